Source: an optimization exercise on an open RTL-to-GDS flow (aim: small area, a short achievable clock period and few clock cycles). Production flows keep margins and buffers that such runs may drop.
At most, simulation tests tie the RTL to the original design; equivalence was not proved.
Order is by start time. A run may have started before the one above it ended, and the first run may already hold edits.
Not every run is shown, and edits may drop behaviour that the tests do not exercise.
For runs 2 to 14, 16 to 18, 22 to 24 and 31, only the layout was checked, not whether the RTL still works.

**run.sh**
```bash
#!/bin/bash
# synth_recipe.tcl (not shown) runs the flow's synth.tcl, then flattens the netlist and writes it again
# the make line also repeats each setting of config.mk as NAME=value (left out here)
make -C /OpenROAD-flow-scripts/flow DESIGN_CONFIG=/design/flow/config.mk WORK_HOME=/design/flow/orfs CLKGATE_MAP_FILE= SYNTH_SCRIPT=/design/flow/synth_recipe.tcl finish
```
**config.mk**
```make
export PLATFORM = sky130hd
export DESIGN_NAME = hdc_encoder_top
export DESIGN_NICKNAME = hdc_encoder_top
export VERILOG_FILES = /design/flow/design.v
export SDC_FILE = /design/flow/constraint.sdc
export NUM_CORES = 4
export LEC_CHECK = 0
export CAP_MARGIN = 20
export CORE_MARGIN = 2
export CORE_UTILIZATION = 40
export SLEW_MARGIN = 20
```
**constraint.sdc**
```tcl
create_clock -name core_clock -period 5.0 [get_ports {clk_i}]
set_input_delay 1.0000 -clock core_clock [delete_from_list [all_inputs] [get_ports {clk_i}]]
set_output_delay 1.0000 -clock core_clock [all_outputs]
set_load 0.01 [all_outputs]
```
**design.v**
```verilog
`default_nettype none
package hdc_pkg;
  localparam int unsigned HV_DIM     = 32;
  localparam int unsigned IM_DEPTH   = 16;
  localparam int unsigned IM_ADDR_W  = 4;
  localparam int unsigned COUNT_W    = 8;
  localparam int unsigned CSR_ADDR_W = 8;
  localparam int unsigned CSR_DATA_W = 32;
  typedef logic [HV_DIM-1:0]     hv_t;
  typedef logic [IM_ADDR_W-1:0]  im_addr_t;
  typedef logic [COUNT_W-1:0]    count_t;
  typedef logic [CSR_DATA_W-1:0] csr_data_t;
  typedef logic [CSR_ADDR_W-1:0] csr_addr_t;
  localparam csr_addr_t REG_CTRL      = 8'h00;
  localparam csr_addr_t REG_NUM_ITEMS = 8'h01;
  localparam csr_addr_t REG_BASE_A    = 8'h02;
  localparam csr_addr_t REG_BASE_B    = 8'h03;
  localparam csr_addr_t REG_STATUS    = 8'h04;
  localparam csr_addr_t REG_RESULT    = 8'h05;
  localparam csr_addr_t IM_WIN_BASE   = 8'h10;
  localparam int unsigned CTRL_START_BIT  = 0;
  localparam int unsigned STATUS_BUSY_BIT = 0;
  localparam int unsigned STATUS_DONE_BIT = 1;
endpackage
`default_nettype wire
`default_nettype none
module hdc_csr (
  input  logic      clk_i,
  input  logic      rst_i,
  input  logic      csr_we_i,
  input  logic      csr_re_i,
  input  hdc_pkg::csr_addr_t csr_addr_i,
  input  hdc_pkg::csr_data_t csr_wdata_i,
  input  logic      busy_i,
  input  logic      done_i,
  input  hdc_pkg::hv_t       result_i,
  output hdc_pkg::csr_data_t csr_rdata_o,
  output logic      csr_rvalid_o,
  output logic      start_req_o,
  output hdc_pkg::count_t    num_items_o,
  output hdc_pkg::im_addr_t  base_a_o,
  output hdc_pkg::im_addr_t  base_b_o,
  output logic      im_wr_en_o,
  output hdc_pkg::im_addr_t  im_wr_addr_o,
  output hdc_pkg::hv_t       im_wr_data_o
);
  logic      win_hit;
  hdc_pkg::csr_data_t rdata_d;
  assign win_hit = (csr_addr_i[hdc_pkg::CSR_ADDR_W-1:hdc_pkg::IM_ADDR_W] ==
                    hdc_pkg::IM_WIN_BASE[hdc_pkg::CSR_ADDR_W-1:hdc_pkg::IM_ADDR_W]);
  always_ff @(posedge clk_i) begin
    if (rst_i) begin
      num_items_o <= '0;
      base_a_o    <= '0;
      base_b_o    <= '0;
    end else if (csr_we_i) begin
      case (csr_addr_i)
        hdc_pkg::REG_NUM_ITEMS: num_items_o <= csr_wdata_i[hdc_pkg::COUNT_W-1:0];
        hdc_pkg::REG_BASE_A:    base_a_o    <= csr_wdata_i[hdc_pkg::IM_ADDR_W-1:0];
        hdc_pkg::REG_BASE_B:    base_b_o    <= csr_wdata_i[hdc_pkg::IM_ADDR_W-1:0];
        default: ;
      endcase
    end
  end
  always_ff @(posedge clk_i) begin
    if (rst_i) begin
      start_req_o  <= 1'b0;
      im_wr_en_o   <= 1'b0;
      csr_rvalid_o <= 1'b0;
    end else begin
      start_req_o  <= csr_we_i && (csr_addr_i == hdc_pkg::REG_CTRL) && csr_wdata_i[hdc_pkg::CTRL_START_BIT];
      im_wr_en_o   <= csr_we_i && win_hit;
      csr_rvalid_o <= csr_re_i;
    end
  end
  always_comb begin
    rdata_d = '0;
    case (csr_addr_i)
      hdc_pkg::REG_NUM_ITEMS: rdata_d = hdc_pkg::csr_data_t'(num_items_o);
      hdc_pkg::REG_BASE_A:    rdata_d = hdc_pkg::csr_data_t'(base_a_o);
      hdc_pkg::REG_BASE_B:    rdata_d = hdc_pkg::csr_data_t'(base_b_o);
      hdc_pkg::REG_STATUS: begin
        rdata_d[hdc_pkg::STATUS_BUSY_BIT] = busy_i;
        rdata_d[hdc_pkg::STATUS_DONE_BIT] = done_i;
      end
      hdc_pkg::REG_RESULT:    rdata_d = result_i;
      default: ;
    endcase
  end
  always_ff @(posedge clk_i) begin
    im_wr_addr_o <= csr_addr_i[hdc_pkg::IM_ADDR_W-1:0];
    im_wr_data_o <= csr_wdata_i;
    if (csr_re_i) begin
      csr_rdata_o <= rdata_d;
    end
  end
endmodule
`default_nettype wire
`default_nettype none
module im_fetcher (
  input  logic     clk_i,
  input  logic     rst_i,
  input  logic     run_start_i,
  input  hdc_pkg::im_addr_t base_i,
  input  hdc_pkg::count_t   num_items_i,
  input  logic     gnt_i,
  input  logic     rvalid_i,
  input  hdc_pkg::hv_t      rdata_i,
  input  logic     pop_i,
  output logic     req_o,
  output hdc_pkg::im_addr_t addr_o,
  output hdc_pkg::hv_t      hv_o,
  output logic     full_o
);
  hdc_pkg::count_t left_q;
  logic   pending_q;
  assign req_o = !full_o && !pending_q && (left_q != '0);
  always_ff @(posedge clk_i) begin
    if (rst_i) begin
      left_q    <= '0;
      addr_o    <= '0;
      pending_q <= 1'b0;
      full_o    <= 1'b0;
    end else begin
      if (run_start_i) begin
        left_q <= num_items_i;
        addr_o <= base_i;
      end else if (gnt_i) begin
        left_q <= left_q - hdc_pkg::count_t'(1);
        addr_o <= (addr_o == hdc_pkg::im_addr_t'(hdc_pkg::IM_DEPTH - 1)) ? '0 : addr_o + hdc_pkg::im_addr_t'(1);
      end
      if (gnt_i) begin
        pending_q <= 1'b1;
      end else if (rvalid_i) begin
        pending_q <= 1'b0;
      end
      if (rvalid_i) begin
        full_o <= 1'b1;
      end else if (pop_i) begin
        full_o <= 1'b0;
      end
    end
  end
  always_ff @(posedge clk_i) begin
    if (rvalid_i) begin
      hv_o <= rdata_i;
    end
  end
endmodule
`default_nettype wire
`default_nettype none
module im_shared_mem (
  input  logic     clk_i,
  input  logic     rst_i,
  input  logic     wr_en_i,
  input  hdc_pkg::im_addr_t wr_addr_i,
  input  hdc_pkg::hv_t      wr_data_i,
  input  logic     a_req_i,
  input  hdc_pkg::im_addr_t a_addr_i,
  input  logic     b_req_i,
  input  hdc_pkg::im_addr_t b_addr_i,
  output logic     a_gnt_o,
  output logic     a_rvalid_o,
  output logic     b_gnt_o,
  output logic     b_rvalid_o,
  output hdc_pkg::hv_t      rdata_o
);
  hdc_pkg::hv_t      mem_q [hdc_pkg::IM_DEPTH];
  logic     last_b_q;
  hdc_pkg::im_addr_t rd_addr;
  assign a_gnt_o = !wr_en_i && a_req_i && (!b_req_i || last_b_q);
  assign b_gnt_o = !wr_en_i && b_req_i && (!a_req_i || !last_b_q);
  assign rd_addr = a_gnt_o ? a_addr_i : b_addr_i;
  always_ff @(posedge clk_i) begin
    if (rst_i) begin
      last_b_q   <= 1'b0;
      a_rvalid_o <= 1'b0;
      b_rvalid_o <= 1'b0;
    end else begin
      a_rvalid_o <= a_gnt_o;
      b_rvalid_o <= b_gnt_o;
      if (a_gnt_o) begin
        last_b_q <= 1'b0;
      end else if (b_gnt_o) begin
        last_b_q <= 1'b1;
      end
    end
  end
  always_ff @(posedge clk_i) begin
    if (wr_en_i) begin
      mem_q[wr_addr_i] <= wr_data_i;
    end
  end
  always_ff @(posedge clk_i) begin
    if (a_gnt_o || b_gnt_o) begin
      rdata_o <= mem_q[rd_addr];
    end
  end
endmodule
`default_nettype wire
`default_nettype none
module hv_bundler (
  input  logic   clk_i,
  input  logic   rst_i,
  input  logic   start_req_i,
  input  hdc_pkg::count_t num_items_i,
  input  hdc_pkg::hv_t    a_hv_i,
  input  logic   a_full_i,
  input  hdc_pkg::hv_t    b_hv_i,
  input  logic   b_full_i,
  output logic   run_start_o,
  output logic   pop_o,
  output logic   busy_o,
  output logic   done_o,
  output hdc_pkg::hv_t    qhv_o,
  output logic   qhv_valid_o
);
  hdc_pkg::count_t cnt_q [hdc_pkg::HV_DIM];
  hdc_pkg::count_t cnt_d [hdc_pkg::HV_DIM];
  hdc_pkg::count_t items_q;
  hdc_pkg::count_t left_q;
  hdc_pkg::hv_t    bind_hv;
  hdc_pkg::hv_t    majority;
  logic   last_pop;
  assign run_start_o = start_req_i && !busy_o && (num_items_i != '0);
  assign pop_o       = busy_o && a_full_i && b_full_i;
  assign last_pop    = pop_o && (left_q == hdc_pkg::count_t'(1));
  assign bind_hv     = a_hv_i ^ b_hv_i;
  always_comb begin
    for (int i = 0; i < hdc_pkg::HV_DIM; i++) begin
      cnt_d[i]    = cnt_q[i] + hdc_pkg::count_t'(bind_hv[i]);
      majority[i] = ({cnt_d[i], 1'b0} > {1'b0, items_q});
    end
  end
  always_ff @(posedge clk_i) begin
    if (rst_i || run_start_o) begin
      for (int i = 0; i < hdc_pkg::HV_DIM; i++) begin
        cnt_q[i] <= '0;
      end
    end else if (pop_o) begin
      for (int i = 0; i < hdc_pkg::HV_DIM; i++) begin
        cnt_q[i] <= cnt_d[i];
      end
    end
  end
  always_ff @(posedge clk_i) begin
    if (rst_i) begin
      busy_o      <= 1'b0;
      done_o      <= 1'b0;
      qhv_valid_o <= 1'b0;
      items_q     <= '0;
      left_q      <= '0;
    end else begin
      qhv_valid_o <= last_pop;
      if (run_start_o) begin
        busy_o  <= 1'b1;
        done_o  <= 1'b0;
        items_q <= num_items_i;
        left_q  <= num_items_i;
      end else if (pop_o) begin
        left_q <= left_q - hdc_pkg::count_t'(1);
        if (last_pop) begin
          busy_o <= 1'b0;
          done_o <= 1'b1;
        end
      end
    end
  end
  always_ff @(posedge clk_i) begin
    if (last_pop) begin
      qhv_o <= majority;
    end
  end
endmodule
`default_nettype wire
`default_nettype none
module hdc_encoder_top (
  input  logic      clk_i,
  input  logic      rst_i,
  input  logic      csr_we_i,
  input  logic      csr_re_i,
  input  hdc_pkg::csr_addr_t csr_addr_i,
  input  hdc_pkg::csr_data_t csr_wdata_i,
  output hdc_pkg::csr_data_t csr_rdata_o,
  output logic      csr_rvalid_o,
  output hdc_pkg::hv_t       qhv_o,
  output logic      qhv_valid_o
);
  logic     start_req, run_start, pop, busy, done;
  hdc_pkg::count_t   num_items;
  hdc_pkg::im_addr_t base_a, base_b;
  logic     im_wr_en;
  hdc_pkg::im_addr_t im_wr_addr;
  hdc_pkg::hv_t      im_wr_data, im_rdata;
  logic     a_req, a_gnt, a_rvalid, a_full;
  logic     b_req, b_gnt, b_rvalid, b_full;
  hdc_pkg::im_addr_t a_addr, b_addr;
  hdc_pkg::hv_t      a_hv, b_hv;
  hdc_csr u_csr (
    .clk_i        ( clk_i        ), .rst_i        ( rst_i        ),
    .csr_we_i     ( csr_we_i     ), .csr_re_i     ( csr_re_i     ),
    .csr_addr_i   ( csr_addr_i   ), .csr_wdata_i  ( csr_wdata_i  ),
    .busy_i       ( busy         ), .done_i       ( done         ),
    .result_i     ( qhv_o        ), .csr_rdata_o  ( csr_rdata_o  ),
    .csr_rvalid_o ( csr_rvalid_o ), .start_req_o  ( start_req    ),
    .num_items_o  ( num_items    ), .base_a_o     ( base_a       ),
    .base_b_o     ( base_b       ), .im_wr_en_o   ( im_wr_en     ),
    .im_wr_addr_o ( im_wr_addr   ), .im_wr_data_o ( im_wr_data   )
  );
  im_fetcher u_fetch_a (
    .clk_i ( clk_i ), .rst_i ( rst_i ), .run_start_i ( run_start ),
    .base_i ( base_a ), .num_items_i ( num_items ), .gnt_i ( a_gnt ),
    .rvalid_i ( a_rvalid ), .rdata_i ( im_rdata ), .pop_i ( pop ),
    .req_o ( a_req ), .addr_o ( a_addr ), .hv_o ( a_hv ), .full_o ( a_full )
  );
  im_fetcher u_fetch_b (
    .clk_i ( clk_i ), .rst_i ( rst_i ), .run_start_i ( run_start ),
    .base_i ( base_b ), .num_items_i ( num_items ), .gnt_i ( b_gnt ),
    .rvalid_i ( b_rvalid ), .rdata_i ( im_rdata ), .pop_i ( pop ),
    .req_o ( b_req ), .addr_o ( b_addr ), .hv_o ( b_hv ), .full_o ( b_full )
  );
  im_shared_mem u_mem (
    .clk_i ( clk_i ), .rst_i ( rst_i ), .wr_en_i ( im_wr_en ),
    .wr_addr_i ( im_wr_addr ), .wr_data_i ( im_wr_data ),
    .a_req_i ( a_req ), .a_addr_i ( a_addr ), .b_req_i ( b_req ), .b_addr_i ( b_addr ),
    .a_gnt_o ( a_gnt ), .a_rvalid_o ( a_rvalid ), .b_gnt_o ( b_gnt ),
    .b_rvalid_o ( b_rvalid ), .rdata_o ( im_rdata )
  );
  hv_bundler u_bundler (
    .clk_i ( clk_i ), .rst_i ( rst_i ), .start_req_i ( start_req ),
    .num_items_i ( num_items ), .a_hv_i ( a_hv ), .a_full_i ( a_full ),
    .b_hv_i ( b_hv ), .b_full_i ( b_full ), .run_start_o ( run_start ),
    .pop_o ( pop ), .busy_o ( busy ), .done_o ( done ),
    .qhv_o ( qhv_o ), .qhv_valid_o ( qhv_valid_o )
  );
endmodule
`default_nettype wire
```
==> impl_metrics.csv, run 1 <==
group,metric,value,unit
synth,synthArstFlopShare,0,%
synth,ys_seq_area_share,50.4,%
setup_path,slowest_stage,"buf_4",
setup_path,crit_type,"flop to flop",
final_layout,fin_area,0.0610,mm2
detailed_routing,drt_wl_total,151,mm
placed_design,place.gp.congestion,0.788,
clock_tree,post_cts_buffers,0,
final_layout,drive_above_1_share,6.02,%
floorplanning,core_area,0.135,mm2
detailed_routing,wl_met1,68.8,mm
grt,antenna_found_initial,5,
floorplanning,design.portCount,110,
setup_path,rr_startpoint,"u_fetch_b.left_q[0]$_SDFFE_PP0P_",
clock_tree,clk_latency,0.74,ns
sta,report.final.slew_viol_count,0,
final_layout,final_common_cell,"edfxtp_1",
setup_path,crit_path_max_incr_delay,0.63,ns
detailed_routing,highest_layer,"met4",
detailed_routing,met3_length,9.68,mm
grt,grt_first_pass_wirelength,231,mm
setup_path,r2r-end,"u_mem.rdata_o[27]$_DFFE_PP_",
sta,period_needed,3.96,ns
sta,hold_viol,0,
sta,fin_tns_setup,0,ns
grt,grt-ovfl-total,0,
setup_path,reg2reg_depth,10,
placed_design,placed_area,0.0573,mm2
setup_path,arrival,4.44,ns
grt,grt_pass1_vias,39500,
synth,synthTopCellsByArea,"edfxtp_1 37%, dfxtp_1 13%, ha_1 6.9%",
min_path,hold_path_end,"u_bundler.items_q[0]$_SDFFE_PP0P_",
sta,tightest_slew,1.13,ns
detailed_routing,drt_iter0_markers,3663,
sta,slew_headroom,24.3,%
synth,syn_area,0.0544,mm2
min_path,hp-start,"u_bundler.items_q[0]$_SDFFE_PP0P_",
synth,synth-main-ff-cell,"edfxtp_1",
clock_tree,cts_sinks,1033,
floorplanning,die_y,373,um
synth,synth.distinct_cells,52,
detailed_routing,drc,0,
setup_path,start_kind,"flop",
sta,fmax,252,MHz
clock_tree,cts_tree,"built",
setup_path,path_cells,"inv_1 -> ha_1 -> or3b_2 -> o21ai_4 -> buf_4 -> buf_4 -> a21oi_1 -> a311oi_1 -> o22ai_1 -> or4_1",
detailed_routing,drt-pass1-iter-count,6,
synth,synth_cells,5298,
detailed_routing,vias,41100,
synth,syn_avg_cell_area,10.3,um2
detailed_routing,met2_length,68.5,mm
placed_design,hpwl,82.6,mm
clock_tree,cts_root_buffer,"clkbuf_16",
job,maxCapViolCount,0,
min_path,worstHoldPathCells,2,
floorplanning,core.rowCount,135,
synth,synth-edff-count,672,
final_layout,area_growth,12.0,%
detailed_routing,postRouteAntennaNets,0,
setup_path,end_kind,"flop",
setup_path,path_max_fanout,58,
final_layout,final_cell_mix,"672 x edfxtp_1, 574 x nand2_1, 517 x nand2b_1, 438 x a21oi_1, 357 x dfxtp_1",
setup_path,critPathMostFrequentCell,"buf_4",
setup_path,critical_path_buf_inv_count,3,
final_layout,final_nets,5562,
synth,yosysWarnings,6,
grt,grt_max_degree,202,
floorplanning,die_x,373,um
sta,setup_viol,0,
sta,rsz0062_at_grt,"false",
status,status,"no timing/DRC/antenna violations",
clock_tree,cts_hold_buf,0,
synth,synthDominantCellAreaShare,37.1,%
sta,period_share,79.2,%
floorplanning,initial_utilization,40.2,%
clock_tree,ctsLongestPathBuffers,3,
sta,finClkSkew,0.0234,ns
setup_path,crit_family,"buffers and inverters",
min_path,min_path_type,"flop to flop",
synth,yosysTopAreaCell,"edfxtp_1",
clock_tree,htree_levels,3,
setup_path,worstPathRequired,5.47,ns
grt,track_usage,21.0,%
clock_tree,cts_resized,0,
detailed_routing,via_per_inst,5.80,
setup_path,reg2reg_slack,1.04,ns
placed_design,port_buffers,109,
clock_tree,cts_buffers,112,
floorplanning,die_area,0.139,mm2
synth,ys_ff_latch,1033,
detailed_routing,wl_per_cell,21.3,um
clock_tree,clk_pin_slew,0.06,ns
[flip-flops by register name, summed over array words and instances, names as in the netlist, 4 cells and up]
signal and count:
u_fetch_b.addr_o 4, u_csr.csr_rdata_o 32, u_bundler.left_q 8, u_mem.mem_q 512, u_bundler.items_q 8, u_csr.im_wr_data_o 32, u_csr.base_b_o 4, u_bundler.qhv_o 32
u_fetch_b.hv_o 32, u_fetch_b.left_q 8, u_csr.base_a_o 4, u_csr.num_items_o 8, u_mem.rdata_o 32, u_bundler.cnt_q 256, u_fetch_a.left_q 8, u_fetch_a.hv_o 32
u_fetch_a.addr_o 4, u_csr.im_wr_addr_o 4
[synthesized netlist by cell type (all sizes together) (5+ instances only)]
cell type and number:
a211oi 293, a21o 129, a21oi 441, a22oi 8, a311oi 258, a31oi 8
and2 24, buf 80, clkbuf 303, dfxtp 361, edfxtp 672, ha 300
inv 19, nand2 576, nand2b 518, nand3 132, nand3b 7, nand4 28
nand4b 31, nor2 276, nor2b 5, nor3 17, nor4 7, o21ai 107
o21bai 7, o22ai 150, or2 32, or3 64, or4 36, xnor2 171
xor2 205
[final cells by class]
cell class	instances	area, um2
Fill cell	12500	74300
Sequential cell	1033	27400
Multi-Input combinational cell	3863	25700
Clock buffer	154	3100
Inverter	19	71.3
Clock inverter	56	536
Antenna cell	1	2.50
Timing Repair Buffer	189	1910
Tap cell	1781	2230
[kinds of logic (layout without fill, tap and decap cells)]
kind of cell	count (synthesis)	count (layout)	synth area share, %
compound gates	1420	1420	17.4
xor+xnor	376	376	6.05
fa+ha+maj	300	300	6.90
buf+inv	402	418	2.96
flops	1033	1033	50.4
mux	2	2	0.0368
other cells	0	1	0
simple gates	1765	1765	16.3
[tightest hold or removal path, stage by stage (launching register included)]
cell and delay (ns):
dfxtp_1 0.31, nand2_1 0.05, a21oi_1 0.05
[worst max-delay path by stage]
stage                                           from                          end  slack (ns)  depth (start not counted)
floorplan                u_csr.im_wr_en_o$_SDFF_PP0_  u_mem.mem_q[0][0]$_DFFE_PP_        1.46                          2
global placement    u_fetch_b.left_q[0]$_SDFFE_PP0P_  u_mem.rdata_o[25]$_DFFE_PP_        1.12                         10
detailed placement  u_fetch_b.left_q[0]$_SDFFE_PP0P_  u_mem.rdata_o[27]$_DFFE_PP_        1.10                         10
CTS                 u_fetch_b.left_q[0]$_SDFFE_PP0P_  u_mem.rdata_o[20]$_DFFE_PP_        1.06                         10
global route        u_fetch_b.left_q[1]$_SDFFE_PP0P_  u_mem.rdata_o[29]$_DFFE_PP_        0.86                         10
finish              u_fetch_b.left_q[0]$_SDFFE_PP0P_  u_mem.rdata_o[27]$_DFFE_PP_        1.04                         10
[metal layers]
| metal | vias to the layer above | track usage [%] |
|---|---|---|
| li1 | 19400 | - |
| met4 | 0 | 6.30 |
| met2 | 1338 | 34.0 |
| met5 | - | 0 |
| met3 | 259 | 3.11 |
| met1 | 20100 | 29.2 |
[stage by stage]
step / cells / util, % / setup WS [ns] / hold WS (ns)
floorplan: 5298 / - / 1.46 / 0.421
global placement: 6882 / 42.3 / 1.12 / 0.434
detailed placement: 6885 / 42.4 / 1.10 / 0.449
CTS: 7095 / 45.1 / 1.06 / 0.458
global route: 7095 / 45.1 / 0.859 / 0.477
finish: 7096 / 45.1 / 1.04 / 0.453
Testbench counts, summed over its fixed seeds: cycles 98,356.
Power of run 1 is not shown: the default activity estimate is doubtful for this run.
==> inputs of run 2 (changes only) <==
==> design.v (replaced) <==
`default_nettype none
package hdc_pkg;
  localparam int unsigned HV_DIM     = 32;
  localparam int unsigned IM_DEPTH   = 16;
  localparam int unsigned IM_ADDR_W  = 4;
  localparam int unsigned COUNT_W    = 8;
  localparam int unsigned CSR_ADDR_W = 8;
  localparam int unsigned CSR_DATA_W = 32;
  typedef logic [HV_DIM-1:0]     hv_t;
  typedef logic [IM_ADDR_W-1:0]  im_addr_t;
  typedef logic [COUNT_W-1:0]    count_t;
  typedef logic [CSR_DATA_W-1:0] csr_data_t;
  typedef logic [CSR_ADDR_W-1:0] csr_addr_t;
  localparam csr_addr_t REG_CTRL      = 8'h00;
  localparam csr_addr_t REG_NUM_ITEMS = 8'h01;
  localparam csr_addr_t REG_BASE_A    = 8'h02;
  localparam csr_addr_t REG_BASE_B    = 8'h03;
  localparam csr_addr_t REG_STATUS    = 8'h04;
  localparam csr_addr_t REG_RESULT    = 8'h05;
  localparam csr_addr_t IM_WIN_BASE   = 8'h10;
  localparam int unsigned CTRL_START_BIT  = 0;
  localparam int unsigned STATUS_BUSY_BIT = 0;
  localparam int unsigned STATUS_DONE_BIT = 1;
endpackage
`default_nettype wire
`default_nettype none
module hdc_csr (
  input  logic      clk_i,
  input  logic      rst_i,
  input  logic      csr_we_i,
  input  logic      csr_re_i,
  input  hdc_pkg::csr_addr_t csr_addr_i,
  input  hdc_pkg::csr_data_t csr_wdata_i,
  input  logic      busy_i,
  input  logic      done_i,
  input  hdc_pkg::hv_t       result_i,
  output hdc_pkg::csr_data_t csr_rdata_o,
  output logic      csr_rvalid_o,
  output logic      start_o,         
  output logic      n_zero_o,        
  output hdc_pkg::count_t    num_items_o,
  output hdc_pkg::im_addr_t  base_a_o,
  output hdc_pkg::im_addr_t  dist_o
);
  hdc_pkg::im_addr_t  base_b_q;
  hdc_pkg::im_addr_t  wdata_a;
  hdc_pkg::csr_data_t rdata_d;
  assign wdata_a  = csr_wdata_i[hdc_pkg::IM_ADDR_W-1:0];
  assign start_o  = csr_we_i && (csr_addr_i == hdc_pkg::REG_CTRL) &&
                    csr_wdata_i[hdc_pkg::CTRL_START_BIT];
  assign n_zero_o = (num_items_o == '0);
  always_ff @(posedge clk_i) begin
    if (rst_i) begin
      num_items_o <= '0;
      base_a_o    <= '0;
      base_b_q    <= '0;
      dist_o      <= '0;
    end else if (csr_we_i) begin
      case (csr_addr_i)
        hdc_pkg::REG_NUM_ITEMS: num_items_o <= csr_wdata_i[hdc_pkg::COUNT_W-1:0];
        hdc_pkg::REG_BASE_A: begin
          base_a_o <= wdata_a;
          dist_o   <= base_b_q - wdata_a;
        end
        hdc_pkg::REG_BASE_B: begin
          base_b_q <= wdata_a;
          dist_o   <= wdata_a - base_a_o;
        end
        default: ;
      endcase
    end
  end
  always_comb begin
    rdata_d = '0;
    case (csr_addr_i)
      hdc_pkg::REG_NUM_ITEMS: rdata_d = hdc_pkg::csr_data_t'(num_items_o);
      hdc_pkg::REG_BASE_A:    rdata_d = hdc_pkg::csr_data_t'(base_a_o);
      hdc_pkg::REG_BASE_B:    rdata_d = hdc_pkg::csr_data_t'(base_b_q);
      hdc_pkg::REG_STATUS: begin
        rdata_d[hdc_pkg::STATUS_BUSY_BIT] = busy_i;
        rdata_d[hdc_pkg::STATUS_DONE_BIT] = done_i;
      end
      hdc_pkg::REG_RESULT:    rdata_d = result_i;
      default: ;
    endcase
  end
  always_ff @(posedge clk_i) begin
    if (rst_i) begin
      csr_rvalid_o <= 1'b0;
    end else begin
      csr_rvalid_o <= csr_re_i;
    end
  end
  always_ff @(posedge clk_i) begin
    csr_rdata_o <= rdata_d;
  end
endmodule
`default_nettype wire
`default_nettype none
module im_fetcher #(
  parameter int unsigned LANES = 16
) (
  input  logic [hdc_pkg::IM_DEPTH*hdc_pkg::HV_DIM-1:0] mem_i,
  input  logic               grp_i,      
  input  hdc_pkg::count_t    num_items_i,
  input  hdc_pkg::im_addr_t  base_a_i,
  input  hdc_pkg::im_addr_t  dist_i,
  output logic [LANES*hdc_pkg::IM_DEPTH-1:0] y_o,
  output logic [hdc_pkg::IM_DEPTH-1:0]       mask_o
);
  localparam int unsigned D = hdc_pkg::IM_DEPTH;
  for (genvar m = 0; m < D; m++) begin : g_mask
    hdc_pkg::im_addr_t off;
    assign off       = hdc_pkg::im_addr_t'(m) - base_a_i;
    assign mask_o[m] = (off < num_items_i[hdc_pkg::IM_ADDR_W-1:0]);
  end
  for (genvar l = 0; l < LANES; l++) begin : g_lane
    logic [D-1:0] col, r1, r2, r4, r8;
    for (genvar m = 0; m < D; m++) begin : g_col
      assign col[m] = grp_i ? mem_i[m*hdc_pkg::HV_DIM + LANES + l]
                            : mem_i[m*hdc_pkg::HV_DIM + l];
    end
    for (genvar m = 0; m < D; m++) begin : g_rot
      assign r1[m] = dist_i[0] ? col[(m + 1) % D] : col[m];
      assign r2[m] = dist_i[1] ? r1[(m + 2) % D]  : r1[m];
      assign r4[m] = dist_i[2] ? r2[(m + 4) % D]  : r2[m];
      assign r8[m] = dist_i[3] ? r4[(m + 8) % D]  : r4[m];
    end
    assign y_o[l*D +: D] = col ^ r8;
  end
endmodule
`default_nettype wire
`default_nettype none
module im_shared_mem (
  input  logic     clk_i,
  input  logic     csr_we_i,
  input  hdc_pkg::csr_addr_t csr_addr_i,
  input  hdc_pkg::csr_data_t csr_wdata_i,
  output logic [hdc_pkg::IM_DEPTH*hdc_pkg::HV_DIM-1:0] mem_o
);
  logic win_we;
  assign win_we = csr_we_i &&
                  (csr_addr_i[hdc_pkg::CSR_ADDR_W-1:hdc_pkg::IM_ADDR_W] ==
                   hdc_pkg::IM_WIN_BASE[hdc_pkg::CSR_ADDR_W-1:hdc_pkg::IM_ADDR_W]);
  for (genvar k = 0; k < hdc_pkg::IM_DEPTH; k++) begin : g_word
    always_ff @(posedge clk_i) begin
      if (win_we && (csr_addr_i[hdc_pkg::IM_ADDR_W-1:0] == k)) begin
        mem_o[k*hdc_pkg::HV_DIM +: hdc_pkg::HV_DIM] <= csr_wdata_i;
      end
    end
  end
endmodule
`default_nettype wire
`default_nettype none
module hv_bundler #(
  parameter int unsigned LANES = 16
) (
  input  logic   clk_i,
  input  logic   rst_i,
  input  logic   start_i,
  input  logic   n_zero_i,
  input  hdc_pkg::count_t num_items_i,
  input  logic [LANES*hdc_pkg::IM_DEPTH-1:0] y_i,
  input  logic [hdc_pkg::IM_DEPTH-1:0]       mask_i,
  output logic   grp_o,
  output logic   busy_o,
  output logic   done_o,
  output hdc_pkg::hv_t    qhv_o,
  output logic   qhv_valid_o
);
  localparam int unsigned D = hdc_pkg::IM_DEPTH;
  logic [1:0] ph_q;
  logic       accept;
  logic [LANES*D-1:0] y_q;
  logic [D-1:0]       mask_q;
  logic [2:0]         qcap_1q;   
  logic [2:0]         rhalf_1q;  
  logic [4:0]         thr_q [9];   
  logic [LANES*4-1:0] sh_q;      
  logic [LANES*4-1:0] ext_q;     
  logic [LANES-1:0]   maj;
  logic [LANES-1:0]   part_q;
  assign accept = start_i && !n_zero_i && ((ph_q == 2'd0) || (ph_q == 2'd3));
  assign busy_o = (ph_q != 2'd0);
  assign grp_o  = (ph_q == 2'd1);
  always_ff @(posedge clk_i) begin
    if (rst_i) begin
      ph_q        <= 2'd0;
      done_o      <= 1'b0;
      qhv_valid_o <= 1'b0;
    end else begin
      qhv_valid_o <= (ph_q == 2'd3);
      if (accept) begin
        ph_q   <= 2'd1;
        done_o <= 1'b0;
      end else if (ph_q == 2'd3) begin
        ph_q   <= 2'd0;
        done_o <= 1'b1;
      end else if (ph_q != 2'd0) begin
        ph_q   <= ph_q + 2'd1;
      end
    end
  end
  function automatic logic [2:0] popcount4(input logic [3:0] v);
    case (v)
      4'b0000:                                                popcount4 = 3'd0;
      4'b0001, 4'b0010, 4'b0100, 4'b1000:                     popcount4 = 3'd1;
      4'b0011, 4'b0101, 4'b0110, 4'b1001, 4'b1010, 4'b1100: popcount4 = 3'd2;
      4'b1111:                                                popcount4 = 3'd4;
      default:                                                popcount4 = 3'd3;
    endcase
  endfunction
  function automatic logic [4:0] popcount16(input logic [15:0] v);
    logic [3:0] h0, h1;
    h0 = {1'b0, popcount4(v[3:0])}  + {1'b0, popcount4(v[7:4])};
    h1 = {1'b0, popcount4(v[11:8])} + {1'b0, popcount4(v[15:12])};
    popcount16 = {1'b0, h0} + {1'b0, h1};
  endfunction
  always_ff @(posedge clk_i) begin
    y_q      <= y_i;
    mask_q   <= mask_i;
    qcap_1q  <= (num_items_i[7:6] != 2'd0) ? 3'd4 : {1'b0, num_items_i[5:4]};
    rhalf_1q <= num_items_i[3:1];
  end
  for (genvar h = 0; h < 9; h++) begin : g_thr
    logic signed [7:0] t;
    assign t = $signed({5'b0, rhalf_1q}) + 8'sd1 +
               $signed({5'b0, qcap_1q}) * $signed(8'(8 - 2 * h));
    always_ff @(posedge clk_i) begin
      thr_q[h] <= (t < 0) ? 5'd0 : (t > 8'sd16) ? 5'd16 : t[4:0];
    end
  end
  for (genvar l = 0; l < LANES; l++) begin : g_lane
    logic [D-1:0] y;
    logic [4:0]   s_all, s_ext;
    assign y     = y_q[l*D +: D];
    assign s_all = popcount16(y);
    assign s_ext = popcount16(y & mask_q);
    always_ff @(posedge clk_i) begin
      sh_q[l*4 +: 4]  <= s_all[4:1];
      ext_q[l*4 +: 4] <= s_ext[3:0];
    end
    assign maj[l] = ({1'b0, ext_q[l*4 +: 4]} >= thr_q[sh_q[l*4 +: 4]]);
  end
  always_ff @(posedge clk_i) begin
    if (ph_q == 2'd2) part_q <= maj;
  end
  always_ff @(posedge clk_i) begin
    if (ph_q == 2'd3) qhv_o <= {maj, part_q};
  end
endmodule
`default_nettype wire
`default_nettype none
module hdc_encoder_top (
  input  logic      clk_i,
  input  logic      rst_i,
  input  logic      csr_we_i,
  input  logic      csr_re_i,
  input  hdc_pkg::csr_addr_t csr_addr_i,
  input  hdc_pkg::csr_data_t csr_wdata_i,
  output hdc_pkg::csr_data_t csr_rdata_o,
  output logic      csr_rvalid_o,
  output hdc_pkg::hv_t       qhv_o,
  output logic      qhv_valid_o
);
  localparam int unsigned LANES = hdc_pkg::HV_DIM / 2;
  logic     start, n_zero, busy, done, grp;
  hdc_pkg::count_t   num_items;
  hdc_pkg::im_addr_t base_a, ab_dist;
  logic [hdc_pkg::IM_DEPTH*hdc_pkg::HV_DIM-1:0] mem;
  logic [LANES*hdc_pkg::IM_DEPTH-1:0] y;
  logic [hdc_pkg::IM_DEPTH-1:0] mask;
  hdc_csr u_csr (
    .clk_i        ( clk_i        ), .rst_i        ( rst_i        ),
    .csr_we_i     ( csr_we_i     ), .csr_re_i     ( csr_re_i     ),
    .csr_addr_i   ( csr_addr_i   ), .csr_wdata_i  ( csr_wdata_i  ),
    .busy_i       ( busy         ), .done_i       ( done         ),
    .result_i     ( qhv_o        ), .csr_rdata_o  ( csr_rdata_o  ),
    .csr_rvalid_o ( csr_rvalid_o ), .start_o      ( start        ),
    .n_zero_o     ( n_zero       ), .num_items_o  ( num_items    ),
    .base_a_o     ( base_a       ), .dist_o       ( ab_dist         )
  );
  im_shared_mem u_mem (
    .clk_i ( clk_i ), .csr_we_i ( csr_we_i ), .csr_addr_i ( csr_addr_i ),
    .csr_wdata_i ( csr_wdata_i ), .mem_o ( mem )
  );
  im_fetcher #(.LANES(LANES)) u_fetch (
    .mem_i ( mem ), .grp_i ( grp ), .num_items_i ( num_items ),
    .base_a_i ( base_a ), .dist_i ( ab_dist ), .y_o ( y ), .mask_o ( mask )
  );
  hv_bundler #(.LANES(LANES)) u_bundler (
    .clk_i ( clk_i ), .rst_i ( rst_i ), .start_i ( start ),
    .n_zero_i ( n_zero ), .num_items_i ( num_items ), .y_i ( y ),
    .mask_i ( mask ), .grp_o ( grp ), .busy_o ( busy ), .done_o ( done ),
    .qhv_o ( qhv_o ), .qhv_valid_o ( qhv_valid_o )
  );
endmodule
`default_nettype wire
==> run 2 against run 1 <==
  * Still clean
  * Synthesized cell count grew 27%
  * Cell count up 33%
  * Global-route usage is 2.8 points higher
  * Fmax down 1.9%
  * First-iteration DRC count up 40%
  * Via count rose by 31%
  * Sequential share of layout area is 9.5 points lower
  * Flip-flop and latch count up 226
  * Cell area up 43%
  * Highest routed layer is now met5
==> impl_metrics.csv, run 2 <==
group,metric,value,unit
setup_path,path_max_fanout,26,
setup_path,worstPathRequired,5.72,ns
clock_tree,cts_resized,0,
detailed_routing,wl_per_cell,25.2,um
grt,antenna_found_initial,26,
floorplanning,core_area,0.192,mm2
synth,synthMuxAreaShare,19.5,%
sta,period_share,80.7,%
detailed_routing,drt_wl_total,238,mm
detailed_routing,via_per_inst,5.69,
floorplanning,core.rowCount,161,
synth,synthTopCellsByArea,"edfxtp_1 22%, dfxtp_1 18%, mux4_2 11%",
sta,tightest_slew,1.19,ns
synth,synth_fa_ha_area_share,14.5,%
synth,synth_cells,6714,
placed_design,hpwl,170,mm
detailed_routing,drt_iter0_markers,5124,
placed_design,place.gp.congestion,0.924,
sta,hold_viol,0,
synth,synth-edff-count,560,
detailed_routing,drt-pass1-iter-count,6,
synth,synth_top_cells_by_count,"699 x dfxtp_1, 638 x nand2_1, 591 x mux2i_1",
clock_tree,cts_buffers,141,
clock_tree,clk_pin_slew,0.06,ns
clock_tree,cts_tree,"built",
clock_tree,htree_levels,4,
synth,ys_seq_area_share,39.8,%
final_layout,num-fill-cells,17200,
sta,report.final.slew_viol_count,0,
clock_tree,cts_sinks,1259,
setup_path,crit_type,"flop to flop",
clock_tree,post_cts_buffers,0,
job,maxCapViolCount,0,
synth,yosysTopAreaCell,"edfxtp_1",
final_layout,final_nets,7615,
final_layout,area_growth,12.3,%
sta,fin_tns_setup,0,ns
synth,synth-compound-area-share,7.59,%
sta,period_needed,4.04,ns
sta,setup_viol,0,
synth,synth.distinct_cells,68,
final_layout,drive_above_1_share,12.9,%
floorplanning,design.portCount,110,
sta,fmax,248,MHz
grt,grt_max_degree,94,
detailed_routing,postRouteAntennaNets,0,
detailed_routing,vias,53700,
floorplanning,die_y,444,um
sta,rsz0062_at_grt,"false",
synth,synthXorXnorAreaFrac,6.59,%
grt,track_usage,23.8,%
synth,synth.most_common_cell,"dfxtp_1",
floorplanning,die_x,444,um
final_layout,final_cell_mix,"686 x dfxtp_1, 638 x nand2_1, 591 x mux2i_1, 578 x ha_1, 560 x edfxtp_1",
clock_tree,cts_root_buffer,"clkbuf_16",
clock_tree,ctsLongestPathBuffers,3,
detailed_routing,drc,0,
clock_tree,cts_hold_buf,0,
placed_design,port_buffers,109,
synth,yosysWarnings,4,
setup_path,arrival,4.75,ns
min_path,min_path_type,"flop to flop",
status,status,"no timing/DRC/antenna violations",
synth,synthDominantCellAreaShare,21.7,%
setup_path,end_kind,"flop",
synth,syn_avg_cell_area,11.5,um2
floorplanning,initial_utilization,40.2,%
grt,grt_first_pass_wirelength,350,mm
sta,slew_headroom,20.3,%
synth,syn_area,0.0774,mm2
floorplanning,die_area,0.197,mm2
synth,ys_ff_latch,1259,
synth,synth-simple-area-share,7.53,%
sta,finClkSkew,0.0411,ns
synth,synth-main-ff-cell,"dfxtp_1",
final_layout,final_common_cell,"dfxtp_1",
setup_path,start_kind,"flop",
synth,synthArstFlopShare,0,%
synth,synth_comb_area_leader,"multiplexers",
clock_tree,clk_latency,0.82,ns
grt,grt-ovfl-total,0,
grt,grt_pass1_vias,53900,
run 2: cell count changes in the layout (fill, tap and decap cells not counted), moves of 264 or more:
cell      change
mux2i_1     +589
nand2b_1    -486
inv_1       +520
mux4_2      +380
a211oi_1    -264
ha_1        +278
dfxtp_1     +329
a21oi_1     -278
run 2: path summary, 6_finish.rpt:
kind | slack (ns) | cells after the start | from | end
max reg2reg | 0.96 | 13 | u_bundler.ph_q[0]$_SDFFE_PP0P_ | flop
min | 0.40 | 0 | u_bundler.part_q[6]$_DFFE_PN_ | u_bundler.qhv_o[6]$_DFFE_PP_
min reg2reg | 0.40 | 0 | u_bundler.part_q[6]$_DFFE_PN_ | u_bundler.qhv_o[6]$_DFFE_PP_
max | 0.96 | 13 | u_bundler.ph_q[0]$_SDFFE_PP0P_ | flop
run 2: cell families after synthesis:
kind of cell / count (synthesis)
simple gates: 1330
flops: 1259
mux: 1028
buf+inv: 876
compound gates: 866
fa+ha+maj: 778
xor+xnor: 577
run 2: metrics by stage:
step / instance area (um2) / utilization, % / setup WS, ns / instances / hold slack (ns)
after floorplan: 77400 / - / 0.448 / 6714 / 0.376
after global placement: 82000 / 42.6 / 1.12 / 9177 / 0.401
after detailed placement: 82000 / 42.6 / 1.05 / 9177 / 0.405
after CTS: 86900 / 45.2 / 1.04 / 9435 / 0.404
after global routing: 86900 / 45.2 / 0.748 / 9437 / 0.422
final: 86900 / 45.2 / 0.963 / 9439 / 0.404
run 2: final cells by class:
cell class / count / area, um2 / area share [%]
multi-input combinational: 4579 / 43300 / 49.8
antenna: 4 / 10.0 / 0.0115
sequential: 1259 / 30800 / 35.5
clock buffer: 180 / 3980 / 4.57
inverter: 534 / 2030 / 2.33
timing repair buffer: 279 / 2730 / 3.14
tap: 2526 / 3160 / 3.64
clock inverter: 78 / 892 / 1.03
run 2: critical path, cell delays in order (launching register included):
cell	delay [ns]
dfxtp_1	0.45
ha_4	0.42
buf_12	0.26
buf_4	0.31
mux2i_1	0.73
a22o_1	0.24
nor2_1	0.08
a21oi_1	0.23
mux2i_1	0.13
xor2_1	0.32
inv_1	0.13
ha_1	0.20
and3_1	0.14
a211oi_1	0.23
run 2: metal layers:
layer  vias to the layer above  global-route usage [%]  share of wire [%]
li1                      24200                       -                  -
met1                     26800                    31.2                 42
met2                      2194                    37.0                 45
met5                         -                       0              0.068
met3                       507                    5.70                8.1
met4                        26                    11.8                5.1
Power of run 2 is not shown: the default activity estimate is doubtful for this run.
==> inputs of run 3 (changes only) <==
--- a/config.mk
+++ b/config.mk
@@ -10,2 +10,3 @@
 export CORE_UTILIZATION = 40
+export SETUP_SLACK_MARGIN = 2.5
 export SLEW_MARGIN = 20
==> run 3 against run 2 <==
  * Still clean
  * Critical path depth did not move
  * Cell count rose by 9.7%
  * Hold slack got worse by 0.00078 ns
  * Clock skew fell by 0.0026 ns
  * Synthesized cell count did not move
  * Flip-flop and latch count did not move
  * Non-clock buffer count rose by 924
  * Routed wire length rose by 15%
  * Fmax rose by 17%
  * Highest routed layer unchanged
==> impl_metrics.csv, run 3 <==
group,metric,value,unit
detailed_routing,drt_wl_total,274,mm
clock_tree,cts_tree,"built",
sta,period_needed,3.44,ns
synth,synth-edff-count,560,
floorplanning,die_area,0.197,mm2
clock_tree,clk_latency,0.82,ns
synth,syn_avg_cell_area,11.5,um2
synth,synth_top_cells_by_count,"699 x dfxtp_1, 638 x nand2_1, 591 x mux2i_1",
setup_path,slowest_stage,"mux4_2",
grt,grt_pass1_vias,59200,
floorplanning,core_area,0.192,mm2
synth,syn_area,0.0774,mm2
final_layout,seqCellArea,0.0311,mm2
synth,synth_cells,6714,
sta,rsz0062_at_grt,"true",
floorplanning,design.portCount,110,
synth,ys_seq_area_share,39.8,%
final_layout,num-fill-cells,14500,
clock_tree,htree_levels,4,
grt,grt_first_pass_wirelength,392,mm
synth,synthArstFlopShare,0,%
sta,tightest_slew,1.12,ns
setup_path,rr_startpoint,"u_bundler.ph_q[1]$_SDFFE_PP0P_",
min_path,hp-start,"u_bundler.part_q[1]$_DFFE_PN_",
detailed_routing,vias,60000,
sta,period_share,68.9,%
floorplanning,core.rowCount,161,
detailed_routing,drt_iter0_markers,6843,
sta,hold_viol,0,
status,status,"no timing/DRC/antenna violations",
sta,setup_viol,0,
setup_path,arrival,4.12,ns
final_layout,final_cell_mix,"617 x buf_4, 603 x dfxtp_1, 560 x edfxtp_1, 449 x nand2_1, 401 x ha_1",
clock_tree,cts_hold_buf,0,
clock_tree,clk_pin_slew,0.06,ns
job,maxCapViolCount,0,
synth,synth.most_common_cell,"dfxtp_1",
synth,synth-main-ff-cell,"dfxtp_1",
setup_path,reg2reg_slack,1.56,ns
setup_path,path_cells,"inv_2 -> ha_4 -> buf_12 -> buf_12 -> buf_16 -> buf_16 -> mux2i_4 -> buf_4 -> mux4_2 -> mux4_2 -> xor2_4 -> xnor2_2 -> o221ai_1",
final_layout,area_growth,42.2,%
final_layout,final_common_cell,"buf_4",
floorplanning,initial_utilization,40.2,%
sta,fmax,290,MHz
final_layout,multiInputGateArea,0.0562,mm2
synth,synthTopCellsByArea,"edfxtp_1 22%, dfxtp_1 18%, mux4_2 11%",
min_path,min_path_type,"flop to flop",
sta,slew_headroom,25.1,%
setup_path,crit_type,"flop to flop",
placed_design,port_buffers,109,
min_path,worstHoldPathCells,0,
min_path,hold_path_end,"u_bundler.qhv_o[1]$_DFFE_PP_",
floorplanning,die_x,444,um
detailed_routing,drt-pass1-iter-count,8,
final_layout,drive_above_1_share,46.4,%
final_layout,final_nets,8539,
detailed_routing,via_per_inst,5.79,
clock_tree,cts_buffers,140,
setup_path,end_kind,"flop",
setup_path,start_kind,"flop",
setup_path,reg2reg_depth,13,
setup_path,worstPathRequired,5.67,ns
grt,grt_max_degree,97,
clock_tree,cts_root_buffer,"clkbuf_16",
placed_design,place.gp.congestion,0.939,
detailed_routing,postRouteAntennaNets,0,
grt,antenna_found_initial,18,
synth,synth.distinct_cells,68,
clock_tree,cts_sinks,1259,
sta,report.final.slew_viol_count,0,
synth,yosysTopAreaCell,"edfxtp_1",
setup_path,startpoint,"u_bundler.ph_q[1]$_SDFFE_PP0P_",
grt,track_usage,26.6,%
placed_design,hpwl,174,mm
detailed_routing,drc,0,
synth,synthDominantCellAreaShare,21.7,%
floorplanning,die_y,444,um
detailed_routing,wl_per_cell,26.5,um
synth,yosysWarnings,4,
setup_path,crit_path_max_incr_delay,0.54,ns
sta,fin_tns_setup,0,ns
sta,finClkSkew,0.0386,ns
setup_path,path_max_fanout,6,
synth,ys_ff_latch,1259,
grt,grt-ovfl-total,0,
clock_tree,ctsLongestPathBuffers,3,
run 3: kinds of logic (layout without fill, tap and decap cells):
kind of cell	Yosys count	in the layout	synth area share, %
fa+ha+maj	778	778	14.5
flops	1259	1259	39.8
xor+xnor	577	577	6.59
simple gates	1330	1330	7.53
compound gates	866	866	7.59
mux	1028	1028	19.5
other cells	0	2	0
buf+inv	876	1989	4.45
run 3: repair_timing:
action,CTS,global route
hold endpoints to repair,0,0
gates resized for setup,2004,745
endpoints found under the setup margin,1170,988
setup buffers,718,188
cloned,37,4
pin swaps,380,368
run 3: layout make-up:
type	count	area share, %
tap	2526	2.87
multi-input combinational	4579	51.1
sequential	1259	28.3
inverter	534	2.00
clock buffer	185	3.50
timing repair buffer	1203	11.6
clock inverter	66	0.680
antenna	2	0.00455
timing repair inverter	1	0.00796
run 3: worst max-delay path by stage:
stage                                 to  slack (ns)
2_1_floorplan  u_mem.mem_o[64]$_DFFE_PP_        1.91
3_3_place_gp                        flop        1.04
3_5_place_dp                        flop        1.02
4_1_cts                             flop        1.66
5_1_grt                             flop        1.47
6_report                            flop        1.56
run 3: per-layer routing:
metal | vias up | GRT usage (%) | part of all wire, %
met5 | - | 0 | 0.012
met4 | 6 | 11.5 | 5.1
met3 | 669 | 5.05 | 8.7
met2 | 3023 | 40.2 | 45
met1 | 30200 | 37.3 | 42
li1 | 26100 | - | -
run 3: critical path, delay by kind of cell, from the launching register on:
family | cells | cell delay [ns]
buf+inv | 6 | 0.85
mux | 3 | 1.26
fa+ha+maj | 1 | 0.18
xor+xnor | 2 | 0.50
flops | 1 | 0.33
compound gates | 1 | 0.15
run 3: metrics by stage:
step	instances	setup slack [ns]	instance area [um2]	hold slack [ns]	utilization [%]
4_1_cts	10200	1.66	105000	0.393	54.5
3_5_place_dp	9154	1.02	83900	0.405	43.6
6_report	10400	1.56	110000	0.403	57.2
2_1_floorplan	6714	1.91	80300	0.376	-
3_3_place_gp	9154	1.04	83900	0.402	43.6
5_1_grt	10400	1.47	110000	0.416	57.2
Power of run 3 is not shown: the default activity estimate is doubtful for this run.
==> inputs of run 4 (changes only) <==
--- a/config.mk
+++ b/config.mk
@@ -10,3 +10,3 @@
 export CORE_UTILIZATION = 40
-export SETUP_SLACK_MARGIN = 2.5
+export SETUP_SLACK_MARGIN = 1.5
 export SLEW_MARGIN = 20
==> run 4 against run 3 <==
  * Core utilization shrank 10 points
  * Critical path depth is the same
  * Synthesized cell count is the same
  * Clock skew grew 0.0030 ns
  * Cell area shrank 17%
  * Hold slack gained 0.015 ns
  * Routed wire length shrank 12%
  * Clock-buffer cell count shrank 5
  * Global-route usage shrank 2.8 points
  * Cell count shrank 8.3%
  * Sequential share of layout area grew 5.8 points
  * Via count shrank 9.8%
  * Highest routed layer unchanged
==> impl_metrics.csv, run 4 <==
group,metric,value,unit
status,status,"no timing/DRC/antenna violations",
final_layout,final_util,47.2,%
clock_tree,clk_pin_slew,0.06,ns
grt,grt_max_degree,86,
floorplanning,design.portCount,110,
final_layout,multiInputGateArea,0.0460,mm2
final_layout,final_cell_mix,"667 x dfxtp_1, 630 x nand2_1, 576 x ha_1, 560 x edfxtp_1, 525 x inv_1",
setup_path,end_kind,"flop",
synth,ys_ff_latch,1259,
grt,track_usage,23.8,%
floorplanning,die_x,444,um
clock_tree,cts_hold_buf,0,
floorplanning,core.rowCount,161,
floorplanning,initial_utilization,40.2,%
setup_path,start_kind,"flop",
detailed_routing,drt-pass1-iter-count,8,
synth,synthDominantCellAreaShare,21.7,%
setup_path,worstPathRequired,5.67,ns
floorplanning,die_y,444,um
detailed_routing,wl_per_cell,25.5,um
synth,synth_top_cells_by_count,"699 x dfxtp_1, 638 x nand2_1, 591 x mux2i_1",
clock_tree,ctsLongestPathBuffers,3,
grt,grt_first_pass_wirelength,350,mm
min_path,min_path_type,"flop to flop",
synth,yosysWarnings,4,
final_layout,drive_above_1_share,19.7,%
synth,yosysTopAreaCell,"edfxtp_1",
synth,synth.most_common_cell,"dfxtp_1",
placed_design,place.gp.congestion,0.917,
synth,ys_seq_area_share,39.8,%
sta,fmax,289,MHz
setup_path,path_max_fanout,17,
grt,antenna_found_initial,18,
synth,synth.distinct_cells,68,
final_layout,area_growth,17.3,%
sta,finClkSkew,0.0416,ns
sta,rsz0062_at_grt,"true",
sta,whs,0.418,ns
detailed_routing,vias,54100,
final_layout,seqCellArea,0.0309,mm2
synth,syn_avg_cell_area,11.5,um2
clock_tree,cts_buffers,142,
detailed_routing,postRouteAntennaNets,0,
detailed_routing,via_per_inst,5.70,
detailed_routing,drt_iter0_markers,5538,
synth,synth-edff-count,560,
job,maxCapViolCount,0,
sta,fin_tns_setup,0,ns
clock_tree,cts_tree,"built",
placed_design,hpwl,169,mm
clock_tree,cts_root_buffer,"clkbuf_16",
placed_design,preCtsSetupSlack,0.953,ns
synth,synth_cells,6714,
setup_path,crit_type,"flop to flop",
sta,tightest_slew,1.19,ns
final_layout,num-fill-cells,16800,
detailed_routing,drc,0,
setup_path,arrival,4.13,ns
synth,syn_area,0.0774,mm2
grt,grt-ovfl-total,0,
sta,hold_viol,0,
clock_tree,clk_latency,0.82,ns
final_layout,final_common_cell,"dfxtp_1",
sta,worst_slack,1.54,ns
synth,synthArstFlopShare,0,%
sta,slew_headroom,20.4,%
sta,setup_viol,0,
detailed_routing,drt_wl_total,242,mm
clock_tree,cts_sinks,1259,
sta,period_share,69.1,%
grt,grt_pass1_vias,53900,
floorplanning,core_area,0.192,mm2
placed_design,port_buffers,109,
synth,synth-main-ff-cell,"dfxtp_1",
sta,report.final.slew_viol_count,0,
final_layout,final_nets,7668,
floorplanning,die_area,0.197,mm2
synth,synthTopCellsByArea,"edfxtp_1 22%, dfxtp_1 18%, mux4_2 11%",
sta,period_needed,3.46,ns
clock_tree,htree_levels,4,
-- run 4: cell count changes in the layout (fill, tap and decap cells not counted), sizes merged, moves of 6 or more --
cell,delta
buf,-893
clkdlybuf4s50,+70
dlygate4sd2,-36
clkdlybuf4s15,-9
inv,+9
diode,+7
clkinv,+6
-- run 4: worst paths after layout --
check / from / end / slack, ns / cells past startpoint
max: u_bundler.ph_q[1]$_SDFFE_PP0P_ / flop / 1.54 / 13
min: u_bundler.part_q[12]$_DFFE_PN_ / u_bundler.qhv_o[12]$_DFFE_PP_ / 0.42 / 0
max reg2reg: u_bundler.ph_q[1]$_SDFFE_PP0P_ / flop / 1.54 / 13
min reg2reg: u_bundler.part_q[12]$_DFFE_PN_ / u_bundler.qhv_o[12]$_DFFE_PP_ / 0.42 / 0
-- run 4: kinds of logic after synthesis --
kind of cell | Yosys count | synth area share (%)
xor+xnor | 577 | 6.59
flops | 1259 | 39.8
compound gates | 866 | 7.59
buf+inv | 876 | 4.45
mux | 1028 | 19.5
simple gates | 1330 | 7.53
fa+ha+maj | 778 | 14.5
-- run 4: metrics by stage --
step                instances  cell area (um2)
floorplan                6714            77400
global placement         9175            82100
detailed placement       9175            82100
CTS                      9451            88500
global route             9493            90800
finish                   9500            90800
-- run 4: area by class of cell --
class                           instances  share of cell area [%]
Multi-Input combinational cell       4579                    50.7
Sequential cell                      1259                    34.0
Clock buffer                          180                    4.42
Timing Repair Buffer                  331                    4.11
Tap cell                             2526                    3.48
Inverter                              534                    2.24
Clock inverter                         82                    1.02
Antenna cell                            9                  0.0248
-- run 4: worst max-delay path, cell delays in order (launching register included) --
cell	delay (ns)
dfxtp_2	0.34
inv_2	0.08
ha_4	0.18
buf_12	0.17
buf_16	0.22
buf_16	0.26
mux2i_2	0.45
mux4_2	0.38
mux2i_1	0.11
mux2i_1	0.28
xnor2_2	0.18
inv_1	0.13
ha_1	0.32
xnor2_1	0.12
-- run 4: timing repair --
action / CTS / global route
gates resized for setup: 249 / 352
hold endpoints to repair: 0 / 0
gates cloned: 3 / 9
pin swaps: 4 / 29
setup buffers: 11 / 31
endpoints found under the setup margin: 228 / 186
-- run 4: layer usage --
metal	wire length, um	GRT usage, %	up-vias
met2	110000	37.9	2390
met5	37	0	-
met1	102000	32.0	26900
li1	-	-	24300
met4	9770	8.79	6
met3	19200	4.65	479
Power of run 4 is not shown: the default activity estimate is doubtful for this run.
==> inputs of run 5 (changes only) <==
--- a/design.v
+++ b/design.v
@@ -111,6 +111,9 @@
   localparam int unsigned D = hdc_pkg::IM_DEPTH;
+  logic [D-1:0] therm, m1, m2, m4;
   for (genvar m = 0; m < D; m++) begin : g_mask
-    hdc_pkg::im_addr_t off;
-    assign off       = hdc_pkg::im_addr_t'(m) - base_a_i;
-    assign mask_o[m] = (off < num_items_i[hdc_pkg::IM_ADDR_W-1:0]);
+    assign therm[m]  = (num_items_i[hdc_pkg::IM_ADDR_W-1:0] > m);
+    assign m1[m]     = base_a_i[0] ? therm[(m + D - 1) % D] : therm[m];
+    assign m2[m]     = base_a_i[1] ? m1[(m + D - 2) % D]    : m1[m];
+    assign m4[m]     = base_a_i[2] ? m2[(m + D - 4) % D]    : m2[m];
+    assign mask_o[m] = base_a_i[3] ? m4[(m + D - 8) % D]    : m4[m];
   end
@@ -171,19 +174,17 @@
   localparam int unsigned D = hdc_pkg::IM_DEPTH;
-  logic [1:0] ph_q;
+  logic       ph1_q, ph2_q, ph3_q;
   logic       accept;
-  logic [LANES*D-1:0] y_q;
-  logic [D-1:0]       mask_q;
-  logic [2:0]         qcap_1q;   
-  logic [2:0]         rhalf_1q;  
+  logic [2:0]         qcap_q;    
+  logic [2:0]         rhalf_q;   
   logic [4:0]         thr_q [9];   
-  logic [LANES*4-1:0] sh_q;      
-  logic [LANES*4-1:0] ext_q;     
   logic [LANES-1:0]   maj;
   logic [LANES-1:0]   part_q;
-  assign accept = start_i && !n_zero_i && ((ph_q == 2'd0) || (ph_q == 2'd3));
-  assign busy_o = (ph_q != 2'd0);
-  assign grp_o  = (ph_q == 2'd1);
+  assign accept = start_i && !n_zero_i && !ph1_q && !ph2_q;
+  assign busy_o = ph1_q || ph2_q || ph3_q;
+  assign grp_o  = ph1_q;
   always_ff @(posedge clk_i) begin
     if (rst_i) begin
-      ph_q        <= 2'd0;
+      ph1_q       <= 1'b0;
+      ph2_q       <= 1'b0;
+      ph3_q       <= 1'b0;
       done_o      <= 1'b0;
@@ -191,11 +192,10 @@
     end else begin
-      qhv_valid_o <= (ph_q == 2'd3);
+      ph1_q       <= accept;
+      ph2_q       <= ph1_q;
+      ph3_q       <= ph2_q;
+      qhv_valid_o <= ph3_q;
       if (accept) begin
-        ph_q   <= 2'd1;
         done_o <= 1'b0;
-      end else if (ph_q == 2'd3) begin
-        ph_q   <= 2'd0;
+      end else if (ph3_q) begin
         done_o <= 1'b1;
-      end else if (ph_q != 2'd0) begin
-        ph_q   <= ph_q + 2'd1;
       end
@@ -204,21 +204,13 @@
   function automatic logic [2:0] popcount4(input logic [3:0] v);
-    case (v)
-      4'b0000:                                                popcount4 = 3'd0;
-      4'b0001, 4'b0010, 4'b0100, 4'b1000:                     popcount4 = 3'd1;
-      4'b0011, 4'b0101, 4'b0110, 4'b1001, 4'b1010, 4'b1100: popcount4 = 3'd2;
-      4'b1111:                                                popcount4 = 3'd4;
-      default:                                                popcount4 = 3'd3;
-    endcase
-  endfunction
-  function automatic logic [4:0] popcount16(input logic [15:0] v);
-    logic [3:0] h0, h1;
-    h0 = {1'b0, popcount4(v[3:0])}  + {1'b0, popcount4(v[7:4])};
-    h1 = {1'b0, popcount4(v[11:8])} + {1'b0, popcount4(v[15:12])};
-    popcount16 = {1'b0, h0} + {1'b0, h1};
+    logic a, b, ac, bc, c;
+    a  = v[0] ^ v[1];
+    ac = v[0] & v[1];
+    b  = v[2] ^ v[3];
+    bc = v[2] & v[3];
+    c  = a & b;
+    popcount4 = {ac & bc, (ac ^ bc) | c, a ^ b};
   endfunction
   always_ff @(posedge clk_i) begin
-    y_q      <= y_i;
-    mask_q   <= mask_i;
-    qcap_1q  <= (num_items_i[7:6] != 2'd0) ? 3'd4 : {1'b0, num_items_i[5:4]};
-    rhalf_1q <= num_items_i[3:1];
+    qcap_q  <= (num_items_i[7:6] != 2'd0) ? 3'd4 : {1'b0, num_items_i[5:4]};
+    rhalf_q <= num_items_i[3:1];
   end
@@ -226,4 +218,4 @@
     logic signed [7:0] t;
-    assign t = $signed({5'b0, rhalf_1q}) + 8'sd1 +
-               $signed({5'b0, qcap_1q}) * $signed(8'(8 - 2 * h));
+    assign t = $signed({5'b0, rhalf_q}) + 8'sd1 +
+               $signed({5'b0, qcap_q}) * $signed(8'(8 - 2 * h));
     always_ff @(posedge clk_i) begin
@@ -233,18 +225,36 @@
   for (genvar l = 0; l < LANES; l++) begin : g_lane
-    logic [D-1:0] y;
-    logic [4:0]   s_all, s_ext;
-    assign y     = y_q[l*D +: D];
-    assign s_all = popcount16(y);
-    assign s_ext = popcount16(y & mask_q);
+    logic [D-1:0] y, ym;
+    logic [11:0]  all4_q, ext4_q;   
+    logic [4:0]   s_all;
+    logic [3:0]   s_ext;
+    logic [8:0]   half_q;           
+    logic [3:0]   ext_q;            
+    logic [4:0]   thr;
+    assign y  = y_i[l*D +: D];
+    assign ym = y & mask_i;
     always_ff @(posedge clk_i) begin
-      sh_q[l*4 +: 4]  <= s_all[4:1];
-      ext_q[l*4 +: 4] <= s_ext[3:0];
+      for (int g = 0; g < 4; g++) begin
+        all4_q[3*g +: 3] <= popcount4(y[4*g +: 4]);
+        ext4_q[3*g +: 3] <= popcount4(ym[4*g +: 4]);
+      end
+    end
+    assign s_all = ({2'b0, all4_q[2:0]} + {2'b0, all4_q[5:3]}) +
+                   ({2'b0, all4_q[8:6]} + {2'b0, all4_q[11:9]});
+    assign s_ext = ({1'b0, ext4_q[2:0]} + {1'b0, ext4_q[5:3]}) +
+                   ({1'b0, ext4_q[8:6]} + {1'b0, ext4_q[11:9]});
+    always_ff @(posedge clk_i) begin
+      for (int h = 0; h < 9; h++) half_q[h] <= (s_all[4:1] == 4'(h));
+      ext_q <= s_ext;
+    end
+    always_comb begin
+      thr = '0;
+      for (int h = 0; h < 9; h++) thr = thr | (half_q[h] ? thr_q[h] : 5'd0);
     end
-    assign maj[l] = ({1'b0, ext_q[l*4 +: 4]} >= thr_q[sh_q[l*4 +: 4]]);
+    assign maj[l] = ({1'b0, ext_q} >= thr);
   end
   always_ff @(posedge clk_i) begin
-    if (ph_q == 2'd2) part_q <= maj;
+    if (ph2_q) part_q <= maj;
   end
   always_ff @(posedge clk_i) begin
-    if (ph_q == 2'd3) qhv_o <= {maj, part_q};
+    if (ph3_q) qhv_o <= {maj, part_q};
   end
==> run 5 against run 4 <==
  * Clock skew is 0.0032 ns higher
  * Cell area is 2.6% lower
  * Core utilization is 0.74 points lower
  * Synthesized cell count is 12% lower
  * Hold slack worse by 0.016 ns
  * First-iteration DRC count is 8.3% higher
==> impl_metrics.csv, run 5 <==
group,metric,value,unit
status,status,"no timing/DRC/antenna violations",
floorplanning,core.rowCount,160,
floorplanning,core_area,0.190,mm2
sta,fmax,287,MHz
synth,syn_avg_cell_area,13.0,um2
detailed_routing,drc,0,
synth,synthMuxAreaShare,22.5,%
grt,grt_pass1_vias,51300,
clock_tree,cts_sinks,1260,
synth,synth_comb_area_leader,"multiplexers",
clock_tree,cts_buffers,141,
clock_tree,clk_latency,0.80,ns
min_path,hp-start,"u_bundler.part_q[6]$_DFFE_PP_",
final_layout,final_nets,7000,
final_layout,largest-register,"u_mem.mem_o",
final_layout,drive_above_1_share,22.2,%
synth,synth_cells,5890,
synth,synth.most_common_cell,"ha_1",
synth,synth_top_cells_by_count,"780 x ha_1, 700 x dfxtp_1, 560 x edfxtp_1",
sta,tightest_slew,1.32,ns
synth,ys_seq_area_share,40.2,%
setup_path,crit_path_max_incr_delay,0.68,ns
sta,finClkSkew,0.0448,ns
synth,yosysWarnings,4,
floorplanning,die_area,0.195,mm2
setup_path,start_kind,"flop",
sta,period_share,69.7,%
synth,synth_fa_ha_area_share,16.8,%
final_layout,area_growth,15.2,%
detailed_routing,drt_iter0_markers,5995,
floorplanning,initial_utilization,40.3,%
floorplanning,design.portCount,110,
detailed_routing,via_per_inst,5.93,
final_layout,reg_top3,"u_mem.mem_o x512, u_bundler.g_lane.all4_q x192, u_bundler.g_lane.ext4_q x192",
synth,synth-compound-area-share,6.09,%
grt,grt-ovfl-total,0,
synth,synth-edff-count,560,
setup_path,path_cells,"a22oi_1 -> nand3_1 -> a221oi_1 -> ha_1 -> a21o_1 -> a21o_1 -> a21oi_1 -> nor2_2",
placed_design,port_buffers,109,
setup_path,worstPathRequired,5.47,ns
clock_tree,cts_hold_buf,0,
detailed_routing,postRouteAntennaNets,0,
synth,synthDominantCellAreaShare,21.9,%
setup_path,critPathMostFrequentCell,"a21o_1",
grt,grt_first_pass_wirelength,342,mm
sta,fin_tns_setup,0,ns
clock_tree,htree_levels,4,
setup_path,crit_type,"flop to flop",
min_path,worstHoldPathCells,0,
clock_tree,clk_pin_slew,0.07,ns
sta,rsz0062_at_grt,"true",
synth,syn_area,0.0768,mm2
synth,synthXorXnorAreaFrac,4.21,%
min_path,hold_path_end,"u_bundler.qhv_o[6]$_DFFE_PP_",
sta,hold_viol,0,
synth,synthTopCellsByArea,"edfxtp_1 22%, dfxtp_1 18%, mux4_2 15%",
synth,synth-main-ff-cell,"dfxtp_1",
final_layout,final_common_cell,"ha_1",
synth,ys_ff_latch,1260,
job,maxCapViolCount,0,
sta,report.final.slew_viol_count,0,
final_layout,final_cell_mix,"780 x ha_1, 689 x dfxtp_1, 560 x edfxtp_1, 512 x mux4_2, 373 x mux2i_1",
clock_tree,ctsLongestPathBuffers,3,
final_layout,largest_reg_flops,512,
detailed_routing,wl_per_cell,27.3,um
floorplanning,die_y,442,um
sta,setup_viol,0,
setup_path,end_kind,"flop",
synth,synthArstFlopShare,0,%
sta,period_needed,3.48,ns
setup_path,slowest_stage,"a221oi_1",
grt,antenna_found_initial,21,
synth,yosysTopAreaCell,"edfxtp_1",
synth,synth-simple-area-share,6.80,%
setup_path,r2r-end,"u_bundler.part_q[6]$_DFFE_PP_",
floorplanning,die_x,442,um
clock_tree,cts_root_buffer,"clkbuf_16",
min_path,min_path_type,"flop to flop",
sta,slew_headroom,11.7,%
clock_tree,cts_tree,"built",
setup_path,path_max_fanout,12,
placed_design,hpwl,167,mm
detailed_routing,vias,51300,
detailed_routing,drt-pass1-iter-count,14,
detailed_routing,drt_wl_total,236,mm
grt,track_usage,23.6,%
setup_path,arrival,3.95,ns
setup_path,rr_startpoint,"u_bundler.thr_q[2][1]$_SDFF_PN0_",
setup_path,reg2reg_depth,8,
synth,synth.distinct_cells,65,
setup_path,startpoint,"u_bundler.thr_q[2][1]$_SDFF_PN0_",
grt,grt_max_degree,89,
placed_design,place.gp.congestion,0.946,
setup_path,reg2reg_slack,1.52,ns
[run 5: area by class of cell]
type	count	area [um2]
diodes	4	10.0
clock buffers	191	4010
clock inverters	68	716
fillers	16600	102000
inverters	340	1280
multi-input cells	3978	45000
flip-flops and latches	1260	30900
well taps	2511	3140
repair buffers	303	3380
[run 5: stage by stage]
stage | hold WS, ns | instances | worst slack [ns] | cell area, um2 | utilization, %
final | 0.402 | 8655 | 1.52 | 88400 | 46.5
after global routing | 0.420 | 8652 | 1.42 | 88400 | 46.5
after CTS | 0.406 | 8645 | 1.47 | 87000 | 45.7
after detailed placement | 0.405 | 8369 | 1.12 | 81700 | 42.9
after global placement | 0.402 | 8369 | 1.17 | 81700 | 42.9
after floorplan | 0.326 | 5890 | 1.42 | 76800 | -
[run 5: worst max-delay path, delay by kind of cell (launching register included)]
kind / cells / cell delay (ns)
compound gates: 5 / 1.73
fa+ha+maj: 1 / 0.35
flops: 1 / 0.66
simple gates: 2 / 0.37
[run 5: per-layer routing]
layer | wire length (um) | part of all wire (%) | GRT usage, %
met3 | 21700 | 9.2 | 5.61
met4 | 11200 | 4.7 | 9.77
met2 | 108000 | 46 | 37.8
met5 | 43 | 0.018 | 0.244
met1 | 94700 | 40 | 30.7
[run 5: worst max-delay path by stage]
stage / endpoint / slack (ns)
6_report: u_bundler.part_q[6]$_DFFE_PP_ / 1.52
5_1_grt: u_bundler.g_lane[9].ext4_q[4]$_DFF_P_ / 1.42
4_1_cts: u_bundler.g_lane[1].ext4_q[1]$_DFF_P_ / 1.47
3_5_place_dp: u_bundler.g_lane[6].ext4_q[7]$_DFF_P_ / 1.12
3_3_place_gp: u_bundler.g_lane[6].ext4_q[7]$_DFF_P_ / 1.17
2_1_floorplan: u_mem.mem_o[352]$_DFFE_PP_ / 1.42
[run 5: repair_timing]
item	in CTS	in global routing
setup endpoints to repair	164	96
endpoints found under the hold margin	0	0
setup buffers	9	3
pin swaps	1	0
resized for setup	65	240
cloned	8	3
[run 5: cell families (layout without fill, tap and decap cells)]
logic type | count (synthesis) | count (layout)
XOR/XNOR | 369 | 369
adder cells (fa/ha/maj) | 938 | 938
multiplexers | 1087 | 1087
AND/OR/NAND/NOR | 967 | 967
buffers and inverters | 652 | 902
other | 0 | 4
AO/OA/AOI/OAI | 617 | 617
flip-flops | 1260 | 1260
Power of run 5 is not shown: the default activity estimate is doubtful for this run.
==> inputs of run 6 (changes only) <==
--- a/config.mk
+++ b/config.mk
@@ -10,3 +10,3 @@
 export CORE_UTILIZATION = 40
-export SETUP_SLACK_MARGIN = 1.5
+export SETUP_SLACK_MARGIN = 2.0
 export SLEW_MARGIN = 20
==> run 6 against run 5 <==
  * Critical path depth is 6 higher
  * Via count up 5.7%
  * Still clean
  * Die area is the same
  * First-iteration DRC count grew 4.6%
  * Clock skew is 0.0050 ns lower
  * Critical endpoint is now u_bundler.g_lane[11].ext4_q[4]$_DFF_P_
  * Setup slack improved by 0.076 ns
==> impl_metrics.csv, run 6 <==
group,metric,value,unit
synth,synth-edff-count,560,
detailed_routing,drt-pass1-iter-count,12,
setup_path,rr_startpoint,"u_bundler.ph1_q$_SDFF_PP0_",
setup_path,critical_path_buf_inv_count,6,
floorplanning,die_area,0.195,mm2
setup_path,slowest_stage,"mux4_2",
sta,worst_slack,1.59,ns
min_path,hold_path_end,"u_bundler.qhv_o[4]$_DFFE_PP_",
grt,grt_pass1_vias,53500,
synth,ys_ff_latch,1260,
placed_design,port_buffers,109,
clock_tree,cts_root_buffer,"clkbuf_16",
placed_design,placedCellCount,8378,
sta,hold_viol,0,
final_layout,largest-register,"u_mem.mem_o",
setup_path,critPathMostFrequentCell,"buf_12",
grt,grt_first_pass_wirelength,357,mm
setup_path,arrival,4.09,ns
detailed_routing,postRouteAntennaNets,0,
synth,synthTopCellsByArea,"edfxtp_1 22%, dfxtp_1 18%, mux4_2 15%",
detailed_routing,drt_iter0_markers,6268,
placed_design,preCtsSetupSlack,1.05,ns
floorplanning,die_y,442,um
setup_path,reg2reg_depth,14,
final_layout,final_nets,7342,
synth,synthArstFlopShare,0,%
status,status,"no timing/DRC/antenna violations",
final_layout,drive_above_1_share,42.1,%
final_layout,final_cell_mix,"667 x dfxtp_1, 560 x edfxtp_1, 512 x mux4_2, 443 x ha_4, 343 x buf_4",
synth,synth_top_cells_by_count,"780 x ha_1, 700 x dfxtp_1, 560 x edfxtp_1",
sta,setup_viol,0,
detailed_routing,wl_per_cell,28.4,um
synth,synth-main-ff-cell,"dfxtp_1",
grt,track_usage,24.5,%
final_layout,final_common_cell,"dfxtp_1",
floorplanning,core_area,0.190,mm2
min_path,min_path_type,"flop to flop",
job,maxCapViolCount,0,
sta,rsz0062_at_grt,"true",
setup_path,r2r-end,"u_bundler.g_lane[11].ext4_q[4]$_DFF_P_",
sta,fin_tns_setup,0,ns
final_layout,final_cells,9012,
synth,synth_cells,5890,
synth,ys_seq_area_share,40.2,%
detailed_routing,drc,0,
grt,grt_max_degree,114,
placed_design,hpwl,166,mm
min_path,hp-start,"u_bundler.part_q[4]$_DFFE_PP_",
setup_path,worstPathRequired,5.68,ns
final_layout,reg_top3,"u_mem.mem_o x512, u_bundler.g_lane.all4_q x192, u_bundler.g_lane.ext4_q x192",
setup_path,end_kind,"flop",
grt,grt-ovfl-total,0,
detailed_routing,drt_wl_total,256,mm
sta,period_needed,3.41,ns
clock_tree,clk_latency,0.80,ns
floorplanning,design.portCount,110,
setup_path,crit_family,"multiplexers",
synth,synthDominantCellAreaShare,21.9,%
floorplanning,initial_utilization,40.3,%
sta,tightest_slew,1.31,ns
floorplanning,die_x,442,um
synth,yosysTopAreaCell,"edfxtp_1",
clock_tree,htree_levels,4,
setup_path,crit_type,"flop to flop",
setup_path,start_kind,"flop",
sta,fmax,293,MHz
clock_tree,ctsLongestPathBuffers,3,
setup_path,path_cells,"buf_12 -> buf_12 -> buf_16 -> buf_12 -> buf_16 -> mux4_2 -> mux2i_4 -> buf_6 -> mux4_2 -> xor2_2 -> nor2b_2 -> ha_4 -> ha_4 -> or2_4",
setup_path,reg2reg_slack,1.59,ns
synth,synth.distinct_cells,65,
detailed_routing,vias,54300,
clock_tree,cts_tree,"built",
detailed_routing,via_per_inst,6.02,
sta,finClkSkew,0.0398,ns
floorplanning,core.rowCount,160,
sta,whs,0.418,ns
min_path,worstHoldPathCells,0,
sta,report.final.slew_viol_count,0,
synth,syn_avg_cell_area,13.0,um2
sta,period_share,68.2,%
setup_path,path_max_fanout,8,
final_layout,area_growth,35.7,%
sta,slew_headroom,12.6,%
clock_tree,cts_hold_buf,0,
final_layout,largest_reg_flops,512,
synth,syn_area,0.0768,mm2
synth,yosysWarnings,4,
placed_design,place.gp.congestion,0.910,
clock_tree,cts_sinks,1260,
clock_tree,cts_buffers,142,
clock_tree,clk_pin_slew,0.06,ns
synth,synth.most_common_cell,"ha_1",
setup_path,crit_path_max_incr_delay,0.58,ns
grt,antenna_found_initial,27,
## run 6: cell counts after synthesis
Identical to the previous run, type by type.
## run 6: metal layers
metal  vias up  GRT usage, %  wire length, um
li1      23200             -                -
met1     27400          30.5            97400
met2      2840          40.1           122000
met3       799          6.46            22600
met4         6          10.5            14300
met5         -         0.147               38
## run 6: layout make-up
type,instances,area (um2)
Fill cell,14500,86200
Multi-Input combinational cell,3978,56800
Sequential cell,1260,30900
Timing Repair Buffer,644,7180
Clock buffer,183,3890
Tap cell,2511,3140
Inverter,340,1290
Clock inverter,81,937
Antenna cell,15,37.5
## run 6: worst max path at each step
stage                                                         end  depth (start not counted)  slack (ns)                         startpoint
after floorplan                        u_mem.mem_o[128]$_DFFE_PP_                          3        1.65                      csr_addr_i[2]
after global placement    u_bundler.g_lane[11].ext4_q[10]$_DFF_P_                          9        1.04  u_csr.num_items_o[1]$_SDFFE_PP0P_
after detailed placement                u_mem.mem_o[79]$_DFFE_PP_                          6        1.05                           csr_we_i
after CTS                 u_bundler.g_lane[11].ext4_q[10]$_DFF_P_                         13        1.65         u_bundler.ph1_q$_SDFF_PP0_
after global routing       u_bundler.g_lane[3].ext4_q[10]$_DFF_P_                         12        1.56         u_bundler.ph1_q$_SDFF_PP0_
final                      u_bundler.g_lane[11].ext4_q[4]$_DFF_P_                         14        1.59         u_bundler.ph1_q$_SDFF_PP0_
## run 6: logic make-up (layout without fill, tap and decap cells)
group,Yosys count,after routing,synth area share (%)
other,0,15,0
buffers and inverters,652,1248,3.45
muxes,1087,1087,22.5
DFF,1260,1260,40.2
AOI/OAI and AO/OA,617,617,6.09
and+or+nand+nor,967,967,6.80
xor gates and xnor gates,369,369,4.21
adders and majority gates,938,938,16.8
## run 6: what timing repair did
action | 4_1_cts | 5_1_grt
cloned | 26 | 4
setup buffers | 175 | 150
pin swaps | 170 | 414
gates resized for setup | 1106 | 1117
endpoints found under the setup margin | 494 | 523
## run 6: through the flow
stage          util [%]  cell area (um2)
2_1_floorplan         -            76800
3_3_place_gp       42.9            81600
3_5_place_dp       42.9            81600
4_1_cts            50.2            95600
5_1_grt            54.7           104000
6_report           54.7           104000
Power of run 6 is not shown: the default activity estimate is doubtful for this run.
==> inputs of run 7 (changes only) <==
--- a/config.mk
+++ b/config.mk
@@ -9,4 +9,4 @@
 export CORE_MARGIN = 2
-export CORE_UTILIZATION = 40
-export SETUP_SLACK_MARGIN = 2.0
+export CORE_UTILIZATION = 65
+export SETUP_SLACK_MARGIN = 1.5
 export SLEW_MARGIN = 20
==> run 7 against run 6 <==
  * Still clean
  * Cell count fell by 15%
  * Non-clock buffer count fell by 340
  * Die area fell by 38%
  * Synthesized cell count did not move
  * Via count fell by 3.5%
  * Routed wire length fell by 11%
  * Critical path depth fell by 4
  * Critical path type unchanged
  * Critical endpoint is now u_bundler.g_lane[15].ext4_q[4]$_DFF_P_
==> impl_metrics.csv, run 7 <==
group,metric,value,unit
status,status,"no timing/DRC/antenna violations",
setup_path,crit_type,"flop to flop",
floorplanning,initial_utilization,65.3,%
sta,setup_viol,0,
detailed_routing,drt_iter0_markers,7306,
synth,ys_ff_latch,1260,
synth,yosysWarnings,4,
synth,synthTopCellsByArea,"edfxtp_1 22%, dfxtp_1 18%, mux4_2 15%",
floorplanning,core_area,0.118,mm2
synth,synthArstFlopShare,0,%
grt,antenna_found_initial,9,
setup_path,slowest_stage,"mux4_2",
setup_path,path_cells,"buf_16 -> buf_12 -> mux4_2 -> mux2i_1 -> mux4_2 -> xor2_2 -> nor2b_1 -> ha_1 -> ha_1 -> or2_2",
clock_tree,cts_buffers,137,
synth,syn_avg_cell_area,13.0,um2
setup_path,worstPathRequired,5.63,ns
synth,synth_top_cells_by_count,"780 x ha_1, 700 x dfxtp_1, 560 x edfxtp_1",
sta,report.final.slew_viol_count,0,
sta,fin_tns_setup,0,ns
setup_path,start_kind,"flop",
sta,finClkSkew,0.0342,ns
sta,slew_headroom,15.3,%
synth,synth-edff-count,560,
synth,synth.most_common_cell,"ha_1",
final_layout,final_nets,6997,
clock_tree,cts_hold_buf,0,
sta,period_needed,3.54,ns
placed_design,port_buffers,109,
floorplanning,die_x,348,um
final_layout,num-fill-cells,7699,
setup_path,end_kind,"flop",
clock_tree,ctsLongestPathBuffers,3,
final_layout,largest-register,"u_mem.mem_o",
clock_tree,cts_tree,"built",
final_layout,multiInputGateArea,0.0450,mm2
floorplanning,die_y,348,um
floorplanning,die_area,0.121,mm2
synth,synth-main-ff-cell,"dfxtp_1",
floorplanning,design.portCount,110,
placed_design,place.gp.congestion,0.995,
final_layout,drive_above_1_share,22.4,%
final_layout,seqCellArea,0.0309,mm2
detailed_routing,postRouteAntennaNets,0,
detailed_routing,vias,52400,
detailed_routing,via_per_inst,6.83,
setup_path,crit_path_max_incr_delay,0.58,ns
final_layout,reg_top3,"u_mem.mem_o x512, u_bundler.g_lane.all4_q x192, u_bundler.g_lane.ext4_q x192",
grt,grt_first_pass_wirelength,331,mm
synth,ys_seq_area_share,40.2,%
detailed_routing,wl_per_cell,29.7,um
grt,grt_pass1_vias,50800,
clock_tree,cts_root_buffer,"clkbuf_16",
setup_path,path_max_fanout,34,
synth,syn_area,0.0768,mm2
setup_path,arrival,4.17,ns
placed_design,hpwl,162,mm
setup_path,crit_family,"multiplexers",
clock_tree,clk_latency,0.76,ns
synth,synth_cells,5890,
final_layout,final_cell_mix,"780 x ha_1, 691 x dfxtp_1, 560 x edfxtp_1, 512 x mux4_2, 383 x mux2i_1",
setup_path,critical_path_buf_inv_count,2,
min_path,min_path_type,"flop to flop",
sta,rsz0062_at_grt,"true",
clock_tree,htree_levels,4,
synth,yosysTopAreaCell,"edfxtp_1",
final_layout,final_common_cell,"ha_1",
final_layout,largest_reg_flops,512,
detailed_routing,drc,0,
grt,grt-ovfl-total,0,
synth,synth.distinct_cells,65,
sta,tightest_slew,1.27,ns
detailed_routing,drt_wl_total,228,mm
detailed_routing,drt-pass1-iter-count,14,
clock_tree,clk_pin_slew,0.06,ns
floorplanning,core.rowCount,126,
synth,synthDominantCellAreaShare,21.9,%
clock_tree,cts_sinks,1260,
grt,track_usage,37.3,%
job,maxCapViolCount,0,
sta,period_share,70.8,%
grt,grt_max_degree,83,
final_layout,area_growth,13.4,%
sta,hold_viol,0,
sta,fmax,283,MHz
-- run 7: cell counts after synthesis --
No cell type changed its count.
-- run 7: cells by family (layout without fill, tap and decap cells) --
| kind of cell | after synthesis | in the layout | share of synthesized area (%) |
|---|---|---|---|
| mux | 1087 | 1087 | 22.5 |
| buf+inv | 652 | 895 | 3.45 |
| compound gates | 617 | 617 | 6.09 |
| fa+ha+maj | 938 | 938 | 16.8 |
| xor+xnor | 369 | 369 | 4.21 |
| simple gates | 967 | 967 | 6.80 |
| flops | 1260 | 1260 | 40.2 |
| other cells | 0 | 4 | 0 |
-- run 7: final timing paths --
check                                                 to  depth (start not counted)                           from  slack (ns)
setup reg to reg  u_bundler.g_lane[15].ext4_q[4]$_DFF_P_                         10     u_bundler.ph1_q$_SDFF_PP0_        1.46
hold / removal              u_bundler.qhv_o[7]$_DFFE_PP_                          0  u_bundler.part_q[7]$_DFFE_PP_        0.42
hold reg to reg             u_bundler.qhv_o[7]$_DFFE_PP_                          0  u_bundler.part_q[7]$_DFFE_PP_        0.42
setup / recovery  u_bundler.g_lane[15].ext4_q[4]$_DFF_P_                         10     u_bundler.ph1_q$_SDFF_PP0_        1.46
-- run 7: metal layers --
metal	part of all wire, %	vias to the layer above	track usage, %	wire length (um)
li1	-	22500	-	-
met1	39	25800	52.3	89800
met2	43	3272	53.9	97000
met3	13	757	11.4	29000
met4	5.2	12	16.3	11800
met5	0.035	-	0	80
-- run 7: per-stage QoR --
step	std cells	worst slack [ns]	util [%]	cell area (um2)	hold slack, ns
2_1_floorplan	5890	1.42	-	76800	0.326
3_3_place_gp	7381	1.09	68.3	80300	0.402
3_5_place_dp	7381	1.11	68.3	80300	0.405
4_1_cts	7640	1.42	72.7	85500	0.414
5_1_grt	7669	1.32	74.0	87000	0.419
6_report	7673	1.46	74.0	87000	0.415
-- run 7: repair_timing --
action                     CTS  global route
cloned                       3             8
gates resized for setup     59           227
setup buffers                5            21
setup endpoints to repair  110           117
pin swaps                    1             0
-- run 7: layout make-up --
class	instances	area share (%)
multi-input cells	3978	51.7
flip-flops and latches	1260	35.4
clock buffers	192	4.58
repair buffers	304	3.81
well taps	1536	2.21
inverters	340	1.47
clock inverters	59	0.778
diodes	4	0.0115
Power of run 7 is not shown: the default activity estimate is doubtful for this run.
==> inputs of run 8 (changes only) <==
--- a/design.v
+++ b/design.v
@@ -103,3 +103,3 @@
   input  logic [hdc_pkg::IM_DEPTH*hdc_pkg::HV_DIM-1:0] mem_i,
-  input  logic               grp_i,      
+  input  logic [LANES-1:0]   grp_i,      
   input  hdc_pkg::count_t    num_items_i,
@@ -122,3 +122,3 @@
     for (genvar m = 0; m < D; m++) begin : g_col
-      assign col[m] = grp_i ? mem_i[m*hdc_pkg::HV_DIM + LANES + l]
+      assign col[m] = grp_i[l] ? mem_i[m*hdc_pkg::HV_DIM + LANES + l]
                             : mem_i[m*hdc_pkg::HV_DIM + l];
@@ -167,3 +167,3 @@
   input  logic [hdc_pkg::IM_DEPTH-1:0]       mask_i,
-  output logic   grp_o,
+  output logic [LANES-1:0] grp_o,
   output logic   busy_o,
@@ -183,3 +183,14 @@
   assign busy_o = ph1_q || ph2_q || ph3_q;
-  assign grp_o  = ph1_q;
+  logic [LANES-1:0] par_q;
+  logic             par_dec_q;
+  always_ff @(posedge clk_i) begin
+    if (rst_i) begin
+      par_q     <= '0;
+      par_dec_q <= 1'b0;
+    end else begin
+      par_q     <= ~par_q;
+      par_dec_q <= ~par_dec_q;
+    end
+  end
+  assign grp_o = par_q;
   always_ff @(posedge clk_i) begin
@@ -258,3 +269,3 @@
   always_ff @(posedge clk_i) begin
-    if (ph3_q) qhv_o <= {maj, part_q};
+    if (ph3_q) qhv_o <= par_dec_q ? {maj, part_q} : {part_q, maj};
   end
@@ -276,3 +287,4 @@
   localparam int unsigned LANES = hdc_pkg::HV_DIM / 2;
-  logic     start, n_zero, busy, done, grp;
+  logic     start, n_zero, busy, done;
+  logic [hdc_pkg::HV_DIM/2-1:0] grp;
   hdc_pkg::count_t   num_items;
--- a/config.mk
+++ b/config.mk
@@ -9,3 +9,3 @@
 export CORE_MARGIN = 2
-export CORE_UTILIZATION = 65
+export CORE_UTILIZATION = 40
 export SETUP_SLACK_MARGIN = 1.5
==> run 8 against run 7 <==
  * Clock-buffer cell count decreased by 3
  * Cell area decreased by 3.4%
  * Flip-flop and latch count rose by 17
  * Routed wire length is 5.1% lower
  * Clock skew increased by 0.0048 ns
  * Fmax is 0.87% higher
  * Core utilization down 29 points
  * Critical path depth down 1
==> impl_metrics.csv, run 8 <==
group,metric,value,unit
synth,synth_top_cells_by_count,"781 x ha_1, 717 x dfxtp_1, 560 x edfxtp_1",
synth,synthTopCellsByArea,"edfxtp_1 22%, dfxtp_1 19%, ha_1 13%",
grt,grtUsageMet3,5.17,%
synth,syn_area,0.0750,mm2
synth,syn_avg_cell_area,12.7,um2
placed_design,hpwl,156,mm
floorplanning,initial_utilization,40.3,%
status,status,"no timing/DRC/antenna violations",
grt,grt_first_pass_wirelength,320,mm
setup_path,path_cells,"buf_4 -> a222oi_1 -> nand3_1 -> a221oi_1 -> ha_1 -> a21o_1 -> a21oi_1 -> nor2_1 -> mux2_2",
detailed_routing,vias,48300,
clock_tree,htree_levels,4,
synth,synth.distinct_cells,64,
final_layout,final_common_cell,"ha_1",
detailed_routing,wl_per_cell,25.1,um
sta,setup_viol,0,
grt,grt_max_degree,97,
detailed_routing,drt_iter0_markers,5853,
setup_path,slowest_stage,"a221oi_1",
floorplanning,core_area,0.186,mm2
clock_tree,cts_buffers,144,
grt,track_usage,22.3,%
clock_tree,cts_sinks,1277,
clock_tree,cts_tree,"built",
sta,rsz0062_at_grt,"false",
grt,antenna_found_initial,13,
floorplanning,core.rowCount,158,
setup_path,startpoint,"u_bundler.thr_q[4][2]$_DFF_P_",
final_layout,largest_reg_flops,512,
setup_path,crit_type,"flop to flop",
sta,hold_viol,0,
min_path,hp-start,"u_bundler.g_lane[11].ext4_q[9]$_DFF_P_",
grt,met2_usage,35.1,%
synth,ys_seq_area_share,41.6,%
final_layout,largest-register,"u_mem.mem_o",
final_layout,area_growth,12.2,%
setup_path,crit_family,"compound AO/OA/AOI/OAI gates",
job,maxCapViolCount,0,
min_path,min_path_type,"flop to flop",
grt,met1_usage,30.2,%
grt,grt_busiest_layer,"met2",
clock_tree,ctsLongestPathBuffers,3,
setup_path,arrival,4.02,ns
synth,synthDominantCellAreaShare,22.4,%
synth,synth-main-ff-cell,"dfxtp_1",
placed_design,port_buffers,109,
clock_tree,clk_latency,0.81,ns
detailed_routing,drt_wl_total,216,mm
setup_path,critical_path_buf_inv_count,1,
floorplanning,die_x,437,um
setup_path,path_max_fanout,9,
detailed_routing,via_per_inst,5.62,
grt,grt_pass1_vias,48800,
floorplanning,die_y,437,um
final_layout,final_nets,6968,
clock_tree,cts_root_buffer,"clkbuf_16",
clock_tree,cts_hold_buf,0,
sta,period_share,70.2,%
setup_path,crit_path_max_incr_delay,0.56,ns
synth,yosysTopAreaCell,"edfxtp_1",
final_layout,final_cell_mix,"781 x ha_1, 689 x dfxtp_1, 560 x edfxtp_1, 419 x mux2i_1, 321 x inv_1",
floorplanning,design.portCount,110,
synth,synth-edff-count,560,
placed_design,place.gp.congestion,0.923,
sta,fmax,285,MHz
synth,synth.most_common_cell,"ha_1",
setup_path,rr_startpoint,"u_bundler.thr_q[4][2]$_DFF_P_",
sta,finClkSkew,0.0390,ns
detailed_routing,postRouteAntennaNets,0,
clock_tree,clk_pin_slew,0.07,ns
floorplanning,die_area,0.191,mm2
synth,synthArstFlopShare,0,%
synth,synth_cells,5885,
final_layout,drive_above_1_share,20.0,%
sta,tightest_slew,1.24,ns
detailed_routing,drc,0,
setup_path,start_kind,"flop",
synth,ys_ff_latch,1277,
synth,yosysWarnings,4,
sta,fin_tns_setup,0,ns
detailed_routing,drt-pass1-iter-count,15,
sta,period_needed,3.51,ns
sta,report.final.slew_viol_count,0,
final_layout,reg_top3,"u_mem.mem_o x512, u_bundler.g_lane.all4_q x192, u_bundler.g_lane.ext4_q x192",
sta,slew_headroom,17.3,%
setup_path,end_kind,"flop",
setup_path,worstPathRequired,5.51,ns
grt,grt-ovfl-total,0,
run 8: layer usage:
| layer | share of wire (%) | vias to the layer above |
|---|---|---|
| met5 | 0.085 | - |
| met4 | 3.8 | 13 |
| met2 | 45 | 2033 |
| li1 | - | 21900 |
| met3 | 8.0 | 496 |
| met1 | 43 | 23800 |
run 8: kinds of logic (layout without fill, tap and decap cells):
| family | Yosys count | in the layout | share of synthesized area [%] |
|---|---|---|---|
| buf+inv | 609 | 837 | 3.64 |
| fa+ha+maj | 937 | 937 | 17.1 |
| other cells | 0 | 3 | 0 |
| flops | 1277 | 1277 | 41.6 |
| compound gates | 659 | 659 | 6.63 |
| simple gates | 979 | 979 | 6.92 |
| mux | 1063 | 1063 | 19.8 |
| xor+xnor | 361 | 361 | 4.26 |
run 8: final timing paths:
check / end / slack [ns] / cells after the start
worst max-delay path: u_bundler.qhv_o[23]$_DFFE_PP_ / 1.49 / 9
worst min-delay path: u_bundler.g_lane[11].ext_q[0]$_DFF_P_ / 0.45 / 1
worst max register to register: u_bundler.qhv_o[23]$_DFFE_PP_ / 1.49 / 9
worst min register to register: u_bundler.g_lane[11].ext_q[0]$_DFF_P_ / 0.45 / 1
run 8: repair_timing:
item                       4_1_cts  5_1_grt
resized for setup               23       19
gates cloned                     0        0
setup buffers                    0        0
setup endpoints to repair       89       47
run 8: area by class of cell:
cell class                      count  area, um2
Fill cell                       16700     102000
Multi-Input combinational cell   3999      41400
Sequential cell                  1277      31200
Clock buffer                      189       4020
Tap cell                         2480       3100
Timing Repair Buffer              245       2380
Inverter                          324       1230
Clock inverter                     79        797
Antenna cell                        3       7.51
run 8: worst register-to-register path, stage by stage, from the launching register on:
cell and delay (ns):
dfxtp_1 0.55, buf_4 0.32, a222oi_1 0.27, nand3_1 0.12
a221oi_1 0.56, ha_1 0.35, a21o_1 0.16, a21oi_1 0.40
nor2_1 0.12, mux2_2 0.37
run 8: metrics by stage:
step                cells  area [um2]  hold slack [ns]  setup slack [ns]  util [%]
floorplan            5885       75000            0.329              1.38         -
global placement     8325       79200            0.433             0.916      42.6
detailed placement   8325       79200            0.439             0.969      42.6
CTS                  8593       84000            0.459              1.52      45.2
global route         8594       84100            0.476              1.51      45.3
finish               8596       84100            0.455              1.49      45.3
Power of run 8 is not shown: the default activity estimate is doubtful for this run.
==> inputs of run 9 (changes only) <==
--- a/config.mk
+++ b/config.mk
@@ -10,3 +10,3 @@
 export CORE_UTILIZATION = 40
-export SETUP_SLACK_MARGIN = 1.5
+export SETUP_SLACK_MARGIN = 1.8
 export SLEW_MARGIN = 20
==> run 9 against run 8 <==
  * Critical path depth decreased by 4
  * Synthesized cell count unchanged
  * Highest routed layer unchanged
  * Largest cell class unchanged
  * Critical endpoint is now u_mem.mem_o[145]$_DFFE_PP_
  * Still clean
  * Core utilization increased by 1.6 points
==> impl_metrics.csv, run 9 <==
group,metric,value,unit
status,status,"no timing/DRC/antenna violations",
floorplanning,core_area,0.186,mm2
detailed_routing,drt-pass1-iter-count,14,
floorplanning,core.rowCount,158,
sta,fin_tns_setup,0,ns
synth,synth.most_common_cell,"ha_1",
floorplanning,die_y,437,um
placed_design,hpwl,154,mm
synth,synth-edff-count,560,
grt,track_usage,23.2,%
detailed_routing,via_per_inst,5.75,
job,maxCapViolCount,0,
floorplanning,die_area,0.191,mm2
setup_path,arrival,3.65,ns
synth,synth_cells,5885,
setup_path,rr_startpoint,"u_bundler.thr_q[1][2]$_SDFF_PN0_",
synth,synth_top_cells_by_count,"781 x ha_1, 717 x dfxtp_1, 560 x edfxtp_1",
synth,yosysTopAreaCell,"edfxtp_1",
setup_path,worstPathRequired,5.43,ns
sta,period_needed,3.22,ns
synth,ys_seq_area_share,41.6,%
sta,slew_headroom,10.7,%
synth,synthDominantCellAreaShare,22.4,%
final_layout,final_nets,7109,
placed_design,port_buffers,109,
final_layout,area_growth,16.3,%
detailed_routing,drc,0,
detailed_routing,drt_iter0_markers,5805,
grt,antenna_found_initial,16,
final_layout,largest-register,"u_mem.mem_o",
synth,syn_avg_cell_area,12.7,um2
floorplanning,design.portCount,110,
clock_tree,htree_levels,4,
min_path,worstHoldPathCells,1,
final_layout,final_common_cell,"ha_1",
final_layout,final_cell_mix,"765 x ha_1, 668 x dfxtp_1, 560 x edfxtp_1, 344 x mux2i_1, 320 x inv_1",
synth,yosysWarnings,4,
floorplanning,die_x,437,um
setup_path,r2r-end,"u_bundler.qhv_o[18]$_DFFE_PP_",
synth,ys_ff_latch,1277,
sta,hold_viol,0,
clock_tree,cts_sinks,1277,
synth,synth-main-ff-cell,"dfxtp_1",
clock_tree,clk_latency,0.81,ns
clock_tree,cts_tree,"built",
grt,grt_max_degree,98,
synth,synthArstFlopShare,0,%
clock_tree,cts_root_buffer,"clkbuf_16",
clock_tree,cts_buffers,143,
final_layout,reg_top3,"u_mem.mem_o x512, u_bundler.g_lane.all4_q x192, u_bundler.g_lane.ext4_q x192",
final_layout,drive_above_1_share,24.6,%
detailed_routing,vias,50200,
synth,synth.distinct_cells,64,
min_path,hp-start,"u_bundler.g_lane[10].ext4_q[9]$_DFF_P_",
setup_path,start_kind,"primary input",
setup_path,path_cells,"clkdlybuf4s50_1 -> nor2_2 -> nand2_1 -> nor2_4 -> buf_4",
grt,grt-ovfl-total,0,
clock_tree,clk_pin_slew,0.06,ns
detailed_routing,wl_per_cell,26.7,um
grt,grt_pass1_vias,48900,
detailed_routing,postRouteAntennaNets,0,
min_path,hold_path_end,"u_bundler.g_lane[10].ext_q[0]$_DFF_P_",
placed_design,place.gp.congestion,0.916,
setup_path,crit_type,"primary input to flop",
sta,rsz0062_at_grt,"true",
setup_path,end_kind,"flop",
sta,fmax,310,MHz
final_layout,largest_reg_flops,512,
setup_path,crit_path_max_incr_delay,0.82,ns
sta,period_share,64.5,%
setup_path,reg2reg_depth,8,
synth,syn_area,0.0750,mm2
min_path,min_path_type,"flop to flop",
floorplanning,initial_utilization,40.3,%
clock_tree,cts_hold_buf,0,
clock_tree,ctsLongestPathBuffers,3,
detailed_routing,drt_wl_total,234,mm
setup_path,slowest_stage,"clkdlybuf4s50_1",
setup_path,reg2reg_slack,1.79,ns
sta,setup_viol,0,
sta,finClkSkew,0.0701,ns
sta,report.final.slew_viol_count,0,
grt,grt_first_pass_wirelength,328,mm
synth,synthTopCellsByArea,"edfxtp_1 22%, dfxtp_1 19%, ha_1 13%",
setup_path,path_max_fanout,32,
sta,tightest_slew,1.34,ns
==> run 9: cell types whose count changed in the layout (fill, tap and decap cells not counted), moves of 17 or more <==
cell / before / now
mux2i_1: 419 / 344
mux2i_2: 0 / 69
buf_4: 114 / 177
nor2b_1: 238 / 205
mux2_2: 240 / 211
mux2_4: 143 / 172
nor2b_2: 0 / 27
clkbuf_8: 10 / 34
dfxtp_1: 689 / 668
buf_6: 1 / 21
buf_12: 20 / 37
==> run 9: layer usage <==
layer	vias up	track usage (%)	wire length, um
met2	2509	35.6	104000
met4	14	7.80	9070
met1	25000	32.2	99500
li1	22200	-	-
met3	556	5.05	21400
met5	-	0	93
==> run 9: logic make-up after synthesis <==
group           after synthesis  synth area share (%)
mux                        1063                  19.8
xor+xnor                    361                  4.26
buf+inv                     609                  3.64
fa+ha+maj                   937                  17.1
simple gates                979                  6.92
flops                      1277                  41.6
compound gates              659                  6.63
==> run 9: how the worst max path moves through the flow <==
stage                                             start                                     end  slack, ns  depth (start not counted)
final                                     csr_addr_i[1]              u_mem.mem_o[145]$_DFFE_PP_       1.78                          5
after floorplan                           csr_addr_i[0]              u_mem.mem_o[480]$_DFFE_PP_       1.38                          4
after global routing      u_bundler.par_q[5]$_SDFF_PP0_  u_bundler.g_lane[5].ext4_q[10]$_DFF_P_       1.73                         10
after CTS                  u_csr.dist_o[0]$_SDFFE_PP0P_  u_bundler.g_lane[4].ext4_q[10]$_DFF_P_       1.78                         12
after detailed placement                  csr_addr_i[1]              u_mem.mem_o[155]$_DFFE_PP_       0.87                          5
after global placement                    csr_addr_i[1]              u_mem.mem_o[157]$_DFFE_PP_       0.87                          5
==> run 9: through the flow <==
step / setup slack, ns / instance area, um2 / instances / utilization (%) / hold slack (ns)
finish: 1.78 / 87200 / 8734 / 46.9 / 0.455
global route: 1.73 / 87200 / 8733 / 46.9 / 0.475
CTS: 1.78 / 84500 / 8572 / 45.5 / 0.458
detailed placement: 0.873 / 78600 / 8259 / 42.3 / 0.445
global placement: 0.868 / 78600 / 8259 / 42.3 / 0.445
floorplan: 1.38 / 75000 / 5885 / - / 0.329
==> run 9: cell type report <==
type | instances | area (um2)
clock inverter | 56 | 691
sequential | 1277 | 31300
clock buffer | 209 | 4220
multi-input combinational | 3999 | 42200
timing repair buffer | 383 | 4320
tap | 2480 | 3100
timing repair inverter | 4 | 71.3
fill | 16400 | 98700
inverter | 324 | 1250
antenna | 2 | 5.00
==> run 9: worst max-delay path: cells and delay by family <==
kind          cells  cell delay [ns]
simple gates      3             1.15
buf+inv           2             1.44
==> run 9: timing repair <==
item | in CTS | in global routing
setup buffers | 36 | 143
resized for setup | 95 | 255
endpoints found under the setup margin | 369 | 115
cloned | 12 | 17
pin swaps | 10 | 78
Power of run 9 is not shown: the default activity estimate is doubtful for this run.
==> inputs of run 10 (changes only) <==
--- a/config.mk
+++ b/config.mk
@@ -7,2 +7,3 @@
 export LEC_CHECK = 0
+export ABC_AREA = 1
 export CAP_MARGIN = 20
@@ -10,3 +11,3 @@
 export CORE_UTILIZATION = 40
-export SETUP_SLACK_MARGIN = 1.8
+export SETUP_SLACK_MARGIN = 1.5
 export SLEW_MARGIN = 20
==> run 10 against run 9 <==
  * Critical path type is now flop to flop
  * Clock skew is 0.042 ns lower
  * Largest cell class unchanged
  * Critical endpoint is now u_bundler.qhv_o[14]$_DFFE_PP_
  * First-iteration DRC count up 33%
  * Area after synthesis up 4.1%
  * Cell count is 42% higher
==> impl_metrics.csv, run 10 <==
group,metric,value,unit
floorplanning,die_x,446,um
clock_tree,htree_levels,4,
final_layout,reg_top3,"u_mem.mem_o x512, u_bundler.g_lane.all4_q x192, u_bundler.g_lane.ext4_q x192",
setup_path,path_cells,"inv_1 -> o22ai_1 -> a2111oi_0 -> ha_1 -> a21boi_0 -> o21ai_0 -> a21oi_1 -> nand2_1 -> o21ai_0",
synth,synthArstFlopShare,0,%
sta,period_needed,3.49,ns
synth,synth_comb_area_leader,"simple AND/OR/NAND/NOR gates",
setup_path,crit_type,"flop to flop",
detailed_routing,drt_wl_total,270,mm
setup_path,path_max_fanout,12,
setup_path,arrival,4.12,ns
sta,rsz0062_at_grt,"false",
clock_tree,cts_tree,"built",
grt,grt_pass1_vias,65000,
sta,tightest_slew,1.32,ns
sta,period_share,69.8,%
detailed_routing,drc,0,
setup_path,slowest_stage,"a21oi_1",
sta,setup_viol,0,
clock_tree,cts_hold_buf,0,
floorplanning,core_area,0.194,mm2
synth,synthMuxAreaShare,0.0257,%
final_layout,drive_above_1_share,5.66,%
final_layout,fin_area,0.0872,mm2
floorplanning,die_y,446,um
setup_path,critPathMostFrequentCell,"o21ai_0",
setup_path,start_kind,"flop",
min_path,min_path_type,"flop to flop",
placed_design,hpwl,195,mm
synth,synth.distinct_cells,45,
grt,grt_first_pass_wirelength,401,mm
placed_design,port_buffers,109,
final_layout,final_common_cell,"nand3_1",
grt,grt_max_degree,173,
final_layout,final_cell_mix,"2,423 x nand3_1, 2,281 x nand2_1, 1,044 x inv_1, 781 x ha_1, 699 x dfxtp_1",
placed_design,placed_area,0.0820,mm2
grt,met2_usage,41.5,%
grt,met1_usage,35.7,%
clock_tree,clk_latency,0.82,ns
clock_tree,cts_root_buffer,"clkbuf_16",
sta,worst_slack,1.51,ns
grt,grtUsageMet3,5.54,%
floorplanning,initial_utilization,40.1,%
final_layout,largest-register,"u_mem.mem_o",
synth,synth-compound-area-share,3.76,%
detailed_routing,wl_per_cell,21.8,um
synth,ys_ff_latch,1277,
clock_tree,cts_sinks,1277,
detailed_routing,drt-pass1-iter-count,9,
sta,fin_tns_setup,0,ns
synth,synthTopCellsByArea,"edfxtp_1 22%, dfxtp_1 18%, nand3_1 16%",
final_layout,largest_reg_flops,512,
detailed_routing,postRouteAntennaNets,0,
synth,synth-edff-count,560,
floorplanning,die_area,0.199,mm2
synth,synthDominantCellAreaShare,21.6,%
final_layout,final_util,44.9,%
setup_path,crit_family,"compound AO/OA/AOI/OAI gates",
detailed_routing,vias,68700,
synth,yosysWarnings,4,
sta,finClkSkew,0.0277,ns
synth,synth-simple-area-share,31.2,%
sta,hold_viol,0,
final_layout,area_growth,11.7,%
status,status,"no timing/DRC/antenna violations",
synth,synthXorXnorAreaFrac,1.28,%
setup_path,critical_path_buf_inv_count,1,
synth,synth.most_common_cell,"nand3_1",
sta,report.final.slew_viol_count,0,
synth,synth_top_cells_by_count,"2,423 x nand3_1, 2,281 x nand2_1, 1,046 x inv_1",
final_layout,final_nets,10700,
clock_tree,cts_buffers,148,
grt,antenna_found_initial,23,
grt,grt_busiest_layer,"met2",
setup_path,crit_path_max_incr_delay,0.90,ns
sta,fmax,287,MHz
sta,slew_headroom,12.0,%
floorplanning,design.portCount,110,
detailed_routing,via_per_inst,5.54,
synth,synth_fa_ha_area_share,16.4,%
grt,grt-ovfl-total,0,
placed_design,preCtsSetupSlack,1.42,ns
synth,synth-main-ff-cell,"dfxtp_1",
synth,syn_area,0.0780,mm2
grt,track_usage,26.8,%
clock_tree,clk_pin_slew,0.06,ns
floorplanning,core.rowCount,162,
detailed_routing,drt_iter0_markers,7710,
job,maxCapViolCount,0,
setup_path,end_kind,"flop",
setup_path,worstPathRequired,5.63,ns
clock_tree,ctsLongestPathBuffers,3,
synth,ys_seq_area_share,40.0,%
synth,syn_avg_cell_area,8.00,um2
placed_design,place.gp.congestion,0.979,
synth,synth_cells,9748,
synth,yosysTopAreaCell,"edfxtp_1",
-- run 10: cell count changes after synthesis, moves of 94 or more --
cell / change
a21o_1: -139
inv_1: +725
nand3_1: +2342
mux2_2: -241
mux4_2: -257
xnor2_1: -94
mux2i_1: -419
nand2_1: +2196
mux2_4: -142
a22oi_1: -178
nor2_1: +289
xor2_1: -149
nor2b_1: -238
-- run 10: layout make-up --
cell class / instances / area [um2]
multi-input combinational: 7019 / 41300
clock buffer: 206 / 4300
sequential: 1277 / 31200
tap: 2542 / 3180
clock inverter: 70 / 768
fill: 18800 / 107000
inverter: 1058 / 4010
antenna: 4 / 10.0
timing repair buffer: 228 / 2420
-- run 10: per-stage QoR --
| stage | hold slack [ns] | cells |
|---|---|---|
| after global placement | 0.419 | 12100 |
| after CTS | 0.427 | 12400 |
| after floorplan | 0.326 | 9748 |
| after detailed placement | 0.419 | 12100 |
| final | 0.429 | 12400 |
| after global routing | 0.449 | 12400 |
-- run 10: metal layers --
layer  wire, um  share of wire, %  vias to the layer above
met5         47             0.017                        -
met1     115000                42                    32200
li1           -                 -                    32700
met2     117000                43                     3155
met4      13300               4.9                        6
met3      24800               9.2                      610
-- run 10: logic make-up after synthesis --
kind of cell / count (synthesis)
AOI/OAI and AO/OA: 471
xor gates and xnor gates: 114
adders and majority gates: 933
buffers and inverters: 1452
DFF: 1277
muxes: 2
and+or+nand+nor: 5499
-- run 10: final timing paths --
path                                   end                             start  cells after the start  slack [ns]
max          u_bundler.qhv_o[14]$_DFFE_PP_  u_bundler.thr_q[1][2]$_SDFF_PN0_                      9        1.51
min             u_bundler.ph2_q$_SDFF_PP0_        u_bundler.ph1_q$_SDFF_PP0_                      2        0.43
max reg2reg  u_bundler.qhv_o[14]$_DFFE_PP_  u_bundler.thr_q[1][2]$_SDFF_PN0_                      9        1.51
min reg2reg     u_bundler.ph2_q$_SDFF_PP0_        u_bundler.ph1_q$_SDFF_PP0_                      2        0.43
-- run 10: tightest hold or removal path, delay by kind of cell (launching register included) --
family                 cells  cell delay, ns
buffers and inverters      1            0.06
flip-flops                 1            0.29
AND/OR/NAND/NOR            1            0.04
-- run 10: repair_timing --
| action | 4_1_cts | 5_1_grt |
|---|---|---|
| gates resized for setup | 1 | 17 |
| pin swaps | 0 | 1 |
| endpoints found under the setup margin | 16 | 75 |
| setup buffers | 0 | 2 |
Power of run 10 is not shown: the default activity estimate is doubtful for this run.
==> inputs of run 11 (changes only) <==
--- a/config.mk
+++ b/config.mk
@@ -11,3 +11,3 @@
 export CORE_UTILIZATION = 40
-export SETUP_SLACK_MARGIN = 1.5
+export SETUP_SLACK_MARGIN = 1.9
 export SLEW_MARGIN = 20
==> run 11 against run 10 <==
  * Core utilization increased by 0.44 points
  * Flip-flop and latch count did not move
  * Non-clock buffer count is 48 higher
  * Critical path depth up 2
  * Global-route usage up 0.23 points
  * Cell count is 0.39% higher
  * Cell area rose by 0.98%
==> impl_metrics.csv, run 11 <==
group,metric,value,unit
status,status,"no timing/DRC/antenna violations",
setup_path,path_cells,"buf_4 -> nand2_1 -> nand4_1 -> ha_1 -> inv_1 -> a21boi_0 -> o21a_1 -> o21ai_0 -> nand2_1 -> nand2_1 -> o21ai_0",
placed_design,hpwl,195,mm
clock_tree,clk_pin_slew,0.06,ns
setup_path,crit_family,"flip-flops",
sta,fmax,324,MHz
synth,synthDominantCellAreaShare,21.6,%
synth,syn_area,0.0780,mm2
detailed_routing,via_per_inst,5.54,
placed_design,place.gp.congestion,0.979,
sta,fin_tns_setup,0,ns
setup_path,slowest_stage,"dfxtp_1",
sta,rsz0062_at_grt,"false",
synth,synth_cells,9748,
setup_path,critPathMostFrequentCell,"nand2_1",
final_layout,largest_reg_flops,512,
synth,yosysWarnings,4,
detailed_routing,vias,68900,
placed_design,port_buffers,109,
floorplanning,initial_utilization,40.1,%
synth,syn_avg_cell_area,8.00,um2
detailed_routing,drt-pass1-iter-count,8,
grt,track_usage,27.0,%
detailed_routing,wl_per_cell,22.0,um
final_layout,drive_above_1_share,6.67,%
detailed_routing,drt_iter0_markers,7678,
final_layout,largest-register,"u_mem.mem_o",
final_layout,num-fill-cells,18700,
synth,synth-edff-count,560,
sta,tightest_slew,1.29,ns
setup_path,arrival,3.59,ns
clock_tree,ctsLongestPathBuffers,3,
sta,setup_viol,0,
synth,yosysTopAreaCell,"edfxtp_1",
setup_path,crit_path_max_incr_delay,1.03,ns
synth,ys_ff_latch,1277,
setup_path,end_kind,"flop",
floorplanning,die_x,446,um
synth,synth.distinct_cells,45,
grt,grt-ovfl-total,0,
synth,synthArstFlopShare,0,%
clock_tree,cts_buffers,148,
sta,period_share,61.7,%
synth,ys_seq_area_share,40.0,%
clock_tree,clk_latency,0.82,ns
setup_path,path_max_fanout,13,
setup_path,critical_path_buf_inv_count,2,
detailed_routing,drc,0,
clock_tree,htree_levels,4,
setup_path,start_kind,"flop",
setup_path,cp.depth,11,
grt,grt_first_pass_wirelength,404,mm
sta,slew_headroom,13.9,%
job,maxCapViolCount,0,
clock_tree,cts_sinks,1277,
synth,synth.most_common_cell,"nand3_1",
final_layout,final_common_cell,"nand3_1",
grt,grt_max_degree,173,
clock_tree,cts_tree,"built",
sta,hold_viol,0,
synth,synthTopCellsByArea,"edfxtp_1 22%, dfxtp_1 18%, nand3_1 16%",
sta,period_needed,3.08,ns
floorplanning,die_y,446,um
clock_tree,cts_hold_buf,0,
detailed_routing,drt_wl_total,274,mm
min_path,worstHoldPathCells,2,
detailed_routing,postRouteAntennaNets,0,
final_layout,final_nets,10800,
final_layout,area_growth,12.8,%
clock_tree,cts_root_buffer,"clkbuf_16",
grt,antenna_found_initial,25,
floorplanning,core_area,0.194,mm2
final_layout,reg_top3,"u_mem.mem_o x512, u_bundler.g_lane.all4_q x192, u_bundler.g_lane.ext4_q x192",
min_path,min_path_type,"flop to flop",
sta,finClkSkew,0.0271,ns
floorplanning,core.rowCount,162,
floorplanning,die_area,0.199,mm2
setup_path,crit_type,"flop to flop",
synth,synth_top_cells_by_count,"2,423 x nand3_1, 2,281 x nand2_1, 1,046 x inv_1",
floorplanning,design.portCount,110,
setup_path,reg2reg_depth,11,
final_layout,final_util,45.3,%
synth,synth-main-ff-cell,"dfxtp_1",
grt,grt_pass1_vias,65200,
setup_path,worstPathRequired,5.50,ns
final_layout,final_cell_mix,"2,423 x nand3_1, 2,279 x nand2_1, 1,027 x inv_1, 780 x ha_1, 680 x dfxtp_1",
sta,report.final.slew_viol_count,0,
-- run 11: cell count changes in the layout (fill, tap and decap cells not counted), moves of 3 or more --
cell	before	now
dfxtp_1	699	680
dfxtp_2	14	31
buf_6	2	9
xnor2_2	0	5
xnor2_1	87	82
inv_1	1044	1027
buf_12	33	40
clkinvlp_4	8	27
a211oi_1	27	23
a211oi_2	2	5
buf_4	83	111
-- run 11: logic make-up (layout without fill, tap and decap cells) --
family | after synthesis | count (layout) | synth area share, %
AND/OR/NAND/NOR | 5499 | 5499 | 31.2
AO/OA/AOI/OAI | 471 | 471 | 3.76
flip-flops | 1277 | 1277 | 40.0
other | 0 | 4 | 0
XOR/XNOR | 114 | 114 | 1.28
multiplexers | 2 | 2 | 0.0257
buffers and inverters | 1452 | 1610 | 7.35
adder cells (fa/ha/maj) | 933 | 933 | 16.4
-- run 11: routing by layer --
| metal | vias to the layer above | track usage [%] | share of wire, % |
|---|---|---|---|
| li1 | 32800 | - | - |
| met1 | 32400 | 35.9 | 42 |
| met2 | 3127 | 42.1 | 44 |
| met3 | 622 | 5.39 | 9.0 |
| met4 | 6 | 12.6 | 4.9 |
| met5 | - | 0 | 0.017 |
-- run 11: final cells by class --
| type | instances | area (um2) | share of cell area (%) |
|---|---|---|---|
| Clock buffer | 206 | 4300 | 4.88 |
| Antenna cell | 4 | 10.0 | 0.0114 |
| Sequential cell | 1277 | 31200 | 35.5 |
| Timing Repair Buffer | 276 | 3010 | 3.42 |
| Multi-Input combinational cell | 7019 | 41400 | 47.1 |
| Inverter | 1058 | 4110 | 4.66 |
| Tap cell | 2542 | 3180 | 3.61 |
| Clock inverter | 70 | 768 | 0.873 |
-- run 11: worst register-to-register path: cells and delay by family (launching register included) --
kind            cells  cell delay, ns
compound gates      4            0.50
fa+ha+maj           1            0.25
buf+inv             2            0.37
simple gates        4            0.64
flops               1            1.03
-- run 11: path summary, 6_finish.rpt --
check                              startpoint                            end  slack [ns]
max          u_bundler.thr_q[6][0]$_SDFF_PP0_  u_bundler.qhv_o[18]$_DFFE_PP_        1.92
min                u_bundler.ph1_q$_SDFF_PP0_     u_bundler.ph2_q$_SDFF_PP0_        0.43
max reg2reg  u_bundler.thr_q[6][0]$_SDFF_PP0_  u_bundler.qhv_o[18]$_DFFE_PP_        1.92
min reg2reg        u_bundler.ph1_q$_SDFF_PP0_     u_bundler.ph2_q$_SDFF_PP0_        0.43
-- run 11: stage by stage --
step	cells	setup slack (ns)	hold WS, ns	area (um2)
5_1_grt	12500	1.89	0.450	88000
3_5_place_dp	12100	1.42	0.419	82000
2_1_floorplan	9748	1.57	0.326	78000
6_report	12500	1.92	0.428	88000
3_3_place_gp	12100	1.48	0.419	82000
4_1_cts	12400	1.90	0.427	87500
-- run 11: what timing repair did --
item / CTS / global route
setup buffers: 16 / 31
endpoints found under the setup margin: 289 / 212
resized for setup: 48 / 61
pin swaps: 4 / 4
endpoints found under the hold margin: 0 / 0
gates cloned: 2 / 1
Power of run 11 is not shown: the default activity estimate is doubtful for this run.
==> inputs of run 12 (changes only) <==
--- a/config.mk
+++ b/config.mk
@@ -7,3 +7,2 @@
 export LEC_CHECK = 0
-export ABC_AREA = 1
 export CAP_MARGIN = 20
@@ -11,3 +10,3 @@
 export CORE_UTILIZATION = 40
-export SETUP_SLACK_MARGIN = 1.9
+export SETUP_SLACK_MARGIN = 2.1
 export SLEW_MARGIN = 20
==> run 12 against run 11 <==
  * Largest cell class unchanged
  * Cell area up 15%
  * Area after synthesis shrank 3.9%
  * Fmax decreased by 4.6%
  * Still clean
  * Core utilization up 9.4 points
  * Register-to-register slack got worse by 0.15 ns
  * Sequential share of layout area shrank 4.6 points
  * Cell count fell by 27%
  * First-iteration DRC count fell by 17%
  * Global-route usage shrank 2.4 points
==> impl_metrics.csv, run 12 <==
group,metric,value,unit
setup_path,crit_path_max_incr_delay,0.54,ns
final_layout,final_cell_mix,"654 x dfxtp_1, 560 x edfxtp_1, 446 x buf_4, 412 x ha_4, 350 x ha_1",
final_layout,area_growth,35.5,%
placed_design,port_buffers,109,
grt,antenna_found_initial,7,
floorplanning,initial_utilization,40.3,%
synth,synth-main-ff-cell,"dfxtp_1",
sta,fin_tns_setup,0,ns
synth,synthTopCellsByArea,"edfxtp_1 22%, dfxtp_1 19%, ha_1 13%",
synth,synth_top_cells_by_count,"781 x ha_1, 717 x dfxtp_1, 560 x edfxtp_1",
floorplanning,die_x,437,um
sta,report.final.slew_viol_count,0,
clock_tree,cts_sinks,1277,
final_layout,seqCellArea,0.0313,mm2
synth,synth.distinct_cells,64,
synth,synthDominantCellAreaShare,22.4,%
status,status,"no timing/DRC/antenna violations",
grt,grt_pass1_vias,52300,
final_layout,num-fill-cells,14600,
setup_path,worstPathRequired,5.68,ns
final_layout,final_nets,7520,
sta,period_needed,3.23,ns
final_layout,fin_area,0.102,mm2
grt,grt_max_degree,81,
final_layout,drive_above_1_share,43.5,%
synth,yosysTopAreaCell,"edfxtp_1",
final_layout,largest-register,"u_mem.mem_o",
setup_path,crit_type,"flop to flop",
final_layout,multiInputGateArea,0.0525,mm2
clock_tree,cts_buffers,141,
placed_design,preCtsSetupSlack,0.976,ns
grt,grt-ovfl-total,0,
sta,hold_viol,0,
sta,tightest_slew,1.29,ns
setup_path,slowest_stage,"mux4_2",
detailed_routing,via_per_inst,5.74,
synth,synthArstFlopShare,0,%
synth,synth.most_common_cell,"ha_1",
detailed_routing,drt_wl_total,245,mm
sta,setup_viol,0,
synth,synth_cells,5885,
final_layout,largest_reg_flops,512,
detailed_routing,drt-pass1-iter-count,12,
sta,finClkSkew,0.0324,ns
setup_path,path_max_fanout,8,
job,maxCapViolCount,0,
min_path,worstHoldPathCells,1,
clock_tree,clk_pin_slew,0.06,ns
sta,worst_slack,1.77,ns
clock_tree,clk_latency,0.81,ns
final_layout,final_cells,9143,
sta,rsz0062_at_grt,"true",
clock_tree,cts_tree,"built",
sta,fmax,310,MHz
placed_design,placedCellCount,8326,
floorplanning,core.rowCount,158,
detailed_routing,postRouteAntennaNets,0,
setup_path,end_kind,"flop",
final_layout,final_common_cell,"dfxtp_1",
detailed_routing,vias,52500,
floorplanning,die_y,437,um
placed_design,hpwl,165,mm
placed_design,placed_area,0.0791,mm2
final_layout,reg_top3,"u_mem.mem_o x512, u_bundler.g_lane.all4_q x192, u_bundler.g_lane.ext4_q x192",
clock_tree,cts_root_buffer,"clkbuf_16",
clock_tree,ctsLongestPathBuffers,3,
synth,ys_ff_latch,1277,
grt,grt_first_pass_wirelength,351,mm
setup_path,arrival,3.91,ns
clock_tree,htree_levels,4,
floorplanning,core_area,0.186,mm2
synth,syn_area,0.0750,mm2
floorplanning,die_area,0.191,mm2
synth,ys_seq_area_share,41.6,%
sta,period_share,64.6,%
synth,yosysWarnings,4,
synth,syn_avg_cell_area,12.7,um2
grt,track_usage,24.6,%
min_path,min_path_type,"flop to flop",
setup_path,start_kind,"flop",
setup_path,path_cells,"buf_12 -> mux2_4 -> mux4_2 -> mux2i_2 -> mux2i_1 -> xor2_2 -> nor2b_2 -> ha_2 -> ha_4 -> or2_4",
detailed_routing,wl_per_cell,26.8,um
setup_path,reg2reg_depth,10,
sta,slew_headroom,14.1,%
floorplanning,design.portCount,110,
detailed_routing,drc,0,
synth,synth-edff-count,560,
clock_tree,cts_hold_buf,0,
placed_design,place.gp.congestion,0.937,
detailed_routing,drt_iter0_markers,6352,
run 12: cell types whose count changed after synthesis, sizes merged, moves of 139 or more:
cell   delta
mux4    +257
a21o    +139
a22oi   +178
inv     -728
nand2  -2207
nor2    -293
mux2i   +419
mux2    +385
nor2b   +238
nand3  -2342
xor2    +149
run 12: area by class of cell:
class                      instances  area share, %
antenna                            2        0.00493
clock buffer                     186           3.86
clock inverter                    75          0.988
inverter                         324           1.22
multi-input combinational       4001           51.7
sequential                      1277           30.8
tap                             2480           3.06
timing repair buffer             795           8.25
timing repair inverter             3         0.0751
run 12: layer usage:
metal / routed length (um) / global-route usage (%) / share of wire (%)
met1: 110000 / 36.0 / 45
met2: 105000 / 36.1 / 43
met3: 20500 / 5.01 / 8.3
met4: 8980 / 8.19 / 3.7
met5: 13 / 0 / 0.0053
run 12: final timing paths:
kind	slack, ns	startpoint	endpoint
setup / recovery	1.77	u_bundler.par_q[5]$_SDFF_PP0_	u_bundler.g_lane[5].ext4_q[7]$_DFF_P_
hold reg to reg	0.46	u_bundler.g_lane[15].ext4_q[9]$_DFF_P_	u_bundler.g_lane[15].ext_q[0]$_DFF_P_
setup reg to reg	1.77	u_bundler.par_q[5]$_SDFF_PP0_	u_bundler.g_lane[5].ext4_q[7]$_DFF_P_
hold / removal	0.46	u_bundler.g_lane[15].ext4_q[9]$_DFF_P_	u_bundler.g_lane[15].ext_q[0]$_DFF_P_
run 12: critical path: cells and delay by family (launching register included):
family / cells / cell delay [ns]
muxes: 4 / 1.23
buffers and inverters: 1 / 0.16
xor gates and xnor gates: 1 / 0.37
adders and majority gates: 2 / 0.47
DFF: 1 / 0.41
and+or+nand+nor: 2 / 0.46
run 12: kinds of logic after synthesis:
family | after synthesis | synth area share [%]
fa+ha+maj | 937 | 17.1
flops | 1277 | 41.6
simple gates | 979 | 6.92
xor+xnor | 361 | 4.26
buf+inv | 609 | 3.64
compound gates | 659 | 6.63
mux | 1063 | 19.8
run 12: timing repair:
action | CTS | global route
setup buffers | 378 | 138
gates resized for setup | 1471 | 679
pin swaps | 489 | 367
gates cloned | 36 | 2
setup endpoints to repair | 698 | 751
run 12: metrics by stage:
| step | util, % | hold slack [ns] |
|---|---|---|
| after floorplan | - | 0.329 |
| after detailed placement | 42.6 | 0.401 |
| after CTS | 51.9 | 0.438 |
| after global routing | 54.7 | 0.473 |
| final | 54.7 | 0.463 |
| after global placement | 42.6 | 0.395 |
Power of run 12 is not shown: the default activity estimate is doubtful for this run.
==> inputs of run 13 (changes only) <==
--- a/config.mk
+++ b/config.mk
@@ -7,2 +7,3 @@
 export LEC_CHECK = 0
+export ABC_AREA = 1
 export CAP_MARGIN = 20
==> run 13 against run 12 <==
  * Routed wire length increased by 18%
  * Die area increased by 4.0%
  * Critical endpoint is now u_bundler.g_lane[6].ext4_q[7]$_DFF_P_
  * Largest cell class unchanged
  * Register-to-register slack improved by 0.23 ns
  * Cell area decreased by 9.9%
  * Still clean on timing, DRC and antenna
==> impl_metrics.csv, run 13 <==
group,metric,value,unit
final_layout,reg_top3,"u_mem.mem_o x512, u_bundler.g_lane.all4_q x192, u_bundler.g_lane.ext4_q x192",
placed_design,placed_area,0.0820,mm2
job,maxCapViolCount,0,
synth,synth-edff-count,560,
clock_tree,cts_buffers,144,
final_layout,area_growth,17.3,%
floorplanning,die_x,446,um
detailed_routing,drt_wl_total,289,mm
sta,setup_viol,0,
final_layout,final_cell_mix,"2,223 x nand2_1, 2,066 x nand3_1, 1,026 x inv_1, 780 x ha_1, 675 x dfxtp_1",
final_layout,final_common_cell,"nand2_1",
clock_tree,ctsLongestPathBuffers,3,
detailed_routing,vias,70800,
detailed_routing,drt_iter0_markers,7801,
detailed_routing,wl_per_cell,23.0,um
detailed_routing,postRouteAntennaNets,0,
placed_design,hpwl,190,mm
detailed_routing,drt-pass1-iter-count,9,
sta,report.final.slew_viol_count,0,
setup_path,arrival,3.70,ns
grt,track_usage,27.0,%
floorplanning,core.rowCount,162,
sta,hold_viol,0,
synth,syn_area,0.0780,mm2
grt,grt-ovfl-total,0,
synth,synthTopCellsByArea,"edfxtp_1 22%, dfxtp_1 18%, nand3_1 16%",
clock_tree,clk_latency,0.83,ns
clock_tree,cts_hold_buf,0,
final_layout,largest_reg_flops,512,
sta,fin_tns_setup,0,ns
clock_tree,cts_root_buffer,"clkbuf_16",
placed_design,preCtsSetupSlack,0.828,ns
sta,worst_slack,2.00,ns
final_layout,fin_area,0.0915,mm2
sta,slew_headroom,27.4,%
final_layout,num-fill-cells,18500,
synth,yosysWarnings,4,
final_layout,largest-register,"u_mem.mem_o",
placed_design,placedCellCount,12100,
synth,yosysTopAreaCell,"edfxtp_1",
synth,ys_ff_latch,1277,
setup_path,start_kind,"flop",
grt,grt_pass1_vias,66200,
synth,synthDominantCellAreaShare,21.6,%
final_layout,multiInputGateArea,0.0435,mm2
synth,syn_avg_cell_area,8.00,um2
grt,antenna_found_initial,12,
sta,rsz0062_at_grt,"true",
final_layout,seqCellArea,0.0313,mm2
setup_path,end_kind,"flop",
placed_design,place.gp.congestion,0.970,
synth,ys_seq_area_share,40.0,%
sta,period_needed,3.00,ns
clock_tree,clk_pin_slew,0.06,ns
floorplanning,die_area,0.199,mm2
floorplanning,initial_utilization,40.1,%
min_path,min_path_type,"flop to flop",
synth,synth.distinct_cells,45,
detailed_routing,via_per_inst,5.65,
synth,synth_top_cells_by_count,"2,423 x nand3_1, 2,281 x nand2_1, 1,046 x inv_1",
setup_path,crit_type,"flop to flop",
sta,finClkSkew,0.0363,ns
grt,grt_first_pass_wirelength,404,mm
final_layout,final_nets,10800,
sta,fmax,333,MHz
final_layout,final_cells,12500,
synth,synth-main-ff-cell,"dfxtp_1",
synth,synth_cells,9748,
placed_design,port_buffers,109,
sta,tightest_slew,1.09,ns
setup_path,path_max_fanout,80,
synth,synthArstFlopShare,0,%
status,status,"no timing/DRC/antenna violations",
sta,period_share,60.1,%
setup_path,reg2reg_slack,2.00,ns
floorplanning,design.portCount,110,
setup_path,worstPathRequired,5.70,ns
final_layout,drive_above_1_share,11.9,%
clock_tree,htree_levels,4,
grt,grt_max_degree,146,
floorplanning,die_y,446,um
detailed_routing,drc,0,
floorplanning,core_area,0.194,mm2
clock_tree,cts_tree,"built",
clock_tree,cts_sinks,1277,
synth,synth.most_common_cell,"nand3_1",
-- run 13: changes by cell type after synthesis, sizes merged, moves of 257 or more --
cell / before / now
mux2: 385 / 0
mux4: 257 / 0
inv: 324 / 1052
nor2: 227 / 520
mux2i: 421 / 2
nand3: 81 / 2423
nand2: 85 / 2292
-- run 13: kinds of logic after synthesis --
logic type / synth area share [%]
simple gates: 31.2
fa+ha+maj: 16.4
compound gates: 3.76
xor+xnor: 1.28
mux: 0.0257
flops: 40.0
buf+inv: 7.35
-- run 13: worst max-delay path, cell delays in order (launching register included) --
cell,delay (ns)
dfxtp_4,0.50
clkinv_8,0.33
buf_12,0.40
nand3_1,0.18
nand2_1,0.07
nand2_1,0.05
nand2_1,0.22
nor2_4,0.22
ha_1,0.25
ha_1,0.17
or2_2,0.29
-- run 13: final timing paths --
path	startpoint	endpoint	depth (start not counted)
max reg2reg	u_csr.dist_o[3]$_SDFFE_PP0P_	u_bundler.g_lane[6].ext4_q[7]$_DFF_P_	10
min	u_bundler.ph1_q$_SDFF_PP0_	u_bundler.ph2_q$_SDFF_PP0_	2
min reg2reg	u_bundler.ph1_q$_SDFF_PP0_	u_bundler.ph2_q$_SDFF_PP0_	2
max	u_csr.dist_o[3]$_SDFFE_PP0P_	u_bundler.g_lane[6].ext4_q[7]$_DFF_P_	10
-- run 13: through the flow --
step / hold slack (ns) / util (%)
2_1_floorplan: 0.326 / -
3_3_place_gp: 0.421 / 42.2
3_5_place_dp: 0.420 / 42.2
4_1_cts: 0.427 / 45.2
5_1_grt: 0.439 / 47.1
6_report: 0.425 / 47.1
-- run 13: timing repair --
item	4_1_cts	5_1_grt
setup buffers	34	52
setup endpoints to repair	903	302
pin swaps	10	51
gates cloned	11	31
resized for setup	118	546
-- run 13: cell type report --
type                            count  area share, %
Timing Repair inverter              8          0.107
Clock inverter                     72          0.874
Sequential cell                  1277           34.2
Antenna cell                        5         0.0137
Timing Repair Buffer              360           4.79
Tap cell                         2542           3.48
Inverter                         1058           4.49
Multi-Input combinational cell   7019           47.6
Clock buffer                      196           4.48
-- run 13: metal layers --
layer,GRT usage (%),vias to the layer above,wire length (um)
li1,-,33000,-
met1,34.2,33400,113000
met2,43.3,3561,128000
met3,5.95,855,28900
met4,13.9,6,18500
met5,0,-,39
Power of run 13 is not shown: the default activity estimate is doubtful for this run.
==> inputs of run 14 (changes only) <==
--- a/config.mk
+++ b/config.mk
@@ -11,3 +11,3 @@
 export CORE_UTILIZATION = 40
-export SETUP_SLACK_MARGIN = 2.1
+export SETUP_SLACK_MARGIN = 2.3
 export SLEW_MARGIN = 20
==> run 14 against run 13 <==
  * Routed wire length up 5.6%
  * Setup slack improved by 0.096 ns
  * Non-clock buffer count rose by 96
  * Hold slack hardly changed
  * Core utilization increased by 2.6 points
  * Synthesized cell count is the same
  * Register-to-register slack improved by 0.096 ns
  * First-iteration DRC count increased by 7.2%
  * Area after synthesis unchanged
  * Cell count grew 0.82%
  * Still clean
  * Sequential share of layout area down 1.7 points
  * Cell area is 5.4% higher
  * Critical path type unchanged
==> impl_metrics.csv, run 14 <==
group,metric,value,unit
status,status,"no timing/DRC/antenna violations",
grt,grt_first_pass_wirelength,425,mm
setup_path,crit_type,"flop to flop",
synth,yosysTopAreaCell,"edfxtp_1",
sta,fmax,344,MHz
sta,tightest_slew,1.08,ns
placed_design,place.gp.congestion,0.970,
synth,ys_seq_area_share,40.0,%
floorplanning,die_area,0.199,mm2
setup_path,path_cells,"buf_12 -> buf_16 -> buf_16 -> buf_12 -> buf_16 -> buf_12 -> nand3_4 -> nand3_4 -> nand3_4 -> nand3_2 -> nand2_1 -> nand2_1 -> nand2_2 -> inv_1 -> ha_1 -> ha_4 -> or2_2",
synth,synth_comb_area_leader,"simple AND/OR/NAND/NOR gates",
final_layout,largest-register,"u_mem.mem_o",
clock_tree,clk_latency,0.83,ns
min_path,worstHoldPathCells,2,
sta,finClkSkew,0.0360,ns
setup_path,slowest_stage,"dfxtp_4",
synth,yosysWarnings,4,
placed_design,port_buffers,109,
clock_tree,htree_levels,4,
synth,syn_area,0.0780,mm2
sta,period_needed,2.91,ns
setup_path,arrival,3.59,ns
setup_path,worstPathRequired,5.69,ns
setup_path,reg2reg_depth,17,
setup_path,reg2reg_slack,2.09,ns
detailed_routing,met3_length,30.5,mm
synth,synthXorXnorAreaFrac,1.28,%
floorplanning,core_area,0.194,mm2
final_layout,reg_top3,"u_mem.mem_o x512, u_bundler.g_lane.all4_q x192, u_bundler.g_lane.ext4_q x192",
final_layout,drive_above_1_share,17.8,%
synth,synth-main-ff-cell,"dfxtp_1",
detailed_routing,wl_met1,117,mm
sta,report.final.slew_viol_count,0,
setup_path,r2r-end,"u_bundler.g_lane[4].all4_q[10]$_DFF_P_",
final_layout,final_cell_mix,"2,120 x nand2_1, 1,881 x nand3_1, 996 x inv_1, 697 x ha_1, 664 x dfxtp_1",
setup_path,rr_startpoint,"u_csr.dist_o[0]$_SDFFE_PP0P_",
detailed_routing,highest_layer,"met5",
clock_tree,cts_root_buffer,"clkbuf_16",
sta,fin_tns_setup,0,ns
detailed_routing,drt-pass1-iter-count,7,
detailed_routing,drc,0,
clock_tree,ctsLongestPathBuffers,3,
grt,track_usage,28.7,%
synth,synth_fa_ha_area_share,16.4,%
sta,period_share,58.2,%
detailed_routing,wl_per_cell,24.1,um
synth,synth-simple-area-share,31.2,%
floorplanning,initial_utilization,40.1,%
placed_design,hpwl,190,mm
grt,antenna_found_initial,15,
synth,synth.most_common_cell,"nand3_1",
synth,synthMuxAreaShare,0.0257,%
detailed_routing,drt_wl_total,305,mm
setup_path,path_max_fanout,7,
setup_path,end_kind,"flop",
floorplanning,die_x,446,um
synth,synthArstFlopShare,0,%
synth,synthTopCellsByArea,"edfxtp_1 22%, dfxtp_1 18%, nand3_1 16%",
detailed_routing,vias,72500,
detailed_routing,drt_iter0_markers,8363,
sta,rsz0062_at_grt,"true",
final_layout,area_growth,23.6,%
synth,synth.distinct_cells,45,
sta,hold_viol,0,
setup_path,crit_path_max_incr_delay,0.38,ns
setup_path,start_kind,"flop",
floorplanning,die_y,446,um
synth,synth-compound-area-share,3.76,%
final_layout,largest_reg_flops,512,
job,maxCapViolCount,0,
detailed_routing,met2_length,134,mm
clock_tree,cts_buffers,144,
grt,grt-ovfl-total,0,
grt,grt_pass1_vias,68300,
clock_tree,cts_sinks,1277,
sta,setup_viol,0,
synth,synth_cells,9748,
min_path,min_path_type,"flop to flop",
min_path,hold_path_end,"u_bundler.ph2_q$_SDFF_PP0_",
synth,ys_ff_latch,1277,
detailed_routing,via_per_inst,5.74,
synth,synthDominantCellAreaShare,21.6,%
detailed_routing,postRouteAntennaNets,0,
final_layout,final_nets,10900,
synth,synth_top_cells_by_count,"2,423 x nand3_1, 2,281 x nand2_1, 1,046 x inv_1",
min_path,hp-start,"u_bundler.ph1_q$_SDFF_PP0_",
sta,slew_headroom,27.6,%
final_layout,final_common_cell,"nand2_1",
clock_tree,clk_pin_slew,0.06,ns
final_layout,final_util,49.6,%
synth,synth-edff-count,560,
floorplanning,design.portCount,110,
floorplanning,core.rowCount,162,
synth,syn_avg_cell_area,8.00,um2
grt,grt_max_degree,114,
final_layout,num-fill-cells,17900,
clock_tree,cts_tree,"built",
## run 14: cell counts after synthesis
Identical to the previous run, type by type.
## run 14: worst max-delay path: cells and delay by family, from the launching register on
kind	cells	cell delay [ns]
adder cells (fa/ha/maj)	2	0.47
flip-flops	1	0.38
buffers and inverters	7	0.96
AND/OR/NAND/NOR	8	0.92
## run 14: layout make-up
type | instances | area [um2] | share of cell area, %
Multi-Input combinational cell | 7020 | 46800 | 48.5
Sequential cell | 1277 | 31300 | 32.5
Timing Repair Buffer | 456 | 5990 | 6.21
Inverter | 1058 | 4150 | 4.30
Clock buffer | 196 | 4100 | 4.25
Tap cell | 2542 | 3180 | 3.30
Clock inverter | 72 | 800 | 0.829
Timing Repair inverter | 8 | 96.3 | 0.0999
Antenna cell | 11 | 27.5 | 0.0285
## run 14: how the worst max path moves through the flow
stage | slack, ns | depth (start not counted) | endpoint | from
6_report | 2.09 | 17 | u_bundler.g_lane[4].all4_q[10]$_DFF_P_ | u_csr.dist_o[0]$_SDFFE_PP0P_
5_1_grt | 2.03 | 15 | u_bundler.g_lane[4].ext4_q[1]$_DFF_P_ | u_csr.dist_o[0]$_SDFFE_PP0P_
4_1_cts | 2.18 | 17 | u_bundler.g_lane[3].all4_q[4]$_DFF_P_ | u_csr.dist_o[0]$_SDFFE_PP0P_
3_5_place_dp | 0.83 | 6 | u_mem.mem_o[262]$_DFFE_PP_ | csr_we_i
3_3_place_gp | 0.90 | 6 | u_mem.mem_o[262]$_DFFE_PP_ | csr_we_i
2_1_floorplan | 2.03 | 3 | u_mem.mem_o[128]$_DFFE_PP_ | csr_addr_i[7]
## run 14: metrics by stage
step | area, um2 | instances | hold slack (ns) | setup WS, ns
floorplan | 78100 | 9748 | 0.326 | 2.03
global placement | 82000 | 12100 | 0.421 | 0.898
detailed placement | 82000 | 12100 | 0.420 | 0.828
CTS | 91600 | 12500 | 0.427 | 2.18
global route | 96500 | 12600 | 0.439 | 2.03
finish | 96500 | 12600 | 0.425 | 2.09
## run 14: repair_timing
item | in CTS | in global routing
gates resized for setup | 738 | 773
setup endpoints to repair | 1060 | 316
pin swaps | 205 | 239
setup buffers | 87 | 75
gates cloned | 40 | 23
hold buffers | 0 | 0
## run 14: logic make-up after synthesis
| family | Yosys count |
|---|---|
| AND/OR/NAND/NOR | 5499 |
| multiplexers | 2 |
| AO/OA/AOI/OAI | 471 |
| adder cells (fa/ha/maj) | 933 |
| buffers and inverters | 1452 |
| flip-flops | 1277 |
| XOR/XNOR | 114 |
## run 14: per-layer routing
| layer | global-route usage [%] | vias up |
|---|---|---|
| li1 | - | 33200 |
| met1 | 35.5 | 34200 |
| met2 | 45.5 | 3980 |
| met3 | 6.48 | 1088 |
| met4 | 17.5 | 14 |
| met5 | 0 | - |
Power of run 14 is not shown: the default activity estimate is doubtful for this run.
==> inputs of run 15 (changes only) <==
--- a/design.v
+++ b/design.v
@@ -228,7 +228,16 @@
   for (genvar h = 0; h < 9; h++) begin : g_thr
-    logic signed [7:0] t;
-    assign t = $signed({5'b0, rhalf_q}) + 8'sd1 +
-               $signed({5'b0, qcap_q}) * $signed(8'(8 - 2 * h));
-    always_ff @(posedge clk_i) begin
-      thr_q[h] <= (t < 0) ? 5'd0 : (t > 8'sd16) ? 5'd16 : t[4:0];
+    logic [5:0] base, step, t;
+    assign base = {3'b0, rhalf_q} + 6'd1;
+    if (h <= 4) begin : g_up
+      assign step = 6'(qcap_q * (8 - 2 * h));
+      assign t    = base + step;
+      always_ff @(posedge clk_i) begin
+        thr_q[h] <= (t > 6'd16) ? 5'd16 : t[4:0];
+      end
+    end else begin : g_down
+      assign step = 6'(qcap_q * (2 * h - 8));
+      assign t    = base - step;
+      always_ff @(posedge clk_i) begin
+        thr_q[h] <= (base > step) ? t[4:0] : 5'd0;
+      end
     end
--- a/config.mk
+++ b/config.mk
@@ -11,3 +11,3 @@
 export CORE_UTILIZATION = 40
-export SETUP_SLACK_MARGIN = 2.3
+export SETUP_SLACK_MARGIN = 1.9
 export SLEW_MARGIN = 20
==> run 15 against run 14 <==
  * Setup slack got worse by 0.25 ns
  * Clock-buffer cell count rose by 4
  * Global-route usage fell by 2.0 points
  * Synthesized cell count barely moved
  * Cell area fell by 9.1%
  * Via count fell by 4.3%
  * Flip-flop and latch count did not move
  * First-iteration DRC count fell by 8.2%
==> impl_metrics.csv, run 15 <==
group,metric,value,unit
final_layout,largest_reg_flops,512,
job,maxCapViolCount,0,
final_layout,area_growth,12.5,%
grt,grt_max_degree,114,
final_layout,multiInputGateArea,0.0414,mm2
sta,report.final.slew_viol_count,0,
synth,ys_seq_area_share,40.0,%
floorplanning,core.rowCount,162,
synth,synth.distinct_cells,47,
setup_path,r2r-end,"u_bundler.g_lane[14].ext4_q[7]$_DFF_P_",
synth,synthArstFlopShare,0,%
setup_path,critPathMostFrequentCell,"nand3_1",
placed_design,port_buffers,109,
final_layout,final_cell_mix,"2,433 x nand3_1, 2,304 x nand2_1, 1,023 x inv_1, 780 x ha_1, 680 x dfxtp_1",
final_layout,seqCellArea,0.0312,mm2
final_layout,reg_top3,"u_mem.mem_o x512, u_bundler.g_lane.all4_q x192, u_bundler.g_lane.ext4_q x192",
setup_path,path_cells,"buf_12 -> clkinv_16 -> buf_16 -> nand3_1 -> nand3_1 -> nand3_1 -> nand3_1 -> nand2_1 -> nand2_1 -> nand2_1 -> nor2_1 -> ha_1 -> ha_1 -> or2_2",
detailed_routing,drt-pass1-iter-count,10,
setup_path,reg2reg_depth,14,
synth,syn_avg_cell_area,8.00,um2
grt,grt_pass1_vias,64900,
synth,ys_ff_latch,1277,
clock_tree,htree_levels,4,
min_path,hp-start,"u_csr.num_items_o[2]$_SDFFE_PP0P_",
sta,hold_viol,0,
sta,tightest_slew,1.27,ns
setup_path,startpoint,"u_csr.dist_o[0]$_SDFFE_PP0P_",
grt,grt_first_pass_wirelength,399,mm
status,status,"no timing/DRC/antenna violations",
placed_design,hpwl,189,mm
min_path,min_path_type,"flop to flop",
synth,yosysTopAreaCell,"edfxtp_1",
grt,antenna_found_initial,11,
setup_path,arrival,3.83,ns
synth,synth-main-ff-cell,"dfxtp_1",
floorplanning,design.portCount,110,
clock_tree,cts_sinks,1277,
grt,track_usage,26.7,%
setup_path,crit_path_max_incr_delay,0.38,ns
setup_path,reg2reg_slack,1.84,ns
synth,synth-simple-area-share,31.4,%
sta,rsz0062_at_grt,"true",
sta,finClkSkew,0.0286,ns
setup_path,start_kind,"flop",
floorplanning,die_y,445,um
floorplanning,core_area,0.194,mm2
synth,synth_comb_area_leader,"simple AND/OR/NAND/NOR gates",
placed_design,place.gp.congestion,0.959,
synth,synth_fa_ha_area_share,16.5,%
detailed_routing,wl_per_cell,21.9,um
detailed_routing,via_per_inst,5.59,
floorplanning,die_area,0.198,mm2
synth,synthMuxAreaShare,0.0257,%
setup_path,rr_startpoint,"u_csr.dist_o[0]$_SDFFE_PP0P_",
grt,grt-ovfl-total,0,
final_layout,num-fill-cells,18800,
detailed_routing,postRouteAntennaNets,0,
sta,setup_viol,0,
synth,syn_area,0.0779,mm2
detailed_routing,drc,0,
floorplanning,die_x,445,um
clock_tree,ctsLongestPathBuffers,3,
synth,synth_cells,9742,
synth,synthXorXnorAreaFrac,1.24,%
detailed_routing,vias,69400,
sta,fmax,316,MHz
final_layout,final_common_cell,"nand3_1",
clock_tree,clk_latency,0.81,ns
final_layout,final_nets,10700,
detailed_routing,drt_wl_total,272,mm
clock_tree,cts_tree,"built",
clock_tree,cts_root_buffer,"clkbuf_16",
setup_path,path_max_fanout,70,
min_path,worstHoldPathCells,0,
synth,synthDominantCellAreaShare,21.6,%
synth,yosysWarnings,4,
final_layout,drive_above_1_share,6.52,%
sta,period_needed,3.16,ns
setup_path,end_kind,"flop",
clock_tree,cts_buffers,143,
detailed_routing,drt_iter0_markers,7680,
clock_tree,clk_pin_slew,0.06,ns
synth,synth-compound-area-share,3.56,%
sta,period_share,63.2,%
sta,slew_headroom,15.2,%
floorplanning,initial_utilization,40.1,%
synth,synth-edff-count,560,
synth,synth.most_common_cell,"nand3_1",
sta,fin_tns_setup,0,ns
setup_path,crit_type,"flop to flop",
setup_path,slowest_stage,"dfxtp_4",
setup_path,worstPathRequired,5.68,ns
synth,synthTopCellsByArea,"edfxtp_1 22%, dfxtp_1 18%, nand3_1 16%",
synth,synth_top_cells_by_count,"2,437 x nand3_1, 2,306 x nand2_1, 1,042 x inv_1",
min_path,hold_path_end,"u_bundler.rhalf_q[1]$_DFF_P_",
final_layout,largest-register,"u_mem.mem_o",
run 15: timing repair:
| item | CTS | global route |
|---|---|---|
| gates cloned | 6 | 3 |
| hold buffers | 0 | 0 |
| gates resized for setup | 46 | 64 |
| endpoints found under the setup margin | 318 | 245 |
| pin swaps | 2 | 3 |
| setup buffers | 17 | 31 |
run 15: area by class of cell:
| cell class | instances | share of cell area [%] |
|---|---|---|
| Antenna cell | 5 | 0.0143 |
| Clock buffer | 200 | 4.81 |
| Clock inverter | 62 | 0.745 |
| Inverter | 1048 | 4.66 |
| Multi-Input combinational cell | 7016 | 47.2 |
| Sequential cell | 1277 | 35.6 |
| Tap cell | 2542 | 3.63 |
| Timing Repair Buffer | 264 | 3.26 |
| Timing Repair inverter | 2 | 0.0271 |
run 15: stage by stage:
stage	hold WS (ns)	setup WS [ns]	instance area [um2]	std cells	utilization, %
6_report	0.435	1.84	87700	12400	45.1
5_1_grt	0.440	1.83	87700	12400	45.1
4_1_cts	0.442	1.79	87000	12400	44.8
3_5_place_dp	0.433	1.18	81600	12100	42.0
3_3_place_gp	0.425	1.23	81600	12100	42.0
2_1_floorplan	0.330	1.60	77900	9742	-
run 15: cell families (layout without fill, tap and decap cells):
kind of cell             after synthesis  after routing
AO/OA/AOI/OAI                        441            441
XOR/XNOR                             110            110
adder cells (fa/ha/maj)              934            934
buffers and inverters               1449           1576
flip-flops                          1277           1277
multiplexers                           2              2
other                                  1              6
AND/OR/NAND/NOR                     5528           5528
run 15: worst max-delay path by stage:
stage	to	slack [ns]	cells after the start
2_1_floorplan	u_mem.mem_o[128]$_DFFE_PP_	1.60	5
3_3_place_gp	u_mem.mem_o[150]$_DFFE_PP_	1.23	6
3_5_place_dp	u_bundler.g_lane[9].ext4_q[1]$_DFF_P_	1.18	11
4_1_cts	u_bundler.g_lane[14].ext4_q[7]$_DFF_P_	1.79	12
5_1_grt	u_bundler.g_lane[14].ext4_q[7]$_DFF_P_	1.83	14
6_report	u_bundler.g_lane[14].ext4_q[7]$_DFF_P_	1.84	14
run 15: routing by layer:
metal | GRT usage [%] | part of all wire, % | wire length, um | vias to the layer above
li1 | - | - | - | 32700
met3 | 4.72 | 8.9 | 24100 | 699
met5 | 0 | 0 | 0 | -
met1 | 35.5 | 41 | 113000 | 32600
met4 | 11.8 | 5.2 | 14100 | 0
met2 | 42.3 | 45 | 121000 | 3352
run 15: worst max-delay path: cells and delay by family, from the launching register on:
family / cells / cell delay, ns
buffers and inverters: 3 / 0.54
AND/OR/NAND/NOR: 9 / 1.52
flip-flops: 1 / 0.38
adder cells (fa/ha/maj): 2 / 0.45
Testbench counts for the RTL of run 15, summed over its fixed seeds: cycles 2,576.
Power of run 15 is not shown: the default activity estimate is doubtful for this run.
==> inputs of run 16 (changes only) <==
--- a/design.v
+++ b/design.v
@@ -214,11 +214,2 @@
   end
-  function automatic logic [2:0] popcount4(input logic [3:0] v);
-    logic a, b, ac, bc, c;
-    a  = v[0] ^ v[1];
-    ac = v[0] & v[1];
-    b  = v[2] ^ v[3];
-    bc = v[2] & v[3];
-    c  = a & b;
-    popcount4 = {ac & bc, (ac ^ bc) | c, a ^ b};
-  endfunction
   always_ff @(posedge clk_i) begin
@@ -244,6 +235,27 @@
   end
+  function automatic logic [1:0] fadd(input logic a, input logic b, input logic c);
+    fadd = {(a & b) | (a & c) | (b & c), a ^ b ^ c};
+  endfunction
+  function automatic logic [7:0] csa16(input logic [15:0] v);
+    logic [1:0] f0, f1, f2, f3, f4, g0, g1, g2;
+    f0 = fadd(v[0],  v[1],  v[2]);
+    f1 = fadd(v[3],  v[4],  v[5]);
+    f2 = fadd(v[6],  v[7],  v[8]);
+    f3 = fadd(v[9],  v[10], v[11]);
+    f4 = fadd(v[12], v[13], v[14]);
+    g0 = fadd(f0[0], f1[0], f2[0]);
+    g1 = fadd(f3[0], f4[0], v[15]);
+    g2 = fadd(f0[1], f1[1], f2[1]);
+    csa16 = {g2[1], f4[1], f3[1], g2[0], g1[1], g0[1], g1[0], g0[0]};
+  endfunction
+  function automatic logic [2:0] count6(input logic [5:0] v);
+    logic [1:0] a, b;
+    a = fadd(v[0], v[1], v[2]);
+    b = fadd(v[3], v[4], v[5]);
+    count6 = {1'b0, a} + {1'b0, b};
+  endfunction
   for (genvar l = 0; l < LANES; l++) begin : g_lane
     logic [D-1:0] y, ym;
-    logic [11:0]  all4_q, ext4_q;   
-    logic [4:0]   s_all;
+    logic [7:0]   all_q, ext_c_q;   
+    logic [3:0]   half;             
     logic [3:0]   s_ext;
@@ -255,13 +267,10 @@
     always_ff @(posedge clk_i) begin
-      for (int g = 0; g < 4; g++) begin
-        all4_q[3*g +: 3] <= popcount4(y[4*g +: 4]);
-        ext4_q[3*g +: 3] <= popcount4(ym[4*g +: 4]);
-      end
+      all_q   <= csa16(y);
+      ext_c_q <= csa16(ym);
     end
-    assign s_all = ({2'b0, all4_q[2:0]} + {2'b0, all4_q[5:3]}) +
-                   ({2'b0, all4_q[8:6]} + {2'b0, all4_q[11:9]});
-    assign s_ext = ({1'b0, ext4_q[2:0]} + {1'b0, ext4_q[5:3]}) +
-                   ({1'b0, ext4_q[8:6]} + {1'b0, ext4_q[11:9]});
+    assign half  = 4'(count6({all_q[6:2], all_q[0]})) + {2'b0, all_q[7], 1'b0};
+    assign s_ext = 4'(ext_c_q[0]) + 4'(ext_c_q[1]) +
+                   {2'b0, count6({1'b0, ext_c_q[6:2]}), 1'b0} + {1'b0, ext_c_q[7], 2'b0};
     always_ff @(posedge clk_i) begin
-      for (int h = 0; h < 9; h++) half_q[h] <= (s_all[4:1] == 4'(h));
+      for (int h = 0; h < 9; h++) half_q[h] <= (half == 4'(h));
       ext_q <= s_ext;
==> run 16 against run 15 <==
  * Global-route usage up 2.0 points
  * Cell count down 15%
  * Clock-buffer cell count down 19
  * Non-clock buffer count up 120
  * Setup slack better by 0.030 ns
  * Synthesized cell count down 17%
  * Critical path type unchanged
==> impl_metrics.csv, run 16 <==
group,metric,value,unit
sta,finClkSkew,0.0676,ns
synth,synth-edff-count,560,
sta,period_needed,3.13,ns
clock_tree,cts_sinks,1133,
setup_path,path_max_fanout,59,
grt,grt_pass1_vias,57100,
floorplanning,core.rowCount,151,
floorplanning,die_x,417,um
setup_path,path_cells,"buf_12 -> clkinv_8 -> nand3_1 -> nand3_1 -> nand3_1 -> nand2_1 -> xnor2_2 -> nor2_1 -> fa_1 -> fa_1",
setup_path,slowest_stage,"fa_1",
final_layout,reg_top3,"u_mem.mem_o x512, u_bundler.g_lane.half_q x144, u_bundler.g_lane.ext_c_q x128",
synth,syn_area,0.0682,mm2
detailed_routing,drt_iter0_markers,8090,
floorplanning,design.portCount,110,
clock_tree,clk_latency,0.81,ns
setup_path,startpoint,"u_csr.dist_o[1]$_SDFFE_PP0P_",
synth,synth_top_cells_by_count,"2,270 x nand3_1, 1,855 x nand2_1, 641 x inv_1",
final_layout,final_cell_mix,"1,971 x nand3_1, 1,819 x nand2_1, 632 x inv_1, 560 x edfxtp_1, 542 x dfxtp_1",
min_path,min_path_type,"flop to flop",
synth,synth-compound-area-share,3.58,%
job,maxCapViolCount,0,
grt,grt_first_pass_wirelength,371,mm
sta,period_share,62.6,%
grt,grt_max_degree,158,
setup_path,worstPathRequired,5.63,ns
synth,synthTopCellsByArea,"edfxtp_1 25%, dfxtp_1 17%, nand3_1 17%",
synth,synthXorXnorAreaFrac,2.28,%
setup_path,end_kind,"flop",
synth,synth_fa_ha_area_share,14.2,%
sta,report.final.slew_viol_count,0,
floorplanning,die_area,0.174,mm2
final_layout,largest_reg_flops,512,
setup_path,reg2reg_slack,1.87,ns
setup_path,crit_path_max_incr_delay,0.53,ns
sta,slew_headroom,18.5,%
setup_path,crit_family,"adder cells",
detailed_routing,drt-pass1-iter-count,6,
placed_design,place.gp.congestion,0.954,
setup_path,arrival,3.75,ns
placed_design,port_buffers,109,
synth,synth.most_common_cell,"nand3_1",
clock_tree,cts_tree,"built",
final_layout,largest-register,"u_mem.mem_o",
synth,synth_comb_area_leader,"simple AND/OR/NAND/NOR gates",
synth,syn_avg_cell_area,8.39,um2
floorplanning,die_y,417,um
setup_path,reg2reg_depth,10,
final_layout,final_nets,8867,
sta,fin_tns_setup,0,ns
synth,ys_seq_area_share,41.5,%
detailed_routing,wl_per_cell,25.4,um
synth,synthDominantCellAreaShare,24.7,%
detailed_routing,vias,62200,
final_layout,final_common_cell,"nand3_1",
detailed_routing,drt_wl_total,269,mm
final_layout,drive_above_1_share,13.6,%
detailed_routing,postRouteAntennaNets,0,
clock_tree,clk_pin_slew,0.06,ns
synth,synthArstFlopShare,0,%
clock_tree,cts_root_buffer,"clkbuf_16",
synth,yosysWarnings,4,
synth,synth-main-ff-cell,"dfxtp_1",
floorplanning,core_area,0.169,mm2
synth,synth_cells,8130,
final_layout,num-fill-cells,15900,
clock_tree,cts_buffers,132,
detailed_routing,drc,0,
floorplanning,initial_utilization,40.3,%
setup_path,critPathMostFrequentCell,"nand3_1",
setup_path,cp.depth,10,
placed_design,hpwl,170,mm
sta,setup_viol,0,
setup_path,r2r-end,"u_bundler.g_lane[6].ext_c_q[1]$_DFF_P_",
sta,rsz0062_at_grt,"true",
sta,tightest_slew,1.22,ns
final_layout,area_growth,19.6,%
synth,synthMuxAreaShare,0,%
status,status,"no timing/DRC/antenna violations",
clock_tree,ctsLongestPathBuffers,3,
setup_path,critical_path_buf_inv_count,2,
sta,hold_viol,0,
sta,fmax,320,MHz
grt,grt-ovfl-total,0,
clock_tree,htree_levels,4,
detailed_routing,via_per_inst,5.87,
synth,synth-simple-area-share,31.6,%
setup_path,crit_type,"flop to flop",
synth,synth.distinct_cells,58,
setup_path,start_kind,"flop",
setup_path,rr_startpoint,"u_csr.dist_o[1]$_SDFFE_PP0P_",
grt,antenna_found_initial,13,
grt,track_usage,28.7,%
synth,yosysTopAreaCell,"edfxtp_1",
clock_tree,cts_hold_buf,0,
setup_path,crit_end,"u_bundler.g_lane[6].ext_c_q[1]$_DFF_P_",
synth,ys_ff_latch,1133,
==> run 16: how the worst min path moves through the flow <==
stage                                           start                      endpoint  slack, ns  cells past startpoint
floorplan           u_csr.num_items_o[3]$_SDFFE_PP0P_  u_bundler.rhalf_q[2]$_DFF_P_       0.33                      0
global placement           u_bundler.ph1_q$_SDFF_PP0_    u_bundler.ph2_q$_SDFF_PP0_       0.42                      2
detailed placement         u_bundler.ph1_q$_SDFF_PP0_    u_bundler.ph2_q$_SDFF_PP0_       0.42                      2
CTS                        u_bundler.ph1_q$_SDFF_PP0_    u_bundler.ph2_q$_SDFF_PP0_       0.43                      2
global route        u_csr.num_items_o[1]$_SDFFE_PP0P_  u_bundler.rhalf_q[0]$_DFF_P_       0.44                      0
finish                     u_bundler.ph1_q$_SDFF_PP0_    u_bundler.ph2_q$_SDFF_PP0_       0.43                      2
==> run 16: worst register-to-register path: cells and delay by family (launching register included) <==
| kind | cells | cell delay (ns) |
|---|---|---|
| adders and majority gates | 2 | 0.94 |
| and+or+nand+nor | 5 | 0.76 |
| DFF | 1 | 0.50 |
| buffers and inverters | 2 | 0.45 |
| xor gates and xnor gates | 1 | 0.31 |
==> run 16: repair_timing <==
item | 4_1_cts | 5_1_grt
gates cloned | 18 | 33
resized for setup | 204 | 506
endpoints found under the setup margin | 217 | 176
pin swaps | 20 | 105
setup buffers | 47 | 62
==> run 16: metal layers <==
layer	GRT usage (%)	vias up	wire length [um]
met5	0	-	40
met4	13.1	6	16300
met3	6.26	799	28900
met2	42.9	3671	115000
met1	39.5	29800	108000
li1	-	27900	-
==> run 16: cells by family after synthesis <==
kind of cell / Yosys count
XOR/XNOR: 177
AO/OA/AOI/OAI: 381
other: 1
flip-flops: 1133
adder cells (fa/ha/maj): 567
buffers and inverters: 1066
AND/OR/NAND/NOR: 4805
==> run 16: layout make-up <==
type | count | area (um2) | share of cell area, %
diodes | 4 | 10.0 | 0.0123
clock buffers | 181 | 3820 | 4.69
clock inverters | 61 | 637 | 0.781
inverters | 666 | 2640 | 3.23
multi-input cells | 5932 | 38500 | 47.1
flip-flops and latches | 1133 | 28400 | 34.8
well taps | 2218 | 2780 | 3.40
repair buffers | 384 | 4770 | 5.85
repair inverters | 7 | 98.8 | 0.121
==> run 16: stage by stage <==
stage / area (um2) / utilization (%) / std cells / setup WS [ns] / hold slack [ns]
final: 81600 / 48.2 / 10600 / 1.87 / 0.427
after global routing: 81600 / 48.2 / 10600 / 1.81 / 0.439
after CTS: 77900 / 46.0 / 10500 / 1.85 / 0.430
after detailed placement: 71300 / 42.1 / 10200 / 1.11 / 0.423
after global placement: 71300 / 42.1 / 10200 / 1.18 / 0.420
after floorplan: 68200 / - / 8130 / 1.73 / 0.332
Power of run 16 is not shown: the default activity estimate is doubtful for this run.
==> inputs of run 17 (changes only) <==
--- a/config.mk
+++ b/config.mk
@@ -11,3 +11,3 @@
 export CORE_UTILIZATION = 40
-export SETUP_SLACK_MARGIN = 1.9
+export SETUP_SLACK_MARGIN = 2.2
 export SLEW_MARGIN = 20
==> run 17 against run 16 <==
  * Global-route usage up 4.1 points
  * Hold slack about the same
  * Routed wire length up 12%
  * Critical path type unchanged
  * Area after synthesis unchanged
  * Setup slack worse by 0.024 ns
  * Critical path depth up 4
  * Synthesized cell count unchanged
  * Sequential share of layout area down 5.6 points
  * Clock-buffer cell count unchanged
  * Via count up 6.0%
  * Core utilization up 9.3 points
==> impl_metrics.csv, run 17 <==
group,metric,value,unit
clock_tree,ctsLongestPathBuffers,3,
clock_tree,cts_root_buffer,"clkbuf_16",
detailed_routing,vias,65900,
synth,ys_ff_latch,1133,
setup_path,crit_family,"adder cells",
grt,track_usage,32.8,%
status,status,"no timing/DRC/antenna violations",
synth,syn_avg_cell_area,8.39,um2
sta,fmax,317,MHz
synth,synth-main-ff-cell,"dfxtp_1",
floorplanning,design.portCount,110,
final_layout,area_growth,42.8,%
final_layout,largest_reg_flops,512,
placed_design,preCtsSetupSlack,1.11,ns
clock_tree,clk_latency,0.82,ns
setup_path,crit_path_max_incr_delay,0.57,ns
clock_tree,clk_pin_slew,0.06,ns
detailed_routing,via_per_inst,6.11,
synth,synth_top_cells_by_count,"2,270 x nand3_1, 1,855 x nand2_1, 641 x inv_1",
clock_tree,cts_sinks,1133,
final_layout,drive_above_1_share,36.4,%
synth,synthTopCellsByArea,"edfxtp_1 25%, dfxtp_1 17%, nand3_1 17%",
sta,report.final.slew_viol_count,0,
final_layout,final_util,57.5,%
sta,slew_headroom,19.8,%
detailed_routing,drt-pass1-iter-count,10,
clock_tree,htree_levels,4,
setup_path,arrival,3.86,ns
grt,grt_max_degree,80,
sta,hold_viol,0,
floorplanning,core.rowCount,151,
setup_path,critical_path_buf_inv_count,5,
final_layout,final_cell_mix,"1,620 x nand2_1, 1,019 x nand3_2, 768 x nand3_1, 560 x edfxtp_1, 539 x inv_1",
synth,synth_cells,8130,
synth,synth.most_common_cell,"nand3_1",
min_path,min_path_type,"flop to flop",
job,maxCapViolCount,0,
detailed_routing,wl_per_cell,27.8,um
final_layout,final_common_cell,"nand2_1",
detailed_routing,drt_iter0_markers,7656,
setup_path,slowest_stage,"fa_2",
synth,synth.distinct_cells,58,
synth,synth-edff-count,560,
grt,grt-ovfl-total,0,
final_layout,largest-register,"u_mem.mem_o",
final_layout,final_nets,9070,
synth,yosysWarnings,4,
setup_path,end_kind,"flop",
placed_design,hpwl,170,mm
floorplanning,initial_utilization,40.3,%
sta,rsz0062_at_grt,"true",
synth,yosysTopAreaCell,"edfxtp_1",
sta,tightest_slew,1.20,ns
final_layout,reg_top3,"u_mem.mem_o x512, u_bundler.g_lane.half_q x144, u_bundler.g_lane.ext_c_q x128",
grt,grt_first_pass_wirelength,421,mm
floorplanning,die_y,417,um
placed_design,port_buffers,109,
synth,synthArstFlopShare,0,%
setup_path,path_cells,"buf_12 -> inv_16 -> buf_16 -> buf_16 -> buf_12 -> nand3_4 -> nand3_4 -> nand3_2 -> nand3_2 -> nand2_4 -> xnor2_4 -> nor2_2 -> fa_1 -> fa_2",
clock_tree,cts_buffers,132,
synth,synthDominantCellAreaShare,24.7,%
sta,setup_viol,0,
sta,worst_slack,1.85,ns
detailed_routing,postRouteAntennaNets,0,
synth,syn_area,0.0682,mm2
setup_path,crit_type,"flop to flop",
detailed_routing,drt_wl_total,300,mm
setup_path,start_kind,"flop",
clock_tree,cts_hold_buf,0,
floorplanning,core_area,0.169,mm2
setup_path,worstPathRequired,5.70,ns
grt,grt_pass1_vias,63400,
sta,finClkSkew,0.0719,ns
clock_tree,cts_tree,"built",
detailed_routing,drc,0,
sta,fin_tns_setup,0,ns
placed_design,place.gp.congestion,0.954,
synth,ys_seq_area_share,41.5,%
sta,whs,0.427,ns
setup_path,path_max_fanout,8,
floorplanning,die_x,417,um
floorplanning,die_area,0.174,mm2
sta,period_share,63.1,%
grt,antenna_found_initial,8,
sta,period_needed,3.15,ns
==> run 17: worst register-to-register path, stage by stage, from the launching register on <==
cell and delay, ns:
dfxtp_4 0.37, buf_12 0.15, inv_16 0.08, buf_16 0.20, buf_16 0.19, buf_12 0.11
nand3_4 0.10, nand3_4 0.12, nand3_2 0.13, nand3_2 0.12, nand2_4 0.07, xnor2_4 0.24
nor2_2 0.09, fa_1 0.53, fa_2 0.57
==> run 17: kinds of logic (layout without fill, tap and decap cells) <==
logic type,Yosys count,count (layout),share of synthesized area (%)
DFF,1133,1133,41.5
AOI/OAI and AO/OA,381,381,3.58
other,1,4,0.00550
xor gates and xnor gates,177,177,2.28
and+or+nand+nor,4805,4805,31.6
adders and majority gates,567,567,14.2
buffers and inverters,1066,1503,6.80
==> run 17: metrics by stage <==
stage | cells | instance area [um2]
final | 10800 | 97400
after global routing | 10800 | 97400
after CTS | 10700 | 92100
after detailed placement | 10200 | 71300
after global placement | 10200 | 71300
after floorplan | 8130 | 68200
==> run 17: area by class of cell <==
class                   instances  area, um2
diodes                          3       7.51
clock buffers                 181       3820
clock inverters                61        637
fillers                     13800      71900
inverters                     666       2660
multi-input cells            5931      50800
flip-flops and latches       1133      28400
well taps                    2218       2780
repair buffers                577       8040
repair inverters               18        265
==> run 17: path summary, 6_finish.rpt <==
check,start,to,slack [ns],cells past startpoint
worst max-delay path,u_csr.dist_o[0]$_SDFFE_PP0P_,u_bundler.g_lane[6].ext_c_q[1]$_DFF_P_,1.85,14
worst min-delay path,u_bundler.ph1_q$_SDFF_PP0_,u_bundler.ph2_q$_SDFF_PP0_,0.43,2
worst max register to register,u_csr.dist_o[0]$_SDFFE_PP0P_,u_bundler.g_lane[6].ext_c_q[1]$_DFF_P_,1.85,14
worst min register to register,u_bundler.ph1_q$_SDFF_PP0_,u_bundler.ph2_q$_SDFF_PP0_,0.43,2
==> run 17: routing by layer <==
| layer | wire [um] | vias to the layer above | track usage (%) |
|---|---|---|---|
| met2 | 127000 | 4288 | 49.0 |
| met3 | 34200 | 1397 | 7.71 |
| met5 | 50 | - | 0 |
| li1 | - | 28500 | - |
| met4 | 27100 | 8 | 21.5 |
| met1 | 112000 | 31700 | 42.5 |
==> run 17: timing repair <==
item,4_1_cts,5_1_grt
pin swaps,827,455
resized for setup,2406,957
endpoints found under the setup margin,344,269
gates cloned,94,5
setup buffers,205,59
Power of run 17 is not shown: the default activity estimate is doubtful for this run.
==> inputs of run 18 (changes only) <==
--- a/design.v
+++ b/design.v
@@ -176,4 +176,2 @@
   logic       accept;
-  logic [2:0]         qcap_q;    
-  logic [2:0]         rhalf_q;   
   logic [4:0]         thr_q [9];   
@@ -214,11 +212,10 @@
   end
-  always_ff @(posedge clk_i) begin
-    qcap_q  <= (num_items_i[7:6] != 2'd0) ? 3'd4 : {1'b0, num_items_i[5:4]};
-    rhalf_q <= num_items_i[3:1];
-  end
+  logic [2:0] qcap, rhalf;
+  assign qcap  = (num_items_i[7:6] != 2'd0) ? 3'd4 : {1'b0, num_items_i[5:4]};
+  assign rhalf = num_items_i[3:1];
   for (genvar h = 0; h < 9; h++) begin : g_thr
     logic [5:0] base, step, t;
-    assign base = {3'b0, rhalf_q} + 6'd1;
+    assign base = {3'b0, rhalf} + 6'd1;
     if (h <= 4) begin : g_up
-      assign step = 6'(qcap_q * (8 - 2 * h));
+      assign step = 6'(qcap * (8 - 2 * h));
       assign t    = base + step;
@@ -228,3 +225,3 @@
     end else begin : g_down
-      assign step = 6'(qcap_q * (2 * h - 8));
+      assign step = 6'(qcap * (2 * h - 8));
       assign t    = base - step;
@@ -261,5 +258,4 @@
     logic [3:0]   s_ext;
-    logic [8:0]   half_q;           
+    logic [4:0]   thr, thr_sel_q;   
     logic [3:0]   ext_q;            
-    logic [4:0]   thr;
     assign y  = y_i[l*D +: D];
@@ -273,14 +269,14 @@
                    {2'b0, count6({1'b0, ext_c_q[6:2]}), 1'b0} + {1'b0, ext_c_q[7], 2'b0};
-    always_ff @(posedge clk_i) begin
-      for (int h = 0; h < 9; h++) half_q[h] <= (half == 4'(h));
-      ext_q <= s_ext;
-    end
     always_comb begin
       thr = '0;
-      for (int h = 0; h < 9; h++) thr = thr | (half_q[h] ? thr_q[h] : 5'd0);
+      for (int h = 0; h < 9; h++) thr = thr | ((half == 4'(h)) ? thr_q[h] : 5'd0);
+    end
+    always_ff @(posedge clk_i) begin
+      thr_sel_q <= thr;
+      ext_q     <= s_ext;
     end
-    assign maj[l] = ({1'b0, ext_q} >= thr);
+    assign maj[l] = ({1'b0, ext_q} >= thr_sel_q);
   end
   always_ff @(posedge clk_i) begin
-    if (ph2_q) part_q <= maj;
+    part_q <= maj;
   end
--- a/config.mk
+++ b/config.mk
@@ -11,3 +11,3 @@
 export CORE_UTILIZATION = 40
-export SETUP_SLACK_MARGIN = 2.2
+export SETUP_SLACK_MARGIN = 1.9
 export SLEW_MARGIN = 20
==> run 18 against run 17 <==
  * Via count is 5.4% lower
  * Die area decreased by 2.9%
  * Hold slack worse by 0.0065 ns
  * Global-route usage is 2.5 points lower
  * Fmax down 3.0%
  * Synthesized cell count decreased by 2.2%
  * Clock-buffer cell count shrank 8
  * Core utilization is 7.3 points lower
  * First-iteration DRC count grew 3.8%
  * Setup slack worse by 0.097 ns
  * Cell area down 15%
  * Sequential share of layout area is 3.3 points higher
  * Highest routed layer unchanged
==> impl_metrics.csv, run 18 <==
group,metric,value,unit
sta,slew_headroom,18.0,%
synth,ys_ff_latch,1063,
synth,ys_seq_area_share,40.4,%
grt,grt_pass1_vias,58200,
detailed_routing,vias,62300,
final_layout,largest-register,"u_mem.mem_o",
clock_tree,cts_tree,"built",
clock_tree,cts_root_buffer,"clkbuf_16",
sta,rsz0062_at_grt,"true",
grt,grt_first_pass_wirelength,378,mm
placed_design,port_buffers,109,
setup_path,reg2reg_slack,1.75,ns
sta,fmax,308,MHz
final_layout,drive_above_1_share,18.2,%
placed_design,place.gp.congestion,0.953,
setup_path,arrival,3.89,ns
placed_design,hpwl,165,mm
min_path,worstHoldPathCells,2,
final_layout,area_growth,24.8,%
synth,synth-main-ff-cell,"edfxtp_1",
floorplanning,core.rowCount,149,
detailed_routing,via_per_inst,5.97,
min_path,min_path_type,"flop to flop",
floorplanning,core_area,0.165,mm2
synth,synthTopCellsByArea,"edfxtp_1 25%, nand3_1 17%, dfxtp_1 16%",
synth,synth.distinct_cells,54,
final_layout,final_nets,8752,
final_layout,seqCellArea,0.0268,mm2
clock_tree,ctsLongestPathBuffers,3,
setup_path,rr_startpoint,"u_csr.dist_o[0]$_SDFFE_PP0P_",
detailed_routing,wl_per_cell,26.5,um
min_path,hold_path_end,"u_bundler.ph3_q$_SDFF_PP0_",
final_layout,final_cell_mix,"1,772 x nand3_1, 1,441 x nand2_1, 761 x inv_1, 544 x edfxtp_1, 494 x dfxtp_1",
final_layout,num-fill-cells,15100,
sta,period_share,65.0,%
sta,finClkSkew,0.0391,ns
synth,synth_cells,7952,
setup_path,start_kind,"flop",
grt,grt-ovfl-total,0,
clock_tree,htree_levels,3,
clock_tree,cts_buffers,119,
final_layout,largest_reg_flops,512,
floorplanning,die_x,411,um
min_path,hp-start,"u_bundler.ph2_q$_SDFF_PP0_",
floorplanning,design.portCount,110,
clock_tree,cts_sinks,1063,
final_layout,final_cells,10400,
synth,synth_top_cells_by_count,"2,270 x nand3_1, 1,540 x nand2_1, 775 x inv_1",
floorplanning,die_y,411,um
final_layout,reg_top3,"u_mem.mem_o x512, u_bundler.g_lane.ext_c_q x128, u_bundler.g_lane.all_q x112",
sta,period_needed,3.25,ns
floorplanning,initial_utilization,40.2,%
synth,syn_avg_cell_area,8.33,um2
synth,synth-edff-count,544,
sta,report.final.slew_viol_count,0,
job,maxCapViolCount,0,
sta,fin_tns_setup,0,ns
setup_path,end_kind,"flop",
sta,hold_viol,0,
synth,synthDominantCellAreaShare,24.7,%
final_layout,multiInputGateArea,0.0401,mm2
grt,track_usage,30.3,%
grt,antenna_found_initial,14,
setup_path,r2r-end,"u_bundler.g_lane[14].ext_c_q[0]$_DFF_P_",
clock_tree,clk_pin_slew,0.06,ns
sta,whs,0.421,ns
clock_tree,clk_latency,0.78,ns
detailed_routing,drt_wl_total,276,mm
setup_path,reg2reg_depth,15,
synth,syn_area,0.0662,mm2
detailed_routing,drc,0,
synth,synth.most_common_cell,"nand3_1",
placed_design,placedCellCount,9981,
placed_design,placed_area,0.0697,mm2
setup_path,path_max_fanout,8,
final_layout,final_common_cell,"nand3_1",
floorplanning,die_area,0.169,mm2
detailed_routing,postRouteAntennaNets,0,
sta,tightest_slew,1.23,ns
synth,yosysTopAreaCell,"edfxtp_1",
status,status,"no timing/DRC/antenna violations",
setup_path,crit_type,"flop to flop",
synth,synthArstFlopShare,0,%
detailed_routing,drt_iter0_markers,7944,
synth,yosysWarnings,4,
final_layout,fin_area,0.0826,mm2
grt,grt_max_degree,162,
sta,setup_viol,0,
setup_path,worstPathRequired,5.64,ns
detailed_routing,drt-pass1-iter-count,8,
[run 18: cell types whose count changed after synthesis, moves of 31 or more]
cell and change:
buf_4 -32, o22ai_1 +184, nor3_1 -68, nor2_1 +40, nand4_1 -56, a21oi_1 -45, inv_1 +134, nand2_1 -315
a221oi_1 -31, o2111ai_1 +31, dfxtp_1 -54
[run 18: kinds of logic after synthesis]
group,after synthesis,synth area share [%]
adder cells (fa/ha/maj),565,14.6
flip-flops,1063,40.4
multiplexers,3,0.0453
other,1,0.00566
buffers and inverters,1160,7.06
XOR/XNOR,174,2.30
AO/OA/AOI/OAI,542,5.25
AND/OR/NAND/NOR,4444,30.4
[run 18: area by class of cell]
class | count | share of cell area [%]
Timing Repair Buffer | 426 | 7.06
Timing Repair inverter | 7 | 0.0954
Sequential cell | 1063 | 32.4
Clock inverter | 53 | 0.687
Antenna cell | 5 | 0.0151
Multi-Input combinational cell | 5730 | 48.5
Inverter | 796 | 3.76
Tap cell | 2189 | 3.31
Clock buffer | 173 | 4.15
[run 18: stage by stage]
step                      worst slack, ns  util, %
after floorplan                      1.76        -
after global placement              0.908     42.3
after detailed placement            0.943     42.3
after CTS                            1.82     47.4
after global routing                 1.68     50.2
final                                1.75     50.2
[run 18: worst max-delay path by stage]
stage	startpoint	end	slack, ns
after floorplan	csr_addr_i[7]	u_mem.mem_o[160]$_DFFE_PP_	1.76
after global placement	u_csr.num_items_o[2]$_SDFFE_PP0P_	u_bundler.g_lane[13].ext_c_q[0]$_DFF_P_	0.91
after detailed placement	u_csr.base_a_o[3]$_SDFFE_PP0P_	u_bundler.g_lane[4].ext_c_q[0]$_DFF_P_	0.94
after CTS	u_csr.dist_o[0]$_SDFFE_PP0P_	u_bundler.g_lane[14].ext_c_q[0]$_DFF_P_	1.82
after global routing	u_csr.dist_o[0]$_SDFFE_PP0P_	u_bundler.g_lane[14].ext_c_q[0]$_DFF_P_	1.68
final	u_csr.dist_o[0]$_SDFFE_PP0P_	u_bundler.g_lane[14].ext_c_q[0]$_DFF_P_	1.75
[run 18: repair_timing]
| item | 4_1_cts | 5_1_grt |
|---|---|---|
| pin swaps | 142 | 190 |
| gates resized for setup | 497 | 650 |
| setup endpoints to repair | 214 | 168 |
| hold endpoints to repair | 0 | 0 |
| gates cloned | 32 | 31 |
| hold buffers | 0 | 0 |
| setup buffers | 94 | 72 |
[run 18: layer usage]
layer	wire length, um	GRT usage [%]	vias to the layer above
li1	-	-	27600
met1	108000	40.4	30100
met2	118000	45.7	3711
met3	30600	6.06	831
met4	20400	17.4	6
met5	46	0	-
[run 18: worst max-delay path, cell delays in order (launching register included)]
cell and delay [ns]:
dfxtp_4 0.40, buf_12 0.14, inv_16 0.04, buf_16 0.14
buf_16 0.16, buf_16 0.19, nand3_1 0.15, nand3_1 0.17
nand3_2 0.16, nand3_2 0.10, nand2_4 0.13, xor2_4 0.19
nand2_2 0.09, fa_1 0.53, inv_1 0.05, fa_1 0.42
Power of run 18 is not shown: the default activity estimate is doubtful for this run.
==> inputs of run 19 (changes only) <==
--- a/design.v
+++ b/design.v
@@ -176,2 +176,4 @@
   logic       accept;
+  logic [2:0]         qcap_q;    
+  logic [2:0]         rhalf_q;   
   logic [4:0]         thr_q [9];   
@@ -212,10 +214,11 @@
   end
-  logic [2:0] qcap, rhalf;
-  assign qcap  = (num_items_i[7:6] != 2'd0) ? 3'd4 : {1'b0, num_items_i[5:4]};
-  assign rhalf = num_items_i[3:1];
+  always_ff @(posedge clk_i) begin
+    qcap_q  <= (num_items_i[7:6] != 2'd0) ? 3'd4 : {1'b0, num_items_i[5:4]};
+    rhalf_q <= num_items_i[3:1];
+  end
   for (genvar h = 0; h < 9; h++) begin : g_thr
     logic [5:0] base, step, t;
-    assign base = {3'b0, rhalf} + 6'd1;
+    assign base = {3'b0, rhalf_q} + 6'd1;
     if (h <= 4) begin : g_up
-      assign step = 6'(qcap * (8 - 2 * h));
+      assign step = 6'(qcap_q * (8 - 2 * h));
       assign t    = base + step;
@@ -225,3 +228,3 @@
     end else begin : g_down
-      assign step = 6'(qcap * (2 * h - 8));
+      assign step = 6'(qcap_q * (2 * h - 8));
       assign t    = base - step;
@@ -235,4 +238,4 @@
   endfunction
-  function automatic logic [7:0] csa16(input logic [15:0] v);
-    logic [1:0] f0, f1, f2, f3, f4, g0, g1, g2;
+  function automatic logic [10:0] csa16(input logic [15:0] v);
+    logic [1:0] f0, f1, f2, f3, f4;
     f0 = fadd(v[0],  v[1],  v[2]);
@@ -242,6 +245,3 @@
     f4 = fadd(v[12], v[13], v[14]);
-    g0 = fadd(f0[0], f1[0], f2[0]);
-    g1 = fadd(f3[0], f4[0], v[15]);
-    g2 = fadd(f0[1], f1[1], f2[1]);
-    csa16 = {g2[1], f4[1], f3[1], g2[0], g1[1], g0[1], g1[0], g0[0]};
+    csa16 = {f4[1], f3[1], f2[1], f1[1], f0[1], v[15], f4[0], f3[0], f2[0], f1[0], f0[0]};
   endfunction
@@ -255,7 +255,9 @@
     logic [D-1:0] y, ym;
-    logic [7:0]   all_q, ext_c_q;   
+    logic [10:0]  all_q, ext_c_q;   
+    logic [2:0]   ones_all, ones_ext, twos_all, twos_ext;
     logic [3:0]   half;             
     logic [3:0]   s_ext;
-    logic [4:0]   thr, thr_sel_q;   
+    logic [8:0]   half_q;           
     logic [3:0]   ext_q;            
+    logic [4:0]   thr;
     assign y  = y_i[l*D +: D];
@@ -266,17 +268,20 @@
     end
-    assign half  = 4'(count6({all_q[6:2], all_q[0]})) + {2'b0, all_q[7], 1'b0};
-    assign s_ext = 4'(ext_c_q[0]) + 4'(ext_c_q[1]) +
-                   {2'b0, count6({1'b0, ext_c_q[6:2]}), 1'b0} + {1'b0, ext_c_q[7], 2'b0};
+    assign ones_all = count6(all_q[5:0]);
+    assign twos_all = count6({1'b0, all_q[10:6]});
+    assign ones_ext = count6(ext_c_q[5:0]);
+    assign twos_ext = count6({1'b0, ext_c_q[10:6]});
+    assign half  = {2'b0, ones_all[2:1]} + {1'b0, twos_all};
+    assign s_ext = {1'b0, ones_ext} + {twos_ext, 1'b0};
+    always_ff @(posedge clk_i) begin
+      for (int h = 0; h < 9; h++) half_q[h] <= (half == 4'(h));
+      ext_q <= s_ext;
+    end
     always_comb begin
       thr = '0;
-      for (int h = 0; h < 9; h++) thr = thr | ((half == 4'(h)) ? thr_q[h] : 5'd0);
-    end
-    always_ff @(posedge clk_i) begin
-      thr_sel_q <= thr;
-      ext_q     <= s_ext;
+      for (int h = 0; h < 9; h++) thr = thr | (half_q[h] ? thr_q[h] : 5'd0);
     end
-    assign maj[l] = ({1'b0, ext_q} >= thr_sel_q);
+    assign maj[l] = ({1'b0, ext_q} >= thr);
   end
   always_ff @(posedge clk_i) begin
-    part_q <= maj;
+    if (ph2_q) part_q <= maj;
   end
--- a/config.mk
+++ b/config.mk
@@ -11,3 +11,3 @@
 export CORE_UTILIZATION = 40
-export SETUP_SLACK_MARGIN = 1.9
+export SETUP_SLACK_MARGIN = 2.0
 export SLEW_MARGIN = 20
==> run 19 against run 18 <==
  * Synthesized cell count is 11% higher
  * Area after synthesis increased by 8.2%
  * Highest routed layer is now met4
  * Non-clock buffer count fell by 173
  * Cell count rose by 8.1%
  * Sequential share of layout area rose by 5.6 points
  * Register-to-register slack better by 0.30 ns
  * Hold slack worse by 0.0043 ns
  * Cell area fell by 2.8%
  * Fmax increased by 10%
  * Die area increased by 8.2%
  * Critical path depth decreased by 6
==> impl_metrics.csv, run 19 <==
group,metric,value,unit
status,status,"no timing/DRC/antenna violations",
setup_path,critical_path_buf_inv_count,2,
detailed_routing,drc,0,
clock_tree,cts_tree,"built",
sta,period_share,58.9,%
synth,synth.distinct_cells,49,
detailed_routing,met2_length,108,mm
final_layout,final_util,45.1,%
grt,antenna_found_initial,2,
detailed_routing,drt-pass1-iter-count,10,
synth,synthArstFlopShare,0,%
placed_design,port_buffers,109,
clock_tree,clk_latency,0.81,ns
clock_tree,cts_root_buffer,"clkbuf_16",
setup_path,path_max_fanout,70,
sta,slew_headroom,18.2,%
setup_path,reg2reg_depth,9,
min_path,min_path_type,"flop to flop",
setup_path,rr_startpoint,"u_csr.dist_o[2]$_SDFFE_PP0P_",
synth,synthTopCellsByArea,"edfxtp_1 23%, dfxtp_1 19%, nand3_1 17%",
final_layout,final_nets,9439,
setup_path,crit_family,"simple AND/OR/NAND/NOR gates",
detailed_routing,highest_layer,"met4",
detailed_routing,postRouteAntennaNets,0,
placed_design,hpwl,180,mm
grt,grt_pass1_vias,58600,
setup_path,start_kind,"flop",
synth,synth-main-ff-cell,"dfxtp_1",
sta,fmax,339,MHz
setup_path,end_kind,"flop",
grt,grt_first_pass_wirelength,373,mm
placed_design,preCtsSetupSlack,1.30,ns
grt,track_usage,27.3,%
floorplanning,core.rowCount,155,
setup_path,critPathMostFrequentCell,"nand2_1",
sta,hold_viol,0,
clock_tree,cts_sinks,1245,
placed_design,place.gp.congestion,0.994,
final_layout,drive_above_1_share,5.34,%
sta,setup_viol,0,
clock_tree,cts_hold_buf,0,
clock_tree,ctsLongestPathBuffers,3,
floorplanning,design.portCount,110,
synth,syn_avg_cell_area,8.13,um2
synth,synth-edff-count,560,
final_layout,largest_reg_flops,512,
clock_tree,cts_buffers,141,
synth,synthDominantCellAreaShare,23.5,%
synth,synth_top_cells_by_count,"2,412 x nand3_1, 2,180 x nand2_1, 950 x inv_1",
clock_tree,clk_pin_slew,0.06,ns
synth,ys_ff_latch,1245,
setup_path,reg2reg_slack,2.05,ns
final_layout,reg_top3,"u_mem.mem_o x512, u_bundler.g_lane.all_q x176, u_bundler.g_lane.ext_c_q x176",
sta,period_needed,2.95,ns
setup_path,arrival,3.61,ns
floorplanning,initial_utilization,40.2,%
detailed_routing,drt_iter0_markers,7545,
synth,synth_cells,8816,
floorplanning,core_area,0.178,mm2
sta,rsz0062_at_grt,"false",
synth,yosysTopAreaCell,"edfxtp_1",
final_layout,final_common_cell,"nand3_1",
sta,report.final.slew_viol_count,0,
setup_path,cp.depth,9,
synth,yosysWarnings,4,
detailed_routing,met3_length,25.3,mm
detailed_routing,wl_met1,109,mm
detailed_routing,via_per_inst,5.58,
setup_path,slowest_stage,"dfxtp_4",
floorplanning,die_y,427,um
setup_path,crit_end,"u_bundler.g_lane[11].ext_c_q[2]$_DFF_P_",
setup_path,startpoint,"u_csr.dist_o[2]$_SDFFE_PP0P_",
synth,ys_seq_area_share,42.6,%
floorplanning,die_area,0.183,mm2
setup_path,r2r-end,"u_bundler.g_lane[11].ext_c_q[2]$_DFF_P_",
synth,syn_area,0.0717,mm2
sta,fin_tns_setup,0,ns
sta,tightest_slew,1.23,ns
detailed_routing,vias,63000,
setup_path,path_cells,"inv_8 -> buf_12 -> nand3_1 -> nand3_1 -> nand2_1 -> nand2_1 -> nand2_1 -> nor2_1 -> fa_1",
setup_path,crit_type,"flop to flop",
final_layout,largest-register,"u_mem.mem_o",
clock_tree,htree_levels,4,
grt,grt_max_degree,135,
job,maxCapViolCount,0,
sta,worst_slack,2.05,ns
final_layout,final_cell_mix,"2,412 x nand3_1, 2,177 x nand2_1, 935 x inv_1, 656 x dfxtp_1, 560 x edfxtp_1",
synth,synth.most_common_cell,"nand3_1",
sta,finClkSkew,0.0322,ns
floorplanning,die_x,427,um
detailed_routing,drt_wl_total,254,mm
detailed_routing,wl_per_cell,22.5,um
final_layout,area_growth,12.0,%
final_layout,num-fill-cells,17200,
setup_path,worstPathRequired,5.66,ns
setup_path,crit_path_max_incr_delay,0.72,ns
grt,grt-ovfl-total,0,
## run 19: cell types whose count changed in the layout (fill, tap and decap cells not counted), moves of 62 or more
cell / delta
dfxtp_1: +162
nand3_1: +640
nand3_2: -460
nand2_1: +736
nor3_1: +89
o22ai_1: -179
inv_1: +174
nor2_1: +111
nor2_2: -62
xnor2_2: -111
nand2_2: -85
## run 19: worst min path at each step
| stage | startpoint | to | slack (ns) | depth (start not counted) |
|---|---|---|---|---|
| final | u_bundler.ph1_q$_SDFF_PP0_ | u_bundler.ph2_q$_SDFF_PP0_ | 0.42 | 2 |
| after floorplan | u_csr.num_items_o[3]$_SDFFE_PP0P_ | u_bundler.rhalf_q[2]$_DFF_P_ | 0.33 | 0 |
| after global routing | u_bundler.ph1_q$_SDFF_PP0_ | u_bundler.ph2_q$_SDFF_PP0_ | 0.45 | 2 |
| after global placement | u_bundler.ph1_q$_SDFF_PP0_ | u_bundler.ph2_q$_SDFF_PP0_ | 0.41 | 2 |
| after detailed placement | u_bundler.ph1_q$_SDFF_PP0_ | u_bundler.ph2_q$_SDFF_PP0_ | 0.41 | 2 |
| after CTS | u_bundler.ph1_q$_SDFF_PP0_ | u_bundler.ph2_q$_SDFF_PP0_ | 0.42 | 2 |
## run 19: repair_timing
action,in CTS,in global routing
pin swaps,4,0
setup buffers,11,19
gates cloned,0,3
endpoints found under the setup margin,217,151
hold endpoints to repair,0,0
gates resized for setup,28,37
## run 19: final cells by class
type	instances	area, um2	area share (%)
Tap cell	2355	2950	3.67
Timing Repair inverter	1	11.3	0.0140
Timing Repair Buffer	253	2550	3.18
Sequential cell	1245	30600	38.1
Inverter	960	3700	4.61
Clock inverter	70	704	0.877
Antenna cell	2	5.00	0.00623
Clock buffer	190	3950	4.92
Multi-Input combinational cell	6211	35800	44.6
## run 19: routing by layer
| metal | up-vias | track usage (%) |
|---|---|---|
| met5 | - | 0 |
| met4 | 0 | 11.3 |
| met3 | 653 | 5.96 |
| met2 | 3204 | 41.0 |
| met1 | 29800 | 38.2 |
| li1 | 29300 | - |
## run 19: stage by stage
stage | hold slack (ns) | cell area, um2 | std cells
finish | 0.416 | 80300 | 11300
global route | 0.448 | 80300 | 11300
CTS | 0.417 | 79900 | 11300
detailed placement | 0.409 | 75000 | 11000
global placement | 0.406 | 75000 | 11000
floorplan | 0.332 | 71700 | 8816
## run 19: cells by family (layout without fill, tap and decap cells)
| logic type | count (synthesis) | count (layout) | share of synthesized area (%) |
|---|---|---|---|
| AND/OR/NAND/NOR | 5253 | 5253 | 32.3 |
| buffers and inverters | 1360 | 1474 | 7.72 |
| flip-flops | 1245 | 1245 | 42.6 |
| adder cells (fa/ha/maj) | 582 | 582 | 14.0 |
| AO/OA/AOI/OAI | 345 | 345 | 3.08 |
| other | 1 | 3 | 0.00523 |
| XOR/XNOR | 30 | 30 | 0.367 |
## run 19: tightest hold or removal path, stage by stage (launching register included)
cell	delay (ns)
dfxtp_1	0.30
inv_1	0.04
nor2_1	0.03
Testbench counts for the RTL of run 19, summed over its fixed seeds: cycles 2,576.
Power of run 19 is not shown: the default activity estimate is doubtful for this run.
==> inputs of run 20 (changes only) <==
--- a/design.v
+++ b/design.v
@@ -35,2 +35,3 @@
   input  logic      done_i,
+  input  logic      hold_i,          
   input  hdc_pkg::hv_t       result_i,
@@ -40,7 +41,10 @@
   output logic      n_zero_o,        
-  output hdc_pkg::count_t    num_items_o,
-  output hdc_pkg::im_addr_t  base_a_o,
-  output hdc_pkg::im_addr_t  dist_o
+  output hdc_pkg::count_t    num_items_o,   
+  output hdc_pkg::im_addr_t  base_a_o,      
+  output hdc_pkg::im_addr_t  dist_o         
 );
-  hdc_pkg::im_addr_t  base_b_q;
+  hdc_pkg::count_t    num_items_q, num_items_d;
+  hdc_pkg::im_addr_t  base_a_q, base_a_d;
+  hdc_pkg::im_addr_t  base_b_q, base_b_d;
+  hdc_pkg::im_addr_t  dist_q, dist_d;
   hdc_pkg::im_addr_t  wdata_a;
@@ -50,19 +54,18 @@
                     csr_wdata_i[hdc_pkg::CTRL_START_BIT];
-  assign n_zero_o = (num_items_o == '0);
-  always_ff @(posedge clk_i) begin
-    if (rst_i) begin
-      num_items_o <= '0;
-      base_a_o    <= '0;
-      base_b_q    <= '0;
-      dist_o      <= '0;
-    end else if (csr_we_i) begin
+  assign n_zero_o = (num_items_q == '0);
+  always_comb begin
+    num_items_d = num_items_q;
+    base_a_d    = base_a_q;
+    base_b_d    = base_b_q;
+    dist_d      = dist_q;
+    if (csr_we_i) begin
       case (csr_addr_i)
-        hdc_pkg::REG_NUM_ITEMS: num_items_o <= csr_wdata_i[hdc_pkg::COUNT_W-1:0];
+        hdc_pkg::REG_NUM_ITEMS: num_items_d = csr_wdata_i[hdc_pkg::COUNT_W-1:0];
         hdc_pkg::REG_BASE_A: begin
-          base_a_o <= wdata_a;
-          dist_o   <= base_b_q - wdata_a;
+          base_a_d = wdata_a;
+          dist_d   = base_b_q - wdata_a;
         end
         hdc_pkg::REG_BASE_B: begin
-          base_b_q <= wdata_a;
-          dist_o   <= wdata_a - base_a_o;
+          base_b_d = wdata_a;
+          dist_d   = wdata_a - base_a_q;
         end
@@ -72,2 +75,23 @@
   end
+  always_ff @(posedge clk_i) begin
+    if (rst_i) begin
+      num_items_q <= '0;
+      base_a_q    <= '0;
+      base_b_q    <= '0;
+      dist_q      <= '0;
+      num_items_o <= '0;
+      base_a_o    <= '0;
+      dist_o      <= '0;
+    end else begin
+      num_items_q <= num_items_d;
+      base_a_q    <= base_a_d;
+      base_b_q    <= base_b_d;
+      dist_q      <= dist_d;
+      if (!hold_i) begin
+        num_items_o <= num_items_d;
+        base_a_o    <= base_a_d;
+        dist_o      <= dist_d;
+      end
+    end
+  end
   always_comb begin
@@ -75,4 +99,4 @@
     case (csr_addr_i)
-      hdc_pkg::REG_NUM_ITEMS: rdata_d = hdc_pkg::csr_data_t'(num_items_o);
-      hdc_pkg::REG_BASE_A:    rdata_d = hdc_pkg::csr_data_t'(base_a_o);
+      hdc_pkg::REG_NUM_ITEMS: rdata_d = hdc_pkg::csr_data_t'(num_items_q);
+      hdc_pkg::REG_BASE_A:    rdata_d = hdc_pkg::csr_data_t'(base_a_q);
       hdc_pkg::REG_BASE_B:    rdata_d = hdc_pkg::csr_data_t'(base_b_q);
@@ -138,2 +162,3 @@
   input  logic     clk_i,
+  input  logic     rst_i,
   input  logic     csr_we_i,
@@ -141,2 +166,3 @@
   input  hdc_pkg::csr_data_t csr_wdata_i,
+  output logic     wr_pend_o,
   output logic [hdc_pkg::IM_DEPTH*hdc_pkg::HV_DIM-1:0] mem_o
@@ -144,2 +170,4 @@
   logic win_we;
+  hdc_pkg::im_addr_t wr_addr_q;
+  hdc_pkg::hv_t      wr_data_q;
   assign win_we = csr_we_i &&
@@ -147,6 +175,17 @@
                    hdc_pkg::IM_WIN_BASE[hdc_pkg::CSR_ADDR_W-1:hdc_pkg::IM_ADDR_W]);
+  always_ff @(posedge clk_i) begin
+    if (rst_i) begin
+      wr_pend_o <= 1'b0;
+    end else begin
+      wr_pend_o <= win_we;
+    end
+  end
+  always_ff @(posedge clk_i) begin
+    wr_addr_q <= csr_addr_i[hdc_pkg::IM_ADDR_W-1:0];
+    wr_data_q <= csr_wdata_i;
+  end
   for (genvar k = 0; k < hdc_pkg::IM_DEPTH; k++) begin : g_word
     always_ff @(posedge clk_i) begin
-      if (win_we && (csr_addr_i[hdc_pkg::IM_ADDR_W-1:0] == k)) begin
-        mem_o[k*hdc_pkg::HV_DIM +: hdc_pkg::HV_DIM] <= csr_wdata_i;
+      if (wr_pend_o && (wr_addr_q == k)) begin
+        mem_o[k*hdc_pkg::HV_DIM +: hdc_pkg::HV_DIM] <= wr_data_q;
       end
@@ -164,2 +203,3 @@
   input  logic   n_zero_i,
+  input  logic   wr_pend_i,
   input  hdc_pkg::count_t num_items_i,
@@ -168,2 +208,3 @@
   output logic [LANES-1:0] grp_o,
+  output logic   hold_o,
   output logic   busy_o,
@@ -174,3 +215,3 @@
   localparam int unsigned D = hdc_pkg::IM_DEPTH;
-  logic       ph1_q, ph2_q, ph3_q;
+  logic       phl_q, ph1_q, ph2_q, ph3_q;
   logic       accept;
@@ -181,4 +222,5 @@
   logic [LANES-1:0]   part_q;
-  assign accept = start_i && !n_zero_i && !ph1_q && !ph2_q;
-  assign busy_o = ph1_q || ph2_q || ph3_q;
+  assign accept = start_i && !n_zero_i && !phl_q && !ph1_q && !ph2_q;
+  assign busy_o = phl_q || ph1_q || ph2_q || ph3_q;
+  assign hold_o = phl_q;
   logic [LANES-1:0] par_q;
@@ -197,2 +239,3 @@
     if (rst_i) begin
+      phl_q       <= 1'b0;
       ph1_q       <= 1'b0;
@@ -203,3 +246,4 @@
     end else begin
-      ph1_q       <= accept;
+      phl_q       <= accept && wr_pend_i;
+      ph1_q       <= (accept && !wr_pend_i) || phl_q;
       ph2_q       <= ph1_q;
@@ -306,3 +350,3 @@
   localparam int unsigned LANES = hdc_pkg::HV_DIM / 2;
-  logic     start, n_zero, busy, done;
+  logic     start, n_zero, busy, done, hold, wr_pend;
   logic [hdc_pkg::HV_DIM/2-1:0] grp;
@@ -318,2 +362,3 @@
     .busy_i       ( busy         ), .done_i       ( done         ),
+    .hold_i       ( hold         ),
     .result_i     ( qhv_o        ), .csr_rdata_o  ( csr_rdata_o  ),
@@ -324,4 +369,5 @@
   im_shared_mem u_mem (
-    .clk_i ( clk_i ), .csr_we_i ( csr_we_i ), .csr_addr_i ( csr_addr_i ),
-    .csr_wdata_i ( csr_wdata_i ), .mem_o ( mem )
+    .clk_i ( clk_i ), .rst_i ( rst_i ), .csr_we_i ( csr_we_i ),
+    .csr_addr_i ( csr_addr_i ), .csr_wdata_i ( csr_wdata_i ),
+    .wr_pend_o ( wr_pend ), .mem_o ( mem )
   );
@@ -333,3 +379,3 @@
     .clk_i ( clk_i ), .rst_i ( rst_i ), .start_i ( start ),
-    .n_zero_i ( n_zero ), .num_items_i ( num_items ), .y_i ( y ),
+    .n_zero_i ( n_zero ), .wr_pend_i ( wr_pend ), .hold_o ( hold ), .num_items_i ( num_items ), .y_i ( y ),
     .mask_i ( mask ), .grp_o ( grp ), .busy_o ( busy ), .done_o ( done ),
--- a/config.mk
+++ b/config.mk
@@ -11,3 +11,3 @@
 export CORE_UTILIZATION = 40
-export SETUP_SLACK_MARGIN = 2.0
+export SETUP_SLACK_MARGIN = 2.6
 export SLEW_MARGIN = 20
==> run 20 against run 19 <==
  * Via count rose by 15%
  * Synthesized cell count rose by 1.7%
  * Highest routed layer is now met5
  * Routed wire length rose by 32%
  * Still clean on timing, DRC and antenna
  * Clock skew rose by 0.0087 ns
==> impl_metrics.csv, run 20 <==
group,metric,value,unit
sta,fmax,348,MHz
sta,period_needed,2.87,ns
placed_design,port_buffers,109,
sta,hold_viol,0,
synth,synth.distinct_cells,48,
sta,tightest_slew,1.36,ns
clock_tree,cts_buffers,145,
detailed_routing,drt-pass1-iter-count,9,
synth,ys_seq_area_share,43.3,%
synth,syn_area,0.0730,mm2
min_path,min_path_type,"flop to flop",
synth,synthArstFlopShare,0,%
grt,grt_max_degree,98,
synth,synth.most_common_cell,"nand3_1",
synth,syn_avg_cell_area,8.14,um2
floorplanning,core.rowCount,156,
status,status,"no timing/DRC/antenna violations",
final_layout,drive_above_1_share,44.1,%
clock_tree,clk_latency,0.85,ns
floorplanning,initial_utilization,40.3,%
final_layout,num-fill-cells,13700,
placed_design,placed_area,0.0764,mm2
grt,grt_pass1_vias,69100,
final_layout,final_nets,9932,
clock_tree,cts_root_buffer,"clkbuf_16",
setup_path,path_max_fanout,7,
clock_tree,cts_tree,"built",
synth,synth_top_cells_by_count,"2,417 x nand3_1, 2,204 x nand2_1, 972 x inv_1",
sta,setup_viol,0,
final_layout,reg_top3,"u_mem.mem_o x512, u_bundler.g_lane.all_q x176, u_bundler.g_lane.ext_c_q x176",
sta,report.final.slew_viol_count,0,
setup_path,crit_path_max_incr_delay,0.44,ns
grt,grt-ovfl-total,0,
synth,synthDominantCellAreaShare,23.0,%
detailed_routing,drt_wl_total,335,mm
final_layout,area_growth,49.9,%
sta,rsz0062_at_grt,"true",
detailed_routing,wl_per_cell,28.4,um
synth,synth_cells,8968,
setup_path,slowest_stage,"fa_2",
detailed_routing,drt_iter0_markers,8740,
synth,synthTopCellsByArea,"edfxtp_1 23%, dfxtp_1 20%, nand3_1 17%",
grt,antenna_found_initial,13,
detailed_routing,vias,72600,
floorplanning,die_y,431,um
setup_path,path_cells,"buf_16 -> buf_16 -> buf_8 -> buf_16 -> nand3_1 -> nand3_4 -> nand3_4 -> nand3_4 -> nand2_2 -> nand2_2 -> nand2_4 -> nor2_2 -> fa_2",
sta,finClkSkew,0.0409,ns
final_layout,fin_area,0.109,mm2
placed_design,place.gp.congestion,0.987,
clock_tree,cts_hold_buf,0,
detailed_routing,drc,0,
setup_path,critical_path_buf_inv_count,4,
setup_path,start_kind,"flop",
synth,ys_ff_latch,1299,
synth,synth-edff-count,560,
floorplanning,die_x,431,um
clock_tree,clk_pin_slew,0.06,ns
floorplanning,die_area,0.186,mm2
setup_path,end_kind,"flop",
clock_tree,cts_sinks,1299,
sta,fin_tns_setup,0,ns
setup_path,crit_family,"simple AND/OR/NAND/NOR gates",
sta,period_share,57.5,%
grt,grt_first_pass_wirelength,453,mm
setup_path,arrival,3.58,ns
synth,synth-main-ff-cell,"dfxtp_1",
clock_tree,ctsLongestPathBuffers,3,
final_layout,largest_reg_flops,512,
final_layout,final_common_cell,"nand2_1",
job,maxCapViolCount,0,
final_layout,final_cell_mix,"1,793 x nand2_1, 1,026 x nand3_2, 856 x nand3_4, 781 x inv_1, 619 x dfxtp_1",
detailed_routing,postRouteAntennaNets,0,
synth,yosysTopAreaCell,"edfxtp_1",
clock_tree,htree_levels,4,
grt,track_usage,32.9,%
final_layout,final_util,60.5,%
setup_path,worstPathRequired,5.71,ns
synth,yosysWarnings,4,
sta,slew_headroom,9.48,%
placed_design,hpwl,177,mm
sta,worst_slack,2.13,ns
final_layout,largest-register,"u_mem.mem_o",
final_layout,multiInputGateArea,0.0574,mm2
floorplanning,core_area,0.181,mm2
placed_design,preCtsSetupSlack,1.53,ns
detailed_routing,via_per_inst,6.15,
final_layout,seqCellArea,0.0319,mm2
setup_path,crit_type,"flop to flop",
floorplanning,design.portCount,110,
## run 20: logic make-up after synthesis
logic type | count (synthesis) | synth area share (%)
AOI/OAI and AO/OA | 366 | 3.09
and+or+nand+nor | 5302 | 32.1
xor gates and xnor gates | 29 | 0.348
DFF | 1299 | 43.3
other | 1 | 0.00514
adders and majority gates | 583 | 13.7
buffers and inverters | 1387 | 7.44
muxes | 1 | 0.0137
## run 20: worst paths after layout
kind	startpoint	to	slack, ns	depth (start not counted)
min reg2reg	u_csr.num_items_o[2]$_SDFFE_PP0N_	u_bundler.rhalf_q[1]$_DFF_P_	0.43	0
max	u_csr.dist_o[0]$_SDFFE_PP0N_	u_bundler.g_lane[10].ext_c_q[1]$_DFF_P_	2.13	13
max reg2reg	u_csr.dist_o[0]$_SDFFE_PP0N_	u_bundler.g_lane[10].ext_c_q[1]$_DFF_P_	2.13	13
min	u_csr.num_items_o[2]$_SDFFE_PP0N_	u_bundler.rhalf_q[1]$_DFF_P_	0.43	0
## run 20: what timing repair did
| item | 4_1_cts | 5_1_grt |
|---|---|---|
| pin swaps | 1324 | 821 |
| setup endpoints to repair | 898 | 618 |
| gates resized for setup | 3789 | 1419 |
| setup buffers | 223 | 65 |
| cloned | 90 | 11 |
## run 20: worst register-to-register path, cell delays in order, from the launching register on
cell and delay (ns):
dfxtp_4 0.37, buf_16 0.15, buf_16 0.20, buf_8 0.17, buf_16 0.15, nand3_1 0.35
nand3_4 0.26, nand3_4 0.12, nand3_4 0.10, nand2_2 0.08, nand2_2 0.15, nand2_4 0.10
nor2_2 0.14, fa_2 0.44
## run 20: area by class of cell
class	instances	area share [%]
Timing Repair Buffer	572	7.04
Clock buffer	206	3.82
Multi-Input combinational cell	6282	52.4
Antenna cell	6	0.0137
Sequential cell	1299	29.1
Tap cell	2370	2.71
Inverter	981	3.77
Clock inverter	64	0.627
Timing Repair inverter	24	0.459
## run 20: routing by layer
layer	routed length, um	share of wire, %	global-route usage (%)
met1	120000	36	41.5
met2	144000	43	50.4
met3	39400	12	7.39
met4	30800	9.2	22.5
met5	83	0.025	0
## run 20: metrics by stage
stage,std cells,hold slack (ns)
after global placement,11100,0.461
after floorplan,8968,0.326
after CTS,11700,0.414
after detailed placement,11100,0.460
final,11800,0.433
after global routing,11800,0.435
Testbench counts for the RTL of run 20, summed over its fixed seeds: cycles 2,576.
Power of run 20 is not shown: the default activity estimate is doubtful for this run.
==> inputs of run 21 (changes only) <==
==> design.v: back to that of run 19 <==
--- a/config.mk
+++ b/config.mk
@@ -11,3 +11,3 @@
 export CORE_UTILIZATION = 40
-export SETUP_SLACK_MARGIN = 2.6
+export SETUP_SLACK_MARGIN = 2.3
 export SLEW_MARGIN = 20
==> run 21 against run 20 <==
  * Cell count down 3.8%
  * Core utilization shrank 14 points
  * Setup slack better by 0.039 ns
  * Synthesized cell count fell by 1.7%
  * Critical endpoint is now u_bundler.g_lane[11].ext_c_q[2]$_DFF_P_
==> impl_metrics.csv, run 21 <==
group,metric,value,unit
final_layout,final_nets,9500,
synth,synthDominantCellAreaShare,23.5,%
setup_path,start_kind,"flop",
synth,yosysTopAreaCell,"edfxtp_1",
detailed_routing,postRouteAntennaNets,0,
sta,report.final.slew_viol_count,0,
sta,tightest_slew,1.10,ns
final_layout,final_util,46.0,%
synth,synth.distinct_cells,49,
sta,hold_viol,0,
setup_path,path_cells,"clkinv_8 -> buf_16 -> nand3_1 -> nand3_1 -> nand3_1 -> nand3_1 -> nand2_1 -> nand2_1 -> nand2_1 -> nor2_1 -> fa_1",
floorplanning,die_x,427,um
placed_design,port_buffers,109,
setup_path,path_max_fanout,72,
synth,ys_ff_latch,1245,
setup_path,critPathMostFrequentCell,"nand3_1",
synth,synth.most_common_cell,"nand3_1",
synth,syn_avg_cell_area,8.13,um2
status,status,"no timing/DRC/antenna violations",
sta,setup_viol,0,
detailed_routing,drt_wl_total,257,mm
final_layout,final_cell_mix,"2,368 x nand3_1, 2,157 x nand2_1, 908 x inv_1, 629 x dfxtp_1, 560 x edfxtp_1",
detailed_routing,via_per_inst,5.63,
synth,syn_area,0.0717,mm2
setup_path,end_kind,"flop",
synth,synth_top_cells_by_count,"2,412 x nand3_1, 2,180 x nand2_1, 950 x inv_1",
clock_tree,cts_tree,"built",
grt,grt_pass1_vias,60200,
detailed_routing,vias,63900,
clock_tree,cts_root_buffer,"clkbuf_16",
detailed_routing,wl_per_cell,22.6,um
min_path,min_path_type,"flop to flop",
sta,finClkSkew,0.0281,ns
clock_tree,cts_sinks,1245,
final_layout,final_common_cell,"nand3_1",
final_layout,largest-register,"u_mem.mem_o",
detailed_routing,drt_iter0_markers,7851,
placed_design,hpwl,166,mm
floorplanning,initial_utilization,40.2,%
job,maxCapViolCount,0,
synth,ys_seq_area_share,42.6,%
sta,period_share,56.7,%
sta,rsz0062_at_grt,"true",
grt,grt-ovfl-total,0,
setup_path,crit_path_max_incr_delay,0.50,ns
setup_path,arrival,3.50,ns
synth,synthTopCellsByArea,"edfxtp_1 23%, dfxtp_1 19%, nand3_1 17%",
floorplanning,die_y,427,um
setup_path,crit_type,"flop to flop",
synth,yosysWarnings,4,
synth,synth_cells,8816,
placed_design,placed_area,0.0750,mm2
floorplanning,design.portCount,110,
clock_tree,ctsLongestPathBuffers,3,
clock_tree,htree_levels,4,
floorplanning,core.rowCount,155,
final_layout,area_growth,14.3,%
grt,grt_first_pass_wirelength,372,mm
setup_path,slowest_stage,"dfxtp_4",
synth,synth-main-ff-cell,"dfxtp_1",
floorplanning,die_area,0.183,mm2
clock_tree,cts_buffers,138,
placed_design,preCtsSetupSlack,1.26,ns
floorplanning,core_area,0.178,mm2
sta,period_needed,2.83,ns
final_layout,largest_reg_flops,512,
setup_path,worstPathRequired,5.67,ns
sta,slew_headroom,26.5,%
sta,fin_tns_setup,0,ns
sta,worst_slack,2.17,ns
synth,synthArstFlopShare,0,%
final_layout,reg_top3,"u_mem.mem_o x512, u_bundler.g_lane.all_q x176, u_bundler.g_lane.ext_c_q x176",
grt,track_usage,27.3,%
synth,synth-edff-count,560,
placed_design,place.gp.congestion,0.986,
final_layout,fin_area,0.0819,mm2
detailed_routing,drt-pass1-iter-count,7,
final_layout,drive_above_1_share,8.01,%
sta,fmax,353,MHz
clock_tree,clk_pin_slew,0.06,ns
detailed_routing,drc,0,
clock_tree,clk_latency,0.80,ns
grt,grt_max_degree,135,
grt,antenna_found_initial,8,
==> run 21: cell types whose count changed after synthesis, moves of 12 or more <==
cell      delta
buf_4       +65
dfxtp_1     -54
clkbuf_1    -30
buf_1       -24
nand2_1     -24
inv_1       -22
o21ai_0     -18
o211ai_1    -17
a21oi_1     -16
buf_2       -15
o21ai_2     +12
==> run 21: what timing repair did <==
action,in CTS,in global routing
pin swaps,2,9
hold buffers,0,0
setup buffers,41,40
gates cloned,7,9
gates resized for setup,173,216
setup endpoints to repair,610,492
==> run 21: metrics by stage <==
step / instances / hold WS, ns
3_3_place_gp: 11000 / 0.410
2_1_floorplan: 8816 / 0.332
3_5_place_dp: 11000 / 0.410
4_1_cts: 11300 / 0.418
6_report: 11400 / 0.417
5_1_grt: 11300 / 0.434
==> run 21: area by class of cell <==
type | instances | area, um2
diodes | 6 | 15.0
clock buffers | 190 | 3980
clock inverters | 65 | 707
fillers | 17100 | 96300
inverters | 960 | 3760
multi-input cells | 6211 | 36400
flip-flops and latches | 1245 | 30700
well taps | 2355 | 2950
repair buffers | 317 | 3470
repair inverters | 1 | 11.3
==> run 21: cells by family after synthesis <==
group                    Yosys count  synth area share (%)
XOR/XNOR                          30                 0.367
other                              1               0.00523
AND/OR/NAND/NOR                 5253                  32.3
flip-flops                      1245                  42.6
buffers and inverters           1360                  7.72
adder cells (fa/ha/maj)          582                  14.0
AO/OA/AOI/OAI                    345                  3.08
==> run 21: final timing paths <==
| kind | startpoint | to | slack, ns | cells after the start |
|---|---|---|---|---|
| max | u_csr.dist_o[0]$_SDFFE_PP0P_ | u_bundler.g_lane[11].ext_c_q[2]$_DFF_P_ | 2.17 | 11 |
| min | u_bundler.ph1_q$_SDFF_PP0_ | u_bundler.ph2_q$_SDFF_PP0_ | 0.42 | 2 |
| max reg2reg | u_csr.dist_o[0]$_SDFFE_PP0P_ | u_bundler.g_lane[11].ext_c_q[2]$_DFF_P_ | 2.17 | 11 |
| min reg2reg | u_bundler.ph1_q$_SDFF_PP0_ | u_bundler.ph2_q$_SDFF_PP0_ | 0.42 | 2 |
==> run 21: worst max-delay path, delay by kind of cell (launching register included) <==
family | cells | cell delay (ns)
adders and majority gates | 1 | 0.50
buffers and inverters | 2 | 0.34
DFF | 1 | 0.50
and+or+nand+nor | 8 | 1.08
==> run 21: routing by layer <==
metal  global-route usage (%)  up-vias  wire [um]
li1                         -    29500          -
met1                     35.4    30000     101000
met2                     42.7     3589     113000
met3                     6.58      764      28000
met4                     13.3        4      15000
met5                        0        -         28
Testbench counts for the RTL of run 21, summed over its fixed seeds: cycles 2,576.
Power of run 21 is not shown: the default activity estimate is doubtful for this run.
==> inputs of run 22 (changes only) <==
--- a/design.v
+++ b/design.v
@@ -35,2 +35,3 @@
   input  logic      done_i,
+  input  logic      hold_i,          
   input  hdc_pkg::hv_t       result_i,
@@ -40,7 +41,12 @@
   output logic      n_zero_o,        
-  output hdc_pkg::count_t    num_items_o,
-  output hdc_pkg::im_addr_t  base_a_o,
-  output hdc_pkg::im_addr_t  dist_o
+  output hdc_pkg::count_t    num_items_o,   
+  output hdc_pkg::im_addr_t  base_a_o,      
+  output hdc_pkg::im_addr_t  base_b_o,      
+  output hdc_pkg::im_addr_t  dist_o,        
+  output hdc_pkg::im_addr_t  ndist_o        
 );
-  hdc_pkg::im_addr_t  base_b_q;
+  hdc_pkg::count_t    num_items_q, num_items_d;
+  hdc_pkg::im_addr_t  base_a_q, base_a_d;
+  hdc_pkg::im_addr_t  base_b_q, base_b_d;
+  hdc_pkg::im_addr_t  dist_d, ndist_d;
   hdc_pkg::im_addr_t  wdata_a;
@@ -50,19 +56,21 @@
                     csr_wdata_i[hdc_pkg::CTRL_START_BIT];
-  assign n_zero_o = (num_items_o == '0);
-  always_ff @(posedge clk_i) begin
-    if (rst_i) begin
-      num_items_o <= '0;
-      base_a_o    <= '0;
-      base_b_q    <= '0;
-      dist_o      <= '0;
-    end else if (csr_we_i) begin
+  assign n_zero_o = (num_items_q == '0);
+  always_comb begin
+    num_items_d = num_items_q;
+    base_a_d    = base_a_q;
+    base_b_d    = base_b_q;
+    dist_d      = base_b_q - base_a_q;
+    ndist_d     = base_a_q - base_b_q;
+    if (csr_we_i) begin
       case (csr_addr_i)
-        hdc_pkg::REG_NUM_ITEMS: num_items_o <= csr_wdata_i[hdc_pkg::COUNT_W-1:0];
+        hdc_pkg::REG_NUM_ITEMS: num_items_d = csr_wdata_i[hdc_pkg::COUNT_W-1:0];
         hdc_pkg::REG_BASE_A: begin
-          base_a_o <= wdata_a;
-          dist_o   <= base_b_q - wdata_a;
+          base_a_d = wdata_a;
+          dist_d   = base_b_q - wdata_a;
+          ndist_d  = wdata_a - base_b_q;
         end
         hdc_pkg::REG_BASE_B: begin
-          base_b_q <= wdata_a;
-          dist_o   <= wdata_a - base_a_o;
+          base_b_d = wdata_a;
+          dist_d   = wdata_a - base_a_q;
+          ndist_d  = base_a_q - wdata_a;
         end
@@ -72,2 +80,25 @@
   end
+  always_ff @(posedge clk_i) begin
+    if (rst_i) begin
+      num_items_q <= '0;
+      base_a_q    <= '0;
+      base_b_q    <= '0;
+      base_b_o    <= '0;
+      ndist_o     <= '0;
+      num_items_o <= '0;
+      base_a_o    <= '0;
+      dist_o      <= '0;
+    end else begin
+      num_items_q <= num_items_d;
+      base_a_q    <= base_a_d;
+      base_b_q    <= base_b_d;
+      if (!hold_i) begin
+        num_items_o <= num_items_d;
+        base_a_o    <= base_a_d;
+        base_b_o    <= base_b_d;
+        dist_o      <= dist_d;
+        ndist_o     <= ndist_d;
+      end
+    end
+  end
   always_comb begin
@@ -75,4 +106,4 @@
     case (csr_addr_i)
-      hdc_pkg::REG_NUM_ITEMS: rdata_d = hdc_pkg::csr_data_t'(num_items_o);
-      hdc_pkg::REG_BASE_A:    rdata_d = hdc_pkg::csr_data_t'(base_a_o);
+      hdc_pkg::REG_NUM_ITEMS: rdata_d = hdc_pkg::csr_data_t'(num_items_q);
+      hdc_pkg::REG_BASE_A:    rdata_d = hdc_pkg::csr_data_t'(base_a_q);
       hdc_pkg::REG_BASE_B:    rdata_d = hdc_pkg::csr_data_t'(base_b_q);
@@ -106,14 +137,20 @@
   input  hdc_pkg::im_addr_t  base_a_i,
+  input  hdc_pkg::im_addr_t  base_b_i,
   input  hdc_pkg::im_addr_t  dist_i,
+  input  hdc_pkg::im_addr_t  ndist_i,
   output logic [LANES*hdc_pkg::IM_DEPTH-1:0] y_o,
-  output logic [hdc_pkg::IM_DEPTH-1:0]       mask_o
+  output logic [2*hdc_pkg::IM_DEPTH-1:0]     mask_o
 );
   localparam int unsigned D = hdc_pkg::IM_DEPTH;
-  logic [D-1:0] therm, m1, m2, m4;
+  logic [D-1:0] therm, a1, a2, a4, b1, b2, b4;
   for (genvar m = 0; m < D; m++) begin : g_mask
-    assign therm[m]  = (num_items_i[hdc_pkg::IM_ADDR_W-1:0] > m);
-    assign m1[m]     = base_a_i[0] ? therm[(m + D - 1) % D] : therm[m];
-    assign m2[m]     = base_a_i[1] ? m1[(m + D - 2) % D]    : m1[m];
-    assign m4[m]     = base_a_i[2] ? m2[(m + D - 4) % D]    : m2[m];
-    assign mask_o[m] = base_a_i[3] ? m4[(m + D - 8) % D]    : m4[m];
+    assign therm[m]      = (num_items_i[hdc_pkg::IM_ADDR_W-1:0] > m);
+    assign a1[m]         = base_a_i[0] ? therm[(m + D - 1) % D] : therm[m];
+    assign a2[m]         = base_a_i[1] ? a1[(m + D - 2) % D]    : a1[m];
+    assign a4[m]         = base_a_i[2] ? a2[(m + D - 4) % D]    : a2[m];
+    assign mask_o[m]     = base_a_i[3] ? a4[(m + D - 8) % D]    : a4[m];
+    assign b1[m]         = base_b_i[0] ? therm[(m + D - 1) % D] : therm[m];
+    assign b2[m]         = base_b_i[1] ? b1[(m + D - 2) % D]    : b1[m];
+    assign b4[m]         = base_b_i[2] ? b2[(m + D - 4) % D]    : b2[m];
+    assign mask_o[D + m] = base_b_i[3] ? b4[(m + D - 8) % D]    : b4[m];
   end
@@ -121,2 +158,4 @@
     logic [D-1:0] col, r1, r2, r4, r8;
+    hdc_pkg::im_addr_t rot;
+    assign rot = (l < LANES / 2) ? dist_i : ndist_i;
     for (genvar m = 0; m < D; m++) begin : g_col
@@ -126,6 +165,6 @@
     for (genvar m = 0; m < D; m++) begin : g_rot
-      assign r1[m] = dist_i[0] ? col[(m + 1) % D] : col[m];
-      assign r2[m] = dist_i[1] ? r1[(m + 2) % D]  : r1[m];
-      assign r4[m] = dist_i[2] ? r2[(m + 4) % D]  : r2[m];
-      assign r8[m] = dist_i[3] ? r4[(m + 8) % D]  : r4[m];
+      assign r1[m] = rot[0] ? col[(m + 1) % D] : col[m];
+      assign r2[m] = rot[1] ? r1[(m + 2) % D]  : r1[m];
+      assign r4[m] = rot[2] ? r2[(m + 4) % D]  : r2[m];
+      assign r8[m] = rot[3] ? r4[(m + 8) % D]  : r4[m];
     end
@@ -138,2 +177,3 @@
   input  logic     clk_i,
+  input  logic     rst_i,
   input  logic     csr_we_i,
@@ -141,2 +181,3 @@
   input  hdc_pkg::csr_data_t csr_wdata_i,
+  output logic     wr_pend_o,
   output logic [hdc_pkg::IM_DEPTH*hdc_pkg::HV_DIM-1:0] mem_o
@@ -144,2 +185,4 @@
   logic win_we;
+  hdc_pkg::im_addr_t wr_addr_q;
+  hdc_pkg::hv_t      wr_data_q;
   assign win_we = csr_we_i &&
@@ -147,6 +190,17 @@
                    hdc_pkg::IM_WIN_BASE[hdc_pkg::CSR_ADDR_W-1:hdc_pkg::IM_ADDR_W]);
+  always_ff @(posedge clk_i) begin
+    if (rst_i) begin
+      wr_pend_o <= 1'b0;
+    end else begin
+      wr_pend_o <= win_we;
+    end
+  end
+  always_ff @(posedge clk_i) begin
+    wr_addr_q <= csr_addr_i[hdc_pkg::IM_ADDR_W-1:0];
+    wr_data_q <= csr_wdata_i;
+  end
   for (genvar k = 0; k < hdc_pkg::IM_DEPTH; k++) begin : g_word
     always_ff @(posedge clk_i) begin
-      if (win_we && (csr_addr_i[hdc_pkg::IM_ADDR_W-1:0] == k)) begin
-        mem_o[k*hdc_pkg::HV_DIM +: hdc_pkg::HV_DIM] <= csr_wdata_i;
+      if (wr_pend_o && (wr_addr_q == k)) begin
+        mem_o[k*hdc_pkg::HV_DIM +: hdc_pkg::HV_DIM] <= wr_data_q;
       end
@@ -164,6 +218,8 @@
   input  logic   n_zero_i,
+  input  logic   wr_pend_i,
   input  hdc_pkg::count_t num_items_i,
   input  logic [LANES*hdc_pkg::IM_DEPTH-1:0] y_i,
-  input  logic [hdc_pkg::IM_DEPTH-1:0]       mask_i,
+  input  logic [2*hdc_pkg::IM_DEPTH-1:0]     mask_i,
   output logic [LANES-1:0] grp_o,
+  output logic   hold_o,
   output logic   busy_o,
@@ -174,3 +230,3 @@
   localparam int unsigned D = hdc_pkg::IM_DEPTH;
-  logic       ph1_q, ph2_q, ph3_q;
+  logic       phl_q, ph1_q, ph2_q, ph3_q;
   logic       accept;
@@ -181,4 +237,5 @@
   logic [LANES-1:0]   part_q;
-  assign accept = start_i && !n_zero_i && !ph1_q && !ph2_q;
-  assign busy_o = ph1_q || ph2_q || ph3_q;
+  assign accept = start_i && !n_zero_i && !phl_q && !ph1_q && !ph2_q;
+  assign busy_o = phl_q || ph1_q || ph2_q || ph3_q;
+  assign hold_o = phl_q;
   logic [LANES-1:0] par_q;
@@ -197,2 +254,3 @@
     if (rst_i) begin
+      phl_q       <= 1'b0;
       ph1_q       <= 1'b0;
@@ -203,3 +261,4 @@
     end else begin
-      ph1_q       <= accept;
+      phl_q       <= accept && wr_pend_i;
+      ph1_q       <= (accept && !wr_pend_i) || phl_q;
       ph2_q       <= ph1_q;
@@ -263,3 +322,3 @@
     assign y  = y_i[l*D +: D];
-    assign ym = y & mask_i;
+    assign ym = y & ((l < LANES / 2) ? mask_i[D-1:0] : mask_i[2*D-1:D]);
     always_ff @(posedge clk_i) begin
@@ -306,9 +365,9 @@
   localparam int unsigned LANES = hdc_pkg::HV_DIM / 2;
-  logic     start, n_zero, busy, done;
+  logic     start, n_zero, busy, done, hold, wr_pend;
   logic [hdc_pkg::HV_DIM/2-1:0] grp;
   hdc_pkg::count_t   num_items;
-  hdc_pkg::im_addr_t base_a, ab_dist;
+  hdc_pkg::im_addr_t base_a, base_b, ab_dist, ba_dist;
   logic [hdc_pkg::IM_DEPTH*hdc_pkg::HV_DIM-1:0] mem;
   logic [LANES*hdc_pkg::IM_DEPTH-1:0] y;
-  logic [hdc_pkg::IM_DEPTH-1:0] mask;
+  logic [2*hdc_pkg::IM_DEPTH-1:0] mask;
   hdc_csr u_csr (
@@ -318,2 +377,3 @@
     .busy_i       ( busy         ), .done_i       ( done         ),
+    .hold_i       ( hold         ),
     .result_i     ( qhv_o        ), .csr_rdata_o  ( csr_rdata_o  ),
@@ -321,7 +381,9 @@
     .n_zero_o     ( n_zero       ), .num_items_o  ( num_items    ),
-    .base_a_o     ( base_a       ), .dist_o       ( ab_dist         )
+    .base_a_o     ( base_a       ), .base_b_o     ( base_b       ),
+    .dist_o       ( ab_dist      ), .ndist_o      ( ba_dist      )
   );
   im_shared_mem u_mem (
-    .clk_i ( clk_i ), .csr_we_i ( csr_we_i ), .csr_addr_i ( csr_addr_i ),
-    .csr_wdata_i ( csr_wdata_i ), .mem_o ( mem )
+    .clk_i ( clk_i ), .rst_i ( rst_i ), .csr_we_i ( csr_we_i ),
+    .csr_addr_i ( csr_addr_i ), .csr_wdata_i ( csr_wdata_i ),
+    .wr_pend_o ( wr_pend ), .mem_o ( mem )
   );
@@ -329,3 +391,4 @@
     .mem_i ( mem ), .grp_i ( grp ), .num_items_i ( num_items ),
-    .base_a_i ( base_a ), .dist_i ( ab_dist ), .y_o ( y ), .mask_o ( mask )
+    .base_a_i ( base_a ), .base_b_i ( base_b ), .dist_i ( ab_dist ),
+    .ndist_i ( ba_dist ), .y_o ( y ), .mask_o ( mask )
   );
@@ -333,3 +396,3 @@
     .clk_i ( clk_i ), .rst_i ( rst_i ), .start_i ( start ),
-    .n_zero_i ( n_zero ), .num_items_i ( num_items ), .y_i ( y ),
+    .n_zero_i ( n_zero ), .wr_pend_i ( wr_pend ), .hold_o ( hold ), .num_items_i ( num_items ), .y_i ( y ),
     .mask_i ( mask ), .grp_o ( grp ), .busy_o ( busy ), .done_o ( done ),
--- a/config.mk
+++ b/config.mk
@@ -11,3 +11,3 @@
 export CORE_UTILIZATION = 40
-export SETUP_SLACK_MARGIN = 2.3
+export SETUP_SLACK_MARGIN = 2.4
 export SLEW_MARGIN = 20
==> run 22 against run 21 <==
  * Setup slack improved by 0.16 ns
  * Critical path depth fell by 2
  * Routed wire length rose by 12%
  * Core utilization rose by 2.9 points
  * Clock skew rose by 0.0057 ns
  * Via count rose by 6.2%
  * Sequential share of layout area fell by 2.3 points
  * First-iteration DRC count rose by 2.7%
  * Global-route usage rose by 0.34 points
  * Critical endpoint is now u_bundler.g_lane[2].ext_q[3]$_DFF_P_
==> impl_metrics.csv, run 22 <==
group,metric,value,unit
status,status,"no timing/DRC/antenna violations",
detailed_routing,drc,0,
synth,synth_top_cells_by_count,"2,443 x nand3_1, 2,318 x nand2_1, 983 x inv_1",
synth,syn_avg_cell_area,8.10,um2
sta,period_needed,2.68,ns
final_layout,largest-register,"u_mem.mem_o",
final_layout,drive_above_1_share,18.7,%
synth,synthTopCellsByArea,"edfxtp_1 23%, dfxtp_1 20%, nand3_1 16%",
final_layout,final_nets,9964,
grt,grt_pass1_vias,61500,
sta,period_share,53.5,%
setup_path,crit_type,"flop to flop",
detailed_routing,drt-pass1-iter-count,9,
grt,grt_max_degree,83,
synth,synth_cells,9217,
floorplanning,initial_utilization,40.3,%
synth,yosysTopAreaCell,"edfxtp_1",
setup_path,crit_family,"adder cells",
placed_design,preCtsSetupSlack,1.49,ns
clock_tree,cts_buffers,148,
final_layout,num-fill-cells,17500,
synth,ys_seq_area_share,42.4,%
sta,fmax,374,MHz
detailed_routing,postRouteAntennaNets,0,
setup_path,crit_path_max_incr_delay,0.55,ns
sta,setup_viol,0,
sta,tightest_slew,1.23,ns
clock_tree,cts_sinks,1302,
setup_path,path_max_fanout,1,
job,maxCapViolCount,0,
setup_path,start_kind,"flop",
floorplanning,design.portCount,110,
synth,yosysWarnings,4,
floorplanning,core_area,0.185,mm2
detailed_routing,drt_wl_total,287,mm
floorplanning,die_y,436,um
grt,grt_first_pass_wirelength,394,mm
floorplanning,die_x,436,um
sta,rsz0062_at_grt,"true",
placed_design,port_buffers,109,
final_layout,reg_top3,"u_mem.mem_o x512, u_bundler.g_lane.all_q x176, u_bundler.g_lane.ext_c_q x176",
detailed_routing,drt_iter0_markers,8060,
sta,worst_slack,2.32,ns
placed_design,hpwl,181,mm
grt,grt-ovfl-total,0,
detailed_routing,vias,67800,
grt,track_usage,27.7,%
synth,synth-edff-count,560,
floorplanning,core.rowCount,158,
final_layout,final_cell_mix,"2,187 x nand2_1, 1,999 x nand3_1, 866 x inv_1, 651 x dfxtp_1, 560 x edfxtp_1",
final_layout,largest_reg_flops,512,
sta,finClkSkew,0.0337,ns
detailed_routing,via_per_inst,5.69,
setup_path,end_kind,"flop",
clock_tree,cts_root_buffer,"clkbuf_16",
grt,antenna_found_initial,16,
synth,ys_ff_latch,1302,
synth,synthDominantCellAreaShare,22.5,%
setup_path,worstPathRequired,5.69,ns
sta,report.final.slew_viol_count,0,
clock_tree,htree_levels,4,
synth,synth.most_common_cell,"nand3_1",
setup_path,path_cells,"fa_1 -> ha_1 -> inv_1 -> fa_1 -> inv_1 -> ha_2 -> inv_2 -> fa_2 -> xor2_4",
setup_path,arrival,3.37,ns
clock_tree,clk_latency,0.83,ns
setup_path,critical_path_buf_inv_count,3,
placed_design,place.gp.congestion,0.959,
final_layout,area_growth,21.4,%
clock_tree,clk_pin_slew,0.06,ns
clock_tree,cts_tree,"built",
clock_tree,ctsLongestPathBuffers,3,
sta,hold_viol,0,
sta,slew_headroom,18.2,%
synth,syn_area,0.0747,mm2
sta,fin_tns_setup,0,ns
synth,synth.distinct_cells,53,
setup_path,slowest_stage,"fa_1",
final_layout,final_common_cell,"nand2_1",
synth,synth-main-ff-cell,"dfxtp_1",
synth,synthArstFlopShare,0,%
detailed_routing,wl_per_cell,24.1,um
floorplanning,die_area,0.190,mm2
min_path,min_path_type,"flop to flop",
[run 22: changes by cell type after synthesis, moves of 15 or more]
cell | previous run | this run
a21oi_1 | 79 | 94
buf_2 | 107 | 83
buf_4 | 71 | 48
clkbuf_1 | 180 | 197
dfxtp_1 | 685 | 742
inv_1 | 950 | 983
inv_2 | 7 | 24
nand2_1 | 2180 | 2318
nand3_1 | 2412 | 2443
nand3_2 | 1 | 22
o21ai_1 | 22 | 63
[run 22: logic make-up (layout without fill, tap and decap cells)]
group	after synthesis	count (layout)	synth area share (%)
other	1	4	0.00502
xor gates and xnor gates	39	39	0.457
AOI/OAI and AO/OA	390	390	3.22
DFF	1302	1302	42.4
buffers and inverters	1414	1643	7.76
adders and majority gates	600	600	13.7
and+or+nand+nor	5471	5471	32.4
[run 22: routing by layer]
| metal | up-vias | GRT usage [%] | part of all wire [%] |
|---|---|---|---|
| li1 | 30800 | - | - |
| met1 | 32500 | 37.9 | 41 |
| met2 | 3733 | 42.6 | 44 |
| met3 | 770 | 5.57 | 10 |
| met4 | 10 | 11.3 | 5.2 |
| met5 | - | 0 | 0.021 |
[run 22: worst paths after layout]
path	startpoint	endpoint	slack, ns	depth (start not counted)
setup / recovery	u_bundler.g_lane[2].ext_c_q[6]$_DFF_P_	u_bundler.g_lane[2].ext_q[3]$_DFF_P_	2.32	9
hold / removal	u_bundler.ph1_q$_SDFF_PP0_	u_bundler.ph2_q$_SDFF_PP0_	0.43	2
setup reg to reg	u_bundler.g_lane[2].ext_c_q[6]$_DFF_P_	u_bundler.g_lane[2].ext_q[3]$_DFF_P_	2.32	9
hold reg to reg	u_bundler.ph1_q$_SDFF_PP0_	u_bundler.ph2_q$_SDFF_PP0_	0.43	2
[run 22: metrics by stage]
step	hold slack [ns]	instance area, um2	std cells	utilization, %
CTS	0.425	84700	11800	45.7
global route	0.442	90700	11900	48.9
global placement	0.411	77700	11500	41.9
finish	0.427	90700	11900	48.9
floorplan	0.326	74700	9217	-
detailed placement	0.409	77700	11500	41.9
[run 22: layout make-up]
cell class | instances | area [um2] | share of cell area [%]
Tap cell | 2480 | 3100 | 3.42
Sequential cell | 1302 | 31900 | 35.1
Multi-Input combinational cell | 6501 | 42100 | 46.4
Inverter | 1012 | 4010 | 4.42
Timing Repair Buffer | 347 | 4430 | 4.88
Clock buffer | 202 | 4260 | 4.69
Antenna cell | 3 | 7.51 | 0.00828
Clock inverter | 74 | 766 | 0.844
Timing Repair inverter | 8 | 139 | 0.153
[run 22: worst register-to-register path, cell delays in order, from the launching register on]
cell	delay, ns
dfxtp_2	0.32
fa_1	0.55
ha_1	0.23
inv_1	0.07
fa_1	0.40
inv_1	0.08
ha_2	0.18
inv_2	0.04
fa_2	0.37
xor2_4	0.32
[run 22: timing repair]
| action | CTS | global route |
|---|---|---|
| setup buffers | 38 | 70 |
| gates cloned | 12 | 44 |
| endpoints found under the setup margin | 631 | 522 |
| pin swaps | 55 | 192 |
| hold buffers | 0 | 0 |
| resized for setup | 469 | 1132 |
Power of run 22 is not shown: the default activity estimate is doubtful for this run.
==> inputs of run 23 (changes only) <==
--- a/config.mk
+++ b/config.mk
@@ -11,3 +11,3 @@
 export CORE_UTILIZATION = 40
-export SETUP_SLACK_MARGIN = 2.4
+export SETUP_SLACK_MARGIN = 2.2
 export SLEW_MARGIN = 20
==> run 23 against run 22 <==
  * Area after synthesis unchanged
  * Highest routed layer unchanged
  * Still clean
  * Clock skew down 0.0034 ns
  * Flip-flop and latch count unchanged
  * Register-to-register slack worse by 0.10 ns
==> impl_metrics.csv, run 23 <==
group,metric,value,unit
sta,fmax,360,MHz
clock_tree,cts_buffers,151,
clock_tree,cts_tree,"built",
clock_tree,clk_pin_slew,0.06,ns
final_layout,num-fill-cells,18100,
setup_path,end_kind,"flop",
detailed_routing,via_per_inst,5.56,
grt,grt_first_pass_wirelength,388,mm
clock_tree,htree_levels,4,
floorplanning,die_x,436,um
sta,setup_viol,0,
min_path,min_path_type,"flop to flop",
min_path,worstHoldPathCells,2,
job,maxCapViolCount,0,
sta,finClkSkew,0.0304,ns
grt,track_usage,27.1,%
detailed_routing,vias,65700,
grt,grt-ovfl-total,0,
final_layout,final_common_cell,"nand3_1",
sta,period_share,55.6,%
detailed_routing,drt_iter0_markers,8145,
floorplanning,die_area,0.190,mm2
sta,rsz0062_at_grt,"true",
floorplanning,core.rowCount,158,
sta,report.final.slew_viol_count,0,
detailed_routing,drt_wl_total,266,mm
final_layout,multiInputGateArea,0.0377,mm2
final_layout,largest-register,"u_mem.mem_o",
setup_path,slowest_stage,"fa_1",
grt,antenna_found_initial,19,
setup_path,rr_startpoint,"u_bundler.g_lane[13].ext_c_q[6]$_DFF_P_",
floorplanning,design.portCount,110,
placed_design,place.gp.congestion,0.980,
setup_path,crit_path_max_incr_delay,0.50,ns
setup_path,arrival,3.41,ns
floorplanning,initial_utilization,40.3,%
setup_path,path_cells,"fa_1 -> ha_1 -> fa_1 -> ha_1 -> inv_1 -> fa_1 -> xor2_1",
setup_path,start_kind,"flop",
grt,grt_max_degree,130,
final_layout,final_nets,9840,
setup_path,startpoint,"u_bundler.g_lane[13].ext_c_q[6]$_DFF_P_",
detailed_routing,postRouteAntennaNets,0,
synth,yosysWarnings,4,
synth,synthTopCellsByArea,"edfxtp_1 23%, dfxtp_1 20%, nand3_1 16%",
clock_tree,cts_root_buffer,"clkbuf_16",
synth,synth.most_common_cell,"nand3_1",
synth,ys_seq_area_share,42.4,%
setup_path,critPathMostFrequentCell,"fa_1",
floorplanning,core_area,0.185,mm2
setup_path,path_max_fanout,1,
synth,synthArstFlopShare,0,%
grt,grt_pass1_vias,60900,
status,status,"no timing/DRC/antenna violations",
final_layout,reg_top3,"u_mem.mem_o x512, u_bundler.g_lane.all_q x176, u_bundler.g_lane.ext_c_q x176",
min_path,hp-start,"u_bundler.ph1_q$_SDFF_PP0_",
synth,synth_cells,9217,
sta,tightest_slew,1.25,ns
placed_design,port_buffers,109,
final_layout,final_cell_mix,"2,441 x nand3_1, 2,296 x nand2_1, 966 x inv_1, 691 x dfxtp_1, 560 x edfxtp_1",
sta,slew_headroom,16.9,%
setup_path,worstPathRequired,5.63,ns
detailed_routing,wl_per_cell,22.5,um
final_layout,largest_reg_flops,512,
synth,synth-main-ff-cell,"dfxtp_1",
synth,synth-edff-count,560,
placed_design,hpwl,185,mm
floorplanning,die_y,436,um
final_layout,drive_above_1_share,6.41,%
final_layout,seqCellArea,0.0318,mm2
synth,synth.distinct_cells,53,
detailed_routing,drc,0,
synth,synthDominantCellAreaShare,22.5,%
clock_tree,cts_sinks,1302,
final_layout,area_growth,12.7,%
sta,fin_tns_setup,0,ns
synth,yosysTopAreaCell,"edfxtp_1",
sta,period_needed,2.78,ns
placed_design,preCtsSetupSlack,1.59,ns
sta,hold_viol,0,
synth,ys_ff_latch,1302,
synth,syn_area,0.0747,mm2
synth,syn_avg_cell_area,8.10,um2
clock_tree,clk_latency,0.81,ns
setup_path,reg2reg_depth,7,
sta,worst_slack,2.22,ns
setup_path,crit_type,"flop to flop",
detailed_routing,drt-pass1-iter-count,7,
clock_tree,ctsLongestPathBuffers,3,
synth,synth_top_cells_by_count,"2,443 x nand3_1, 2,318 x nand2_1, 983 x inv_1",
## run 23: cell types whose count changed in the layout (fill, tap and decap cells not counted), sizes merged
cell and change:
clkbuf -27, diode +3, dlygate4sd2 -33, buf -97
bufbuf -3, clkinv -2, bufinv +11, clkdlybuf4s50 +46
clkinvlp -5, clkdlybuf4s15 -12
## run 23: cells by family after synthesis
family                   count (synthesis)  synth area share (%)
AND/OR/NAND/NOR                       5471                  32.4
XOR/XNOR                                39                 0.457
adder cells (fa/ha/maj)                600                  13.7
flip-flops                            1302                  42.4
AO/OA/AOI/OAI                          390                  3.22
other                                    1               0.00502
buffers and inverters                 1414                  7.76
## run 23: layout make-up
class,count,area share (%)
multi-input combinational,6501,44.8
sequential,1302,37.7
clock buffer,196,5.10
inverter,1012,4.59
tap,2480,3.69
timing repair buffer,227,2.84
clock inverter,85,1.24
antenna,6,0.0178
timing repair inverter,1,0.0134
## run 23: path summary, 6_finish.rpt
kind                                           end  slack, ns
min                     u_bundler.ph2_q$_SDFF_PP0_       0.42
min reg2reg             u_bundler.ph2_q$_SDFF_PP0_       0.42
max reg2reg  u_bundler.g_lane[13].ext_q[3]$_DFF_P_       2.22
max          u_bundler.g_lane[13].ext_q[3]$_DFF_P_       2.22
## run 23: layer usage
layer / global-route usage (%) / routed length, um
met5: 0 / 34
met3: 4.75 / 24400
met2: 41.9 / 117000
met4: 11.1 / 11600
met1: 37.4 / 113000
## run 23: through the flow
stage / utilization (%) / hold WS, ns / std cells / instance area (um2)
floorplan: - / 0.326 / 9217 / 74700
global placement: 41.9 / 0.410 / 11500 / 77800
detailed placement: 41.9 / 0.419 / 11500 / 77800
finish: 45.4 / 0.425 / 11800 / 84200
CTS: 45.0 / 0.425 / 11800 / 83500
global route: 45.4 / 0.439 / 11800 / 84200
## run 23: critical path, delay by kind of cell (launching register included)
kind                     cells  cell delay (ns)
XOR/XNOR                     1             0.42
adder cells (fa/ha/maj)      5             1.82
flip-flops                   1             0.32
buffers and inverters        1             0.05
## run 23: timing repair
action	4_1_cts	5_1_grt
endpoints found under the setup margin	406	382
cloned	1	5
pin swaps	0	4
setup buffers	13	9
hold buffers	0	0
resized for setup	108	124
hold endpoints to repair	0	0
Power of run 23 is not shown: the default activity estimate is doubtful for this run.
==> inputs of run 24 (changes only) <==
--- a/design.v
+++ b/design.v
@@ -185,3 +185,3 @@
   logic win_we;
-  hdc_pkg::im_addr_t wr_addr_q;
+  logic [hdc_pkg::IM_DEPTH-1:0] wr_word_q;    
   hdc_pkg::hv_t      wr_data_q;
@@ -198,3 +198,5 @@
   always_ff @(posedge clk_i) begin
-    wr_addr_q <= csr_addr_i[hdc_pkg::IM_ADDR_W-1:0];
+    for (int k = 0; k < hdc_pkg::IM_DEPTH; k++) begin
+      wr_word_q[k] <= win_we && (csr_addr_i[hdc_pkg::IM_ADDR_W-1:0] == k);
+    end
     wr_data_q <= csr_wdata_i;
@@ -203,3 +205,3 @@
     always_ff @(posedge clk_i) begin
-      if (wr_pend_o && (wr_addr_q == k)) begin
+      if (wr_word_q[k]) begin
         mem_o[k*hdc_pkg::HV_DIM +: hdc_pkg::HV_DIM] <= wr_data_q;
@@ -344,3 +346,3 @@
   always_ff @(posedge clk_i) begin
-    if (ph2_q) part_q <= maj;
+    part_q <= maj;
   end
--- a/config.mk
+++ b/config.mk
@@ -11,3 +11,3 @@
 export CORE_UTILIZATION = 40
-export SETUP_SLACK_MARGIN = 2.2
+export SETUP_SLACK_MARGIN = 2.3
 export SLEW_MARGIN = 20
==> run 24 against run 23 <==
  * First-iteration DRC count up 11%
  * Clock skew is 0.0041 ns lower
  * Register-to-register slack gained 0.12 ns
  * Still clean
  * Synthesized cell count hardly changed
  * Critical endpoint is now u_bundler.qhv_o[12]$_DFFE_PP_
  * Non-clock buffer count increased by 23
  * Core utilization up 0.10 points
  * Flip-flop and latch count is 12 higher
  * Cell count rose by 0.14%
  * Critical path depth is 2 higher
  * Hold slack improved by 0.0077 ns
==> impl_metrics.csv, run 24 <==
group,metric,value,unit
setup_path,crit_family,"compound AO/OA/AOI/OAI gates",
synth,synthArstFlopShare,0,%
min_path,min_path_type,"flop to flop",
detailed_routing,vias,66200,
setup_path,path_cells,"buf_4 -> a221oi_1 -> nand3_1 -> a21oi_1 -> ha_1 -> o21ai_0 -> nand2_1 -> nand2_2 -> o21ai_1",
setup_path,path_max_fanout,10,
final_layout,num-fill-cells,18000,
clock_tree,clk_pin_slew,0.06,ns
detailed_routing,via_per_inst,5.60,
sta,tightest_slew,1.37,ns
floorplanning,die_x,437,um
floorplanning,initial_utilization,40.3,%
sta,fin_tns_setup,0,ns
setup_path,start_kind,"flop",
floorplanning,die_area,0.191,mm2
synth,ys_ff_latch,1314,
grt,antenna_found_initial,15,
sta,fmax,376,MHz
clock_tree,cts_tree,"built",
final_layout,final_common_cell,"nand3_1",
placed_design,port_buffers,109,
clock_tree,ctsLongestPathBuffers,3,
synth,synth_cells,9214,
grt,grt_max_degree,130,
sta,period_share,53.1,%
synth,yosysTopAreaCell,"edfxtp_1",
clock_tree,clk_latency,0.83,ns
sta,report.final.slew_viol_count,0,
sta,finClkSkew,0.0263,ns
synth,yosysWarnings,4,
final_layout,multiInputGateArea,0.0379,mm2
final_layout,final_cell_mix,"2,414 x nand3_1, 2,287 x nand2_1, 936 x inv_1, 694 x dfxtp_1, 544 x edfxtp_1",
final_layout,reg_top3,"u_mem.mem_o x512, u_bundler.g_lane.all_q x176, u_bundler.g_lane.ext_c_q x176",
clock_tree,cts_buffers,147,
final_layout,final_nets,9862,
final_layout,largest_reg_flops,512,
clock_tree,cts_root_buffer,"clkbuf_16",
detailed_routing,drt_iter0_markers,9019,
setup_path,crit_path_max_incr_delay,0.62,ns
setup_path,critical_path_buf_inv_count,1,
setup_path,arrival,3.18,ns
clock_tree,cts_sinks,1314,
synth,synth_top_cells_by_count,"2,417 x nand3_1, 2,320 x nand2_1, 982 x inv_1",
synth,syn_area,0.0748,mm2
synth,synth.most_common_cell,"nand3_1",
synth,synth-main-ff-cell,"dfxtp_1",
setup_path,startpoint,"u_bundler.thr_q[5][3]$_SDFF_PP0_",
sta,period_needed,2.66,ns
final_layout,seqCellArea,0.0319,mm2
synth,synthTopCellsByArea,"edfxtp_1 22%, dfxtp_1 21%, nand3_1 16%",
placed_design,place.gp.congestion,0.968,
job,maxCapViolCount,0,
grt,grt_first_pass_wirelength,388,mm
sta,hold_viol,0,
setup_path,end_kind,"flop",
floorplanning,die_y,437,um
floorplanning,design.portCount,110,
min_path,hp-start,"u_bundler.ph2_q$_SDFF_PP0_",
grt,grt-ovfl-total,0,
setup_path,slowest_stage,"dfxtp_1",
floorplanning,core_area,0.186,mm2
synth,synth.distinct_cells,54,
final_layout,drive_above_1_share,7.48,%
final_layout,largest-register,"u_mem.mem_o",
placed_design,hpwl,181,mm
detailed_routing,drt-pass1-iter-count,14,
final_layout,area_growth,12.8,%
grt,grt_pass1_vias,61800,
sta,setup_viol,0,
grt,track_usage,27.0,%
setup_path,crit_type,"flop to flop",
synth,syn_avg_cell_area,8.12,um2
detailed_routing,drc,0,
sta,slew_headroom,8.43,%
detailed_routing,drt_wl_total,269,mm
synth,synthDominantCellAreaShare,21.8,%
status,status,"no timing/DRC/antenna violations",
detailed_routing,wl_per_cell,22.7,um
setup_path,worstPathRequired,5.52,ns
synth,ys_seq_area_share,42.4,%
synth,synth-edff-count,544,
setup_path,rr_startpoint,"u_bundler.thr_q[5][3]$_SDFF_PP0_",
floorplanning,core.rowCount,158,
sta,rsz0062_at_grt,"true",
detailed_routing,postRouteAntennaNets,0,
clock_tree,htree_levels,4,
## run 24: cell count changes in the layout (fill, tap and decap cells not counted), sizes merged, moves of 15 or more
| cell | change |
|---|---|
| clkdlybuf4s50 | -45 |
| o21ai | -15 |
| buf | +21 |
| edfxtp | -16 |
| dfxtp | +28 |
| dlygate4sd2 | +44 |
## run 24: worst min-delay path: cells and delay by family (launching register included)
kind | cells | cell delay (ns)
and+or+nand+nor | 1 | 0.04
DFF | 1 | 0.29
buffers and inverters | 1 | 0.06
## run 24: timing repair
action,in CTS,in global routing
pin swaps,0,24
hold buffers,0,0
setup buffers,15,31
cloned,5,11
endpoints found under the setup margin,489,383
gates resized for setup,184,203
## run 24: final cells by class
| type | instances | share of cell area [%] |
|---|---|---|
| clock inverter | 65 | 0.855 |
| timing repair inverter | 3 | 0.0370 |
| clock buffer | 208 | 4.90 |
| inverter | 1011 | 4.66 |
| tap | 2480 | 3.68 |
| multi-input combinational | 6491 | 44.9 |
| timing repair buffer | 250 | 3.16 |
| antenna | 5 | 0.0148 |
| sequential | 1314 | 37.8 |
## run 24: worst paths after layout
kind                            cells past startpoint                       endpoint  slack [ns]
worst max register to register                      9  u_bundler.qhv_o[12]$_DFFE_PP_        2.34
worst max-delay path                                9  u_bundler.qhv_o[12]$_DFFE_PP_        2.34
worst min-delay path                                2     u_bundler.ph3_q$_SDFF_PP0_        0.43
worst min register to register                      2     u_bundler.ph3_q$_SDFF_PP0_        0.43
## run 24: kinds of logic after synthesis
kind of cell    count (synthesis)  synth area share, %
buf+inv                      1409                 7.77
other cells                     1              0.00501
compound gates                391                 3.20
flops                        1314                 42.4
fa+ha+maj                     600                 13.7
mux                             1               0.0134
simple gates                 5459                 32.4
xor+xnor                       39                0.456
## run 24: through the flow
step                      std cells  util (%)  setup slack [ns]  area (um2)  hold slack [ns]
after floorplan                9214         -              2.43       74800            0.332
after global placement        11500      41.9              1.20       77800            0.415
after detailed placement      11500      41.9              1.20       77800            0.426
after CTS                     11800      44.9              2.29       83300            0.437
after global routing          11800      45.5              2.28       84400            0.442
final                         11800      45.5              2.34       84400            0.433
## run 24: metal layers
metal	vias to the layer above	part of all wire (%)	wire, um	GRT usage (%)
met5	-	0.0048	13	0
met4	2	4.3	11500	10.3
met3	644	10	27500	5.50
met2	3552	43	117000	41.1
met1	31400	42	113000	37.6
li1	30600	-	-	-
Power of run 24 is not shown: the default activity estimate is doubtful for this run.
==> inputs of run 25 (changes only) <==
==> design.v: back to that of run 20 <==
==> run 25 against run 24 <==
  * Hold slack hardly changed
  * First-iteration DRC count is 10% lower
  * Flip-flop and latch count is 15 lower
  * Still clean
  * Sequential share of layout area hardly changed
  * Cell count is 2.3% lower
  * Via count is 1.5% lower
  * Die area is 2.5% lower
  * Cell area is 0.50% lower
  * Setup slack worse by 0.076 ns
  * Synthesized cell count is 2.7% lower
==> impl_metrics.csv, run 25 <==
group,metric,value,unit
status,status,"no timing/DRC/antenna violations",
detailed_routing,via_per_inst,5.64,
synth,synth_comb_area_leader,"simple AND/OR/NAND/NOR gates",
clock_tree,cts_root_buffer,"clkbuf_16",
clock_tree,clk_pin_slew,0.06,ns
floorplanning,core_area,0.181,mm2
clock_tree,ctsLongestPathBuffers,3,
final_layout,final_cell_mix,"2,416 x nand3_1, 2,184 x nand2_1, 914 x inv_1, 691 x dfxtp_1, 560 x edfxtp_1",
synth,ys_ff_latch,1299,
placed_design,port_buffers,109,
sta,period_share,54.7,%
floorplanning,initial_utilization,40.3,%
grt,grt_first_pass_wirelength,385,mm
detailed_routing,vias,65200,
synth,synth.distinct_cells,48,
placed_design,place.gp.congestion,0.961,
floorplanning,core.rowCount,156,
synth,synthArstFlopShare,0,%
floorplanning,die_x,431,um
setup_path,worstPathRequired,5.67,ns
grt,grt_max_degree,191,
min_path,min_path_type,"flop to flop",
grt,antenna_found_initial,10,
synth,synthXorXnorAreaFrac,0.348,%
detailed_routing,drt_wl_total,269,mm
sta,fmax,366,MHz
setup_path,end_kind,"flop",
detailed_routing,drt_iter0_markers,8115,
grt,track_usage,27.6,%
final_layout,final_common_cell,"nand3_1",
synth,synthDominantCellAreaShare,23.0,%
final_layout,num-fill-cells,17100,
detailed_routing,drt-pass1-iter-count,8,
synth,syn_avg_cell_area,8.14,um2
sta,slew_headroom,16.3,%
synth,synth.most_common_cell,"nand3_1",
sta,rsz0062_at_grt,"true",
synth,synth_cells,8968,
sta,setup_viol,0,
synth,synthMuxAreaShare,0.0137,%
synth,synth-main-ff-cell,"dfxtp_1",
setup_path,path_max_fanout,128,
synth,ys_seq_area_share,43.3,%
sta,tightest_slew,1.25,ns
sta,hold_viol,0,
synth,synth-simple-area-share,32.1,%
synth,synth-compound-area-share,3.09,%
synth,synth-edff-count,560,
placed_design,hpwl,181,mm
detailed_routing,drc,0,
synth,yosysTopAreaCell,"edfxtp_1",
setup_path,start_kind,"flop",
clock_tree,htree_levels,4,
setup_path,reg2reg_slack,2.27,ns
final_layout,final_nets,9690,
detailed_routing,postRouteAntennaNets,0,
grt,grt_pass1_vias,60500,
synth,synth_top_cells_by_count,"2,417 x nand3_1, 2,204 x nand2_1, 972 x inv_1",
synth,synthTopCellsByArea,"edfxtp_1 23%, dfxtp_1 20%, nand3_1 17%",
sta,period_needed,2.73,ns
clock_tree,clk_latency,0.82,ns
synth,syn_area,0.0730,mm2
clock_tree,cts_tree,"built",
floorplanning,design.portCount,110,
grt,grt-ovfl-total,0,
final_layout,largest_reg_flops,512,
sta,report.final.slew_viol_count,0,
final_layout,drive_above_1_share,8.27,%
detailed_routing,wl_per_cell,23.3,um
sta,fin_tns_setup,0,ns
floorplanning,die_y,431,um
floorplanning,die_area,0.186,mm2
synth,yosysWarnings,4,
sta,finClkSkew,0.0388,ns
final_layout,reg_top3,"u_mem.mem_o x512, u_bundler.g_lane.all_q x176, u_bundler.g_lane.ext_c_q x176",
clock_tree,cts_sinks,1299,
synth,synth_fa_ha_area_share,13.7,%
job,maxCapViolCount,0,
final_layout,area_growth,15.1,%
setup_path,crit_type,"flop to flop",
final_layout,largest-register,"u_mem.mem_o",
setup_path,arrival,3.40,ns
clock_tree,cts_buffers,147,
run 25: changes by cell type in the layout (fill, tap and decap cells not counted), moves of 16 or more:
cell        change
buf_4          +75
nand2_1       -103
edfxtp_1       +16
inv_1          -22
ha_1           -17
dfxtp_2        -30
nand3_2        -45
inv_2          -16
o21ai_1        -23
clkinvlp_4     +24
nor2_1         -23
run 25: layout make-up:
| type | count | area (um2) | area share [%] |
|---|---|---|---|
| multi-input cells | 6283 | 36800 | 43.8 |
| repair buffers | 343 | 3660 | 4.36 |
| repair inverters | 8 | 93.8 | 0.112 |
| well taps | 2370 | 2970 | 3.53 |
| clock buffers | 201 | 4170 | 4.96 |
| diodes | 1 | 2.50 | 0.00298 |
| inverters | 981 | 3860 | 4.59 |
| flip-flops and latches | 1299 | 31700 | 37.8 |
| clock inverters | 68 | 724 | 0.862 |
run 25: what timing repair did:
item | in CTS | in global routing
setup endpoints to repair | 550 | 398
hold buffers | 0 | 0
setup buffers | 32 | 68
pin swaps | 9 | 42
gates resized for setup | 195 | 231
cloned | 9 | 17
run 25: worst paths after layout:
path | startpoint | end | cells after the start
setup / recovery | u_csr.dist_o[3]$_SDFFE_PP0N_ | u_bundler.g_lane[12].ext_c_q[3]$_DFF_P_ | 8
hold / removal | u_csr.num_items_o[1]$_SDFFE_PP0N_ | u_bundler.rhalf_q[0]$_DFF_P_ | 0
setup reg to reg | u_csr.dist_o[3]$_SDFFE_PP0N_ | u_bundler.g_lane[12].ext_c_q[3]$_DFF_P_ | 8
hold reg to reg | u_csr.num_items_o[1]$_SDFFE_PP0N_ | u_bundler.rhalf_q[0]$_DFF_P_ | 0
run 25: logic make-up after synthesis:
group,after synthesis
AO/OA/AOI/OAI,366
XOR/XNOR,29
adder cells (fa/ha/maj),583
buffers and inverters,1387
flip-flops,1299
multiplexers,1
other,1
AND/OR/NAND/NOR,5302
run 25: worst max-delay path: stages (launching register included):
cell and delay [ns]:
dfxtp_4 0.60, inv_16 0.19, buf_8 0.43, nand3_1 0.14
nand2_1 0.06, nand2_1 0.05, nand2_1 0.12, nor2_1 0.23
fa_1 0.45
run 25: layer usage:
layer | GRT usage, % | vias up | routed length (um)
met3 | 5.58 | 653 | 27300
met5 | 0 | - | 43
met2 | 43.0 | 3437 | 119000
li1 | - | 30000 | -
met1 | 37.1 | 31100 | 109000
met4 | 12.6 | 6 | 13700
run 25: metrics by stage:
step	setup WS [ns]	hold WS, ns	util (%)	cell area (um2)	std cells
CTS	2.25	0.433	45.5	82400	11500
global route	2.20	0.442	46.4	84000	11600
floorplan	1.78	0.326	-	73000	8968
detailed placement	1.56	0.449	42.3	76500	11200
global placement	1.63	0.446	42.2	76400	11200
finish	2.27	0.432	46.4	84000	11600
Testbench counts for the RTL of run 25, summed over its fixed seeds: cycles 2,576.
Power of run 25 is not shown: the default activity estimate is doubtful for this run.
==> inputs of run 26 (changes only) <==
--- a/design.v
+++ b/design.v
@@ -170,3 +170,3 @@
   logic win_we;
-  hdc_pkg::im_addr_t wr_addr_q;
+  logic [hdc_pkg::IM_DEPTH-1:0] wr_word_q;    
   hdc_pkg::hv_t      wr_data_q;
@@ -183,3 +183,5 @@
   always_ff @(posedge clk_i) begin
-    wr_addr_q <= csr_addr_i[hdc_pkg::IM_ADDR_W-1:0];
+    for (int k = 0; k < hdc_pkg::IM_DEPTH; k++) begin
+      wr_word_q[k] <= win_we && (csr_addr_i[hdc_pkg::IM_ADDR_W-1:0] == k);
+    end
     wr_data_q <= csr_wdata_i;
@@ -188,3 +190,3 @@
     always_ff @(posedge clk_i) begin
-      if (wr_pend_o && (wr_addr_q == k)) begin
+      if (wr_word_q[k]) begin
         mem_o[k*hdc_pkg::HV_DIM +: hdc_pkg::HV_DIM] <= wr_data_q;
@@ -329,3 +331,3 @@
   always_ff @(posedge clk_i) begin
-    if (ph2_q) part_q <= maj;
+    part_q <= maj;
   end
==> run 26 against run 25 <==
  * Still clean on timing, DRC and antenna
  * Register-to-register slack improved by 0.08 ns
  * Cell area decreased by 0.97%
  * Hold slack worse by 0.040 ns
  * Global-route usage shrank 0.73 points
  * Clock-buffer cell count rose by 6
  * Routed wire length down 2.7%
  * Flip-flop and latch count rose by 12
  * Critical path type unchanged
==> impl_metrics.csv, run 26 <==
group,metric,value,unit
status,status,"no timing/DRC/antenna violations",
setup_path,crit_path_max_incr_delay,0.46,ns
min_path,min_path_type,"flop to flop",
detailed_routing,postRouteAntennaNets,0,
sta,slew_headroom,18.5,%
clock_tree,cts_buffers,145,
sta,fin_tns_setup,0,ns
sta,report.final.slew_viol_count,0,
detailed_routing,wl_per_cell,22.8,um
floorplanning,core_area,0.181,mm2
synth,synth_cells,8969,
final_layout,final_common_cell,"nand3_1",
job,maxCapViolCount,0,
grt,grt-ovfl-total,0,
placed_design,hpwl,172,mm
floorplanning,core.rowCount,156,
synth,synth.most_common_cell,"nand3_1",
final_layout,diodes,0,
final_layout,area_growth,13.9,%
synth,synth_top_cells_by_count,"2,412 x nand3_1, 2,203 x nand2_1, 974 x inv_1",
final_layout,largest-register,"u_mem.mem_o",
detailed_routing,drt-pass1-iter-count,7,
final_layout,drive_above_1_share,7.44,%
floorplanning,die_y,431,um
final_layout,num-fill-cells,17400,
setup_path,crit_family,"compound AO/OA/AOI/OAI gates",
grt,grt_first_pass_wirelength,376,mm
placed_design,port_buffers,109,
final_layout,reg_top3,"u_mem.mem_o x512, u_bundler.g_lane.all_q x176, u_bundler.g_lane.ext_c_q x176",
setup_path,end_kind,"flop",
grt,antenna_found_initial,10,
clock_tree,cts_sinks,1311,
final_layout,final_util,45.9,%
detailed_routing,drt_wl_total,262,mm
setup_path,crit_type,"flop to flop",
synth,synthArstFlopShare,0,%
synth,ys_seq_area_share,43.4,%
detailed_routing,vias,64600,
grt,grt_pass1_vias,60300,
floorplanning,design.portCount,110,
placed_design,place.gp.congestion,1.00,
sta,period_needed,2.65,ns
sta,period_share,53.0,%
synth,synthDominantCellAreaShare,22.4,%
setup_path,arrival,3.17,ns
setup_path,start_kind,"flop",
clock_tree,cts_tree,"built",
sta,hold_viol,0,
synth,syn_avg_cell_area,8.14,um2
clock_tree,ctsLongestPathBuffers,3,
clock_tree,clk_latency,0.82,ns
sta,finClkSkew,0.0266,ns
clock_tree,cts_hold_buf,0,
setup_path,critical_path_buf_inv_count,1,
synth,synth.distinct_cells,44,
clock_tree,cts_root_buffer,"clkbuf_16",
grt,grt_max_degree,162,
detailed_routing,drt_iter0_markers,7734,
setup_path,path_max_fanout,10,
synth,synth-main-ff-cell,"dfxtp_1",
final_layout,final_cell_mix,"2,409 x nand3_1, 2,181 x nand2_1, 917 x inv_1, 693 x dfxtp_1, 544 x edfxtp_1",
clock_tree,clk_pin_slew,0.06,ns
setup_path,worstPathRequired,5.52,ns
synth,synth-edff-count,544,
synth,ys_ff_latch,1311,
synth,synthTopCellsByArea,"edfxtp_1 22%, dfxtp_1 21%, nand3_1 17%",
setup_path,path_cells,"buf_4 -> nand2_1 -> nand3_1 -> a2111oi_2 -> ha_1 -> nand2_1 -> o21ai_0 -> o21ai_0 -> nand2_1 -> nand2_2 -> o21ai_0",
sta,setup_viol,0,
synth,yosysTopAreaCell,"edfxtp_1",
synth,syn_area,0.0730,mm2
detailed_routing,via_per_inst,5.62,
sta,rsz0062_at_grt,"true",
clock_tree,htree_levels,4,
final_layout,largest_reg_flops,512,
floorplanning,die_area,0.186,mm2
grt,track_usage,26.9,%
detailed_routing,drc,0,
floorplanning,initial_utilization,40.3,%
sta,tightest_slew,1.22,ns
sta,fmax,377,MHz
setup_path,slowest_stage,"dfxtp_2",
synth,yosysWarnings,4,
final_layout,final_nets,9643,
floorplanning,die_x,431,um
==> run 26: changes by cell type in the layout (fill, tap and decap cells not counted), moves of 12 or more <==
cell	change
buf_4	-40
clkdlybuf4s50_1	+22
dfxtp_2	+22
dlygate4sd2_1	-20
nor2_1	+18
edfxtp_1	-16
nor2_2	-16
clkinv_2	-15
nor2_4	-15
a21oi_1	+12
==> run 26: logic make-up after synthesis <==
| kind of cell | Yosys count | share of synthesized area, % |
|---|---|---|
| fa+ha+maj | 585 | 13.7 |
| flops | 1311 | 43.4 |
| compound gates | 378 | 3.21 |
| buf+inv | 1386 | 7.47 |
| other cells | 1 | 0.00514 |
| simple gates | 5279 | 31.8 |
| xor+xnor | 29 | 0.348 |
==> run 26: per-stage QoR <==
| stage | instance area, um2 | hold WS [ns] | setup slack, ns | instances |
|---|---|---|---|---|
| floorplan | 73000 | 0.351 | 2.33 | 8969 |
| finish | 83200 | 0.392 | 2.35 | 11500 |
| CTS | 81800 | 0.431 | 2.27 | 11400 |
| global route | 83200 | 0.408 | 2.26 | 11500 |
| global placement | 76300 | 0.417 | 1.48 | 11100 |
| detailed placement | 76300 | 0.423 | 1.42 | 11100 |
==> run 26: final timing paths <==
check / start / end / slack [ns] / cells after the start
max: u_bundler.thr_q[7][2]$_SDFF_PP0_ / u_bundler.qhv_o[2]$_DFFE_PP_ / 2.35 / 11
min: u_csr.num_items_o[1]$_SDFFE_PP0N_ / u_bundler.rhalf_q[0]$_DFF_P_ / 0.39 / 0
max reg2reg: u_bundler.thr_q[7][2]$_SDFF_PP0_ / u_bundler.qhv_o[2]$_DFFE_PP_ / 2.35 / 11
min reg2reg: u_csr.num_items_o[1]$_SDFFE_PP0N_ / u_bundler.rhalf_q[0]$_DFF_P_ / 0.39 / 0
==> run 26: final cells by class <==
class / count / area [um2] / share of cell area (%)
multi-input cells: 6273 / 36500 / 43.9
well taps: 2370 / 2970 / 3.56
repair buffers: 295 / 3130 / 3.76
clock buffers: 207 / 4120 / 4.95
flip-flops and latches: 1311 / 31800 / 38.3
inverters: 981 / 3840 / 4.61
repair inverters: 7 / 90.1 / 0.108
clock inverters: 63 / 722 / 0.868
==> run 26: worst reg2reg max path: cells and delay by family, from the launching register on <==
family / cells / cell delay [ns]
adder cells (fa/ha/maj): 1 / 0.32
flip-flops: 1 / 0.46
AND/OR/NAND/NOR: 5 / 0.50
AO/OA/AOI/OAI: 4 / 0.81
buffers and inverters: 1 / 0.26
==> run 26: repair_timing <==
| item | 4_1_cts | 5_1_grt |
|---|---|---|
| cloned | 9 | 13 |
| resized for setup | 142 | 232 |
| endpoints found under the hold margin | 0 | 0 |
| setup buffers | 25 | 46 |
| endpoints found under the setup margin | 431 | 418 |
| pin swaps | 2 | 23 |
==> run 26: layer usage <==
layer	track usage (%)	up-vias	share of wire, %
met4	12.3	6	5.5
met3	5.11	667	9.9
li1	-	29900	-
met2	42.4	3413	44
met1	35.8	30600	40
met5	0	-	0.016
Testbench counts for the RTL of run 26, summed over its fixed seeds: cycles 2,576.
Power of run 26 is not shown: the default activity estimate is doubtful for this run.
==> inputs of run 27 (changes only) <==
--- a/config.mk
+++ b/config.mk
@@ -10,3 +10,3 @@
 export CORE_MARGIN = 2
-export CORE_UTILIZATION = 40
+export CORE_UTILIZATION = 55
 export SETUP_SLACK_MARGIN = 2.3
==> run 27 against run 26 <==
  * Routed wire length is 0.64% higher
  * Hold slack gained 0.032 ns
  * Cell area fell by 0.61%
  * Largest cell class unchanged
==> impl_metrics.csv, run 27 <==
group,metric,value,unit
setup_path,start_kind,"flop",
floorplanning,design.portCount,110,
floorplanning,initial_utilization,55.5,%
final_layout,final_cell_mix,"2,410 x nand3_1, 2,189 x nand2_1, 921 x inv_1, 699 x dfxtp_1, 544 x edfxtp_1",
synth,synthArstFlopShare,0,%
setup_path,crit_type,"flop to flop",
grt,grt_busiest_layer,"met2",
grt,grt_pass1_vias,60800,
floorplanning,core_area,0.132,mm2
sta,period_share,54.3,%
sta,tightest_slew,1.13,ns
final_layout,seqCellArea,0.0318,mm2
synth,yosysWarnings,4,
sta,rsz0062_at_grt,"true",
synth,synth.most_common_cell,"nand3_1",
synth,yosysTopAreaCell,"edfxtp_1",
final_layout,largest-register,"u_mem.mem_o",
detailed_routing,postRouteAntennaNets,0,
grt,track_usage,37.4,%
sta,setup_viol,0,
detailed_routing,drt_iter0_markers,8596,
grt,met2_usage,56.1,%
sta,fin_tns_setup,0,ns
detailed_routing,drt-pass1-iter-count,13,
detailed_routing,wl_per_cell,24.1,um
synth,synth_cells,8969,
floorplanning,die_area,0.136,mm2
sta,hold_viol,0,
synth,synth-main-ff-cell,"dfxtp_1",
floorplanning,die_y,368,um
placed_design,place.gp.congestion,1.01,
grt,grt_first_pass_wirelength,379,mm
synth,synth_top_cells_by_count,"2,412 x nand3_1, 2,203 x nand2_1, 974 x inv_1",
clock_tree,cts_buffers,144,
synth,synthTopCellsByArea,"edfxtp_1 22%, dfxtp_1 21%, nand3_1 17%",
placed_design,hpwl,176,mm
synth,synth.distinct_cells,44,
sta,period_needed,2.71,ns
clock_tree,htree_levels,4,
clock_tree,cts_hold_buf,0,
final_layout,num-fill-cells,11300,
sta,report.final.slew_viol_count,0,
detailed_routing,drc,0,
synth,ys_ff_latch,1311,
synth,syn_avg_cell_area,8.14,um2
grt,grt-ovfl-total,0,
clock_tree,cts_tree,"built",
sta,slew_headroom,24.6,%
sta,finClkSkew,0.0292,ns
detailed_routing,drt_wl_total,264,mm
setup_path,slowest_stage,"dfxtp_1",
final_layout,final_common_cell,"nand3_1",
setup_path,path_cells,"buf_4 -> a221oi_1 -> nand3_1 -> a21oi_1 -> ha_1 -> o21ai_0 -> nand2_1 -> nand2_2 -> o21ai_1",
final_layout,final_nets,9676,
clock_tree,clk_latency,0.79,ns
final_layout,reg_top3,"u_mem.mem_o x512, u_bundler.g_lane.all_q x176, u_bundler.g_lane.ext_c_q x176",
clock_tree,clk_pin_slew,0.06,ns
placed_design,port_buffers,109,
clock_tree,ctsLongestPathBuffers,3,
sta,fmax,369,MHz
synth,synth-edff-count,544,
grt,met1_usage,50.0,%
clock_tree,cts_sinks,1311,
floorplanning,die_x,368,um
setup_path,worstPathRequired,5.49,ns
setup_path,arrival,3.21,ns
synth,syn_area,0.0730,mm2
setup_path,end_kind,"flop",
setup_path,path_max_fanout,9,
grt,antenna_found_initial,11,
status,status,"no timing/DRC/antenna violations",
setup_path,crit_path_max_incr_delay,0.90,ns
synth,synthDominantCellAreaShare,22.4,%
final_layout,largest_reg_flops,512,
min_path,min_path_type,"flop to flop",
synth,ys_seq_area_share,43.4,%
job,maxCapViolCount,0,
final_layout,drive_above_1_share,7.59,%
clock_tree,cts_root_buffer,"clkbuf_16",
final_layout,area_growth,13.2,%
final_layout,multiInputGateArea,0.0364,mm2
floorplanning,core.rowCount,133,
grt,grt_max_degree,146,
detailed_routing,vias,65300,
detailed_routing,via_per_inst,5.97,
grt,grtUsageMet3,9.44,%
[run 27: cell counts after synthesis]
No cell type changed its count.
[run 27: path summary, 6_finish.rpt]
| check | from | endpoint | slack (ns) | depth (start not counted) |
|---|---|---|---|---|
| worst min-delay path | u_csr.num_items_o[1]$_SDFFE_PP0N_ | u_bundler.rhalf_q[0]$_DFF_P_ | 0.42 | 0 |
| worst min register to register | u_csr.num_items_o[1]$_SDFFE_PP0N_ | u_bundler.rhalf_q[0]$_DFF_P_ | 0.42 | 0 |
| worst max register to register | u_bundler.thr_q[4][3]$_DFF_P_ | u_bundler.qhv_o[27]$_DFFE_PP_ | 2.29 | 9 |
| worst max-delay path | u_bundler.thr_q[4][3]$_DFF_P_ | u_bundler.qhv_o[27]$_DFFE_PP_ | 2.29 | 9 |
[run 27: area by class of cell]
type | count | area share [%]
multi-input combinational | 6272 | 44.1
sequential | 1311 | 38.5
clock buffer | 204 | 5.00
inverter | 981 | 4.66
timing repair buffer | 331 | 4.23
tap | 1755 | 2.66
clock inverter | 65 | 0.800
timing repair inverter | 6 | 0.0802
antenna | 2 | 0.00605
[run 27: through the flow]
stage          util [%]  hold WS [ns]  setup WS, ns  instance area (um2)  instances
2_1_floorplan         -         0.351          2.33                73000       8969
3_3_place_gp       57.5         0.414          1.66                75600      10500
3_5_place_dp       57.5         0.421          1.60                75700      10600
4_1_cts            61.7         0.430          2.29                81300      10900
5_1_grt            62.8         0.433          2.24                82700      10900
6_report           62.8         0.424          2.29                82700      10900
[run 27: timing repair]
| item | CTS | global route |
|---|---|---|
| gates resized for setup | 138 | 213 |
| setup endpoints to repair | 412 | 365 |
| pin swaps | 7 | 25 |
| cloned | 10 | 15 |
| setup buffers | 33 | 48 |
[run 27: worst max-delay path, delay by kind of cell, from the launching register on]
family          cells  cell delay (ns)
fa+ha+maj           1             0.31
simple gates        3             0.46
buf+inv             1             0.37
flops               1             0.90
compound gates      4             0.35
[run 27: kinds of logic after synthesis]
group / share of synthesized area (%)
DFF: 43.4
adders and majority gates: 13.7
other: 0.00514
xor gates and xnor gates: 0.348
buffers and inverters: 7.47
AOI/OAI and AO/OA: 3.21
and+or+nand+nor: 31.8
[run 27: per-layer routing]
layer,vias to the layer above,part of all wire [%]
li1,30000,-
met4,10,6.3
met5,-,0.027
met2,3751,43
met1,30700,39
met3,815,12
Power of run 27 is not shown: the default activity estimate is doubtful for this run.
==> inputs of run 28 (changes only) <==
--- a/config.mk
+++ b/config.mk
@@ -10,4 +10,5 @@
 export CORE_MARGIN = 2
-export CORE_UTILIZATION = 55
+export CORE_UTILIZATION = 40
 export SETUP_SLACK_MARGIN = 2.3
 export SLEW_MARGIN = 20
+export TNS_END_PERCENT = 20
==> run 28 against run 27 <==
  * Still clean on timing, DRC and antenna
  * Die area up 37%
  * Flip-flop and latch count unchanged
  * Synthesized cell count unchanged
  * Cell area up 0.37%
  * Hold slack worse by 0.029 ns
  * Fmax down 4.9%
  * Clock-buffer cell count up 3
  * Non-clock buffer count down 34
  * Via count down 0.80%
  * Clock skew down 0.0033 ns
  * Setup slack worse by 0.14 ns
  * First-iteration DRC count down 13%
  * Largest cell class unchanged
  * Highest routed layer unchanged
==> impl_metrics.csv, run 28 <==
group,metric,value,unit
status,status,"no timing/DRC/antenna violations",
sta,tightest_slew,1.17,ns
clock_tree,cts_hold_buf,0,
setup_path,crit_end,"qhv_o[7]",
synth,yosysTopAreaCell,"edfxtp_1",
clock_tree,cts_tree,"built",
setup_path,startpoint,"u_bundler.qhv_o[7]$_DFFE_PP_",
detailed_routing,vias,64700,
floorplanning,core.rowCount,156,
setup_path,crit_path_max_incr_delay,0.59,ns
sta,slew_headroom,22.0,%
min_path,min_path_type,"flop to flop",
synth,synthTopCellsByArea,"edfxtp_1 22%, dfxtp_1 21%, nand3_1 17%",
synth,synth.most_common_cell,"nand3_1",
detailed_routing,drt-pass1-iter-count,14,
clock_tree,htree_levels,4,
grt,grt_max_degree,162,
final_layout,reg_top3,"u_mem.mem_o x512, u_bundler.g_lane.all_q x176, u_bundler.g_lane.ext_c_q x176",
clock_tree,clk_latency,0.81,ns
setup_path,cp.depth,1,
setup_path,worstPathRequired,4.00,ns
job,maxCapViolCount,0,
placed_design,hpwl,172,mm
sta,fmax,350,MHz
sta,hold_viol,0,
sta,report.final.slew_viol_count,0,
final_layout,final_nets,9644,
clock_tree,cts_buffers,145,
synth,synth_top_cells_by_count,"2,412 x nand3_1, 2,203 x nand2_1, 974 x inv_1",
placed_design,place.gp.congestion,1.00,
setup_path,reg2reg_slack,2.16,ns
detailed_routing,drt_iter0_markers,7491,
setup_path,r2r-end,"u_bundler.qhv_o[28]$_DFFE_PP_",
setup_path,arrival,1.85,ns
synth,synth-edff-count,544,
synth,yosysWarnings,4,
setup_path,end_kind,"output pin",
final_layout,final_cell_mix,"2,408 x nand3_1, 2,185 x nand2_1, 950 x inv_1, 694 x dfxtp_1, 544 x edfxtp_1",
sta,rsz0062_at_grt,"true",
sta,finClkSkew,0.0259,ns
min_path,worstHoldPathCells,0,
floorplanning,die_area,0.186,mm2
detailed_routing,drc,0,
final_layout,largest_reg_flops,512,
final_layout,largest-register,"u_mem.mem_o",
setup_path,critical_path_buf_inv_count,1,
setup_path,reg2reg_depth,12,
synth,ys_ff_latch,1311,
final_layout,final_common_cell,"nand3_1",
clock_tree,cts_root_buffer,"clkbuf_16",
synth,synth-main-ff-cell,"dfxtp_1",
setup_path,rr_startpoint,"u_bundler.thr_q[2][0]$_SDFF_PN0_",
setup_path,slowest_stage,"clkdlybuf4s50_1",
clock_tree,cts_sinks,1311,
floorplanning,die_x,431,um
synth,ys_seq_area_share,43.4,%
placed_design,port_buffers,109,
clock_tree,clk_pin_slew,0.06,ns
floorplanning,design.portCount,110,
synth,synth_cells,8969,
floorplanning,core_area,0.181,mm2
grt,grt_first_pass_wirelength,376,mm
synth,syn_area,0.0730,mm2
setup_path,crit_family,"buffers and inverters",
grt,antenna_found_initial,8,
setup_path,crit_type,"flop to output pin",
synth,synthDominantCellAreaShare,22.4,%
sta,period_share,57.1,%
floorplanning,die_y,431,um
sta,period_needed,2.85,ns
final_layout,drive_above_1_share,6.54,%
final_layout,num-fill-cells,17400,
setup_path,path_max_fanout,2,
detailed_routing,postRouteAntennaNets,0,
final_layout,area_growth,13.7,%
grt,grt_pass1_vias,60200,
grt,grt-ovfl-total,0,
synth,synth.distinct_cells,44,
synth,synthArstFlopShare,0,%
setup_path,path_cells,"clkdlybuf4s50_1",
sta,fin_tns_setup,0,ns
clock_tree,ctsLongestPathBuffers,3,
final_layout,diodes,0,
setup_path,start_kind,"flop",
detailed_routing,drt_wl_total,262,mm
sta,setup_viol,0,
grt,track_usage,26.9,%
synth,syn_avg_cell_area,8.14,um2
floorplanning,initial_utilization,40.3,%
detailed_routing,via_per_inst,5.63,
detailed_routing,wl_per_cell,22.8,um
-- run 28: area by class of cell --
| type | instances | area, um2 | share of cell area, % |
|---|---|---|---|
| Clock buffer | 207 | 4120 | 4.96 |
| Timing Repair Buffer | 297 | 3180 | 3.83 |
| Clock inverter | 63 | 722 | 0.870 |
| Multi-Input combinational cell | 6273 | 36200 | 43.7 |
| Tap cell | 2370 | 2970 | 3.57 |
| Timing Repair inverter | 6 | 101 | 0.122 |
| Inverter | 981 | 3830 | 4.62 |
| Sequential cell | 1311 | 31800 | 38.4 |
-- run 28: layer usage --
metal  wire, um  part of all wire (%)  global-route usage (%)
met4      14300                   5.5                    12.4
met5         27                 0.010                       0
met1     106000                    41                    35.8
met2     116000                    44                    42.2
met3      26000                   9.9                    5.13
-- run 28: worst min-delay path by stage --
stage	start	to	slack [ns]
after floorplan	u_csr.num_items_o[3]$_SDFFE_PP0N_	u_bundler.rhalf_q[2]$_DFF_P_	0.35
after global placement	u_bundler.ph1_q$_SDFF_PP0_	u_bundler.ph2_q$_SDFF_PP0_	0.42
after detailed placement	u_bundler.ph1_q$_SDFF_PP0_	u_bundler.ph2_q$_SDFF_PP0_	0.42
after CTS	u_csr.num_items_o[1]$_SDFFE_PP0N_	u_bundler.rhalf_q[0]$_DFF_P_	0.43
after global routing	u_csr.num_items_o[1]$_SDFFE_PP0N_	u_bundler.rhalf_q[0]$_DFF_P_	0.41
final	u_csr.num_items_o[1]$_SDFFE_PP0N_	u_bundler.rhalf_q[0]$_DFF_P_	0.39
-- run 28: kinds of logic after synthesis --
kind of cell,after synthesis,synth area share [%]
buf+inv,1386,7.47
other cells,1,0.00514
compound gates,378,3.21
flops,1311,43.4
simple gates,5279,31.8
xor+xnor,29,0.348
fa+ha+maj,585,13.7
-- run 28: timing repair --
item	in CTS	in global routing
endpoints found under the setup margin	431	460
setup buffers	17	55
resized for setup	77	176
pin swaps	2	12
gates cloned	7	15
-- run 28: through the flow --
| step | worst slack (ns) | area (um2) | std cells | hold slack, ns | utilization, % |
|---|---|---|---|---|---|
| after floorplan | 2.33 | 73000 | 8969 | 0.351 | - |
| after global placement | 1.48 | 76300 | 11100 | 0.417 | 42.1 |
| after detailed placement | 1.42 | 76300 | 11100 | 0.423 | 42.1 |
| after CTS | 2.08 | 81600 | 11400 | 0.431 | 45.1 |
| after global routing | 2.10 | 83000 | 11500 | 0.408 | 45.8 |
| final | 2.15 | 83000 | 11500 | 0.395 | 45.8 |
Power of run 28 is not shown: the default activity estimate is doubtful for this run.
==> inputs of run 29 (changes only) <==
--- a/config.mk
+++ b/config.mk
@@ -11,4 +11,3 @@
 export CORE_UTILIZATION = 40
-export SETUP_SLACK_MARGIN = 2.3
+export SETUP_SLACK_MARGIN = 2.4
 export SLEW_MARGIN = 20
-export TNS_END_PERCENT = 20
==> run 29 against run 28 <==
  * Still clean on timing, DRC and antenna
  * Fmax rose by 6.6%
  * Non-clock buffer count rose by 95
  * Register-to-register slack improved by 0.16 ns
  * Critical path depth rose by 7
  * Hold slack improved by 0.035 ns
  * Synthesized cell count did not move
  * Clock-buffer cell count fell by 13
  * Cell area rose by 7.6%
  * First-iteration DRC count rose by 3.8%
  * Global-route usage rose by 0.98 points
==> impl_metrics.csv, run 29 <==
group,metric,value,unit
final_layout,final_common_cell,"nand2_1",
min_path,worstHoldPathCells,2,
synth,yosysWarnings,4,
setup_path,reg2reg_depth,8,
synth,syn_avg_cell_area,8.14,um2
clock_tree,htree_levels,4,
setup_path,worstPathRequired,5.68,ns
setup_path,critPathMostFrequentCell,"nand2_1",
synth,synthArstFlopShare,0,%
min_path,hold_path_end,"u_bundler.ph2_q$_SDFF_PP0_",
grt,grt_first_pass_wirelength,387,mm
sta,tightest_slew,1.33,ns
detailed_routing,drt-pass1-iter-count,14,
floorplanning,die_area,0.186,mm2
detailed_routing,via_per_inst,5.69,
min_path,min_path_type,"flop to flop",
floorplanning,design.portCount,110,
setup_path,path_cells,"clkinv_16 -> buf_12 -> nand3_1 -> nand2_1 -> nand2_1 -> nand2_1 -> nor2_1 -> fa_1",
clock_tree,clk_latency,0.84,ns
grt,met1_usage,36.8,%
grt,grt_max_degree,116,
detailed_routing,drt_wl_total,274,mm
setup_path,arrival,3.36,ns
final_layout,largest_reg_flops,512,
grt,grtUsageMet3,6.37,%
synth,ys_ff_latch,1311,
sta,setup_viol,0,
final_layout,drive_above_1_share,19.6,%
synth,ys_seq_area_share,43.4,%
sta,slew_headroom,11.0,%
synth,synth_top_cells_by_count,"2,412 x nand3_1, 2,203 x nand2_1, 974 x inv_1",
grt,antenna_found_initial,16,
setup_path,path_max_fanout,98,
grt,grt-ovfl-total,0,
final_layout,final_cell_mix,"2,080 x nand2_1, 1,857 x nand3_1, 856 x inv_1, 671 x dfxtp_1, 549 x nand3_2",
placed_design,hpwl,175,mm
final_layout,fin_area,0.0893,mm2
final_layout,final_nets,9741,
synth,synth.distinct_cells,44,
grt,met2_usage,42.6,%
sta,fin_tns_setup,0,ns
floorplanning,core.rowCount,156,
placed_design,placed_area,0.0765,mm2
synth,synth-main-ff-cell,"dfxtp_1",
sta,rsz0062_at_grt,"true",
sta,finClkSkew,0.0425,ns
setup_path,r2r-end,"u_bundler.g_lane[13].ext_c_q[3]$_DFF_P_",
final_layout,reg_top3,"u_mem.mem_o x512, u_bundler.g_lane.all_q x176, u_bundler.g_lane.ext_c_q x176",
clock_tree,clk_pin_slew,0.06,ns
min_path,hp-start,"u_bundler.ph1_q$_SDFF_PP0_",
synth,synthDominantCellAreaShare,22.4,%
clock_tree,cts_root_buffer,"clkbuf_16",
setup_path,crit_path_max_incr_delay,0.58,ns
setup_path,slowest_stage,"dfxtp_4",
setup_path,end_kind,"flop",
status,status,"no timing/DRC/antenna violations",
placed_design,port_buffers,109,
grt,grt_busiest_layer,"met2",
sta,hold_viol,0,
detailed_routing,wl_per_cell,23.5,um
synth,synthTopCellsByArea,"edfxtp_1 22%, dfxtp_1 21%, nand3_1 17%",
placed_design,place.gp.congestion,1.02,
sta,period_needed,2.68,ns
floorplanning,initial_utilization,40.3,%
job,maxCapViolCount,0,
synth,yosysTopAreaCell,"edfxtp_1",
floorplanning,die_x,431,um
grt,grt_pass1_vias,61100,
setup_path,reg2reg_slack,2.32,ns
detailed_routing,drt_iter0_markers,7777,
clock_tree,cts_buffers,148,
sta,fmax,373,MHz
clock_tree,cts_hold_buf,0,
sta,report.final.slew_viol_count,0,
clock_tree,ctsLongestPathBuffers,3,
grt,track_usage,27.9,%
synth,syn_area,0.0730,mm2
synth,synth_cells,8969,
synth,synth.most_common_cell,"nand3_1",
setup_path,start_kind,"flop",
floorplanning,core_area,0.181,mm2
clock_tree,cts_sinks,1311,
detailed_routing,vias,66100,
synth,synth-edff-count,544,
sta,period_share,53.6,%
detailed_routing,drc,0,
detailed_routing,postRouteAntennaNets,0,
final_layout,largest-register,"u_mem.mem_o",
setup_path,rr_startpoint,"u_csr.dist_o[3]$_SDFFE_PP0N_",
floorplanning,die_y,431,um
final_layout,area_growth,22.3,%
clock_tree,cts_tree,"built",
setup_path,crit_type,"flop to flop",
==> run 29: cell counts after synthesis <==
No cell type changed its count.
==> run 29: what timing repair did <==
action	in CTS	in global routing
setup buffers	65	65
cloned	14	24
pin swaps	28	194
endpoints found under the setup margin	565	491
gates resized for setup	352	1275
==> run 29: final cells by class <==
type	count	area [um2]
flip-flops and latches	1311	31900
well taps	2370	2970
inverters	981	3950
fillers	16800	91800
repair buffers	392	4520
clock inverters	82	853
multi-input cells	6272	40900
repair inverters	6	113
clock buffers	194	4130
diodes	11	27.5
==> run 29: logic make-up after synthesis <==
kind of cell	count (synthesis)	synth area share, %
other cells	1	0.00514
buf+inv	1386	7.47
flops	1311	43.4
fa+ha+maj	585	13.7
simple gates	5279	31.8
xor+xnor	29	0.348
compound gates	378	3.21
==> run 29: worst max-delay path by stage <==
stage / from / end / slack [ns]
floorplan: u_bundler.qcap_q[1]$_SDFF_PP0_ / u_bundler.thr_q[1][3]$_SDFF_PN0_ / 2.51
global placement: u_bundler.rhalf_q[0]$_DFF_P_ / u_bundler.thr_q[2][2]$_SDFF_PN0_ / 1.65
detailed placement: u_bundler.rhalf_q[0]$_DFF_P_ / u_bundler.thr_q[2][2]$_SDFF_PN0_ / 1.56
CTS: u_bundler.rhalf_q[1]$_DFF_P_ / u_bundler.thr_q[2][2]$_SDFF_PN0_ / 2.34
global route: u_csr.dist_o[0]$_SDFFE_PP0N_ / u_bundler.g_lane[9].ext_c_q[2]$_DFF_P_ / 2.28
finish: u_csr.dist_o[3]$_SDFFE_PP0N_ / u_bundler.g_lane[13].ext_c_q[3]$_DFF_P_ / 2.32
==> run 29: stage by stage <==
stage	worst slack [ns]	utilization [%]	hold WS, ns	instances
5_1_grt	2.28	49.3	0.438	11600
2_1_floorplan	2.51	-	0.351	8969
6_report	2.32	49.3	0.430	11600
3_5_place_dp	1.56	42.2	0.422	11200
4_1_cts	2.34	45.9	0.430	11500
3_3_place_gp	1.65	42.2	0.417	11200
==> run 29: routing by layer <==
layer / part of all wire (%) / up-vias / routed length (um)
met1: 40 / 31400 / 109000
met2: 43 / 3698 / 117000
met5: 0.053 / - / 145
met3: 11 / 896 / 28800
met4: 6.8 / 16 / 18700
li1: - / 30100 / -
==> run 29: critical path: cells and delay by family, from the launching register on <==
kind | cells | cell delay (ns)
adder cells (fa/ha/maj) | 1 | 0.43
flip-flops | 1 | 0.58
buffers and inverters | 2 | 0.68
AND/OR/NAND/NOR | 5 | 0.62
Power of run 29 is not shown: the default activity estimate is doubtful for this run.
==> inputs of run 30 (changes only) <==
--- a/config.mk
+++ b/config.mk
@@ -11,3 +11,3 @@
 export CORE_UTILIZATION = 40
-export SETUP_SLACK_MARGIN = 2.4
+export SETUP_SLACK_MARGIN = 2.2
 export SLEW_MARGIN = 20
==> run 30 against run 29 <==
  * Die area unchanged
  * Area after synthesis did not move
  * First-iteration DRC count is 4.7% lower
  * Non-clock buffer count down 119
  * Critical path type unchanged
  * Global-route usage fell by 1.2 points
  * Flip-flop and latch count unchanged
  * Core utilization down 3.8 points
  * Cell count shrank 1.2%
  * Setup slack got worse by 0.12 ns
  * Cell area fell by 7.7%
==> impl_metrics.csv, run 30 <==
group,metric,value,unit
status,status,"no timing/DRC/antenna violations",
final_layout,area_growth,12.9,%
clock_tree,htree_levels,4,
synth,yosysWarnings,4,
setup_path,arrival,3.46,ns
synth,synth.distinct_cells,44,
grt,track_usage,26.7,%
synth,synth_fa_ha_area_share,13.7,%
sta,slew_headroom,16.1,%
detailed_routing,drt-pass1-iter-count,8,
floorplanning,design.portCount,110,
synth,ys_ff_latch,1311,
detailed_routing,wl_per_cell,22.3,um
detailed_routing,via_per_inst,5.60,
synth,synth-main-ff-cell,"dfxtp_1",
synth,synth-compound-area-share,3.21,%
synth,syn_area,0.0730,mm2
synth,synthXorXnorAreaFrac,0.348,%
floorplanning,die_x,431,um
final_layout,largest-register,"u_mem.mem_o",
floorplanning,initial_utilization,40.3,%
setup_path,start_kind,"flop",
sta,tightest_slew,1.26,ns
synth,synthMuxAreaShare,0,%
placed_design,preCtsSetupSlack,1.42,ns
sta,period_needed,2.80,ns
sta,report.final.slew_viol_count,0,
synth,synthDominantCellAreaShare,22.4,%
min_path,min_path_type,"flop to flop",
detailed_routing,drt_wl_total,256,mm
grt,grt_first_pass_wirelength,373,mm
sta,fin_tns_setup,0,ns
grt,grt-ovfl-total,0,
synth,yosysTopAreaCell,"edfxtp_1",
final_layout,final_nets,9616,
synth,synth_cells,8969,
setup_path,path_max_fanout,160,
sta,hold_viol,0,
sta,worst_slack,2.20,ns
floorplanning,die_y,431,um
clock_tree,cts_root_buffer,"clkbuf_16",
job,maxCapViolCount,0,
setup_path,end_kind,"flop",
sta,fmax,357,MHz
detailed_routing,postRouteAntennaNets,0,
clock_tree,cts_buffers,145,
synth,synthTopCellsByArea,"edfxtp_1 22%, dfxtp_1 21%, nand3_1 17%",
synth,synth_top_cells_by_count,"2,412 x nand3_1, 2,203 x nand2_1, 974 x inv_1",
grt,grt_max_degree,162,
detailed_routing,drt_iter0_markers,7410,
detailed_routing,drc,0,
synth,synthArstFlopShare,0,%
final_layout,final_common_cell,"nand3_1",
detailed_routing,vias,64300,
final_layout,reg_top3,"u_mem.mem_o x512, u_bundler.g_lane.all_q x176, u_bundler.g_lane.ext_c_q x176",
synth,synth_comb_area_leader,"simple AND/OR/NAND/NOR gates",
clock_tree,ctsLongestPathBuffers,3,
clock_tree,clk_latency,0.81,ns
setup_path,crit_type,"flop to flop",
sta,whs,0.429,ns
synth,synth-edff-count,544,
sta,period_share,56.0,%
grt,grt_pass1_vias,60100,
placed_design,hpwl,172,mm
synth,syn_avg_cell_area,8.14,um2
placed_design,port_buffers,109,
grt,antenna_found_initial,8,
sta,finClkSkew,0.0267,ns
clock_tree,cts_sinks,1311,
clock_tree,cts_hold_buf,0,
synth,synth-simple-area-share,31.8,%
clock_tree,clk_pin_slew,0.06,ns
final_layout,largest_reg_flops,512,
final_layout,diodes,0,
floorplanning,core_area,0.181,mm2
synth,synth.most_common_cell,"nand3_1",
sta,rsz0062_at_grt,"true",
setup_path,worstPathRequired,5.66,ns
floorplanning,die_area,0.186,mm2
synth,ys_seq_area_share,43.4,%
final_layout,drive_above_1_share,6.02,%
clock_tree,cts_tree,"built",
sta,setup_viol,0,
floorplanning,core.rowCount,156,
final_layout,final_cell_mix,"2,411 x nand3_1, 2,193 x nand2_1, 949 x inv_1, 701 x dfxtp_1, 544 x edfxtp_1",
placed_design,place.gp.congestion,1.00,
## run 30: cell families (layout without fill, tap and decap cells)
kind of cell,Yosys count,count (layout)
buf+inv,1386,1527
simple gates,5279,5279
fa+ha+maj,585,585
compound gates,378,378
xor+xnor,29,29
other cells,1,1
flops,1311,1311
## run 30: worst max-delay path: stages, from the launching register on
cell     delay, ns
dfxtp_4       0.41
buf_12        0.34
nand3_1       0.28
nand3_1       0.19
nand2_1       0.08
nand2_1       0.06
nand2_1       0.14
nor2_1        0.18
fa_1          0.44
## run 30: final cells by class
cell class | count | area, um2
Clock buffer | 207 | 4120
Clock inverter | 63 | 722
Fill cell | 17500 | 98700
Inverter | 981 | 3830
Multi-Input combinational cell | 6272 | 36100
Sequential cell | 1311 | 31800
Tap cell | 2370 | 2970
Timing Repair Buffer | 273 | 2860
Timing Repair inverter | 3 | 30.0
## run 30: worst paths after layout
check	start	endpoint	slack (ns)	depth (start not counted)
max	u_csr.dist_o[2]$_SDFFE_PP0N_	u_bundler.g_lane[11].ext_c_q[2]$_DFF_P_	2.20	8
max reg2reg	u_csr.dist_o[2]$_SDFFE_PP0N_	u_bundler.g_lane[11].ext_c_q[2]$_DFF_P_	2.20	8
min	u_csr.num_items_o[1]$_SDFFE_PP0N_	u_bundler.rhalf_q[0]$_DFF_P_	0.43	0
min reg2reg	u_csr.num_items_o[1]$_SDFFE_PP0N_	u_bundler.rhalf_q[0]$_DFF_P_	0.43	0
## run 30: metal layers
metal / global-route usage [%] / routed length (um) / up-vias
li1: - / - / 29800
met2: 41.8 / 114000 / 3297
met4: 12.7 / 13100 / 4
met3: 5.09 / 23300 / 597
met5: 0 / 27 / -
met1: 35.5 / 106000 / 30600
## run 30: stage by stage
| stage | std cells | area [um2] | util, % |
|---|---|---|---|
| global route | 11500 | 82500 | 45.5 |
| CTS | 11400 | 81600 | 45.0 |
| floorplan | 8969 | 73000 | - |
| finish | 11500 | 82500 | 45.5 |
| detailed placement | 11100 | 76300 | 42.1 |
| global placement | 11100 | 76300 | 42.1 |
## run 30: what timing repair did
| item | CTS | global route |
|---|---|---|
| gates cloned | 5 | 10 |
| setup endpoints to repair | 386 | 272 |
| pin swaps | 2 | 3 |
| setup buffers | 14 | 37 |
| resized for setup | 80 | 115 |
Power of run 30 is not shown: the default activity estimate is doubtful for this run.
==> inputs of run 31 (changes only) <==
--- a/design.v
+++ b/design.v
@@ -305,3 +305,3 @@
     logic [3:0]   s_ext;
-    logic [8:0]   half_q;           
+    logic [3:0]   half_q;           
     logic [3:0]   ext_q;            
@@ -321,3 +321,3 @@
     always_ff @(posedge clk_i) begin
-      for (int h = 0; h < 9; h++) half_q[h] <= (half == 4'(h));
+      half_q <= half;
       ext_q <= s_ext;
@@ -326,3 +326,3 @@
       thr = '0;
-      for (int h = 0; h < 9; h++) thr = thr | (half_q[h] ? thr_q[h] : 5'd0);
+      for (int h = 0; h < 9; h++) thr = thr | ((half_q == 4'(h)) ? thr_q[h] : 5'd0);
     end
--- a/config.mk
+++ b/config.mk
@@ -11,3 +11,3 @@
 export CORE_UTILIZATION = 40
-export SETUP_SLACK_MARGIN = 2.2
+export SETUP_SLACK_MARGIN = 2.3
 export SLEW_MARGIN = 20
==> run 31 against run 30 <==
  * Setup slack gained 0.066 ns
  * Cell area grew 1.2%
  * Critical path depth grew 1
  * Clock-buffer cell count shrank 24
==> impl_metrics.csv, run 31 <==
group,metric,value,unit
setup_path,critPathMostFrequentCell,"nand2_2",
final_layout,reg_top3,"u_mem.mem_o x512, u_bundler.g_lane.all_q x176, u_bundler.g_lane.ext_c_q x176",
setup_path,cp.depth,9,
synth,synth.most_common_cell,"nand3_1",
min_path,hold_path_end,"u_bundler.rhalf_q[2]$_DFF_P_",
grt,grt_max_degree,155,
synth,synthDominantCellAreaShare,22.7,%
final_layout,largest_reg_flops,512,
grt,grt_first_pass_wirelength,395,mm
synth,synthArstFlopShare,0,%
sta,period_needed,2.73,ns
detailed_routing,postRouteAntennaNets,0,
final_layout,area_growth,16.2,%
sta,rsz0062_at_grt,"true",
floorplanning,core.rowCount,155,
min_path,hp-start,"u_csr.num_items_o[3]$_SDFFE_PP0N_",
final_layout,final_cell_mix,"2,355 x nand3_1, 2,069 x nand2_1, 860 x inv_1, 593 x dfxtp_1, 544 x edfxtp_1",
placed_design,port_buffers,109,
floorplanning,die_x,428,um
grt,grt-ovfl-total,0,
min_path,min_path_type,"flop to flop",
grt,track_usage,29.2,%
synth,synth-main-ff-cell,"dfxtp_1",
clock_tree,clk_pin_slew,0.06,ns
detailed_routing,via_per_inst,5.72,
floorplanning,die_area,0.183,mm2
synth,yosysWarnings,4,
sta,tightest_slew,1.19,ns
setup_path,critical_path_buf_inv_count,2,
sta,fin_tns_setup,0,ns
synth,synth.distinct_cells,51,
clock_tree,cts_hold_buf,0,
clock_tree,cts_tree,"built",
sta,finClkSkew,0.0417,ns
sta,period_share,54.7,%
detailed_routing,wl_per_cell,24.6,um
sta,fmax,366,MHz
final_layout,largest-register,"u_mem.mem_o",
setup_path,arrival,3.29,ns
clock_tree,clk_latency,0.82,ns
placed_design,hpwl,190,mm
detailed_routing,vias,65100,
setup_path,end_kind,"flop",
floorplanning,core_area,0.178,mm2
final_layout,final_common_cell,"nand3_1",
sta,hold_viol,0,
setup_path,slowest_stage,"nor4_1",
sta,slew_headroom,20.5,%
synth,yosysTopAreaCell,"edfxtp_1",
setup_path,crit_family,"simple AND/OR/NAND/NOR gates",
status,status,"no timing/DRC/antenna violations",
placed_design,place.gp.congestion,1.05,
detailed_routing,drt_iter0_markers,8567,
synth,ys_seq_area_share,41.9,%
floorplanning,die_y,428,um
setup_path,reg2reg_depth,9,
grt,grt_pass1_vias,61000,
setup_path,crit_type,"flop to flop",
final_layout,num-fill-cells,17300,
job,maxCapViolCount,0,
clock_tree,cts_sinks,1231,
synth,synth_cells,8748,
clock_tree,cts_buffers,141,
sta,setup_viol,0,
clock_tree,cts_root_buffer,"clkbuf_16",
final_layout,final_nets,9514,
synth,syn_avg_cell_area,8.21,um2
setup_path,rr_startpoint,"u_bundler.thr_q[5][3]$_SDFF_PP0_",
grt,antenna_found_initial,15,
setup_path,crit_path_max_incr_delay,0.52,ns
clock_tree,ctsLongestPathBuffers,3,
final_layout,drive_above_1_share,9.56,%
min_path,worstHoldPathCells,0,
detailed_routing,drt-pass1-iter-count,7,
setup_path,worstPathRequired,5.56,ns
synth,synthTopCellsByArea,"edfxtp_1 23%, dfxtp_1 19%, nand3_1 17%",
sta,report.final.slew_viol_count,0,
setup_path,reg2reg_slack,2.27,ns
setup_path,path_cells,"inv_1 -> buf_4 -> o22ai_1 -> nor4_1 -> ha_1 -> a21oi_4 -> nor2_4 -> nand2_2 -> nand2_2",
synth,ys_ff_latch,1231,
synth,synth_top_cells_by_count,"2,374 x nand3_1, 2,111 x nand2_1, 906 x inv_1",
setup_path,path_max_fanout,10,
floorplanning,design.portCount,110,
setup_path,r2r-end,"u_bundler.qhv_o[0]$_DFFE_PP_",
detailed_routing,drt_wl_total,280,mm
synth,syn_area,0.0718,mm2
clock_tree,htree_levels,4,
synth,synth-edff-count,544,
setup_path,start_kind,"flop",
floorplanning,initial_utilization,40.3,%
detailed_routing,drc,0,
[run 31: cell types whose count changed in the layout (fill, tap and decap cells not counted), moves of 56 or more]
cell / change
nand3b_1: +239
nor2_1: -174
nand2_1: -124
o22ai_1: +111
dfxtp_1: -108
nor3_1: -91
inv_1: -89
nand3_1: -56
[run 31: cells by family (layout without fill, tap and decap cells)]
| family | after synthesis | in the layout | synth area share, % |
|---|---|---|---|
| AND/OR/NAND/NOR | 5185 | 5185 | 33.0 |
| buffers and inverters | 1283 | 1558 | 7.13 |
| flip-flops | 1231 | 1231 | 41.9 |
| adder cells (fa/ha/maj) | 568 | 568 | 13.7 |
| AO/OA/AOI/OAI | 449 | 449 | 3.95 |
| XOR/XNOR | 29 | 29 | 0.354 |
| multiplexers | 2 | 2 | 0.0279 |
| other | 1 | 2 | 0.00522 |
[run 31: worst max path at each step]
stage,startpoint,end,slack (ns)
4_1_cts,u_bundler.g_lane[0].half_q[0]$_DFF_P_,u_bundler.qhv_o[0]$_DFFE_PP_,2.30
6_report,u_bundler.thr_q[5][3]$_SDFF_PP0_,u_bundler.qhv_o[0]$_DFFE_PP_,2.27
5_1_grt,u_bundler.g_lane[12].half_q[3]$_DFF_P_,u_bundler.qhv_o[12]$_DFFE_PP_,2.17
3_5_place_dp,u_csr.base_a_o[2]$_SDFFE_PP0N_,u_bundler.g_lane[2].ext_c_q[1]$_DFF_P_,1.40
2_1_floorplan,u_bundler.rhalf_q[0]$_DFF_P_,u_bundler.thr_q[1][4]$_SDFF_PN1_,2.45
3_3_place_gp,u_csr.base_a_o[2]$_SDFFE_PP0N_,u_bundler.g_lane[14].ext_c_q[0]$_DFF_P_,1.48
[run 31: repair_timing]
item	4_1_cts	5_1_grt
pin swaps	13	43
resized for setup	220	321
gates cloned	6	20
hold endpoints to repair	0	0
setup buffers	46	86
setup endpoints to repair	461	283
[run 31: cell type report]
class	instances	area, um2	share of cell area, %
Timing Repair inverter	7	92.6	0.111
Clock buffer	183	3910	4.68
Sequential cell	1231	30300	36.3
Multi-Input combinational cell	6234	37500	45.0
Clock inverter	81	1000	1.20
Tap cell	2355	2950	3.53
Antenna cell	1	2.50	0.00300
Inverter	917	3680	4.41
Timing Repair Buffer	370	4030	4.83
[run 31: routing by layer]
| layer | GRT usage [%] | vias to the layer above | part of all wire, % |
|---|---|---|---|
| met3 | 6.12 | 648 | 10 |
| met2 | 44.3 | 3561 | 43 |
| met1 | 40.2 | 31100 | 41 |
| met4 | 12.4 | 4 | 5.2 |
| met5 | 0 | - | 0.0082 |
| li1 | - | 29800 | - |
[run 31: per-stage QoR]
| step | area [um2] | hold slack [ns] | setup WS (ns) | std cells | utilization, % |
|---|---|---|---|---|---|
| 6_report | 83500 | 0.419 | 2.27 | 11400 | 46.8 |
| 5_1_grt | 83500 | 0.435 | 2.17 | 11400 | 46.8 |
| 4_1_cts | 81300 | 0.429 | 2.30 | 11300 | 45.6 |
| 3_5_place_dp | 75300 | 0.435 | 1.40 | 11000 | 42.2 |
| 3_3_place_gp | 75300 | 0.420 | 1.48 | 11000 | 42.2 |
| 2_1_floorplan | 71800 | 0.405 | 2.45 | 8748 | - |
Power of run 31 is not shown: the default activity estimate is doubtful for this run.

-- what the ideal ports hide --
The results above use ideal ports. As a check the final layouts listed here were re-extracted and re-timed, cells and wires unchanged. Step 1 sets driving cells, clkbuf_16 on the clock port and buf_2 on the other inputs (assumed; they add their load-dependent delay and slew). Step 2 times the ports against the registers' clock, not the clock port: input delays grow and output delays shrink by t, the midpoint of the rising clock arrivals with the driver on. Three values: no drivers, after step 1, after step 2; two values: the first two.
| run | t, ns | setup slack, ns | hold slack, ns | clock arrival spread, ns | worst register clock-pin slew, ns |
|---|---|---|---|---|---|
| run 1 | 0.798 | 1.039 / 1.039 / 1.039 | 0.453 / 0.453 / 0.453 | 0.027 / 0.027 | 0.07 / 0.07 |
| run 2 | 0.890 | 0.963 / 0.963 / 0.963 | 0.404 / 0.404 / 0.404 | 0.048 / 0.048 | 0.07 / 0.07 |
| run 3 | 0.887 | 1.557 / 1.557 / 1.557 | 0.403 / 0.403 / 0.403 | 0.047 / 0.047 | 0.07 / 0.07 |
| run 4 | 0.881 | 1.543 / 1.543 / 1.009 | 0.418 / 0.418 / 0.418 | 0.050 / 0.050 | 0.06 / 0.06 |
| run 5 | 0.871 | 1.515 / 1.515 / 1.095 | 0.402 / 0.402 / 0.402 | 0.049 / 0.049 | 0.07 / 0.07 |
| run 6 | 0.877 | 1.591 / 1.591 / 1.306 | 0.418 / 0.418 / 0.418 | 0.041 / 0.041 | 0.07 / 0.07 |
| run 7 | 0.825 | 1.460 / 1.460 / 1.159 | 0.415 / 0.415 / 0.415 | 0.035 / 0.035 | 0.07 / 0.07 |
| run 8 | 0.876 | 1.491 / 1.491 / 0.976 | 0.455 / 0.455 / 0.455 | 0.041 / 0.042 | 0.07 / 0.07 |
| run 9 | 0.857 | 1.776 / 1.776 / 0.920 | 0.455 / 0.455 / 0.455 | 0.076 / 0.077 | 0.07 / 0.07 |
| run 10 | 0.895 | 1.512 / 1.512 / 1.405 | 0.429 / 0.429 / 0.429 | 0.040 / 0.040 | 0.07 / 0.07 |
| run 11 | 0.896 | 1.917 / 1.899 / 1.371 | 0.428 / 0.428 / 0.428 | 0.042 / 0.042 | 0.07 / 0.07 |
| run 12 | 0.873 | 1.770 / 1.770 / 1.309 | 0.463 / 0.459 / 0.463 | 0.034 / 0.034 | 0.07 / 0.07 |
| run 13 | 0.899 | 1.996 / 1.996 / 1.386 | 0.425 / 0.425 / 0.425 | 0.038 / 0.038 | 0.07 / 0.07 |
| run 14 | 0.905 | 2.092 / 2.092 / 1.578 | 0.425 / 0.425 / 0.425 | 0.037 / 0.037 | 0.07 / 0.07 |
| run 15 | 0.879 | 1.840 / 1.840 / 1.084 | 0.435 / 0.435 / 0.435 | 0.030 / 0.030 | 0.07 / 0.07 |
| run 16 | 0.855 | 1.871 / 1.871 / 1.143 | 0.427 / 0.427 / 0.427 | 0.075 / 0.075 | 0.07 / 0.07 |
| run 17 | 0.868 | 1.847 / 1.847 / 1.404 | 0.427 / 0.427 / 0.427 | 0.079 / 0.080 | 0.07 / 0.07 |
| run 18 | 0.857 | 1.750 / 1.750 / 1.089 | 0.421 / 0.421 / 0.421 | 0.048 / 0.047 | 0.07 / 0.07 |
| run 19 | 0.872 | 2.054 / 2.054 / 1.261 | 0.416 / 0.416 / 0.416 | 0.035 / 0.034 | 0.07 / 0.07 |
| run 20 | 0.935 | 2.127 / 2.127 / 1.926 | 0.433 / 0.404 / 0.433 | 0.052 / 0.052 | 0.07 / 0.07 |
| run 21 | 0.877 | 2.166 / 2.166 / 1.485 | 0.417 / 0.417 / 0.417 | 0.031 / 0.030 | 0.07 / 0.07 |
| run 22 | 0.895 | 2.323 / 2.323 / 1.712 | 0.427 / 0.427 / 0.427 | 0.036 / 0.036 | 0.07 / 0.07 |
| run 23 | 0.877 | 2.222 / 2.205 / 1.690 | 0.425 / 0.425 / 0.425 | 0.035 / 0.035 | 0.07 / 0.07 |
| run 24 | 0.897 | 2.343 / 2.286 / 1.553 | 0.433 / 0.433 / 0.433 | 0.032 / 0.032 | 0.07 / 0.07 |
| run 25 | 0.886 | 2.267 / 2.267 / 1.719 | 0.432 / 0.432 / 0.432 | 0.041 / 0.042 | 0.07 / 0.07 |
| run 26 | 0.882 | 2.350 / 2.274 / 1.714 | 0.392 / 0.392 / 0.392 | 0.031 / 0.032 | 0.07 / 0.07 |
| run 27 | 0.859 | 2.287 / 2.287 / 1.699 | 0.424 / 0.424 / 0.424 | 0.041 / 0.041 | 0.07 / 0.07 |
| run 28 | 0.876 | 2.146 / 2.064 / 1.684 | 0.395 / 0.395 / 0.395 | 0.034 / 0.034 | 0.07 / 0.07 |
| run 29 | 0.905 | 2.322 / 2.322 / 1.716 | 0.430 / 0.430 / 0.430 | 0.043 / 0.044 | 0.07 / 0.07 |
| run 30 | 0.874 | 2.201 / 2.195 / 1.723 | 0.429 / 0.429 / 0.429 | 0.030 / 0.030 | 0.07 / 0.07 |
| run 31 | 0.887 | 2.267 / 2.267 / 1.483 | 0.419 / 0.419 / 0.419 | 0.045 / 0.045 | 0.07 / 0.07 |
After both steps every run listed still meets setup and hold. For run 9, which loses most, drivers alone change the setup slack by 0.000 ns; drivers and shift together by -0.856 ns.
